Background: an optimization exercise with open tools, aiming at small area, a short achievable clock period and few clock cycles per item. Do not read the settings as production practice. At most, simulation tests tie the RTL to the original design; equivalence was not proved. Runs are listed by start time; runs that overlapped did not see each other's results, and the first one shown may already differ from the original design. The series may have gaps, and a smaller design here may also do less where the tests do not look. No functional check of the RTL was part of runs 2 to 6, 9 to 13, 17, 24, 29, 31, 34, 36 and 39. Power figures rest on the tool's default switching activity, not on a simulated workload.

### flow/design.v
package rhc_pkg;
  localparam int DIV_NUM_W = 16;
  localparam int DIV_DEN_W = 9;
  localparam int DIV_QUO_W = 8;
  localparam logic [7:0]  HUE_FULL       = 8'd240;
  localparam logic [7:0]  HUE_OFS_RED    = 8'd0;
  localparam logic [7:0]  HUE_OFS_GREEN  = 8'd80;
  localparam logic [7:0]  HUE_OFS_BLUE   = 8'd160;
  localparam logic [15:0] HUE_STEP       = 16'd40;
  localparam logic [15:0] SAT_SCALE      = 16'd240;
  localparam logic [8:0]  SAT_FOLD       = 9'd511;
  localparam logic [16:0] HUE_WRAP       = 17'd65295;
  localparam logic [23:0] LIGHT_RECIP    = 24'd3855;
  localparam logic [8:0]  SUM_SAT_SPLIT  = 9'd257;
  localparam logic [8:0]  SUM_LIGHT_ZERO = 9'd2;
  typedef enum logic [2:0] {
    REG_HUE_LOW    = 3'd0,
    REG_HUE_HIGH   = 3'd1,
    REG_SAT_LOW    = 3'd2,
    REG_SAT_HIGH   = 3'd3,
    REG_LIGHT_LOW  = 3'd4,
    REG_LIGHT_HIGH = 3'd5
  } cfg_reg_t;
endpackage
import rhc_pkg::*;
module rhc_div (
  input  logic                 clk,
  input  logic                 rst_n,
  input  logic                 in_valid,
  input  logic [DIV_NUM_W-1:0] in_num,
  input  logic [DIV_DEN_W-1:0] in_den,
  output logic                 out_valid,
  output logic [DIV_QUO_W-1:0] out_quo
);
  localparam int REM_W = DIV_NUM_W + 1;
  logic [DIV_NUM_W-1:0] rem_r [DIV_QUO_W-1];
  logic [DIV_DEN_W-1:0] den_r [DIV_QUO_W-1];
  logic [DIV_QUO_W-1:0] quo_r [DIV_QUO_W];
  logic                 vld_r [DIV_QUO_W];
  for (genvar j = 0; j < DIV_QUO_W; j++) begin : g_stage
    logic [DIV_NUM_W-1:0] rem_in;
    logic [DIV_DEN_W-1:0] den_in;
    logic [DIV_QUO_W-1:0] quo_in;
    logic                 vld_in;
    logic [REM_W-1:0]     trial;
    logic                 take;
    logic [DIV_NUM_W-1:0] rem_nxt;
    logic [DIV_QUO_W-1:0] quo_nxt;
    if (j == 0) begin : g_first
      assign rem_in = in_num;
      assign den_in = in_den;
      assign quo_in = '0;
      assign vld_in = in_valid;
    end else begin : g_next
      assign rem_in = rem_r[j-1];
      assign den_in = den_r[j-1];
      assign quo_in = quo_r[j-1];
      assign vld_in = vld_r[j-1];
    end
    assign trial   = {{(REM_W-DIV_DEN_W){1'b0}}, den_in} << (DIV_QUO_W - 1 - j);
    assign take    = {1'b0, rem_in} >= trial;
    assign rem_nxt = take ? DIV_NUM_W'({1'b0, rem_in} - trial) : rem_in;
    assign quo_nxt = {quo_in[DIV_QUO_W-2:0], take};
    always_ff @(posedge clk) begin
      if (!rst_n) begin
        vld_r[j] <= 1'b0;
      end else begin
        vld_r[j] <= vld_in;
      end
    end
    always_ff @(posedge clk) begin
      quo_r[j] <= quo_nxt;
    end
    if (j < DIV_QUO_W - 1) begin : g_carry
      always_ff @(posedge clk) begin
        rem_r[j] <= rem_nxt;
        den_r[j] <= den_in;
      end
    end
  end
  assign out_valid = vld_r[DIV_QUO_W-1];
  assign out_quo   = quo_r[DIV_QUO_W-1];
endmodule
import rhc_pkg::*;
module rgb565_hsl_color_classifier (
  input  logic        clk,
  input  logic        rst_n,
  input  logic        start,
  output logic        busy,
  input  logic [15:0] in_pixel,
  output logic        out_valid,
  output logic [7:0]  out_hue,
  output logic [7:0]  out_lightness,
  output logic [7:0]  out_saturation,
  output logic        out_match,
  input  logic        cfg_we,
  input  logic [2:0]  cfg_index,
  input  logic [15:0] cfg_data
);
  typedef struct packed {
    logic [7:0] light;
    logic [7:0] hue_ofs;
    logic       hue_neg;
    logic       grey;
    logic       sat_zero;
  } side_t;
  logic [15:0] hue_low_r, hue_high_r;
  logic [7:0]  sat_low_r, sat_high_r, light_low_r, light_high_r;
  always_ff @(posedge clk) begin
    if (!rst_n) begin
      hue_low_r    <= 16'd65496;
      hue_high_r   <= 16'd40;
      sat_low_r    <= 8'd90;
      sat_high_r   <= 8'd180;
      light_low_r  <= 8'd0;
      light_high_r <= 8'd80;
    end else if (cfg_we) begin
      case (cfg_index)
        REG_HUE_LOW:    hue_low_r    <= cfg_data;
        REG_HUE_HIGH:   hue_high_r   <= cfg_data;
        REG_SAT_LOW:    sat_low_r    <= cfg_data[7:0];
        REG_SAT_HIGH:   sat_high_r   <= cfg_data[7:0];
        REG_LIGHT_LOW:  light_low_r  <= cfg_data[7:0];
        REG_LIGHT_HIGH: light_high_r <= cfg_data[7:0];
        default: ;
      endcase
    end
  end
  assign busy = 1'b0;
  logic       s1_vld_r;
  logic [7:0] s1_r_r, s1_g_r, s1_b_r, s1_mx_r, s1_mn_r;
  logic [7:0] r_nxt, g_nxt, b_nxt, mx_nxt, mn_nxt;
  always_comb begin
    r_nxt  = {in_pixel[15:11], 3'b000};
    g_nxt  = {in_pixel[10:5], 2'b00};
    b_nxt  = {in_pixel[4:0], 3'b000};
    mx_nxt = r_nxt;
    if (g_nxt > mx_nxt) mx_nxt = g_nxt;
    if (b_nxt > mx_nxt) mx_nxt = b_nxt;
    mn_nxt = r_nxt;
    if (g_nxt < mn_nxt) mn_nxt = g_nxt;
    if (b_nxt < mn_nxt) mn_nxt = b_nxt;
  end
  always_ff @(posedge clk) begin
    if (!rst_n) begin
      s1_vld_r <= 1'b0;
    end else begin
      s1_vld_r <= start && !busy;
    end
  end
  always_ff @(posedge clk) begin
    s1_r_r  <= r_nxt;
    s1_g_r  <= g_nxt;
    s1_b_r  <= b_nxt;
    s1_mx_r <= mx_nxt;
    s1_mn_r <= mn_nxt;
  end
  logic                 s2_vld_r;
  logic [DIV_NUM_W-1:0] s2_hnum_r, s2_snum_r;
  logic [DIV_DEN_W-1:0] s2_hden_r, s2_sden_r;
  side_t                s2_side_r;
  logic [7:0]  dif;
  logic [8:0]  sum;
  logic [8:0]  hdiff;
  logic [7:0]  hmag;
  logic [23:0] light_prod;
  logic [DIV_NUM_W-1:0] hnum_nxt, snum_nxt;
  logic [DIV_DEN_W-1:0] hden_nxt, sden_nxt;
  side_t       side_nxt;
  always_comb begin
    dif = s1_mx_r - s1_mn_r;
    sum = {1'b0, s1_mx_r} + {1'b0, s1_mn_r};
    side_nxt = '0;
    if (s1_mx_r == s1_r_r) begin
      hdiff = {1'b0, s1_g_r} - {1'b0, s1_b_r};
      side_nxt.hue_ofs = (s1_mn_r == s1_b_r) ? HUE_OFS_RED : HUE_FULL;
    end else if (s1_mx_r == s1_g_r) begin
      hdiff = {1'b0, s1_b_r} - {1'b0, s1_r_r};
      side_nxt.hue_ofs = HUE_OFS_GREEN;
    end else begin
      hdiff = {1'b0, s1_r_r} - {1'b0, s1_g_r};
      side_nxt.hue_ofs = HUE_OFS_BLUE;
    end
    side_nxt.hue_neg = hdiff[8];
    hmag       = hdiff[8] ? 8'(-hdiff) : hdiff[7:0];
    hnum_nxt   = DIV_NUM_W'(hmag) * HUE_STEP;
    hden_nxt   = DIV_DEN_W'(dif);
    snum_nxt   = DIV_NUM_W'(dif) * SAT_SCALE;
    sden_nxt   = (sum <= SUM_SAT_SPLIT) ? sum : SAT_FOLD - sum;
    light_prod = 24'({sum, 3'b001}) * LIGHT_RECIP;
    side_nxt.light    = light_prod[23:16];
    side_nxt.grey     = (dif == 8'd0);
    side_nxt.sat_zero = (sum <= SUM_LIGHT_ZERO);
  end
  always_ff @(posedge clk) begin
    if (!rst_n) begin
      s2_vld_r <= 1'b0;
    end else begin
      s2_vld_r <= s1_vld_r;
    end
  end
  always_ff @(posedge clk) begin
    s2_hnum_r <= hnum_nxt;
    s2_hden_r <= hden_nxt;
    s2_snum_r <= snum_nxt;
    s2_sden_r <= sden_nxt;
    s2_side_r <= side_nxt;
  end
  logic                 hdiv_vld, sdiv_vld;
  logic [DIV_QUO_W-1:0] hquo, squo;
  localparam int SIDE_W = 19;   
  logic [SIDE_W-1:0]    side_r [DIV_QUO_W];
  rhc_div u_hue_div (
    .clk       (clk),
    .rst_n     (rst_n),
    .in_valid  (s2_vld_r),
    .in_num    (s2_hnum_r),
    .in_den    (s2_hden_r),
    .out_valid (hdiv_vld),
    .out_quo   (hquo)
  );
  rhc_div u_sat_div (
    .clk       (clk),
    .rst_n     (rst_n),
    .in_valid  (s2_vld_r),
    .in_num    (s2_snum_r),
    .in_den    (s2_sden_r),
    .out_valid (sdiv_vld),
    .out_quo   (squo)
  );
  always_ff @(posedge clk) begin
    side_r[0] <= s2_side_r;
    for (int k = 1; k < DIV_QUO_W; k++) begin
      side_r[k] <= side_r[k-1];
    end
  end
  side_t      side_out;
  logic       s11_vld_r;
  logic [7:0] s11_hue_r, s11_sat_r, s11_light_r;
  logic [7:0] hue_nxt, sat_nxt;
  assign side_out = side_r[DIV_QUO_W-1];
  always_comb begin
    if (side_out.grey) begin
      hue_nxt = 8'd0;
    end else if (side_out.hue_neg) begin
      hue_nxt = side_out.hue_ofs - hquo;
    end else begin
      hue_nxt = side_out.hue_ofs + hquo;
    end
    sat_nxt = (side_out.grey || side_out.sat_zero) ? 8'd0 : squo;
  end
  always_ff @(posedge clk) begin
    if (!rst_n) begin
      s11_vld_r <= 1'b0;
    end else begin
      s11_vld_r <= hdiv_vld && sdiv_vld;
    end
  end
  always_ff @(posedge clk) begin
    s11_hue_r   <= hue_nxt;
    s11_sat_r   <= sat_nxt;
    s11_light_r <= side_out.light;
  end
  logic        out_valid_r, out_match_r;
  logic [7:0]  out_hue_r, out_light_r, out_sat_r;
  logic        match_nxt;
  logic [16:0] hue_x;
  logic        hue_inside, hue_wrap_lo, hue_wrap_hi;
  always_comb begin
    hue_x      = 17'(s11_hue_r);
    hue_inside = (hue_x > 17'(hue_low_r)) && (hue_x < 17'(hue_high_r));
    hue_wrap_lo = (hue_high_r < hue_low_r) &&
                  ((hue_x < 17'(hue_high_r)) || (hue_x + HUE_WRAP > 17'(hue_low_r)));
    hue_wrap_hi = !(hue_high_r < hue_low_r) && (hue_high_r > 16'(HUE_FULL)) &&
                  ((hue_x > 17'(hue_high_r)) ||
                   (hue_x + 17'(HUE_FULL) < 17'(hue_high_r)));
    match_nxt = (s11_light_r > light_low_r) && (s11_light_r < light_high_r) &&
                (s11_sat_r > sat_low_r) && (s11_sat_r < sat_high_r) &&
                (hue_inside || hue_wrap_lo || hue_wrap_hi);
  end
  always_ff @(posedge clk) begin
    if (!rst_n) begin
      out_valid_r <= 1'b0;
    end else begin
      out_valid_r <= s11_vld_r;
    end
  end
  always_ff @(posedge clk) begin
    out_hue_r   <= s11_hue_r;
    out_light_r <= s11_light_r;
    out_sat_r   <= s11_sat_r;
    out_match_r <= match_nxt;
  end
  assign out_valid      = out_valid_r;
  assign out_hue        = out_hue_r;
  assign out_lightness  = out_light_r;
  assign out_saturation = out_sat_r;
  assign out_match      = out_match_r;
endmodule
### flow/run.sh
#!/bin/bash
# synth_recipe.tcl (not shown) runs the flow's synth.tcl, then flattens the netlist and writes it again
# the make line also repeats each setting of config.mk as NAME=value (left out here)
make -C /OpenROAD-flow-scripts/flow DESIGN_CONFIG=/design/flow/config.mk WORK_HOME=/design/flow/orfs CLKGATE_MAP_FILE= SYNTH_SCRIPT=/design/flow/synth_recipe.tcl finish
### flow/config.mk
export PLATFORM = sky130hd
export DESIGN_NAME = rgb565_hsl_color_classifier
export DESIGN_NICKNAME = rgb565_hsl_color_classifier
export VERILOG_FILES = /design/flow/design.v
export SDC_FILE = /design/flow/constraint.sdc
export NUM_CORES = 4
export LEC_CHECK = 0
export CAP_MARGIN = 20
export CORE_MARGIN = 2
export CORE_UTILIZATION = 40
export PLACE_DENSITY = 0.6
export SLEW_MARGIN = 20
### flow/constraint.sdc
create_clock -name core_clock -period 6.0 [get_ports {clk}]
set_input_delay 1.2000 -clock core_clock [delete_from_list [all_inputs] [get_ports {clk}]]
set_output_delay 1.2000 -clock core_clock [all_outputs]
set_load 0.01 [all_outputs]
==> results.toml, run 1 <==
[synth]
yosysUniqueCellTypes = 77
ys_seq_area_frac = 0.462
synth_edf_count = 0
netlist_instances = 2735
synth_nets = 3143
synthArstFlopShare = 0
netlist_area_sq_mm = 0.0275
yosys_warnings = 7
ys_ff_latch = 635
synth_area_leader_cell = "dfxtp_1"
synth_top_flop_cell = "dfxtp_1"
synth.most_common_cell = "dfxtp_1"
synthTopCellsByCount = "dfxtp_1 (635), ha_1 (332), inv_1 (331)"
synth_area_per_cell_sq_um = 10.1
synth_top_area_share = 0.462
netlist_top_cells_area = "dfxtp_1 (46%), ha_1 (15%), inv_1 (4.5%)"

[hold_path]
min_from = "u_hue_div.quo_r[2][1]$_DFF_P_"
hold_class = "register to register"

[routing]
firstDrtPassIters = 5
drtIter0Drc = 780
viasPerCell = 4.83
num_vias = 18300
drc = 0
wl_mm = 53.5
final_antenna_net_count = 0
routedWlPerCell_microns = 14.2

[grt]
overflow = 0
grt_use_total = 0.154
antenna_found_initial = 0
grt_start_max_net_pins = 77
grt_pass1_wl_mm = 89.9
grt_pass1_vias = 18900

[floorplanning]
placementRows = 96
initial_utilization = 0.403
die_h_microns = 266
ios = 66
die_w_microns = 266
dieArea_sq_mm = 0.0709
core-area_sq_mm = 0.0683

[worst_setup_path]
startpoint = "s1_mx_r[2]$_SDFF_PP0_"
r2r_start = "s1_mx_r[2]$_SDFF_PP0_"
cp_top_family = "adder cells"
cpMaxStageDelayCell = "fa_1"
arrival_ns = 6.08
critPathKind = "register to register"
worst-path-buf-inv = 3
start_kind = "register"
path_common_cell = "ha_1"
cp-end-kind = "register"
cp_data_required_time_ns = 6.51
max_stage_delay_ns = 0.49
crit_fanout = 5

[sta]
setup_violations = 0
finalCriticalPeriod_ns = 5.57
tightest_slew_ns = 0.841
drv_slew = 0
tns_ns = 0
rsz0062_at_grt = "false"
fmax_mhz = 179
slew_headroom = 0.437
hold_violations = 0
timing.final.crit_share = 0.929
fin_skew_ns = 0.0271

[cells_and_area]
layout-drive-gt1-share = 0.0642
seqCellArea_sq_mm = 0.0127
nFillCells = 6196
area_growth_pct = 14.7
multiInputGateArea_sq_mm = 0.0134
nNetsFinal = 3251
diodes = 0

[clock_tree]
hold_buffers = 0
cts_buffers = 70
cts_root_buffer = "clkbuf_16"
clkTransAtPathRegs_ns = 0.06
insertion_delay_ns = 0.59
cts_tree = "built"
clkSinkCount = 635
post_cts_resized = 0
htreeDepth = 3
cts_setup_buffers = 0
clockBufferDepth = 3

[status]
status = "timing/DRC/antenna clean"

[placed_design]
hpwl_mm = 41.2
io_buffer_count = 64
routabilityCongestion = 0.870

[job]
maxCapViolations = 0
-- layer usage --
layer / part of all wire / wire, microns / GRT usage / vias up
met2: 0.50 / 26500 / 0.281 / 295
met1: 0.44 / 23700 / 0.180 / 8465
li1: - / - / - / 9414
met5: 0 / 0 / 0 / -
met3: 0.033 / 1750 / 0.0216 / 99
met4: 0.029 / 1560 / 0.0626 / 0
-- registers in the layout, indices dropped and copies added, names as in the netlist, 7 cells and up --
signal,count
sat_high_r,8
u_sat_div.quo_r,36
side_r,104
s2_hnum_r,9
s2_sden_r,8
out_light_r,8
s2_snum_r,10
u_sat_div.den_r,56
out_sat_r,8
s11_light_r,8
s11_sat_r,8
s2_side_r,13
u_sat_div.rem_r,84
sat_low_r,8
u_hue_div.den_r,41
light_high_r,8
light_low_r,8
u_hue_div.quo_r,36
hue_low_r,16
hue_high_r,16
s11_hue_r,8
u_hue_div.rem_r,80
out_hue_r,8
u_sat_div.vld_r,7
-- through the flow --
| stage | hold WS, ns | util | cell area (sq um) | worst slack [ns] | std cells |
|---|---|---|---|---|---|
| final | 0.311 | 0.462 | 31600 | 0.426 | 3780 |
| after global placement | 0.310 | 0.427 | 29200 | 0.206 | 3652 |
| after CTS | 0.306 | 0.462 | 31500 | 0.0863 | 3780 |
| after global routing | 0.319 | 0.462 | 31600 | 0.0306 | 3780 |
| after floorplan | 0.310 | - | 27500 | 0.366 | 2735 |
| after detailed placement | 0.312 | 0.427 | 29200 | 0.114 | 3653 |
-- worst reg2reg max path, cell delays in order (launching register included) --
cell and delay, ns:
dfxtp_2 0.39, ha_1 0.18, inv_1 0.05, fa_1 0.40
nor2_1 0.13, nor2_1 0.05, nor2_1 0.09, nor2_1 0.09
xnor2_2 0.14, ha_1 0.33, ha_1 0.19, or2_2 0.29
ha_1 0.33, fa_1 0.49, inv_1 0.05, fa_1 0.49
inv_1 0.04, ha_1 0.27, o21a_1 0.17, o2bb2ai_1 0.15
o21ai_1 0.13, nand3_1 0.13, a31oi_1 0.14, and4_1 0.24
a2111oi_2 0.38, xnor2_1 0.16
-- layout by cell type, fill, tap and decap left out, types with 11 or more instances in the layout --
master           synthesis  final
fa_1                    37     37
ha_1                   332    332
clkbuf_16                0     71
clkdlybuf4s50_1          0     63
and2_1                  29     29
nand3_1                 22     22
nor4_1                  20     20
o31ai_1                 18     18
nor2b_1                 39     39
clkbuf_1                31     14
mux2i_1                 27     27
o21ai_0                 91     90
nand2_1                206    206
xor2_1                  75     75
nand2b_1                29     29
nor3_1                  44     43
dfxtp_1                635    633
nand4_1                 33     33
a21oi_1                125    125
inv_1                  331    331
o21bai_1                18     18
a21o_1                  48     48
xnor2_1                105    104
a21boi_0                54     54
o21a_1                  35     35
o211ai_1                29     29
or3_1                   13     13
a31oi_1                 11     11
nor2_1                 145    145
mux2_2                  28     28
-- path summary, 6_finish.rpt --
kind,depth (start not counted),endpoint,slack [ns]
setup reg to reg,25,s2_side_r[18]$_DFF_P_,0.43
hold reg to reg,0,u_hue_div.quo_r[3][2]$_DFF_P_,0.31
setup / recovery,25,s2_side_r[18]$_DFF_P_,0.43
hold / removal,0,u_hue_div.quo_r[3][2]$_DFF_P_,0.31
-- layout make-up --
cell class / instances / area share
inverter: 332 / 0.0395
clock inverter: 34 / 0.0130
sequential: 635 / 0.403
tap: 882 / 0.0350
clock buffer: 93 / 0.0614
timing repair buffer: 75 / 0.0227
multi-input combinational: 1729 / 0.426
-- kinds of logic after synthesis --
group / share of synthesized area
buffers and inverters: 0.0514
adder cells (fa/ha/maj): 0.178
flip-flops: 0.462
AND/OR/NAND/NOR: 0.114
other: 0.000136
XOR/XNOR: 0.0584
multiplexers: 0.0218
AO/OA/AOI/OAI: 0.115
Testbench counts, summed over its fixed seeds: cycles 24,096, pixels 24,000.
Power of run 1 is not shown: default switching activity piles up to over one toggle a cycle in this logic, so the estimate is an artifact.
==> inputs of run 2 (changes only) <==
==> flow/design.v (replaced) <==
package rhc_pkg;
  localparam logic [7:0]  HUE_FULL       = 8'd240;
  localparam logic [16:0] HUE_WRAP       = 17'd65295;
  typedef enum logic [2:0] {
    REG_HUE_LOW    = 3'd0,
    REG_HUE_HIGH   = 3'd1,
    REG_SAT_LOW    = 3'd2,
    REG_SAT_HIGH   = 3'd3,
    REG_LIGHT_LOW  = 3'd4,
    REG_LIGHT_HIGH = 3'd5
  } cfg_reg_t;
endpackage
module rhc_pipe #(
  parameter int W  = 1,
  parameter bit EN = 1'b1
) (
  input  logic         clk,
  input  logic [W-1:0] d,
  output logic [W-1:0] q
);
  if (EN) begin : g_reg
    always_ff @(posedge clk) q <= d;
  end else begin : g_wire
    assign q = d;
  end
endmodule
module rhc_vpipe #(
  parameter bit EN = 1'b1
) (
  input  logic clk,
  input  logic rst_n,
  input  logic d,
  output logic q
);
  if (EN) begin : g_reg
    always_ff @(posedge clk) begin
      if (!rst_n) q <= 1'b0;
      else        q <= d;
    end
  end else begin : g_wire
    assign q = d;
  end
endmodule
import rhc_pkg::*;
module rgb565_hsl_color_classifier (
  input  logic        clk,
  input  logic        rst_n,
  input  logic        start,
  output logic        busy,
  input  logic [15:0] in_pixel,
  output logic        out_valid,
  output logic [7:0]  out_hue,
  output logic [7:0]  out_lightness,
  output logic [7:0]  out_saturation,
  output logic        out_match,
  input  logic        cfg_we,
  input  logic [2:0]  cfg_index,
  input  logic [15:0] cfg_data
);
  localparam logic [12:0] PIPE = 13'b1_1111_1111_1111;
  logic [15:0] hue_low_r, hue_high_r;
  logic [7:0]  sat_low_r, sat_high_r, light_low_r, light_high_r;
  always_ff @(posedge clk) begin
    if (!rst_n) begin
      hue_low_r    <= 16'd65496;
      hue_high_r   <= 16'd40;
      sat_low_r    <= 8'd90;
      sat_high_r   <= 8'd180;
      light_low_r  <= 8'd0;
      light_high_r <= 8'd80;
    end else if (cfg_we) begin
      case (cfg_index)
        REG_HUE_LOW:    hue_low_r    <= cfg_data;
        REG_HUE_HIGH:   hue_high_r   <= cfg_data;
        REG_SAT_LOW:    sat_low_r    <= cfg_data[7:0];
        REG_SAT_HIGH:   sat_high_r   <= cfg_data[7:0];
        REG_LIGHT_LOW:  light_low_r  <= cfg_data[7:0];
        REG_LIGHT_HIGH: light_high_r <= cfg_data[7:0];
        default: ;
      endcase
    end
  end
  assign busy = 1'b0;
  logic        v0;
  logic [15:0] px0;
  rhc_vpipe #(.EN(PIPE[0])) u_v0 (.clk, .rst_n, .d(start), .q(v0));
  rhc_pipe #(.W(16), .EN(PIPE[0])) u_p0 (.clk, .d(in_pixel), .q(px0));
  logic [5:0] cr, cg, cb, mx, mn, md;
  logic [1:0] sel_a;    
  logic       neg_a;
  logic       ge_rg, ge_rb, ge_gb;
  always_comb begin
    cr = {px0[15:11], 1'b0};
    cg = px0[10:5];
    cb = {px0[4:0], 1'b0};
    ge_rg = (cr >= cg);
    ge_rb = (cr >= cb);
    ge_gb = (cg >= cb);
    if (ge_rg && ge_rb) begin
      mx = cr;
      sel_a = ge_gb ? 2'd0 : 2'd1;
      neg_a = !ge_gb;
      mn = ge_gb ? cb : cg;
      md = ge_gb ? cg : cb;
    end else if (ge_gb) begin
      mx = cg;
      sel_a = 2'd2;
      neg_a = ge_rb && !(cr == cb);    
      mn = ge_rb ? cb : cr;
      md = ge_rb ? cr : cb;
    end else begin
      mx = cb;
      sel_a = 2'd3;
      neg_a = !ge_rg;                   
      mn = ge_rg ? cg : cr;
      md = ge_rg ? cr : cg;
    end
  end
  logic       v1;
  logic [1:0] sel_1;
  logic       neg_1;
  logic [5:0] mx_1, mn_1, md_1;
  rhc_vpipe #(.EN(PIPE[1])) u_v1 (.clk, .rst_n, .d(v0), .q(v1));
  rhc_pipe #(.W(21), .EN(PIPE[1])) u_p1 (.clk, .d({sel_a, neg_a, mx, mn, md}),
                                         .q({sel_1, neg_1, mx_1, mn_1, md_1}));
  logic [5:0] a_b, d_b;
  logic [6:0] s_b;
  logic [8:0] hnum_b;     
  logic [5:0] hden_b;
  logic [9:0] snum_b;     
  logic       sflag_b;    
  logic [7:0] sden_b;
  always_comb begin
    a_b    = md_1 - mn_1;
    d_b    = mx_1 - mn_1;
    s_b    = {1'b0, mx_1} + {1'b0, mn_1};
    hnum_b = {1'b0, a_b, 2'b0} + {3'b0, a_b};
    hden_b = {d_b[5:1], d_b[0] | (d_b == 6'd0)};
    snum_b = {d_b, 4'b0} - {4'b0, d_b};
    sflag_b = !s_b[6] || (s_b[5:0] == 6'd0);
    sden_b  = sflag_b ? {1'b0, s_b} : {~s_b[5:0], 2'b11};
  end
  logic       v2;
  logic [1:0] sel_2;
  logic       neg_2, sflag_2;
  logic [8:0] hnum_2;
  logic [5:0] hden_2;
  logic [9:0] snum_2;
  logic [7:0] sden_2;
  rhc_vpipe #(.EN(PIPE[2])) u_v2 (.clk, .rst_n, .d(v1), .q(v2));
  rhc_pipe #(.W(37), .EN(PIPE[2])) u_p2 (.clk,
    .d({sel_1, neg_1, sflag_b, hnum_b, hden_b, snum_b, sden_b}),
    .q({sel_2, neg_2, sflag_2, hnum_2, hden_2, snum_2, sden_2}));
  logic        vr    [9];
  logic [1:0]  selr  [9];
  logic        negr  [9];
  logic        sflr  [9];
  logic [15:0] srem  [9];
  logic [7:0]  sden  [9];
  logic [7:0]  sq    [9];
  logic [11:0] hrem  [9];
  logic [5:0]  hden  [9];
  logic [5:0]  hq    [9];
  assign vr[0]   = v2;
  assign selr[0] = sel_2;
  assign negr[0] = neg_2;
  assign sflr[0] = sflag_2;
  assign srem[0] = sflag_2 ? {2'b0, snum_2, 4'b0} : {snum_2, 6'b0};
  assign sden[0] = sden_2;
  assign sq[0]   = '0;
  assign hrem[0] = {hnum_2, 3'b0};
  assign hden[0] = hden_2;
  assign hq[0]   = '0;
  for (genvar i = 0; i < 8; i++) begin : g_row
    localparam int SK = 7 - i;
    localparam int HK = 5 - i;
    logic [8:0]  s_top;
    logic [9:0]  s_dif;
    logic        s_take;
    logic [7:0]  s_rem;
    logic [15:0] srem_n;
    assign s_top  = srem[i][SK+8:SK];
    assign s_dif  = {1'b0, s_top} - {2'b0, sden[i]};
    assign s_take = !s_dif[9];
    assign s_rem  = s_take ? s_dif[7:0] : s_top[7:0];
    if (SK > 0) begin : g_slow
      assign srem_n = 16'({s_rem, srem[i][SK-1:0]});
    end else begin : g_slast
      assign srem_n = 16'(s_rem);
    end
    logic [11:0] hrem_n;
    logic [5:0]  hq_n;
    if (i < 6) begin : g_hue
      logic [6:0] h_top;
      logic [7:0] h_dif;
      logic       h_take;
      logic [5:0] h_rem;
      assign h_top  = hrem[i][HK+6:HK];
      assign h_dif  = {1'b0, h_top} - {2'b0, hden[i]};
      assign h_take = !h_dif[7];
      assign h_rem  = h_take ? h_dif[5:0] : h_top[5:0];
      assign hq_n   = {hq[i][4:0], h_take};
      if (HK > 0) begin : g_hlow
        assign hrem_n = 12'({h_rem, hrem[i][HK-1:0]});
      end else begin : g_hlast
        assign hrem_n = '0;
      end
    end else begin : g_hue_done
      assign hrem_n = '0;
      assign hq_n   = hq[i];
    end
    rhc_vpipe #(.EN(PIPE[3+i])) u_v (.clk, .rst_n, .d(vr[i]), .q(vr[i+1]));
    rhc_pipe #(.W(4 + 8 + 8 + 6), .EN(PIPE[3+i])) u_pc (.clk,
      .d({selr[i], negr[i], sflr[i], sden[i], {sq[i][6:0], s_take}, hq_n}),
      .q({selr[i+1], negr[i+1], sflr[i+1], sden[i+1], sq[i+1], hq[i+1]}));
    if (SK > 0) begin : g_srem
      rhc_pipe #(.W(SK + 8), .EN(PIPE[3+i])) u_ps (.clk, .d(srem_n[SK+7:0]),
                                                  .q(srem[i+1][SK+7:0]));
      assign srem[i+1][15:SK+8] = '0;
    end else begin : g_srem_done
      assign srem[i+1] = '0;
    end
    if (HK > 0) begin : g_hrem
      rhc_pipe #(.W(HK + 6 + 6), .EN(PIPE[3+i])) u_ph (.clk,
        .d({hrem_n[HK+5:0], hden[i]}), .q({hrem[i+1][HK+5:0], hden[i+1]}));
      assign hrem[i+1][11:HK+6] = '0;
    end else begin : g_hrem_done
      assign hrem[i+1] = '0;
      assign hden[i+1] = '0;
    end
  end
  logic [7:0]  hue_c, ofs_c, sat_c, light_c;
  logic [6:0]  s_c;
  logic [14:0] light_prod;
  always_comb begin
    case (selr[8])
      2'd0:    ofs_c = 8'd0;
      2'd1:    ofs_c = 8'd240;
      2'd2:    ofs_c = 8'd80;
      default: ofs_c = 8'd160;
    endcase
    hue_c = negr[8] ? ofs_c - {2'b0, hq[8]} : ofs_c + {2'b0, hq[8]};
    sat_c = (sflr[8] && sden[8] == 8'd0) ? 8'd0 : sq[8];
    s_c   = sflr[8] ? sden[8][6:0] : {1'b1, ~sden[8][7:2]};
    light_prod = {s_c, 8'b0} - {4'b0, s_c, 4'b0} + {8'b0, s_c};   
    light_c = light_prod[14:7];
  end
  logic       v11;
  logic [7:0] hue_11, sat_11, light_11;
  rhc_vpipe #(.EN(PIPE[11])) u_v11 (.clk, .rst_n, .d(vr[8]), .q(v11));
  rhc_pipe #(.W(24), .EN(PIPE[11])) u_p11 (.clk, .d({hue_c, sat_c, light_c}),
                                           .q({hue_11, sat_11, light_11}));
  logic        match_m;
  logic [16:0] hue_x;
  logic        hue_inside, hue_wrap_lo, hue_wrap_hi;
  always_comb begin
    hue_x      = 17'(hue_11);
    hue_inside = (hue_x > 17'(hue_low_r)) && (hue_x < 17'(hue_high_r));
    hue_wrap_lo = (hue_high_r < hue_low_r) &&
                  ((hue_x < 17'(hue_high_r)) || (hue_x + HUE_WRAP > 17'(hue_low_r)));
    hue_wrap_hi = !(hue_high_r < hue_low_r) && (hue_high_r > 16'(HUE_FULL)) &&
                  ((hue_x > 17'(hue_high_r)) ||
                   (hue_x + 17'(HUE_FULL) < 17'(hue_high_r)));
    match_m = (light_11 > light_low_r) && (light_11 < light_high_r) &&
              (sat_11 > sat_low_r) && (sat_11 < sat_high_r) &&
              (hue_inside || hue_wrap_lo || hue_wrap_hi);
  end
  rhc_vpipe #(.EN(PIPE[12])) u_v12 (.clk, .rst_n, .d(v11), .q(out_valid));
  rhc_pipe #(.W(25), .EN(PIPE[12])) u_p12 (.clk, .d({hue_11, light_11, sat_11, match_m}),
    .q({out_hue, out_lightness, out_saturation, out_match}));
endmodule
==> results.toml, run 2 <==
[cells_and_area]
diodes = 0
nNetsFinal = 2363
layout-drive-gt1-share = 0.0737
layout_commonest_cell = "dfxtp_1"
final_cell_mix = "dfxtp_1 (490), inv_1 (234), ha_1 (229)"
largest_register_ffs = 165
area_growth_pct = 14.9
top_register = "g_row.u_pc.q"

[sta]
tns_ns = 0
drv_slew = 0
rsz0062_at_grt = "false"
hold_violations = 0
slew_headroom = 0.332
fin_skew_ns = 0.0181
fmax_mhz = 334
finalCriticalPeriod_ns = 2.99
tightest_slew_ns = 0.997
setup_violations = 0
timing.final.crit_share = 0.499

[floorplanning]
initial_utilization = 0.405
placementRows = 82
ios = 66
core-area_sq_mm = 0.0502
die_w_microns = 229
dieArea_sq_mm = 0.0526
die_h_microns = 229

[routing]
firstDrtPassIters = 5
num_vias = 13300
drtIter0Drc = 587
routedWlPerCell_microns = 13.2
final_antenna_net_count = 0
drc = 0
wl_mm = 36.8
viasPerCell = 4.77

[synth]
synth_top_flop_cell = "dfxtp_1"
netlist_area_sq_mm = 0.0203
yosysUniqueCellTypes = 67
ys_ff_latch = 490
synthTopCellsByCount = "dfxtp_1 (490), inv_1 (234), ha_1 (229)"
synth_top_area_share = 0.483
netlist_top_cells_area = "dfxtp_1 (48%), ha_1 (14%), inv_1 (4.3%)"
synthArstFlopShare = 0
yosys_warnings = 36
synth.most_common_cell = "dfxtp_1"
synth_edf_count = 0
ys_seq_area_frac = 0.483
synth_area_per_cell_sq_um = 10.2
synth_area_leader_cell = "dfxtp_1"
synth_nets = 2281
netlist_instances = 1997

[grt]
antenna_found_initial = 0
grt_use_total = 0.143
grt_start_max_net_pins = 78
grt_pass1_wl_mm = 62.8
grt_pass1_vias = 13500
overflow = 0

[clock_tree]
cts_buffers = 51
cts_setup_buffers = 0
cts_tree = "built"
cts_root_buffer = "clkbuf_16"
clkTransAtPathRegs_ns = 0.06
clockBufferDepth = 3
insertion_delay_ns = 0.58
post_cts_resized = 0
hold_buffers = 0
htreeDepth = 2
clkSinkCount = 490

[worst_setup_path]
start_kind = "register"
cp_data_required_time_ns = 6.51
critPathKind = "register to register"
r2r_cells = 11
cp-end-kind = "register"
crit_fanout = 4
arrival_ns = 3.50

[placed_design]
io_buffer_count = 64
hpwl_mm = 27.7
routabilityCongestion = 0.845

[job]
maxCapViolations = 0

[hold_path]
hold_class = "register to register"
hold_depth = 0

[status]
status = "timing/DRC/antenna clean"
[run 2: cell types whose count changed after synthesis, moves of 18 or more]
cell / before / now
a21o_1: 48 / 27
a21oi_1: 125 / 82
dfxtp_1: 635 / 490
fa_1: 37 / 16
ha_1: 332 / 229
inv_1: 331 / 234
mux2_2: 28 / 59
nand2_1: 206 / 161
nor2_1: 145 / 90
o21a_1: 35 / 17
xnor2_1: 105 / 59
xor2_1: 75 / 25
[run 2: cells by family (layout without fill, tap and decap cells)]
group           Yosys count  after routing  share of synthesized area
buf+inv                 270            389                     0.0505
fa+ha+maj               245            245                      0.157
xor+xnor                 84             84                     0.0362
simple gates            461            461                      0.110
other cells               1              1                   0.000185
mux                      88             88                     0.0474
compound gates          358            358                      0.116
flops                   490            490                      0.483
[run 2: cell type report]
type / count / area (sq um)
clock buffer: 67 / 1410
clock inverter: 23 / 288
fill: 4617 / 26800
inverter: 235 / 882
multi-input combinational: 1237 / 9470
sequential: 490 / 9810
tap: 672 / 841
timing repair buffer: 64 / 638
[run 2: final timing paths]
| kind | startpoint | slack (ns) | endpoint |
|---|---|---|---|
| max | u_p1.q[7]$_DFF_P_ | 3.01 | u_p2.q[16]$_DFF_P_ |
| min | g_row[4].u_pc.q[4]$_DFF_P_ | 0.32 | g_row[5].u_pc.q[5]$_DFF_P_ |
| max reg2reg | u_p1.q[7]$_DFF_P_ | 3.01 | u_p2.q[16]$_DFF_P_ |
| min reg2reg | g_row[4].u_pc.q[4]$_DFF_P_ | 0.32 | g_row[5].u_pc.q[5]$_DFF_P_ |
[run 2: routing by layer]
layer	track usage	vias to the layer above	wire, microns
li1	-	6895	-
met1	0.165	6122	16200
met2	0.257	215	17800
met3	0.0310	79	1580
met4	0.0542	0	1240
met5	0	-	0
[run 2: stage by stage]
step | utilization | std cells | area (sq um) | hold WS, ns | worst slack [ns]
after detailed placement | 0.431 | 2698 | 21600 | 0.312 | 2.72
after global placement | 0.431 | 2698 | 21600 | 0.311 | 2.83
after CTS | 0.465 | 2788 | 23300 | 0.318 | 3.02
final | 0.465 | 2788 | 23300 | 0.318 | 3.01
after global routing | 0.465 | 2788 | 23300 | 0.324 | 2.72
after floorplan | - | 1997 | 20300 | 0.310 | 3.30
[run 2: critical path, cell delays in order (launching register included)]
cell and delay, ns:
dfxtp_1 0.42, inv_1 0.13, fa_1 0.44, a21o_1 0.18, a21oi_1 0.18, xnor2_1 0.24
inv_1 0.15, ha_1 0.33, inv_1 0.10, o21ai_0 0.09, a2111oi_0 0.51, xnor2_1 0.17
Power of run 2 is not shown: the default activity estimate is doubtful for this run.
==> inputs of run 3 (changes only) <==
--- a/flow/design.v
+++ b/flow/design.v
@@ -59,2 +59,3 @@
 );
+  localparam int ROW_STYLE = 0;
   localparam logic [12:0] PIPE = 13'b1_1111_1111_1111;
@@ -182,4 +183,17 @@
     assign s_top  = srem[i][SK+8:SK];
-    assign s_dif  = {1'b0, s_top} - {2'b0, sden[i]};
-    assign s_take = !s_dif[9];
+    if (ROW_STYLE == 0) begin : g_sw
+      assign s_dif  = {1'b0, s_top} - {2'b0, sden[i]};
+      assign s_take = !s_dif[9];
+    end else begin : g_sr
+      logic [9:0] c;
+      assign c[0] = 1'b1;
+      for (genvar j = 0; j < 9; j++) begin : g_b
+        logic y;
+        assign y = (j < 8) ? !sden[i][j] : 1'b1;
+        assign s_dif[j] = s_top[j] ^ y ^ c[j];
+        assign c[j+1] = (s_top[j] & y) | (s_top[j] & c[j]) | (y & c[j]);
+      end
+      assign s_dif[9] = 1'b0;
+      assign s_take = c[9];
+    end
     assign s_rem  = s_take ? s_dif[7:0] : s_top[7:0];
@@ -198,4 +212,17 @@
       assign h_top  = hrem[i][HK+6:HK];
-      assign h_dif  = {1'b0, h_top} - {2'b0, hden[i]};
-      assign h_take = !h_dif[7];
+      if (ROW_STYLE == 0) begin : g_hw
+        assign h_dif  = {1'b0, h_top} - {2'b0, hden[i]};
+        assign h_take = !h_dif[7];
+      end else begin : g_hr
+        logic [7:0] c;
+        assign c[0] = 1'b1;
+        for (genvar j = 0; j < 7; j++) begin : g_b
+          logic y;
+          assign y = (j < 6) ? !hden[i][j] : 1'b1;
+          assign h_dif[j] = h_top[j] ^ y ^ c[j];
+          assign c[j+1] = (h_top[j] & y) | (h_top[j] & c[j]) | (y & c[j]);
+        end
+        assign h_dif[7] = 1'b0;
+        assign h_take = c[7];
+      end
       assign h_rem  = h_take ? h_dif[5:0] : h_top[5:0];
--- a/flow/config.mk
+++ b/flow/config.mk
@@ -11,2 +11,3 @@
 export PLACE_DENSITY = 0.6
+export SETUP_SLACK_MARGIN = 4.0
 export SLEW_MARGIN = 20
==> results.toml, run 3 <==
[synth]
netlist_top_cells_area = "dfxtp_1 (48%), ha_1 (14%), inv_1 (4.3%)"
synth.most_common_cell = "dfxtp_1"
synth_area_per_cell_sq_um = 10.2
synth_top_area_share = 0.483
synth_nets = 2281
ys_ff_latch = 490
yosysUniqueCellTypes = 67
ys_seq_area_frac = 0.483
synth_edf_count = 0
synthTopCellsByCount = "dfxtp_1 (490), inv_1 (234), ha_1 (229)"
netlist_instances = 1997
netlist_area_sq_mm = 0.0203
synthArstFlopShare = 0
yosys_warnings = 36
synth_area_leader_cell = "dfxtp_1"
synth_top_flop_cell = "dfxtp_1"

[sta]
timing.final.crit_share = 0.420
slew_headroom = 0.564
fin_skew_ns = 0.0145
fmax_mhz = 397
finalCriticalPeriod_ns = 2.52
tightest_slew_ns = 0.654
drv_slew = 0
hold_violations = 0
setup_violations = 0
rsz0062_at_grt = "true"
tns_ns = 0

[cells_and_area]
largest_register_ffs = 165
top_register = "g_row.u_pc.q"
final_cell_mix = "dfxtp_1 (430), inv_1 (209), ha_1 (189)"
layout_commonest_cell = "dfxtp_1"
layout-drive-gt1-share = 0.257
nNetsFinal = 2477
area_growth_pct = 27.3
diodes = 0

[grt]
grt_start_max_net_pins = 78
overflow = 0
antenna_found_initial = 0
grt_use_total = 0.152
grt_pass1_wl_mm = 66.9
grt_pass1_vias = 14400

[worst_setup_path]
cp-end-kind = "register"
r2r_cells = 13
crit_fanout = 3
cp_data_required_time_ns = 6.46
start_kind = "register"
arrival_ns = 2.98
critPathKind = "register to register"

[placed_design]
hpwl_mm = 27.9
io_buffer_count = 64
routabilityCongestion = 0.863

[clock_tree]
clockBufferDepth = 3
hold_buffers = 0
cts_buffers = 51
clkSinkCount = 490
insertion_delay_ns = 0.59
cts_root_buffer = "clkbuf_16"
htreeDepth = 2
cts_tree = "built"
clkTransAtPathRegs_ns = 0.06

[floorplanning]
die_h_microns = 229
core-area_sq_mm = 0.0502
placementRows = 82
initial_utilization = 0.405
die_w_microns = 229
dieArea_sq_mm = 0.0526
ios = 66

[routing]
drc = 0
routedWlPerCell_microns = 13.9
final_antenna_net_count = 0
firstDrtPassIters = 5
wl_mm = 40.3
num_vias = 14100
drtIter0Drc = 423
viasPerCell = 4.84

[status]
status = "timing/DRC/antenna clean"

[hold_path]
hold_depth = 0
hold_class = "register to register"

[job]
maxCapViolations = 0
## run 3: cell type report
type / instances / area (sq um)
flip-flops and latches: 490 / 9910
inverters: 235 / 892
fillers: 4384 / 24300
clock inverters: 21 / 304
clock buffers: 73 / 1500
multi-input cells: 1238 / 10900
well taps: 672 / 841
repair buffers: 177 / 1540
## run 3: metrics by stage
stage	utilization	cells	setup WS [ns]	hold slack (ns)	instance area [sq um]
5_1_grt	0.515	2906	3.38	0.315	25900
3_3_place_gp	0.439	2698	3.32	0.310	22000
4_1_cts	0.497	2872	3.50	0.311	24900
6_report	0.515	2906	3.48	0.311	25900
3_5_place_dp	0.439	2698	3.20	0.312	22000
2_1_floorplan	-	1997	3.60	0.310	20800
## run 3: final timing paths
kind | startpoint | slack [ns] | end
worst max-delay path | u_p1.q[12]$_SDFF_PP0_ | 3.48 | u_p2.q[14]$_DFF_P_
worst min-delay path | g_row[0].u_pc.q[0]$_DFF_P_ | 0.31 | g_row[1].u_pc.q[1]$_DFF_P_
worst max register to register | u_p1.q[12]$_SDFF_PP0_ | 3.48 | u_p2.q[14]$_DFF_P_
worst min register to register | g_row[0].u_pc.q[0]$_DFF_P_ | 0.31 | g_row[1].u_pc.q[1]$_DFF_P_
## run 3: kinds of logic after synthesis
| logic type | after synthesis | synth area share |
|---|---|---|
| flops | 490 | 0.483 |
| simple gates | 461 | 0.110 |
| compound gates | 358 | 0.116 |
| buf+inv | 270 | 0.0505 |
| fa+ha+maj | 245 | 0.157 |
| mux | 88 | 0.0474 |
| xor+xnor | 84 | 0.0362 |
| other cells | 1 | 0.000185 |
## run 3: critical path, stage by stage (launching register included)
cell and delay, ns:
dfxtp_2 0.33, inv_2 0.06, ha_4 0.12, inv_2 0.04, fa_2 0.34, a21o_1 0.18, a21oi_2 0.17, xnor2_2 0.15
inv_2 0.07, ha_4 0.28, inv_4 0.04, o41ai_2 0.32, a21oi_1 0.14, xor2_1 0.15
## run 3: what timing repair did
item                                    4_1_cts  5_1_grt
setup buffers                                79       34
resized for setup                           263      167
cloned                                        1        0
endpoints found under the setup margin      213      196
pin swaps                                    90       84
## run 3: layer usage
layer / track usage / up-vias / wire [microns]
li1: - / 7145 / -
met2: 0.283 / 238 / 20500
met1: 0.167 / 6584 / 16800
met3: 0.0296 / 104 / 1540
met5: 0 / - / 0
met4: 0.0615 / 0 / 1420
Power of run 3 is not shown: the default activity estimate is doubtful for this run.
==> inputs of run 4 (changes only) <==
--- a/flow/config.mk
+++ b/flow/config.mk
@@ -11,3 +11,3 @@
 export PLACE_DENSITY = 0.6
-export SETUP_SLACK_MARGIN = 4.0
+export SETUP_SLACK_MARGIN = 3.5
 export SLEW_MARGIN = 20
==> results.toml, run 4 <==
[routing]
firstDrtPassIters = 5
drc = 0
viasPerCell = 4.75
drtIter0Drc = 513
num_vias = 13400
wl_mm = 36.9
final_antenna_net_count = 0
routedWlPerCell_microns = 13.1

[cells_and_area]
design_area_sq_mm = 0.0239
largest_register_ffs = 165
layout-drive-gt1-share = 0.122
layout_commonest_cell = "dfxtp_1"
top_register = "g_row.u_pc.q"
nNetsFinal = 2390
final_cell_mix = "dfxtp_1 (477), inv_1 (227), ha_1 (222)"
area_growth_pct = 17.9
diodes = 0

[clock_tree]
clkSinkCount = 490
clkTransAtPathRegs_ns = 0.06
cts_buffers = 51
insertion_delay_ns = 0.57
cts_tree = "built"
hold_buffers = 0
clockBufferDepth = 3
htreeDepth = 2
cts_root_buffer = "clkbuf_16"

[sta]
rsz0062_at_grt = "true"
fmax_mhz = 389
timing.final.crit_share = 0.428
setup_violations = 0
tightest_slew_ns = 0.948
tns_ns = 0
fin_skew_ns = 0.0115
slew_headroom = 0.366
hold_slack_ns = 0.320
finalCriticalPeriod_ns = 2.57
hold_violations = 0
drv_slew = 0

[floorplanning]
core-area_sq_mm = 0.0502
dieArea_sq_mm = 0.0526
die_h_microns = 229
placementRows = 82
initial_utilization = 0.405
ios = 66
die_w_microns = 229

[job]
maxCapViolations = 0

[placed_design]
routabilityCongestion = 0.850
hpwl_mm = 27.7
place_area_sq_mm = 0.0217
io_buffer_count = 64

[synth]
yosys_warnings = 36
netlist_top_cells_area = "dfxtp_1 (48%), ha_1 (14%), inv_1 (4.3%)"
synth_mux_area_frac = 0.0474
synth_edf_count = 0
synth_nets = 2281
netlist_instances = 1997
synth_top_flop_cell = "dfxtp_1"
netlist_area_sq_mm = 0.0203
synth_compound_area_frac = 0.116
ys_seq_area_frac = 0.483
ys_ff_latch = 490
synth_area_leader_cell = "dfxtp_1"
synthArstFlopShare = 0
synth_top_area_share = 0.483
synth.most_common_cell = "dfxtp_1"
synthTopCellsByCount = "dfxtp_1 (490), inv_1 (234), ha_1 (229)"
synth_comb_area_leader = "adder cells"
synth_xor_area_frac = 0.0362
yosysUniqueCellTypes = 67
synth_area_per_cell_sq_um = 10.2
synth_simple_gate_area_frac = 0.110
synth_adder_area_share = 0.157

[grt]
grt_pass1_wl_mm = 62.5
grt_start_max_net_pins = 78
grt_use_total = 0.142
grt_pass1_vias = 13500
antenna_found_initial = 0
overflow = 0

[worst_setup_path]
critPathKind = "register to register"
rrSetupSlack_ns = 3.43
r2r_cells = 15
crit_fanout = 3
arrival_ns = 3.07
start_kind = "register"
cp-end-kind = "register"
r2r_start = "u_p1.q[12]$_SDFF_PP0_"
regToRegEndpoint = "u_p2.q[17]$_DFF_P_"
cp_data_required_time_ns = 6.50

[hold_path]
hold-path-endpoint = "g_row[1].u_pc.q[24]$_DFF_P_"
hold_class = "register to register"
hold_depth = 0
min_from = "g_row[0].u_pc.q[24]$_DFF_P_"

[status]
status = "timing/DRC/antenna clean"
run 4: cell counts after synthesis:
Identical to the previous run, type by type.
run 4: logic make-up after synthesis:
| logic type | Yosys count |
|---|---|
| AOI/OAI and AO/OA | 358 |
| xor gates and xnor gates | 84 |
| adders and majority gates | 245 |
| buffers and inverters | 270 |
| DFF | 490 |
| muxes | 88 |
| other | 1 |
| and+or+nand+nor | 461 |
run 4: repair_timing:
item	in CTS	in global routing
resized for setup	73	50
setup buffers	15	12
hold endpoints to repair	0	0
pin swaps	14	24
endpoints found under the setup margin	104	89
run 4: worst max path at each step:
stage          slack [ns]                   from                         end  depth (start not counted)
6_report             3.43  u_p1.q[12]$_SDFF_PP0_          u_p2.q[17]$_DFF_P_                         15
5_1_grt              3.26  u_p1.q[12]$_SDFF_PP0_          u_p2.q[17]$_DFF_P_                         15
4_1_cts              3.50  u_p1.q[12]$_SDFF_PP0_          u_p2.q[14]$_DFF_P_                         13
3_5_place_dp         2.73                 cfg_we  hue_low_r[12]$_SDFFE_PN1P_                          4
3_3_place_gp         2.81                 cfg_we   hue_low_r[5]$_SDFFE_PN0P_                          5
2_1_floorplan        3.47      u_p1.q[7]$_DFF_P_          u_p2.q[16]$_DFF_P_                         11
run 4: per-layer routing:
layer / wire length [microns] / part of all wire / track usage / vias to the layer above
met4: 880 / 0.024 / 0.0501 / 0
met1: 15900 / 0.43 / 0.163 / 6176
met5: 0 / 0 / 0 / -
li1: - / - / - / 6948
met2: 18800 / 0.51 / 0.263 / 180
met3: 1240 / 0.034 / 0.0243 / 64
run 4: worst max-delay path: stages, from the launching register on:
cell	delay (ns)
dfxtp_2	0.33
inv_2	0.06
ha_4	0.12
inv_2	0.04
fa_2	0.36
a21o_1	0.19
a21oi_2	0.19
xnor2_2	0.15
inv_2	0.07
ha_4	0.25
inv_4	0.06
nor3_2	0.04
o21ai_0	0.24
nand2_1	0.12
nor3_2	0.13
xor2_1	0.15
run 4: layout make-up:
cell class | count | area (sq um)
Fill cell | 4571 | 26200
Multi-Input combinational cell | 1237 | 9840
Sequential cell | 490 | 9840
Clock buffer | 70 | 1450
Inverter | 235 | 885
Tap cell | 672 | 841
Timing Repair Buffer | 91 | 808
Clock inverter | 21 | 275
run 4: through the flow:
step | utilization | instances | setup slack [ns]
final | 0.477 | 2816 | 3.43
after global routing | 0.477 | 2816 | 3.26
after CTS | 0.472 | 2804 | 3.50
after detailed placement | 0.432 | 2698 | 2.73
after global placement | 0.432 | 2698 | 2.81
after floorplan | - | 1997 | 3.47
Power of run 4 is not shown: the default activity estimate is doubtful for this run.
==> inputs of run 5 (changes only) <==
==> flow/design.v (replaced) <==
package rhc_pkg;
  localparam logic [7:0]  HUE_FULL       = 8'd240;
  localparam logic [16:0] HUE_WRAP       = 17'd65295;
  typedef enum logic [2:0] {
    REG_HUE_LOW    = 3'd0,
    REG_HUE_HIGH   = 3'd1,
    REG_SAT_LOW    = 3'd2,
    REG_SAT_HIGH   = 3'd3,
    REG_LIGHT_LOW  = 3'd4,
    REG_LIGHT_HIGH = 3'd5
  } cfg_reg_t;
endpackage
module rhc_pipe #(
  parameter int W  = 1,
  parameter bit EN = 1'b1
) (
  input  logic         clk,
  input  logic [W-1:0] d,
  output logic [W-1:0] q
);
  if (EN) begin : g_reg
    always_ff @(posedge clk) q <= d;
  end else begin : g_wire
    assign q = d;
  end
endmodule
module rhc_vpipe #(
  parameter bit EN = 1'b1
) (
  input  logic clk,
  input  logic rst_n,
  input  logic d,
  output logic q
);
  if (EN) begin : g_reg
    always_ff @(posedge clk) begin
      if (!rst_n) q <= 1'b0;
      else        q <= d;
    end
  end else begin : g_wire
    assign q = d;
  end
endmodule
import rhc_pkg::*;
module rgb565_hsl_color_classifier (
  input  logic        clk,
  input  logic        rst_n,
  input  logic        start,
  output logic        busy,
  input  logic [15:0] in_pixel,
  output logic        out_valid,
  output logic [7:0]  out_hue,
  output logic [7:0]  out_lightness,
  output logic [7:0]  out_saturation,
  output logic        out_match,
  input  logic        cfg_we,
  input  logic [2:0]  cfg_index,
  input  logic [15:0] cfg_data
);
  logic [15:0] hue_low_r, hue_high_r;
  logic [7:0]  sat_low_r, sat_high_r, light_low_r, light_high_r;
  always_ff @(posedge clk) begin
    if (!rst_n) begin
      hue_low_r    <= 16'd65496;
      hue_high_r   <= 16'd40;
      sat_low_r    <= 8'd90;
      sat_high_r   <= 8'd180;
      light_low_r  <= 8'd0;
      light_high_r <= 8'd80;
    end else if (cfg_we) begin
      case (cfg_index)
        REG_HUE_LOW:    hue_low_r    <= cfg_data;
        REG_HUE_HIGH:   hue_high_r   <= cfg_data;
        REG_SAT_LOW:    sat_low_r    <= cfg_data[7:0];
        REG_SAT_HIGH:   sat_high_r   <= cfg_data[7:0];
        REG_LIGHT_LOW:  light_low_r  <= cfg_data[7:0];
        REG_LIGHT_HIGH: light_high_r <= cfg_data[7:0];
        default: ;
      endcase
    end
  end
  assign busy = 1'b0;
  logic [5:0] cr, cg, cb, mx, mn, md;
  logic [1:0] sel_a;    
  logic       neg_a;
  logic       ge_rg, ge_rb, ge_gb;
  always_comb begin
    cr = {in_pixel[15:11], 1'b0};
    cg = in_pixel[10:5];
    cb = {in_pixel[4:0], 1'b0};
    ge_rg = (cr >= cg);
    ge_rb = (cr >= cb);
    ge_gb = (cg >= cb);
    if (ge_rg && ge_rb) begin
      mx = cr;
      sel_a = ge_gb ? 2'd0 : 2'd1;
      neg_a = !ge_gb;
      mn = ge_gb ? cb : cg;
      md = ge_gb ? cg : cb;
    end else if (ge_gb) begin
      mx = cg;
      sel_a = 2'd2;
      neg_a = ge_rb && !(cr == cb);    
      mn = ge_rb ? cb : cr;
      md = ge_rb ? cr : cb;
    end else begin
      mx = cb;
      sel_a = 2'd3;
      neg_a = !ge_rg;                   
      mn = ge_rg ? cg : cr;
      md = ge_rg ? cr : cg;
    end
  end
  logic       v1;
  logic [1:0] sel_1;
  logic       neg_1;
  logic [5:0] mx_1, mn_1, md_1;
  always_ff @(posedge clk) begin
    if (!rst_n) v1 <= 1'b0;
    else        v1 <= start;
  end
  always_ff @(posedge clk) begin
    {sel_1, neg_1, mx_1, mn_1, md_1} <= {sel_a, neg_a, mx, mn, md};
  end
  logic [5:0] a_b, d_b;
  logic [6:0] s_b;
  always_comb begin
    a_b = md_1 - mn_1;
    d_b = mx_1 - mn_1;
    s_b = {1'b0, mx_1} + {1'b0, mn_1};
  end
  logic       v2;
  logic [1:0] sel_2;
  logic       neg_2;
  logic [5:0] a_2, d_2;
  logic [6:0] s_2;
  always_ff @(posedge clk) begin
    if (!rst_n) v2 <= 1'b0;
    else        v2 <= v1;
  end
  always_ff @(posedge clk) begin
    {sel_2, neg_2, a_2, d_2, s_2} <= {sel_1, neg_1, a_b, d_b, s_b};
  end
  logic [8:0]  hnum_c;     
  logic [5:0]  hden_c;
  logic [9:0]  d15_c;      
  logic [11:0] snum_c;     
  logic        sflag_c;    
  logic [7:0]  sden_c;
  always_comb begin
    hnum_c = {1'b0, a_2, 2'b0} + {3'b0, a_2};
    hden_c = {d_2[5:1], d_2[0] | (d_2 == 6'd0)};
    d15_c  = {d_2, 4'b0} - {4'b0, d_2};
    sflag_c = !s_2[6] || (s_2[5:0] == 6'd0);
    sden_c = sflag_c ? {s_2 == 7'd0, s_2} : {~s_2[5:0], 2'b11};
    snum_c = sflag_c ? {2'b0, d15_c} : {d15_c, 2'b0};
  end
  logic        vr    [9];
  logic [1:0]  selr  [9];
  logic        negr  [9];
  logic        sflr  [9];
  logic [15:0] srem  [9];
  logic [7:0]  sden  [9];
  logic [7:0]  sq    [9];
  logic [11:0] hrem  [9];
  logic [5:0]  hden  [9];
  logic [5:0]  hq    [9];
  always_ff @(posedge clk) begin
    if (!rst_n) vr[0] <= 1'b0;
    else        vr[0] <= v2;
  end
  always_ff @(posedge clk) begin
    selr[0] <= sel_2;
    negr[0] <= neg_2;
    sflr[0] <= sflag_c;
    srem[0][15:4] <= snum_c;
    sden[0] <= sden_c;
    hrem[0][11:3] <= hnum_c;
    hden[0] <= hden_c;
  end
  assign srem[0][3:0] = '0;
  assign hrem[0][2:0] = '0;
  assign sq[0] = '0;
  assign hq[0] = '0;
  logic [7:0] hue_9, light_9;
  logic [7:0] hue_10, light_10;
  logic       hue_ok_10, light_ok_10;
  for (genvar i = 0; i < 8; i++) begin : g_row
    localparam int SK = 7 - i;
    localparam int HK = 5 - i;
    logic [8:0]  s_top;
    logic [9:0]  s_dif;
    logic        s_take;
    logic [7:0]  s_rem;
    assign s_top  = srem[i][SK+8:SK];
    assign s_dif  = {1'b0, s_top} - {2'b0, sden[i]};
    assign s_take = !s_dif[9];
    assign s_rem  = s_take ? s_dif[7:0] : s_top[7:0];
    always_ff @(posedge clk) begin
      if (!rst_n) vr[i+1] <= 1'b0;
      else        vr[i+1] <= vr[i];
    end
    always_ff @(posedge clk) begin
      sq[i+1] <= {sq[i][6:0], s_take};
    end
    if (SK > 0) begin : g_scarry
      always_ff @(posedge clk) begin
        selr[i+1] <= selr[i];
        negr[i+1] <= negr[i];
        sflr[i+1] <= sflr[i];
        sden[i+1] <= sden[i];
        srem[i+1][SK+7:SK] <= s_rem;
      end
      if (SK > 4) begin : g_slo
        always_ff @(posedge clk) srem[i+1][SK-1:4] <= srem[i][SK-1:4];
      end
      if (SK > 0) begin : g_slo0
        assign srem[i+1][(SK > 4 ? 4 : SK)-1:0] = '0;
      end
      assign srem[i+1][15:SK+8] = '0;
    end else begin : g_slast
      assign srem[i+1] = '0;
      assign sden[i+1] = '0;
      assign sflr[i+1] = 1'b0;
      assign selr[i+1] = '0;
      assign negr[i+1] = 1'b0;
    end
    if (i < 6) begin : g_hue
      logic [6:0] h_top;
      logic [7:0] h_dif;
      logic       h_take;
      logic [5:0] h_rem;
      assign h_top  = hrem[i][HK+6:HK];
      assign h_dif  = {1'b0, h_top} - {2'b0, hden[i]};
      assign h_take = !h_dif[7];
      assign h_rem  = h_take ? h_dif[5:0] : h_top[5:0];
      always_ff @(posedge clk) hq[i+1] <= {hq[i][4:0], h_take};
      if (HK > 0) begin : g_hcarry
        always_ff @(posedge clk) begin
          hden[i+1] <= hden[i];
          hrem[i+1][HK+5:HK] <= h_rem;
        end
        if (HK > 3) begin : g_hlo
          always_ff @(posedge clk) hrem[i+1][HK-1:3] <= hrem[i][HK-1:3];
        end
        assign hrem[i+1][(HK > 3 ? 3 : HK)-1:0] = '0;
        assign hrem[i+1][11:HK+6] = '0;
      end else begin : g_hlast
        assign hrem[i+1] = '0;
        assign hden[i+1] = '0;
      end
    end else begin : g_hue_done
      assign hrem[i+1] = '0;
      assign hden[i+1] = '0;
      assign hq[i+1]   = '0;
    end
  end
  logic [7:0]  ofs_h;
  logic [6:0]  s_rec;
  logic [14:0] light_prod;
  always_comb begin
    case (selr[6])
      2'd0:    ofs_h = 8'd0;
      2'd1:    ofs_h = 8'd240;
      2'd2:    ofs_h = 8'd80;
      default: ofs_h = 8'd160;
    endcase
    hue_9 = negr[6] ? ofs_h - {2'b0, hq[6]} : ofs_h + {2'b0, hq[6]};
    s_rec = sflr[6] ? sden[6][6:0] : {1'b1, ~sden[6][7:2]};
    light_prod = {s_rec, 8'b0} - {4'b0, s_rec, 4'b0} + {8'b0, s_rec};   
    light_9 = light_prod[14:7];
  end
  logic [7:0] hue_r9, light_r9;
  always_ff @(posedge clk) begin
    hue_r9   <= hue_9;
    light_r9 <= light_9;
  end
  logic [16:0] hue_x;
  logic        hue_inside, hue_wrap_lo, hue_wrap_hi;
  always_comb begin
    hue_x      = 17'(hue_r9);
    hue_inside = (hue_x > 17'(hue_low_r)) && (hue_x < 17'(hue_high_r));
    hue_wrap_lo = (hue_high_r < hue_low_r) &&
                  ((hue_x < 17'(hue_high_r)) || (hue_x + HUE_WRAP > 17'(hue_low_r)));
    hue_wrap_hi = !(hue_high_r < hue_low_r) && (hue_high_r > 16'(HUE_FULL)) &&
                  ((hue_x > 17'(hue_high_r)) ||
                   (hue_x + 17'(HUE_FULL) < 17'(hue_high_r)));
  end
  always_ff @(posedge clk) begin
    hue_10      <= hue_r9;
    light_10    <= light_r9;
    hue_ok_10   <= hue_inside || hue_wrap_lo || hue_wrap_hi;
    light_ok_10 <= (light_r9 > light_low_r) && (light_r9 < light_high_r);
  end
  logic [7:0] sat_11;
  logic       match_m;
  assign sat_11  = sq[8];
  assign match_m = hue_ok_10 && light_ok_10 && (sat_11 > sat_low_r) && (sat_11 < sat_high_r);
  always_ff @(posedge clk) begin
    if (!rst_n) out_valid <= 1'b0;
    else        out_valid <= vr[8];
  end
  always_ff @(posedge clk) begin
    out_hue        <= hue_10;
    out_lightness  <= light_10;
    out_saturation <= sat_11;
    out_match      <= match_m;
  end
endmodule
==> results.toml, run 5 <==
[cells_and_area]
nNetsFinal = 2446
nFillCells = 4602
area_growth_pct = 18.1
final_cell_mix = "dfxtp_1 (472), inv_1 (234), ha_1 (212)"
diodes = 0
top_register = "sden"
fin_cells = 2872
design_area_sq_mm = 0.0241
largest_register_ffs = 64
layout-drive-gt1-share = 0.125
layout_commonest_cell = "dfxtp_1"

[worst_setup_path]
cp_top_family = "compound AO/OA/AOI/OAI gates"
max_stage_delay_ns = 0.38
crit_fanout = 5
rrSetupSlack_ns = 3.48
path_common_cell = "buf_6"
worst-path-buf-inv = 2
cp_data_required_time_ns = 6.47
cpMaxStageDelayCell = "or3b_4"
arrival_ns = 3.03
cp-end-kind = "register"
r2r_start = "hue_r9[1]$_DFF_P_"
critPathKind = "input port to register"
regToRegEndpoint = "hue_ok_10$_DFF_P_"
start_kind = "input port"
path_depth = 9
path_cells = "buf_6 > ha_4 > o21ai_4 > a31oi_4 > o41ai_4 > buf_6 > or3b_4 > and2_4 > o221a_1"
r2r_cells = 12

[sta]
slew_headroom = 0.539
fin_skew_ns = 0.0234
drv_slew = 0
tns_ns = 0
setup_violations = 0
hold_violations = 0
rsz0062_at_grt = "true"
tightest_slew_ns = 0.689
finalCriticalPeriod_ns = 2.56
timing.final.crit_share = 0.427
fmax_mhz = 390

[placed_design]
io_buffer_count = 64
hpwl_mm = 29.1
dp.cells = 2755
place_area_sq_mm = 0.0219
routabilityCongestion = 0.845

[routing]
num_vias = 13900
drc = 0
firstDrtPassIters = 5
viasPerCell = 4.83
routedWlPerCell_microns = 13.7
final_antenna_net_count = 0
drtIter0Drc = 495
wl_mm = 39.4

[status]
status = "timing/DRC/antenna clean"

[clock_tree]
clockBufferDepth = 3
cts_buffers = 51
htreeDepth = 2
cts_tree = "built"
cts_root_buffer = "clkbuf_16"
clkSinkCount = 478
hold_buffers = 0
clkTransAtPathRegs_ns = 0.06
insertion_delay_ns = 0.59

[floorplanning]
dieArea_sq_mm = 0.0529
initial_utilization = 0.407
placementRows = 82
core-area_sq_mm = 0.0503
die_h_microns = 230
die_w_microns = 230
ios = 66

[synth]
synthTopCellsByCount = "dfxtp_1 (478), inv_1 (250), ha_1 (229)"
netlist_instances = 2051
synth_edf_count = 0
synth_top_area_share = 0.468
netlist_top_cells_area = "dfxtp_1 (47%), ha_1 (14%), inv_1 (4.6%)"
synth_area_leader_cell = "dfxtp_1"
yosys_warnings = 50
yosysUniqueCellTypes = 70
synth.most_common_cell = "dfxtp_1"
synth_area_per_cell_sq_um = 9.97
synth_top_flop_cell = "dfxtp_1"
netlist_area_sq_mm = 0.0204
ys_seq_area_frac = 0.468
synth_nets = 2335
synthArstFlopShare = 0
ys_ff_latch = 478

[grt]
grt_pass1_vias = 14100
use_met1 = 0.185
grtUsageMet3 = 0.0250
overflow = 0
grt_use_total = 0.153
grt_start_max_net_pins = 77
antenna_found_initial = 0
top_usage_layer = "met2"
grt_pass1_wl_mm = 67.3
grt_use_met2 = 0.266

[hold_path]
hold_class = "register to register"
min_from = "sq[7][4]$_DFF_P_"
hold_depth = 0
hold-path-endpoint = "sq[8][5]$_DFF_P_"

[job]
maxCapViolations = 0
run 5: metrics by stage:
| step | setup WS [ns] | hold WS [ns] | util |
|---|---|---|---|
| 6_report | 3.44 | 0.307 | 0.480 |
| 5_1_grt | 3.35 | 0.319 | 0.480 |
| 4_1_cts | 3.47 | 0.317 | 0.476 |
| 3_5_place_dp | 2.15 | 0.312 | 0.436 |
| 3_3_place_gp | 2.17 | 0.310 | 0.436 |
| 2_1_floorplan | 3.12 | 0.310 | - |
run 5: kinds of logic after synthesis:
logic type	share of synthesized area
mux	0.0462
other cells	0.000183
simple gates	0.117
compound gates	0.133
flops	0.468
fa+ha+maj	0.156
xor+xnor	0.0257
buf+inv	0.0536
run 5: what timing repair did:
item	CTS	global route
resized for setup	165	42
pin swaps	18	18
setup buffers	17	9
hold endpoints to repair	0	0
setup endpoints to repair	51	55
run 5: worst register-to-register path: cells and delay by family, from the launching register on:
kind	cells	cell delay [ns]
buf+inv	2	0.14
compound gates	3	0.61
mux	1	0.09
simple gates	4	0.90
fa+ha+maj	2	0.32
flops	1	0.37
run 5: how the worst max path moves through the flow:
| stage | from | endpoint | slack (ns) |
|---|---|---|---|
| floorplan | in_pixel[7] | md_1[1]$_DFF_P_ | 3.12 |
| global placement | in_pixel[0] | md_1[1]$_DFF_P_ | 2.17 |
| detailed placement | in_pixel[0] | md_1[1]$_DFF_P_ | 2.15 |
| CTS | hue_r9[1]$_DFF_P_ | hue_ok_10$_DFF_P_ | 3.47 |
| global route | hue_r9[0]$_DFF_P_ | hue_ok_10$_DFF_P_ | 3.35 |
| finish | in_pixel[7] | md_1[3]$_DFF_P_ | 3.44 |
run 5: metal layers:
metal	share of wire	wire length [microns]
met2	0.47	18700
met4	0.034	1350
met1	0.46	18100
met5	0	0
met3	0.032	1270
run 5: final cells by class:
class / count / area (sq um) / area share
clock buffers: 72 / 1470 / 0.0607
repair buffers: 92 / 835 / 0.0346
flip-flops and latches: 478 / 9580 / 0.397
multi-input cells: 1289 / 10200 / 0.422
well taps: 672 / 841 / 0.0348
inverters: 250 / 977 / 0.0405
clock inverters: 19 / 258 / 0.0107
Power of run 5 is not shown: the default activity estimate is doubtful for this run.
==> inputs of run 6 (changes only) <==
--- a/flow/design.v
+++ b/flow/design.v
@@ -82,6 +82,10 @@
   assign busy = 1'b0;
-  logic [5:0] cr, cg, cb, mx, mn, md;
+  logic [5:0] cr, cg, cb;
+  logic [6:0] d_rg, d_gr, d_rb, d_br, d_gb, d_bg;    
+  logic [6:0] s_rg, s_rb, s_gb;
+  logic       ge_rg, ge_rb, ge_gb;
   logic [1:0] sel_a;    
   logic       neg_a;
-  logic       ge_rg, ge_rb, ge_gb;
+  logic [5:0] a_a, d_a;
+  logic [6:0] s_a;
   always_comb begin
@@ -90,43 +94,34 @@
     cb = {in_pixel[4:0], 1'b0};
-    ge_rg = (cr >= cg);
-    ge_rb = (cr >= cb);
-    ge_gb = (cg >= cb);
+    d_rg = {1'b0, cr} - {1'b0, cg};
+    d_gr = {1'b0, cg} - {1'b0, cr};
+    d_rb = {1'b0, cr} - {1'b0, cb};
+    d_br = {1'b0, cb} - {1'b0, cr};
+    d_gb = {1'b0, cg} - {1'b0, cb};
+    d_bg = {1'b0, cb} - {1'b0, cg};
+    s_rg = {1'b0, cr} + {1'b0, cg};
+    s_rb = {1'b0, cr} + {1'b0, cb};
+    s_gb = {1'b0, cg} + {1'b0, cb};
+    ge_rg = !d_rg[6];
+    ge_rb = !d_rb[6];
+    ge_gb = !d_gb[6];
     if (ge_rg && ge_rb) begin
-      mx = cr;
       sel_a = ge_gb ? 2'd0 : 2'd1;
       neg_a = !ge_gb;
-      mn = ge_gb ? cb : cg;
-      md = ge_gb ? cg : cb;
+      a_a   = ge_gb ? d_gb[5:0] : d_bg[5:0];
+      d_a   = ge_gb ? d_rb[5:0] : d_rg[5:0];
+      s_a   = ge_gb ? s_rb : s_rg;
     end else if (ge_gb) begin
-      mx = cg;
       sel_a = 2'd2;
-      neg_a = ge_rb && !(cr == cb);    
-      mn = ge_rb ? cb : cr;
-      md = ge_rb ? cr : cb;
+      neg_a = ge_rb && d_br[6];
+      a_a   = ge_rb ? d_rb[5:0] : d_br[5:0];
+      d_a   = ge_rb ? d_gb[5:0] : d_gr[5:0];
+      s_a   = ge_rb ? s_gb : s_rg;
     end else begin
-      mx = cb;
       sel_a = 2'd3;
-      neg_a = !ge_rg;                   
-      mn = ge_rg ? cg : cr;
-      md = ge_rg ? cr : cg;
+      neg_a = !ge_rg;
+      a_a   = ge_rg ? d_rg[5:0] : d_gr[5:0];
+      d_a   = ge_rg ? d_bg[5:0] : d_br[5:0];
+      s_a   = ge_rg ? s_gb : s_rb;
     end
   end
-  logic       v1;
-  logic [1:0] sel_1;
-  logic       neg_1;
-  logic [5:0] mx_1, mn_1, md_1;
-  always_ff @(posedge clk) begin
-    if (!rst_n) v1 <= 1'b0;
-    else        v1 <= start;
-  end
-  always_ff @(posedge clk) begin
-    {sel_1, neg_1, mx_1, mn_1, md_1} <= {sel_a, neg_a, mx, mn, md};
-  end
-  logic [5:0] a_b, d_b;
-  logic [6:0] s_b;
-  always_comb begin
-    a_b = md_1 - mn_1;
-    d_b = mx_1 - mn_1;
-    s_b = {1'b0, mx_1} + {1'b0, mn_1};
-  end
   logic       v2;
@@ -138,6 +133,6 @@
     if (!rst_n) v2 <= 1'b0;
-    else        v2 <= v1;
+    else        v2 <= start;
   end
   always_ff @(posedge clk) begin
-    {sel_2, neg_2, a_2, d_2, s_2} <= {sel_1, neg_1, a_b, d_b, s_b};
+    {sel_2, neg_2, a_2, d_2, s_2} <= {sel_a, neg_a, a_a, d_a, s_a};
   end
==> results.toml, run 6 <==
[clock_tree]
htreeDepth = 2
hold_buffers = 0
clockBufferDepth = 3
cts_tree = "built"
cts_buffers = 47
clkSinkCount = 456
clkTransAtPathRegs_ns = 0.06
insertion_delay_ns = 0.57
cts_root_buffer = "clkbuf_16"

[grt]
antenna_found_initial = 0
grt_pass1_wl_mm = 74.8
grt_use_total = 0.167
grt_start_max_net_pins = 76
grt_pass1_vias = 15600
overflow = 0

[worst_setup_path]
r2r_cells = 9
critPathKind = "input port to register"
regToRegEndpoint = "hue_ok_10$_DFF_P_"
start_kind = "input port"
rrSetupSlack_ns = 3.62
crit_fanout = 5
cp_data_required_time_ns = 6.47
startpoint = "in_pixel[11]"
crit_end = "s_2[2]$_DFF_P_"
cp-end-kind = "register"
r2r_start = "hue_r9[1]$_DFF_P_"
arrival_ns = 3.16

[synth]
netlist_area_sq_mm = 0.0211
synthTopCellsByCount = "dfxtp_1 (456), inv_1 (245), ha_1 (241)"
synth_area_leader_cell = "dfxtp_1"
synth_top_area_share = 0.433
netlist_top_cells_area = "dfxtp_1 (43%), ha_1 (14%), inv_1 (4.4%)"
synth_nets = 2507
yosys_warnings = 50
netlist_instances = 2205
synth_edf_count = 0
ys_ff_latch = 456
yosysUniqueCellTypes = 73
ys_seq_area_frac = 0.433
synth_top_flop_cell = "dfxtp_1"
synth.most_common_cell = "dfxtp_1"
synth_area_per_cell_sq_um = 9.56
synthArstFlopShare = 0

[status]
status = "timing/DRC/antenna clean"

[placed_design]
io_buffer_count = 64
routabilityCongestion = 0.830
dp.cells = 2907
place_area_sq_mm = 0.0224
hpwl_mm = 32.7

[sta]
tightest_slew_ns = 0.671
hold_slack_ns = 0.321
slew_headroom = 0.552
finalCriticalPeriod_ns = 2.69
hold_violations = 0
timing.final.crit_share = 0.449
rsz0062_at_grt = "true"
drv_slew = 0
tns_ns = 0
fmax_mhz = 372
fin_skew_ns = 0.00830
setup_violations = 0

[routing]
final_antenna_net_count = 0
firstDrtPassIters = 5
drtIter0Drc = 664
routedWlPerCell_microns = 14.8
viasPerCell = 5.03
wl_mm = 45.3
num_vias = 15400
drc = 0

[cells_and_area]
final_cell_mix = "dfxtp_1 (448), inv_1 (235), ha_1 (224)"
nFillCells = 4858
nNetsFinal = 2646
fin_cells = 3068
diodes = 0
design_area_sq_mm = 0.0254
layout-drive-gt1-share = 0.150
area_growth_pct = 20.4
largest_register_ffs = 64
layout_commonest_cell = "dfxtp_1"
final_util = 0.485
top_register = "sden"

[floorplanning]
initial_utilization = 0.403
die_w_microns = 234
core-area_sq_mm = 0.0523
die_h_microns = 234
ios = 66
dieArea_sq_mm = 0.0546
placementRows = 84

[hold_path]
min_from = "hrem[1][3]$_DFF_P_"
hold_class = "register to register"

[job]
maxCapViolations = 0

[power_and_ir_drop]
p_leak_nw = 11.3
p_per_area_mw_per_mm2 = 546
irDropWorstVdd_mv = 0.271
## run 6: repair_timing
action	in CTS	in global routing
cloned	11	0
resized for setup	200	63
setup buffers	48	17
setup endpoints to repair	88	81
pin swaps	34	37
## run 6: logic make-up (layout without fill, tap and decap cells)
logic type | Yosys count | in the layout | share of synthesized area
simple gates | 585 | 586 | 0.135
flops | 456 | 456 | 0.433
compound gates | 440 | 446 | 0.136
buf+inv | 299 | 467 | 0.0558
fa+ha+maj | 263 | 263 | 0.164
mux | 97 | 97 | 0.0492
xor+xnor | 64 | 64 | 0.0266
other cells | 1 | 1 | 0.000178
## run 6: power breakdown
group / switching [mW] / internal (mW)
Clock: 1.21 / 1.97
Sequential: 0.636 / 4.20
Combinational: 2.95 / 2.89
Total: 4.80 / 9.06
## run 6: layer usage
| layer | GRT usage | vias up | wire length [microns] |
|---|---|---|---|
| li1 | - | 7814 | - |
| met1 | 0.193 | 7241 | 19600 |
| met2 | 0.307 | 281 | 22400 |
| met3 | 0.0272 | 100 | 1830 |
| met4 | 0.0627 | 0 | 1470 |
| met5 | 0 | - | 0 |
## run 6: cell type report
type | count | area (sq um) | area share
Multi-Input combinational cell | 1457 | 11400 | 0.450
Sequential cell | 456 | 9140 | 0.360
Clock buffer | 64 | 1340 | 0.0528
Timing Repair Buffer | 135 | 1280 | 0.0506
Inverter | 246 | 938 | 0.0370
Tap cell | 688 | 861 | 0.0339
Clock inverter | 21 | 379 | 0.0149
Timing Repair inverter | 1 | 7.51 | 0.000296
## run 6: worst max-delay path, stage by stage
cell and delay (ns):
buf_12 0.09, inv_4 0.03, fa_2 0.38, and2b_2 0.27, o31ai_4 0.09, buf_4 0.15
a21o_4 0.24, nor2_4 0.26, a21oi_1 0.15, o221a_2 0.28
## run 6: stage by stage
stage	power (mW)	worst slack (ns)
6_report	13.9	3.31
5_1_grt	15.1	3.29
4_1_cts	13.9	3.41
3_5_place_dp	10.5	1.29
3_3_place_gp	10.3	1.38
2_1_floorplan	9.14	3.05
## run 6: worst min path at each step
stage,endpoint,slack [ns],cells past startpoint
4_1_cts,out_hue[4]$_DFF_P_,0.32,0
6_report,g_row[2].g_hue.h_top[0]$_DFF_P_,0.32,0
3_3_place_gp,hq[6][4]$_DFF_P_,0.31,0
5_1_grt,hq[5][3]$_DFF_P_,0.32,0
3_5_place_dp,g_row[2].g_hue.h_top[0]$_DFF_P_,0.31,0
2_1_floorplan,g_row[1].g_hue.h_top[0]$_DFF_P_,0.31,0
==> inputs of run 7 (changes only) <==
--- a/flow/design.v
+++ b/flow/design.v
@@ -82,10 +82,6 @@
   assign busy = 1'b0;
-  logic [5:0] cr, cg, cb;
-  logic [6:0] d_rg, d_gr, d_rb, d_br, d_gb, d_bg;    
-  logic [6:0] s_rg, s_rb, s_gb;
-  logic       ge_rg, ge_rb, ge_gb;
+  logic [5:0] cr, cg, cb, mx, mn, md;
   logic [1:0] sel_a;    
   logic       neg_a;
-  logic [5:0] a_a, d_a;
-  logic [6:0] s_a;
+  logic       ge_rg, ge_rb, ge_gb;
   always_comb begin
@@ -94,34 +90,43 @@
     cb = {in_pixel[4:0], 1'b0};
-    d_rg = {1'b0, cr} - {1'b0, cg};
-    d_gr = {1'b0, cg} - {1'b0, cr};
-    d_rb = {1'b0, cr} - {1'b0, cb};
-    d_br = {1'b0, cb} - {1'b0, cr};
-    d_gb = {1'b0, cg} - {1'b0, cb};
-    d_bg = {1'b0, cb} - {1'b0, cg};
-    s_rg = {1'b0, cr} + {1'b0, cg};
-    s_rb = {1'b0, cr} + {1'b0, cb};
-    s_gb = {1'b0, cg} + {1'b0, cb};
-    ge_rg = !d_rg[6];
-    ge_rb = !d_rb[6];
-    ge_gb = !d_gb[6];
+    ge_rg = (cr >= cg);
+    ge_rb = (cr >= cb);
+    ge_gb = (cg >= cb);
     if (ge_rg && ge_rb) begin
+      mx = cr;
       sel_a = ge_gb ? 2'd0 : 2'd1;
       neg_a = !ge_gb;
-      a_a   = ge_gb ? d_gb[5:0] : d_bg[5:0];
-      d_a   = ge_gb ? d_rb[5:0] : d_rg[5:0];
-      s_a   = ge_gb ? s_rb : s_rg;
+      mn = ge_gb ? cb : cg;
+      md = ge_gb ? cg : cb;
     end else if (ge_gb) begin
+      mx = cg;
       sel_a = 2'd2;
-      neg_a = ge_rb && d_br[6];
-      a_a   = ge_rb ? d_rb[5:0] : d_br[5:0];
-      d_a   = ge_rb ? d_gb[5:0] : d_gr[5:0];
-      s_a   = ge_rb ? s_gb : s_rg;
+      neg_a = ge_rb && !(cr == cb);    
+      mn = ge_rb ? cb : cr;
+      md = ge_rb ? cr : cb;
     end else begin
+      mx = cb;
       sel_a = 2'd3;
-      neg_a = !ge_rg;
-      a_a   = ge_rg ? d_rg[5:0] : d_gr[5:0];
-      d_a   = ge_rg ? d_bg[5:0] : d_br[5:0];
-      s_a   = ge_rg ? s_gb : s_rb;
+      neg_a = !ge_rg;                   
+      mn = ge_rg ? cg : cr;
+      md = ge_rg ? cr : cg;
     end
   end
+  logic       v1;
+  logic [1:0] sel_1;
+  logic       neg_1;
+  logic [5:0] mx_1, mn_1, md_1;
+  always_ff @(posedge clk) begin
+    if (!rst_n) v1 <= 1'b0;
+    else        v1 <= start;
+  end
+  always_ff @(posedge clk) begin
+    {sel_1, neg_1, mx_1, mn_1, md_1} <= {sel_a, neg_a, mx, mn, md};
+  end
+  logic [5:0] a_b, d_b;
+  logic [6:0] s_b;
+  always_comb begin
+    a_b = md_1 - mn_1;
+    d_b = mx_1 - mn_1;
+    s_b = {1'b0, mx_1} + {1'b0, mn_1};
+  end
   logic       v2;
@@ -133,6 +138,6 @@
     if (!rst_n) v2 <= 1'b0;
-    else        v2 <= start;
+    else        v2 <= v1;
   end
   always_ff @(posedge clk) begin
-    {sel_2, neg_2, a_2, d_2, s_2} <= {sel_a, neg_a, a_a, d_a, s_a};
+    {sel_2, neg_2, a_2, d_2, s_2} <= {sel_1, neg_1, a_b, d_b, s_b};
   end
@@ -152,2 +157,29 @@
   end
+  function automatic logic [9:0] sub_bk(input logic [8:0] x, input logic [8:0] y,
+                                        input int w);
+    logic [8:0] p, g, pp, gg;
+    logic [9:0] r;
+    p  = x ^ ~y;
+    g  = x & ~y;
+    gg = g;
+    pp = p;
+    gg[0] = g[0] | p[0];            
+    for (int i = 1; (1 << i) <= 16; i++) begin
+      for (int j = (1 << i) - 1; j < w; j = j + (1 << i)) begin
+        gg[j] = gg[j] | (pp[j] & gg[j - (1 << (i - 1))]);
+        pp[j] = pp[j] & pp[j - (1 << (i - 1))];
+      end
+    end
+    for (int i = 4; i > 0; i--) begin
+      for (int j = (1 << i) + (1 << (i - 1)) - 1; j < w; j = j + (1 << i)) begin
+        gg[j] = gg[j] | (pp[j] & gg[j - (1 << (i - 1))]);
+        pp[j] = pp[j] & pp[j - (1 << (i - 1))];
+      end
+    end
+    r = '0;
+    r[0] = p[0] ^ 1'b1;
+    for (int j = 1; j < w; j++) r[j] = p[j] ^ gg[j-1];
+    r[w] = gg[w-1];
+    sub_bk = r;
+  endfunction
   logic        vr    [9];
@@ -190,4 +222,6 @@
     assign s_top  = srem[i][SK+8:SK];
-    assign s_dif  = {1'b0, s_top} - {2'b0, sden[i]};
-    assign s_take = !s_dif[9];
+    logic [9:0] s_r;
+    assign s_r    = sub_bk(s_top, {1'b0, sden[i]}, 9);
+    assign s_dif  = {1'b0, s_r[8:0]};
+    assign s_take = s_r[9];
     assign s_rem  = s_take ? s_dif[7:0] : s_top[7:0];
@@ -228,4 +262,6 @@
       assign h_top  = hrem[i][HK+6:HK];
-      assign h_dif  = {1'b0, h_top} - {2'b0, hden[i]};
-      assign h_take = !h_dif[7];
+      logic [9:0] h_r;
+      assign h_r    = sub_bk({2'b0, h_top}, {3'b0, hden[i]}, 7);
+      assign h_dif  = {1'b0, h_r[6:0]};
+      assign h_take = h_r[7];
       assign h_rem  = h_take ? h_dif[5:0] : h_top[5:0];
@@ -272,12 +308,19 @@
   end
-  logic [16:0] hue_x;
-  logic        hue_inside, hue_wrap_lo, hue_wrap_hi;
+  logic       lo_small, hi_small, wrap, lo_top, hi_mid, hi_top;
+  logic [7:0] lo_m, hi_m;
+  logic       hue_inside, hue_wrap_lo, hue_wrap_hi;
   always_comb begin
-    hue_x      = 17'(hue_r9);
-    hue_inside = (hue_x > 17'(hue_low_r)) && (hue_x < 17'(hue_high_r));
-    hue_wrap_lo = (hue_high_r < hue_low_r) &&
-                  ((hue_x < 17'(hue_high_r)) || (hue_x + HUE_WRAP > 17'(hue_low_r)));
-    hue_wrap_hi = !(hue_high_r < hue_low_r) && (hue_high_r > 16'(HUE_FULL)) &&
-                  ((hue_x > 17'(hue_high_r)) ||
-                   (hue_x + 17'(HUE_FULL) < 17'(hue_high_r)));
+    lo_small = (hue_low_r[15:8] == 8'd0);
+    hi_small = (hue_high_r[15:8] == 8'd0);
+    wrap     = (hue_high_r < hue_low_r);
+    lo_top   = (hue_low_r >= 16'hFF0F);             
+    lo_m     = hue_low_r[7:0] - 8'h0F;
+    hi_mid   = (hue_high_r > 16'd240) && (hue_high_r < 16'd496);
+    hi_top   = (hue_high_r >= 16'd496);             
+    hi_m     = hue_high_r[7:0] - 8'd240;
+    hue_inside  = lo_small && (hue_r9 > hue_low_r[7:0]) &&
+                  (!hi_small || (hue_r9 < hue_high_r[7:0]));
+    hue_wrap_lo = wrap && ((!hi_small || (hue_r9 < hue_high_r[7:0])) ||
+                           !lo_top || (hue_r9 > lo_m));
+    hue_wrap_hi = !wrap && (hi_top || (hi_mid && (hue_r9 < hi_m)));
   end
==> results.toml, run 7 <==
[routing]
final_antenna_net_count = 0
routedWlPerCell_microns = 12.9
firstDrtPassIters = 5
wl_mm = 34.3
drtIter0Drc = 563
drc = 0
viasPerCell = 4.74
num_vias = 12600

[sta]
timing.final.crit_share = 0.417
rsz0062_at_grt = "true"
drv_slew = 0
setup_violations = 0
finalCriticalPeriod_ns = 2.50
tightest_slew_ns = 0.769
setup_ws_ns = 3.50
hold_violations = 0
fin_skew_ns = 0.0116
hold_slack_ns = 0.319
slew_headroom = 0.486
fmax_mhz = 400
tns_ns = 0

[cells_and_area]
diodes = 0
top_register = "sden"
seqCellArea_sq_mm = 0.00958
largest_register_ffs = 64
nFillCells = 4411
final_cell_mix = "dfxtp_1 (471), inv_1 (246), ha_1 (194)"
nNetsFinal = 2297
layout-drive-gt1-share = 0.104
layout_commonest_cell = "dfxtp_1"
fin_cells = 2661
multiInputGateArea_sq_mm = 0.00889
area_growth_pct = 18.2
final_util = 0.478
design_area_sq_mm = 0.0228

[clock_tree]
insertion_delay_ns = 0.59
htreeDepth = 2
hold_buffers = 0
clkTransAtPathRegs_ns = 0.06
clkSinkCount = 478
clockBufferDepth = 3
cts_root_buffer = "clkbuf_16"
cts_buffers = 51
cts_tree = "built"

[synth]
synth_area_per_cell_sq_um = 10.2
netlist_area_sq_mm = 0.0193
ys_seq_area_frac = 0.495
synth_edf_count = 0
synth_area_leader_cell = "dfxtp_1"
synthTopCellsByCount = "dfxtp_1 (478), inv_1 (257), ha_1 (206)"
yosysUniqueCellTypes = 61
netlist_top_cells_area = "dfxtp_1 (50%), ha_1 (13%), inv_1 (5.0%)"
synth_top_flop_cell = "dfxtp_1"
synth.most_common_cell = "dfxtp_1"
netlist_instances = 1901
ys_ff_latch = 478
synth_top_area_share = 0.495
synth_nets = 2193
yosys_warnings = 50
synthArstFlopShare = 0

[hold_path]
hold_depth = 0
hold-path-endpoint = "selr[1][0]$_DFF_P_"
min_from = "selr[0][0]$_DFF_P_"
hold_class = "register to register"

[grt]
grt_start_max_net_pins = 41
grt_use_total = 0.143
overflow = 0
grt_pass1_vias = 12800
antenna_found_initial = 0
grt_pass1_wl_mm = 59.4

[worst_setup_path]
max_stage_delay_ns = 0.36
r2r_start = "hue_low_r[0]$_SDFFE_PN0P_"
cpMaxStageDelayCell = "dfxtp_4"
path_cells = "ha_2 > inv_1 > ha_1 > nor2b_1 > o21a_1 > o21ai_0 > a21oi_1 > o22a_1 > a2111oi_4 > mux2_4 > a22oi_2"
cp_data_required_time_ns = 6.44
critPathKind = "register to register"
arrival_ns = 2.95
r2r_cells = 11
startpoint = "hue_low_r[0]$_SDFFE_PN0P_"
cp-end-kind = "register"
regToRegEndpoint = "hue_ok_10$_DFF_P_"
rrSetupSlack_ns = 3.50
crit_fanout = 5
start_kind = "register"

[placed_design]
place_area_sq_mm = 0.0207
dp.cells = 2544
routabilityCongestion = 0.821
pre_cts_ws_ns = 1.62
io_buffer_count = 64
hpwl_mm = 25.3

[job]
maxCapViolations = 0

[floorplanning]
dieArea_sq_mm = 0.0501
core-area_sq_mm = 0.0477
ios = 66
die_h_microns = 224
placementRows = 80
initial_utilization = 0.405
die_w_microns = 224

[power_and_ir_drop]
irDropWorstVdd_mv = 0.249
p_per_area_mw_per_mm2 = 595
p_leak_nw = 10.5
p_total_mw = 13.6

[status]
status = "timing/DRC/antenna clean"
-- run 7: cell types whose count changed after synthesis, moves of 35 or more --
cell     before  now
ha_1        241  206
mux2_2       53    1
o21ai_0     108   55
nand2_1     192  133
a21oi_1      85  151
nor3_1       48   11
-- run 7: area by class of cell --
cell class,instances,area share
Clock buffer,70,0.0638
Clock inverter,24,0.0131
Inverter,258,0.0442
Multi-Input combinational cell,1124,0.389
Sequential cell,478,0.420
Tap cell,615,0.0337
Timing Repair Buffer,92,0.0362
-- run 7: per-layer routing --
layer  wire [microns]  global-route usage  up-vias  share of wire
met2            17100               0.261      185           0.50
met3             1470              0.0296       57          0.043
met5                0                   0        -              0
met1            14900               0.166     5881           0.43
met4              803              0.0443        0          0.023
li1                 -                   -     6486              -
-- run 7: cells by family after synthesis --
kind of cell / synth area share
flip-flops: 0.495
AND/OR/NAND/NOR: 0.0984
AO/OA/AOI/OAI: 0.117
buffers and inverters: 0.0596
adder cells (fa/ha/maj): 0.182
XOR/XNOR: 0.0349
multiplexers: 0.0120
other: 0.000194
-- run 7: repair_timing --
action,4_1_cts,5_1_grt
setup buffers,16,7
cloned,0,0
pin swaps,9,16
setup endpoints to repair,109,86
resized for setup,99,74
-- run 7: how the worst max path moves through the flow --
stage,endpoint,slack (ns),cells past startpoint
after floorplan,md_1[2]$_DFF_P_,3.27,8
after global placement,md_1[2]$_DFF_P_,1.73,9
after detailed placement,md_1[1]$_DFF_P_,1.62,9
after CTS,hue_ok_10$_DFF_P_,3.35,11
after global routing,hue_ok_10$_DFF_P_,3.37,11
final,hue_ok_10$_DFF_P_,3.50,11
-- run 7: critical path, delay by kind of cell, from the launching register on --
family | cells | cell delay, ns
AO/OA/AOI/OAI | 6 | 1.04
adder cells (fa/ha/maj) | 2 | 0.58
buffers and inverters | 1 | 0.04
flip-flops | 1 | 0.36
multiplexers | 1 | 0.20
AND/OR/NAND/NOR | 1 | 0.13
-- run 7: report_power, final --
group          internal, mW  total, mW  switching, mW
clock network          1.93       3.18           1.26
logic                  2.40       5.13           2.72
registers              4.54       5.29          0.745
Testbench counts for the RTL of run 7, summed over its fixed seeds: cycles 24,096, pixels 24,000.
==> inputs of run 8 (changes only) <==
--- a/flow/config.mk
+++ b/flow/config.mk
@@ -10,2 +10,4 @@
 export CORE_UTILIZATION = 40
+export CTS_BUF_LIST = sky130_fd_sc_hd__clkbuf_4 sky130_fd_sc_hd__clkbuf_8
+export CTS_CLUSTER_SIZE = 30
 export PLACE_DENSITY = 0.6
==> results.toml, run 8 <==
[routing]
final_antenna_net_count = 0
routedWlPerCell_microns = 12.8
firstDrtPassIters = 5
drtIter0Drc = 506
drc = 0
num_vias = 12800
wl_mm = 34.6
viasPerCell = 4.71

[clock_tree]
insertion_delay_ns = 0.64
htreeDepth = 3
clockBufferDepth = 3
hold_buffers = 0
cts_buffers = 81
clkSinkCount = 478
clkTransAtPathRegs_ns = 0.06
cts_tree = "built"
cts_root_buffer = "clkbuf_8"

[worst_setup_path]
cp_data_required_time_ns = 6.49
cp-end-kind = "register"
rrSetupSlack_ns = 3.64
arrival_ns = 2.98
start_kind = "input port"
crit_fanout = 6
critPathKind = "input port to register"

[placed_design]
hpwl_mm = 25.3
io_buffer_count = 64
routabilityCongestion = 0.821

[power_and_ir_drop]
irDropWorstVdd_mv = 0.212
seq_power_share = 0.388
pwr-share-comb = 0.377
p_per_area_mw_per_mm2 = 595
p_int_mw = 8.87
switching_power_mw = 4.75
clock_power_share = 0.235
p_leak_nw = 10.5
switching_share = 0.349

[synth]
synth_top_flop_cell = "dfxtp_1"
synth_simple_gate_area_frac = 0.0984
synth_edf_count = 0
synth_comb_area_leader = "adder cells"
synthArstFlopShare = 0
synth_mux_area_frac = 0.0120
ys_ff_latch = 478
synth_top_area_share = 0.495
synth.most_common_cell = "dfxtp_1"
synthTopCellsByCount = "dfxtp_1 (478), inv_1 (257), ha_1 (206)"
netlist_area_sq_mm = 0.0193
yosysUniqueCellTypes = 61
yosys_warnings = 50
netlist_instances = 1901
synth_area_per_cell_sq_um = 10.2
synth_xor_area_frac = 0.0349
synth_nets = 2193
synth_area_leader_cell = "dfxtp_1"
synth_compound_area_frac = 0.117
netlist_top_cells_area = "dfxtp_1 (50%), ha_1 (13%), inv_1 (5.0%)"
synth_adder_area_share = 0.182
ys_seq_area_frac = 0.495

[cells_and_area]
final_cell_mix = "dfxtp_1 (469), inv_1 (247), ha_1 (194)"
nNetsFinal = 2327
multiInputGateArea_sq_mm = 0.00889
largest_register_ffs = 64
layout-drive-gt1-share = 0.132
layout_commonest_cell = "dfxtp_1"
top_register = "sden"
final_util = 0.480
seqCellArea_sq_mm = 0.00959
area_growth_pct = 18.5
nFillCells = 4409

[grt]
grt_pass1_wl_mm = 59.8
grt_start_max_net_pins = 41
grt_use_total = 0.145
antenna_found_initial = 1
overflow = 0
grt_pass1_vias = 13000

[sta]
fmax_mhz = 403
setup_violations = 0
finalCriticalPeriod_ns = 2.48
drv_slew = 0
timing.final.crit_share = 0.414
tightest_slew_ns = 0.750
slew_headroom = 0.499
fin_skew_ns = 0.0199
hold_violations = 0
rsz0062_at_grt = "true"
tns_ns = 0

[floorplanning]
initial_utilization = 0.405
placementRows = 80
die_w_microns = 224
core-area_sq_mm = 0.0477
ios = 66
dieArea_sq_mm = 0.0501
die_h_microns = 224

[status]
status = "timing/DRC/antenna clean"

[job]
maxCapViolations = 0

[hold_path]
hold_class = "register to register"
==> run 8: through the flow <==
stage	power [mW]	worst slack, ns	cells	hold slack [ns]	instance area (sq um)
global placement	10.2	1.73	2542	0.310	20700
global route	15.0	3.49	2710	0.325	22900
finish	13.6	3.52	2710	0.312	22900
detailed placement	10.5	1.62	2544	0.312	20700
floorplan	9.12	3.27	1901	0.310	19500
CTS	13.8	3.50	2701	0.323	22800
==> run 8: path summary, 6_finish.rpt <==
kind | end | from | cells past startpoint
max | md_1[1]$_DFF_P_ | in_pixel[4] | 9
min | sq[8][5]$_DFF_P_ | sq[7][4]$_DFF_P_ | 0
max reg2reg | hue_ok_10$_DFF_P_ | hue_low_r[1]$_SDFFE_PN0P_ | 11
min reg2reg | sq[8][5]$_DFF_P_ | sq[7][4]$_DFF_P_ | 0
==> run 8: cell type report <==
class | count | share of cell area
Inverter | 258 | 0.0440
Multi-Input combinational cell | 1124 | 0.388
Timing Repair Buffer | 92 | 0.0349
Tap cell | 615 | 0.0336
Clock inverter | 26 | 0.0149
Sequential cell | 478 | 0.419
Antenna cell | 1 | 0.000109
Clock buffer | 116 | 0.0651
==> run 8: metal layers <==
layer | GRT usage | part of all wire | vias up
met1 | 0.166 | 0.44 | 5934
met3 | 0.0302 | 0.042 | 61
met4 | 0.0628 | 0.025 | 0
met2 | 0.259 | 0.50 | 205
li1 | - | - | 6560
met5 | 0 | 0 | -
==> run 8: logic make-up after synthesis <==
| group | count (synthesis) |
|---|---|
| flops | 478 |
| xor+xnor | 77 |
| other cells | 1 |
| buf+inv | 299 |
| simple gates | 409 |
| mux | 23 |
| compound gates | 361 |
| fa+ha+maj | 253 |
==> run 8: power by group through the flow <==
stage                     registers [mW]  logic [mW]  clock network, mW
after floorplan                     5.14        3.99                  0
after global placement              5.35        4.89                  0
after detailed placement            5.38        5.10                  0
after CTS                           5.32        5.15               3.31
after global routing                5.46        6.05               3.46
final                               5.29        5.14               3.20
==> run 8: worst max-delay path: stages <==
cell           delay, ns
dlygate4sd2_1       0.25
inv_2               0.10
ha_4                0.23
and4_1              0.20
a221oi_4            0.35
nor2_4              0.09
inv_4               0.07
o21ai_4             0.07
a222oi_1            0.41
==> run 8: repair_timing <==
| item | CTS | global route |
|---|---|---|
| pin swaps | 11 | 15 |
| setup buffers | 15 | 8 |
| resized for setup | 110 | 65 |
| setup endpoints to repair | 90 | 76 |
==> inputs of run 9 (changes only) <==
--- a/flow/design.v
+++ b/flow/design.v
@@ -82,37 +82,9 @@
   assign busy = 1'b0;
-  logic [5:0] cr, cg, cb, mx, mn, md;
-  logic [1:0] sel_a;    
-  logic       neg_a;
-  logic       ge_rg, ge_rb, ge_gb;
-  always_comb begin
-    cr = {in_pixel[15:11], 1'b0};
-    cg = in_pixel[10:5];
-    cb = {in_pixel[4:0], 1'b0};
-    ge_rg = (cr >= cg);
-    ge_rb = (cr >= cb);
-    ge_gb = (cg >= cb);
-    if (ge_rg && ge_rb) begin
-      mx = cr;
-      sel_a = ge_gb ? 2'd0 : 2'd1;
-      neg_a = !ge_gb;
-      mn = ge_gb ? cb : cg;
-      md = ge_gb ? cg : cb;
-    end else if (ge_gb) begin
-      mx = cg;
-      sel_a = 2'd2;
-      neg_a = ge_rb && !(cr == cb);    
-      mn = ge_rb ? cb : cr;
-      md = ge_rb ? cr : cb;
-    end else begin
-      mx = cb;
-      sel_a = 2'd3;
-      neg_a = !ge_rg;                   
-      mn = ge_rg ? cg : cr;
-      md = ge_rg ? cr : cg;
-    end
-  end
-  logic       v1;
-  logic [1:0] sel_1;
-  logic       neg_1;
-  logic [5:0] mx_1, mn_1, md_1;
+  logic [5:0] cr, cg, cb;
+  assign cr = {in_pixel[15:11], 1'b0};
+  assign cg = in_pixel[10:5];
+  assign cb = {in_pixel[4:0], 1'b0};
+  logic        v1;
+  logic [15:0] px_1;
+  logic        ge_rg_1, ge_rb_1, ge_gb_1;
   always_ff @(posedge clk) begin
@@ -122,4 +94,10 @@
   always_ff @(posedge clk) begin
-    {sel_1, neg_1, mx_1, mn_1, md_1} <= {sel_a, neg_a, mx, mn, md};
+    px_1    <= in_pixel;
+    ge_rg_1 <= (cr >= cg);
+    ge_rb_1 <= (cr >= cb);
+    ge_gb_1 <= (cg >= cb);
   end
+  logic [5:0] r_1, g_1, b_1, mx, mn, md;
+  logic [1:0] sel_a;    
+  logic       neg_a;
   logic [5:0] a_b, d_b;
@@ -127,5 +105,27 @@
   always_comb begin
-    a_b = md_1 - mn_1;
-    d_b = mx_1 - mn_1;
-    s_b = {1'b0, mx_1} + {1'b0, mn_1};
+    r_1 = {px_1[15:11], 1'b0};
+    g_1 = px_1[10:5];
+    b_1 = {px_1[4:0], 1'b0};
+    if (ge_rg_1 && ge_rb_1) begin
+      mx = r_1;
+      sel_a = ge_gb_1 ? 2'd0 : 2'd1;
+      neg_a = !ge_gb_1;
+      mn = ge_gb_1 ? b_1 : g_1;
+      md = ge_gb_1 ? g_1 : b_1;
+    end else if (ge_gb_1) begin
+      mx = g_1;
+      sel_a = 2'd2;
+      neg_a = ge_rb_1 && !(r_1 == b_1);    
+      mn = ge_rb_1 ? b_1 : r_1;
+      md = ge_rb_1 ? r_1 : b_1;
+    end else begin
+      mx = b_1;
+      sel_a = 2'd3;
+      neg_a = !ge_rg_1;                     
+      mn = ge_rg_1 ? g_1 : r_1;
+      md = ge_rg_1 ? r_1 : g_1;
+    end
+    a_b = md - mn;
+    d_b = mx - mn;
+    s_b = {1'b0, mx} + {1'b0, mn};
   end
@@ -141,3 +141,3 @@
   always_ff @(posedge clk) begin
-    {sel_2, neg_2, a_2, d_2, s_2} <= {sel_1, neg_1, a_b, d_b, s_b};
+    {sel_2, neg_2, a_2, d_2, s_2} <= {sel_a, neg_a, a_b, d_b, s_b};
   end
@@ -211,5 +211,5 @@
   assign hq[0] = '0;
-  logic [7:0] hue_9, light_9;
-  logic [7:0] hue_10, light_10;
-  logic       hue_ok_10, light_ok_10;
+  logic [7:0] hue_9, light_10;
+  logic [7:0] hue_10;
+  logic       hue_ok_10;
   for (genvar i = 0; i < 8; i++) begin : g_row
@@ -288,5 +288,3 @@
   end
-  logic [7:0]  ofs_h;
-  logic [6:0]  s_rec;
-  logic [14:0] light_prod;
+  logic [7:0] ofs_h;
   always_comb begin
@@ -299,10 +297,11 @@
     hue_9 = negr[6] ? ofs_h - {2'b0, hq[6]} : ofs_h + {2'b0, hq[6]};
-    s_rec = sflr[6] ? sden[6][6:0] : {1'b1, ~sden[6][7:2]};
-    light_prod = {s_rec, 8'b0} - {4'b0, s_rec, 4'b0} + {8'b0, s_rec};   
-    light_9 = light_prod[14:7];
   end
-  logic [7:0] hue_r9, light_r9;
-  always_ff @(posedge clk) begin
-    hue_r9   <= hue_9;
-    light_r9 <= light_9;
+  logic [7:0] hue_r9;
+  always_ff @(posedge clk) hue_r9 <= hue_9;
+  logic [6:0]  s_rec;
+  logic [14:0] light_prod;
+  always_comb begin
+    s_rec = sflr[7] ? sden[7][6:0] : {1'b1, ~sden[7][7:2]};
+    light_prod = {s_rec, 8'b0} - {4'b0, s_rec, 4'b0} + {8'b0, s_rec};   
+    light_10 = light_prod[14:7];
   end
@@ -326,7 +325,7 @@
   end
+  logic [7:0] light_11;
   always_ff @(posedge clk) begin
-    hue_10      <= hue_r9;
-    light_10    <= light_r9;
-    hue_ok_10   <= hue_inside || hue_wrap_lo || hue_wrap_hi;
-    light_ok_10 <= (light_r9 > light_low_r) && (light_r9 < light_high_r);
+    hue_10    <= hue_r9;
+    light_11  <= light_10;
+    hue_ok_10 <= hue_inside || hue_wrap_lo || hue_wrap_hi;
   end
@@ -335,3 +334,4 @@
   assign sat_11  = sq[8];
-  assign match_m = hue_ok_10 && light_ok_10 && (sat_11 > sat_low_r) && (sat_11 < sat_high_r);
+  assign match_m = hue_ok_10 && (light_11 > light_low_r) && (light_11 < light_high_r) &&
+                   (sat_11 > sat_low_r) && (sat_11 < sat_high_r);
   always_ff @(posedge clk) begin
@@ -342,3 +342,3 @@
     out_hue        <= hue_10;
-    out_lightness  <= light_10;
+    out_lightness  <= light_11;
     out_saturation <= sat_11;
--- a/flow/config.mk
+++ b/flow/config.mk
@@ -10,4 +10,2 @@
 export CORE_UTILIZATION = 40
-export CTS_BUF_LIST = sky130_fd_sc_hd__clkbuf_4 sky130_fd_sc_hd__clkbuf_8
-export CTS_CLUSTER_SIZE = 30
 export PLACE_DENSITY = 0.6
==> results.toml, run 9 <==
[cells_and_area]
top_register = "sden"
largest_register_ffs = 64
multiInputGateArea_sq_mm = 0.00902
layout-drive-gt1-share = 0.0715
diodes = 0
area_growth_pct = 16.1
layout_commonest_cell = "dfxtp_1"
seqCellArea_sq_mm = 0.00939
final_cell_mix = "dfxtp_1 (461), inv_1 (246), ha_1 (205)"
nNetsFinal = 2309
nFillCells = 4408
fin_cells = 2672

[sta]
rsz0062_at_grt = "true"
tightest_slew_ns = 0.677
finalCriticalPeriod_ns = 2.44
slew_headroom = 0.549
fin_skew_ns = 0.00834
drv_slew = 0
tns_ns = 0
timing.final.crit_share = 0.407
setup_violations = 0
fmax_mhz = 410
hold_violations = 0
setup_ws_ns = 3.56

[placed_design]
io_buffer_count = 64
routabilityCongestion = 0.818
dp.cells = 2575
pre_cts_ws_ns = 2.73
hpwl_mm = 25.4

[worst_setup_path]
path_depth = 1
cp-end-kind = "output pin"
cp_top_family = "flip-flops"
max_stage_delay_ns = 0.38
worst-path-buf-inv = 1
regToRegEndpoint = "hue_ok_10$_DFF_P_"
cpMaxStageDelayCell = "dfxtp_1"
r2r_cells = 12
arrival_ns = 1.24
start_kind = "register"
path_cells = "dlygate4sd2_1"
cp_data_required_time_ns = 4.80
crit_fanout = 1
critPathKind = "register to output pin"
r2r_start = "hue_low_r[0]$_SDFFE_PN0P_"
rrSetupSlack_ns = 3.57

[synth]
synth_top_flop_cell = "dfxtp_1"
synth_edf_count = 0
netlist_top_cells_area = "dfxtp_1 (48%), ha_1 (13%), fa_1 (4.8%)"
synthTopCellsByCount = "dfxtp_1 (468), inv_1 (249), ha_1 (205)"
synth_simple_gate_area_frac = 0.105
synthArstFlopShare = 0
ys_ff_latch = 468
synth_area_per_cell_sq_um = 9.99
synth_adder_area_share = 0.181
synth_xor_area_frac = 0.0379
synth_top_area_share = 0.482
synth.most_common_cell = "dfxtp_1"
yosysUniqueCellTypes = 56
synth_comb_area_leader = "adder cells"
netlist_area_sq_mm = 0.0194
synth_nets = 2234
synth_compound_area_frac = 0.120
ys_seq_area_frac = 0.482
netlist_instances = 1943
yosys_warnings = 50
synth_mux_area_frac = 0.0135
synth_area_leader_cell = "dfxtp_1"

[hold_path]
hold-path-endpoint = "sq[8][4]$_DFF_P_"
hold_class = "register to register"
min_from = "sq[7][3]$_DFF_P_"
hold_depth = 0

[power_and_ir_drop]
p_total_mw = 13.4
switching_power_mw = 4.69
clock_power_share = 0.239
p_int_mw = 8.74
pwr-share-comb = 0.378
seq_power_share = 0.382
p_per_area_mw_per_mm2 = 596
p_leak_nw = 10.2
irDropWorstVdd_mv = 0.224
switching_share = 0.349

[floorplanning]
initial_utilization = 0.406
placementRows = 80
ios = 66
die_h_microns = 224
dieArea_sq_mm = 0.0503
core-area_sq_mm = 0.0478
die_w_microns = 224

[job]
maxCapViolations = 0

[grt]
grt_use_total = 0.141
top_usage_layer = "met2"
grt_pass1_wl_mm = 59.1
grtUsageMet3 = 0.0310
antenna_found_initial = 0
grt_start_max_net_pins = 77
overflow = 0
grt_use_met2 = 0.256
grt_pass1_vias = 12900
use_met1 = 0.163

[clock_tree]
cts_root_buffer = "clkbuf_16"
clkSinkCount = 468
clockBufferDepth = 3
insertion_delay_ns = 0.58
cts_buffers = 50
cts_tree = "built"
htreeDepth = 2
clkTransAtPathRegs_ns = 0.06

[routing]
viasPerCell = 4.80
final_antenna_net_count = 0
routedWlPerCell_microns = 13.1
firstDrtPassIters = 5
wl_mm = 34.9
drtIter0Drc = 465
drc = 0
num_vias = 12800

[status]
status = "timing/DRC/antenna clean"
## run 9: cells by family (layout without fill, tap and decap cells)
group                    count (synthesis)  count (layout)
AO/OA/AOI/OAI                          378             378
other                                    1               1
multiplexers                            26              26
buffers and inverters                  298             412
AND/OR/NAND/NOR                        436             436
adder cells (fa/ha/maj)                252             252
flip-flops                             468             468
XOR/XNOR                                84              84
## run 9: area by class of cell
type / count / area share
Multi-Input combinational cell: 1177 / 0.400
Timing Repair Buffer: 71 / 0.0295
Clock inverter: 28 / 0.0164
Sequential cell: 468 / 0.416
Clock buffer: 63 / 0.0617
Inverter: 250 / 0.0416
Tap cell: 615 / 0.0341
## run 9: power groups by stage
| stage | Clock, mW | Sequential [mW] | Combinational (mW) |
|---|---|---|---|
| 6_report | 3.22 | 5.14 | 5.08 |
| 3_3_place_gp | 0 | 5.20 | 4.83 |
| 2_1_floorplan | 0 | 4.99 | 4.00 |
| 3_5_place_dp | 0 | 5.23 | 5.04 |
| 4_1_cts | 3.32 | 5.16 | 5.05 |
| 5_1_grt | 3.45 | 5.31 | 5.94 |
## run 9: timing repair
item / 4_1_cts / 5_1_grt
hold buffers: 0 / 0
pin swaps: 1 / 11
setup endpoints to repair: 61 / 84
resized for setup: 41 / 47
setup buffers: 4 / 2
## run 9: routing by layer
metal,part of all wire,vias up
li1,-,6558
met1,0.43,6000
met2,0.49,190
met3,0.043,73
met4,0.030,0
met5,0,-
## run 9: metrics by stage
step / hold WS, ns / instance area, sq um / util
2_1_floorplan: 0.310 / 19400 / -
5_1_grt: 0.325 / 22500 / 0.471
3_3_place_gp: 0.310 / 20600 / 0.431
4_1_cts: 0.318 / 22400 / 0.468
6_report: 0.317 / 22500 / 0.471
3_5_place_dp: 0.312 / 20600 / 0.431
## run 9: worst max path at each step
stage,slack (ns),start,endpoint
2_1_floorplan,3.51,ge_rb_1$_DFF_P_,a_2[5]$_DFF_P_
3_3_place_gp,2.82,cfg_we,hue_low_r[0]$_SDFFE_PN0P_
3_5_place_dp,2.73,cfg_we,hue_low_r[3]$_SDFFE_PN1P_
4_1_cts,3.50,cfg_we,hue_high_r[11]$_SDFFE_PN0P_
5_1_grt,3.40,hue_low_r[0]$_SDFFE_PN0P_,hue_ok_10$_DFF_P_
6_report,3.56,out_saturation[6]$_DFF_P_,out_saturation[6]
==> inputs of run 10 (changes only) <==
--- a/flow/config.mk
+++ b/flow/config.mk
@@ -10,2 +10,4 @@
 export CORE_UTILIZATION = 40
+export CTS_CLUSTER_DIAMETER = 70
+export CTS_CLUSTER_SIZE = 25
 export PLACE_DENSITY = 0.6
==> results.toml, run 10 <==
[status]
status = "timing/DRC/antenna clean"

[sta]
rsz0062_at_grt = "true"
fmax_mhz = 414
tightest_slew_ns = 0.692
hold_violations = 0
setup_violations = 0
hold_slack_ns = 0.322
drv_slew = 0
slew_headroom = 0.538
fin_skew_ns = 0.0160
tns_ns = 0
timing.final.crit_share = 0.403
setup_ws_ns = 3.58
finalCriticalPeriod_ns = 2.42

[floorplanning]
die_h_microns = 224
initial_utilization = 0.406
core-area_sq_mm = 0.0478
placementRows = 80
dieArea_sq_mm = 0.0503
die_w_microns = 224
ios = 66

[cells_and_area]
fin_cells = 2633
layout-drive-gt1-share = 0.0585
largest_register_ffs = 64
final_util = 0.457
nNetsFinal = 2290
top_register = "sden"
area_growth_pct = 12.5
final_cell_mix = "dfxtp_1 (458), inv_1 (247), ha_1 (205)"
layout_commonest_cell = "dfxtp_1"
nFillCells = 4456
design_area_sq_mm = 0.0218
diodes = 0

[clock_tree]
htreeDepth = 1
cts_buffers = 29
cts_tree = "built"
insertion_delay_ns = 0.58
clkTransAtPathRegs_ns = 0.09
clkSinkCount = 468
clockBufferDepth = 3
cts_root_buffer = "clkbuf_16"

[power_and_ir_drop]
irDropWorstVdd_mv = 0.219
p_leak_nw = 9.85
p_per_area_mw_per_mm2 = 568
p_total_mw = 12.4

[worst_setup_path]
start_kind = "register"
regToRegEndpoint = "hue_ok_10$_DFF_P_"
critPathKind = "register to output pin"
worst-path-buf-inv = 1
r2r_cells = 12
r2r_start = "hue_low_r[1]$_SDFFE_PN0P_"
arrival_ns = 1.22
crit_fanout = 1
cp_top_family = "flip-flops"
cpMaxStageDelayCell = "dfxtp_1"
cp_data_required_time_ns = 4.80
rrSetupSlack_ns = 3.58
path_cells = "dlygate4sd2_1"
cp-end-kind = "output pin"
max_stage_delay_ns = 0.36

[synth]
synth_area_leader_cell = "dfxtp_1"
synthArstFlopShare = 0
synth_edf_count = 0
synth_area_per_cell_sq_um = 9.99
synth.most_common_cell = "dfxtp_1"
synth_top_area_share = 0.482
netlist_instances = 1943
synthTopCellsByCount = "dfxtp_1 (468), inv_1 (249), ha_1 (205)"
ys_seq_area_frac = 0.482
synth_top_flop_cell = "dfxtp_1"
yosys_warnings = 50
netlist_area_sq_mm = 0.0194
synth_nets = 2234
ys_ff_latch = 468
netlist_top_cells_area = "dfxtp_1 (48%), ha_1 (13%), fa_1 (4.8%)"
yosysUniqueCellTypes = 56

[job]
maxCapViolations = 0

[hold_path]
hold-path-endpoint = "selr[5][1]$_DFF_P_"
hold_depth = 0
hold_class = "register to register"
min_from = "selr[4][1]$_DFF_P_"

[routing]
num_vias = 12700
wl_met2_mm = 16.9
drtIter0Drc = 598
firstDrtPassIters = 5
viasPerCell = 4.84
routedWlPerCell_microns = 12.9
wl_mm = 34.1
drc = 0
final_antenna_net_count = 0
top_layer = "met4"
route.met3.wl_mm = 1.23
wl_met1_mm = 15.0

[grt]
grt_pass1_vias = 12700
grt_use_total = 0.137
antenna_found_initial = 0
grt_pass1_wl_mm = 58.1
grt_start_max_net_pins = 77
overflow = 0

[placed_design]
place_area_sq_mm = 0.0206
pre_cts_ws_ns = 2.73
hpwl_mm = 25.4
routabilityCongestion = 0.818
io_buffer_count = 64
dp.cells = 2575
run 10: cell count changes in the layout (fill, tap and decap cells not counted), sizes merged:
cell      change
clkinvlp      -4
bufinv        -5
clkbuf       -34
buf           +2
clkinv        -6
inv           +8
run 10: how the worst max path moves through the flow:
stage                              start                   endpoint  slack (ns)  depth (start not counted)
6_report            out_valid$_SDFF_PN0_                  out_valid        3.58                          1
5_1_grt               srem[0][7]$_DFF_P_  g_row[1].s_top[8]$_DFF_P_        3.40                         11
4_1_cts        g_row[2].s_top[0]$_DFF_P_  g_row[3].s_top[8]$_DFF_P_        3.50                          9
3_5_place_dp                      cfg_we  hue_low_r[3]$_SDFFE_PN1P_        2.73                          4
3_3_place_gp                      cfg_we  hue_low_r[0]$_SDFFE_PN0P_        2.82                          5
2_1_floorplan            ge_rb_1$_DFF_P_             a_2[5]$_DFF_P_        3.51                         12
run 10: cells by family after synthesis:
kind of cell    share of synthesized area
flops                               0.482
simple gates                        0.105
compound gates                      0.120
buf+inv                            0.0602
fa+ha+maj                           0.181
xor+xnor                           0.0379
mux                                0.0135
other cells                      0.000193
run 10: layout make-up:
cell class	count	area, sq um	area share
inverters	250	945	0.0432
multi-input cells	1177	9030	0.413
clock inverters	21	303	0.0139
flip-flops and latches	468	9390	0.430
well taps	615	769	0.0352
clock buffers	29	726	0.0332
repair buffers	73	681	0.0312
run 10: per-layer routing:
metal / vias to the layer above / global-route usage
met4: 0 / 0.0459
met1: 6000 / 0.163
met2: 180 / 0.254
met5: - / 0
li1: 6500 / -
met3: 51 / 0.0183
run 10: power by group:
group,switching (mW),internal [mW]
Clock,1.13,1.07
Sequential,0.732,4.39
Combinational,2.72,2.36
run 10: repair_timing:
| item | CTS | global route |
|---|---|---|
| hold buffers | 0 | 0 |
| gates resized for setup | 46 | 52 |
| setup buffers | 6 | 2 |
| pin swaps | 2 | 12 |
| setup endpoints to repair | 66 | 70 |
==> inputs of run 11 (changes only) <==
--- a/flow/config.mk
+++ b/flow/config.mk
@@ -10,4 +10,4 @@
 export CORE_UTILIZATION = 40
-export CTS_CLUSTER_DIAMETER = 70
-export CTS_CLUSTER_SIZE = 25
+export CTS_CLUSTER_DIAMETER = 90
+export CTS_CLUSTER_SIZE = 32
 export PLACE_DENSITY = 0.6
==> results.toml, run 11 <==
[status]
status = "timing/DRC/antenna clean"

[worst_setup_path]
critPathKind = "input port to register"
crit_end = "hue_high_r[11]$_SDFFE_PN0P_"
startpoint = "cfg_we"
cpMaxStageDelayCell = "clkdlybuf4s50_1"
regToRegEndpoint = "hue_ok_10$_DFF_P_"
cp_top_family = "simple AND/OR/NAND/NOR gates"
r2r_cells = 12
max_stage_delay_ns = 0.53
r2r_start = "hue_low_r[0]$_SDFFE_PN0P_"
path_depth = 5
arrival_ns = 2.85
path_common_cell = "nand2_1"
start_kind = "input port"
rrSetupSlack_ns = 3.59
path_cells = "clkdlybuf4s50_1 > nor2b_1 > nand2_1 > nand2_1 > a21boi_0"
cp-end-kind = "register"
crit_fanout = 14
cp_data_required_time_ns = 6.44
worst-path-buf-inv = 1

[placed_design]
dp.cells = 2575
io_buffer_count = 64
routabilityCongestion = 0.818
hpwl_mm = 25.4

[sta]
fin_skew_ns = 0.0151
fmax_mhz = 415
slew_headroom = 0.552
rsz0062_at_grt = "true"
tns_ns = 0
tightest_slew_ns = 0.672
timing.final.crit_share = 0.402
hold_violations = 0
finalCriticalPeriod_ns = 2.41
drv_slew = 0
setup_violations = 0

[synth]
netlist_instances = 1943
yosysUniqueCellTypes = 56
yosys_warnings = 50
synth_area_per_cell_sq_um = 9.99
ys_seq_area_frac = 0.482
synth_edf_count = 0
synthTopCellsByCount = "dfxtp_1 (468), inv_1 (249), ha_1 (205)"
synth_top_area_share = 0.482
synth_top_flop_cell = "dfxtp_1"
synth_area_leader_cell = "dfxtp_1"
netlist_area_sq_mm = 0.0194
netlist_top_cells_area = "dfxtp_1 (48%), ha_1 (13%), fa_1 (4.8%)"
synthArstFlopShare = 0
synth.most_common_cell = "dfxtp_1"
synth_nets = 2234
ys_ff_latch = 468

[clock_tree]
cts_root_buffer = "clkbuf_16"
cts_tree = "built"
htreeDepth = 1
clkSinkCount = 468
insertion_delay_ns = 0.55
cts_buffers = 20
clkTransAtPathRegs_ns = 0.12
clockBufferDepth = 3

[routing]
num_vias = 12600
viasPerCell = 4.80
drtIter0Drc = 601
wl_mm = 33.6
firstDrtPassIters = 5
routedWlPerCell_microns = 12.9
drc = 0
final_antenna_net_count = 0

[power_and_ir_drop]
p_per_area_mw_per_mm2 = 553
p_leak_nw = 9.65
irDropWorstVdd_mv = 0.226

[floorplanning]
die_h_microns = 224
initial_utilization = 0.406
core-area_sq_mm = 0.0478
placementRows = 80
die_w_microns = 224
dieArea_sq_mm = 0.0503
ios = 66

[cells_and_area]
final_util = 0.448
multiInputGateArea_sq_mm = 0.00904
nNetsFinal = 2279
nFillCells = 4498
fin_cells = 2613
largest_register_ffs = 64
diodes = 0
area_growth_pct = 10.4
seqCellArea_sq_mm = 0.00939
final_cell_mix = "dfxtp_1 (457), inv_1 (247), ha_1 (204)"
layout-drive-gt1-share = 0.0501
top_register = "sden"
layout_commonest_cell = "dfxtp_1"

[job]
maxCapViolations = 0

[grt]
overflow = 0
grt_pass1_wl_mm = 57.3
grt_pass1_vias = 12500
grt_start_max_net_pins = 77
grt_use_total = 0.136
antenna_found_initial = 0

[hold_path]
hold_class = "register to register"
==> run 11: cell families (layout without fill, tap and decap cells) <==
kind of cell | after synthesis | in the layout | share of synthesized area
adders and majority gates | 252 | 252 | 0.181
and+or+nand+nor | 436 | 436 | 0.105
DFF | 468 | 468 | 0.482
AOI/OAI and AO/OA | 378 | 378 | 0.120
muxes | 26 | 26 | 0.0135
xor gates and xnor gates | 84 | 84 | 0.0379
buffers and inverters | 298 | 353 | 0.0602
other | 1 | 1 | 0.000193
==> run 11: through the flow <==
step	total power, mW	hold slack, ns	instance area (sq um)	setup slack [ns]
CTS	11.9	0.324	21300	3.49
floorplan	8.99	0.310	19400	3.51
global placement	10.0	0.310	20600	2.82
global route	13.1	0.327	21400	3.43
finish	11.9	0.324	21400	3.59
detailed placement	10.3	0.312	20600	2.73
==> run 11: power by group <==
| group | switching [mW] | internal [mW] |
|---|---|---|
| Clock | 0.966 | 0.673 |
| Combinational | 2.73 | 2.36 |
| Sequential | 0.732 | 4.39 |
==> run 11: layout make-up <==
class                           instances  area share
Inverter                              250      0.0439
Timing Repair Buffer                   71      0.0310
Multi-Input combinational cell       1177       0.422
Clock inverter                          9     0.00449
Clock buffer                           23      0.0249
Tap cell                              615      0.0359
Sequential cell                       468       0.438
==> run 11: worst min path at each step <==
stage | from | to | depth (start not counted)
after CTS | selr[2][0]$_DFF_P_ | selr[3][0]$_DFF_P_ | 0
final | hq[4][3]$_DFF_P_ | hq[5][4]$_DFF_P_ | 0
after floorplan | hrem[0][4]$_DFF_P_ | g_row[1].g_hue.h_top[0]$_DFF_P_ | 0
after global routing | hq[3][1]$_DFF_P_ | hq[4][2]$_DFF_P_ | 0
after global placement | sq[6][4]$_DFF_P_ | sq[7][5]$_DFF_P_ | 0
after detailed placement | hq[4][0]$_DFF_P_ | hq[5][1]$_DFF_P_ | 0
==> run 11: repair_timing <==
action | CTS | global route
hold buffers | 0 | 0
setup buffers | 4 | 2
endpoints found under the setup margin | 71 | 78
pin swaps | 1 | 12
resized for setup | 45 | 54
endpoints found under the hold margin | 0 | 0
==> run 11: worst reg2reg max path, delay by kind of cell (launching register included) <==
| kind | cells | cell delay, ns |
|---|---|---|
| flops | 1 | 0.40 |
| compound gates | 4 | 0.74 |
| fa+ha+maj | 1 | 0.28 |
| simple gates | 2 | 0.22 |
| buf+inv | 2 | 0.23 |
| xor+xnor | 1 | 0.12 |
| mux | 2 | 0.31 |
==> run 11: metal layers <==
layer / wire length (microns) / global-route usage / part of all wire / up-vias
met5: 0 / 0 / 0 / -
met3: 1170 / 0.0154 / 0.035 / 48
met1: 14900 / 0.162 / 0.44 / 5873
li1: - / - / - / 6465
met4: 867 / 0.0440 / 0.026 / 0
met2: 16800 / 0.252 / 0.50 / 169
==> inputs of run 12 (changes only) <==
--- a/flow/config.mk
+++ b/flow/config.mk
@@ -10,6 +10,6 @@
 export CORE_UTILIZATION = 40
-export CTS_CLUSTER_DIAMETER = 90
-export CTS_CLUSTER_SIZE = 32
+export CTS_CLUSTER_DIAMETER = 80
+export CTS_CLUSTER_SIZE = 28
 export PLACE_DENSITY = 0.6
-export SETUP_SLACK_MARGIN = 3.5
+export SETUP_SLACK_MARGIN = 3.7
 export SLEW_MARGIN = 20
==> results.toml, run 12 <==
[clock_tree]
cts_buffers = 24
clkTransAtPathRegs_ns = 0.10
hold_buffers = 0
cts_root_buffer = "clkbuf_16"
clkSinkCount = 468
cts_tree = "built"
clockBufferDepth = 3
htreeDepth = 1
insertion_delay_ns = 0.57

[floorplanning]
ios = 66
core-area_sq_mm = 0.0478
dieArea_sq_mm = 0.0503
placementRows = 80
die_h_microns = 224
initial_utilization = 0.406
die_w_microns = 224

[worst_setup_path]
arrival_ns = 2.83
cp_data_required_time_ns = 6.45
cp_top_family = "compound AO/OA/AOI/OAI gates"
cpMaxStageDelayCell = "o41ai_4"
path_common_cell = "mux2i_1"
r2r_start = "hue_low_r[1]$_SDFFE_PN0P_"
max_stage_delay_ns = 0.42
path_cells = "inv_4 > o41ai_4 > nor3_2 > xnor2_1 > ha_1 > a21oi_2 > o21ai_2 > mux2i_1 > a21o_1 > nand4_1 > mux2i_1 > nand2_1"
critPathKind = "register to register"
crit_fanout = 4
startpoint = "hue_low_r[1]$_SDFFE_PN0P_"
worst-path-buf-inv = 1
cp-end-kind = "register"
start_kind = "register"

[sta]
finalCriticalPeriod_ns = 2.38
drv_slew = 0
fin_skew_ns = 0.0139
fmax_mhz = 420
slew_headroom = 0.551
tightest_slew_ns = 0.674
hold_violations = 0
timing.final.crit_share = 0.397
rsz0062_at_grt = "true"
tns_ns = 0
setup_violations = 0

[grt]
grt_pass1_vias = 13000
antenna_found_initial = 0
grt_use_total = 0.140
overflow = 0
grt_start_max_net_pins = 77
grt_pass1_wl_mm = 59.4

[placed_design]
io_buffer_count = 64
place_area_sq_mm = 0.0206
routabilityCongestion = 0.798
hpwl_mm = 25.2

[synth]
yosys_warnings = 50
netlist_area_sq_mm = 0.0194
yosysUniqueCellTypes = 56
synth.most_common_cell = "dfxtp_1"
synth_area_per_cell_sq_um = 9.99
synth_area_leader_cell = "dfxtp_1"
synthArstFlopShare = 0
synthTopCellsByCount = "dfxtp_1 (468), inv_1 (249), ha_1 (205)"
synth_top_flop_cell = "dfxtp_1"
synth_top_area_share = 0.482
ys_seq_area_frac = 0.482
synth_nets = 2234
netlist_top_cells_area = "dfxtp_1 (48%), ha_1 (13%), fa_1 (4.8%)"
synth_edf_count = 0
netlist_instances = 1943
ys_ff_latch = 468

[routing]
firstDrtPassIters = 5
num_vias = 12700
drc = 0
viasPerCell = 4.79
routedWlPerCell_microns = 13.2
final_antenna_net_count = 0
wl_mm = 34.8
drtIter0Drc = 635

[hold_path]
min_from = "sq[7][3]$_DFF_P_"
hold_class = "register to register"

[cells_and_area]
top_register = "sden"
final_cell_mix = "dfxtp_1 (447), inv_1 (243), ha_1 (196)"
nNetsFinal = 2306
layout-drive-gt1-share = 0.111
largest_register_ffs = 64
layout_commonest_cell = "dfxtp_1"
area_growth_pct = 13.3
diodes = 0
nFillCells = 4514
design_area_sq_mm = 0.0220

[job]
maxCapViolations = 0

[status]
status = "timing/DRC/antenna clean"
run 12: cell counts after synthesis:
No cell type changed its count.
run 12: stage by stage:
stage	instances	utilization	setup slack (ns)	hold slack (ns)
4_1_cts	2628	0.451	3.56	0.326
5_1_grt	2646	0.460	3.47	0.334
3_3_place_gp	2574	0.431	2.80	0.310
2_1_floorplan	1943	-	3.67	0.310
3_5_place_dp	2574	0.431	2.71	0.312
6_report	2646	0.460	3.62	0.325
run 12: cells by family (layout without fill, tap and decap cells):
kind of cell / after synthesis / in the layout / synth area share
adder cells (fa/ha/maj): 252 / 252 / 0.181
AND/OR/NAND/NOR: 436 / 436 / 0.105
XOR/XNOR: 84 / 84 / 0.0379
AO/OA/AOI/OAI: 378 / 378 / 0.120
other: 1 / 1 / 0.000193
flip-flops: 468 / 468 / 0.482
multiplexers: 26 / 26 / 0.0135
buffers and inverters: 298 / 386 / 0.0602
run 12: metal layers:
metal / vias up / part of all wire / global-route usage
li1: 6521 / - / -
met1: 5942 / 0.44 / 0.165
met2: 162 / 0.50 / 0.263
met3: 50 / 0.035 / 0.0178
met4: 0 / 0.024 / 0.0451
met5: - / 0 / 0
run 12: final cells by class:
cell class              instances  area [sq um]  area share
multi-input cells            1177          9260       0.421
repair buffers                 93           796      0.0362
inverters                     250           945      0.0429
repair inverters                1          5.00    0.000227
well taps                     615           769      0.0350
clock buffers                  30           684      0.0311
flip-flops and latches        468          9420       0.428
clock inverters                12           131     0.00597
run 12: worst paths after layout:
check	to	slack, ns	cells past startpoint
worst max register to register	hue_ok_10$_DFF_P_	3.62	12
worst min register to register	sq[8][4]$_DFF_P_	0.32	0
worst max-delay path	hue_ok_10$_DFF_P_	3.62	12
worst min-delay path	sq[8][4]$_DFF_P_	0.32	0
run 12: timing repair:
action                                  CTS  global route
gates resized for setup                 183            86
setup buffers                            12            17
cloned                                    0             1
pin swaps                                19            37
endpoints found under the setup margin  129           138
Power of run 12 is not shown: the default activity estimate is doubtful for this run.
==> inputs of run 13 (changes only) <==
--- a/flow/config.mk
+++ b/flow/config.mk
@@ -13,3 +13,3 @@
 export PLACE_DENSITY = 0.6
-export SETUP_SLACK_MARGIN = 3.7
+export SETUP_SLACK_MARGIN = 3.9
 export SLEW_MARGIN = 20
==> results.toml, run 13 <==
[routing]
top_layer = "met4"
wl_met1_mm = 16.1
drc = 0
drtIter0Drc = 662
wl_met2_mm = 18.8
firstDrtPassIters = 5
viasPerCell = 4.81
routedWlPerCell_microns = 13.7
wl_mm = 36.9
route.met3.wl_mm = 1.12
final_antenna_net_count = 0
num_vias = 13000

[status]
status = "timing/DRC/antenna clean"

[synth]
netlist_instances = 1943
synth_nets = 2234
synth_top_flop_cell = "dfxtp_1"
synth_area_leader_cell = "dfxtp_1"
yosys_warnings = 50
ys_seq_area_frac = 0.482
synth_area_per_cell_sq_um = 9.99
synthArstFlopShare = 0
netlist_top_cells_area = "dfxtp_1 (48%), ha_1 (13%), fa_1 (4.8%)"
synthTopCellsByCount = "dfxtp_1 (468), inv_1 (249), ha_1 (205)"
synth_edf_count = 0
ys_ff_latch = 468
netlist_area_sq_mm = 0.0194
synth.most_common_cell = "dfxtp_1"
yosysUniqueCellTypes = 56
synth_top_area_share = 0.482

[cells_and_area]
top_register = "sden"
layout-drive-gt1-share = 0.186
nNetsFinal = 2361
final_cell_mix = "dfxtp_1 (430), inv_1 (236), ha_1 (186)"
final_util = 0.486
largest_register_ffs = 64
area_growth_pct = 19.8
layout_commonest_cell = "dfxtp_1"
diodes = 0

[worst_setup_path]
crit_fanout = 3
arrival_ns = 2.80
start_kind = "register"
max_stage_delay_ns = 0.40
cp-end-kind = "register"
path_cells = "buf_4 > ha_2 > nand3_2 > and3_4 > xnor2_2 > ha_1 > nand4_1 > mux2i_1 > a21o_1 > nand4_1 > mux2i_1 > nand2_1"
critPathKind = "register to register"
cpMaxStageDelayCell = "dfxtp_4"
cp_data_required_time_ns = 6.46

[grt]
grt_pass1_wl_mm = 59.3
overflow = 0
grt_start_max_net_pins = 77
grt_pass1_vias = 12700
grt_use_total = 0.140
antenna_found_initial = 0

[sta]
tightest_slew_ns = 0.665
fin_skew_ns = 0.0220
slew_headroom = 0.557
timing.final.crit_share = 0.389
finalCriticalPeriod_ns = 2.34
setup_violations = 0
drv_slew = 0
hold_slack_ns = 0.318
fmax_mhz = 428
tns_ns = 0
rsz0062_at_grt = "true"
hold_violations = 0

[clock_tree]
clkTransAtPathRegs_ns = 0.10
hold_buffers = 0
cts_buffers = 24
cts_root_buffer = "clkbuf_16"
insertion_delay_ns = 0.58
clkSinkCount = 468
cts_tree = "built"
clockBufferDepth = 3
htreeDepth = 1

[hold_path]
hold_class = "register to register"

[placed_design]
routabilityCongestion = 0.843
io_buffer_count = 64
hpwl_mm = 25.3

[floorplanning]
core-area_sq_mm = 0.0478
dieArea_sq_mm = 0.0503
die_w_microns = 224
initial_utilization = 0.406
die_h_microns = 224
ios = 66
placementRows = 80

[job]
maxCapViolations = 0
-- run 13: cell type report --
cell class	instances	area, sq um
Clock buffer	27	643
Clock inverter	13	194
Fill cell	4341	24600
Inverter	250	963
Multi-Input combinational cell	1180	9870
Sequential cell	468	9440
Tap cell	615	769
Timing Repair Buffer	146	1390
-- run 13: layer usage --
layer / GRT usage / up-vias
li1: - / 6626
met1: 0.167 / 6131
met2: 0.262 / 169
met3: 0.0200 / 52
met4: 0.0385 / 0
met5: 0 / -
-- run 13: repair_timing --
item / CTS / global route
resized for setup: 217 / 162
endpoints found under the setup margin: 185 / 189
pin swaps: 44 / 52
cloned: 0 / 8
setup buffers: 25 / 52
-- run 13: metrics by stage --
stage	instances	instance area, sq um	setup slack (ns)
after CTS	2639	22100	3.68
after global placement	2574	20800	2.97
after detailed placement	2574	20800	2.85
after floorplan	1943	19700	3.75
final	2699	23300	3.66
after global routing	2699	23300	3.54
-- run 13: worst max-delay path, delay by kind of cell, from the launching register on --
kind,cells,cell delay (ns)
buffers and inverters,1,0.13
AO/OA/AOI/OAI,1,0.12
flip-flops,1,0.40
XOR/XNOR,1,0.12
AND/OR/NAND/NOR,5,0.61
adder cells (fa/ha/maj),2,0.49
multiplexers,2,0.33
-- run 13: logic make-up (layout without fill, tap and decap cells) --
| logic type | count (synthesis) | after routing | share of synthesized area |
|---|---|---|---|
| AND/OR/NAND/NOR | 436 | 439 | 0.105 |
| flip-flops | 468 | 468 | 0.482 |
| multiplexers | 26 | 26 | 0.0135 |
| buffers and inverters | 298 | 436 | 0.0602 |
| XOR/XNOR | 84 | 84 | 0.0379 |
| adder cells (fa/ha/maj) | 252 | 252 | 0.181 |
| AO/OA/AOI/OAI | 378 | 378 | 0.120 |
| other | 1 | 1 | 0.000193 |
-- run 13: path summary, 6_finish.rpt --
kind                                                start                               to  slack [ns]  depth (start not counted)
worst max-delay path            hue_low_r[0]$_SDFFE_PN0P_                hue_ok_10$_DFF_P_        3.66                         12
worst min-delay path                   hrem[0][4]$_DFF_P_  g_row[1].g_hue.h_top[0]$_DFF_P_        0.32                          0
worst max register to register  hue_low_r[0]$_SDFFE_PN0P_                hue_ok_10$_DFF_P_        3.66                         12
worst min register to register         hrem[0][4]$_DFF_P_  g_row[1].g_hue.h_top[0]$_DFF_P_        0.32                          0
Power of run 13 is not shown: the default activity estimate is doubtful for this run.
==> inputs of run 14 (changes only) <==
--- a/flow/design.v
+++ b/flow/design.v
@@ -2,3 +2,2 @@
   localparam logic [7:0]  HUE_FULL       = 8'd240;
-  localparam logic [16:0] HUE_WRAP       = 17'd65295;
   typedef enum logic [2:0] {
@@ -307,20 +306,34 @@
   end
-  logic       lo_small, hi_small, wrap, lo_top, hi_mid, hi_top;
-  logic [7:0] lo_m, hi_m;
-  logic       hue_inside, hue_wrap_lo, hue_wrap_hi;
+  logic [8:0] hue_e, hue_c;
+  logic       hue_and;
+  logic       lo_hi0, hi_hi0, lo_ff;
   always_comb begin
-    lo_small = (hue_low_r[15:8] == 8'd0);
-    hi_small = (hue_high_r[15:8] == 8'd0);
-    wrap     = (hue_high_r < hue_low_r);
-    lo_top   = (hue_low_r >= 16'hFF0F);             
-    lo_m     = hue_low_r[7:0] - 8'h0F;
-    hi_mid   = (hue_high_r > 16'd240) && (hue_high_r < 16'd496);
-    hi_top   = (hue_high_r >= 16'd496);             
-    hi_m     = hue_high_r[7:0] - 8'd240;
-    hue_inside  = lo_small && (hue_r9 > hue_low_r[7:0]) &&
-                  (!hi_small || (hue_r9 < hue_high_r[7:0]));
-    hue_wrap_lo = wrap && ((!hi_small || (hue_r9 < hue_high_r[7:0])) ||
-                           !lo_top || (hue_r9 > lo_m));
-    hue_wrap_hi = !wrap && (hi_top || (hi_mid && (hue_r9 < hi_m)));
+    lo_hi0 = (hue_low_r[15:8] == 8'h00);
+    hi_hi0 = (hue_high_r[15:8] == 8'h00);
+    lo_ff  = (hue_low_r[15:8] == 8'hFF);
+    if (hue_high_r < hue_low_r) begin
+      hue_and = 1'b0;
+      hue_c   = hi_hi0 ? {1'b0, hue_high_r[7:0]} : 9'd256;
+      hue_e   = (lo_ff && hue_low_r[7:0] >= 8'd15) ? {1'b0, hue_low_r[7:0] - 8'd14} : 9'd0;
+    end else begin
+      hue_and = hi_hi0 && hue_high_r[7:0] <= 8'd240;
+      hue_e   = lo_hi0 ? {1'b0, hue_low_r[7:0]} + 9'd1 : 9'd256;
+      if (hi_hi0 && hue_high_r[7:0] <= 8'd240)
+        hue_c = {1'b0, hue_high_r[7:0]};
+      else if (hue_high_r[15:9] == 7'd0 && hue_high_r[8:0] < 9'd496)
+        hue_c = hue_high_r[8:0] - 9'd240;
+      else
+        hue_c = 9'd256;
+    end
   end
+  logic [8:0] hue_e_r, hue_c_r;
+  logic       hue_and_r;
+  always_ff @(posedge clk) begin
+    hue_e_r   <= hue_e;
+    hue_c_r   <= hue_c;
+    hue_and_r <= hue_and;
+  end
+  logic hue_ge, hue_lt;
+  assign hue_ge = {1'b0, hue_r9} >= hue_e_r;
+  assign hue_lt = {1'b0, hue_r9} <  hue_c_r;
   logic [7:0] light_11;
@@ -329,3 +342,3 @@
     light_11  <= light_10;
-    hue_ok_10 <= hue_inside || hue_wrap_lo || hue_wrap_hi;
+    hue_ok_10 <= hue_and_r ? (hue_ge && hue_lt) : (hue_ge || hue_lt);
   end
--- a/flow/config.mk
+++ b/flow/config.mk
@@ -13,3 +13,3 @@
 export PLACE_DENSITY = 0.6
-export SETUP_SLACK_MARGIN = 3.9
+export SETUP_SLACK_MARGIN = 3.7
 export SLEW_MARGIN = 20
==> results.toml, run 14 <==
[clock_tree]
clockBufferDepth = 3
clkSinkCount = 487
cts_buffers = 24
htreeDepth = 1
clkTransAtPathRegs_ns = 0.11
hold_buffers = 0
insertion_delay_ns = 0.57
cts_tree = "built"
cts_root_buffer = "clkbuf_16"

[worst_setup_path]
cp-end-kind = "register"
regToRegEndpoint = "g_row[1].s_top[7]$_DFF_P_"
cpMaxStageDelayCell = "fa_2"
start_kind = "register"
arrival_ns = 2.74
crit_fanout = 2
path_common_cell = "fa_2"
cp_top_family = "adder cells"
worst-path-buf-inv = 1
max_stage_delay_ns = 0.56
r2r_cells = 10
cp_data_required_time_ns = 6.47
critPathKind = "register to register"
r2r_start = "srem[0][7]$_DFF_P_"
rrSetupSlack_ns = 3.73
path_cells = "inv_2 > ha_4 > fa_2 > nor2b_1 > o21ai_1 > a21boi_1 > o21ai_2 > nor2b_4 > fa_2 > a21oi_2"

[cells_and_area]
layout_commonest_cell = "dfxtp_1"
layout-drive-gt1-share = 0.135
nFillCells = 4573
largest_register_ffs = 64
final_cell_mix = "dfxtp_1 (458), inv_1 (238), ha_1 (188)"
nNetsFinal = 2326
seqCellArea_sq_mm = 0.00980
top_register = "sden"
area_growth_pct = 13.7
diodes = 0
fin_cells = 2726
design_area_sq_mm = 0.0226
multiInputGateArea_sq_mm = 0.00933

[placed_design]
routabilityCongestion = 0.797
hpwl_mm = 25.7
io_buffer_count = 64
pre_cts_ws_ns = 2.77
place_area_sq_mm = 0.0212
dp.cells = 2639

[synth]
netlist_instances = 1958
synth_top_flop_cell = "dfxtp_1"
ys_seq_area_frac = 0.490
synth_area_per_cell_sq_um = 10.2
synth_area_leader_cell = "dfxtp_1"
synth.most_common_cell = "dfxtp_1"
ys_ff_latch = 487
yosys_warnings = 50
synthTopCellsByCount = "dfxtp_1 (487), inv_1 (246), ha_1 (193)"
synth_nets = 2237
synth_comb_area_leader = "adder cells"
synth_compound_area_frac = 0.123
synth_simple_gate_area_frac = 0.103
synth_xor_area_frac = 0.0335
synth_top_area_share = 0.490
synth_adder_area_share = 0.169
netlist_top_cells_area = "dfxtp_1 (49%), ha_1 (12%), fa_1 (4.7%)"
synth_edf_count = 0
netlist_area_sq_mm = 0.0199
synthArstFlopShare = 0
yosysUniqueCellTypes = 80
synth_mux_area_frac = 0.0235

[floorplanning]
core-area_sq_mm = 0.0490
die_w_microns = 227
ios = 66
placementRows = 81
initial_utilization = 0.406
die_h_microns = 227
dieArea_sq_mm = 0.0515

[power_and_ir_drop]
irDropWorstVdd_mv = 0.246
p_per_area_mw_per_mm2 = 561
p_leak_nw = 9.99

[grt]
overflow = 0
grt_use_total = 0.138
grt_pass1_wl_mm = 59.3
grt_pass1_vias = 12700
antenna_found_initial = 0
grt_start_max_net_pins = 77

[job]
maxCapViolations = 0

[routing]
num_vias = 12900
drc = 0
drtIter0Drc = 590
final_antenna_net_count = 0
wl_mm = 35.5
routedWlPerCell_microns = 13.0
firstDrtPassIters = 7
viasPerCell = 4.72

[sta]
hold_slack_ns = 0.314
finalCriticalPeriod_ns = 2.27
drv_slew = 0
slew_headroom = 0.464
tns_ns = 0
setup_violations = 0
setup_ws_ns = 3.73
tightest_slew_ns = 0.796
fmax_mhz = 440
hold_violations = 0
rsz0062_at_grt = "true"
timing.final.crit_share = 0.379
fin_skew_ns = 0.0198

[hold_path]
min_from = "sq[4][3]$_DFF_P_"
hold-path-endpoint = "sq[5][4]$_DFF_P_"
hold_class = "register to register"
hold_depth = 0

[status]
status = "timing/DRC/antenna clean"
[run 14: worst max-delay path by stage]
stage,from,end,cells past startpoint
after floorplan,ge_rb_1$_DFF_P_,a_2[5]$_DFF_P_,12
after global placement,cfg_we,hue_low_r[0]$_SDFFE_PN0P_,5
after detailed placement,cfg_we,hue_low_r[2]$_SDFFE_PN0P_,5
after CTS,ge_gb_1$_DFF_P_,a_2[5]$_DFF_P_,10
after global routing,srem[0][7]$_DFF_P_,g_row[1].s_top[8]$_DFF_P_,11
final,srem[0][7]$_DFF_P_,g_row[1].s_top[7]$_DFF_P_,10
[run 14: power breakdown]
group | internal, mW | switching, mW | leakage (nW)
clock network | 0.854 | 1.06 | 0.385
logic | 2.75 | 2.77 | 5.54
registers | 4.54 | 0.711 | 4.07
total | 8.14 | 4.54 | 9.99
[run 14: kinds of logic (layout without fill, tap and decap cells)]
family          after synthesis  after routing
flops                       487            487
simple gates                435            435
compound gates              377            378
buf+inv                     297            400
fa+ha+maj                   241            241
xor+xnor                     76             76
mux                          44             44
other cells                   1              1
[run 14: worst reg2reg max path: stages, from the launching register on]
cell      delay (ns)
dfxtp_2         0.34
inv_2           0.04
ha_4            0.15
fa_2            0.39
nor2b_1         0.12
o21ai_1         0.10
a21boi_1        0.19
o21ai_2         0.10
nor2b_4         0.13
fa_2            0.56
a21oi_2         0.04
[run 14: area by class of cell]
cell class	instances	area share
Sequential cell	487	0.434
Multi-Input combinational cell	1175	0.413
Inverter	246	0.0412
Timing Repair Buffer	113	0.0403
Tap cell	664	0.0368
Clock buffer	29	0.0288
Clock inverter	12	0.00642
[run 14: what timing repair did]
action	CTS	global route
gates resized for setup	186	84
setup buffers	15	30
gates cloned	1	0
endpoints found under the setup margin	154	117
pin swaps	17	37
[run 14: layer usage]
metal  GRT usage  vias up  share of wire
met5           0        -              0
met2       0.246      176           0.48
met3      0.0189       56          0.034
li1            -     6630              -
met1       0.174     6013           0.46
met4      0.0407        0          0.026
[run 14: metrics by stage]
step                      total power [mW]   util
after floorplan                       9.11      -
after global placement                10.2  0.432
after detailed placement              10.4  0.432
after CTS                             12.6  0.452
after global routing                  13.9  0.462
final                                 12.7  0.462
Testbench counts for the RTL of run 14, summed over its fixed seeds: cycles 24,096, pixels 24,000.
==> inputs of run 15 (changes only) <==
--- a/flow/config.mk
+++ b/flow/config.mk
@@ -13,3 +13,3 @@
 export PLACE_DENSITY = 0.6
-export SETUP_SLACK_MARGIN = 3.7
+export SETUP_SLACK_MARGIN = 3.9
 export SLEW_MARGIN = 20
==> results.toml, run 15 <==
[sta]
setup_violations = 0
drv_slew = 0
slew_headroom = 0.458
rsz0062_at_grt = "true"
fin_skew_ns = 0.0138
timing.final.crit_share = 0.376
setup_ws_ns = 3.75
finalCriticalPeriod_ns = 2.25
fmax_mhz = 444
tightest_slew_ns = 0.805
tns_ns = 0
hold_violations = 0

[synth]
netlist_top_cells_area = "dfxtp_1 (49%), ha_1 (12%), fa_1 (4.7%)"
synth.most_common_cell = "dfxtp_1"
synth_edf_count = 0
yosysUniqueCellTypes = 80
synth_top_area_share = 0.490
ys_ff_latch = 487
yosys_warnings = 50
synth_area_per_cell_sq_um = 10.2
synth_nets = 2237
netlist_area_sq_mm = 0.0199
synth_top_flop_cell = "dfxtp_1"
ys_seq_area_frac = 0.490
synthTopCellsByCount = "dfxtp_1 (487), inv_1 (246), ha_1 (193)"
synth_area_leader_cell = "dfxtp_1"
synthArstFlopShare = 0
netlist_instances = 1958

[worst_setup_path]
regToRegEndpoint = "a_2[5]$_DFF_P_"
crit_end = "out_saturation[1]"
rrSetupSlack_ns = 3.79
path_cells = "buf_6"
start_kind = "register"
cp-end-kind = "output pin"
max_stage_delay_ns = 0.37
path_depth = 1
cp_top_family = "flip-flops"
r2r_cells = 10
arrival_ns = 1.05
critPathKind = "register to output pin"
startpoint = "out_saturation[1]$_DFF_P_"
r2r_start = "ge_rb_1$_DFF_P_"
cpMaxStageDelayCell = "dfxtp_2"
crit_fanout = 1
cp_data_required_time_ns = 4.80
worst-path-buf-inv = 1

[power_and_ir_drop]
irDropWorstVdd_mv = 0.278
p_int_mw = 8.78
switching_power_mw = 5.03
p_per_area_mw_per_mm2 = 576
clock_power_share = 0.147
switching_share = 0.364
seq_power_share = 0.385
pwr-share-comb = 0.468
p_total_mw = 13.8
p_leak_nw = 10.5

[cells_and_area]
multiInputGateArea_sq_mm = 0.0101
area_growth_pct = 20.7
layout-drive-gt1-share = 0.230
largest_register_ffs = 64
layout_commonest_cell = "dfxtp_1"
final_cell_mix = "dfxtp_1 (434), inv_1 (224), ha_1 (170)"
diodes = 0
nFillCells = 4418
nNetsFinal = 2366
fin_cells = 2769
top_register = "sden"
seqCellArea_sq_mm = 0.00984

[clock_tree]
clkSinkCount = 487
htreeDepth = 1
cts_buffers = 26
insertion_delay_ns = 0.58
cts_tree = "built"
clockBufferDepth = 3
clkTransAtPathRegs_ns = 0.10
hold_buffers = 0
cts_root_buffer = "clkbuf_16"

[floorplanning]
die_w_microns = 227
dieArea_sq_mm = 0.0515
die_h_microns = 227
ios = 66
core-area_sq_mm = 0.0490
placementRows = 81
initial_utilization = 0.406

[grt]
overflow = 0
grt_use_total = 0.146
grt_pass1_vias = 13100
grt_pass1_wl_mm = 62.0
grt_start_max_net_pins = 77
antenna_found_initial = 0

[hold_path]
min_from = "hrem[1][3]$_DFF_P_"
hold_class = "register to register"

[placed_design]
pre_cts_ws_ns = 2.88
io_buffer_count = 64
dp.cells = 2639
hpwl_mm = 26.5
routabilityCongestion = 0.806

[routing]
drtIter0Drc = 666
final_antenna_net_count = 0
routedWlPerCell_microns = 13.8
drc = 0
wl_mm = 38.2
firstDrtPassIters = 5
num_vias = 13300
viasPerCell = 4.79

[status]
status = "timing/DRC/antenna clean"

[job]
maxCapViolations = 0
-- run 15: how the worst min path moves through the flow --
stage,endpoint,cells after the start
after floorplan,g_row[1].g_hue.h_top[0]$_DFF_P_,0
after global placement,sq[8][6]$_DFF_P_,0
after detailed placement,hq[3][2]$_DFF_P_,0
after CTS,g_row[2].g_hue.h_top[0]$_DFF_P_,0
after global routing,negr[2]$_DFF_P_,0
final,g_row[2].g_hue.h_top[0]$_DFF_P_,0
-- run 15: logic make-up (layout without fill, tap and decap cells) --
| group | Yosys count | after routing | share of synthesized area |
|---|---|---|---|
| buffers and inverters | 297 | 442 | 0.0575 |
| adders and majority gates | 241 | 241 | 0.169 |
| DFF | 487 | 487 | 0.490 |
| AOI/OAI and AO/OA | 377 | 377 | 0.123 |
| and+or+nand+nor | 435 | 437 | 0.103 |
| other | 1 | 1 | 0.000189 |
| xor gates and xnor gates | 76 | 76 | 0.0335 |
| muxes | 44 | 44 | 0.0235 |
-- run 15: layout make-up --
cell class / instances / share of cell area
inverters: 246 / 0.0403
clock buffers: 28 / 0.0283
clock inverters: 18 / 0.00788
flip-flops and latches: 487 / 0.410
multi-input cells: 1176 / 0.423
repair buffers: 150 / 0.0559
well taps: 664 / 0.0346
-- run 15: power by group through the flow --
stage               Clock [mW]  Sequential (mW)  Combinational (mW)
floorplan                    0             5.11                4.04
global placement             0             5.33                4.93
detailed placement           0             5.36                5.13
CTS                       2.10             5.30                5.72
global route              2.21             5.48                7.37
finish                    2.03             5.32                6.47
-- run 15: per-stage QoR --
step / instance area, sq um / utilization / hold slack, ns
2_1_floorplan: 20000 / - / 0.310
3_3_place_gp: 21300 / 0.435 / 0.311
3_5_place_dp: 21300 / 0.435 / 0.312
4_1_cts: 22900 / 0.467 / 0.326
5_1_grt: 24000 / 0.490 / 0.332
6_report: 24000 / 0.490 / 0.321
-- run 15: worst register-to-register path, cell delays in order, from the launching register on --
cell and delay [ns]:
dfxtp_4 0.40, buf_4 0.17, o21ai_2 0.17, nor2_2 0.05, a211oi_2 0.27, ha_1 0.28
a21o_1 0.15, a21o_1 0.19, a21o_1 0.17, a21oi_1 0.16, xnor2_1 0.13
-- run 15: repair_timing --
| action | in CTS | in global routing |
|---|---|---|
| endpoints found under the setup margin | 196 | 191 |
| pin swaps | 41 | 81 |
| cloned | 0 | 2 |
| resized for setup | 287 | 235 |
| setup buffers | 43 | 39 |
-- run 15: per-layer routing --
layer | global-route usage | vias to the layer above | share of wire
met5 | 0 | - | 0
met4 | 0.0414 | 0 | 0.024
met3 | 0.0170 | 59 | 0.029
met2 | 0.265 | 182 | 0.50
met1 | 0.181 | 6281 | 0.44
li1 | - | 6738 | -
==> inputs of run 16 (changes only) <==
--- a/flow/config.mk
+++ b/flow/config.mk
@@ -7,2 +7,3 @@
 export LEC_CHECK = 0
+export ABC_AREA = 1
 export CAP_MARGIN = 20
@@ -13,3 +14,3 @@
 export PLACE_DENSITY = 0.6
-export SETUP_SLACK_MARGIN = 3.9
+export SETUP_SLACK_MARGIN = 3.5
 export SLEW_MARGIN = 20
==> results.toml, run 16 <==
[synth]
synth_area_per_cell_sq_um = 9.25
synth_xor_area_frac = 0.0354
ys_ff_latch = 487
synth_nets = 2441
synthArstFlopShare = 0
synth_comb_area_leader = "adder cells"
synth_compound_area_frac = 0.104
yosysUniqueCellTypes = 53
synth_simple_gate_area_frac = 0.124
netlist_area_sq_mm = 0.0200
synth_edf_count = 0
synthTopCellsByCount = "dfxtp_1 (487), inv_1 (365), nand2_1 (270)"
synth_adder_area_share = 0.168
netlist_top_cells_area = "dfxtp_1 (49%), ha_1 (12%), inv_1 (6.8%)"
synth.most_common_cell = "dfxtp_1"
synth_area_leader_cell = "dfxtp_1"
synth_mux_area_frac = 0.00100
yosys_warnings = 50
synth_top_flop_cell = "dfxtp_1"
ys_seq_area_frac = 0.487
synth_top_area_share = 0.487
netlist_instances = 2162

[job]
maxCapViolations = 0

[clock_tree]
htreeDepth = 1
cts_buffers = 25
cts_root_buffer = "clkbuf_16"
cts_tree = "built"
clkTransAtPathRegs_ns = 0.10
insertion_delay_ns = 0.56
clkSinkCount = 487
clockBufferDepth = 3

[cells_and_area]
largest_register_ffs = 64
layout-drive-gt1-share = 0.0540
area_growth_pct = 11.1
layout_commonest_cell = "dfxtp_1"
diodes = 0
top_register = "sden"
nNetsFinal = 2507
final_cell_mix = "dfxtp_1 (484), inv_1 (362), nand2_1 (269)"

[worst_setup_path]
crit_fanout = 15
cp-end-kind = "register"
cp_data_required_time_ns = 6.47
critPathKind = "register to register"
start_kind = "register"
arrival_ns = 2.89

[sta]
setup_ws_ns = 3.58
fin_skew_ns = 0.0130
rsz0062_at_grt = "true"
tns_ns = 0
setup_violations = 0
fmax_mhz = 413
slew_headroom = 0.556
drv_slew = 0
finalCriticalPeriod_ns = 2.42
tightest_slew_ns = 0.666
hold_violations = 0
timing.final.crit_share = 0.403

[floorplanning]
core-area_sq_mm = 0.0492
die_h_microns = 228
dieArea_sq_mm = 0.0518
die_w_microns = 228
initial_utilization = 0.407
ios = 66
placementRows = 81

[routing]
routedWlPerCell_microns = 12.3
final_antenna_net_count = 0
wl_mm = 35.7
num_vias = 13400
drc = 0
drtIter0Drc = 720
viasPerCell = 4.62
firstDrtPassIters = 5

[power_and_ir_drop]
irDropWorstVdd_mv = 0.275
clock_power_share = 0.158
seq_power_share = 0.423
p_total_mw = 12.4
p_int_mw = 7.64
switching_share = 0.381
switching_power_mw = 4.71
pwr-share-comb = 0.420
p_per_area_mw_per_mm2 = 556
p_leak_nw = 10.6

[placed_design]
routabilityCongestion = 0.846
hpwl_mm = 26.9
io_buffer_count = 64
pre_cts_ws_ns = 2.85

[hold_path]
hold_class = "register to register"

[grt]
overflow = 0
grt_start_max_net_pins = 74
grt_pass1_vias = 13100
antenna_found_initial = 0
grt_use_total = 0.140
grt_pass1_wl_mm = 60.3

[status]
status = "timing/DRC/antenna clean"
-- run 16: changes by cell type in the layout (fill, tap and decap cells not counted), sizes merged, moves of 25 or more --
cell	change
inv	+120
nand2	+116
buf	-99
o21ai	+59
a21oi	+57
nor2	+51
a21boi	-50
nand3	+46
nor2b	-35
xor2	+30
and2	-28
xnor2	-26
dlygate4sd2	+25
-- run 16: logic make-up after synthesis --
| family | count (synthesis) |
|---|---|
| compound gates | 378 |
| xor+xnor | 80 |
| fa+ha+maj | 240 |
| buf+inv | 412 |
| flops | 487 |
| mux | 2 |
| other cells | 1 |
| simple gates | 562 |
-- run 16: what timing repair did --
item / 4_1_cts / 5_1_grt
endpoints found under the setup margin: 41 / 11
resized for setup: 33 / 13
pin swaps: 0 / 2
setup buffers: 0 / 11
hold buffers: 0 / 0
gates cloned: 1 / 0
endpoints found under the hold margin: 0 / 0
-- run 16: final cells by class --
class / count / area [sq um]
Fill cell: 4699 / 26900
Sequential cell: 487 / 9760
Multi-Input combinational cell: 1263 / 8700
Inverter: 373 / 1410
Tap cell: 664 / 831
Timing Repair Buffer: 77 / 713
Clock buffer: 25 / 626
Clock inverter: 15 / 189
Timing Repair inverter: 1 / 7.51
-- run 16: final timing paths --
kind | cells past startpoint | from | slack (ns) | endpoint
worst max register to register | 10 | ge_rb_1$_DFF_P_ | 3.58 | s_2[6]$_DFF_P_
worst min register to register | 0 | sq[6][5]$_DFF_P_ | 0.32 | sq[7][6]$_DFF_P_
worst max-delay path | 10 | ge_rb_1$_DFF_P_ | 3.58 | s_2[6]$_DFF_P_
worst min-delay path | 0 | sq[6][5]$_DFF_P_ | 0.32 | sq[7][6]$_DFF_P_
-- run 16: critical path: stages (launching register included) --
cell and delay (ns):
dfxtp_4 0.42, nand2_4 0.16, clkinvlp_4 0.18, buf_4 0.17, o21ai_0 0.35, ha_1 0.34, inv_1 0.14, a21oi_1 0.22
o31ai_2 0.12, a21oi_1 0.14, o21bai_1 0.07
-- run 16: power groups by stage --
stage | Combinational (mW) | Clock (mW) | Sequential [mW]
5_1_grt | 6.15 | 2.13 | 5.38
2_1_floorplan | 4.18 | 0 | 5.10
3_5_place_dp | 5.26 | 0 | 5.33
6_report | 5.18 | 1.95 | 5.22
3_3_place_gp | 5.04 | 0 | 5.30
4_1_cts | 5.26 | 2.02 | 5.25
-- run 16: metal layers --
layer  up-vias  GRT usage  wire (microns)
met3        47     0.0162            1090
li1       7035          -               -
met2       188      0.259           17300
met4         0     0.0388             755
met1      6144      0.171           16500
met5         -          0               0
-- run 16: per-stage QoR --
step / area (sq um) / util / hold WS (ns) / cells
floorplan: 20000 / - / 0.310 / 2162
finish: 22200 / 0.452 / 0.324 / 2905
CTS: 22100 / 0.450 / 0.329 / 2894
global placement: 21300 / 0.433 / 0.310 / 2853
detailed placement: 21300 / 0.433 / 0.312 / 2853
global route: 22200 / 0.452 / 0.331 / 2905
==> inputs of run 17 (changes only) <==
--- a/flow/design.v
+++ b/flow/design.v
@@ -81,9 +81,37 @@
   assign busy = 1'b0;
-  logic [5:0] cr, cg, cb;
-  assign cr = {in_pixel[15:11], 1'b0};
-  assign cg = in_pixel[10:5];
-  assign cb = {in_pixel[4:0], 1'b0};
-  logic        v1;
-  logic [15:0] px_1;
-  logic        ge_rg_1, ge_rb_1, ge_gb_1;
+  logic [5:0] cr, cg, cb, mx, mn, md;
+  logic [1:0] sel_a;    
+  logic       neg_a;
+  logic       ge_rg, ge_rb, ge_gb;
+  always_comb begin
+    cr = {in_pixel[15:11], 1'b0};
+    cg = in_pixel[10:5];
+    cb = {in_pixel[4:0], 1'b0};
+    ge_rg = (cr >= cg);
+    ge_rb = (cr >= cb);
+    ge_gb = (cg >= cb);
+    if (ge_rg && ge_rb) begin
+      mx = cr;
+      sel_a = ge_gb ? 2'd0 : 2'd1;
+      neg_a = !ge_gb;
+      mn = ge_gb ? cb : cg;
+      md = ge_gb ? cg : cb;
+    end else if (ge_gb) begin
+      mx = cg;
+      sel_a = 2'd2;
+      neg_a = ge_rb && !(cr == cb);    
+      mn = ge_rb ? cb : cr;
+      md = ge_rb ? cr : cb;
+    end else begin
+      mx = cb;
+      sel_a = 2'd3;
+      neg_a = !ge_rg;                   
+      mn = ge_rg ? cg : cr;
+      md = ge_rg ? cr : cg;
+    end
+  end
+  logic       v1;
+  logic [1:0] sel_1;
+  logic       neg_1;
+  logic [5:0] mx_1, mn_1, md_1;
   always_ff @(posedge clk) begin
@@ -93,38 +121,14 @@
   always_ff @(posedge clk) begin
-    px_1    <= in_pixel;
-    ge_rg_1 <= (cr >= cg);
-    ge_rb_1 <= (cr >= cb);
-    ge_gb_1 <= (cg >= cb);
+    {sel_1, neg_1, mx_1, mn_1, md_1} <= {sel_a, neg_a, mx, mn, md};
   end
-  logic [5:0] r_1, g_1, b_1, mx, mn, md;
-  logic [1:0] sel_a;    
-  logic       neg_a;
   logic [5:0] a_b, d_b;
   logic [6:0] s_b;
+  logic       sflag_b;    
+  logic [7:0] sden_b;
   always_comb begin
-    r_1 = {px_1[15:11], 1'b0};
-    g_1 = px_1[10:5];
-    b_1 = {px_1[4:0], 1'b0};
-    if (ge_rg_1 && ge_rb_1) begin
-      mx = r_1;
-      sel_a = ge_gb_1 ? 2'd0 : 2'd1;
-      neg_a = !ge_gb_1;
-      mn = ge_gb_1 ? b_1 : g_1;
-      md = ge_gb_1 ? g_1 : b_1;
-    end else if (ge_gb_1) begin
-      mx = g_1;
-      sel_a = 2'd2;
-      neg_a = ge_rb_1 && !(r_1 == b_1);    
-      mn = ge_rb_1 ? b_1 : r_1;
-      md = ge_rb_1 ? r_1 : b_1;
-    end else begin
-      mx = b_1;
-      sel_a = 2'd3;
-      neg_a = !ge_rg_1;                     
-      mn = ge_rg_1 ? g_1 : r_1;
-      md = ge_rg_1 ? r_1 : g_1;
-    end
-    a_b = md - mn;
-    d_b = mx - mn;
-    s_b = {1'b0, mx} + {1'b0, mn};
+    a_b = md_1 - mn_1;
+    d_b = mx_1 - mn_1;
+    s_b = {1'b0, mx_1} + {1'b0, mn_1};
+    sflag_b = !s_b[6] || (s_b[5:0] == 6'd0);
+    sden_b = sflag_b ? {s_b == 7'd0, s_b} : {~s_b[5:0], 2'b11};
   end
@@ -132,5 +136,5 @@
   logic [1:0] sel_2;
-  logic       neg_2;
+  logic       neg_2, sflag_2;
   logic [5:0] a_2, d_2;
-  logic [6:0] s_2;
+  logic [7:0] sden_2;
   always_ff @(posedge clk) begin
@@ -140,17 +144,24 @@
   always_ff @(posedge clk) begin
-    {sel_2, neg_2, a_2, d_2, s_2} <= {sel_a, neg_a, a_b, d_b, s_b};
+    {sel_2, neg_2, sflag_2, a_2, d_2, sden_2} <= {sel_1, neg_1, sflag_b, a_b, d_b, sden_b};
   end
-  logic [8:0]  hnum_c;     
+  logic [11:0] sn_a, sn_b, snum_c;
+  logic [12:0] sx_c;
+  logic [8:0]  hnum_c;
+  logic [9:0]  hx_c;
   logic [5:0]  hden_c;
-  logic [9:0]  d15_c;      
-  logic [11:0] snum_c;     
-  logic        sflag_c;    
-  logic [7:0]  sden_c;
+  logic        s_take0, h_take0;
+  logic [10:0] srem0_c;    
+  logic [8:0]  hrem0_c;    
   always_comb begin
-    hnum_c = {1'b0, a_2, 2'b0} + {3'b0, a_2};
+    sn_a   = sflag_2 ? {2'b0, d_2, 4'b0} : {d_2, 6'b0};
+    sn_b   = sflag_2 ? {6'b0, d_2}       : {4'b0, d_2, 2'b0};
+    snum_c = sn_a - sn_b;
+    sx_c   = {1'b0, sn_a} - {1'b0, sn_b} - {2'b0, sden_2, 3'b0};
+    s_take0 = !sx_c[12];
+    srem0_c = s_take0 ? sx_c[10:0] : snum_c[10:0];
     hden_c = {d_2[5:1], d_2[0] | (d_2 == 6'd0)};
-    d15_c  = {d_2, 4'b0} - {4'b0, d_2};
-    sflag_c = !s_2[6] || (s_2[5:0] == 6'd0);
-    sden_c = sflag_c ? {s_2 == 7'd0, s_2} : {~s_2[5:0], 2'b11};
-    snum_c = sflag_c ? {2'b0, d15_c} : {d15_c, 2'b0};
+    hnum_c = {1'b0, a_2, 2'b0} + {3'b0, a_2};
+    hx_c   = {1'b0, a_2, 2'b0} + {4'b0, a_2} - {2'b0, hden_c, 2'b0};
+    h_take0 = !hx_c[9];
+    hrem0_c = h_take0 ? hx_c[8:0] : hnum_c;
   end
@@ -193,17 +204,10 @@
   logic [5:0]  hq    [9];
-  always_ff @(posedge clk) begin
-    if (!rst_n) vr[0] <= 1'b0;
-    else        vr[0] <= v2;
-  end
-  always_ff @(posedge clk) begin
-    selr[0] <= sel_2;
-    negr[0] <= neg_2;
-    sflr[0] <= sflag_c;
-    srem[0][15:4] <= snum_c;
-    sden[0] <= sden_c;
-    hrem[0][11:3] <= hnum_c;
-    hden[0] <= hden_c;
-  end
-  assign srem[0][3:0] = '0;
-  assign hrem[0][2:0] = '0;
+  assign vr[0]   = v2;
+  assign selr[0] = sel_2;
+  assign negr[0] = neg_2;
+  assign sflr[0] = sflag_2;
+  assign sden[0] = sden_2;
+  assign hden[0] = hden_c;
+  assign srem[0] = {snum_c, 4'b0};
+  assign hrem[0] = {hnum_c, 3'b0};
   assign sq[0] = '0;
@@ -221,7 +225,12 @@
     assign s_top  = srem[i][SK+8:SK];
-    logic [9:0] s_r;
-    assign s_r    = sub_bk(s_top, {1'b0, sden[i]}, 9);
-    assign s_dif  = {1'b0, s_r[8:0]};
-    assign s_take = s_r[9];
-    assign s_rem  = s_take ? s_dif[7:0] : s_top[7:0];
+    if (i == 0) begin : g_sfirst
+      assign s_take = s_take0;
+      assign s_rem  = srem0_c[10:3];
+    end else begin : g_snext
+      logic [9:0] s_r;
+      assign s_r    = sub_bk(s_top, {1'b0, sden[i]}, 9);
+      assign s_dif  = {1'b0, s_r[8:0]};
+      assign s_take = s_r[9];
+      assign s_rem  = s_take ? s_dif[7:0] : s_top[7:0];
+    end
     always_ff @(posedge clk) begin
@@ -261,7 +270,12 @@
       assign h_top  = hrem[i][HK+6:HK];
-      logic [9:0] h_r;
-      assign h_r    = sub_bk({2'b0, h_top}, {3'b0, hden[i]}, 7);
-      assign h_dif  = {1'b0, h_r[6:0]};
-      assign h_take = h_r[7];
-      assign h_rem  = h_take ? h_dif[5:0] : h_top[5:0];
+      if (i == 0) begin : g_hfirst
+        assign h_take = h_take0;
+        assign h_rem  = hrem0_c[7:2];
+      end else begin : g_hnext
+        logic [9:0] h_r;
+        assign h_r    = sub_bk({2'b0, h_top}, {3'b0, hden[i]}, 7);
+        assign h_dif  = {1'b0, h_r[6:0]};
+        assign h_take = h_r[7];
+        assign h_rem  = h_take ? h_dif[5:0] : h_top[5:0];
+      end
       always_ff @(posedge clk) hq[i+1] <= {hq[i][4:0], h_take};
--- a/flow/config.mk
+++ b/flow/config.mk
@@ -14,3 +14,3 @@
 export PLACE_DENSITY = 0.6
-export SETUP_SLACK_MARGIN = 3.5
+export SETUP_SLACK_MARGIN = 3.7
 export SLEW_MARGIN = 20
==> results.toml, run 17 <==
[sta]
finalCriticalPeriod_ns = 2.47
rsz0062_at_grt = "true"
setup_violations = 0
slew_headroom = 0.551
fmax_mhz = 404
tns_ns = 0
timing.final.crit_share = 0.412
drv_slew = 0
hold_violations = 0
tightest_slew_ns = 0.673
fin_skew_ns = 0.0179
hold_slack_ns = 0.318

[synth]
yosysUniqueCellTypes = 47
netlist_instances = 2316
synth.most_common_cell = "dfxtp_1"
yosys_warnings = 48
synth_edf_count = 0
netlist_top_cells_area = "dfxtp_1 (45%), ha_1 (13%), inv_1 (8.2%)"
synth_nets = 2612
ys_ff_latch = 452
synthArstFlopShare = 0
synth_top_area_share = 0.451
synthTopCellsByCount = "dfxtp_1 (452), inv_1 (437), nand2_1 (383)"
synth_area_per_cell_sq_um = 8.67
netlist_area_sq_mm = 0.0201
synth_area_leader_cell = "dfxtp_1"
ys_seq_area_frac = 0.451
synth_top_flop_cell = "dfxtp_1"

[routing]
num_vias = 14500
wl_mm = 40.0
drc = 0
routedWlPerCell_microns = 12.8
drtIter0Drc = 655
firstDrtPassIters = 5
final_antenna_net_count = 0
viasPerCell = 4.65

[floorplanning]
die_w_microns = 228
dieArea_sq_mm = 0.0520
die_h_microns = 228
initial_utilization = 0.403
placementRows = 82
core-area_sq_mm = 0.0499
ios = 66

[clock_tree]
htreeDepth = 1
clkSinkCount = 452
cts_tree = "built"
cts_root_buffer = "clkbuf_16"
clockBufferDepth = 3
clkTransAtPathRegs_ns = 0.10
hold_buffers = 0
insertion_delay_ns = 0.56
cts_buffers = 25

[grt]
use_met1 = 0.178
grt_use_met2 = 0.286
grt_start_max_net_pins = 73
grtUsageMet3 = 0.0223
grt_use_total = 0.151
overflow = 0
top_usage_layer = "met2"
grt_pass1_vias = 14400
antenna_found_initial = 1
grt_pass1_wl_mm = 66.7

[cells_and_area]
final_cell_mix = "dfxtp_1 (438), inv_1 (408), nand2_1 (355)"
largest_register_ffs = 56
design_area_sq_mm = 0.0236
multiInputGateArea_sq_mm = 0.0100
top_register = "sden"
nNetsFinal = 2733
layout-drive-gt1-share = 0.133
seqCellArea_sq_mm = 0.00908
layout_commonest_cell = "dfxtp_1"
diodes = 0
final_util = 0.474
nFillCells = 4804
area_growth_pct = 17.6

[status]
status = "timing/DRC/antenna clean"

[placed_design]
hpwl_mm = 29.5
io_buffer_count = 64
place_area_sq_mm = 0.0217
routabilityCongestion = 0.869

[worst_setup_path]
start_kind = "register"
arrival_ns = 2.93
r2r_cells = 13
critPathKind = "register to register"
crit_fanout = 6
rrSetupSlack_ns = 3.53
cp_data_required_time_ns = 6.46
cp-end-kind = "register"

[hold_path]
hold_depth = 0
hold_class = "register to register"

[job]
maxCapViolations = 0
-- run 17: cell types whose count changed after synthesis, moves of 10 or more --
| cell | previous run | this run |
|---|---|---|
| buf_2 | 20 | 6 |
| xnor2_1 | 25 | 35 |
| clkbuf_1 | 13 | 26 |
| dfxtp_1 | 487 | 452 |
| nor2_1 | 153 | 132 |
| o21ai_0 | 111 | 157 |
| a21oi_1 | 186 | 153 |
| inv_1 | 365 | 437 |
| ha_1 | 193 | 208 |
| xor2_1 | 54 | 42 |
| nand2_1 | 270 | 383 |
-- run 17: metrics by stage --
| stage | setup WS, ns | instances |
|---|---|---|
| final | 3.53 | 3126 |
| after global routing | 3.47 | 3126 |
| after detailed placement | 1.93 | 3016 |
| after global placement | 2.01 | 3016 |
| after floorplan | 3.55 | 2316 |
| after CTS | 3.60 | 3108 |
-- run 17: logic make-up after synthesis --
| family | Yosys count | share of synthesized area |
|---|---|---|
| AND/OR/NAND/NOR | 656 | 0.137 |
| buffers and inverters | 480 | 0.0912 |
| flip-flops | 452 | 0.451 |
| AO/OA/AOI/OAI | 393 | 0.109 |
| adder cells (fa/ha/maj) | 257 | 0.178 |
| XOR/XNOR | 77 | 0.0336 |
| other | 1 | 0.000187 |
-- run 17: cell type report --
cell class	instances	share of cell area
clock buffer	28	0.0278
clock inverter	16	0.0104
inverter	442	0.0732
multi-input combinational	1387	0.423
sequential	452	0.385
tap	672	0.0356
timing repair buffer	127	0.0443
timing repair inverter	2	0.000530
-- run 17: path summary, 6_finish.rpt --
check | start | endpoint
min reg2reg | sflr[6]$_DFF_P_ | sflr[7]$_DFF_P_
max reg2reg | sflag_2$_DFF_P_ | g_row[1].s_top[1]$_DFF_P_
min | sflr[6]$_DFF_P_ | sflr[7]$_DFF_P_
max | sflag_2$_DFF_P_ | g_row[1].s_top[1]$_DFF_P_
-- run 17: what timing repair did --
item | in CTS | in global routing
resized for setup | 224 | 102
endpoints found under the setup margin | 82 | 96
setup buffers | 43 | 17
pin swaps | 35 | 38
hold endpoints to repair | 0 | 0
cloned | 5 | 1
-- run 17: routing by layer --
| metal | vias up | share of wire |
|---|---|---|
| li1 | 7594 | - |
| met2 | 180 | 0.51 |
| met1 | 6695 | 0.44 |
| met4 | 2 | 0.023 |
| met5 | - | 0.00030 |
| met3 | 64 | 0.030 |
-- run 17: critical path, stage by stage, from the launching register on --
cell,delay (ns)
dfxtp_4,0.39
buf_4,0.16
o21ai_4,0.25
fa_2,0.52
ha_4,0.26
nand2_1,0.09
nand2_2,0.07
inv_2,0.06
o21ai_4,0.06
nand2_2,0.08
nand3_4,0.14
buf_12,0.18
nand2_4,0.05
o21ai_2,0.04
Power of run 17 is not shown: the default activity estimate is doubtful for this run.
==> inputs of run 18 (changes only) <==
==> flow/design.v: back to that of run 14 <==
--- a/flow/config.mk
+++ b/flow/config.mk
@@ -11,4 +11,4 @@
 export CORE_UTILIZATION = 40
-export CTS_CLUSTER_DIAMETER = 80
-export CTS_CLUSTER_SIZE = 28
+export CTS_CLUSTER_DIAMETER = 85
+export CTS_CLUSTER_SIZE = 32
 export PLACE_DENSITY = 0.6
==> results.toml, run 18 <==
[cells_and_area]
diodes = 0
nFillCells = 4681
final_cell_mix = "dfxtp_1 (476), inv_1 (361), nand2_1 (267)"
layout_commonest_cell = "dfxtp_1"
largest_register_ffs = 64
top_register = "sden"
area_growth_pct = 11.3
nNetsFinal = 2519
layout-drive-gt1-share = 0.0790

[synth]
netlist_instances = 2162
netlist_area_sq_mm = 0.0200
synth_area_leader_cell = "dfxtp_1"
ys_seq_area_frac = 0.487
synthArstFlopShare = 0
synth_top_flop_cell = "dfxtp_1"
ys_ff_latch = 487
synth_area_per_cell_sq_um = 9.25
synth_nets = 2441
netlist_top_cells_area = "dfxtp_1 (49%), ha_1 (12%), inv_1 (6.8%)"
yosysUniqueCellTypes = 53
yosys_warnings = 50
synthTopCellsByCount = "dfxtp_1 (487), inv_1 (365), nand2_1 (270)"
synth.most_common_cell = "dfxtp_1"
synth_top_area_share = 0.487
synth_edf_count = 0

[sta]
drv_slew = 0
slew_headroom = 0.550
rsz0062_at_grt = "true"
fmax_mhz = 447
setup_violations = 0
timing.final.crit_share = 0.373
tightest_slew_ns = 0.674
finalCriticalPeriod_ns = 2.24
hold_violations = 0
fin_skew_ns = 0.0182
tns_ns = 0

[grt]
grt_pass1_wl_mm = 60.5
overflow = 0
antenna_found_initial = 0
grt_use_total = 0.140
grt_start_max_net_pins = 74
grt_pass1_vias = 13200

[worst_setup_path]
critPathKind = "input port to register"
start_kind = "input port"
crit_fanout = 6
r2r_cells = 9
rrSetupSlack_ns = 3.78
cp_data_required_time_ns = 6.47
r2r_start = "ge_rb_1$_DFF_P_"
cp-end-kind = "register"
arrival_ns = 2.71
regToRegEndpoint = "d_2[4]$_DFF_P_"

[hold_path]
hold_class = "register to register"
hold_depth = 0
hold-path-endpoint = "sflr[4]$_DFF_P_"
min_from = "sflr[3]$_DFF_P_"

[routing]
drc = 0
wl_mm = 35.7
final_antenna_net_count = 0
firstDrtPassIters = 8
viasPerCell = 4.63
drtIter0Drc = 668
routedWlPerCell_microns = 12.2
num_vias = 13500

[power_and_ir_drop]
irDropWorstVdd_mv = 0.221
p_leak_nw = 10.6
p_total_mw = 12.3
p_per_area_mw_per_mm2 = 551

[floorplanning]
dieArea_sq_mm = 0.0518
ios = 66
die_h_microns = 228
core-area_sq_mm = 0.0492
placementRows = 81
initial_utilization = 0.407
die_w_microns = 228

[job]
maxCapViolations = 0

[clock_tree]
clkTransAtPathRegs_ns = 0.12
clockBufferDepth = 3
hold_buffers = 0
clkSinkCount = 487
htreeDepth = 1
cts_buffers = 22
insertion_delay_ns = 0.56
cts_root_buffer = "clkbuf_16"
cts_tree = "built"

[placed_design]
routabilityCongestion = 0.846
hpwl_mm = 26.9
io_buffer_count = 64

[status]
status = "timing/DRC/antenna clean"
-- run 18: changes by cell type after synthesis, sizes merged, moves of 6 or more --
cell,previous run,this run
nand2,386,278
a21oi,155,186
dfxtp,452,487
a21boi,8,2
inv,441,372
xor2,42,55
o21ai,166,124
xnor2,35,25
buf,12,26
clkbuf,26,13
nor2,133,165
nand3b,19,11
ha,208,193
-- run 18: cell families (layout without fill, tap and decap cells) --
| logic type | Yosys count | after routing | share of synthesized area |
|---|---|---|---|
| adders and majority gates | 240 | 240 | 0.168 |
| other | 1 | 1 | 0.000187 |
| buffers and inverters | 412 | 502 | 0.0801 |
| xor gates and xnor gates | 80 | 80 | 0.0354 |
| AOI/OAI and AO/OA | 378 | 378 | 0.104 |
| muxes | 2 | 2 | 0.00100 |
| DFF | 487 | 487 | 0.487 |
| and+or+nand+nor | 562 | 562 | 0.124 |
-- run 18: worst max-delay path by stage --
| stage | from | endpoint | slack (ns) | cells past startpoint |
|---|---|---|---|---|
| global route | ge_rb_1$_DFF_P_ | s_2[6]$_DFF_P_ | 3.64 | 11 |
| detailed placement | cfg_index[0] | hue_high_r[0]$_SDFFE_PN0P_ | 2.85 | 8 |
| global placement | cfg_index[0] | hue_high_r[2]$_SDFFE_PN0P_ | 2.92 | 8 |
| floorplan | ge_rb_1$_DFF_P_ | d_2[4]$_DFF_P_ | 3.74 | 7 |
| finish | cfg_we | hue_high_r[9]$_SDFFE_PN0P_ | 3.76 | 8 |
| CTS | ge_gb_1$_DFF_P_ | s_2[5]$_DFF_P_ | 3.68 | 12 |
-- run 18: layer usage --
layer | global-route usage | wire [microns] | share of wire
met5 | 0 | 0 | 0
met4 | 0.0356 | 867 | 0.024
met3 | 0.0175 | 1260 | 0.035
met2 | 0.260 | 17500 | 0.49
met1 | 0.171 | 16100 | 0.45
-- run 18: final cells by class --
| class | count | area, sq um | share of cell area |
|---|---|---|---|
| multi-input combinational | 1263 | 8780 | 0.394 |
| sequential | 487 | 9770 | 0.439 |
| clock inverter | 11 | 141 | 0.00635 |
| tap | 664 | 831 | 0.0373 |
| timing repair buffer | 91 | 726 | 0.0326 |
| timing repair inverter | 2 | 12.5 | 0.000562 |
| inverter | 373 | 1410 | 0.0634 |
| clock buffer | 25 | 603 | 0.0271 |
-- run 18: power breakdown --
group          total (mW)  leakage, nW  switching [mW]  internal, mW
Combinational        5.21         6.21            2.93          2.28
Clock                1.85        0.362            1.07         0.776
Sequential           5.22         4.07           0.690          4.53
Total                12.3         10.6            4.70          7.59
-- run 18: what timing repair did --
action                                  CTS  global route
resized for setup                       127            34
setup buffers                             6            19
pin swaps                                 1             6
gates cloned                              1             1
endpoints found under the setup margin   57            27
-- run 18: worst max-delay path, cell delays in order --
cell	delay [ns]
clkdlybuf4s50_1	0.49
inv_1	0.05
nor2_1	0.12
inv_1	0.10
nor2_4	0.26
clkinvlp_2	0.28
nor2_1	0.15
nor2_1	0.07
-- run 18: metrics by stage --
step	setup WS, ns	utilization	hold WS (ns)	cells	instance area, sq um
finish	3.76	0.453	0.322	2916	22300
global placement	2.92	0.433	0.310	2853	21300
detailed placement	2.85	0.433	0.312	2853	21300
CTS	3.68	0.448	0.327	2896	22000
floorplan	3.74	-	0.310	2162	20000
global route	3.64	0.453	0.324	2916	22300
Testbench counts for the RTL of run 18, summed over its fixed seeds: cycles 24,096, pixels 24,000.
==> inputs of run 19 (changes only) <==
--- a/flow/config.mk
+++ b/flow/config.mk
@@ -11,4 +11,4 @@
 export CORE_UTILIZATION = 40
-export CTS_CLUSTER_DIAMETER = 85
-export CTS_CLUSTER_SIZE = 32
+export CTS_CLUSTER_DIAMETER = 80
+export CTS_CLUSTER_SIZE = 28
 export PLACE_DENSITY = 0.6
==> results.toml, run 19 <==
[sta]
tightest_slew_ns = 0.680
hold_violations = 0
timing.final.crit_share = 0.374
fmax_mhz = 445
slew_headroom = 0.547
fin_skew_ns = 0.0124
setup_violations = 0
tns_ns = 0
rsz0062_at_grt = "true"
drv_slew = 0
finalCriticalPeriod_ns = 2.24

[clock_tree]
insertion_delay_ns = 0.56
clkTransAtPathRegs_ns = 0.10
cts_root_buffer = "clkbuf_16"
cts_buffers = 25
clockBufferDepth = 3
htreeDepth = 1
clkSinkCount = 487
cts_tree = "built"

[power_and_ir_drop]
seq_power_share = 0.421
clock_power_share = 0.157
p_leak_nw = 10.7
p_per_area_mw_per_mm2 = 555
p_int_mw = 7.68
switching_power_mw = 4.74
irDropWorstVdd_mv = 0.276
p_total_mw = 12.4
switching_share = 0.382
pwr-share-comb = 0.422

[worst_setup_path]
arrival_ns = 2.71
r2r_cells = 10
start_kind = "input port"
cp_data_required_time_ns = 6.46
cp-end-kind = "register"
rrSetupSlack_ns = 3.81
critPathKind = "input port to register"
r2r_start = "ge_rb_1$_DFF_P_"
crit_fanout = 7
regToRegEndpoint = "s_2[6]$_DFF_P_"

[hold_path]
hold_depth = 0
hold-path-endpoint = "sq[7][6]$_DFF_P_"
min_from = "sq[6][5]$_DFF_P_"
hold_class = "register to register"

[synth]
synthTopCellsByCount = "dfxtp_1 (487), inv_1 (365), nand2_1 (270)"
synth.most_common_cell = "dfxtp_1"
netlist_top_cells_area = "dfxtp_1 (49%), ha_1 (12%), inv_1 (6.8%)"
synthArstFlopShare = 0
yosys_warnings = 50
synth_nets = 2441
synth_area_per_cell_sq_um = 9.25
synth_edf_count = 0
netlist_instances = 2162
synth_top_area_share = 0.487
synth_top_flop_cell = "dfxtp_1"
ys_ff_latch = 487
netlist_area_sq_mm = 0.0200
yosysUniqueCellTypes = 53
ys_seq_area_frac = 0.487
synth_area_leader_cell = "dfxtp_1"

[placed_design]
place_area_sq_mm = 0.0213
hpwl_mm = 26.9
io_buffer_count = 64
dp.cells = 2853
routabilityCongestion = 0.846

[grt]
grt_use_total = 0.141
overflow = 0
grt_start_max_net_pins = 74
antenna_found_initial = 0
grt_pass1_wl_mm = 60.5
grt_pass1_vias = 13200

[routing]
viasPerCell = 4.62
drtIter0Drc = 720
final_antenna_net_count = 0
num_vias = 13500
drc = 0
wl_mm = 36.3
routedWlPerCell_microns = 12.4
firstDrtPassIters = 6

[floorplanning]
die_h_microns = 228
placementRows = 81
initial_utilization = 0.407
dieArea_sq_mm = 0.0518
core-area_sq_mm = 0.0492
ios = 66
die_w_microns = 228

[cells_and_area]
layout_commonest_cell = "dfxtp_1"
fin_cells = 2923
layout-drive-gt1-share = 0.0832
nNetsFinal = 2525
final_util = 0.455
design_area_sq_mm = 0.0224
final_cell_mix = "dfxtp_1 (477), inv_1 (360), nand2_1 (266)"
diodes = 0
area_growth_pct = 11.8
largest_register_ffs = 64
top_register = "sden"

[status]
status = "timing/DRC/antenna clean"

[job]
maxCapViolations = 0
-- run 19: area by class of cell --
type                       instances  area, sq um
clock inverter                    15          189
timing repair inverter             1         7.51
fill                            4680        26800
sequential                       487         9770
inverter                         373         1410
tap                              664          831
timing repair buffer              95          751
multi-input combinational       1263         8780
clock buffer                      25          626
-- run 19: metal layers --
| layer | share of wire | global-route usage |
|---|---|---|
| met3 | 0.032 | 0.0162 |
| met4 | 0.020 | 0.0386 |
| met1 | 0.45 | 0.171 |
| met5 | 0 | 0 |
| met2 | 0.49 | 0.261 |
-- run 19: critical path, cell delays in order --
cell and delay, ns:
clkdlybuf4s50_1 0.49, inv_1 0.05, nor2_1 0.12, inv_1 0.10, nor2_4 0.24, clkinvlp_4 0.19
buf_4 0.17, nor2_1 0.09, nor2_1 0.06
-- run 19: worst max path at each step --
| stage | start | end | slack (ns) | cells after the start |
|---|---|---|---|---|
| after floorplan | ge_rb_1$_DFF_P_ | d_2[4]$_DFF_P_ | 3.74 | 7 |
| after global placement | cfg_index[0] | hue_high_r[2]$_SDFFE_PN0P_ | 2.92 | 8 |
| after detailed placement | cfg_index[0] | hue_high_r[0]$_SDFFE_PN0P_ | 2.85 | 8 |
| after CTS | ge_gb_1$_DFF_P_ | d_2[5]$_DFF_P_ | 3.70 | 11 |
| after global routing | ge_rg_1$_DFF_P_ | d_2[5]$_DFF_P_ | 3.64 | 11 |
| final | cfg_we | hue_high_r[9]$_SDFFE_PN0P_ | 3.76 | 9 |
-- run 19: power groups by stage --
stage	clock network, mW	logic, mW	registers [mW]
2_1_floorplan	0	4.18	5.10
3_3_place_gp	0	5.04	5.30
3_5_place_dp	0	5.26	5.33
4_1_cts	2.02	5.26	5.26
5_1_grt	2.14	6.22	5.39
6_report	1.95	5.24	5.23
-- run 19: what timing repair did --
action,in CTS,in global routing
resized for setup,124,41
setup buffers,8,21
gates cloned,1,0
setup endpoints to repair,56,31
hold buffers,0,0
pin swaps,2,5
-- run 19: metrics by stage --
step	worst slack, ns	hold slack, ns
after global placement	2.92	0.310
after floorplan	3.74	0.310
after CTS	3.70	0.329
final	3.76	0.324
after detailed placement	2.85	0.312
after global routing	3.64	0.331
-- run 19: cells by family after synthesis --
family / after synthesis / share of synthesized area
adder cells (fa/ha/maj): 240 / 0.168
AO/OA/AOI/OAI: 378 / 0.104
buffers and inverters: 412 / 0.0801
flip-flops: 487 / 0.487
AND/OR/NAND/NOR: 562 / 0.124
XOR/XNOR: 80 / 0.0354
other: 1 / 0.000187
multiplexers: 2 / 0.00100
==> inputs of run 20 (changes only) <==
--- a/flow/config.mk
+++ b/flow/config.mk
@@ -10,6 +10,6 @@
 export CORE_MARGIN = 2
-export CORE_UTILIZATION = 40
+export CORE_UTILIZATION = 60
 export CTS_CLUSTER_DIAMETER = 80
 export CTS_CLUSTER_SIZE = 28
-export PLACE_DENSITY = 0.6
+export PLACE_DENSITY = 0.8
 export SETUP_SLACK_MARGIN = 3.7
==> results.toml, run 20 <==
[worst_setup_path]
path_cells = "clkdlybuf4s50_1 > inv_1 > nor2_1 > inv_1 > nor2_4 > clkinvlp_4 > buf_4 > nor2_1 > nor2_1"
critPathKind = "input port to register"
r2r_cells = 11
regToRegEndpoint = "d_2[5]$_DFF_P_"
max_stage_delay_ns = 0.48
cp-end-kind = "register"
worst-path-buf-inv = 5
cpMaxStageDelayCell = "clkdlybuf4s50_1"
rrSetupSlack_ns = 3.81
cp_data_required_time_ns = 6.46
crit_fanout = 6
r2r_start = "px_1[1]$_DFF_P_"
arrival_ns = 2.73
cp_top_family = "buffers and inverters"
path_common_cell = "nor2_1"
start_kind = "input port"

[clock_tree]
cts_root_buffer = "clkbuf_16"
cts_buffers = 22
cts_tree = "built"
hold_buffers = 0
clkTransAtPathRegs_ns = 0.11
htreeDepth = 1
clockBufferDepth = 3
insertion_delay_ns = 0.55
clkSinkCount = 487

[grt]
grt_pass1_wl_mm = 62.3
grt_start_max_net_pins = 74
grt_pass1_vias = 13900
overflow = 0
grt_use_total = 0.209
antenna_found_initial = 0

[synth]
synth.most_common_cell = "dfxtp_1"
ys_seq_area_frac = 0.487
synth_nets = 2441
synth_top_area_share = 0.487
ys_ff_latch = 487
netlist_top_cells_area = "dfxtp_1 (49%), ha_1 (12%), inv_1 (6.8%)"
synth_edf_count = 0
synth_comb_area_leader = "adder cells"
yosys_warnings = 50
netlist_area_sq_mm = 0.0200
synth_area_leader_cell = "dfxtp_1"
synth_compound_area_frac = 0.104
synth_adder_area_share = 0.168
synth_xor_area_frac = 0.0354
synth_area_per_cell_sq_um = 9.25
netlist_instances = 2162
synth_top_flop_cell = "dfxtp_1"
synth_mux_area_frac = 0.00100
synthTopCellsByCount = "dfxtp_1 (487), inv_1 (365), nand2_1 (270)"
synthArstFlopShare = 0
synth_simple_gate_area_frac = 0.124
yosysUniqueCellTypes = 53

[floorplanning]
placementRows = 66
core-area_sq_mm = 0.0327
initial_utilization = 0.612
dieArea_sq_mm = 0.0348
ios = 66
die_w_microns = 187
die_h_microns = 187

[placed_design]
hpwl_mm = 26.4
place_area_sq_mm = 0.0210
routabilityCongestion = 0.885
io_buffer_count = 64

[sta]
fmax_mhz = 440
finalCriticalPeriod_ns = 2.27
slew_headroom = 0.544
fin_skew_ns = 0.0175
tightest_slew_ns = 0.684
tns_ns = 0
drv_slew = 0
rsz0062_at_grt = "true"
hold_violations = 0
setup_violations = 0
timing.final.crit_share = 0.378

[cells_and_area]
diodes = 0
largest_register_ffs = 64
nNetsFinal = 2529
layout_commonest_cell = "dfxtp_1"
top_register = "sden"
final_cell_mix = "dfxtp_1 (473), inv_1 (359), nand2_1 (266)"
design_area_sq_mm = 0.0220
area_growth_pct = 10.1
final_util = 0.673
layout-drive-gt1-share = 0.0842

[routing]
drc = 0
firstDrtPassIters = 5
drtIter0Drc = 746
viasPerCell = 5.14
final_antenna_net_count = 0
wl_mm = 36.6
num_vias = 13900
routedWlPerCell_microns = 13.6

[hold_path]
hold_class = "register to register"
hold-path-endpoint = "sflr[3]$_DFF_P_"
min_from = "sflr[2]$_DFF_P_"
hold_depth = 0

[power_and_ir_drop]
p_total_mw = 12.4
p_per_area_mw_per_mm2 = 562
p_leak_nw = 10.6
irDropWorstVdd_mv = 0.557

[status]
status = "timing/DRC/antenna clean"

[job]
maxCapViolations = 0
-- run 20: cell counts after synthesis --
No cell type changed its count.
-- run 20: worst max path at each step --
stage | startpoint | endpoint | slack [ns] | depth (start not counted)
floorplan | ge_rb_1$_DFF_P_ | d_2[4]$_DFF_P_ | 3.74 | 7
global placement | cfg_index[0] | hue_high_r[8]$_SDFFE_PN0P_ | 2.93 | 8
detailed placement | cfg_index[0] | hue_high_r[7]$_SDFFE_PN0P_ | 2.80 | 8
CTS | ge_gb_1$_DFF_P_ | d_2[4]$_DFF_P_ | 3.68 | 8
global route | cfg_we | hue_high_r[9]$_SDFFE_PN0P_ | 3.65 | 9
finish | cfg_we | hue_high_r[9]$_SDFFE_PN0P_ | 3.73 | 9
-- run 20: what timing repair did --
action                                  CTS  global route
pin swaps                                 4            11
endpoints found under the setup margin   58            45
resized for setup                       121            52
gates cloned                              1             3
setup buffers                             9            25
-- run 20: stage by stage --
step | hold WS [ns] | std cells | setup slack, ns
after CTS | 0.331 | 2671 | 3.68
final | 0.329 | 2699 | 3.73
after floorplan | 0.310 | 2162 | 3.74
after detailed placement | 0.312 | 2630 | 2.80
after global routing | 0.336 | 2699 | 3.65
after global placement | 0.310 | 2630 | 2.93
-- run 20: cell families (layout without fill, tap and decap cells) --
kind of cell / count (synthesis) / count (layout)
and+or+nand+nor: 562 / 562
DFF: 487 / 487
buffers and inverters: 412 / 507
AOI/OAI and AO/OA: 378 / 378
adders and majority gates: 240 / 240
xor gates and xnor gates: 80 / 80
muxes: 2 / 2
other: 1 / 1
-- run 20: cell type report --
class / instances / area (sq um)
fill: 2572 / 10700
timing repair buffer: 100 / 806
clock inverter: 5 / 48.8
sequential: 487 / 9780
clock buffer: 26 / 607
multi-input combinational: 1263 / 8800
timing repair inverter: 3 / 20.0
tap: 442 / 553
inverter: 373 / 1410
-- run 20: per-layer routing --
| metal | GRT usage | up-vias | part of all wire |
|---|---|---|---|
| met5 | 0 | - | 0 |
| met4 | 0.0559 | 0 | 0.021 |
| met3 | 0.0244 | 61 | 0.043 |
| met2 | 0.396 | 232 | 0.51 |
| met1 | 0.250 | 6486 | 0.42 |
| li1 | - | 7084 | - |
-- run 20: power breakdown --
group	total [mW]	switching (mW)	internal [mW]
Clock	1.72	0.979	0.737
Combinational	5.40	3.09	2.32
Sequential	5.25	0.709	4.54
Total	12.4	4.78	7.59
==> inputs of run 21 (changes only) <==
==> flow/flow/run.sh (new file) <==
#!/bin/bash
set -euo pipefail
bash standard.sh "BUFFER_PORTS_ARGS=-buffer_cell sky130_fd_sc_hd__buf_2" finish > flow_make.log 2>&1
==> flow/standard.sh (new file) <==
#!/bin/bash
# synth_recipe.tcl (not shown) runs the flow's synth.tcl, then flattens the netlist and writes it again
# the make line also repeats each setting of config.mk as NAME=value (left out here)
make -C /OpenROAD-flow-scripts/flow DESIGN_CONFIG=/design/flow/config.mk WORK_HOME=/design/flow/orfs CLKGATE_MAP_FILE= SYNTH_SCRIPT=/design/flow/synth_recipe.tcl "${@:-finish}"
--- a/flow/config.mk
+++ b/flow/config.mk
@@ -10,6 +10,6 @@
 export CORE_MARGIN = 2
-export CORE_UTILIZATION = 60
+export CORE_UTILIZATION = 40
 export CTS_CLUSTER_DIAMETER = 80
 export CTS_CLUSTER_SIZE = 28
-export PLACE_DENSITY = 0.8
+export PLACE_DENSITY = 0.6
 export SETUP_SLACK_MARGIN = 3.7
removed: flow/run.sh
==> results.toml, run 21 <==
[grt]
use_met1 = 0.177
grt_pass1_vias = 13000
grt_start_max_net_pins = 74
antenna_found_initial = 0
overflow = 0
grt_pass1_wl_mm = 60.1
grt_use_met2 = 0.252
top_usage_layer = "met2"
grt_use_total = 0.140
grtUsageMet3 = 0.0184

[cells_and_area]
area_growth_pct = 10.8
diodes = 0
design_area_sq_mm = 0.0222
final_cell_mix = "dfxtp_1 (477), inv_1 (362), nand2_1 (266)"
layout_commonest_cell = "dfxtp_1"
layout-drive-gt1-share = 0.0953
largest_register_ffs = 64
fin_cells = 2920
nNetsFinal = 2518
top_register = "sden"

[floorplanning]
die_h_microns = 228
die_w_microns = 228
placementRows = 81
ios = 66
core-area_sq_mm = 0.0492
dieArea_sq_mm = 0.0518
initial_utilization = 0.407

[worst_setup_path]
cp_data_required_time_ns = 4.80
cp-end-kind = "output pin"
worst-path-buf-inv = 1
cpMaxStageDelayCell = "dfxtp_2"
crit_fanout = 1
start_kind = "register"
path_cells = "buf_6"
cp_top_family = "flip-flops"
critPathKind = "register to output pin"
max_stage_delay_ns = 0.37
arrival_ns = 1.07

[synth]
synth_nets = 2441
synthTopCellsByCount = "dfxtp_1 (487), inv_1 (365), nand2_1 (270)"
synth_top_flop_cell = "dfxtp_1"
synth.most_common_cell = "dfxtp_1"
yosys_warnings = 50
ys_ff_latch = 487
netlist_top_cells_area = "dfxtp_1 (49%), ha_1 (12%), inv_1 (6.8%)"
synth_edf_count = 0
synthArstFlopShare = 0
ys_seq_area_frac = 0.487
synth_area_per_cell_sq_um = 9.25
synth_top_area_share = 0.487
netlist_instances = 2162
netlist_area_sq_mm = 0.0200
synth_area_leader_cell = "dfxtp_1"
yosysUniqueCellTypes = 53

[sta]
tns_ns = 0
setup_violations = 0
rsz0062_at_grt = "true"
hold_violations = 0
drv_slew = 0
slew_headroom = 0.560
tightest_slew_ns = 0.660
fin_skew_ns = 0.0400
timing.final.crit_share = 0.378
setup_ws_ns = 3.73
fmax_mhz = 440
finalCriticalPeriod_ns = 2.27

[clock_tree]
insertion_delay_ns = 0.59
cts_root_buffer = "clkbuf_16"
clkSinkCount = 487
cts_buffers = 26
cts_tree = "built"
clkTransAtPathRegs_ns = 0.10
clockBufferDepth = 3
htreeDepth = 1

[power_and_ir_drop]
pwr-share-comb = 0.421
seq_power_share = 0.419
p_total_mw = 12.5
p_leak_nw = 10.7
p_per_area_mw_per_mm2 = 563
switching_power_mw = 4.79
irDropWorstVdd_mv = 0.295
p_int_mw = 7.69
clock_power_share = 0.160
switching_share = 0.384

[placed_design]
pre_cts_ws_ns = 3.12
routabilityCongestion = 0.834
hpwl_mm = 26.9
io_buffer_count = 64
place_area_sq_mm = 0.0210
dp.cells = 2852

[routing]
num_vias = 13400
wl_mm = 35.8
routedWlPerCell_microns = 12.3
firstDrtPassIters = 5
drc = 0
final_antenna_net_count = 0
viasPerCell = 4.59
drtIter0Drc = 649

[job]
maxCapViolations = 0

[hold_path]
hold_class = "register to register"

[status]
status = "timing/DRC/antenna clean"
[run 21: worst paths after layout]
check,startpoint,to,slack [ns],depth (start not counted)
hold reg to reg,srem[2][4]$_DFF_P_,g_row[3].s_top[0]$_DFF_P_,0.29,0
setup reg to reg,ge_gb_1$_DFF_P_,d_2[4]$_DFF_P_,3.79,9
hold / removal,srem[2][4]$_DFF_P_,g_row[3].s_top[0]$_DFF_P_,0.29,0
setup / recovery,out_saturation[3]$_DFF_P_,out_saturation[3],3.73,1
[run 21: power by group through the flow]
stage / Sequential (mW) / Clock (mW) / Combinational, mW
after floorplan: 5.10 / 0 / 4.18
after global placement: 5.30 / 0 / 4.96
after detailed placement: 5.33 / 0 / 5.18
after CTS: 5.26 / 2.09 / 5.22
after global routing: 5.40 / 2.20 / 6.20
final: 5.23 / 2.00 / 5.25
[run 21: area by class of cell]
cell class,count,area (sq um)
Sequential cell,487,9770
Fill cell,4599,27000
Tap cell,664,831
Timing Repair inverter,1,7.51
Clock buffer,26,651
Timing Repair Buffer,87,520
Multi-Input combinational cell,1263,8760
Clock inverter,19,216
Inverter,373,1410
[run 21: layer usage]
| layer | part of all wire | routed length [microns] |
|---|---|---|
| met1 | 0.47 | 16800 |
| met2 | 0.48 | 17100 |
| met3 | 0.033 | 1160 |
| met4 | 0.020 | 722 |
| met5 | 0 | 0 |
[run 21: metrics by stage]
step / utilization / hold WS (ns)
after global placement: 0.426 / 0.310
after CTS: 0.445 / 0.299
after detailed placement: 0.426 / 0.312
after global routing: 0.451 / 0.296
final: 0.451 / 0.294
after floorplan: - / 0.310
[run 21: timing repair]
item / 4_1_cts / 5_1_grt
pin swaps: 1 / 3
hold buffers: 0 / 0
resized for setup: 15 / 35
cloned: 0 / 1
setup buffers: 2 / 20
setup endpoints to repair: 19 / 18
[run 21: logic make-up after synthesis]
logic type | Yosys count | share of synthesized area
other | 1 | 0.000187
adders and majority gates | 240 | 0.168
buffers and inverters | 412 | 0.0801
muxes | 2 | 0.00100
xor gates and xnor gates | 80 | 0.0354
DFF | 487 | 0.487
and+or+nand+nor | 562 | 0.124
AOI/OAI and AO/OA | 378 | 0.104
==> inputs of run 22 (changes only) <==
==> flow/flow/run.sh (replaced) <==
#!/bin/bash
set -euo pipefail
bash standard.sh "BUFFER_PORTS_ARGS=-buffer_cell sky130_fd_sc_hd__buf_2" RECOVER_POWER=50 finish > flow_make.log 2>&1
==> results.toml, run 22 <==
[status]
status = "failed layout checks"
violations = "capacitance limit, slew limit"

[cells_and_area]
nFillCells = 4613
largest_register_ffs = 64
area_growth_pct = 10.6
fin_cells = 2920
design_area_sq_mm = 0.0221
layout_commonest_cell = "dfxtp_1"
diodes = 0
layout-drive-gt1-share = 0.0851
nNetsFinal = 2518
final_cell_mix = "dfxtp_1 (479), inv_1 (364), nand2_1 (267)"
top_register = "sden"

[worst_setup_path]
rrSetupSlack_ns = 3.46
start_kind = "input port"
worst-path-buf-inv = 2
cp-end-kind = "register"
crit_fanout = 73
max_stage_delay_ns = 1.87
cpMaxStageDelayCell = "clkbuf_1"
critPathKind = "input port to register"
path_depth = 4
arrival_ns = 3.82
cp_top_family = "buffers and inverters"
r2r_cells = 9
path_cells = "clkbuf_1 > inv_1 > a21oi_1 > o21ai_0"
cp_data_required_time_ns = 6.48

[routing]
num_vias = 13500
viasPerCell = 4.61
final_antenna_net_count = 0
firstDrtPassIters = 5
drc = 0
drtIter0Drc = 668
wl_mm = 35.8
routedWlPerCell_microns = 12.3

[synth]
netlist_top_cells_area = "dfxtp_1 (49%), ha_1 (12%), inv_1 (6.8%)"
ys_seq_area_frac = 0.487
synthArstFlopShare = 0
yosys_warnings = 50
synthTopCellsByCount = "dfxtp_1 (487), inv_1 (365), nand2_1 (270)"
synth_nets = 2441
synth_area_per_cell_sq_um = 9.25
ys_ff_latch = 487
synth.most_common_cell = "dfxtp_1"
yosysUniqueCellTypes = 53
synth_top_flop_cell = "dfxtp_1"
netlist_instances = 2162
netlist_area_sq_mm = 0.0200
synth_area_leader_cell = "dfxtp_1"
synth_top_area_share = 0.487
synth_edf_count = 0

[sta]
tns_ns = 0
fmax_mhz = 300
timing.final.crit_share = 0.556
drv_slew = 74
slew_headroom = -0.801
hold_violations = 0
finalCriticalPeriod_ns = 3.34
tightest_slew_ns = 2.70
fin_skew_ns = 0.0397
setup_violations = 0
rsz0062_at_grt = "true"

[grt]
grt_pass1_vias = 13000
grt_pass1_wl_mm = 60.1
overflow = 0
grt_use_total = 0.140
antenna_found_initial = 0
grt_start_max_net_pins = 74

[clock_tree]
clkSinkCount = 487
cts_tree = "built"
clkTransAtPathRegs_ns = 0.10
hold_buffers = 0
cts_root_buffer = "clkbuf_16"
cts_buffers = 26
clockBufferDepth = 3
htreeDepth = 1
insertion_delay_ns = 0.59

[power_and_ir_drop]
p_per_area_mw_per_mm2 = 564
p_leak_nw = 10.6
clock_power_share = 0.160
seq_power_share = 0.419
p_total_mw = 12.5
switching_share = 0.383
irDropWorstVdd_mv = 0.291
switching_power_mw = 4.78
pwr-share-comb = 0.421
p_int_mw = 7.69

[placed_design]
io_buffer_count = 64
routabilityCongestion = 0.834
dp.cells = 2852
place_area_sq_mm = 0.0210
hpwl_mm = 26.9

[floorplanning]
dieArea_sq_mm = 0.0518
core-area_sq_mm = 0.0492
ios = 66
initial_utilization = 0.407
placementRows = 81
die_w_microns = 228
die_h_microns = 228

[job]
maxCapViolations = 1

[hold_path]
hold_depth = 0
hold_class = "register to register"
[run 22: cell counts after synthesis]
Identical to the previous run, type by type.
[run 22: final timing paths]
path                                          from                          to
worst max-delay path                         rst_n  sat_high_r[7]$_SDFFE_PN1P_
worst min-delay path            srem[2][4]$_DFF_P_   g_row[3].s_top[0]$_DFF_P_
worst max register to register     ge_rb_1$_DFF_P_              s_2[6]$_DFF_P_
worst min register to register  srem[2][4]$_DFF_P_   g_row[3].s_top[0]$_DFF_P_
[run 22: repair_timing]
item	CTS	global route
pin swaps	1	3
gates cloned	0	1
setup buffers	2	20
setup endpoints to repair	19	18
gates resized for setup	15	35
[run 22: cells by family after synthesis]
| family | Yosys count | synth area share |
|---|---|---|
| AND/OR/NAND/NOR | 562 | 0.124 |
| multiplexers | 2 | 0.00100 |
| XOR/XNOR | 80 | 0.0354 |
| buffers and inverters | 412 | 0.0801 |
| other | 1 | 0.000187 |
| adder cells (fa/ha/maj) | 240 | 0.168 |
| flip-flops | 487 | 0.487 |
| AO/OA/AOI/OAI | 378 | 0.104 |
[run 22: area by class of cell]
type                       count  area [sq um]  share of cell area
multi-input combinational   1263          8740               0.395
tap                          664           831              0.0376
sequential                   487          9760               0.441
clock inverter                19           216             0.00979
timing repair buffer          87           498              0.0225
inverter                     373          1410              0.0636
clock buffer                  26           651              0.0294
timing repair inverter         1          7.51            0.000339
[run 22: power by group through the flow]
stage	Sequential, mW	Clock [mW]	Combinational (mW)
global placement	5.30	0	4.96
floorplan	5.10	0	4.18
detailed placement	5.33	0	5.18
finish	5.23	2.00	5.25
CTS	5.26	2.09	5.22
global route	5.39	2.20	6.19
[run 22: metrics by stage]
stage                     hold slack, ns  utilization  setup slack [ns]
after floorplan                    0.310            -              3.74
after global placement             0.310        0.426              3.26
after detailed placement           0.312        0.426              3.12
after CTS                          0.299        0.445              3.68
after global routing               0.296        0.450              2.33
final                              0.295        0.450              2.66
[run 22: metal layers]
metal | track usage | share of wire | vias up
met5 | 0 | 0 | -
met4 | 0.0312 | 0.021 | 0
met3 | 0.0184 | 0.036 | 39
met2 | 0.252 | 0.48 | 207
met1 | 0.177 | 0.46 | 6144
li1 | - | - | 7060
==> inputs of run 23 (changes only) <==
==> flow/flow/run.sh (replaced) <==
#!/bin/bash
set -euo pipefail
bash standard.sh "BUFFER_PORTS_ARGS=-buffer_cell sky130_fd_sc_hd__buf_2" finish > flow_make.log 2>&1
--- a/flow/config.mk
+++ b/flow/config.mk
@@ -11,4 +11,4 @@
 export CORE_UTILIZATION = 40
-export CTS_CLUSTER_DIAMETER = 80
-export CTS_CLUSTER_SIZE = 28
+export CTS_CLUSTER_DIAMETER = 85
+export CTS_CLUSTER_SIZE = 32
 export PLACE_DENSITY = 0.6
==> results.toml, run 23 <==
[synth]
netlist_area_sq_mm = 0.0200
synth_adder_area_share = 0.168
netlist_top_cells_area = "dfxtp_1 (49%), ha_1 (12%), inv_1 (6.8%)"
synth_simple_gate_area_frac = 0.124
synth_compound_area_frac = 0.104
ys_seq_area_frac = 0.487
synth_xor_area_frac = 0.0354
ys_ff_latch = 487
synth_mux_area_frac = 0.00100
synth_edf_count = 0
synth_nets = 2441
yosys_warnings = 50
yosysUniqueCellTypes = 53
synth_comb_area_leader = "adder cells"
synthTopCellsByCount = "dfxtp_1 (487), inv_1 (365), nand2_1 (270)"
synth_area_leader_cell = "dfxtp_1"
netlist_instances = 2162
synth_area_per_cell_sq_um = 9.25
synth.most_common_cell = "dfxtp_1"
synthArstFlopShare = 0
synth_top_area_share = 0.487
synth_top_flop_cell = "dfxtp_1"

[worst_setup_path]
cp_top_family = "flip-flops"
cpMaxStageDelayCell = "dfxtp_1"
path_cells = "buf_2"
worst-path-buf-inv = 1
regToRegEndpoint = "d_2[4]$_DFF_P_"
arrival_ns = 1.05
cp_data_required_time_ns = 4.80
r2r_cells = 9
max_stage_delay_ns = 0.34
critPathKind = "register to output pin"
path_depth = 1
cp-end-kind = "output pin"
r2r_start = "ge_gb_1$_DFF_P_"
start_kind = "register"
crit_fanout = 1
rrSetupSlack_ns = 3.76

[grt]
grt_start_max_net_pins = 74
antenna_found_initial = 0
overflow = 0
grt_pass1_wl_mm = 60.1
grt_use_total = 0.140
grt_pass1_vias = 13000

[cells_and_area]
layout_commonest_cell = "dfxtp_1"
nNetsFinal = 2515
area_growth_pct = 10.1
layout-drive-gt1-share = 0.0904
seqCellArea_sq_mm = 0.00977
diodes = 0
design_area_sq_mm = 0.0220
top_register = "sden"
nFillCells = 4629
final_cell_mix = "dfxtp_1 (478), inv_1 (360), nand2_1 (265)"
multiInputGateArea_sq_mm = 0.00875
largest_register_ffs = 64

[clock_tree]
cts_tree = "built"
hold_buffers = 0
clockBufferDepth = 3
cts_root_buffer = "clkbuf_16"
htreeDepth = 1
clkSinkCount = 487
cts_buffers = 22
insertion_delay_ns = 0.57
clkTransAtPathRegs_ns = 0.12

[power_and_ir_drop]
p_int_mw = 7.56
clock_power_share = 0.150
p_per_area_mw_per_mm2 = 558
seq_power_share = 0.426
p_leak_nw = 10.6
switching_power_mw = 4.72
pwr-share-comb = 0.425
switching_share = 0.384
irDropWorstVdd_mv = 0.266

[placed_design]
place_area_sq_mm = 0.0210
routabilityCongestion = 0.834
io_buffer_count = 64
hpwl_mm = 26.9

[floorplanning]
die_w_microns = 228
ios = 66
placementRows = 81
initial_utilization = 0.407
dieArea_sq_mm = 0.0518
core-area_sq_mm = 0.0492
die_h_microns = 228

[sta]
fmax_mhz = 444
slew_headroom = 0.551
tightest_slew_ns = 0.673
hold_violations = 0
drv_slew = 0
setup_violations = 0
rsz0062_at_grt = "true"
finalCriticalPeriod_ns = 2.25
fin_skew_ns = 0.0261
tns_ns = 0
timing.final.crit_share = 0.375

[routing]
final_antenna_net_count = 0
num_vias = 13400
routedWlPerCell_microns = 12.3
viasPerCell = 4.62
wl_mm = 35.8
drtIter0Drc = 658
firstDrtPassIters = 5
drc = 0

[hold_path]
min_from = "srem[2][4]$_DFF_P_"
hold_class = "register to register"
hold_depth = 0
hold-path-endpoint = "g_row[3].s_top[0]$_DFF_P_"

[status]
status = "timing/DRC/antenna clean"

[job]
maxCapViolations = 0
[run 23: how the worst max path moves through the flow]
stage                                    from                  end  slack, ns
floorplan                     ge_rb_1$_DFF_P_       d_2[4]$_DFF_P_       3.74
global placement              ge_gb_1$_DFF_P_       d_2[4]$_DFF_P_       3.26
detailed placement            ge_gb_1$_DFF_P_       d_2[4]$_DFF_P_       3.12
CTS                           sflr[7]$_DFF_P_  light_11[7]$_DFF_P_       3.70
global route                  ge_gb_1$_DFF_P_       s_2[6]$_DFF_P_       3.60
finish              out_saturation[7]$_DFF_P_    out_saturation[7]       3.75
[run 23: kinds of logic after synthesis]
family | after synthesis
xor gates and xnor gates | 80
muxes | 2
AOI/OAI and AO/OA | 378
other | 1
adders and majority gates | 240
and+or+nand+nor | 562
buffers and inverters | 412
DFF | 487
[run 23: cell type report]
cell class | count | area share
Multi-Input combinational cell | 1264 | 0.397
Inverter | 373 | 0.0641
Clock inverter | 8 | 0.00608
Timing Repair Buffer | 87 | 0.0238
Sequential cell | 487 | 0.444
Tap cell | 664 | 0.0377
Clock buffer | 25 | 0.0269
Timing Repair inverter | 1 | 0.000341
[run 23: power groups by stage]
stage	sequential (mW)	clock, mW	combinational (mW)
2_1_floorplan	5.10	0	4.18
3_3_place_gp	5.30	0	4.96
3_5_place_dp	5.33	0	5.18
4_1_cts	5.25	1.92	5.23
5_1_grt	5.39	2.02	6.17
6_report	5.23	1.84	5.22
[run 23: what timing repair did]
| action | CTS | global route |
|---|---|---|
| setup endpoints to repair | 18 | 21 |
| setup buffers | 4 | 18 |
| resized for setup | 15 | 29 |
| pin swaps | 0 | 5 |
| hold endpoints to repair | 0 | 0 |
| cloned | 0 | 2 |
[run 23: metal layers]
metal,wire length (microns),GRT usage,vias up
met4,731,0.0325,0
met2,17000,0.251,198
met3,1220,0.0185,45
li1,-,-,7046
met1,16800,0.177,6146
met5,0,0,-
[run 23: per-stage QoR]
step | total power, mW | util | hold WS [ns] | cells | setup slack, ns
finish | 12.3 | 0.448 | 0.315 | 2909 | 3.75
global route | 13.6 | 0.448 | 0.328 | 2909 | 3.60
CTS | 12.4 | 0.443 | 0.322 | 2889 | 3.70
detailed placement | 10.5 | 0.426 | 0.312 | 2852 | 3.12
global placement | 10.3 | 0.426 | 0.310 | 2852 | 3.26
floorplan | 9.28 | - | 0.310 | 2162 | 3.74
==> inputs of run 24 (changes only) <==
--- a/flow/design.v
+++ b/flow/design.v
@@ -158,12 +158,11 @@
                                         input int w);
-    logic [8:0] p, g, pp, gg;
+    logic [8:0] p, pp, gg;
     logic [9:0] r;
     p  = x ^ ~y;
-    g  = x & ~y;
-    gg = g;
+    gg = x;
     pp = p;
-    gg[0] = g[0] | p[0];            
+    gg[0] = p[0] ? 1'b1 : x[0];     
     for (int i = 1; (1 << i) <= 16; i++) begin
       for (int j = (1 << i) - 1; j < w; j = j + (1 << i)) begin
-        gg[j] = gg[j] | (pp[j] & gg[j - (1 << (i - 1))]);
+        gg[j] = pp[j] ? gg[j - (1 << (i - 1))] : gg[j];
         pp[j] = pp[j] & pp[j - (1 << (i - 1))];
@@ -173,3 +172,3 @@
       for (int j = (1 << i) + (1 << (i - 1)) - 1; j < w; j = j + (1 << i)) begin
-        gg[j] = gg[j] | (pp[j] & gg[j - (1 << (i - 1))]);
+        gg[j] = pp[j] ? gg[j - (1 << (i - 1))] : gg[j];
         pp[j] = pp[j] & pp[j - (1 << (i - 1))];
@@ -211,4 +210,3 @@
   logic [7:0] hue_9, light_10;
-  logic [7:0] hue_10;
-  logic       hue_ok_10;
+  logic s_take_a [8];
   for (genvar i = 0; i < 8; i++) begin : g_row
@@ -225,2 +223,3 @@
     assign s_take = s_r[9];
+    assign s_take_a[i] = s_take;
     assign s_rem  = s_take ? s_dif[7:0] : s_top[7:0];
@@ -301,4 +300,5 @@
   logic [14:0] light_prod;
+  logic [7:0]  light_r10;
   always_comb begin
-    s_rec = sflr[7] ? sden[7][6:0] : {1'b1, ~sden[7][7:2]};
+    s_rec = sflr[6] ? sden[6][6:0] : {1'b1, ~sden[6][7:2]};
     light_prod = {s_rec, 8'b0} - {4'b0, s_rec, 4'b0} + {8'b0, s_rec};   
@@ -306,2 +306,3 @@
   end
+  always_ff @(posedge clk) light_r10 <= light_10;
   logic [8:0] hue_e, hue_c;
@@ -338,23 +339,20 @@
   assign hue_lt = {1'b0, hue_r9} <  hue_c_r;
-  logic [7:0] light_11;
-  always_ff @(posedge clk) begin
-    hue_10    <= hue_r9;
-    light_11  <= light_10;
-    hue_ok_10 <= hue_and_r ? (hue_ge && hue_lt) : (hue_ge || hue_lt);
-  end
-  logic [7:0] sat_11;
-  logic       match_m;
-  assign sat_11  = sq[8];
-  assign match_m = hue_ok_10 && (light_11 > light_low_r) && (light_11 < light_high_r) &&
-                   (sat_11 > sat_low_r) && (sat_11 < sat_high_r);
-  always_ff @(posedge clk) begin
-    if (!rst_n) out_valid <= 1'b0;
-    else        out_valid <= vr[8];
+  logic [7:0] sat_p0, sat_p1;
+  logic       sat_ok0, sat_ok1, hue_ok, light_ok, match_m;
+  always_comb begin
+    sat_p0   = {sq[7][6:0], 1'b0};
+    sat_p1   = {sq[7][6:0], 1'b1};
+    sat_ok0  = (sat_p0 > sat_low_r) && (sat_p0 < sat_high_r);
+    sat_ok1  = (sat_p1 > sat_low_r) && (sat_p1 < sat_high_r);
+    hue_ok   = hue_and_r ? (hue_ge && hue_lt) : (hue_ge || hue_lt);
+    light_ok = (light_r10 > light_low_r) && (light_r10 < light_high_r);
+    match_m  = hue_ok && light_ok && (s_take_a[7] ? sat_ok1 : sat_ok0);
   end
   always_ff @(posedge clk) begin
-    out_hue        <= hue_10;
-    out_lightness  <= light_11;
-    out_saturation <= sat_11;
-    out_match      <= match_m;
+    out_hue       <= hue_r9;
+    out_lightness <= light_r10;
+    out_match     <= match_m;
   end
+  assign out_saturation = sq[8];
+  assign out_valid      = vr[8];
 endmodule
--- a/flow/config.mk
+++ b/flow/config.mk
@@ -7,3 +7,3 @@
 export LEC_CHECK = 0
-export ABC_AREA = 1
+export ABC_AREA = 0
 export CAP_MARGIN = 20
@@ -11,4 +11,4 @@
 export CORE_UTILIZATION = 40
-export CTS_CLUSTER_DIAMETER = 85
-export CTS_CLUSTER_SIZE = 32
+export CTS_CLUSTER_DIAMETER = 80
+export CTS_CLUSTER_SIZE = 28
 export PLACE_DENSITY = 0.6
==> results.toml, run 24 <==
[status]
status = "timing/DRC/antenna clean"

[power_and_ir_drop]
clock_power_share = 0.157
p_leak_nw = 9.34
irDropWorstVdd_mv = 0.249
switching_share = 0.370
p_per_area_mw_per_mm2 = 577
p_int_mw = 7.94
switching_power_mw = 4.67
seq_power_share = 0.415
pwr-share-comb = 0.427

[cells_and_area]
diodes = 0
final_cell_mix = "dfxtp_1 (438), nand2_1 (206), inv_1 (155)"
seqCellArea_sq_mm = 0.00944
layout_commonest_cell = "dfxtp_1"
top_register = "sden"
nNetsFinal = 2239
nFillCells = 4325
area_growth_pct = 15.0
multiInputGateArea_sq_mm = 0.00941
design_area_sq_mm = 0.0219
largest_register_ffs = 64
layout-drive-gt1-share = 0.154

[sta]
slew_headroom = 0.474
hold_violations = 0
tns_ns = 0
setup_violations = 0
tightest_slew_ns = 0.787
fmax_mhz = 414
timing.final.crit_share = 0.402
finalCriticalPeriod_ns = 2.41
rsz0062_at_grt = "true"
drv_slew = 0
fin_skew_ns = 0.0366

[grt]
grt_pass1_vias = 12600
overflow = 0
grt_pass1_wl_mm = 58.4
grt_use_total = 0.139
antenna_found_initial = 0
grt_start_max_net_pins = 76

[hold_path]
min_from = "sq[2][1]$_DFF_P_"
hold_class = "register to register"
hold-path-endpoint = "sq[3][2]$_DFF_P_"
hold_depth = 0

[synth]
yosysUniqueCellTypes = 63
netlist_instances = 1967
synthTopCellsByCount = "dfxtp_1 (468), nand2_1 (220), inv_1 (167)"
ys_ff_latch = 468
synth_nets = 2132
synthArstFlopShare = 0
ys_seq_area_frac = 0.493
yosys_warnings = 51
synth.most_common_cell = "dfxtp_1"
netlist_top_cells_area = "dfxtp_1 (49%), ha_1 (8.0%), xnor2_1 (4.8%)"
synth_top_flop_cell = "dfxtp_1"
netlist_area_sq_mm = 0.0190
synth_top_area_share = 0.493
synth_area_leader_cell = "dfxtp_1"
synth_area_per_cell_sq_um = 9.67
synth_edf_count = 0

[routing]
num_vias = 13200
drtIter0Drc = 594
viasPerCell = 4.90
wl_mm = 35.1
wl_met2_mm = 17.6
final_antenna_net_count = 0
top_layer = "met4"
route.met3.wl_mm = 1.14
firstDrtPassIters = 5
routedWlPerCell_microns = 13.0
wl_met1_mm = 15.6
drc = 0

[clock_tree]
clockBufferDepth = 3
clkSinkCount = 468
hold_buffers = 0
htreeDepth = 1
cts_tree = "built"
insertion_delay_ns = 0.60
cts_buffers = 26
cts_root_buffer = "clkbuf_16"
clkTransAtPathRegs_ns = 0.09

[worst_setup_path]
start_kind = "register"
r2r_cells = 10
cp_data_required_time_ns = 6.51
regToRegEndpoint = "g_row[2].g_hue.h_top[2]$_DFF_P_"
r2r_start = "g_row[1].g_hue.h_top[0]$_DFF_P_"
critPathKind = "register to register"
arrival_ns = 2.92
crit_fanout = 4
cp-end-kind = "register"
rrSetupSlack_ns = 3.59

[floorplanning]
die_w_microns = 222
core-area_sq_mm = 0.0468
die_h_microns = 222
dieArea_sq_mm = 0.0493
placementRows = 79
initial_utilization = 0.407
ios = 66

[placed_design]
hpwl_mm = 25.3
io_buffer_count = 64
place_area_sq_mm = 0.0200
routabilityCongestion = 0.819

[job]
maxCapViolations = 0
-- run 24: cell count changes in the layout (fill, tap and decap cells not counted), sizes merged, moves of 43 or more --
cell	change
xnor2	+80
nand2	-58
o21ai	-43
fa	-43
nor2b	+58
nor2	-79
a21oi	-91
ha	-71
inv	-199
nand2b	+49
-- run 24: layout make-up --
class                   count  area share
flip-flops and latches    468       0.431
multi-input cells        1297       0.430
repair buffers            114      0.0343
well taps                 607      0.0347
clock buffers              26      0.0298
inverters                 167      0.0288
clock inverters            18      0.0105
-- run 24: how the worst max path moves through the flow --
stage | startpoint | end | slack [ns] | depth (start not counted)
finish | g_row[1].g_hue.h_top[0]$_DFF_P_ | g_row[2].g_hue.h_top[2]$_DFF_P_ | 3.59 | 10
global route | g_row[1].g_hue.h_top[0]$_DFF_P_ | g_row[2].g_hue.h_top[2]$_DFF_P_ | 3.48 | 10
CTS | ge_rg_1$_DFF_P_ | a_2[5]$_DFF_P_ | 3.55 | 12
detailed placement | ge_gb_1$_DFF_P_ | a_2[5]$_DFF_P_ | 2.98 | 12
global placement | ge_gb_1$_DFF_P_ | a_2[5]$_DFF_P_ | 3.13 | 12
floorplan | hrem[0][5]$_DFF_P_ | g_row[1].g_hue.h_top[2]$_DFF_P_ | 3.66 | 10
-- run 24: what timing repair did --
| item | CTS | global route |
|---|---|---|
| setup buffers | 16 | 34 |
| hold endpoints to repair | 0 | 0 |
| setup endpoints to repair | 88 | 102 |
| pin swaps | 28 | 42 |
| gates cloned | 1 | 0 |
| gates resized for setup | 79 | 93 |
-- run 24: per-layer routing --
layer	vias up	GRT usage
li1	6830	-
met1	6129	0.170
met2	199	0.254
met3	59	0.0192
met4	0	0.0386
met5	-	0
-- run 24: metrics by stage --
step	power, mW	setup slack, ns	hold slack, ns	utilization	instances
after global routing	13.7	3.48	0.305	0.468	2697
after floorplan	9.06	3.66	0.310	-	1967
final	12.6	3.59	0.301	0.468	2697
after detailed placement	10.2	2.98	0.312	0.428	2602
after global placement	10.0	3.13	0.310	0.428	2602
after CTS	12.4	3.55	0.293	0.455	2663
-- run 24: worst max-delay path, stage by stage, from the launching register on --
cell and delay [ns]:
dfxtp_2 0.33, inv_2 0.04, ha_4 0.17, nor2_4 0.09
o21ai_2 0.06, maj3_2 0.32, maj3_2 0.32, maj3_2 0.33
maj3_2 0.38, a21oi_2 0.17, xor2_1 0.15
-- run 24: power by group through the flow --
stage	sequential (mW)	clock [mW]	combinational, mW
4_1_cts	5.25	2.06	5.10
2_1_floorplan	5.05	0	4.01
3_3_place_gp	5.27	0	4.73
3_5_place_dp	5.30	0	4.86
6_report	5.24	1.98	5.39
5_1_grt	5.42	2.17	6.11
-- run 24: logic make-up (layout without fill, tap and decap cells) --
family | after synthesis | count (layout) | share of synthesized area
simple gates | 545 | 545 | 0.136
flops | 468 | 468 | 0.493
compound gates | 390 | 391 | 0.133
buf+inv | 203 | 325 | 0.0403
xor+xnor | 170 | 170 | 0.0783
fa+ha+maj | 152 | 152 | 0.0990
mux | 38 | 38 | 0.0203
other cells | 1 | 1 | 0.000197
==> inputs of run 25 (changes only) <==
--- a/flow/design.v
+++ b/flow/design.v
@@ -158,11 +158,12 @@
                                         input int w);
-    logic [8:0] p, pp, gg;
+    logic [8:0] p, g, pp, gg;
     logic [9:0] r;
     p  = x ^ ~y;
-    gg = x;
+    g  = x & ~y;
+    gg = g;
     pp = p;
-    gg[0] = p[0] ? 1'b1 : x[0];     
+    gg[0] = g[0] | p[0];            
     for (int i = 1; (1 << i) <= 16; i++) begin
       for (int j = (1 << i) - 1; j < w; j = j + (1 << i)) begin
-        gg[j] = pp[j] ? gg[j - (1 << (i - 1))] : gg[j];
+        gg[j] = gg[j] | (pp[j] & gg[j - (1 << (i - 1))]);
         pp[j] = pp[j] & pp[j - (1 << (i - 1))];
@@ -172,3 +173,3 @@
       for (int j = (1 << i) + (1 << (i - 1)) - 1; j < w; j = j + (1 << i)) begin
-        gg[j] = pp[j] ? gg[j - (1 << (i - 1))] : gg[j];
+        gg[j] = gg[j] | (pp[j] & gg[j - (1 << (i - 1))]);
         pp[j] = pp[j] & pp[j - (1 << (i - 1))];
--- a/flow/config.mk
+++ b/flow/config.mk
@@ -7,3 +7,3 @@
 export LEC_CHECK = 0
-export ABC_AREA = 0
+export ABC_AREA = 1
 export CAP_MARGIN = 20
==> results.toml, run 25 <==
[status]
status = "timing/DRC/antenna clean"

[synth]
synth_top_area_share = 0.468
synth_edf_count = 0
synth_area_leader_cell = "dfxtp_1"
ys_seq_area_frac = 0.468
netlist_top_cells_area = "dfxtp_1 (47%), ha_1 (12%), inv_1 (7.7%)"
yosys_warnings = 51
synth_nets = 2503
synth_comb_area_leader = "adder cells"
synth_top_flop_cell = "dfxtp_1"
synth_simple_gate_area_frac = 0.126
yosysUniqueCellTypes = 53
synthArstFlopShare = 0
synth_xor_area_frac = 0.0345
ys_ff_latch = 468
synth_adder_area_share = 0.170
synth_compound_area_frac = 0.112
netlist_instances = 2221
synth_mux_area_frac = 0
synth.most_common_cell = "dfxtp_1"
synthTopCellsByCount = "dfxtp_1 (468), inv_1 (413), nand2_1 (336)"
synth_area_per_cell_sq_um = 9.01
netlist_area_sq_mm = 0.0200

[floorplanning]
ios = 66
initial_utilization = 0.407
die_w_microns = 228
core-area_sq_mm = 0.0492
placementRows = 81
die_h_microns = 228
dieArea_sq_mm = 0.0518

[routing]
final_antenna_net_count = 0
drtIter0Drc = 663
wl_mm = 35.3
firstDrtPassIters = 5
drc = 0
num_vias = 13600
viasPerCell = 4.60
routedWlPerCell_microns = 11.9

[sta]
rsz0062_at_grt = "true"
drv_slew = 0
finalCriticalPeriod_ns = 2.28
fmax_mhz = 440
setup_violations = 0
hold_violations = 0
fin_skew_ns = 0.0313
tightest_slew_ns = 0.642
setup_ws_ns = 3.72
slew_headroom = 0.572
tns_ns = 0
timing.final.crit_share = 0.379

[placed_design]
pre_cts_ws_ns = 3.03
dp.cells = 2911
hpwl_mm = 26.7
routabilityCongestion = 0.838
io_buffer_count = 64

[worst_setup_path]
regToRegEndpoint = "a_2[5]$_DFF_P_"
critPathKind = "register to output pin"
worst-path-buf-inv = 1
r2r_start = "ge_rg_1$_DFF_P_"
rrSetupSlack_ns = 3.81
r2r_cells = 13
crit_fanout = 1
path_depth = 1
startpoint = "sq[8][5]$_DFF_P_"
crit_end = "out_saturation[5]"
max_stage_delay_ns = 0.37
cp_data_required_time_ns = 4.80
start_kind = "register"
cp-end-kind = "output pin"
arrival_ns = 1.08
path_cells = "buf_6"
cp_top_family = "flip-flops"
cpMaxStageDelayCell = "dfxtp_4"

[clock_tree]
insertion_delay_ns = 0.60
cts_tree = "built"
hold_buffers = 0
clkSinkCount = 468
clkTransAtPathRegs_ns = 0.09
cts_root_buffer = "clkbuf_16"
clockBufferDepth = 3
htreeDepth = 1
cts_buffers = 27

[cells_and_area]
final_util = 0.449
nNetsFinal = 2563
nFillCells = 4783
final_cell_mix = "dfxtp_1 (459), inv_1 (410), nand2_1 (334)"
top_register = "sden"
multiInputGateArea_sq_mm = 0.00889
seqCellArea_sq_mm = 0.00939
area_growth_pct = 10.2
layout_commonest_cell = "dfxtp_1"
fin_cells = 2964
layout-drive-gt1-share = 0.0870
diodes = 0
largest_register_ffs = 64

[grt]
grt_start_max_net_pins = 73
overflow = 0
grt_pass1_wl_mm = 60.3
antenna_found_initial = 0
grt_pass1_vias = 13200
grt_use_total = 0.140

[hold_path]
hold_class = "register to register"

[job]
maxCapViolations = 0
==> run 25: cell count changes after synthesis, moves of 58 or more <==
cell / change
inv_1: +246
ha_1: +74
nand2_1: +116
a21oi_1: +58
xnor2_1: -79
nor2b_1: -58
==> run 25: layout make-up <==
type / instances / area share
flip-flops and latches: 468 / 0.426
multi-input cells: 1291 / 0.403
inverters: 424 / 0.0725
well taps: 664 / 0.0377
clock buffers: 28 / 0.0308
repair buffers: 69 / 0.0175
clock inverters: 20 / 0.0127
==> run 25: worst min-delay path by stage <==
stage               cells past startpoint  slack [ns]                               to          startpoint
floorplan                               0        0.31  g_row[1].g_hue.h_top[0]$_DFF_P_  hrem[0][4]$_DFF_P_
CTS                                     0        0.31                 hq[4][2]$_DFF_P_    hq[3][1]$_DFF_P_
global route                            0        0.32                  sflr[3]$_DFF_P_     sflr[2]$_DFF_P_
global placement                        0        0.31                 sq[7][3]$_DFF_P_    sq[6][2]$_DFF_P_
finish                                  0        0.31                  sflr[3]$_DFF_P_     sflr[2]$_DFF_P_
detailed placement                      0        0.31                  negr[2]$_DFF_P_     negr[1]$_DFF_P_
==> run 25: per-layer routing <==
metal	track usage	up-vias	wire length [microns]
li1	-	7154	-
met1	0.172	6275	16100
met2	0.258	166	17200
met3	0.0185	49	1140
met4	0.0363	0	841
met5	0	-	0
==> run 25: cells by family (layout without fill, tap and decap cells) <==
kind of cell             Yosys count  in the layout
AO/OA/AOI/OAI                    391            391
AND/OR/NAND/NOR                  578            578
XOR/XNOR                          78             78
other                              1              1
buffers and inverters            462            541
flip-flops                       468            468
adder cells (fa/ha/maj)          243            243
==> run 25: timing repair <==
item                       in CTS  in global routing
pin swaps                       0                  2
gates resized for setup        17                 18
setup buffers                   1                  4
setup endpoints to repair      15                 16
==> run 25: stage by stage <==
| stage | instance area (sq um) | hold WS [ns] |
|---|---|---|
| global placement | 21000 | 0.311 |
| finish | 22100 | 0.309 |
| floorplan | 20000 | 0.310 |
| CTS | 22000 | 0.311 |
| global route | 22100 | 0.320 |
| detailed placement | 21000 | 0.312 |
Testbench counts for the RTL of run 25, summed over its fixed seeds: cycles 24,088, pixels 24,000.
Power of run 25 is not shown: the default activity estimate is doubtful for this run.
==> inputs of run 26 (changes only) <==
--- a/flow/design.v
+++ b/flow/design.v
@@ -81,2 +81,33 @@
   assign busy = 1'b0;
+  function automatic logic [16:0] add_mx(input logic [15:0] x, input logic [15:0] y,
+                                         input logic ci, input int w);
+    logic [15:0] p, pp, gg;
+    logic [16:0] r;
+    p  = x ^ y;
+    gg = x;
+    pp = p;
+    gg[0] = p[0] ? ci : x[0];
+    for (int i = 1; (1 << i) <= 16; i++) begin
+      for (int j = (1 << i) - 1; j < w; j = j + (1 << i)) begin
+        gg[j] = pp[j] ? gg[j - (1 << (i - 1))] : gg[j];
+        pp[j] = pp[j] & pp[j - (1 << (i - 1))];
+      end
+    end
+    for (int i = 4; i > 0; i--) begin
+      for (int j = (1 << i) + (1 << (i - 1)) - 1; j < w; j = j + (1 << i)) begin
+        gg[j] = pp[j] ? gg[j - (1 << (i - 1))] : gg[j];
+        pp[j] = pp[j] & pp[j - (1 << (i - 1))];
+      end
+    end
+    r = '0;
+    r[0] = p[0] ^ ci;
+    for (int j = 1; j < w; j++) r[j] = p[j] ^ gg[j-1];
+    r[w] = gg[w-1];
+    add_mx = r;
+  endfunction
+  function automatic logic ge_mx(input logic [15:0] x, input logic [15:0] y, input int w);
+    logic [16:0] r;
+    r = add_mx(x, ~y, 1'b1, w);
+    ge_mx = r[w];
+  endfunction
   logic [5:0] cr, cg, cb;
@@ -94,5 +125,5 @@
     px_1    <= in_pixel;
-    ge_rg_1 <= (cr >= cg);
-    ge_rb_1 <= (cr >= cb);
-    ge_gb_1 <= (cg >= cb);
+    ge_rg_1 <= ge_mx(16'(cr), 16'(cg), 6);
+    ge_rb_1 <= ge_mx(16'(cr), 16'(cb), 6);
+    ge_gb_1 <= ge_mx(16'(cg), 16'(cb), 6);
   end
@@ -103,2 +134,3 @@
   logic [6:0] s_b;
+  logic [16:0] t_a, t_d, t_s;
   always_comb begin
@@ -126,5 +158,8 @@
     end
-    a_b = md - mn;
-    d_b = mx - mn;
-    s_b = {1'b0, mx} + {1'b0, mn};
+    t_a = add_mx(16'(md), ~(16'(mn)), 1'b1, 6);
+    t_d = add_mx(16'(mx), ~(16'(mn)), 1'b1, 6);
+    t_s = add_mx(16'(mx), 16'(mn), 1'b0, 6);
+    a_b = t_a[5:0];
+    d_b = t_d[5:0];
+    s_b = t_s[6:0];
   end
@@ -148,6 +183,9 @@
   logic [7:0]  sden_c;
+  logic [16:0] t_h5, t_d15;
   always_comb begin
-    hnum_c = {1'b0, a_2, 2'b0} + {3'b0, a_2};
+    t_h5   = add_mx(16'({a_2, 2'b0}), 16'(a_2), 1'b0, 8);
+    hnum_c = t_h5[8:0];
     hden_c = {d_2[5:1], d_2[0] | (d_2 == 6'd0)};
-    d15_c  = {d_2, 4'b0} - {4'b0, d_2};
+    t_d15  = add_mx(16'({d_2, 4'b0}), ~(16'(d_2)), 1'b1, 10);
+    d15_c  = t_d15[9:0];
     sflag_c = !s_2[6] || (s_2[5:0] == 6'd0);
@@ -156,29 +194,2 @@
   end
-  function automatic logic [9:0] sub_bk(input logic [8:0] x, input logic [8:0] y,
-                                        input int w);
-    logic [8:0] p, g, pp, gg;
-    logic [9:0] r;
-    p  = x ^ ~y;
-    g  = x & ~y;
-    gg = g;
-    pp = p;
-    gg[0] = g[0] | p[0];            
-    for (int i = 1; (1 << i) <= 16; i++) begin
-      for (int j = (1 << i) - 1; j < w; j = j + (1 << i)) begin
-        gg[j] = gg[j] | (pp[j] & gg[j - (1 << (i - 1))]);
-        pp[j] = pp[j] & pp[j - (1 << (i - 1))];
-      end
-    end
-    for (int i = 4; i > 0; i--) begin
-      for (int j = (1 << i) + (1 << (i - 1)) - 1; j < w; j = j + (1 << i)) begin
-        gg[j] = gg[j] | (pp[j] & gg[j - (1 << (i - 1))]);
-        pp[j] = pp[j] & pp[j - (1 << (i - 1))];
-      end
-    end
-    r = '0;
-    r[0] = p[0] ^ 1'b1;
-    for (int j = 1; j < w; j++) r[j] = p[j] ^ gg[j-1];
-    r[w] = gg[w-1];
-    sub_bk = r;
-  endfunction
   logic        vr    [9];
@@ -221,3 +232,5 @@
     logic [9:0] s_r;
-    assign s_r    = sub_bk(s_top, {1'b0, sden[i]}, 9);
+    logic [16:0] t_s;
+    assign t_s    = add_mx(16'(s_top), ~(16'(sden[i])), 1'b1, 9);
+    assign s_r    = t_s[9:0];
     assign s_dif  = {1'b0, s_r[8:0]};
@@ -262,3 +275,5 @@
       logic [9:0] h_r;
-      assign h_r    = sub_bk({2'b0, h_top}, {3'b0, hden[i]}, 7);
+      logic [16:0] t_h;
+        assign t_h    = add_mx(16'(h_top), ~(16'(hden[i])), 1'b1, 7);
+        assign h_r    = t_h[9:0];
       assign h_dif  = {1'b0, h_r[6:0]};
@@ -287,3 +302,4 @@
   end
-  logic [7:0] ofs_h;
+  logic [7:0]  ofs_h;
+  logic [16:0] t_hue;
   always_comb begin
@@ -295,3 +311,4 @@
     endcase
-    hue_9 = negr[6] ? ofs_h - {2'b0, hq[6]} : ofs_h + {2'b0, hq[6]};
+    t_hue = add_mx(16'(ofs_h), negr[6] ? ~(16'(hq[6])) : 16'(hq[6]), negr[6], 8);
+    hue_9 = t_hue[7:0];
   end
@@ -301,2 +318,3 @@
   logic [14:0] light_prod;
+  logic [16:0] t_l;
   logic [7:0]  light_r10;
@@ -304,3 +322,4 @@
     s_rec = sflr[6] ? sden[6][6:0] : {1'b1, ~sden[6][7:2]};
-    light_prod = {s_rec, 8'b0} - {4'b0, s_rec, 4'b0} + {8'b0, s_rec};   
+    t_l = add_mx(16'({s_rec, 1'b0, s_rec}), ~(16'({s_rec, 4'b0})), 1'b1, 15);
+    light_prod = t_l[14:0];
     light_10 = light_prod[14:7];
@@ -315,3 +334,3 @@
     lo_ff  = (hue_low_r[15:8] == 8'hFF);
-    if (hue_high_r < hue_low_r) begin
+    if (!ge_mx(hue_high_r, hue_low_r, 16)) begin
       hue_and = 1'b0;
@@ -338,4 +357,4 @@
   logic hue_ge, hue_lt;
-  assign hue_ge = {1'b0, hue_r9} >= hue_e_r;
-  assign hue_lt = {1'b0, hue_r9} <  hue_c_r;
+  assign hue_ge =  ge_mx(16'(hue_r9), 16'(hue_e_r), 9);
+  assign hue_lt = !ge_mx(16'(hue_r9), 16'(hue_c_r), 9);
   logic [7:0] sat_p0, sat_p1;
@@ -345,6 +364,7 @@
     sat_p1   = {sq[7][6:0], 1'b1};
-    sat_ok0  = (sat_p0 > sat_low_r) && (sat_p0 < sat_high_r);
-    sat_ok1  = (sat_p1 > sat_low_r) && (sat_p1 < sat_high_r);
+    sat_ok0  = !ge_mx(16'(sat_low_r), 16'(sat_p0), 8) && !ge_mx(16'(sat_p0), 16'(sat_high_r), 8);
+    sat_ok1  = !ge_mx(16'(sat_low_r), 16'(sat_p1), 8) && !ge_mx(16'(sat_p1), 16'(sat_high_r), 8);
     hue_ok   = hue_and_r ? (hue_ge && hue_lt) : (hue_ge || hue_lt);
-    light_ok = (light_r10 > light_low_r) && (light_r10 < light_high_r);
+    light_ok = !ge_mx(16'(light_low_r), 16'(light_r10), 8) &&
+               !ge_mx(16'(light_r10), 16'(light_high_r), 8);
     match_m  = hue_ok && light_ok && (s_take_a[7] ? sat_ok1 : sat_ok0);
==> results.toml, run 26 <==
[synth]
synth_area_per_cell_sq_um = 7.70
synthArstFlopShare = 0
netlist_top_cells_area = "dfxtp_1 (49%), nand2_1 (10%), inv_1 (7.6%)"
ys_seq_area_frac = 0.486
netlist_instances = 2506
yosysUniqueCellTypes = 57
synth_area_leader_cell = "dfxtp_1"
synth_top_flop_cell = "dfxtp_1"
synth_nets = 2573
ys_ff_latch = 468
netlist_area_sq_mm = 0.0193
synth.most_common_cell = "nand2_1"
yosys_warnings = 51
synthTopCellsByCount = "nand2_1 (523), dfxtp_1 (468), inv_1 (393)"
synth_top_area_share = 0.486
synth_edf_count = 0

[worst_setup_path]
critPathKind = "register to output pin"
cp-end-kind = "output pin"
crit_fanout = 1
max_stage_delay_ns = 0.35
cpMaxStageDelayCell = "dfxtp_1"
path_cells = "buf_2"
start_kind = "register"
arrival_ns = 1.06
cp_top_family = "flip-flops"
cp_data_required_time_ns = 4.80
worst-path-buf-inv = 1

[sta]
hold_violations = 0
fin_skew_ns = 0.0303
fmax_mhz = 442
timing.final.crit_share = 0.377
drv_slew = 0
setup_violations = 0
rsz0062_at_grt = "false"
tns_ns = 0
tightest_slew_ns = 0.683
finalCriticalPeriod_ns = 2.26
slew_headroom = 0.544

[routing]
wl_met1_mm = 16.5
num_vias = 15000
firstDrtPassIters = 6
final_antenna_net_count = 0
top_layer = "met5"
wl_met2_mm = 18.1
drtIter0Drc = 759
routedWlPerCell_microns = 11.6
route.met3.wl_mm = 1.19
wl_mm = 36.8
drc = 0
viasPerCell = 4.72

[cells_and_area]
layout_commonest_cell = "nand2_1"
layout-drive-gt1-share = 0.0787
area_growth_pct = 8.44
nFillCells = 4642
largest_register_ffs = 64
nNetsFinal = 2624
final_cell_mix = "nand2_1 (523), dfxtp_1 (465), inv_1 (391)"
top_register = "sden"
diodes = 0
final_util = 0.439

[hold_path]
hold_class = "register to register"

[floorplanning]
die_w_microns = 224
placementRows = 80
core-area_sq_mm = 0.0476
initial_utilization = 0.405
dieArea_sq_mm = 0.0500
ios = 66
die_h_microns = 224

[power_and_ir_drop]
p_total_mw = 12.0
irDropWorstVdd_mv = 0.248
p_per_area_mw_per_mm2 = 575
p_leak_nw = 10.2

[clock_tree]
clkTransAtPathRegs_ns = 0.11
clkSinkCount = 468
cts_tree = "built"
cts_root_buffer = "clkbuf_16"
cts_setup_buffers = 0
cts_buffers = 23
insertion_delay_ns = 0.56
clockBufferDepth = 3
htreeDepth = 1

[job]
maxCapViolations = 0

[grt]
grt_use_total = 0.144
antenna_found_initial = 1
grt_pass1_wl_mm = 61.7
grt_pass1_vias = 14000
grt_start_max_net_pins = 76
overflow = 0

[placed_design]
io_buffer_count = 64
routabilityCongestion = 0.858
hpwl_mm = 27.7

[status]
status = "timing/DRC/antenna clean"
-- run 26: final timing paths --
kind	from	to	slack (ns)	cells after the start
setup / recovery	out_match$_DFF_P_	out_match	3.74	1
hold / removal	srem[1][5]$_DFF_P_	g_row[2].s_top[0]$_DFF_P_	0.32	0
setup reg to reg	ge_rb_1$_DFF_P_	a_2[5]$_DFF_P_	3.90	16
hold reg to reg	srem[1][5]$_DFF_P_	g_row[2].s_top[0]$_DFF_P_	0.32	0
-- run 26: timing repair --
action	CTS	global route
hold buffers	0	0
resized for setup	3	12
endpoints found under the setup margin	10	18
gates cloned	0	1
-- run 26: per-layer routing --
layer  global-route usage  vias to the layer above
li1                     -                     7956
met1                0.171                     6783
met2                0.269                      211
met3               0.0197                       58
met4               0.0411                        2
met5                    0                        -
-- run 26: area by class of cell --
| class | instances | area (sq um) | area share |
|---|---|---|---|
| Timing Repair Buffer | 65 | 330 | 0.0158 |
| Clock buffer | 25 | 603 | 0.0288 |
| Sequential cell | 468 | 9380 | 0.448 |
| Tap cell | 615 | 769 | 0.0368 |
| Multi-Input combinational cell | 1597 | 8200 | 0.392 |
| Timing Repair inverter | 1 | 7.51 | 0.000359 |
| Inverter | 401 | 1510 | 0.0724 |
| Clock inverter | 9 | 120 | 0.00574 |
-- run 26: where the power goes --
part	switching (mW)	total, mW	internal, mW	leakage, nW
combinational	3.21	5.23	2.02	5.93
sequential	0.696	5.03	4.34	3.91
clock	1.01	1.77	0.759	0.352
-- run 26: metrics by stage --
step	area (sq um)	cells	hold slack (ns)	setup WS, ns
finish	20900	3181	0.322	3.74
CTS	20900	3180	0.325	3.71
detailed placement	20100	3146	0.312	3.07
floorplan	19300	2506	0.310	3.59
global placement	20100	3146	0.310	3.13
global route	20900	3181	0.334	3.71
-- run 26: cells by family (layout without fill, tap and decap cells) --
kind of cell / after synthesis / in the layout / share of synthesized area
xor gates and xnor gates: 114 / 114 / 0.0521
DFF: 468 / 468 / 0.486
muxes: 1 / 1 / 0.000519
adders and majority gates: 39 / 39 / 0.0239
AOI/OAI and AO/OA: 402 / 402 / 0.120
other: 1 / 1 / 0.000194
and+or+nand+nor: 1040 / 1040 / 0.226
buffers and inverters: 441 / 501 / 0.0908
Testbench counts for the RTL of run 26, summed over its fixed seeds: cycles 24,088, pixels 24,000.
==> inputs of run 27 (changes only) <==
--- a/flow/config.mk
+++ b/flow/config.mk
@@ -14,3 +14,3 @@
 export PLACE_DENSITY = 0.6
-export SETUP_SLACK_MARGIN = 3.7
+export SETUP_SLACK_MARGIN = 3.6
 export SLEW_MARGIN = 20
==> results.toml, run 27 <==
[status]
status = "timing/DRC/antenna clean"

[clock_tree]
cts_tree = "built"
hold_buffers = 0
cts_buffers = 23
clkSinkCount = 468
clkTransAtPathRegs_ns = 0.11
clockBufferDepth = 3
cts_setup_buffers = 0
cts_root_buffer = "clkbuf_16"
htreeDepth = 1
insertion_delay_ns = 0.55

[hold_path]
hold_class = "register to register"

[floorplanning]
core-area_sq_mm = 0.0476
dieArea_sq_mm = 0.0500
die_h_microns = 224
die_w_microns = 224
placementRows = 80
initial_utilization = 0.405
ios = 66

[power_and_ir_drop]
p_leak_nw = 10.2
p_per_area_mw_per_mm2 = 575
irDropWorstVdd_mv = 0.248

[placed_design]
routabilityCongestion = 0.858
io_buffer_count = 64
hpwl_mm = 27.7
pre_cts_ws_ns = 3.07

[routing]
top_layer = "met5"
wl_met2_mm = 18.1
drc = 0
firstDrtPassIters = 7
num_vias = 15000
drtIter0Drc = 769
wl_mm = 36.6
viasPerCell = 4.71
routedWlPerCell_microns = 11.5
final_antenna_net_count = 0
route.met3.wl_mm = 1.09
wl_met1_mm = 16.5

[synth]
synth_comb_area_leader = "simple AND/OR/NAND/NOR gates"
synth_mux_area_frac = 0.000519
yosys_warnings = 51
synth_top_area_share = 0.486
synth_simple_gate_area_frac = 0.226
synth_adder_area_share = 0.0239
synth_nets = 2573
synth_area_leader_cell = "dfxtp_1"
netlist_area_sq_mm = 0.0193
yosysUniqueCellTypes = 57
synthTopCellsByCount = "nand2_1 (523), dfxtp_1 (468), inv_1 (393)"
synth_compound_area_frac = 0.120
synth_top_flop_cell = "dfxtp_1"
synth_edf_count = 0
synth_xor_area_frac = 0.0521
synth_area_per_cell_sq_um = 7.70
ys_seq_area_frac = 0.486
synthArstFlopShare = 0
netlist_top_cells_area = "dfxtp_1 (49%), nand2_1 (10%), inv_1 (7.6%)"
ys_ff_latch = 468
netlist_instances = 2506
synth.most_common_cell = "nand2_1"

[worst_setup_path]
cp-end-kind = "output pin"
path_cells = "buf_2"
cp_top_family = "flip-flops"
worst-path-buf-inv = 1
crit_fanout = 1
cpMaxStageDelayCell = "dfxtp_1"
arrival_ns = 1.06
max_stage_delay_ns = 0.35
critPathKind = "register to output pin"
cp_data_required_time_ns = 4.80
start_kind = "register"

[sta]
fin_skew_ns = 0.0268
drv_slew = 0
fmax_mhz = 443
finalCriticalPeriod_ns = 2.26
setup_violations = 0
timing.final.crit_share = 0.377
tightest_slew_ns = 0.788
hold_violations = 0
rsz0062_at_grt = "false"
setup_ws_ns = 3.74
tns_ns = 0
slew_headroom = 0.474

[grt]
grt_pass1_vias = 13900
overflow = 0
grt_start_max_net_pins = 76
grt_use_total = 0.144
antenna_found_initial = 1
grt_pass1_wl_mm = 61.6

[cells_and_area]
area_growth_pct = 8.27
diodes = 0
nNetsFinal = 2623
top_register = "sden"
final_util = 0.438
nFillCells = 4643
largest_register_ffs = 64
layout_commonest_cell = "nand2_1"
final_cell_mix = "nand2_1 (523), dfxtp_1 (465), inv_1 (392)"
layout-drive-gt1-share = 0.0768

[job]
maxCapViolations = 0
run 27: cell counts after synthesis:
Identical to the previous run, type by type.
run 27: path summary, 6_finish.rpt:
check | depth (start not counted) | start | endpoint | slack, ns
max | 1 | out_match$_DFF_P_ | out_match | 3.74
min | 0 | srem[1][5]$_DFF_P_ | g_row[2].s_top[0]$_DFF_P_ | 0.32
max reg2reg | 9 | g_row[1].g_hue.h_top[0]$_DFF_P_ | g_row[2].g_hue.h_top[1]$_DFF_P_ | 3.83
min reg2reg | 0 | srem[1][5]$_DFF_P_ | g_row[2].s_top[0]$_DFF_P_ | 0.32
run 27: cells by family (layout without fill, tap and decap cells):
family | Yosys count | in the layout
AOI/OAI and AO/OA | 402 | 402
other | 1 | 1
buffers and inverters | 441 | 500
adders and majority gates | 39 | 39
xor gates and xnor gates | 114 | 114
DFF | 468 | 468
and+or+nand+nor | 1040 | 1040
muxes | 1 | 1
run 27: layout make-up:
| class | instances | area, sq um | area share |
|---|---|---|---|
| flip-flops and latches | 468 | 9380 | 0.449 |
| inverters | 401 | 1510 | 0.0722 |
| clock buffers | 25 | 603 | 0.0289 |
| clock inverters | 9 | 120 | 0.00575 |
| repair buffers | 65 | 330 | 0.0158 |
| well taps | 615 | 769 | 0.0368 |
| multi-input cells | 1597 | 8180 | 0.392 |
run 27: stage by stage:
step	hold slack [ns]	cell area [sq um]	power, mW	instances
after global placement	0.310	20100	10.1	3146
after floorplan	0.310	19300	9.21	2506
after CTS	0.325	20900	12.1	3180
after detailed placement	0.312	20100	10.3	3146
final	0.320	20900	12.0	3180
after global routing	0.334	20900	13.2	3180
run 27: repair_timing:
action | in CTS | in global routing
gates resized for setup | 1 | 6
pin swaps | 0 | 0
setup endpoints to repair | 4 | 20
run 27: report_power, final:
part / internal, mW / total [mW] / switching, mW
clock: 0.759 / 1.77 / 1.01
sequential: 4.34 / 5.03 / 0.694
combinational: 2.02 / 5.21 / 3.19
total: 7.12 / 12.0 / 4.89
run 27: worst reg2reg max path: cells and delay by family (launching register included):
kind | cells | cell delay (ns)
AOI/OAI and AO/OA | 4 | 1.01
adders and majority gates | 1 | 0.22
buffers and inverters | 1 | 0.06
DFF | 1 | 0.38
and+or+nand+nor | 3 | 0.40
run 27: routing by layer:
| metal | GRT usage | vias to the layer above |
|---|---|---|
| li1 | - | 7955 |
| met1 | 0.171 | 6778 |
| met2 | 0.269 | 191 |
| met3 | 0.0197 | 55 |
| met4 | 0.0400 | 2 |
| met5 | 0 | - |
==> inputs of run 28 (changes only) <==
--- a/flow/config.mk
+++ b/flow/config.mk
@@ -14,3 +14,3 @@
 export PLACE_DENSITY = 0.6
-export SETUP_SLACK_MARGIN = 3.6
+export SETUP_SLACK_MARGIN = 3.8
 export SLEW_MARGIN = 20
==> results.toml, run 28 <==
[cells_and_area]
nFillCells = 4634
layout_commonest_cell = "nand2_1"
fin_cells = 3182
nNetsFinal = 2625
largest_register_ffs = 64
area_growth_pct = 8.92
final_cell_mix = "nand2_1 (523), dfxtp_1 (454), inv_1 (390)"
top_register = "sden"
layout-drive-gt1-share = 0.0838
diodes = 0
final_util = 0.441

[placed_design]
pre_cts_ws_ns = 3.07
routabilityCongestion = 0.858
hpwl_mm = 27.7
io_buffer_count = 64
dp.cells = 3146

[worst_setup_path]
start_kind = "register"
cpMaxStageDelayCell = "dfxtp_2"
rrSetupSlack_ns = 3.86
max_stage_delay_ns = 0.34
path_cells = "buf_6"
r2r_cells = 16
critPathKind = "register to output pin"
r2r_start = "ge_gb_1$_DFF_P_"
arrival_ns = 1.03
cp_top_family = "flip-flops"
regToRegEndpoint = "a_2[5]$_DFF_P_"
cp_data_required_time_ns = 4.80
crit_fanout = 1
worst-path-buf-inv = 1
cp-end-kind = "output pin"

[synth]
synth_edf_count = 0
synth_top_flop_cell = "dfxtp_1"
ys_ff_latch = 468
synth.most_common_cell = "nand2_1"
synthTopCellsByCount = "nand2_1 (523), dfxtp_1 (468), inv_1 (393)"
ys_seq_area_frac = 0.486
netlist_top_cells_area = "dfxtp_1 (49%), nand2_1 (10%), inv_1 (7.6%)"
synth_area_leader_cell = "dfxtp_1"
synth_nets = 2573
synth_top_area_share = 0.486
yosysUniqueCellTypes = 57
netlist_area_sq_mm = 0.0193
netlist_instances = 2506
synth_area_per_cell_sq_um = 7.70
yosys_warnings = 51
synthArstFlopShare = 0

[clock_tree]
htreeDepth = 1
clockBufferDepth = 3
cts_tree = "built"
clkSinkCount = 468
cts_buffers = 23
clkTransAtPathRegs_ns = 0.11
insertion_delay_ns = 0.55
cts_root_buffer = "clkbuf_16"

[sta]
hold_slack_ns = 0.322
fin_skew_ns = 0.0297
fmax_mhz = 448
tightest_slew_ns = 0.673
setup_violations = 0
rsz0062_at_grt = "true"
drv_slew = 0
hold_violations = 0
timing.final.crit_share = 0.372
setup_ws_ns = 3.77
slew_headroom = 0.551
tns_ns = 0
finalCriticalPeriod_ns = 2.23

[grt]
grt_pass1_wl_mm = 61.7
grt_pass1_vias = 14000
antenna_found_initial = 1
grt_start_max_net_pins = 76
grt_use_total = 0.144
overflow = 0

[hold_path]
hold_class = "register to register"
hold_depth = 0
hold-path-endpoint = "g_row[2].s_top[0]$_DFF_P_"
min_from = "srem[1][5]$_DFF_P_"

[floorplanning]
dieArea_sq_mm = 0.0500
placementRows = 80
ios = 66
die_w_microns = 224
initial_utilization = 0.405
core-area_sq_mm = 0.0476
die_h_microns = 224

[routing]
num_vias = 15000
wl_mm = 36.9
drc = 0
routedWlPerCell_microns = 11.6
final_antenna_net_count = 0
viasPerCell = 4.72
firstDrtPassIters = 5
drtIter0Drc = 729

[job]
maxCapViolations = 0

[power_and_ir_drop]
p_leak_nw = 10.2
p_per_area_mw_per_mm2 = 575
irDropWorstVdd_mv = 0.248

[status]
status = "timing/DRC/antenna clean"
==> run 28: cell counts after synthesis <==
Identical to the previous run, type by type.
==> run 28: per-layer routing <==
metal	share of wire	track usage	vias to the layer above
met3	0.032	0.0198	52
met4	0.024	0.0411	2
li1	-	-	7959
met2	0.49	0.269	220
met5	0.00033	0	-
met1	0.45	0.171	6797
==> run 28: kinds of logic after synthesis <==
| logic type | synth area share |
|---|---|
| and+or+nand+nor | 0.226 |
| DFF | 0.486 |
| buffers and inverters | 0.0908 |
| AOI/OAI and AO/OA | 0.120 |
| xor gates and xnor gates | 0.0521 |
| adders and majority gates | 0.0239 |
| other | 0.000194 |
| muxes | 0.000519 |
==> run 28: report_power, final <==
group	internal (mW)	total [mW]	switching, mW
clock network	0.759	1.77	1.01
registers	4.35	5.05	0.704
logic	2.06	5.28	3.21
==> run 28: per-stage QoR <==
step	instance area, sq um	power, mW
final	21000	12.1
after global placement	20100	10.1
after CTS	20900	12.2
after detailed placement	20100	10.3
after global routing	21000	13.3
after floorplan	19300	9.21
==> run 28: final cells by class <==
class	count	area (sq um)	share of cell area
Clock buffer	25	603	0.0287
Clock inverter	9	120	0.00572
Inverter	401	1510	0.0719
Multi-Input combinational cell	1597	8220	0.391
Sequential cell	468	9390	0.447
Tap cell	615	769	0.0366
Timing Repair Buffer	66	400	0.0191
Timing Repair inverter	1	7.51	0.000357
==> run 28: repair_timing <==
item / in CTS / in global routing
setup buffers: 0 / 1
hold buffers: 0 / 0
gates cloned: 0 / 1
gates resized for setup: 19 / 20
endpoints found under the setup margin: 46 / 65
==> run 28: worst max-delay path by stage <==
| stage | startpoint | endpoint | slack, ns | cells after the start |
|---|---|---|---|---|
| 4_1_cts | ge_gb_1$_DFF_P_ | a_2[5]$_DFF_P_ | 3.71 | 16 |
| 3_3_place_gp | cfg_we | sat_low_r[5]$_SDFFE_PN0P_ | 3.13 | 8 |
| 6_report | out_match$_DFF_P_ | out_match | 3.77 | 1 |
| 5_1_grt | ge_gb_1$_DFF_P_ | a_2[5]$_DFF_P_ | 3.69 | 16 |
| 2_1_floorplan | cfg_we | sat_high_r[3]$_SDFFE_PN0P_ | 3.59 | 7 |
| 3_5_place_dp | cfg_index[2] | sat_low_r[5]$_SDFFE_PN0P_ | 3.07 | 7 |
==> inputs of run 29 (changes only) <==
--- a/flow/design.v
+++ b/flow/design.v
@@ -199,3 +199,3 @@
   logic [15:0] srem  [9];
-  logic [7:0]  sden  [9];
+  logic [7:0]  sden  [9];    
   logic [7:0]  sq    [9];
@@ -213,5 +213,5 @@
     srem[0][15:4] <= snum_c;
-    sden[0] <= sden_c;
+    sden[0] <= ~sden_c;
     hrem[0][11:3] <= hnum_c;
-    hden[0] <= hden_c;
+    hden[0] <= ~hden_c;
   end
@@ -233,3 +233,3 @@
     logic [16:0] t_s;
-    assign t_s    = add_mx(16'(s_top), ~(16'(sden[i])), 1'b1, 9);
+    assign t_s    = add_mx(16'(s_top), {8'hFF, sden[i]}, 1'b1, 9);
     assign s_r    = t_s[9:0];
@@ -276,3 +276,3 @@
       logic [16:0] t_h;
-        assign t_h    = add_mx(16'(h_top), ~(16'(hden[i])), 1'b1, 7);
+        assign t_h    = add_mx(16'(h_top), {10'h3FF, hden[i]}, 1'b1, 7);
         assign h_r    = t_h[9:0];
@@ -321,3 +321,3 @@
   always_comb begin
-    s_rec = sflr[6] ? sden[6][6:0] : {1'b1, ~sden[6][7:2]};
+    s_rec = sflr[6] ? ~sden[6][6:0] : {1'b1, sden[6][7:2]};
     t_l = add_mx(16'({s_rec, 1'b0, s_rec}), ~(16'({s_rec, 4'b0})), 1'b1, 15);
==> results.toml, run 29 <==
[status]
status = "timing/DRC/antenna clean"

[routing]
routedWlPerCell_microns = 11.5
viasPerCell = 4.70
firstDrtPassIters = 5
drtIter0Drc = 861
wl_mm = 36.8
drc = 0
final_antenna_net_count = 0
num_vias = 15100

[clock_tree]
clkSinkCount = 468
hold_buffers = 0
clockBufferDepth = 3
htreeDepth = 1
insertion_delay_ns = 0.57
cts_buffers = 24
clkTransAtPathRegs_ns = 0.10
cts_tree = "built"
cts_root_buffer = "clkbuf_16"

[job]
maxCapViolations = 0

[hold_path]
hold_class = "register to register"

[worst_setup_path]
max_stage_delay_ns = 0.35
arrival_ns = 1.03
cpMaxStageDelayCell = "dfxtp_2"
critPathKind = "register to output pin"
cp_data_required_time_ns = 4.80
crit_fanout = 1
cp-end-kind = "output pin"
start_kind = "register"
worst-path-buf-inv = 1
path_cells = "buf_6"
cp_top_family = "flip-flops"

[placed_design]
hpwl_mm = 28.0
io_buffer_count = 64
place_area_sq_mm = 0.0201
routabilityCongestion = 0.866
pre_cts_ws_ns = 3.39

[synth]
yosys_warnings = 51
netlist_instances = 2519
synth_nets = 2586
synthTopCellsByCount = "nand2_1 (625), dfxtp_1 (468), inv_1 (333)"
ys_seq_area_frac = 0.488
ys_ff_latch = 468
netlist_area_sq_mm = 0.0192
synth_top_flop_cell = "dfxtp_1"
netlist_top_cells_area = "dfxtp_1 (49%), nand2_1 (12%), inv_1 (6.5%)"
yosysUniqueCellTypes = 61
synth_area_leader_cell = "dfxtp_1"
synth_area_per_cell_sq_um = 7.63
synth_edf_count = 0
synth.most_common_cell = "nand2_1"
synthArstFlopShare = 0
synth_top_area_share = 0.488

[grt]
grt_start_max_net_pins = 76
grt_use_total = 0.149
antenna_found_initial = 0
grt_pass1_vias = 14200
grt_pass1_wl_mm = 63.3
overflow = 0

[cells_and_area]
area_growth_pct = 9.95
layout-drive-gt1-share = 0.0912
top_register = "sden"
largest_register_ffs = 64
diodes = 0
final_cell_mix = "nand2_1 (622), dfxtp_1 (445), inv_1 (333)"
nNetsFinal = 2641
layout_commonest_cell = "nand2_1"
design_area_sq_mm = 0.0211

[power_and_ir_drop]
p_per_area_mw_per_mm2 = 569
p_total_mw = 12.0
p_leak_nw = 10.4
irDropWorstVdd_mv = 0.243

[sta]
hold_slack_ns = 0.332
tns_ns = 0
slew_headroom = 0.527
finalCriticalPeriod_ns = 2.23
fin_skew_ns = 0.0212
setup_ws_ns = 3.77
hold_violations = 0
tightest_slew_ns = 0.700
drv_slew = 0
setup_violations = 0
fmax_mhz = 449
timing.final.crit_share = 0.371
rsz0062_at_grt = "true"

[floorplanning]
core-area_sq_mm = 0.0475
dieArea_sq_mm = 0.0498
die_h_microns = 223
ios = 66
placementRows = 80
die_w_microns = 223
initial_utilization = 0.404
[run 29: cell types whose count changed in the layout (fill, tap and decap cells not counted), sizes merged, moves of 6 or more]
cell,change
inv,-53
o21ai,-14
nand2,+85
xor2,-13
a21oi,-6
maj3,-8
or2,+23
[run 29: metal layers]
layer,share of wire,track usage
met3,0.027,0.0171
met1,0.45,0.178
met4,0.022,0.0394
met5,0,0
met2,0.50,0.281
[run 29: metrics by stage]
stage	std cells	util
final	3204	0.444
after global routing	3204	0.444
after CTS	3202	0.442
after detailed placement	3161	0.423
after global placement	3161	0.423
after floorplan	2519	-
[run 29: worst paths after layout]
kind	slack, ns	cells past startpoint	to	from
max	3.77	1	out_hue[3]	out_hue[3]$_DFF_P_
min	0.33	0	negr[5]$_DFF_P_	negr[4]$_DFF_P_
max reg2reg	3.99	15	a_2[5]$_DFF_P_	ge_gb_1$_DFF_P_
min reg2reg	0.33	0	negr[5]$_DFF_P_	negr[4]$_DFF_P_
[run 29: kinds of logic after synthesis]
| family | count (synthesis) | share of synthesized area |
|---|---|---|
| muxes | 1 | 0.000521 |
| xor gates and xnor gates | 102 | 0.0469 |
| DFF | 468 | 0.488 |
| adders and majority gates | 31 | 0.0198 |
| and+or+nand+nor | 1147 | 0.247 |
| other | 1 | 0.000195 |
| buffers and inverters | 385 | 0.0803 |
| AOI/OAI and AO/OA | 384 | 0.117 |
[run 29: area by class of cell]
class,instances,area [sq um]
fill,4686,26400
sequential,468,9400
multi-input combinational,1666,8340
inverter,347,1310
tap,615,769
clock buffer,28,647
timing repair buffer,67,458
clock inverter,13,204
[run 29: what timing repair did]
action | 4_1_cts | 5_1_grt
setup buffers | 0 | 2
resized for setup | 25 | 28
pin swaps | 0 | 1
setup endpoints to repair | 36 | 60
[run 29: power breakdown]
| group | switching (mW) | leakage, nW | internal, mW |
|---|---|---|---|
| sequential | 0.708 | 3.91 | 4.33 |
| clock | 1.04 | 0.408 | 0.904 |
| combinational | 2.99 | 6.10 | 2.04 |
| total | 4.74 | 10.4 | 7.28 |
==> inputs of run 30 (changes only) <==
--- a/flow/design.v
+++ b/flow/design.v
@@ -199,3 +199,3 @@
   logic [15:0] srem  [9];
-  logic [7:0]  sden  [9];    
+  logic [7:0]  sden  [9];
   logic [7:0]  sq    [9];
@@ -213,5 +213,5 @@
     srem[0][15:4] <= snum_c;
-    sden[0] <= ~sden_c;
+    sden[0] <= sden_c;
     hrem[0][11:3] <= hnum_c;
-    hden[0] <= ~hden_c;
+    hden[0] <= hden_c;
   end
@@ -233,3 +233,3 @@
     logic [16:0] t_s;
-    assign t_s    = add_mx(16'(s_top), {8'hFF, sden[i]}, 1'b1, 9);
+    assign t_s    = add_mx(16'(s_top), ~(16'(sden[i])), 1'b1, 9);
     assign s_r    = t_s[9:0];
@@ -276,3 +276,3 @@
       logic [16:0] t_h;
-        assign t_h    = add_mx(16'(h_top), {10'h3FF, hden[i]}, 1'b1, 7);
+        assign t_h    = add_mx(16'(h_top), ~(16'(hden[i])), 1'b1, 7);
         assign h_r    = t_h[9:0];
@@ -321,3 +321,3 @@
   always_comb begin
-    s_rec = sflr[6] ? ~sden[6][6:0] : {1'b1, sden[6][7:2]};
+    s_rec = sflr[6] ? sden[6][6:0] : {1'b1, ~sden[6][7:2]};
     t_l = add_mx(16'({s_rec, 1'b0, s_rec}), ~(16'({s_rec, 4'b0})), 1'b1, 15);
--- a/flow/config.mk
+++ b/flow/config.mk
@@ -10,6 +10,6 @@
 export CORE_MARGIN = 2
-export CORE_UTILIZATION = 40
+export CORE_UTILIZATION = 65
 export CTS_CLUSTER_DIAMETER = 80
 export CTS_CLUSTER_SIZE = 28
-export PLACE_DENSITY = 0.6
+export PLACE_DENSITY = 0.75
 export SETUP_SLACK_MARGIN = 3.8
==> results.toml, run 30 <==
[sta]
slew_headroom = 0.560
setup_ws_ns = 3.81
fin_skew_ns = 0.0165
fmax_mhz = 458
drv_slew = 0
finalCriticalPeriod_ns = 2.19
hold_violations = 0
tightest_slew_ns = 0.659
timing.final.crit_share = 0.364
tns_ns = 0
rsz0062_at_grt = "true"
setup_violations = 0

[synth]
synthTopCellsByCount = "nand2_1 (523), dfxtp_1 (468), inv_1 (393)"
synth_mux_area_frac = 0.000519
synth_top_flop_cell = "dfxtp_1"
synth_top_area_share = 0.486
ys_seq_area_frac = 0.486
netlist_area_sq_mm = 0.0193
synth_edf_count = 0
synth_simple_gate_area_frac = 0.226
synth_area_per_cell_sq_um = 7.70
netlist_instances = 2506
synthArstFlopShare = 0
synth_comb_area_leader = "simple AND/OR/NAND/NOR gates"
synth_compound_area_frac = 0.120
synth.most_common_cell = "nand2_1"
synth_area_leader_cell = "dfxtp_1"
synth_nets = 2573
ys_ff_latch = 468
yosysUniqueCellTypes = 57
synth_xor_area_frac = 0.0521
netlist_top_cells_area = "dfxtp_1 (49%), nand2_1 (10%), inv_1 (7.6%)"
yosys_warnings = 51
synth_adder_area_share = 0.0239

[worst_setup_path]
start_kind = "register"
cp-end-kind = "output pin"
worst-path-buf-inv = 1
startpoint = "out_hue[0]$_DFF_P_"
rrSetupSlack_ns = 3.91
r2r_start = "ge_rb_1$_DFF_P_"
r2r_cells = 16
arrival_ns = 0.99
crit_end = "out_hue[0]"
crit_fanout = 1
path_depth = 1
path_cells = "buf_6"
critPathKind = "register to output pin"
cp_top_family = "flip-flops"
max_stage_delay_ns = 0.34
cp_data_required_time_ns = 4.80
cpMaxStageDelayCell = "dfxtp_2"
regToRegEndpoint = "a_2[5]$_DFF_P_"

[routing]
wl_met1_mm = 15.7
firstDrtPassIters = 7
top_layer = "met4"
num_vias = 14900
drtIter0Drc = 798
final_antenna_net_count = 0
drc = 0
wl_mm = 35.4
routedWlPerCell_microns = 12.0
route.met3.wl_mm = 1.25
viasPerCell = 5.05
wl_met2_mm = 17.7

[power_and_ir_drop]
p_total_mw = 11.9
p_per_area_mw_per_mm2 = 577
irDropWorstVdd_mv = 0.308
p_leak_nw = 10.2

[clock_tree]
clockBufferDepth = 3
cts_root_buffer = "clkbuf_16"
clkTransAtPathRegs_ns = 0.11
hold_buffers = 0
insertion_delay_ns = 0.53
cts_buffers = 21
clkSinkCount = 468
htreeDepth = 1
cts_tree = "built"

[cells_and_area]
nFillCells = 2447
largest_register_ffs = 64
nNetsFinal = 2624
area_growth_pct = 7.01
diodes = 0
final_util = 0.702
final_cell_mix = "nand2_1 (523), dfxtp_1 (455), inv_1 (390)"
layout-drive-gt1-share = 0.0808
top_register = "sden"
fin_cells = 2952
layout_commonest_cell = "nand2_1"

[hold_path]
min_from = "sq[6][2]$_DFF_P_"
hold_class = "register to register"

[floorplanning]
dieArea_sq_mm = 0.0311
die_h_microns = 176
initial_utilization = 0.656
placementRows = 63
ios = 66
die_w_microns = 176
core-area_sq_mm = 0.0294

[grt]
grt_start_max_net_pins = 76
grt_pass1_wl_mm = 60.3
grt_pass1_vias = 14100
grt_use_total = 0.228
antenna_found_initial = 0
overflow = 0

[placed_design]
dp.cells = 2921
pre_cts_ws_ns = 3.08
hpwl_mm = 26.8
io_buffer_count = 64
routabilityCongestion = 0.874

[job]
maxCapViolations = 0

[status]
status = "timing/DRC/antenna clean"
==> run 30: cell types whose count changed after synthesis, sizes merged, moves of 5 or more <==
cell | previous run | this run
a21o | 3 | 8
a21oi | 75 | 81
a31oi | 30 | 25
inv | 344 | 401
maj3 | 3 | 11
nand2 | 645 | 560
nand3 | 110 | 105
o21a | 7 | 2
o21ai | 203 | 217
or2 | 37 | 14
xor2 | 52 | 65
==> run 30: layer usage <==
metal / track usage / vias up
met2: 0.427 / 253
met4: 0.0603 / 0
met1: 0.278 / 6652
li1: - / 7958
met5: 0 / -
met3: 0.0226 / 55
==> run 30: final cells by class <==
cell class	count	area (sq um)	area share
Clock inverter	5	72.6	0.00351
Inverter	401	1510	0.0733
Tap cell	390	488	0.0236
Timing Repair Buffer	67	408	0.0198
Multi-Input combinational cell	1597	8220	0.398
Clock buffer	23	553	0.0268
Timing Repair inverter	1	7.51	0.000364
Sequential cell	468	9390	0.455
==> run 30: timing repair <==
action / in CTS / in global routing
setup buffers: 0 / 2
setup endpoints to repair: 24 / 66
endpoints found under the hold margin: 0 / 0
gates resized for setup: 14 / 25
cloned: 0 / 1
==> run 30: power breakdown <==
part | total (mW) | switching, mW | internal (mW)
combinational | 5.24 | 3.18 | 2.06
sequential | 5.05 | 0.706 | 4.35
clock | 1.63 | 0.908 | 0.719
==> run 30: kinds of logic (layout without fill, tap and decap cells) <==
kind of cell | Yosys count | count (layout)
simple gates | 1040 | 1040
flops | 468 | 468
buf+inv | 441 | 497
compound gates | 402 | 402
xor+xnor | 114 | 114
fa+ha+maj | 39 | 39
other cells | 1 | 1
mux | 1 | 1
==> run 30: stage by stage <==
| step | hold slack [ns] | area [sq um] |
|---|---|---|
| after detailed placement | 0.312 | 19900 |
| after global routing | 0.337 | 20600 |
| final | 0.324 | 20600 |
| after floorplan | 0.310 | 19300 |
| after CTS | 0.331 | 20500 |
| after global placement | 0.311 | 19900 |
==> run 30: how the worst min path moves through the flow <==
| stage | end | slack (ns) | cells past startpoint |
|---|---|---|---|
| final | sq[7][3]$_DFF_P_ | 0.32 | 0 |
| after floorplan | g_row[1].g_hue.h_top[0]$_DFF_P_ | 0.31 | 0 |
| after global routing | sflr[4]$_DFF_P_ | 0.34 | 0 |
| after detailed placement | sflr[3]$_DFF_P_ | 0.31 | 0 |
| after global placement | g_row[1].g_hue.h_top[0]$_DFF_P_ | 0.31 | 0 |
| after CTS | sq[7][5]$_DFF_P_ | 0.33 | 0 |
Testbench counts for the RTL of run 30, summed over its fixed seeds: cycles 24,088, pixels 24,000.
==> inputs of run 31 (changes only) <==
--- a/flow/design.v
+++ b/flow/design.v
@@ -112,66 +112,54 @@
   endfunction
-  logic [5:0] cr, cg, cb;
-  assign cr = {in_pixel[15:11], 1'b0};
-  assign cg = in_pixel[10:5];
-  assign cb = {in_pixel[4:0], 1'b0};
-  logic        v1;
-  logic [15:0] px_1;
-  logic        ge_rg_1, ge_rb_1, ge_gb_1;
-  always_ff @(posedge clk) begin
-    if (!rst_n) v1 <= 1'b0;
-    else        v1 <= start;
-  end
-  always_ff @(posedge clk) begin
-    px_1    <= in_pixel;
-    ge_rg_1 <= ge_mx(16'(cr), 16'(cg), 6);
-    ge_rb_1 <= ge_mx(16'(cr), 16'(cb), 6);
-    ge_gb_1 <= ge_mx(16'(cg), 16'(cb), 6);
-  end
-  logic [5:0] r_1, g_1, b_1, mx, mn, md;
+  logic [5:0] cr, cg, cb, mx, mn, md;
   logic [1:0] sel_a;    
   logic       neg_a;
-  logic [5:0] a_b, d_b;
-  logic [6:0] s_b;
-  logic [16:0] t_a, t_d, t_s;
+  logic       ge_rg, ge_rb, ge_gb;
   always_comb begin
-    r_1 = {px_1[15:11], 1'b0};
-    g_1 = px_1[10:5];
-    b_1 = {px_1[4:0], 1'b0};
-    if (ge_rg_1 && ge_rb_1) begin
-      mx = r_1;
-      sel_a = ge_gb_1 ? 2'd0 : 2'd1;
-      neg_a = !ge_gb_1;
-      mn = ge_gb_1 ? b_1 : g_1;
-      md = ge_gb_1 ? g_1 : b_1;
-    end else if (ge_gb_1) begin
-      mx = g_1;
+    cr = {in_pixel[15:11], 1'b0};
+    cg = in_pixel[10:5];
+    cb = {in_pixel[4:0], 1'b0};
+    ge_rg = ge_mx(16'(cr), 16'(cg), 6);
+    ge_rb = ge_mx(16'(cr), 16'(cb), 6);
+    ge_gb = ge_mx(16'(cg), 16'(cb), 6);
+    if (ge_rg && ge_rb) begin
+      mx = cr;
+      sel_a = ge_gb ? 2'd0 : 2'd1;
+      neg_a = !ge_gb;
+      mn = ge_gb ? cb : cg;
+      md = ge_gb ? cg : cb;
+    end else if (ge_gb) begin
+      mx = cg;
       sel_a = 2'd2;
-      neg_a = ge_rb_1 && !(r_1 == b_1);    
-      mn = ge_rb_1 ? b_1 : r_1;
-      md = ge_rb_1 ? r_1 : b_1;
+      neg_a = ge_rb && !(cr == cb);    
+      mn = ge_rb ? cb : cr;
+      md = ge_rb ? cr : cb;
     end else begin
-      mx = b_1;
+      mx = cb;
       sel_a = 2'd3;
-      neg_a = !ge_rg_1;                     
-      mn = ge_rg_1 ? g_1 : r_1;
-      md = ge_rg_1 ? r_1 : g_1;
+      neg_a = !ge_rg;                   
+      mn = ge_rg ? cg : cr;
+      md = ge_rg ? cr : cg;
     end
-    t_a = add_mx(16'(md), ~(16'(mn)), 1'b1, 6);
-    t_d = add_mx(16'(mx), ~(16'(mn)), 1'b1, 6);
-    t_s = add_mx(16'(mx), 16'(mn), 1'b0, 6);
-    a_b = t_a[5:0];
-    d_b = t_d[5:0];
-    s_b = t_s[6:0];
   end
-  logic       v2;
-  logic [1:0] sel_2;
-  logic       neg_2;
-  logic [5:0] a_2, d_2;
-  logic [6:0] s_2;
+  logic       v1;
+  logic [1:0] sel_1;
+  logic       neg_1;
+  logic [5:0] mx_1, mn_1, md_1;
   always_ff @(posedge clk) begin
-    if (!rst_n) v2 <= 1'b0;
-    else        v2 <= v1;
+    if (!rst_n) v1 <= 1'b0;
+    else        v1 <= start;
   end
   always_ff @(posedge clk) begin
-    {sel_2, neg_2, a_2, d_2, s_2} <= {sel_a, neg_a, a_b, d_b, s_b};
+    {sel_1, neg_1, mx_1, mn_1, md_1} <= {sel_a, neg_a, mx, mn, md};
+  end
+  logic [5:0]  a_b, d_b;
+  logic [6:0]  s_b;
+  logic [16:0] t_a, t_d, t_s;
+  always_comb begin
+    t_a = add_mx(16'(md_1), ~(16'(mn_1)), 1'b1, 6);
+    t_d = add_mx(16'(mx_1), ~(16'(mn_1)), 1'b1, 6);
+    t_s = add_mx(16'(mx_1), 16'(mn_1), 1'b0, 6);
+    a_b = t_a[5:0];
+    d_b = t_d[5:0];
+    s_b = t_s[6:0];
   end
@@ -185,9 +173,9 @@
   always_comb begin
-    t_h5   = add_mx(16'({a_2, 2'b0}), 16'(a_2), 1'b0, 8);
+    t_h5   = add_mx(16'({a_b, 2'b0}), 16'(a_b), 1'b0, 8);
     hnum_c = t_h5[8:0];
-    hden_c = {d_2[5:1], d_2[0] | (d_2 == 6'd0)};
-    t_d15  = add_mx(16'({d_2, 4'b0}), ~(16'(d_2)), 1'b1, 10);
+    hden_c = {d_b[5:1], d_b[0] | (d_b == 6'd0)};
+    t_d15  = add_mx(16'({d_b, 4'b0}), ~(16'(d_b)), 1'b1, 10);
     d15_c  = t_d15[9:0];
-    sflag_c = !s_2[6] || (s_2[5:0] == 6'd0);
-    sden_c = sflag_c ? {s_2 == 7'd0, s_2} : {~s_2[5:0], 2'b11};
+    sflag_c = !s_b[6] || (s_b[5:0] == 6'd0);
+    sden_c = sflag_c ? {s_b == 7'd0, s_b} : {~s_b[5:0], 2'b11};
     snum_c = sflag_c ? {2'b0, d15_c} : {d15_c, 2'b0};
@@ -206,7 +194,7 @@
     if (!rst_n) vr[0] <= 1'b0;
-    else        vr[0] <= v2;
+    else        vr[0] <= v1;
   end
   always_ff @(posedge clk) begin
-    selr[0] <= sel_2;
-    negr[0] <= neg_2;
+    selr[0] <= sel_1;
+    negr[0] <= neg_1;
     sflr[0] <= sflag_c;
--- a/flow/config.mk
+++ b/flow/config.mk
@@ -10,6 +10,6 @@
 export CORE_MARGIN = 2
-export CORE_UTILIZATION = 65
+export CORE_UTILIZATION = 40
 export CTS_CLUSTER_DIAMETER = 80
 export CTS_CLUSTER_SIZE = 28
-export PLACE_DENSITY = 0.75
+export PLACE_DENSITY = 0.6
 export SETUP_SLACK_MARGIN = 3.8
==> results.toml, run 31 <==
[power_and_ir_drop]
p_leak_nw = 10.8
p_total_mw = 12.5
irDropWorstVdd_mv = 0.224
p_per_area_mw_per_mm2 = 574

[clock_tree]
htreeDepth = 1
clockBufferDepth = 3
cts_buffers = 25
cts_root_buffer = "clkbuf_16"
cts_tree = "built"
clkSinkCount = 448
hold_buffers = 0
clkTransAtPathRegs_ns = 0.10
insertion_delay_ns = 0.58

[cells_and_area]
area_growth_pct = 14.3
diodes = 0
final_util = 0.460
fin_cells = 3313
largest_register_ffs = 64
top_register = "sden"
nFillCells = 4640
layout-drive-gt1-share = 0.124
final_cell_mix = "nand2_1 (531), dfxtp_1 (426), inv_1 (404)"
nNetsFinal = 2749
layout_commonest_cell = "nand2_1"

[synth]
synth_area_per_cell_sq_um = 7.38
synth_top_area_share = 0.470
synthArstFlopShare = 0
ys_ff_latch = 448
synth_nets = 2655
netlist_top_cells_area = "dfxtp_1 (47%), nand2_1 (11%), inv_1 (8.2%)"
ys_seq_area_frac = 0.470
synth.most_common_cell = "nand2_1"
yosys_warnings = 51
synth_top_flop_cell = "dfxtp_1"
synth_area_leader_cell = "dfxtp_1"
netlist_instances = 2588
netlist_area_sq_mm = 0.0191
synth_edf_count = 0
yosysUniqueCellTypes = 52
synthTopCellsByCount = "nand2_1 (555), dfxtp_1 (448), inv_1 (418)"

[placed_design]
hpwl_mm = 28.9
dp.cells = 3232
routabilityCongestion = 0.854
io_buffer_count = 64

[worst_setup_path]
path_cells = "buf_6"
worst-path-buf-inv = 1
cp-end-kind = "output pin"
critPathKind = "register to output pin"
cp_data_required_time_ns = 4.80
start_kind = "register"
max_stage_delay_ns = 0.37
crit_fanout = 1
r2r_start = "md_1[0]$_DFF_P_"
startpoint = "sq[8][5]$_DFF_P_"
arrival_ns = 1.07
r2r_cells = 17
cpMaxStageDelayCell = "dfxtp_4"
cp_top_family = "flip-flops"
path_depth = 1

[hold_path]
hold_depth = 0
min_from = "sel_1[0]$_DFF_P_"
hold_class = "register to register"

[sta]
tightest_slew_ns = 0.672
hold_violations = 0
finalCriticalPeriod_ns = 2.27
setup_violations = 0
fin_skew_ns = 0.0241
timing.final.crit_share = 0.378
rsz0062_at_grt = "true"
tns_ns = 0
slew_headroom = 0.552
fmax_mhz = 441
drv_slew = 0

[grt]
overflow = 0
antenna_found_initial = 0
grt_pass1_vias = 15000
grt_use_total = 0.157
grt_start_max_net_pins = 75
grt_pass1_wl_mm = 66.8

[routing]
drc = 0
final_antenna_net_count = 0
routedWlPerCell_microns = 11.9
firstDrtPassIters = 5
num_vias = 15600
drtIter0Drc = 758
viasPerCell = 4.72
wl_mm = 39.6

[floorplanning]
initial_utilization = 0.402
die_w_microns = 222
ios = 66
dieArea_sq_mm = 0.0495
die_h_microns = 222
placementRows = 80
core-area_sq_mm = 0.0474

[job]
maxCapViolations = 0

[status]
status = "timing/DRC/antenna clean"
-- run 31: timing repair --
item                       in CTS  in global routing
pin swaps                      11                 20
gates cloned                    0                  2
resized for setup              52                 82
setup endpoints to repair      48                120
setup buffers                  11                 25
-- run 31: through the flow --
| step | hold slack (ns) | area, sq um | setup slack (ns) |
|---|---|---|---|
| 2_1_floorplan | 0.310 | 19200 | 3.67 |
| 3_3_place_gp | 0.310 | 20100 | 3.11 |
| 3_5_place_dp | 0.312 | 20100 | 3.08 |
| 4_1_cts | 0.330 | 21300 | 3.69 |
| 5_1_grt | 0.338 | 21800 | 3.68 |
| 6_report | 0.326 | 21800 | 3.73 |
-- run 31: cell families (layout without fill, tap and decap cells) --
family | after synthesis | after routing | share of synthesized area
fa+ha+maj | 31 | 31 | 0.0199
flops | 448 | 448 | 0.470
other cells | 1 | 1 | 0.000196
xor+xnor | 89 | 89 | 0.0412
compound gates | 382 | 382 | 0.112
buf+inv | 464 | 573 | 0.0970
simple gates | 1173 | 1174 | 0.260
-- run 31: path summary, 6_finish.rpt --
path | endpoint | slack, ns
max | out_saturation[5] | 3.73
min reg2reg | selr[0][0]$_DFF_P_ | 0.33
max reg2reg | hrem[0][10]$_DFF_P_ | 3.79
min | selr[0][0]$_DFF_P_ | 0.33
-- run 31: per-layer routing --
| layer | GRT usage | share of wire | vias up |
|---|---|---|---|
| met4 | 0.0409 | 0.020 | 0 |
| met5 | 0 | 0 | - |
| met3 | 0.0216 | 0.036 | 62 |
| met2 | 0.293 | 0.49 | 219 |
| li1 | - | - | 8317 |
| met1 | 0.190 | 0.45 | 7025 |
-- run 31: where the power goes --
part / leakage (nW) / total (mW) / switching (mW) / internal, mW
registers: 3.74 / 4.77 / 0.626 / 4.15
clock network: 0.435 / 2.00 / 1.08 / 0.910
logic: 6.59 / 5.76 / 3.49 / 2.27
-- run 31: layout make-up --
type                       instances  area [sq um]  share of cell area
clock buffer                      29           671              0.0307
clock inverter                    14           236              0.0108
inverter                         428          1660              0.0760
multi-input combinational       1677          8770               0.402
sequential                       448          9000               0.413
tap                              615           769              0.0353
timing repair buffer             101           694              0.0318
timing repair inverter             1          7.51            0.000344
==> inputs of run 32 (changes only) <==
==> flow/design.v: back to that of run 26 <==
--- a/flow/config.mk
+++ b/flow/config.mk
@@ -10,6 +10,6 @@
 export CORE_MARGIN = 2
-export CORE_UTILIZATION = 40
+export CORE_UTILIZATION = 78
 export CTS_CLUSTER_DIAMETER = 80
 export CTS_CLUSTER_SIZE = 28
-export PLACE_DENSITY = 0.6
+export PLACE_DENSITY = 0.88
 export SETUP_SLACK_MARGIN = 3.8
==> results.toml, run 32 <==
[floorplanning]
ios = 66
die_h_microns = 161
placementRows = 57
dieArea_sq_mm = 0.0260
die_w_microns = 161
core-area_sq_mm = 0.0243
initial_utilization = 0.793

[clock_tree]
cts_buffers = 20
clkTransAtPathRegs_ns = 0.11
htreeDepth = 1
clkSinkCount = 468
hold_buffers = 0
cts_root_buffer = "clkbuf_16"
clockBufferDepth = 3
cts_tree = "built"
insertion_delay_ns = 0.52

[routing]
firstDrtPassIters = 5
routedWlPerCell_microns = 13.1
viasPerCell = 5.41
wl_mm = 37.8
final_antenna_net_count = 0
drc = 0
num_vias = 15600
drtIter0Drc = 1023

[sta]
tns_ns = 0
slew_headroom = 0.557
hold_violations = 0
fmax_mhz = 458
timing.final.crit_share = 0.364
fin_skew_ns = 0.00993
finalCriticalPeriod_ns = 2.18
setup_violations = 0
drv_slew = 0
rsz0062_at_grt = "true"
tightest_slew_ns = 0.664

[synth]
netlist_instances = 2506
yosys_warnings = 51
ys_seq_area_frac = 0.486
synth_top_area_share = 0.486
synthTopCellsByCount = "nand2_1 (523), dfxtp_1 (468), inv_1 (393)"
netlist_area_sq_mm = 0.0193
synth_area_leader_cell = "dfxtp_1"
ys_ff_latch = 468
synth_area_per_cell_sq_um = 7.70
synth_top_flop_cell = "dfxtp_1"
synth_nets = 2573
synth_edf_count = 0
yosysUniqueCellTypes = 57
netlist_top_cells_area = "dfxtp_1 (49%), nand2_1 (10%), inv_1 (7.6%)"
synth.most_common_cell = "nand2_1"
synthArstFlopShare = 0

[grt]
grt_pass1_wl_mm = 63.6
top_usage_layer = "met2"
grt_use_total = 0.288
antenna_found_initial = 0
grtUsageMet3 = 0.0336
use_met1 = 0.330
grt_pass1_vias = 15000
grt_use_met2 = 0.554
overflow = 0
grt_start_max_net_pins = 76

[cells_and_area]
layout_commonest_cell = "nand2_1"
top_register = "sden"
nNetsFinal = 2622
area_growth_pct = 6.18
fin_cells = 2879
diodes = 0
nFillCells = 1480
largest_register_ffs = 64
final_cell_mix = "nand2_1 (523), dfxtp_1 (450), inv_1 (391)"
layout-drive-gt1-share = 0.0806

[worst_setup_path]
arrival_ns = 0.98
critPathKind = "register to output pin"
crit_fanout = 1
start_kind = "register"
cp_data_required_time_ns = 4.80
path_cells = "buf_2"
cp-end-kind = "output pin"
max_stage_delay_ns = 0.33
cpMaxStageDelayCell = "dfxtp_1"
cp_top_family = "flip-flops"
worst-path-buf-inv = 1

[placed_design]
hpwl_mm = 27.7
io_buffer_count = 64
routabilityCongestion = 0.926
dp.cells = 2855

[job]
maxCapViolations = 0

[status]
status = "timing/DRC/antenna clean"

[hold_path]
hold_class = "register to register"
run 32: changes by cell type in the layout (fill, tap and decap cells not counted), moves of 9 or more:
cell and delta:
buf_4 -34, dfxtp_1 +24, inv_1 -13, nand3_1 -36, nand3_2 -9, nor2_1 -33
o21ai_0 +11, or2_2 -13, xnor2_1 +11, xor2_1 +17
run 32: final cells by class:
class,instances,area (sq um),share of cell area
clock buffer,21,526,0.0257
clock inverter,1,8.76,0.000428
inverter,401,1510,0.0739
multi-input combinational,1597,8220,0.401
sequential,468,9400,0.459
tap,324,405,0.0198
timing repair buffer,66,413,0.0202
timing repair inverter,1,7.51,0.000366
run 32: cell families after synthesis:
logic type,count (synthesis),share of synthesized area
AO/OA/AOI/OAI,402,0.120
XOR/XNOR,114,0.0521
adder cells (fa/ha/maj),39,0.0239
buffers and inverters,441,0.0908
flip-flops,468,0.486
multiplexers,1,0.000519
other,1,0.000194
AND/OR/NAND/NOR,1040,0.226
run 32: final timing paths:
kind                                          startpoint          endpoint  slack (ns)  depth (start not counted)
worst min-delay path                    sq[6][3]$_DFF_P_  sq[7][4]$_DFF_P_        0.33                          0
worst min register to register          sq[6][3]$_DFF_P_  sq[7][4]$_DFF_P_        0.33                          0
worst max-delay path            out_lightness[2]$_DFF_P_  out_lightness[2]        3.82                          1
worst max register to register           ge_rb_1$_DFF_P_    a_2[5]$_DFF_P_        3.95                         16
run 32: what timing repair did:
action | CTS | global route
setup buffers | 0 | 1
hold endpoints to repair | 0 | 0
gates resized for setup | 8 | 39
setup endpoints to repair | 24 | 56
gates cloned | 0 | 1
run 32: layer usage:
| layer | routed length, microns | part of all wire |
|---|---|---|
| met5 | 0 | 0 |
| met4 | 1170 | 0.031 |
| met3 | 1720 | 0.046 |
| met2 | 19600 | 0.52 |
| met1 | 15300 | 0.40 |
run 32: stage by stage:
stage	utilization	worst slack [ns]	cell area (sq um)	hold slack [ns]
3_3_place_gp	0.814	3.16	19800	0.310
6_report	0.842	3.82	20500	0.329
5_1_grt	0.842	3.76	20500	0.333
4_1_cts	0.837	3.78	20300	0.332
3_5_place_dp	0.814	3.06	19800	0.312
2_1_floorplan	-	3.59	19300	0.310
Testbench counts for the RTL of run 32, summed over its fixed seeds: cycles 24,088, pixels 24,000.
Power of run 32 is not shown: the default activity estimate is doubtful for this run.
==> inputs of run 33 (changes only) <==
--- a/flow/config.mk
+++ b/flow/config.mk
@@ -10,6 +10,6 @@
 export CORE_MARGIN = 2
-export CORE_UTILIZATION = 78
+export CORE_UTILIZATION = 70
 export CTS_CLUSTER_DIAMETER = 80
 export CTS_CLUSTER_SIZE = 28
-export PLACE_DENSITY = 0.88
+export PLACE_DENSITY = 0.8
 export SETUP_SLACK_MARGIN = 3.8
==> results.toml, run 33 <==
[status]
status = "timing/DRC/antenna clean"

[sta]
fmax_mhz = 459
setup_ws_ns = 3.82
tightest_slew_ns = 0.698
hold_violations = 0
finalCriticalPeriod_ns = 2.18
drv_slew = 0
tns_ns = 0
timing.final.crit_share = 0.363
fin_skew_ns = 0.0193
slew_headroom = 0.531
rsz0062_at_grt = "true"
setup_violations = 0

[cells_and_area]
layout-drive-gt1-share = 0.0820
nFillCells = 2068
area_growth_pct = 6.58
largest_register_ffs = 64
nNetsFinal = 2627
top_register = "sden"
diodes = 0
layout_commonest_cell = "nand2_1"
final_cell_mix = "nand2_1 (523), dfxtp_1 (455), inv_1 (390)"

[synth]
ys_seq_area_frac = 0.486
synthArstFlopShare = 0
synth_area_leader_cell = "dfxtp_1"
synth_nets = 2573
yosys_warnings = 51
synth_top_flop_cell = "dfxtp_1"
synth_top_area_share = 0.486
synth_edf_count = 0
synth_area_per_cell_sq_um = 7.70
ys_ff_latch = 468
netlist_area_sq_mm = 0.0193
netlist_top_cells_area = "dfxtp_1 (49%), nand2_1 (10%), inv_1 (7.6%)"
netlist_instances = 2506
synth.most_common_cell = "nand2_1"
yosysUniqueCellTypes = 57
synthTopCellsByCount = "nand2_1 (523), dfxtp_1 (468), inv_1 (393)"

[job]
maxCapViolations = 0

[hold_path]
hold_class = "register to register"
hold_depth = 0
min_from = "hq[4][2]$_DFF_P_"
hold-path-endpoint = "hq[5][3]$_DFF_P_"

[routing]
firstDrtPassIters = 6
viasPerCell = 5.21
num_vias = 15100
routedWlPerCell_microns = 12.4
drtIter0Drc = 979
wl_mm = 36.1
final_antenna_net_count = 0
drc = 0

[placed_design]
pre_cts_ws_ns = 3.02
io_buffer_count = 64
hpwl_mm = 26.9
routabilityCongestion = 0.900

[clock_tree]
cts_root_buffer = "clkbuf_16"
hold_buffers = 0
htreeDepth = 1
clkSinkCount = 468
clockBufferDepth = 3
cts_buffers = 20
insertion_delay_ns = 0.53
cts_tree = "built"
clkTransAtPathRegs_ns = 0.10

[floorplanning]
die_h_microns = 170
core-area_sq_mm = 0.0270
initial_utilization = 0.714
ios = 66
dieArea_sq_mm = 0.0289
die_w_microns = 170
placementRows = 60

[worst_setup_path]
path_cells = "buf_2"
critPathKind = "register to output pin"
arrival_ns = 0.98
cp_top_family = "flip-flops"
r2r_start = "ge_rb_1$_DFF_P_"
worst-path-buf-inv = 1
cpMaxStageDelayCell = "dfxtp_1"
max_stage_delay_ns = 0.33
start_kind = "register"
crit_fanout = 1
rrSetupSlack_ns = 3.92
r2r_cells = 16
regToRegEndpoint = "a_2[5]$_DFF_P_"
cp-end-kind = "output pin"
cp_data_required_time_ns = 4.80

[power_and_ir_drop]
p_per_area_mw_per_mm2 = 579
p_leak_nw = 10.2
irDropWorstVdd_mv = 0.447

[grt]
grt_start_max_net_pins = 76
grt_pass1_wl_mm = 61.0
grt_pass1_vias = 14100
antenna_found_initial = 0
grt_use_total = 0.250
overflow = 0
[run 33: cell counts after synthesis]
Identical to the previous run, type by type.
[run 33: logic make-up (layout without fill, tap and decap cells)]
kind of cell / Yosys count / count (layout) / share of synthesized area
AO/OA/AOI/OAI: 402 / 402 / 0.120
XOR/XNOR: 114 / 114 / 0.0521
adder cells (fa/ha/maj): 39 / 39 / 0.0239
buffers and inverters: 441 / 497 / 0.0908
flip-flops: 468 / 468 / 0.486
multiplexers: 1 / 1 / 0.000519
other: 1 / 1 / 0.000194
AND/OR/NAND/NOR: 1040 / 1040 / 0.226
[run 33: per-stage QoR]
stage	hold WS [ns]	utilization	area, sq um	cells	power [mW]
2_1_floorplan	0.310	-	19300	2506	9.21
3_3_place_gp	0.310	0.733	19800	2872	10.0
3_5_place_dp	0.312	0.733	19800	2872	10.3
4_1_cts	0.335	0.755	20400	2896	11.9
5_1_grt	0.337	0.761	20600	2903	13.0
6_report	0.332	0.761	20600	2903	11.9
[run 33: what timing repair did]
item	in CTS	in global routing
setup buffers	0	6
endpoints found under the setup margin	23	60
gates resized for setup	6	33
pin swaps	0	0
cloned	0	1
[run 33: layout make-up]
type,instances,area [sq um],area share
clock buffers,23,553,0.0269
clock inverters,1,30.0,0.00146
inverters,401,1520,0.0738
multi-input cells,1597,8210,0.399
flip-flops and latches,468,9390,0.457
well taps,341,427,0.0207
repair buffers,71,425,0.0207
repair inverters,1,7.51,0.000365
[run 33: report_power, final]
group	internal (mW)	leakage, nW	switching (mW)
Combinational	2.05	5.97	3.21
Clock	0.701	0.287	0.876
Sequential	4.35	3.91	0.724
[run 33: metal layers]
layer | GRT usage | vias up | share of wire
met4 | 0.0639 | 0 | 0.021
met5 | 0 | - | 0
met2 | 0.470 | 297 | 0.50
li1 | - | 7946 | -
met3 | 0.0274 | 65 | 0.040
met1 | 0.306 | 6822 | 0.44
[run 33: worst max path at each step]
stage | from | end | slack, ns | depth (start not counted)
6_report | out_lightness[4]$_DFF_P_ | out_lightness[4] | 3.82 | 1
5_1_grt | ge_rb_1$_DFF_P_ | a_2[5]$_DFF_P_ | 3.71 | 16
4_1_cts | ge_rb_1$_DFF_P_ | a_2[5]$_DFF_P_ | 3.72 | 16
3_5_place_dp | cfg_index[2] | sat_low_r[7]$_SDFFE_PN0P_ | 3.02 | 7
3_3_place_gp | cfg_we | sat_low_r[5]$_SDFFE_PN0P_ | 3.12 | 8
2_1_floorplan | cfg_we | sat_high_r[3]$_SDFFE_PN0P_ | 3.59 | 7
==> inputs of run 34 (changes only) <==
--- a/flow/design.v
+++ b/flow/design.v
@@ -316,13 +316,2 @@
   always_ff @(posedge clk) hue_r9 <= hue_9;
-  logic [6:0]  s_rec;
-  logic [14:0] light_prod;
-  logic [16:0] t_l;
-  logic [7:0]  light_r10;
-  always_comb begin
-    s_rec = sflr[6] ? sden[6][6:0] : {1'b1, ~sden[6][7:2]};
-    t_l = add_mx(16'({s_rec, 1'b0, s_rec}), ~(16'({s_rec, 4'b0})), 1'b1, 15);
-    light_prod = t_l[14:0];
-    light_10 = light_prod[14:7];
-  end
-  always_ff @(posedge clk) light_r10 <= light_10;
   logic [8:0] hue_e, hue_c;
@@ -349,7 +338,7 @@
   end
-  logic [8:0] hue_e_r, hue_c_r;
+  logic [7:0] hue_e_r, hue_c_r;
   logic       hue_and_r;
   always_ff @(posedge clk) begin
-    hue_e_r   <= hue_e;
-    hue_c_r   <= hue_c;
+    hue_e_r   <= hue_e[8] ? 8'hFF : hue_e[7:0];
+    hue_c_r   <= hue_c[8] ? 8'hFF : hue_c[7:0];
     hue_and_r <= hue_and;
@@ -357,4 +346,13 @@
   logic hue_ge, hue_lt;
-  assign hue_ge =  ge_mx(16'(hue_r9), 16'(hue_e_r), 9);
-  assign hue_lt = !ge_mx(16'(hue_r9), 16'(hue_c_r), 9);
+  assign hue_ge =  ge_mx(16'(hue_r9), 16'(hue_e_r), 8);
+  assign hue_lt = !ge_mx(16'(hue_r9), 16'(hue_c_r), 8);
+  logic [6:0]  s_rec;
+  logic [14:0] light_prod;
+  logic [16:0] t_l;
+  always_comb begin
+    s_rec = sflr[7] ? sden[7][6:0] : {1'b1, ~sden[7][7:2]};
+    t_l = add_mx(16'({s_rec, 1'b0, s_rec}), ~(16'({s_rec, 4'b0})), 1'b1, 15);
+    light_prod = t_l[14:0];
+    light_10 = light_prod[14:7];
+  end
   logic [7:0] sat_p0, sat_p1;
@@ -367,4 +365,4 @@
     hue_ok   = hue_and_r ? (hue_ge && hue_lt) : (hue_ge || hue_lt);
-    light_ok = !ge_mx(16'(light_low_r), 16'(light_r10), 8) &&
-               !ge_mx(16'(light_r10), 16'(light_high_r), 8);
+    light_ok = !ge_mx(16'(light_low_r), 16'(light_10), 8) &&
+               !ge_mx(16'(light_10), 16'(light_high_r), 8);
     match_m  = hue_ok && light_ok && (s_take_a[7] ? sat_ok1 : sat_ok0);
@@ -373,3 +371,3 @@
     out_hue       <= hue_r9;
-    out_lightness <= light_r10;
+    out_lightness <= light_10;
     out_match     <= match_m;
==> results.toml, run 34 <==
[sta]
finalCriticalPeriod_ns = 2.35
slew_headroom = 0.503
timing.final.crit_share = 0.391
tns_ns = 0
drv_slew = 0
tightest_slew_ns = 0.738
fin_skew_ns = 0.0112
setup_violations = 0
hold_violations = 0
rsz0062_at_grt = "true"
fmax_mhz = 426

[worst_setup_path]
regToRegEndpoint = "out_match$_DFF_P_"
r2r_start = "sflr[7]$_DFF_P_"
start_kind = "register"
cp_top_family = "simple AND/OR/NAND/NOR gates"
cpMaxStageDelayCell = "dfxtp_4"
path_common_cell = "nand2_1"
arrival_ns = 2.81
r2r_cells = 20
max_stage_delay_ns = 0.38
worst-path-buf-inv = 5
rrSetupSlack_ns = 3.65
cp-end-kind = "register"
path_cells = "buf_6 > inv_4 > nand2_1 > nand2_1 > nand2_2 > buf_4 > nand2_4 > nor2_4 > nand2_2 > nand2_2 > inv_2 > ha_4 > xor2_4 > xor2_1 > nand3b_1 > nor2_2 > inv_1 > nand2_1 > nand2_1 > nor2_1"
crit_fanout = 6
cp_data_required_time_ns = 6.46
critPathKind = "register to register"

[clock_tree]
insertion_delay_ns = 0.53
clockBufferDepth = 3
htreeDepth = 1
clkSinkCount = 459
cts_buffers = 20
cts_root_buffer = "clkbuf_16"
cts_tree = "built"
clkTransAtPathRegs_ns = 0.10

[grt]
antenna_found_initial = 0
grt_pass1_vias = 13900
grt_pass1_wl_mm = 61.5
grt_use_total = 0.260
overflow = 0
grt_start_max_net_pins = 76

[synth]
ys_ff_latch = 459
synthTopCellsByCount = "dfxtp_1 (459), nand2_1 (412), inv_1 (381)"
synth_area_leader_cell = "dfxtp_1"
synth_nets = 2456
yosysUniqueCellTypes = 52
synth_top_area_share = 0.493
synthArstFlopShare = 0
synth_area_per_cell_sq_um = 7.80
yosys_warnings = 51
synth_edf_count = 0
synth.most_common_cell = "dfxtp_1"
netlist_instances = 2390
netlist_area_sq_mm = 0.0186
synth_top_flop_cell = "dfxtp_1"
netlist_top_cells_area = "dfxtp_1 (49%), nand2_1 (8.3%), inv_1 (7.7%)"
ys_seq_area_frac = 0.493

[floorplanning]
core-area_sq_mm = 0.0261
placementRows = 59
dieArea_sq_mm = 0.0279
ios = 66
die_h_microns = 167
die_w_microns = 167
initial_utilization = 0.713

[routing]
firstDrtPassIters = 17
viasPerCell = 5.34
final_antenna_net_count = 0
drtIter0Drc = 975
drc = 0
wl_mm = 37.9
num_vias = 15000
routedWlPerCell_microns = 13.5

[hold_path]
hold_depth = 0
hold-path-endpoint = "hq[5][2]$_DFF_P_"
hold_class = "register to register"
min_from = "hq[4][1]$_DFF_P_"

[cells_and_area]
layout-drive-gt1-share = 0.114
top_register = "sden"
largest_register_ffs = 64
final_cell_mix = "dfxtp_1 (434), nand2_1 (403), inv_1 (375)"
nNetsFinal = 2540
layout_commonest_cell = "dfxtp_1"
area_growth_pct = 10.3

[placed_design]
hpwl_mm = 27.2
routabilityCongestion = 0.909
io_buffer_count = 64

[status]
status = "timing/DRC/antenna clean"

[job]
maxCapViolations = 0
==> run 34: changes by cell type in the layout (fill, tap and decap cells not counted), moves of 10 or more <==
cell / delta
o21ai_1: +13
or2_2: +14
dfxtp_1: -21
nand3_1: -11
xnor2_1: +13
nand2_1: -120
buf_6: +10
a31oi_1: -14
inv_1: -15
buf_4: +18
o21ai_2: -10
==> run 34: cells by family (layout without fill, tap and decap cells) <==
family,count (synthesis),after routing,synth area share
simple gates,909,914,0.204
flops,459,459,0.493
buf+inv,432,513,0.0910
compound gates,431,431,0.132
xor+xnor,127,127,0.0597
fa+ha+maj,30,30,0.0198
other cells,1,2,0.000201
mux,1,1,0.000537
==> run 34: stage by stage <==
| stage | std cells | hold WS (ns) | util | setup slack, ns | area (sq um) |
|---|---|---|---|---|---|
| finish | 2812 | 0.323 | 0.786 | 3.65 | 20500 |
| global route | 2811 | 0.334 | 0.786 | 3.48 | 20500 |
| detailed placement | 2750 | 0.312 | 0.734 | 2.93 | 19200 |
| CTS | 2790 | 0.331 | 0.770 | 3.69 | 20100 |
| floorplan | 2390 | 0.310 | - | 3.75 | 18700 |
| global placement | 2750 | 0.310 | 0.734 | 2.99 | 19200 |
==> run 34: worst max-delay path by stage <==
stage | from | end | slack (ns) | cells past startpoint
6_report | sflr[7]$_DFF_P_ | out_match$_DFF_P_ | 3.65 | 20
5_1_grt | sflr[7]$_DFF_P_ | out_match$_DFF_P_ | 3.48 | 20
4_1_cts | sflr[7]$_DFF_P_ | out_match$_DFF_P_ | 3.69 | 17
3_5_place_dp | ge_gb_1$_DFF_P_ | d_2[5]$_DFF_P_ | 2.93 | 10
3_3_place_gp | ge_gb_1$_DFF_P_ | d_2[5]$_DFF_P_ | 2.99 | 10
2_1_floorplan | sflr[7]$_DFF_P_ | out_match$_DFF_P_ | 3.75 | 18
==> run 34: final cells by class <==
| class | instances | area, sq um |
|---|---|---|
| antenna | 1 | 2.50 |
| clock buffer | 22 | 539 |
| clock inverter | 2 | 18.8 |
| fill | 1832 | 5580 |
| inverter | 392 | 1500 |
| multi-input combinational | 1504 | 8110 |
| sequential | 459 | 9240 |
| tap | 335 | 419 |
| timing repair buffer | 96 | 718 |
| timing repair inverter | 1 | 7.51 |
==> run 34: what timing repair did <==
item                       4_1_cts  5_1_grt
hold buffers                     0        0
pin swaps                       16       19
setup endpoints to repair       73      144
resized for setup               67       76
setup buffers                   16       15
cloned                           0        6
==> run 34: layer usage <==
| metal | global-route usage | vias up | wire length (microns) | share of wire |
|---|---|---|---|---|
| li1 | - | 7716 | - | - |
| met1 | 0.313 | 6839 | 15700 | 0.41 |
| met2 | 0.481 | 409 | 19300 | 0.51 |
| met3 | 0.0293 | 63 | 2030 | 0.054 |
| met4 | 0.0870 | 0 | 969 | 0.026 |
| met5 | 0 | - | 0 | 0 |
Power of run 34 is not shown: the default activity estimate is doubtful for this run.
==> inputs of run 35 (changes only) <==
--- a/flow/design.v
+++ b/flow/design.v
@@ -316,2 +316,13 @@
   always_ff @(posedge clk) hue_r9 <= hue_9;
+  logic [6:0]  s_rec;
+  logic [14:0] light_prod;
+  logic [16:0] t_l;
+  logic [7:0]  light_r10;
+  always_comb begin
+    s_rec = sflr[6] ? sden[6][6:0] : {1'b1, ~sden[6][7:2]};
+    t_l = add_mx(16'({s_rec, 1'b0, s_rec}), ~(16'({s_rec, 4'b0})), 1'b1, 15);
+    light_prod = t_l[14:0];
+    light_10 = light_prod[14:7];
+  end
+  always_ff @(posedge clk) light_r10 <= light_10;
   logic [8:0] hue_e, hue_c;
@@ -338,7 +349,7 @@
   end
-  logic [7:0] hue_e_r, hue_c_r;
+  logic [8:0] hue_e_r, hue_c_r;
   logic       hue_and_r;
   always_ff @(posedge clk) begin
-    hue_e_r   <= hue_e[8] ? 8'hFF : hue_e[7:0];
-    hue_c_r   <= hue_c[8] ? 8'hFF : hue_c[7:0];
+    hue_e_r   <= hue_e;
+    hue_c_r   <= hue_c;
     hue_and_r <= hue_and;
@@ -346,13 +357,4 @@
   logic hue_ge, hue_lt;
-  assign hue_ge =  ge_mx(16'(hue_r9), 16'(hue_e_r), 8);
-  assign hue_lt = !ge_mx(16'(hue_r9), 16'(hue_c_r), 8);
-  logic [6:0]  s_rec;
-  logic [14:0] light_prod;
-  logic [16:0] t_l;
-  always_comb begin
-    s_rec = sflr[7] ? sden[7][6:0] : {1'b1, ~sden[7][7:2]};
-    t_l = add_mx(16'({s_rec, 1'b0, s_rec}), ~(16'({s_rec, 4'b0})), 1'b1, 15);
-    light_prod = t_l[14:0];
-    light_10 = light_prod[14:7];
-  end
+  assign hue_ge =  ge_mx(16'(hue_r9), 16'(hue_e_r), 9);
+  assign hue_lt = !ge_mx(16'(hue_r9), 16'(hue_c_r), 9);
   logic [7:0] sat_p0, sat_p1;
@@ -365,4 +367,4 @@
     hue_ok   = hue_and_r ? (hue_ge && hue_lt) : (hue_ge || hue_lt);
-    light_ok = !ge_mx(16'(light_low_r), 16'(light_10), 8) &&
-               !ge_mx(16'(light_10), 16'(light_high_r), 8);
+    light_ok = !ge_mx(16'(light_low_r), 16'(light_r10), 8) &&
+               !ge_mx(16'(light_r10), 16'(light_high_r), 8);
     match_m  = hue_ok && light_ok && (s_take_a[7] ? sat_ok1 : sat_ok0);
@@ -371,3 +373,3 @@
     out_hue       <= hue_r9;
-    out_lightness <= light_10;
+    out_lightness <= light_r10;
     out_match     <= match_m;
--- a/flow/config.mk
+++ b/flow/config.mk
@@ -14,3 +14,3 @@
 export PLACE_DENSITY = 0.8
-export SETUP_SLACK_MARGIN = 3.8
+export SETUP_SLACK_MARGIN = 3.9
 export SLEW_MARGIN = 20
==> results.toml, run 35 <==
[sta]
tns_ns = 0
rsz0062_at_grt = "true"
fin_skew_ns = 0.0117
finalCriticalPeriod_ns = 2.18
setup_ws_ns = 3.82
hold_violations = 0
slew_headroom = 0.560
setup_violations = 0
timing.final.crit_share = 0.364
drv_slew = 0
fmax_mhz = 458
tightest_slew_ns = 0.661

[worst_setup_path]
cp_data_required_time_ns = 4.80
path_cells = "buf_2"
cpMaxStageDelayCell = "dfxtp_1"
arrival_ns = 0.98
cp_top_family = "flip-flops"
start_kind = "register"
max_stage_delay_ns = 0.33
worst-path-buf-inv = 1
critPathKind = "register to output pin"
crit_fanout = 1
cp-end-kind = "output pin"

[grt]
grt_pass1_vias = 14200
antenna_found_initial = 0
grt_pass1_wl_mm = 61.0
grt_start_max_net_pins = 76
grt_use_total = 0.251
overflow = 0

[cells_and_area]
multiInputGateArea_sq_mm = 0.00827
nNetsFinal = 2630
seqCellArea_sq_mm = 0.00941
nFillCells = 2036
largest_register_ffs = 64
diodes = 0
area_growth_pct = 7.17
top_register = "sden"
layout-drive-gt1-share = 0.0885
final_cell_mix = "nand2_1 (521), dfxtp_1 (445), inv_1 (389)"
layout_commonest_cell = "nand2_1"

[synth]
synthTopCellsByCount = "nand2_1 (523), dfxtp_1 (468), inv_1 (393)"
synth_simple_gate_area_frac = 0.226
synth_xor_area_frac = 0.0521
netlist_top_cells_area = "dfxtp_1 (49%), nand2_1 (10%), inv_1 (7.6%)"
synth_mux_area_frac = 0.000519
synth_comb_area_leader = "simple AND/OR/NAND/NOR gates"
ys_ff_latch = 468
synth_compound_area_frac = 0.120
synth_edf_count = 0
synth_area_per_cell_sq_um = 7.70
yosys_warnings = 51
synth_top_area_share = 0.486
netlist_instances = 2506
synth_top_flop_cell = "dfxtp_1"
synth_nets = 2573
ys_seq_area_frac = 0.486
synth_area_leader_cell = "dfxtp_1"
synth_adder_area_share = 0.0239
synth.most_common_cell = "nand2_1"
yosysUniqueCellTypes = 57
netlist_area_sq_mm = 0.0193
synthArstFlopShare = 0

[routing]
drc = 0
firstDrtPassIters = 5
viasPerCell = 5.21
final_antenna_net_count = 0
wl_mm = 37.1
drtIter0Drc = 1025
num_vias = 15100
routedWlPerCell_microns = 12.8

[clock_tree]
htreeDepth = 1
clockBufferDepth = 3
clkSinkCount = 468
clkTransAtPathRegs_ns = 0.10
cts_root_buffer = "clkbuf_16"
insertion_delay_ns = 0.53
cts_tree = "built"
cts_buffers = 20

[floorplanning]
core-area_sq_mm = 0.0270
initial_utilization = 0.714
placementRows = 60
die_h_microns = 170
ios = 66
dieArea_sq_mm = 0.0289
die_w_microns = 170

[placed_design]
io_buffer_count = 64
pre_cts_ws_ns = 3.37
hpwl_mm = 27.1
routabilityCongestion = 0.892

[hold_path]
hold_class = "register to register"

[power_and_ir_drop]
irDropWorstVdd_mv = 0.458
p_leak_nw = 10.2
p_per_area_mw_per_mm2 = 580

[status]
status = "timing/DRC/antenna clean"

[job]
maxCapViolations = 0
==> run 35: cell types whose count changed in the layout (fill, tap and decap cells not counted), sizes merged, moves of 11 or more <==
| cell | previous run | this run |
|---|---|---|
| inv | 388 | 399 |
| a31oi | 11 | 25 |
| xnor2 | 62 | 49 |
| or2 | 28 | 14 |
| buf | 94 | 74 |
| o21ai | 237 | 217 |
| nand2 | 431 | 560 |
==> run 35: timing repair <==
item | CTS | global route
setup endpoints to repair | 40 | 109
hold buffers | 0 | 0
setup buffers | 0 | 9
endpoints found under the hold margin | 0 | 0
gates cloned | 0 | 1
gates resized for setup | 21 | 47
==> run 35: kinds of logic after synthesis <==
| kind of cell | Yosys count |
|---|---|
| flops | 468 |
| buf+inv | 441 |
| compound gates | 402 |
| fa+ha+maj | 39 |
| xor+xnor | 114 |
| other cells | 1 |
| simple gates | 1040 |
| mux | 1 |
==> run 35: stage by stage <==
| stage | utilization | instances | cell area (sq um) | power [mW] | hold slack [ns] |
|---|---|---|---|---|---|
| floorplan | - | 2506 | 19300 | 9.21 | 0.310 |
| global placement | 0.733 | 2872 | 19800 | 10.0 | 0.311 |
| detailed placement | 0.733 | 2872 | 19800 | 10.3 | 0.312 |
| CTS | 0.756 | 2896 | 20400 | 11.9 | 0.325 |
| global route | 0.765 | 2906 | 20700 | 13.1 | 0.338 |
| finish | 0.765 | 2906 | 20700 | 12.0 | 0.326 |
==> run 35: power breakdown <==
group          total, mW  internal (mW)  switching [mW]
Combinational       5.39           2.10            3.29
Sequential          5.08           4.35           0.725
Clock               1.52          0.647           0.875
Total               12.0           7.10            4.89
==> run 35: routing by layer <==
layer,global-route usage,share of wire
met1,0.293,0.43
met2,0.482,0.51
met3,0.0249,0.039
met4,0.0754,0.027
met5,0,0
==> run 35: final timing paths <==
path,from,end,slack (ns),depth (start not counted)
setup reg to reg,ge_rb_1$_DFF_P_,a_2[5]$_DFF_P_,4.02,16
hold / removal,srem[1][5]$_DFF_P_,g_row[2].s_top[0]$_DFF_P_,0.33,0
hold reg to reg,srem[1][5]$_DFF_P_,g_row[2].s_top[0]$_DFF_P_,0.33,0
setup / recovery,out_lightness[3]$_DFF_P_,out_lightness[3],3.82,1
==> run 35: cell type report <==
class,instances,share of cell area
clock buffer,23,0.0263
sequential,468,0.455
inverter,401,0.0735
tap,341,0.0206
clock inverter,1,0.000363
timing repair inverter,1,0.000363
multi-input combinational,1597,0.400
timing repair buffer,74,0.0241
Testbench counts for the RTL of run 35, summed over its fixed seeds: cycles 24,088, pixels 24,000.
==> inputs of run 36 (changes only) <==
--- a/flow/design.v
+++ b/flow/design.v
@@ -316,13 +316,2 @@
   always_ff @(posedge clk) hue_r9 <= hue_9;
-  logic [6:0]  s_rec;
-  logic [14:0] light_prod;
-  logic [16:0] t_l;
-  logic [7:0]  light_r10;
-  always_comb begin
-    s_rec = sflr[6] ? sden[6][6:0] : {1'b1, ~sden[6][7:2]};
-    t_l = add_mx(16'({s_rec, 1'b0, s_rec}), ~(16'({s_rec, 4'b0})), 1'b1, 15);
-    light_prod = t_l[14:0];
-    light_10 = light_prod[14:7];
-  end
-  always_ff @(posedge clk) light_r10 <= light_10;
   logic [8:0] hue_e, hue_c;
@@ -349,7 +338,7 @@
   end
-  logic [8:0] hue_e_r, hue_c_r;
+  logic [7:0] hue_e_r, hue_c_r;
   logic       hue_and_r;
   always_ff @(posedge clk) begin
-    hue_e_r   <= hue_e;
-    hue_c_r   <= hue_c;
+    hue_e_r   <= hue_e[8] ? 8'hFF : hue_e[7:0];
+    hue_c_r   <= hue_c[8] ? 8'hFF : hue_c[7:0];
     hue_and_r <= hue_and;
@@ -357,4 +346,13 @@
   logic hue_ge, hue_lt;
-  assign hue_ge =  ge_mx(16'(hue_r9), 16'(hue_e_r), 9);
-  assign hue_lt = !ge_mx(16'(hue_r9), 16'(hue_c_r), 9);
+  assign hue_ge =  ge_mx(16'(hue_r9), 16'(hue_e_r), 8);
+  assign hue_lt = !ge_mx(16'(hue_r9), 16'(hue_c_r), 8);
+  logic [6:0]  s_rec;
+  logic [14:0] light_prod;
+  logic [16:0] t_l;
+  always_comb begin
+    s_rec = sflr[7] ? sden[7][6:0] : {1'b1, ~sden[7][7:2]};
+    t_l = add_mx(16'({s_rec, 1'b0, s_rec}), ~(16'({s_rec, 4'b0})), 1'b1, 15);
+    light_prod = t_l[14:0];
+    light_10 = light_prod[14:7];
+  end
   logic [7:0] sat_p0, sat_p1;
@@ -367,4 +365,4 @@
     hue_ok   = hue_and_r ? (hue_ge && hue_lt) : (hue_ge || hue_lt);
-    light_ok = !ge_mx(16'(light_low_r), 16'(light_r10), 8) &&
-               !ge_mx(16'(light_r10), 16'(light_high_r), 8);
+    light_ok = !ge_mx(16'(light_low_r), 16'(light_10), 8) &&
+               !ge_mx(16'(light_10), 16'(light_high_r), 8);
     match_m  = hue_ok && light_ok && (s_take_a[7] ? sat_ok1 : sat_ok0);
@@ -373,3 +371,3 @@
     out_hue       <= hue_r9;
-    out_lightness <= light_r10;
+    out_lightness <= light_10;
     out_match     <= match_m;
--- a/flow/config.mk
+++ b/flow/config.mk
@@ -10,7 +10,7 @@
 export CORE_MARGIN = 2
-export CORE_UTILIZATION = 70
+export CORE_UTILIZATION = 65
 export CTS_CLUSTER_DIAMETER = 80
 export CTS_CLUSTER_SIZE = 28
-export PLACE_DENSITY = 0.8
-export SETUP_SLACK_MARGIN = 3.9
+export PLACE_DENSITY = 0.75
+export SETUP_SLACK_MARGIN = 3.8
 export SLEW_MARGIN = 20
==> results.toml, run 36 <==
[sta]
drv_slew = 0
fin_skew_ns = 0.0141
finalCriticalPeriod_ns = 2.44
tightest_slew_ns = 0.695
setup_ws_ns = 3.56
hold_slack_ns = 0.330
rsz0062_at_grt = "true"
fmax_mhz = 410
setup_violations = 0
tns_ns = 0
hold_violations = 0
timing.final.crit_share = 0.407
slew_headroom = 0.537

[worst_setup_path]
start_kind = "register"
arrival_ns = 2.88
critPathKind = "register to register"
crit_fanout = 5
cp_data_required_time_ns = 6.44
cp-end-kind = "register"

[clock_tree]
cts_tree = "built"
clkSinkCount = 459
clockBufferDepth = 3
cts_root_buffer = "clkbuf_16"
hold_buffers = 0
insertion_delay_ns = 0.53
cts_buffers = 20
clkTransAtPathRegs_ns = 0.11
htreeDepth = 1

[placed_design]
io_buffer_count = 64
routabilityCongestion = 0.931
pre_cts_ws_ns = 2.94
hpwl_mm = 27.4

[synth]
synth_mux_area_frac = 0.000537
synth_simple_gate_area_frac = 0.204
synth_edf_count = 0
synth_area_leader_cell = "dfxtp_1"
netlist_instances = 2390
synth_area_per_cell_sq_um = 7.80
synthArstFlopShare = 0
synth_top_flop_cell = "dfxtp_1"
yosysUniqueCellTypes = 52
synth_top_area_share = 0.493
synthTopCellsByCount = "dfxtp_1 (459), nand2_1 (412), inv_1 (381)"
synth_nets = 2456
synth_xor_area_frac = 0.0597
netlist_top_cells_area = "dfxtp_1 (49%), nand2_1 (8.3%), inv_1 (7.7%)"
netlist_area_sq_mm = 0.0186
synth_compound_area_frac = 0.132
ys_seq_area_frac = 0.493
synth_adder_area_share = 0.0198
ys_ff_latch = 459
synth.most_common_cell = "dfxtp_1"
synth_comb_area_leader = "simple AND/OR/NAND/NOR gates"
yosys_warnings = 51

[grt]
use_met1 = 0.308
grt_pass1_wl_mm = 61.8
grt_use_total = 0.242
grt_start_max_net_pins = 76
top_usage_layer = "met2"
grtUsageMet3 = 0.0265
overflow = 0
grt_use_met2 = 0.441
grt_pass1_vias = 13700
antenna_found_initial = 1

[routing]
num_vias = 14900
drtIter0Drc = 960
drc = 0
viasPerCell = 5.20
final_antenna_net_count = 0
firstDrtPassIters = 5
wl_mm = 38.3
routedWlPerCell_microns = 13.3

[floorplanning]
ios = 66
dieArea_sq_mm = 0.0300
die_w_microns = 173
placementRows = 61
core-area_sq_mm = 0.0280
die_h_microns = 173
initial_utilization = 0.665

[cells_and_area]
nNetsFinal = 2553
nFillCells = 2108
area_growth_pct = 11.1
layout_commonest_cell = "dfxtp_1"
largest_register_ffs = 64
top_register = "sden"
final_cell_mix = "dfxtp_1 (438), nand2_1 (401), inv_1 (374)"
layout-drive-gt1-share = 0.117
final_util = 0.739

[job]
maxCapViolations = 0

[status]
status = "timing/DRC/antenna clean"

[hold_path]
hold_class = "register to register"
[run 36: critical path: stages, from the launching register on]
cell and delay [ns]:
dfxtp_4 0.40, buf_6 0.13, inv_4 0.04, nand2_2 0.06, nand2_2 0.07, nand2_4 0.08, buf_12 0.11, nand2_8 0.05
nor2_4 0.12, nand2_2 0.07, nand2_2 0.08, inv_2 0.05, ha_4 0.17, xor2_4 0.19, xor2_1 0.14, nand3b_1 0.20
nor2_2 0.15, nand3_1 0.09, nand3_1 0.09, nor2_1 0.05
[run 36: repair_timing]
action | 4_1_cts | 5_1_grt
cloned | 0 | 5
pin swaps | 19 | 28
resized for setup | 56 | 79
setup buffers | 20 | 25
setup endpoints to repair | 74 | 140
[run 36: path summary, 6_finish.rpt]
kind                          from                end  slack (ns)  cells after the start
setup / recovery   sflr[7]$_DFF_P_  out_match$_DFF_P_        3.56                     19
hold / removal    sq[5][0]$_DFF_P_   sq[6][1]$_DFF_P_        0.33                      0
setup reg to reg   sflr[7]$_DFF_P_  out_match$_DFF_P_        3.56                     19
hold reg to reg   sq[5][0]$_DFF_P_   sq[6][1]$_DFF_P_        0.33                      0
[run 36: kinds of logic (layout without fill, tap and decap cells)]
family,count (synthesis),count (layout)
simple gates,909,913
flops,459,459
buf+inv,432,527
compound gates,431,431
xor+xnor,127,127
fa+ha+maj,30,30
other cells,1,2
mux,1,1
[run 36: layer usage]
metal  share of wire  wire, microns
met2            0.48          18500
met5               0              0
met1            0.45          17200
met4           0.025            946
met3           0.041           1590
[run 36: cell type report]
| cell class | count | area, sq um | share of cell area |
|---|---|---|---|
| Multi-Input combinational cell | 1503 | 8130 | 0.393 |
| Antenna cell | 1 | 2.50 | 0.000121 |
| Clock inverter | 3 | 46.3 | 0.00224 |
| Inverter | 392 | 1500 | 0.0723 |
| Timing Repair Buffer | 110 | 792 | 0.0383 |
| Sequential cell | 459 | 9230 | 0.446 |
| Timing Repair inverter | 1 | 7.51 | 0.000363 |
| Tap cell | 378 | 473 | 0.0229 |
| Clock buffer | 21 | 526 | 0.0254 |
[run 36: per-stage QoR]
stage | cells | instance area, sq um
finish | 2868 | 20700
detailed placement | 2793 | 19200
global placement | 2793 | 19200
global route | 2867 | 20700
CTS | 2837 | 20200
floorplan | 2390 | 18700
Power of run 36 is not shown: the default activity estimate is doubtful for this run.
==> inputs of run 37 (changes only) <==
--- a/flow/design.v
+++ b/flow/design.v
@@ -316,2 +316,13 @@
   always_ff @(posedge clk) hue_r9 <= hue_9;
+  logic [6:0]  s_rec;
+  logic [14:0] light_prod;
+  logic [16:0] t_l;
+  logic [7:0]  light_r10;
+  always_comb begin
+    s_rec = sflr[6] ? sden[6][6:0] : {1'b1, ~sden[6][7:2]};
+    t_l = add_mx(16'({s_rec, 1'b0, s_rec}), ~(16'({s_rec, 4'b0})), 1'b1, 15);
+    light_prod = t_l[14:0];
+    light_10 = light_prod[14:7];
+  end
+  always_ff @(posedge clk) light_r10 <= light_10;
   logic [8:0] hue_e, hue_c;
@@ -338,7 +349,7 @@
   end
-  logic [7:0] hue_e_r, hue_c_r;
+  logic [8:0] hue_e_r, hue_c_r;
   logic       hue_and_r;
   always_ff @(posedge clk) begin
-    hue_e_r   <= hue_e[8] ? 8'hFF : hue_e[7:0];
-    hue_c_r   <= hue_c[8] ? 8'hFF : hue_c[7:0];
+    hue_e_r   <= hue_e;
+    hue_c_r   <= hue_c;
     hue_and_r <= hue_and;
@@ -346,13 +357,4 @@
   logic hue_ge, hue_lt;
-  assign hue_ge =  ge_mx(16'(hue_r9), 16'(hue_e_r), 8);
-  assign hue_lt = !ge_mx(16'(hue_r9), 16'(hue_c_r), 8);
-  logic [6:0]  s_rec;
-  logic [14:0] light_prod;
-  logic [16:0] t_l;
-  always_comb begin
-    s_rec = sflr[7] ? sden[7][6:0] : {1'b1, ~sden[7][7:2]};
-    t_l = add_mx(16'({s_rec, 1'b0, s_rec}), ~(16'({s_rec, 4'b0})), 1'b1, 15);
-    light_prod = t_l[14:0];
-    light_10 = light_prod[14:7];
-  end
+  assign hue_ge =  ge_mx(16'(hue_r9), 16'(hue_e_r), 9);
+  assign hue_lt = !ge_mx(16'(hue_r9), 16'(hue_c_r), 9);
   logic [7:0] sat_p0, sat_p1;
@@ -365,4 +367,4 @@
     hue_ok   = hue_and_r ? (hue_ge && hue_lt) : (hue_ge || hue_lt);
-    light_ok = !ge_mx(16'(light_low_r), 16'(light_10), 8) &&
-               !ge_mx(16'(light_10), 16'(light_high_r), 8);
+    light_ok = !ge_mx(16'(light_low_r), 16'(light_r10), 8) &&
+               !ge_mx(16'(light_r10), 16'(light_high_r), 8);
     match_m  = hue_ok && light_ok && (s_take_a[7] ? sat_ok1 : sat_ok0);
@@ -371,3 +373,3 @@
     out_hue       <= hue_r9;
-    out_lightness <= light_10;
+    out_lightness <= light_r10;
     out_match     <= match_m;
--- a/flow/config.mk
+++ b/flow/config.mk
@@ -10,6 +10,6 @@
 export CORE_MARGIN = 2
-export CORE_UTILIZATION = 65
-export CTS_CLUSTER_DIAMETER = 80
-export CTS_CLUSTER_SIZE = 28
-export PLACE_DENSITY = 0.75
+export CORE_UTILIZATION = 70
+export CTS_CLUSTER_DIAMETER = 100
+export CTS_CLUSTER_SIZE = 34
+export PLACE_DENSITY = 0.8
 export SETUP_SLACK_MARGIN = 3.8
==> results.toml, run 37 <==
[floorplanning]
die_h_microns = 170
dieArea_sq_mm = 0.0289
ios = 66
placementRows = 60
core-area_sq_mm = 0.0270
die_w_microns = 170
initial_utilization = 0.714

[worst_setup_path]
r2r_cells = 16
start_kind = "input port"
crit_fanout = 14
cp-end-kind = "register"
rrSetupSlack_ns = 3.92
arrival_ns = 2.62
critPathKind = "input port to register"
regToRegEndpoint = "a_2[5]$_DFF_P_"
cp_data_required_time_ns = 6.39
r2r_start = "ge_rb_1$_DFF_P_"

[sta]
timing.final.crit_share = 0.371
drv_slew = 0
setup_violations = 0
finalCriticalPeriod_ns = 2.23
hold_violations = 0
fin_skew_ns = 0.0140
rsz0062_at_grt = "true"
setup_ws_ns = 3.77
slew_headroom = 0.528
tns_ns = 0
tightest_slew_ns = 0.702
hold_slack_ns = 0.338
fmax_mhz = 449

[job]
maxCapViolations = 0

[power_and_ir_drop]
p_int_mw = 6.94
switching_share = 0.411
p_per_area_mw_per_mm2 = 576
p_total_mw = 11.8
p_leak_nw = 10.1
pwr-share-comb = 0.451
switching_power_mw = 4.84
seq_power_share = 0.431
irDropWorstVdd_mv = 0.503
clock_power_share = 0.118

[routing]
wl_met2_mm = 18.4
final_antenna_net_count = 0
top_layer = "met4"
firstDrtPassIters = 5
route.met3.wl_mm = 1.30
num_vias = 15200
drc = 0
wl_mm = 36.5
wl_met1_mm = 16.1
viasPerCell = 5.24
routedWlPerCell_microns = 12.6
drtIter0Drc = 985

[synth]
synthArstFlopShare = 0
synth_nets = 2573
netlist_top_cells_area = "dfxtp_1 (49%), nand2_1 (10%), inv_1 (7.6%)"
synth_top_flop_cell = "dfxtp_1"
synth_area_per_cell_sq_um = 7.70
yosys_warnings = 51
synth_top_area_share = 0.486
synthTopCellsByCount = "nand2_1 (523), dfxtp_1 (468), inv_1 (393)"
synth.most_common_cell = "nand2_1"
netlist_instances = 2506
ys_ff_latch = 468
netlist_area_sq_mm = 0.0193
synth_area_leader_cell = "dfxtp_1"
ys_seq_area_frac = 0.486
synth_edf_count = 0
yosysUniqueCellTypes = 57

[clock_tree]
clockBufferDepth = 3
cts_tree = "built"
insertion_delay_ns = 0.52
cts_buffers = 17
clkTransAtPathRegs_ns = 0.12
clkSinkCount = 468
cts_root_buffer = "clkbuf_16"
hold_buffers = 0
htreeDepth = 1

[cells_and_area]
top_register = "sden"
diodes = 0
seqCellArea_sq_mm = 0.00939
nFillCells = 2081
final_util = 0.757
area_growth_pct = 6.05
largest_register_ffs = 64
layout_commonest_cell = "nand2_1"
final_cell_mix = "nand2_1 (523), dfxtp_1 (455), inv_1 (391)"
multiInputGateArea_sq_mm = 0.00824
nNetsFinal = 2624
layout-drive-gt1-share = 0.0797

[grt]
antenna_found_initial = 0
overflow = 0
grt_pass1_wl_mm = 61.1
grt_start_max_net_pins = 76
grt_pass1_vias = 14100
grt_use_total = 0.250

[placed_design]
routabilityCongestion = 0.900
hpwl_mm = 26.9
pre_cts_ws_ns = 3.02
io_buffer_count = 64

[hold_path]
hold-path-endpoint = "sq[3][2]$_DFF_P_"
hold_depth = 0
hold_class = "register to register"
min_from = "sq[2][1]$_DFF_P_"

[status]
status = "timing/DRC/antenna clean"
-- run 37: kinds of logic (layout without fill, tap and decap cells) --
kind of cell	count (synthesis)	in the layout	synth area share
flops	468	468	0.486
compound gates	402	402	0.120
buf+inv	441	493	0.0908
other cells	1	1	0.000194
simple gates	1040	1040	0.226
mux	1	1	0.000519
xor+xnor	114	114	0.0521
fa+ha+maj	39	39	0.0239
-- run 37: through the flow --
stage | instance area [sq um] | instances
global placement | 19800 | 2872
global route | 20500 | 2899
finish | 20500 | 2899
CTS | 20300 | 2892
floorplan | 19300 | 2506
detailed placement | 19800 | 2872
-- run 37: metal layers --
metal  vias to the layer above  GRT usage
li1                       7948          -
met1                      6862      0.304
met2                       314      0.477
met3                        61     0.0247
met4                         0     0.0561
met5                         -          0
-- run 37: repair_timing --
action / CTS / global route
hold endpoints to repair: 0 / 0
gates cloned: 0 / 1
setup buffers: 0 / 6
resized for setup: 10 / 33
endpoints found under the setup margin: 25 / 64
-- run 37: layout make-up --
| type | count | area share |
|---|---|---|
| repair buffers | 71 | 0.0214 |
| flip-flops and latches | 468 | 0.459 |
| repair inverters | 1 | 0.000367 |
| clock inverters | 2 | 0.000856 |
| multi-input cells | 1597 | 0.402 |
| inverters | 401 | 0.0742 |
| clock buffers | 18 | 0.0210 |
| well taps | 341 | 0.0209 |
-- run 37: worst max-delay path, stage by stage --
cell	delay, ns
buf_2	0.13
inv_1	0.09
nor2_1	0.14
inv_1	0.09
nor2_2	0.36
clkinvlp_4	0.41
nand2_1	0.14
nand3_1	0.07
-- run 37: worst max-delay path by stage --
stage | startpoint | endpoint | slack, ns | cells past startpoint
final | cfg_index[0] | hue_high_r[5]$_SDFFE_PN1P_ | 3.77 | 8
after detailed placement | cfg_index[2] | sat_low_r[7]$_SDFFE_PN0P_ | 3.02 | 7
after CTS | ge_rb_1$_DFF_P_ | a_2[5]$_DFF_P_ | 3.72 | 16
after global placement | cfg_we | sat_low_r[5]$_SDFFE_PN0P_ | 3.12 | 8
after global routing | ge_rb_1$_DFF_P_ | a_2[5]$_DFF_P_ | 3.71 | 16
after floorplan | cfg_we | sat_high_r[3]$_SDFFE_PN0P_ | 3.59 | 7
-- run 37: power by group through the flow --
stage / combinational (mW) / clock [mW] / sequential (mW)
final: 5.31 / 1.39 / 5.07
after global routing: 6.17 / 1.52 / 5.20
after CTS: 5.23 / 1.42 / 5.05
after detailed placement: 5.17 / 0 / 5.12
after global placement: 4.92 / 0 / 5.08
after floorplan: 4.30 / 0 / 4.91
Testbench counts for the RTL of run 37, summed over its fixed seeds: cycles 24,088, pixels 24,000.
==> inputs of run 38 (changes only) <==
--- a/flow/config.mk
+++ b/flow/config.mk
@@ -8,9 +8,9 @@
 export ABC_AREA = 1
-export CAP_MARGIN = 20
+export CAP_MARGIN = 5
 export CORE_MARGIN = 2
 export CORE_UTILIZATION = 70
-export CTS_CLUSTER_DIAMETER = 100
-export CTS_CLUSTER_SIZE = 34
+export CTS_CLUSTER_DIAMETER = 80
+export CTS_CLUSTER_SIZE = 28
 export PLACE_DENSITY = 0.8
 export SETUP_SLACK_MARGIN = 3.8
-export SLEW_MARGIN = 20
+export SLEW_MARGIN = 5
==> results.toml, run 38 <==
[grt]
grt_pass1_wl_mm = 61.0
grt_pass1_vias = 14100
grt_use_total = 0.250
overflow = 0
antenna_found_initial = 0
grt_start_max_net_pins = 76

[job]
maxCapViolations = 0

[cells_and_area]
top_register = "sden"
diodes = 0
layout_commonest_cell = "nand2_1"
final_cell_mix = "nand2_1 (523), dfxtp_1 (454), inv_1 (390)"
design_area_sq_mm = 0.0206
area_growth_pct = 6.56
largest_register_ffs = 64
nNetsFinal = 2627
layout-drive-gt1-share = 0.0824

[sta]
slew_headroom = 0.528
fin_skew_ns = 0.0179
rsz0062_at_grt = "true"
finalCriticalPeriod_ns = 2.18
setup_violations = 0
drv_slew = 0
timing.final.crit_share = 0.363
tns_ns = 0
tightest_slew_ns = 0.701
fmax_mhz = 459
hold_violations = 0

[floorplanning]
core-area_sq_mm = 0.0270
initial_utilization = 0.714
die_w_microns = 170
dieArea_sq_mm = 0.0289
die_h_microns = 170
placementRows = 60
ios = 66

[synth]
synth_adder_area_share = 0.0239
netlist_area_sq_mm = 0.0193
synth_top_flop_cell = "dfxtp_1"
synth.most_common_cell = "nand2_1"
synthArstFlopShare = 0
ys_seq_area_frac = 0.486
yosys_warnings = 51
synth_mux_area_frac = 0.000519
ys_ff_latch = 468
netlist_instances = 2506
synth_compound_area_frac = 0.120
synth_comb_area_leader = "simple AND/OR/NAND/NOR gates"
synthTopCellsByCount = "nand2_1 (523), dfxtp_1 (468), inv_1 (393)"
synth_area_leader_cell = "dfxtp_1"
synth_simple_gate_area_frac = 0.226
synth_nets = 2573
synth_edf_count = 0
synth_top_area_share = 0.486
synth_area_per_cell_sq_um = 7.70
netlist_top_cells_area = "dfxtp_1 (49%), nand2_1 (10%), inv_1 (7.6%)"
yosysUniqueCellTypes = 57
synth_xor_area_frac = 0.0521

[worst_setup_path]
path_cells = "buf_2"
cp_top_family = "flip-flops"
max_stage_delay_ns = 0.33
crit_fanout = 1
cp-end-kind = "output pin"
critPathKind = "register to output pin"
start_kind = "register"
arrival_ns = 0.98
cp_data_required_time_ns = 4.80
cpMaxStageDelayCell = "dfxtp_1"
rrSetupSlack_ns = 3.92
worst-path-buf-inv = 1

[routing]
viasPerCell = 5.22
drc = 0
num_vias = 15200
drtIter0Drc = 979
routedWlPerCell_microns = 12.4
wl_mm = 36.1
final_antenna_net_count = 0
firstDrtPassIters = 5

[clock_tree]
clkSinkCount = 468
hold_buffers = 0
cts_buffers = 20
htreeDepth = 1
cts_tree = "built"
cts_root_buffer = "clkbuf_16"
clockBufferDepth = 3
insertion_delay_ns = 0.53
clkTransAtPathRegs_ns = 0.11

[placed_design]
io_buffer_count = 64
place_area_sq_mm = 0.0198
routabilityCongestion = 0.900
hpwl_mm = 26.9

[power_and_ir_drop]
p_per_area_mw_per_mm2 = 579
p_leak_nw = 10.2
irDropWorstVdd_mv = 0.449
p_total_mw = 11.9

[status]
status = "timing/DRC/antenna clean"

[hold_path]
hold_class = "register to register"
## run 38: logic make-up after synthesis
group,count (synthesis)
and+or+nand+nor,1040
DFF,468
buffers and inverters,441
AOI/OAI and AO/OA,402
xor gates and xnor gates,114
adders and majority gates,39
other,1
muxes,1
## run 38: worst reg2reg max path: cells and delay by family, from the launching register on
| family | cells | cell delay, ns |
|---|---|---|
| buffers and inverters | 4 | 0.44 |
| adders and majority gates | 1 | 0.33 |
| DFF | 1 | 0.51 |
| and+or+nand+nor | 10 | 0.70 |
## run 38: path summary, 6_finish.rpt
path	startpoint	to	depth (start not counted)
setup / recovery	out_lightness[4]$_DFF_P_	out_lightness[4]	1
hold / removal	hq[4][2]$_DFF_P_	hq[5][3]$_DFF_P_	0
setup reg to reg	ge_rb_1$_DFF_P_	a_2[5]$_DFF_P_	15
hold reg to reg	hq[4][2]$_DFF_P_	hq[5][3]$_DFF_P_	0
## run 38: repair_timing
action	CTS	global route
cloned	0	1
setup buffers	0	6
endpoints found under the setup margin	23	62
resized for setup	6	34
pin swaps	0	0
## run 38: routing by layer
metal / global-route usage / wire length [microns] / vias to the layer above
met5: 0 / 0 / -
met4: 0.0639 / 740 / 0
met3: 0.0274 / 1390 / 63
met2: 0.470 / 18100 / 300
met1: 0.306 / 15900 / 6845
li1: - / - / 7947
## run 38: power by group
part	internal (mW)	switching (mW)	leakage, nW	total, mW
Sequential	4.35	0.723	3.91	5.07
Combinational	2.05	3.21	5.97	5.26
Clock	0.701	0.877	0.287	1.58
Total	7.10	4.81	10.2	11.9
## run 38: final cells by class
| class | instances | area [sq um] |
|---|---|---|
| Timing Repair inverter | 1 | 7.51 |
| Clock buffer | 23 | 553 |
| Sequential cell | 468 | 9390 |
| Multi-Input combinational cell | 1597 | 8210 |
| Tap cell | 341 | 427 |
| Clock inverter | 1 | 30.0 |
| Timing Repair Buffer | 71 | 425 |
| Fill cell | 2066 | 6460 |
| Inverter | 401 | 1520 |
## run 38: stage by stage
step	setup WS [ns]	util	hold slack, ns	std cells
global route	3.71	0.761	0.337	2903
finish	3.82	0.761	0.333	2903
detailed placement	3.02	0.733	0.312	2872
CTS	3.72	0.755	0.335	2896
global placement	3.12	0.733	0.310	2872
floorplan	3.59	-	0.310	2506
==> inputs of run 39 (changes only) <==
--- a/flow/design.v
+++ b/flow/design.v
@@ -349,7 +349,7 @@
   end
-  logic [8:0] hue_e_r, hue_c_r;
+  logic [7:0] hue_e_r, hue_c_r;
   logic       hue_and_r;
   always_ff @(posedge clk) begin
-    hue_e_r   <= hue_e;
-    hue_c_r   <= hue_c;
+    hue_e_r   <= hue_e[8] ? 8'hFF : hue_e[7:0];
+    hue_c_r   <= hue_c[8] ? 8'hFF : hue_c[7:0];
     hue_and_r <= hue_and;
@@ -357,4 +357,4 @@
   logic hue_ge, hue_lt;
-  assign hue_ge =  ge_mx(16'(hue_r9), 16'(hue_e_r), 9);
-  assign hue_lt = !ge_mx(16'(hue_r9), 16'(hue_c_r), 9);
+  assign hue_ge =  ge_mx(16'(hue_r9), 16'(hue_e_r), 8);
+  assign hue_lt = !ge_mx(16'(hue_r9), 16'(hue_c_r), 8);
   logic [7:0] sat_p0, sat_p1;
--- a/flow/config.mk
+++ b/flow/config.mk
@@ -8,3 +8,3 @@
 export ABC_AREA = 1
-export CAP_MARGIN = 5
+export CAP_MARGIN = 20
 export CORE_MARGIN = 2
@@ -15,2 +15,2 @@
 export SETUP_SLACK_MARGIN = 3.8
-export SLEW_MARGIN = 5
+export SLEW_MARGIN = 20
==> results.toml, run 39 <==
[synth]
yosysUniqueCellTypes = 58
synthTopCellsByCount = "nand2_1 (590), dfxtp_1 (466), inv_1 (369)"
synth_top_flop_cell = "dfxtp_1"
netlist_instances = 2520
synth_area_leader_cell = "dfxtp_1"
synth_top_area_share = 0.488
netlist_top_cells_area = "dfxtp_1 (49%), nand2_1 (12%), inv_1 (7.2%)"
ys_seq_area_frac = 0.488
synth_nets = 2587
synth_edf_count = 0
synthArstFlopShare = 0
netlist_area_sq_mm = 0.0191
yosys_warnings = 51
ys_ff_latch = 466
synth.most_common_cell = "nand2_1"
synth_area_per_cell_sq_um = 7.59

[routing]
final_antenna_net_count = 0
drc = 0
firstDrtPassIters = 7
num_vias = 15200
wl_mm = 36.3
routedWlPerCell_microns = 12.4
drtIter0Drc = 935
viasPerCell = 5.21

[clock_tree]
clkTransAtPathRegs_ns = 0.10
cts_setup_buffers = 0
cts_buffers = 21
cts_root_buffer = "clkbuf_16"
clockBufferDepth = 3
post_cts_resized = 22
hold_buffers = 0
clkSinkCount = 466
insertion_delay_ns = 0.54
cts_tree = "built"
htreeDepth = 1

[placed_design]
hpwl_mm = 27.4
routabilityCongestion = 0.858
io_buffer_count = 64
dp.cells = 2888

[worst_setup_path]
path_cells = "buf_6"
cp-end-kind = "output pin"
max_stage_delay_ns = 0.37
worst-path-buf-inv = 1
startpoint = "out_lightness[0]$_DFF_P_"
critPathKind = "register to output pin"
arrival_ns = 1.02
cpMaxStageDelayCell = "dfxtp_2"
cp_top_family = "flip-flops"
cp_data_required_time_ns = 4.80
start_kind = "register"
crit_fanout = 1
r2r_start = "hue_low_r[15]$_SDFFE_PN1P_"

[cells_and_area]
multiInputGateArea_sq_mm = 0.00818
fin_cells = 2917
area_growth_pct = 6.91
seqCellArea_sq_mm = 0.00936
nNetsFinal = 2637
top_register = "sden"
layout_commonest_cell = "nand2_1"
layout-drive-gt1-share = 0.0703
largest_register_ffs = 64
nFillCells = 2072
final_cell_mix = "nand2_1 (588), dfxtp_1 (449), inv_1 (369)"
final_util = 0.761

[sta]
finalCriticalPeriod_ns = 2.22
slew_headroom = 0.399
timing.final.crit_share = 0.370
tns_ns = 0
hold_violations = 0
drv_slew = 0
fmax_mhz = 450
tightest_slew_ns = 0.890
setup_violations = 0
fin_skew_ns = 0.0142
rsz0062_at_grt = "true"

[power_and_ir_drop]
switching_power_mw = 4.82
clock_power_share = 0.136
p_int_mw = 7.07
p_leak_nw = 10.2
p_per_area_mw_per_mm2 = 581
seq_power_share = 0.427
pwr-share-comb = 0.437
irDropWorstVdd_mv = 0.417
switching_share = 0.405
p_total_mw = 11.9

[grt]
grt_use_total = 0.254
overflow = 0
grtUsageMet3 = 0.0261
use_met1 = 0.311
top_usage_layer = "met2"
grt_pass1_vias = 14000
antenna_found_initial = 1
grt_use_met2 = 0.470
grt_start_max_net_pins = 76
grt_pass1_wl_mm = 61.3

[floorplanning]
die_h_microns = 169
die_w_microns = 169
ios = 66
placementRows = 60
core-area_sq_mm = 0.0269
dieArea_sq_mm = 0.0287
initial_utilization = 0.711

[hold_path]
min_from = "sq[5][2]$_DFF_P_"
hold_class = "register to register"

[job]
maxCapViolations = 0

[status]
status = "timing/DRC/antenna clean"
-- run 39: cell count changes after synthesis, moves of 6 or more --
cell,delta
a21oi_1,-11
inv_1,-24
inv_2,+11
nand2_1,+67
nand2_2,-20
nand2_4,-6
nand3_1,+12
nor2_1,+14
nor2_2,-6
nor3_1,-6
o21ai_0,-32
o21ai_1,+24
-- run 39: per-layer routing --
metal | vias up | wire length [microns]
met5 | - | 0
li1 | 8004 | -
met1 | 6808 | 15900
met2 | 320 | 18000
met3 | 64 | 1480
met4 | 0 | 925
-- run 39: layout make-up --
type                    count  share of cell area
flip-flops and latches    466               0.458
multi-input cells        1627               0.400
inverters                 389              0.0715
clock buffers              22              0.0259
well taps                 341              0.0209
repair buffers             65              0.0198
clock inverters             6             0.00404
diodes                      1            0.000122
-- run 39: logic make-up (layout without fill, tap and decap cells) --
logic type	after synthesis	after routing	synth area share
buffers and inverters	427	482	0.0883
other	1	2	0.000196
AO/OA/AOI/OAI	370	370	0.110
adder cells (fa/ha/maj)	40	40	0.0247
multiplexers	2	2	0.00111
AND/OR/NAND/NOR	1097	1097	0.234
flip-flops	466	466	0.488
XOR/XNOR	117	117	0.0540
-- run 39: worst register-to-register path: stages, from the launching register on --
cell	delay, ns
dfxtp_1	0.52
o22ai_1	0.19
nor3_1	0.31
nand3_1	0.14
nand3_2	0.18
nand2_4	0.17
nand2_1	0.16
nand2_1	0.08
inv_2	0.11
nand2_1	0.06
-- run 39: per-stage QoR --
stage / area (sq um) / setup WS [ns] / hold WS (ns)
global placement: 19700 / 3.49 / 0.310
global route: 20400 / 3.74 / 0.335
CTS: 20300 / 3.76 / 0.333
floorplan: 19100 / 3.80 / 0.310
detailed placement: 19700 / 3.38 / 0.312
finish: 20400 / 3.78 / 0.331
-- run 39: power groups by stage --
stage,Combinational [mW],Clock [mW],Sequential (mW)
2_1_floorplan,4.19,0,4.89
3_3_place_gp,4.80,0,5.09
3_5_place_dp,5.04,0,5.12
4_1_cts,5.13,1.65,5.07
5_1_grt,6.01,1.76,5.20
6_report,5.20,1.62,5.08
-- run 39: path summary, 6_finish.rpt --
check,end,slack [ns],cells past startpoint
hold reg to reg,sq[6][3]$_DFF_P_,0.33,0
setup / recovery,out_lightness[0],3.78,1
hold / removal,sq[6][3]$_DFF_P_,0.33,0
setup reg to reg,hue_c_r[1]$_SDFF_PP1_,3.98,9
==> inputs of run 40 (changes only) <==
--- a/flow/design.v
+++ b/flow/design.v
@@ -349,7 +349,7 @@
   end
-  logic [7:0] hue_e_r, hue_c_r;
+  logic [8:0] hue_e_r, hue_c_r;
   logic       hue_and_r;
   always_ff @(posedge clk) begin
-    hue_e_r   <= hue_e[8] ? 8'hFF : hue_e[7:0];
-    hue_c_r   <= hue_c[8] ? 8'hFF : hue_c[7:0];
+    hue_e_r   <= hue_e;
+    hue_c_r   <= hue_c;
     hue_and_r <= hue_and;
@@ -357,4 +357,4 @@
   logic hue_ge, hue_lt;
-  assign hue_ge =  ge_mx(16'(hue_r9), 16'(hue_e_r), 8);
-  assign hue_lt = !ge_mx(16'(hue_r9), 16'(hue_c_r), 8);
+  assign hue_ge =  ge_mx(16'(hue_r9), 16'(hue_e_r), 9);
+  assign hue_lt = !ge_mx(16'(hue_r9), 16'(hue_c_r), 9);
   logic [7:0] sat_p0, sat_p1;
==> flow/flow/run.sh (replaced) <==
#!/bin/bash
set -euo pipefail
bash standard.sh "BUFFER_PORTS_ARGS=-buffer_cell sky130_fd_sc_hd__buf_1" finish > flow_make.log 2>&1
==> results.toml, run 40 <==
[floorplanning]
ios = 66
die_h_microns = 170
dieArea_sq_mm = 0.0289
placementRows = 60
core-area_sq_mm = 0.0270
die_w_microns = 170
initial_utilization = 0.714

[synth]
netlist_top_cells_area = "dfxtp_1 (49%), nand2_1 (10%), inv_1 (7.6%)"
synth_area_per_cell_sq_um = 7.70
yosys_warnings = 51
synth_area_leader_cell = "dfxtp_1"
synth_top_area_share = 0.486
synth_top_flop_cell = "dfxtp_1"
netlist_instances = 2506
ys_ff_latch = 468
ys_seq_area_frac = 0.486
netlist_area_sq_mm = 0.0193
synth_edf_count = 0
synth.most_common_cell = "nand2_1"
synthTopCellsByCount = "nand2_1 (523), dfxtp_1 (468), inv_1 (393)"
synth_nets = 2573
yosysUniqueCellTypes = 57
synthArstFlopShare = 0

[sta]
setup_violations = 0
slew_headroom = 0.550
fin_skew_ns = 0.0108
drv_slew = 0
rsz0062_at_grt = "true"
finalCriticalPeriod_ns = 2.18
fmax_mhz = 458
tns_ns = 0
tightest_slew_ns = 0.674
setup_ws_ns = 3.82
hold_slack_ns = 0.335
hold_violations = 0
timing.final.crit_share = 0.364

[routing]
viasPerCell = 5.28
num_vias = 15300
wl_mm = 36.4
final_antenna_net_count = 0
drtIter0Drc = 904
routedWlPerCell_microns = 12.6
drc = 0
firstDrtPassIters = 5

[grt]
grt_pass1_wl_mm = 62.0
grtUsageMet3 = 0.0307
antenna_found_initial = 0
grt_use_total = 0.255
grt_pass1_vias = 14400
top_usage_layer = "met2"
grt_start_max_net_pins = 76
use_met1 = 0.297
grt_use_met2 = 0.487
overflow = 0

[placed_design]
io_buffer_count = 64
dp.cells = 2873
routabilityCongestion = 0.918
hpwl_mm = 27.4
pre_cts_ws_ns = 3.06

[cells_and_area]
final_cell_mix = "nand2_1 (523), dfxtp_1 (454), inv_1 (392)"
fin_cells = 2899
largest_register_ffs = 64
nFillCells = 2080
diodes = 0
layout_commonest_cell = "nand2_1"
area_growth_pct = 6.21
nNetsFinal = 2623
layout-drive-gt1-share = 0.0653
top_register = "sden"

[worst_setup_path]
worst-path-buf-inv = 1
cp_data_required_time_ns = 4.80
max_stage_delay_ns = 0.34
r2r_start = "ge_gb_1$_DFF_P_"
start_kind = "register"
path_cells = "buf_6"
cp-end-kind = "output pin"
critPathKind = "register to output pin"
cp_top_family = "flip-flops"
crit_fanout = 1
cpMaxStageDelayCell = "dfxtp_2"
arrival_ns = 0.98
startpoint = "out_hue[5]$_DFF_P_"

[clock_tree]
cts_tree = "built"
clockBufferDepth = 3
cts_buffers = 20
insertion_delay_ns = 0.53
cts_root_buffer = "clkbuf_16"
htreeDepth = 1
clkSinkCount = 468
hold_buffers = 0
clkTransAtPathRegs_ns = 0.10

[hold_path]
hold_class = "register to register"
min_from = "sq[5][4]$_DFF_P_"

[status]
status = "timing/DRC/antenna clean"

[job]
maxCapViolations = 0
[run 40: final timing paths]
kind | cells after the start | end | slack (ns)
setup / recovery | 1 | out_hue[5] | 3.82
hold / removal | 0 | sq[6][5]$_DFF_P_ | 0.33
setup reg to reg | 16 | a_2[5]$_DFF_P_ | 3.90
hold reg to reg | 0 | sq[6][5]$_DFF_P_ | 0.33
[run 40: what timing repair did]
| action | CTS | global route |
|---|---|---|
| setup endpoints to repair | 43 | 72 |
| gates cloned | 0 | 1 |
| setup buffers | 0 | 1 |
| gates resized for setup | 36 | 35 |
[run 40: worst register-to-register path, cell delays in order, from the launching register on]
cell and delay [ns]:
dfxtp_4 0.45, inv_2 0.25, nand2_2 0.11, nand2_4 0.10, inv_2 0.04, nor2_1 0.14
inv_1 0.09, nand2_4 0.09, ha_1 0.26, inv_1 0.08, nor2_2 0.04, nand2_1 0.07
nand2_1 0.06, nand2_2 0.07, nand2_1 0.05, nand2_1 0.05, nand2_1 0.04
[run 40: metrics by stage]
step | area, sq um | utilization
5_1_grt | 20500 | 0.758
4_1_cts | 20400 | 0.754
2_1_floorplan | 19300 | -
3_3_place_gp | 19700 | 0.730
6_report | 20500 | 0.758
3_5_place_dp | 19700 | 0.730
[run 40: layer usage]
metal | part of all wire | vias to the layer above
met5 | 0 | -
li1 | - | 7963
met2 | 0.51 | 318
met4 | 0.027 | 0
met1 | 0.43 | 6942
met3 | 0.039 | 77
[run 40: area by class of cell]
| cell class | instances | area, sq um | share of cell area |
|---|---|---|---|
| clock buffer | 22 | 529 | 0.0258 |
| clock inverter | 2 | 35.0 | 0.00171 |
| inverter | 401 | 1510 | 0.0738 |
| multi-input combinational | 1597 | 8230 | 0.402 |
| sequential | 468 | 9390 | 0.458 |
| tap | 341 | 427 | 0.0208 |
| timing repair buffer | 67 | 359 | 0.0175 |
| timing repair inverter | 1 | 7.51 | 0.000366 |
[run 40: cell families (layout without fill, tap and decap cells)]
| group | Yosys count | count (layout) | share of synthesized area |
|---|---|---|---|
| compound gates | 402 | 402 | 0.120 |
| simple gates | 1040 | 1040 | 0.226 |
| xor+xnor | 114 | 114 | 0.0521 |
| mux | 1 | 1 | 0.000519 |
| buf+inv | 441 | 493 | 0.0908 |
| fa+ha+maj | 39 | 39 | 0.0239 |
| other cells | 1 | 1 | 0.000194 |
| flops | 468 | 468 | 0.486 |
Testbench counts for the RTL of run 40, summed over its fixed seeds: cycles 24,088, pixels 24,000.
Power of run 40 is not shown: the default activity estimate is doubtful for this run.
==> inputs of run 41 (changes only) <==
==> flow/flow/run.sh (replaced) <==
#!/bin/bash
set -euo pipefail
bash standard.sh "BUFFER_PORTS_ARGS=-buffer_cell sky130_fd_sc_hd__buf_2" finish > flow_make.log 2>&1
--- a/flow/config.mk
+++ b/flow/config.mk
@@ -14,3 +14,3 @@
 export PLACE_DENSITY = 0.8
-export SETUP_SLACK_MARGIN = 3.8
+export SETUP_SLACK_MARGIN = 3.75
 export SLEW_MARGIN = 20
==> results.toml, run 41 <==
[routing]
final_antenna_net_count = 0
drc = 0
drtIter0Drc = 951
firstDrtPassIters = 5
routedWlPerCell_microns = 12.4
viasPerCell = 5.22
wl_mm = 36.0
num_vias = 15100

[grt]
grt_pass1_vias = 14100
overflow = 0
grt_start_max_net_pins = 76
grt_pass1_wl_mm = 61.0
antenna_found_initial = 0
grt_use_total = 0.250

[placed_design]
io_buffer_count = 64
dp.cells = 2872
pre_cts_ws_ns = 3.02
routabilityCongestion = 0.900
hpwl_mm = 26.9
place_area_sq_mm = 0.0198

[floorplanning]
ios = 66
core-area_sq_mm = 0.0270
die_h_microns = 170
dieArea_sq_mm = 0.0289
die_w_microns = 170
placementRows = 60
initial_utilization = 0.714

[power_and_ir_drop]
p_per_area_mw_per_mm2 = 580
switching_power_mw = 4.80
seq_power_share = 0.426
p_int_mw = 7.06
irDropWorstVdd_mv = 0.439
clock_power_share = 0.133
pwr-share-comb = 0.441
p_leak_nw = 10.1
switching_share = 0.405
p_total_mw = 11.9

[worst_setup_path]
worst-path-buf-inv = 1
critPathKind = "register to output pin"
path_cells = "buf_2"
arrival_ns = 0.99
regToRegEndpoint = "a_2[5]$_DFF_P_"
max_stage_delay_ns = 0.34
cp-end-kind = "output pin"
cp_top_family = "flip-flops"
start_kind = "register"
cpMaxStageDelayCell = "dfxtp_1"
r2r_cells = 16
crit_fanout = 1
cp_data_required_time_ns = 4.80
r2r_start = "ge_gb_1$_DFF_P_"
rrSetupSlack_ns = 3.89

[cells_and_area]
area_growth_pct = 6.02
layout-drive-gt1-share = 0.0751
diodes = 0
nNetsFinal = 2623
top_register = "sden"
layout_commonest_cell = "nand2_1"
design_area_sq_mm = 0.0205
largest_register_ffs = 64
fin_cells = 2899
final_cell_mix = "nand2_1 (523), dfxtp_1 (465), inv_1 (392)"
nFillCells = 2075

[synth]
synth_area_leader_cell = "dfxtp_1"
yosysUniqueCellTypes = 57
yosys_warnings = 51
synthTopCellsByCount = "nand2_1 (523), dfxtp_1 (468), inv_1 (393)"
netlist_area_sq_mm = 0.0193
synth_area_per_cell_sq_um = 7.70
netlist_top_cells_area = "dfxtp_1 (49%), nand2_1 (10%), inv_1 (7.6%)"
ys_seq_area_frac = 0.486
synth_top_flop_cell = "dfxtp_1"
synth.most_common_cell = "nand2_1"
synth_top_area_share = 0.486
synthArstFlopShare = 0
synth_nets = 2573
ys_ff_latch = 468
netlist_instances = 2506
synth_edf_count = 0

[sta]
fin_skew_ns = 0.0197
tns_ns = 0
finalCriticalPeriod_ns = 2.19
drv_slew = 0
setup_ws_ns = 3.81
hold_violations = 0
fmax_mhz = 457
slew_headroom = 0.529
setup_violations = 0
timing.final.crit_share = 0.365
tightest_slew_ns = 0.700
rsz0062_at_grt = "true"

[hold_path]
hold_class = "register to register"
hold_depth = 0
hold-path-endpoint = "hq[5][3]$_DFF_P_"
min_from = "hq[4][2]$_DFF_P_"

[status]
status = "timing/DRC/antenna clean"

[clock_tree]
insertion_delay_ns = 0.53
clkSinkCount = 468
cts_tree = "built"
cts_root_buffer = "clkbuf_16"
clockBufferDepth = 3
htreeDepth = 1
hold_buffers = 0
cts_buffers = 20
clkTransAtPathRegs_ns = 0.10

[job]
maxCapViolations = 0
-- run 41: changes by cell type in the layout (fill, tap and decap cells not counted), sizes merged --
cell    change
buf         +2
clkbuf      -1
clkinv      -1
-- run 41: worst max-delay path by stage --
stage | start | end | slack [ns] | depth (start not counted)
4_1_cts | ge_gb_1$_DFF_P_ | a_2[5]$_DFF_P_ | 3.74 | 16
3_3_place_gp | cfg_we | sat_low_r[5]$_SDFFE_PN0P_ | 3.12 | 8
6_report | out_match$_DFF_P_ | out_match | 3.81 | 1
3_5_place_dp | cfg_index[2] | sat_low_r[7]$_SDFFE_PN0P_ | 3.02 | 7
2_1_floorplan | cfg_we | sat_high_r[3]$_SDFFE_PN0P_ | 3.59 | 7
5_1_grt | ge_gb_1$_DFF_P_ | a_2[5]$_DFF_P_ | 3.63 | 16
-- run 41: per-stage QoR --
stage	hold WS [ns]	util
global route	0.337	0.757
CTS	0.335	0.755
finish	0.330	0.757
global placement	0.310	0.733
detailed placement	0.312	0.733
floorplan	0.310	-
-- run 41: area by class of cell --
type | count | area (sq um) | share of cell area
tap | 341 | 427 | 0.0209
clock buffer | 23 | 553 | 0.0270
sequential | 468 | 9380 | 0.458
clock inverter | 1 | 30.0 | 0.00147
timing repair buffer | 67 | 345 | 0.0169
multi-input combinational | 1597 | 8210 | 0.401
timing repair inverter | 1 | 7.51 | 0.000367
inverter | 401 | 1510 | 0.0739
-- run 41: per-layer routing --
metal,part of all wire,vias up,wire length [microns],track usage
li1,-,7942,-,-
met4,0.021,0,738,0.0639
met5,0,-,0,0
met1,0.44,6808,15900,0.306
met3,0.039,61,1410,0.0274
met2,0.50,327,18000,0.470
-- run 41: worst register-to-register path, stage by stage (launching register included) --
cell and delay, ns:
dfxtp_4 0.45, inv_2 0.25, nand2_2 0.12, nand2_4 0.10
inv_2 0.04, nor2_1 0.14, inv_1 0.09, nand2_4 0.09
ha_1 0.27, inv_1 0.08, nor2_2 0.04, nand2_1 0.07
nand2_1 0.06, nand2_2 0.07, nand2_1 0.05, nand2_1 0.05
nand2_1 0.04
-- run 41: power groups by stage --
stage | clock network (mW) | registers, mW | logic (mW)
after global placement | 0 | 5.08 | 4.92
after detailed placement | 0 | 5.12 | 5.17
final | 1.58 | 5.05 | 5.23
after floorplan | 0 | 4.91 | 4.30
after CTS | 1.62 | 5.05 | 5.21
after global routing | 1.73 | 5.18 | 6.07
-- run 41: kinds of logic after synthesis --
group,count (synthesis),synth area share
simple gates,1040,0.226
flops,468,0.486
buf+inv,441,0.0908
compound gates,402,0.120
xor+xnor,114,0.0521
fa+ha+maj,39,0.0239
other cells,1,0.000194
mux,1,0.000519
-- run 41: repair_timing --
item,CTS,global route
resized for setup,4,9
setup buffers,0,2
endpoints found under the setup margin,20,36
gates cloned,0,1
==> inputs of run 42 (changes only) <==
--- a/flow/config.mk
+++ b/flow/config.mk
@@ -7,3 +7,3 @@
 export LEC_CHECK = 0
-export ABC_AREA = 1
+export ABC_AREA = 0
 export CAP_MARGIN = 20
@@ -14,3 +14,3 @@
 export PLACE_DENSITY = 0.8
-export SETUP_SLACK_MARGIN = 3.75
+export SETUP_SLACK_MARGIN = 3.8
 export SLEW_MARGIN = 20
==> results.toml, run 42 <==
[status]
status = "timing/DRC/antenna clean"

[job]
maxCapViolations = 0

[routing]
drtIter0Drc = 1243
num_vias = 14700
routedWlPerCell_microns = 16.9
viasPerCell = 5.89
firstDrtPassIters = 5
drc = 0
final_antenna_net_count = 0
wl_mm = 42.2

[placed_design]
hpwl_mm = 25.9
routabilityCongestion = 0.860
io_buffer_count = 64
place_area_sq_mm = 0.0195

[grt]
grt_pass1_wl_mm = 63.3
grt_pass1_vias = 13700
grt_use_total = 0.268
antenna_found_initial = 0
grt_start_max_net_pins = 76
overflow = 0

[sta]
rsz0062_at_grt = "true"
fmax_mhz = 391
drv_slew = 0
hold_violations = 0
setup_violations = 0
tns_ns = 0
slew_headroom = 0.473
tightest_slew_ns = 0.789
finalCriticalPeriod_ns = 2.56
timing.final.crit_share = 0.427
fin_skew_ns = 0.0254

[worst_setup_path]
path_cells = "and2_4 > buf_4 > o21ai_4 > inv_2 > maj3_2 > maj3_2 > maj3_2 > maj3_2 > xor2_1"
cp_top_family = "adder cells"
max_stage_delay_ns = 0.37
crit_fanout = 5
cp_data_required_time_ns = 6.39
crit_end = "d_2[5]$_DFF_P_"
arrival_ns = 2.95
r2r_start = "ge_rb_1$_DFF_P_"
cpMaxStageDelayCell = "dfxtp_4"
critPathKind = "register to register"
cp-end-kind = "register"
regToRegEndpoint = "d_2[5]$_DFF_P_"
path_common_cell = "maj3_2"
worst-path-buf-inv = 2
startpoint = "ge_rb_1$_DFF_P_"
r2r_cells = 9
start_kind = "register"
rrSetupSlack_ns = 3.44
path_depth = 9

[synth]
ys_ff_latch = 468
synthArstFlopShare = 0
synth.most_common_cell = "dfxtp_1"
synth_area_per_cell_sq_um = 9.41
synth_top_area_share = 0.499
netlist_area_sq_mm = 0.0188
netlist_top_cells_area = "dfxtp_1 (50%), nand2_1 (5.2%), xnor2_1 (4.8%)"
synth_area_leader_cell = "dfxtp_1"
ys_seq_area_frac = 0.499
synth_nets = 2061
synthTopCellsByCount = "dfxtp_1 (468), nand2_1 (259), inv_1 (136)"
synth_edf_count = 0
yosysUniqueCellTypes = 79
netlist_instances = 1994
synth_top_flop_cell = "dfxtp_1"
yosys_warnings = 51

[power_and_ir_drop]
switching_power_mw = 5.14
p_int_mw = 8.20
pwr-share-comb = 0.478
switching_share = 0.385
clock_power_share = 0.118
p_per_area_mw_per_mm2 = 594
irDropWorstVdd_mv = 0.618
p_leak_nw = 9.21
seq_power_share = 0.404

[cells_and_area]
final_cell_mix = "dfxtp_1 (401), nand2_1 (247), inv_1 (121)"
seqCellArea_sq_mm = 0.00950
layout-drive-gt1-share = 0.238
diodes = 0
top_register = "sden"
design_area_sq_mm = 0.0224
final_util = 0.856
area_growth_pct = 19.5
layout_commonest_cell = "dfxtp_1"
largest_register_ffs = 64
nFillCells = 1380
nNetsFinal = 2229
multiInputGateArea_sq_mm = 0.00998

[floorplanning]
ios = 66
die_w_microns = 168
die_h_microns = 168
dieArea_sq_mm = 0.0281
placementRows = 59
initial_utilization = 0.716
core-area_sq_mm = 0.0262

[clock_tree]
htreeDepth = 1
clkSinkCount = 468
insertion_delay_ns = 0.55
cts_buffers = 21
clockBufferDepth = 3
clkTransAtPathRegs_ns = 0.10
cts_tree = "built"
cts_root_buffer = "clkbuf_16"

[hold_path]
hold_class = "register to register"
==> run 42: changes by cell type in the layout (fill, tap and decap cells not counted), moves of 58 or more <==
cell      before  now
dfxtp_1      465  401
o21ai_0      185   54
nor2_1       299   96
nand2_1      523  247
buf_4          4  104
nand3_1      100   42
nand2b_1       0   62
inv_1        392  121
==> run 42: how the worst min path moves through the flow <==
stage / end / cells after the start / slack [ns] / startpoint
final: sq[7][1]$_DFF_P_ / 0 / 0.33 / sq[6][0]$_DFF_P_
after global routing: g_row[3].s_top[0]$_DFF_P_ / 0 / 0.33 / srem[2][4]$_DFF_P_
after CTS: g_row[3].s_top[0]$_DFF_P_ / 0 / 0.33 / srem[2][4]$_DFF_P_
after detailed placement: g_row[1].s_top[0]$_DFF_P_ / 0 / 0.31 / srem[0][6]$_DFF_P_
after global placement: negr[6]$_DFF_P_ / 0 / 0.31 / negr[5]$_DFF_P_
after floorplan: g_row[1].g_hue.h_top[0]$_DFF_P_ / 0 / 0.31 / hrem[0][4]$_DFF_P_
==> run 42: kinds of logic after synthesis <==
kind of cell	Yosys count	synth area share
AO/OA/AOI/OAI	391	0.142
XOR/XNOR	174	0.0812
adder cells (fa/ha/maj)	101	0.0582
buffers and inverters	181	0.0378
flip-flops	468	0.499
multiplexers	36	0.0199
other	1	0.000200
AND/OR/NAND/NOR	642	0.162
==> run 42: layout make-up <==
type / count / area share
clock buffers: 22 / 0.0236
well taps: 335 / 0.0187
flip-flops and latches: 468 / 0.424
inverters: 138 / 0.0241
clock inverters: 3 / 0.00223
multi-input cells: 1349 / 0.445
repair buffers: 184 / 0.0628
==> run 42: per-layer routing <==
layer,vias to the layer above,share of wire,GRT usage
li1,7129,-,-
met1,6932,0.40,0.316
met2,523,0.51,0.504
met3,140,0.053,0.0305
met4,0,0.036,0.0915
met5,-,0,0
==> run 42: metrics by stage <==
step,hold WS (ns),power [mW],instances,setup WS [ns]
4_1_cts,0.330,12.2,2441,3.43
3_5_place_dp,0.312,9.81,2350,3.00
3_3_place_gp,0.310,9.55,2350,3.05
2_1_floorplan,0.310,8.77,1994,3.37
6_report,0.332,13.3,2499,3.44
5_1_grt,0.332,14.2,2499,3.39
==> run 42: repair_timing <==
action,in CTS,in global routing
setup buffers,63,57
hold buffers,0,0
gates resized for setup,209,171
setup endpoints to repair,130,134
pin swaps,85,105
cloned,3,1
==> run 42: power groups by stage <==
stage | Sequential [mW] | Combinational [mW] | Clock (mW)
3_5_place_dp | 5.29 | 4.52 | 0
6_report | 5.39 | 6.37 | 1.58
5_1_grt | 5.51 | 6.93 | 1.71
3_3_place_gp | 5.23 | 4.32 | 0
4_1_cts | 5.26 | 5.35 | 1.60
2_1_floorplan | 5.00 | 3.77 | 0

[what the ideal ports hide]
No port has a modelled driver above. Below, the same layouts with a new extraction and two added sets of constraints. Step 1 sets driving cells, clkbuf_16 on the clock port and buf_2 on the other inputs (assumed; they add their load-dependent delay and slew). Step 2 times the ports against the registers' clock, not the clock port: input delays grow and output delays shrink by t, the midpoint of the rising clock arrivals with the driver on. a / b / c = no drivers / after step 1 / after step 2; a / b = the first two.
run | shift t [ns] | setup slack, ns | hold slack, ns | worst setup path after step 2
run 1 | 0.639 | 0.426 / 0.426 / 0.426 | 0.311 / 0.311 / 0.311 | register to register
run 2 | 0.623 | 3.006 / 3.006 / 2.702 | 0.318 / 0.318 / 0.318 | input to register
run 3 | 0.643 | 3.479 / 3.479 / 3.479 | 0.311 / 0.311 / 0.311 | register to register
run 4 | 0.619 | 3.430 / 3.430 / 2.998 | 0.320 / 0.320 / 0.320 | input to register
run 5 | 0.637 | 3.438 / 3.448 / 2.811 | 0.307 / 0.307 / 0.307 | input to register
run 6 | 0.623 | 3.309 / 3.304 / 2.681 | 0.321 / 0.321 / 0.321 | input to register
run 7 | 0.633 | 3.497 / 3.497 / 2.944 | 0.319 / 0.319 / 0.319 | input to register
run 8 | 0.685 | 3.516 / 3.515 / 2.867 | 0.312 / 0.312 / 0.312 | input to register
run 9 | 0.631 | 3.560 / 3.503 / 3.004 | 0.317 / 0.317 / 0.317 | input to register
run 10 | 0.632 | 3.583 / 3.522 / 3.004 | 0.322 / 0.322 / 0.322 | input to register
run 11 | 0.599 | 3.590 / 3.547 / 3.015 | 0.324 / 0.324 / 0.324 | input to register
run 12 | 0.619 | 3.617 / 3.617 / 3.180 | 0.325 / 0.325 / 0.325 | input to register
run 13 | 0.619 | 3.664 / 3.664 / 3.384 | 0.318 / 0.318 / 0.318 | input to register
run 14 | 0.621 | 3.727 / 3.687 / 3.174 | 0.314 / 0.314 / 0.314 | input to register
run 15 | 0.629 | 3.746 / 3.690 / 3.426 | 0.321 / 0.321 / 0.321 | input to register
run 16 | 0.617 | 3.579 / 3.566 / 3.094 | 0.324 / 0.324 / 0.324 | input to register
run 17 | 0.611 | 3.526 / 3.526 / 3.172 | 0.318 / 0.318 / 0.318 | input to register
run 18 | 0.611 | 3.762 / 3.708 / 3.171 | 0.322 / 0.322 / 0.322 | input to register
run 19 | 0.616 | 3.755 / 3.712 / 3.160 | 0.324 / 0.324 / 0.324 | input to register
run 20 | 0.595 | 3.729 / 3.708 / 3.154 | 0.329 / 0.329 / 0.329 | input to register
run 21 | 0.630 | 3.730 / 3.672 / 3.397 | 0.294 / 0.294 / 0.294 | input to register
run 22 | 0.629 | 2.663 / 2.674 / 2.045 | 0.295 / 0.295 / 0.295 | input to register
run 23 | 0.616 | 3.749 / 3.691 / 3.367 | 0.315 / 0.315 / 0.315 | input to register
run 24 | 0.630 | 3.586 / 3.586 / 3.246 | 0.301 / 0.301 / 0.301 | input to register
run 25 | 0.630 | 3.725 / 3.671 / 3.334 | 0.309 / 0.309 / 0.309 | input to register
run 26 | 0.606 | 3.738 / 3.685 / 3.337 | 0.322 / 0.322 / 0.322 | input to register
run 27 | 0.604 | 3.740 / 3.687 / 3.343 | 0.320 / 0.320 / 0.320 | input to register
run 28 | 0.605 | 3.769 / 3.717 / 3.401 | 0.322 / 0.322 / 0.322 | input to register
run 29 | 0.615 | 3.775 / 3.718 / 3.398 | 0.332 / 0.332 / 0.332 | input to register
run 30 | 0.574 | 3.815 / 3.765 / 3.361 | 0.324 / 0.324 / 0.324 | input to register
run 31 | 0.629 | 3.734 / 3.677 / 3.286 | 0.326 / 0.326 / 0.326 | input to register
run 32 | 0.567 | 3.818 / 3.768 / 3.322 | 0.329 / 0.329 / 0.329 | input to register
run 33 | 0.573 | 3.823 / 3.774 / 3.325 | 0.332 / 0.332 / 0.332 | input to register
run 34 | 0.577 | 3.653 / 3.653 / 3.376 | 0.323 / 0.323 / 0.323 | input to register
run 35 | 0.571 | 3.816 / 3.766 / 3.435 | 0.326 / 0.326 / 0.326 | input to register
run 36 | 0.576 | 3.559 / 3.559 / 3.346 | 0.330 / 0.330 / 0.330 | input to register
run 37 | 0.570 | 3.773 / 3.767 / 3.227 | 0.338 / 0.338 / 0.338 | input to register
run 38 | 0.574 | 3.819 / 3.770 / 3.301 | 0.333 / 0.333 / 0.333 | input to register
run 39 | 0.585 | 3.777 / 3.727 / 3.392 | 0.331 / 0.331 / 0.331 | input to register
run 40 | 0.573 | 3.819 / 3.767 / 3.340 | 0.335 / 0.335 / 0.335 | input to register
run 41 | 0.573 | 3.811 / 3.761 / 3.336 | 0.330 / 0.330 / 0.330 | input to register
run 42 | 0.588 | 3.440 / 3.440 / 3.233 | 0.332 / 0.332 / 0.332 | input to register
For run 8, which loses most, drivers alone change the setup slack by -0.001 ns; drivers and shift together by -0.649 ns.
